From an optimization exercise on the open Yosys and OpenROAD flow, aimed at small area, a short achievable clock period and few clock cycles per item; shortcuts taken in it are not production practice. At most, simulation tests tie the RTL to the original design; equivalence was not proved. Order is by start time. A run may have started before the one above it ended, and the first run may already hold edits. The series may have gaps, and a smaller design here may also do less where the tests do not look. Only the layout flow was run in runs 2 to 6, 9, 10, 13, 15, 16, 23 and 24; the RTL was not checked for function there.

[design/flow/config.mk]
export PLATFORM = sky130hd
export DESIGN_NAME = barrett_reduce_pipe
export DESIGN_NICKNAME = barrett_reduce_pipe
export VERILOG_FILES = /design/flow/design.v
export SDC_FILE = /design/flow/constraint.sdc
export NUM_CORES = 4
export LEC_CHECK = 0
export CAP_MARGIN = 20
export CORE_MARGIN = 2
export CORE_UTILIZATION = 40
export SLEW_MARGIN = 20
[design/flow/constraint.sdc]
create_clock -name core_clock -period 9.0 [get_ports {clk}]
set_input_delay 1.8000 -clock core_clock [delete_from_list [all_inputs] [get_ports {clk}]]
set_output_delay 1.8000 -clock core_clock [all_outputs]
set_load 0.01 [all_outputs]
[design/flow/design.v]
module barrett_reduce_pipe #(
    parameter logic [63:0] Q = 64'd998244353,
    parameter int          K = 30
) (
    input  logic        clk,
    input  logic        rst,
    input  logic        in_valid,
    input  logic [63:0] in_data,
    output logic        in_ready,
    output logic        out_valid,
    output logic [31:0] out_data,
    input  logic        out_ready,
    output logic        out_err
);
    localparam int             MUW  = K + 1;
    localparam int             RW   = K + 2;
    localparam logic [MUW-1:0] MU   = MUW'((128'd1 << (2 * K)) / {64'd0, Q});
    localparam logic [127:0]   MU_W = 128'(MU);
    localparam logic [RW-1:0]  QR   = RW'(Q);
    localparam logic [63:0]    QQ   = Q * Q;
    logic            r_v1, r_v2, r_v3;
    logic [RW-1:0]   r_x1, r_q3;
    logic            r_err1, r_err2, r_err3;
    logic [RW-1:0]   r_r2;
    logic [RW-1:0]   r_res;
    logic            w_rdy1, w_rdy2, w_rdy3;
    logic [RW-1:0]   w_q3;
    logic [RW-1:0]   w_r2;
    logic [RW-1:0]   w_c1, w_c2;
    assign w_rdy3   = !r_v3 || out_ready;
    assign w_rdy2   = !r_v2 || w_rdy3;
    assign w_rdy1   = !r_v1 || w_rdy2;
    assign in_ready = w_rdy1;
    assign w_q3 = RW'((({64'd0, in_data} >> (K - 1)) * MU_W) >> (K + 1));
    assign w_r2 = r_x1 - RW'(r_q3 * QR);
    assign w_c1 = (r_r2 >= QR) ? (r_r2 - QR) : r_r2;
    assign w_c2 = (w_c1 >= QR) ? (w_c1 - QR) : w_c1;
    always_ff @(posedge clk or posedge rst) begin
        if (rst) begin
            r_v1   <= 1'b0;
            r_x1   <= '0;
            r_q3   <= '0;
            r_err1 <= 1'b0;
        end else if (w_rdy1) begin
            r_v1   <= in_valid;
            r_x1   <= in_data[RW-1:0];
            r_q3   <= w_q3;
            r_err1 <= (in_data >= QQ);
        end
    end
    always_ff @(posedge clk or posedge rst) begin
        if (rst) begin
            r_v2   <= 1'b0;
            r_r2   <= '0;
            r_err2 <= 1'b0;
        end else if (w_rdy2) begin
            r_v2   <= r_v1;
            r_r2   <= w_r2;
            r_err2 <= r_err1;
        end
    end
    always_ff @(posedge clk or posedge rst) begin
        if (rst) begin
            r_v3   <= 1'b0;
            r_res  <= '0;
            r_err3 <= 1'b0;
        end else if (w_rdy3) begin
            r_v3   <= r_v2;
            r_res  <= w_c2;
            r_err3 <= r_err2;
        end
    end
    assign out_valid = r_v3;
    assign out_data  = r_v3 ? 32'(r_res) : 32'd0;
    assign out_err   = r_v3 && r_err3;
endmodule
[design/flow/run.sh]
#!/bin/bash
# synth_recipe.tcl (not shown) runs the flow's synth.tcl, then flattens the netlist and writes it again
# the make line also repeats each setting of config.mk as NAME=value (left out here)
make -C /OpenROAD-flow-scripts/flow DESIGN_CONFIG=/design/flow/config.mk WORK_HOME=/design/flow/orfs CLKGATE_MAP_FILE= SYNTH_SCRIPT=/design/flow/synth_recipe.tcl finish
==> results.json, run 1 <==
{
  "status": "no timing/DRC/antenna violations",
  "synth.largest_area_cell": "ha_1",
  "path_class": "in2reg",
  "r2r_cells": 21,
  "cts_tree": "done",
  "ys.flop_type": "dfrtp_1",
  "critPathMaxStageDelay_ns": 0.58,
  "cts_sinks": 134,
  "crit_path_top_delay_cell": "clkdlybuf4s50_1",
  "rows": 92,
  "finalHoldViolCount": 0,
  "antenna_found_initial": 3,
  "timing.rr.end": "r_r2[30]$_DFFE_PP0P_",
  "finalSetupViolations": 0,
  "place_hpwl_microns": 59700,
  "yosysTopAreaCellShare_pct": 27.3,
  "drt_wl_total_microns": 68800,
  "grt_max_degree": 95,
  "cap_violations": 0,
  "numPortBuffers": 102,
  "nNetsFinal": 3818,
  "min_period_ns": 8.67,
  "yosysSeqAreaShare_pct": 13.3,
  "crit_required_ns": 9.35,
  "tightest_slew_ns": 0.927,
  "placedCellCount": 3705,
  "grt_pass1_vias": 20100,
  "cts_root_buf": "clkbuf_16",
  "pin_count": 103,
  "first_iter_violations": 1166,
  "hp-class": "reg2reg",
  "r2r_slack_ns": 2.49,
  "dieArea_sq_um": 65200,
  "place.gp.congestion": 0.974,
  "hold_start": "r_v1$_DFFE_PP0P_",
  "synth_cells": 2687,
  "worstPathArrival_ns": 9.03,
  "path_common_cell": "fa_1",
  "drt_pass1_iterations": 5,
  "ys_ff_latch": 134,
  "hold_end": "r_v2$_DFFE_PP0P_",
  "whs_path_depth": 1,
  "area.growth.synth_to_final_pct": 13.9,
  "dpl_cell_area_sq_um": 28100,
  "finalClockSkew_ns": 0.0106,
  "grt_first_pass_wirelength_microns": 111000,
  "die_h_microns": 255,
  "critPathCaptureType": "register",
  "synth.avg_cell_area_sq_um": 9.41,
  "post-route-period-util_pct": 96.4,
  "clock_latency_ns": 0.44,
  "drc_errors": 0,
  "synth.area.top_cells": "ha_1 (27%), fa_1 (25%), dfrtp_1 (13%)",
  "fmax_ghz": 0.115,
  "clock_path_buffers": 2,
  "h-tree-depth": 4,
  "fin_area_sq_um": 28800,
  "via_per_inst": 5.07,
  "maxSlewViolCount": 0,
  "slew_headroom_pct": 38.2,
  "drive_gt1_share_pct": 6.92,
  "yosysMostFrequentCell": "inv_1",
  "cts_buffers": 17,
  "die_w_microns": 255,
  "layout.cells.non_filler": 3738,
  "clk_pin_slew_ns": 0.06,
  "synth_area_sq_um": 25300,
  "start_util_pct": 40.3,
  "grt_overflow": 0,
  "core_sq_um": 62700,
  "grt_util_all_layers_pct": 21.8,
  "r2r-start": "r_q3[0]$_DFFE_PP0P_",
  "cts_hold_buf": 0,
  "synth-edff-count": 0,
  "ys_types": 76,
  "startpoint_type": "primary input",
  "synthArstFlopShare_pct": 100,
  "synth_common_cells": "inv_1 (630), ha_1 (551), fa_1 (320)",
  "wire_per_inst_microns": 18.4,
  "yosys_warnings": 1,
  "antenna_left": 0,
  "crit_fanout": 10,
  "vias": 19000
}
-- worst max-delay path by stage --
stage,cells after the start,slack (ns),to,from
floorplan,24,0.84,r_q3[16]$_DFFE_PP0P_,in_data[41]
global route,29,-0.03,r_q3[31]$_DFFE_PP0P_,in_data[41]
global placement,26,-0.35,r_q3[16]$_DFFE_PP0P_,in_data[38]
finish,25,0.33,r_q3[17]$_DFFE_PP0P_,in_data[43]
CTS,26,0.12,r_q3[16]$_DFFE_PP0P_,in_data[38]
detailed placement,26,-0.46,r_q3[16]$_DFFE_PP0P_,in_data[38]
-- layout by cell type, fill, tap and decap left out, types with 25 or more instances in the layout --
master             n
a21oi_1          106
and2_1            41
buf_4            125
clkdlybuf4s50_1  100
dfrtp_1          134
fa_1             320
ha_1             551
inv_1            629
nand2_1          134
nand3_1           35
nor2_1           102
nor3_1            37
o21a_1            27
o21ai_0           84
o31ai_1           25
xnor2_1           72
xor2_1            37
-- stage by stage --
step | hold WS [ns] | TNS, ns | util, % | setup WS, ns
6_report | 0.458 | 0 | 45.9 | 0.327
5_1_grt | 0.496 | -0.0700 | 45.9 | -0.0316
4_1_cts | 0.459 | 0 | 45.8 | 0.120
3_5_place_dp | 0.443 | -4.11 | 44.8 | -0.458
3_3_place_gp | 0.440 | -2.78 | 44.8 | -0.348
2_1_floorplan | 0.426 | 0 | - | 0.837
-- sequential cells by signal, indices dropped and copies added (netlist names), 32 cells and up --
register and cells:
r_r2 32, r_x1 32, r_q3 32, r_res 32
-- cell type report --
type                    count  area (sq um)
fillers                  6006         33900
multi-input cells        1865         19400
flip-flops and latches    134          3350
inverters                 631          2370
repair buffers            230          2020
well taps                 846          1060
clock buffers              20           467
clock inverters            11           148
diodes                      1          2.50
-- cells by family (layout without fill, tap and decap cells) --
group	after synthesis	after routing	synth area share, %
buf+inv	688	892	10.3
other cells	0	1	0
flops	134	134	13.3
fa+ha+maj	871	871	52.6
mux	4	4	0.163
simple gates	489	489	9.87
xor+xnor	110	110	3.84
compound gates	391	391	9.93
-- worst max-delay path: cells and delay by family --
kind            cells  cell delay (ns)
fa+ha+maj           9             4.11
compound gates     11             1.96
buf+inv             5             1.13
-- per-layer routing --
metal,track usage (%),wire [microns],vias to the layer above
met5,0,0,-
met4,5.57,1550,0
met3,3.98,3680,63
met2,33.1,30300,401
met1,31.8,33200,9340
li1,-,-,9148
-- repair_timing --
action                                  4_1_cts  5_1_grt
setup buffers                                 0        1
pin swaps                                     0        5
resized for setup                             1       11
endpoints found under the hold margin         0        0
cloned                                        0        0
endpoints found under the setup margin        1       11
Testbench counts, summed over its fixed seeds: cycles 8,024, items 8,000.
Power of run 1 is left out: the tool's default activity adds up to more than one toggle a clock period on the data nets, which glitch-free logic cannot reach.
==> inputs of run 2 (changes only) <==
==> design/flow/design.v (replaced) <==
module barrett_reduce_pipe (
    input  logic        clk,
    input  logic        rst,
    input  logic        in_valid,
    input  logic [63:0] in_data,
    output logic        in_ready,
    output logic        out_valid,
    output logic [31:0] out_data,
    input  logic        out_ready,
    output logic        out_err
);
    wire [63:0] x = in_data;
    wire err = (x >= 64'h0DD4400077000001);    
    wire sp  = (x == 64'h0DD4400077000000);    
    wire m7_s1, m7_c1;
    csa_fa u_m71 (.a(x[23]), .b(x[26]), .c(x[29]), .s(m7_s1), .co(m7_c1));
    wire m7_s2, m7_c2;
    csa_fa u_m72 (.a(x[32]), .b(x[35]), .c(x[38]), .s(m7_s2), .co(m7_c2));
    wire m7_s3, m7_c3;
    csa_fa u_m73 (.a(x[41]), .b(x[44]), .c(x[47]), .s(m7_s3), .co(m7_c3));
    wire m7_s4, m7_c4;
    csa_fa u_m74 (.a(x[50]), .b(x[53]), .c(x[56]), .s(m7_s4), .co(m7_c4));
    wire m7_s5, m7_c5;
    csa_fa u_m75 (.a(x[24]), .b(x[27]), .c(x[30]), .s(m7_s5), .co(m7_c5));
    wire m7_s6, m7_c6;
    csa_fa u_m76 (.a(x[33]), .b(x[36]), .c(x[39]), .s(m7_s6), .co(m7_c6));
    wire m7_s7, m7_c7;
    csa_fa u_m77 (.a(x[42]), .b(x[45]), .c(x[48]), .s(m7_s7), .co(m7_c7));
    wire m7_s8, m7_c8;
    csa_fa u_m78 (.a(x[51]), .b(x[54]), .c(x[57]), .s(m7_s8), .co(m7_c8));
    wire m7_s9, m7_c9;
    csa_fa u_m79 (.a(x[25]), .b(x[28]), .c(x[31]), .s(m7_s9), .co(m7_c9));
    wire m7_s10, m7_c10;
    csa_fa u_m710 (.a(x[34]), .b(x[37]), .c(x[40]), .s(m7_s10), .co(m7_c10));
    wire m7_s11, m7_c11;
    csa_fa u_m711 (.a(x[43]), .b(x[46]), .c(x[49]), .s(m7_s11), .co(m7_c11));
    wire m7_s12, m7_c12;
    csa_fa u_m712 (.a(x[52]), .b(x[55]), .c(x[58]), .s(m7_s12), .co(m7_c12));
    wire m7_s13, m7_c13;
    csa_fa u_m713 (.a(x[59]), .b(m7_c9), .c(m7_c10), .s(m7_s13), .co(m7_c13));
    wire m7_s14, m7_c14;
    csa_fa u_m714 (.a(m7_c1), .b(m7_c2), .c(m7_c3), .s(m7_s14), .co(m7_c14));
    wire m7_s15, m7_c15;
    csa_fa u_m715 (.a(m7_c5), .b(m7_c6), .c(m7_c7), .s(m7_s15), .co(m7_c15));
    wire m7_s16, m7_c16;
    csa_fa u_m716 (.a(m7_c11), .b(m7_c12), .c(m7_s1), .s(m7_s16), .co(m7_c16));
    wire m7_s17, m7_c17;
    csa_fa u_m717 (.a(m7_s2), .b(m7_s3), .c(m7_s4), .s(m7_s17), .co(m7_c17));
    wire m7_s18, m7_c18;
    csa_fa u_m718 (.a(m7_c4), .b(m7_s5), .c(m7_s6), .s(m7_s18), .co(m7_c18));
    wire m7_s19, m7_c19;
    csa_fa u_m719 (.a(m7_c8), .b(m7_s9), .c(m7_s10), .s(m7_s19), .co(m7_c19));
    wire m7_s20, m7_c20;
    csa_fa u_m720 (.a(m7_s7), .b(m7_s8), .c(m7_c13), .s(m7_s20), .co(m7_c20));
    wire m7_s21, m7_c21;
    csa_fa u_m721 (.a(m7_s11), .b(m7_s12), .c(m7_c14), .s(m7_s21), .co(m7_c21));
    wire m7_s22, m7_c22;
    csa_fa u_m722 (.a(m7_c15), .b(m7_s13), .c(m7_c19), .s(m7_s22), .co(m7_c22));
    wire m7_s23, m7_c23;
    csa_fa u_m723 (.a(m7_s14), .b(m7_c16), .c(m7_c17), .s(m7_s23), .co(m7_c23));
    wire m7_s24, m7_c24;
    csa_fa u_m724 (.a(m7_s15), .b(m7_c18), .c(m7_s19), .s(m7_s24), .co(m7_c24));
    wire m7_s25, m7_c25;
    csa_fa u_m725 (.a(m7_s16), .b(m7_s17), .c(m7_c21), .s(m7_s25), .co(m7_c25));
    wire m7_s26, m7_c26;
    csa_fa u_m726 (.a(m7_s18), .b(m7_s20), .c(m7_c22), .s(m7_s26), .co(m7_c26));
    wire m7_s27, m7_c27;
    csa_fa u_m727 (.a(m7_c20), .b(m7_s21), .c(m7_c23), .s(m7_s27), .co(m7_c27));
    wire m7_s28, m7_c28;
    csa_fa u_m728 (.a(m7_s22), .b(m7_c24), .c(m7_c27), .s(m7_s28), .co(m7_c28));
    wire m7_s29, m7_c29;
    csa_fa u_m729 (.a(m7_s23), .b(m7_c25), .c(m7_s26), .s(m7_s29), .co(m7_c29));
    wire m7_s30, m7_c30;
    csa_fa u_m730 (.a(m7_s24), .b(m7_c26), .c(m7_s27), .s(m7_s30), .co(m7_c30));
    wire m7_s31, m7_c31;
    csa_fa u_m731 (.a(m7_s25), .b(m7_s28), .c(m7_c30), .s(m7_s31), .co(m7_c31));
    wire m7_s32, m7_c32;
    csa_fa u_m732 (.a(m7_c28), .b(m7_s29), .c(m7_c31), .s(m7_s32), .co(m7_c32));
    wire m7_s33, m7_c33;
    csa_fa u_m733 (.a(m7_c29), .b(m7_s30), .c(m7_c32), .s(m7_s33), .co(m7_c33));
    wire m17_s34, m17_c34;
    csa_fa u_m1734 (.a(x[23]), .b(~x[27]), .c(x[31]), .s(m17_s34), .co(m17_c34));
    wire m17_s35, m17_c35;
    csa_fa u_m1735 (.a(~x[35]), .b(x[39]), .c(~x[43]), .s(m17_s35), .co(m17_c35));
    wire m17_s36, m17_c36;
    csa_fa u_m1736 (.a(x[47]), .b(~x[51]), .c(x[55]), .s(m17_s36), .co(m17_c36));
    wire m17_s37, m17_c37;
    csa_fa u_m1737 (.a(x[24]), .b(~x[28]), .c(x[32]), .s(m17_s37), .co(m17_c37));
    wire m17_s38, m17_c38;
    csa_fa u_m1738 (.a(~x[36]), .b(x[40]), .c(~x[44]), .s(m17_s38), .co(m17_c38));
    wire m17_s39, m17_c39;
    csa_fa u_m1739 (.a(x[48]), .b(~x[52]), .c(x[56]), .s(m17_s39), .co(m17_c39));
    wire m17_s40, m17_c40;
    csa_fa u_m1740 (.a(x[25]), .b(~x[29]), .c(x[33]), .s(m17_s40), .co(m17_c40));
    wire m17_s41, m17_c41;
    csa_fa u_m1741 (.a(~x[37]), .b(x[41]), .c(~x[45]), .s(m17_s41), .co(m17_c41));
    wire m17_s42, m17_c42;
    csa_fa u_m1742 (.a(x[49]), .b(~x[53]), .c(x[57]), .s(m17_s42), .co(m17_c42));
    wire m17_s43, m17_c43;
    csa_fa u_m1743 (.a(x[26]), .b(~x[30]), .c(x[34]), .s(m17_s43), .co(m17_c43));
    wire m17_s44, m17_c44;
    csa_fa u_m1744 (.a(~x[38]), .b(x[42]), .c(~x[46]), .s(m17_s44), .co(m17_c44));
    wire m17_s45, m17_c45;
    csa_fa u_m1745 (.a(x[50]), .b(~x[54]), .c(x[58]), .s(m17_s45), .co(m17_c45));
    wire m17_s46, m17_c46;
    csa_fa u_m1746 (.a(~x[59]), .b(~m17_c43), .c(~m17_c44), .s(m17_s46), .co(m17_c46));
    wire m17_s47, m17_c47;
    csa_fa u_m1747 (.a(m17_c34), .b(m17_c35), .c(m17_c36), .s(m17_s47), .co(m17_c47));
    wire m17_s48, m17_c48;
    csa_fa u_m1748 (.a(m17_c37), .b(m17_c38), .c(m17_c39), .s(m17_s48), .co(m17_c48));
    wire m17_s49, m17_c49;
    csa_fa u_m1749 (.a(m17_c40), .b(m17_c41), .c(m17_c42), .s(m17_s49), .co(m17_c49));
    wire m17_s50, m17_c50;
    csa_fa u_m1750 (.a(~m17_c45), .b(m17_s34), .c(m17_s35), .s(m17_s50), .co(m17_c50));
    wire m17_s51, m17_c51;
    csa_fa u_m1751 (.a(m17_s37), .b(m17_s38), .c(m17_s39), .s(m17_s51), .co(m17_c51));
    wire m17_s52, m17_c52;
    csa_fa u_m1752 (.a(m17_s40), .b(m17_s41), .c(m17_s42), .s(m17_s52), .co(m17_c52));
    wire m17_s53, m17_c53;
    csa_fa u_m1753 (.a(m17_s43), .b(m17_s44), .c(m17_s45), .s(m17_s53), .co(m17_c53));
    wire m17_s54, m17_c54;
    csa_fa u_m1754 (.a(m17_s36), .b(~m17_c49), .c(m17_s46), .s(m17_s54), .co(m17_c54));
    wire m17_s55, m17_c55;
    csa_fa u_m1755 (.a(m17_c46), .b(m17_s47), .c(m17_c50), .s(m17_s55), .co(m17_c55));
    wire m17_s56, m17_c56;
    csa_fa u_m1756 (.a(m17_c47), .b(m17_s48), .c(m17_c51), .s(m17_s56), .co(m17_c56));
    wire m17_s57, m17_c57;
    csa_fa u_m1757 (.a(m17_c48), .b(m17_s49), .c(m17_c52), .s(m17_s57), .co(m17_c57));
    wire m17_s58, m17_c58;
    csa_fa u_m1758 (.a(~m17_c53), .b(m17_s50), .c(~m17_c57), .s(m17_s58), .co(m17_c58));
    wire m17_s59, m17_c59;
    csa_fa u_m1759 (.a(m17_s51), .b(m17_c54), .c(m17_s55), .s(m17_s59), .co(m17_c59));
    wire m17_s60, m17_c60;
    csa_fa u_m1760 (.a(m17_s52), .b(m17_c55), .c(m17_s56), .s(m17_s60), .co(m17_c60));
    wire m17_s61, m17_c61;
    csa_fa u_m1761 (.a(m17_s53), .b(m17_c56), .c(m17_s57), .s(m17_s61), .co(m17_c61));
    wire m17_s62, m17_c62;
    csa_fa u_m1762 (.a(m17_s54), .b(m17_s58), .c(~m17_c61), .s(m17_s62), .co(m17_c62));
    wire m17_s63, m17_c63;
    csa_fa u_m1763 (.a(m17_c58), .b(m17_s59), .c(m17_c62), .s(m17_s63), .co(m17_c63));
    wire m17_s64, m17_c64;
    csa_fa u_m1764 (.a(m17_c59), .b(m17_s60), .c(m17_c63), .s(m17_s64), .co(m17_c64));
    wire m17_s65, m17_c65;
    csa_fa u_m1765 (.a(m17_c60), .b(m17_s61), .c(m17_c64), .s(m17_s65), .co(m17_c65));
    wire [3:0] t7  = {1'b0, {m7_s33, m7_s32, m7_s31}} + {1'b0, {1'b0, 1'b0, m7_c33}};
    wire [2:0] m7  = t7[2:0] + {2'b0, t7[3]};
    wire [4:0] s17 = {1'b0, {m17_s65, m17_s64, m17_s63, m17_s62}} + {1'b0, {1'b0, 1'b0, 1'b0, ~m17_c65}};
    logic [6:0] bt;
    always_comb begin
        case ({m7, s17})
            8'd0: bt = 7'd84;
            8'd1: bt = 7'd0;
            8'd2: bt = 7'd35;
            8'd3: bt = 7'd70;
            8'd4: bt = 7'd105;
            8'd5: bt = 7'd21;
            8'd6: bt = 7'd56;
            8'd7: bt = 7'd91;
            8'd8: bt = 7'd7;
            8'd9: bt = 7'd42;
            8'd10: bt = 7'd77;
            8'd11: bt = 7'd112;
            8'd12: bt = 7'd28;
            8'd13: bt = 7'd63;
            8'd14: bt = 7'd98;
            8'd15: bt = 7'd14;
            8'd16: bt = 7'd49;
            8'd17: bt = 7'd84;
            8'd18: bt = 7'd0;
            8'd19: bt = 7'd35;
            8'd20: bt = 7'd70;
            8'd21: bt = 7'd105;
            8'd22: bt = 7'd21;
            8'd23: bt = 7'd56;
            8'd24: bt = 7'd91;
            8'd25: bt = 7'd7;
            8'd26: bt = 7'd42;
            8'd27: bt = 7'd77;
            8'd28: bt = 7'd112;
            8'd29: bt = 7'd28;
            8'd30: bt = 7'd63;
            8'd32: bt = 7'd50;
            8'd33: bt = 7'd85;
            8'd34: bt = 7'd1;
            8'd35: bt = 7'd36;
            8'd36: bt = 7'd71;
            8'd37: bt = 7'd106;
            8'd38: bt = 7'd22;
            8'd39: bt = 7'd57;
            8'd40: bt = 7'd92;
            8'd41: bt = 7'd8;
            8'd42: bt = 7'd43;
            8'd43: bt = 7'd78;
            8'd44: bt = 7'd113;
            8'd45: bt = 7'd29;
            8'd46: bt = 7'd64;
            8'd47: bt = 7'd99;
            8'd48: bt = 7'd15;
            8'd49: bt = 7'd50;
            8'd50: bt = 7'd85;
            8'd51: bt = 7'd1;
            8'd52: bt = 7'd36;
            8'd53: bt = 7'd71;
            8'd54: bt = 7'd106;
            8'd55: bt = 7'd22;
            8'd56: bt = 7'd57;
            8'd57: bt = 7'd92;
            8'd58: bt = 7'd8;
            8'd59: bt = 7'd43;
            8'd60: bt = 7'd78;
            8'd61: bt = 7'd113;
            8'd62: bt = 7'd29;
            8'd64: bt = 7'd16;
            8'd65: bt = 7'd51;
            8'd66: bt = 7'd86;
            8'd67: bt = 7'd2;
            8'd68: bt = 7'd37;
            8'd69: bt = 7'd72;
            8'd70: bt = 7'd107;
            8'd71: bt = 7'd23;
            8'd72: bt = 7'd58;
            8'd73: bt = 7'd93;
            8'd74: bt = 7'd9;
            8'd75: bt = 7'd44;
            8'd76: bt = 7'd79;
            8'd77: bt = 7'd114;
            8'd78: bt = 7'd30;
            8'd79: bt = 7'd65;
            8'd80: bt = 7'd100;
            8'd81: bt = 7'd16;
            8'd82: bt = 7'd51;
            8'd83: bt = 7'd86;
            8'd84: bt = 7'd2;
            8'd85: bt = 7'd37;
            8'd86: bt = 7'd72;
            8'd87: bt = 7'd107;
            8'd88: bt = 7'd23;
            8'd89: bt = 7'd58;
            8'd90: bt = 7'd93;
            8'd91: bt = 7'd9;
            8'd92: bt = 7'd44;
            8'd93: bt = 7'd79;
            8'd94: bt = 7'd114;
            8'd96: bt = 7'd101;
            8'd97: bt = 7'd17;
            8'd98: bt = 7'd52;
            8'd99: bt = 7'd87;
            8'd100: bt = 7'd3;
            8'd101: bt = 7'd38;
            8'd102: bt = 7'd73;
            8'd103: bt = 7'd108;
            8'd104: bt = 7'd24;
            8'd105: bt = 7'd59;
            8'd106: bt = 7'd94;
            8'd107: bt = 7'd10;
            8'd108: bt = 7'd45;
            8'd109: bt = 7'd80;
            8'd110: bt = 7'd115;
            8'd111: bt = 7'd31;
            8'd112: bt = 7'd66;
            8'd113: bt = 7'd101;
            8'd114: bt = 7'd17;
            8'd115: bt = 7'd52;
            8'd116: bt = 7'd87;
            8'd117: bt = 7'd3;
            8'd118: bt = 7'd38;
            8'd119: bt = 7'd73;
            8'd120: bt = 7'd108;
            8'd121: bt = 7'd24;
            8'd122: bt = 7'd59;
            8'd123: bt = 7'd94;
            8'd124: bt = 7'd10;
            8'd125: bt = 7'd45;
            8'd126: bt = 7'd80;
            8'd128: bt = 7'd67;
            8'd129: bt = 7'd102;
            8'd130: bt = 7'd18;
            8'd131: bt = 7'd53;
            8'd132: bt = 7'd88;
            8'd133: bt = 7'd4;
            8'd134: bt = 7'd39;
            8'd135: bt = 7'd74;
            8'd136: bt = 7'd109;
            8'd137: bt = 7'd25;
            8'd138: bt = 7'd60;
            8'd139: bt = 7'd95;
            8'd140: bt = 7'd11;
            8'd141: bt = 7'd46;
            8'd142: bt = 7'd81;
            8'd143: bt = 7'd116;
            8'd144: bt = 7'd32;
            8'd145: bt = 7'd67;
            8'd146: bt = 7'd102;
            8'd147: bt = 7'd18;
            8'd148: bt = 7'd53;
            8'd149: bt = 7'd88;
            8'd150: bt = 7'd4;
            8'd151: bt = 7'd39;
            8'd152: bt = 7'd74;
            8'd153: bt = 7'd109;
            8'd154: bt = 7'd25;
            8'd155: bt = 7'd60;
            8'd156: bt = 7'd95;
            8'd157: bt = 7'd11;
            8'd158: bt = 7'd46;
            8'd160: bt = 7'd33;
            8'd161: bt = 7'd68;
            8'd162: bt = 7'd103;
            8'd163: bt = 7'd19;
            8'd164: bt = 7'd54;
            8'd165: bt = 7'd89;
            8'd166: bt = 7'd5;
            8'd167: bt = 7'd40;
            8'd168: bt = 7'd75;
            8'd169: bt = 7'd110;
            8'd170: bt = 7'd26;
            8'd171: bt = 7'd61;
            8'd172: bt = 7'd96;
            8'd173: bt = 7'd12;
            8'd174: bt = 7'd47;
            8'd175: bt = 7'd82;
            8'd176: bt = 7'd117;
            8'd177: bt = 7'd33;
            8'd178: bt = 7'd68;
            8'd179: bt = 7'd103;
            8'd180: bt = 7'd19;
            8'd181: bt = 7'd54;
            8'd182: bt = 7'd89;
            8'd183: bt = 7'd5;
            8'd184: bt = 7'd40;
            8'd185: bt = 7'd75;
            8'd186: bt = 7'd110;
            8'd187: bt = 7'd26;
            8'd188: bt = 7'd61;
            8'd189: bt = 7'd96;
            8'd190: bt = 7'd12;
            8'd192: bt = 7'd118;
            8'd193: bt = 7'd34;
            8'd194: bt = 7'd69;
            8'd195: bt = 7'd104;
            8'd196: bt = 7'd20;
            8'd197: bt = 7'd55;
            8'd198: bt = 7'd90;
            8'd199: bt = 7'd6;
            8'd200: bt = 7'd41;
            8'd201: bt = 7'd76;
            8'd202: bt = 7'd111;
            8'd203: bt = 7'd27;
            8'd204: bt = 7'd62;
            8'd205: bt = 7'd97;
            8'd206: bt = 7'd13;
            8'd207: bt = 7'd48;
            8'd208: bt = 7'd83;
            8'd209: bt = 7'd118;
            8'd210: bt = 7'd34;
            8'd211: bt = 7'd69;
            8'd212: bt = 7'd104;
            8'd213: bt = 7'd20;
            8'd214: bt = 7'd55;
            8'd215: bt = 7'd90;
            8'd216: bt = 7'd6;
            8'd217: bt = 7'd41;
            8'd218: bt = 7'd76;
            8'd219: bt = 7'd111;
            8'd220: bt = 7'd27;
            8'd221: bt = 7'd62;
            8'd222: bt = 7'd97;
            8'd224: bt = 7'd84;
            8'd225: bt = 7'd0;
            8'd226: bt = 7'd35;
            8'd227: bt = 7'd70;
            8'd228: bt = 7'd105;
            8'd229: bt = 7'd21;
            8'd230: bt = 7'd56;
            8'd231: bt = 7'd91;
            8'd232: bt = 7'd7;
            8'd233: bt = 7'd42;
            8'd234: bt = 7'd77;
            8'd235: bt = 7'd112;
            8'd236: bt = 7'd28;
            8'd237: bt = 7'd63;
            8'd238: bt = 7'd98;
            8'd239: bt = 7'd14;
            8'd240: bt = 7'd49;
            8'd241: bt = 7'd84;
            8'd242: bt = 7'd0;
            8'd243: bt = 7'd35;
            8'd244: bt = 7'd70;
            8'd245: bt = 7'd105;
            8'd246: bt = 7'd21;
            8'd247: bt = 7'd56;
            8'd248: bt = 7'd91;
            8'd249: bt = 7'd7;
            8'd250: bt = 7'd42;
            8'd251: bt = 7'd77;
            8'd252: bt = 7'd112;
            8'd253: bt = 7'd28;
            8'd254: bt = 7'd63;
            default: bt = 7'd0;
        endcase
    end
    wire [6:0] b = sp ? 7'd119 : bt;
    wire c1_s66, c1_c66;
    csa_fa u_c166 (.a(1'b1), .b(x[23]), .c(x[0]), .s(c1_s66), .co(c1_c66));
    wire c1_s67, c1_c67;
    csa_fa u_c167 (.a(1'b1), .b(x[26]), .c(~x[23]), .s(c1_s67), .co(c1_c67));
    wire c1_s68, c1_c68;
    csa_fa u_c168 (.a(x[27]), .b(~x[24]), .c(x[4]), .s(c1_s68), .co(c1_c68));
    wire c1_s69, c1_c69;
    csa_fa u_c169 (.a(x[28]), .b(~x[25]), .c(x[5]), .s(c1_s69), .co(c1_c69));
    wire c1_s70, c1_c70;
    csa_fa u_c170 (.a(1'b1), .b(x[29]), .c(~x[26]), .s(c1_s70), .co(c1_c70));
    wire c1_s71, c1_c71;
    csa_fa u_c171 (.a(1'b1), .b(x[30]), .c(~x[27]), .s(c1_s71), .co(c1_c71));
    wire c1_s72, c1_c72;
    csa_fa u_c172 (.a(x[31]), .b(~x[28]), .c(~x[25]), .s(c1_s72), .co(c1_c72));
    wire c1_s73, c1_c73;
    csa_fa u_c173 (.a(x[32]), .b(~x[29]), .c(~x[26]), .s(c1_s73), .co(c1_c73));
    wire c1_s74, c1_c74;
    csa_fa u_c174 (.a(x[33]), .b(~x[30]), .c(~x[27]), .s(c1_s74), .co(c1_c74));
    wire c1_s75, c1_c75;
    csa_fa u_c175 (.a(1'b1), .b(x[34]), .c(~x[31]), .s(c1_s75), .co(c1_c75));
    wire c1_s76, c1_c76;
    csa_fa u_c176 (.a(~x[28]), .b(~x[26]), .c(x[23]), .s(c1_s76), .co(c1_c76));
    wire c1_s77, c1_c77;
    csa_fa u_c177 (.a(x[35]), .b(~x[32]), .c(~x[29]), .s(c1_s77), .co(c1_c77));
    wire c1_s78, c1_c78;
    csa_fa u_c178 (.a(~x[27]), .b(x[24]), .c(x[12]), .s(c1_s78), .co(c1_c78));
    wire c1_s79, c1_c79;
    csa_fa u_c179 (.a(1'b1), .b(x[36]), .c(~x[33]), .s(c1_s79), .co(c1_c79));
    wire c1_s80, c1_c80;
    csa_fa u_c180 (.a(~x[30]), .b(~x[28]), .c(x[25]), .s(c1_s80), .co(c1_c80));
    wire c1_s81, c1_c81;
    csa_fa u_c181 (.a(x[37]), .b(~x[34]), .c(~x[31]), .s(c1_s81), .co(c1_c81));
    wire c1_s82, c1_c82;
    csa_fa u_c182 (.a(~x[29]), .b(x[26]), .c(x[24]), .s(c1_s82), .co(c1_c82));
    wire c1_s83, c1_c83;
    csa_fa u_c183 (.a(x[38]), .b(~x[35]), .c(~x[32]), .s(c1_s83), .co(c1_c83));
    wire c1_s84, c1_c84;
    csa_fa u_c184 (.a(~x[30]), .b(x[27]), .c(x[25]), .s(c1_s84), .co(c1_c84));
    wire c1_s85, c1_c85;
    csa_fa u_c185 (.a(x[39]), .b(~x[36]), .c(~x[33]), .s(c1_s85), .co(c1_c85));
    wire c1_s86, c1_c86;
    csa_fa u_c186 (.a(~x[31]), .b(x[28]), .c(x[26]), .s(c1_s86), .co(c1_c86));
    wire c1_s87, c1_c87;
    csa_fa u_c187 (.a(1'b1), .b(x[40]), .c(~x[37]), .s(c1_s87), .co(c1_c87));
    wire c1_s88, c1_c88;
    csa_fa u_c188 (.a(~x[34]), .b(~x[32]), .c(x[29]), .s(c1_s88), .co(c1_c88));
    wire c1_s89, c1_c89;
    csa_fa u_c189 (.a(x[27]), .b(x[23]), .c(x[17]), .s(c1_s89), .co(c1_c89));
    wire c1_s90, c1_c90;
    csa_fa u_c190 (.a(1'b1), .b(x[41]), .c(~x[38]), .s(c1_s90), .co(c1_c90));
    wire c1_s91, c1_c91;
    csa_fa u_c191 (.a(~x[35]), .b(~x[33]), .c(x[30]), .s(c1_s91), .co(c1_c91));
    wire c1_s92, c1_c92;
    csa_fa u_c192 (.a(x[28]), .b(x[24]), .c(x[18]), .s(c1_s92), .co(c1_c92));
    wire c1_s93, c1_c93;
    csa_fa u_c193 (.a(1'b1), .b(x[42]), .c(~x[39]), .s(c1_s93), .co(c1_c93));
    wire c1_s94, c1_c94;
    csa_fa u_c194 (.a(~x[36]), .b(~x[34]), .c(x[31]), .s(c1_s94), .co(c1_c94));
    wire c1_s95, c1_c95;
    csa_fa u_c195 (.a(x[29]), .b(x[25]), .c(x[19]), .s(c1_s95), .co(c1_c95));
    wire c1_s96, c1_c96;
    csa_fa u_c196 (.a(x[43]), .b(~x[40]), .c(~x[37]), .s(c1_s96), .co(c1_c96));
    wire c1_s97, c1_c97;
    csa_fa u_c197 (.a(~x[35]), .b(x[32]), .c(x[30]), .s(c1_s97), .co(c1_c97));
    wire c1_s98, c1_c98;
    csa_fa u_c198 (.a(1'b1), .b(x[44]), .c(~x[41]), .s(c1_s98), .co(c1_c98));
    wire c1_s99, c1_c99;
    csa_fa u_c199 (.a(~x[38]), .b(~x[36]), .c(x[33]), .s(c1_s99), .co(c1_c99));
    wire c1_s100, c1_c100;
    csa_fa u_c1100 (.a(x[31]), .b(x[27]), .c(x[21]), .s(c1_s100), .co(c1_c100));
    wire c1_s101, c1_c101;
    csa_fa u_c1101 (.a(1'b1), .b(x[45]), .c(~x[42]), .s(c1_s101), .co(c1_c101));
    wire c1_s102, c1_c102;
    csa_fa u_c1102 (.a(~x[39]), .b(~x[37]), .c(x[34]), .s(c1_s102), .co(c1_c102));
    wire c1_s103, c1_c103;
    csa_fa u_c1103 (.a(x[32]), .b(x[28]), .c(x[22]), .s(c1_s103), .co(c1_c103));
    wire c1_s104, c1_c104;
    csa_fa u_c1104 (.a(x[46]), .b(~x[43]), .c(~x[40]), .s(c1_s104), .co(c1_c104));
    wire c1_s105, c1_c105;
    csa_fa u_c1105 (.a(~x[38]), .b(x[35]), .c(x[33]), .s(c1_s105), .co(c1_c105));
    wire c1_s106, c1_c106;
    csa_fa u_c1106 (.a(1'b1), .b(x[47]), .c(~x[44]), .s(c1_s106), .co(c1_c106));
    wire c1_s107, c1_c107;
    csa_fa u_c1107 (.a(~x[41]), .b(~x[39]), .c(x[36]), .s(c1_s107), .co(c1_c107));
    wire c1_s108, c1_c108;
    csa_fa u_c1108 (.a(x[34]), .b(x[30]), .c(x[23]), .s(c1_s108), .co(c1_c108));
    wire c1_s109, c1_c109;
    csa_fa u_c1109 (.a(1'b1), .b(x[48]), .c(~x[45]), .s(c1_s109), .co(c1_c109));
    wire c1_s110, c1_c110;
    csa_fa u_c1110 (.a(~x[42]), .b(~x[40]), .c(x[37]), .s(c1_s110), .co(c1_c110));
    wire c1_s111, c1_c111;
    csa_fa u_c1111 (.a(x[35]), .b(x[31]), .c(x[24]), .s(c1_s111), .co(c1_c111));
    wire c1_s112, c1_c112;
    csa_fa u_c1112 (.a(1'b1), .b(x[49]), .c(~x[46]), .s(c1_s112), .co(c1_c112));
    wire c1_s113, c1_c113;
    csa_fa u_c1113 (.a(~x[43]), .b(~x[41]), .c(x[38]), .s(c1_s113), .co(c1_c113));
    wire c1_s114, c1_c114;
    csa_fa u_c1114 (.a(x[36]), .b(x[32]), .c(x[25]), .s(c1_s114), .co(c1_c114));
    wire c1_s115, c1_c115;
    csa_fa u_c1115 (.a(x[50]), .b(~x[47]), .c(~x[44]), .s(c1_s115), .co(c1_c115));
    wire c1_s116, c1_c116;
    csa_fa u_c1116 (.a(~x[42]), .b(x[39]), .c(x[37]), .s(c1_s116), .co(c1_c116));
    wire c1_s117, c1_c117;
    csa_fa u_c1117 (.a(x[33]), .b(x[26]), .c(~x[23]), .s(c1_s117), .co(c1_c117));
    wire c1_s118, c1_c118;
    csa_fa u_c1118 (.a(x[51]), .b(~x[48]), .c(~x[45]), .s(c1_s118), .co(c1_c118));
    wire c1_s119, c1_c119;
    csa_fa u_c1119 (.a(~x[43]), .b(x[40]), .c(x[38]), .s(c1_s119), .co(c1_c119));
    wire c1_s120, c1_c120;
    csa_fa u_c1120 (.a(x[34]), .b(x[27]), .c(~x[24]), .s(c1_s120), .co(c1_c120));
    wire c1_s121, c1_c121;
    csa_fa u_c1121 (.a(x[52]), .b(~x[49]), .c(~x[46]), .s(c1_s121), .co(c1_c121));
    wire c1_s122, c1_c122;
    csa_fa u_c1122 (.a(~x[44]), .b(x[41]), .c(x[39]), .s(c1_s122), .co(c1_c122));
    wire c1_s123, c1_c123;
    csa_fa u_c1123 (.a(x[35]), .b(x[28]), .c(~x[25]), .s(c1_s123), .co(c1_c123));
    wire c1_s124, c1_c124;
    csa_fa u_c1124 (.a(1'b1), .b(x[53]), .c(~x[50]), .s(c1_s124), .co(c1_c124));
    wire c1_s125, c1_c125;
    csa_fa u_c1125 (.a(~x[47]), .b(~x[45]), .c(x[42]), .s(c1_s125), .co(c1_c125));
    wire c1_s126, c1_c126;
    csa_fa u_c1126 (.a(x[40]), .b(x[36]), .c(x[29]), .s(c1_s126), .co(c1_c126));
    wire c1_s127, c1_c127;
    csa_fa u_c1127 (.a(x[24]), .b(x[1]), .c(c1_c66), .s(c1_s127), .co(c1_c127));
    wire c1_s128, c1_c128;
    csa_fa u_c1128 (.a(~x[23]), .b(x[6]), .c(c1_c69), .s(c1_s128), .co(c1_c128));
    wire c1_s129, c1_c129;
    csa_fa u_c1129 (.a(~x[24]), .b(x[7]), .c(c1_c70), .s(c1_s129), .co(c1_c129));
    wire c1_s130, c1_c130;
    csa_fa u_c1130 (.a(~x[23]), .b(x[8]), .c(c1_c71), .s(c1_s130), .co(c1_c130));
    wire c1_s131, c1_c131;
    csa_fa u_c1131 (.a(~x[24]), .b(x[9]), .c(c1_c72), .s(c1_s131), .co(c1_c131));
    wire c1_s132, c1_c132;
    csa_fa u_c1132 (.a(~x[25]), .b(x[10]), .c(c1_c73), .s(c1_s132), .co(c1_c132));
    wire c1_s133, c1_c133;
    csa_fa u_c1133 (.a(x[23]), .b(x[13]), .c(c1_c77), .s(c1_s133), .co(c1_c133));
    wire c1_s134, c1_c134;
    csa_fa u_c1134 (.a(x[14]), .b(c1_c79), .c(c1_c80), .s(c1_s134), .co(c1_c134));
    wire c1_s135, c1_c135;
    csa_fa u_c1135 (.a(x[15]), .b(c1_c81), .c(c1_c82), .s(c1_s135), .co(c1_c135));
    wire c1_s136, c1_c136;
    csa_fa u_c1136 (.a(x[16]), .b(c1_c83), .c(c1_c84), .s(c1_s136), .co(c1_c136));
    wire c1_s137, c1_c137;
    csa_fa u_c1137 (.a(c1_c87), .b(c1_c88), .c(c1_c89), .s(c1_s137), .co(c1_c137));
    wire c1_s138, c1_c138;
    csa_fa u_c1138 (.a(c1_c90), .b(c1_c91), .c(c1_c92), .s(c1_s138), .co(c1_c138));
    wire c1_s139, c1_c139;
    csa_fa u_c1139 (.a(x[26]), .b(x[20]), .c(c1_c93), .s(c1_s139), .co(c1_c139));
    wire c1_s140, c1_c140;
    csa_fa u_c1140 (.a(c1_c98), .b(c1_c99), .c(c1_c100), .s(c1_s140), .co(c1_c140));
    wire c1_s141, c1_c141;
    csa_fa u_c1141 (.a(x[29]), .b(c1_c101), .c(c1_c102), .s(c1_s141), .co(c1_c141));
    wire c1_s142, c1_c142;
    csa_fa u_c1142 (.a(c1_c106), .b(c1_c107), .c(c1_c108), .s(c1_s142), .co(c1_c142));
    wire c1_s143, c1_c143;
    csa_fa u_c1143 (.a(c1_c109), .b(c1_c110), .c(c1_c111), .s(c1_s143), .co(c1_c143));
    wire c1_s144, c1_c144;
    csa_fa u_c1144 (.a(c1_c112), .b(c1_c113), .c(c1_c114), .s(c1_s144), .co(c1_c144));
    wire c1_s145, c1_c145;
    csa_fa u_c1145 (.a(c1_c115), .b(c1_c116), .c(c1_c117), .s(c1_s145), .co(c1_c145));
    wire c1_s146, c1_c146;
    csa_fa u_c1146 (.a(c1_c118), .b(c1_c119), .c(c1_c120), .s(c1_s146), .co(c1_c146));
    wire c1_s147, c1_c147;
    csa_fa u_c1147 (.a(~x[26]), .b(x[23]), .c(c1_c121), .s(c1_s147), .co(c1_c147));
    wire c1_s148, c1_c148;
    csa_fa u_c1148 (.a(x[11]), .b(c1_c74), .c(c1_s75), .s(c1_s148), .co(c1_c148));
    wire c1_s149, c1_c149;
    csa_fa u_c1149 (.a(c1_c75), .b(c1_c76), .c(c1_s77), .s(c1_s149), .co(c1_c149));
    wire c1_s150, c1_c150;
    csa_fa u_c1150 (.a(c1_c78), .b(c1_s79), .c(c1_s80), .s(c1_s150), .co(c1_c150));
    wire c1_s151, c1_c151;
    csa_fa u_c1151 (.a(c1_c85), .b(c1_c86), .c(c1_s87), .s(c1_s151), .co(c1_c151));
    wire c1_s152, c1_c152;
    csa_fa u_c1152 (.a(c1_s90), .b(c1_s91), .c(c1_s92), .s(c1_s152), .co(c1_c152));
    wire c1_s153, c1_c153;
    csa_fa u_c1153 (.a(c1_s93), .b(c1_s94), .c(c1_s95), .s(c1_s153), .co(c1_c153));
    wire c1_s154, c1_c154;
    csa_fa u_c1154 (.a(c1_c94), .b(c1_c95), .c(c1_s96), .s(c1_s154), .co(c1_c154));
    wire c1_s155, c1_c155;
    csa_fa u_c1155 (.a(c1_c96), .b(c1_c97), .c(c1_s98), .s(c1_s155), .co(c1_c155));
    wire c1_s156, c1_c156;
    csa_fa u_c1156 (.a(c1_s101), .b(c1_s102), .c(c1_s103), .s(c1_s156), .co(c1_c156));
    wire c1_s157, c1_c157;
    csa_fa u_c1157 (.a(c1_c103), .b(c1_s104), .c(c1_s105), .s(c1_s157), .co(c1_c157));
    wire c1_s158, c1_c158;
    csa_fa u_c1158 (.a(c1_c104), .b(c1_c105), .c(c1_s106), .s(c1_s158), .co(c1_c158));
    wire c1_s159, c1_c159;
    csa_fa u_c1159 (.a(c1_s109), .b(c1_s110), .c(c1_s111), .s(c1_s159), .co(c1_c159));
    wire c1_s160, c1_c160;
    csa_fa u_c1160 (.a(c1_s112), .b(c1_s113), .c(c1_s114), .s(c1_s160), .co(c1_c160));
    wire c1_s161, c1_c161;
    csa_fa u_c1161 (.a(c1_s115), .b(c1_s116), .c(c1_s117), .s(c1_s161), .co(c1_c161));
    wire c1_s162, c1_c162;
    csa_fa u_c1162 (.a(c1_s118), .b(c1_s119), .c(c1_s120), .s(c1_s162), .co(c1_c162));
    wire c1_s163, c1_c163;
    csa_fa u_c1163 (.a(c1_s121), .b(c1_s122), .c(c1_s123), .s(c1_s163), .co(c1_c163));
    wire c1_s164, c1_c164;
    csa_fa u_c1164 (.a(c1_c122), .b(c1_c123), .c(c1_s124), .s(c1_s164), .co(c1_c164));
    wire c1_s165, c1_c165;
    csa_fa u_c1165 (.a(x[25]), .b(x[2]), .c(c1_c127), .s(c1_s165), .co(c1_c165));
    wire c1_s166, c1_c166;
    csa_fa u_c1166 (.a(c1_s81), .b(c1_s82), .c(c1_c133), .s(c1_s166), .co(c1_c166));
    wire c1_s167, c1_c167;
    csa_fa u_c1167 (.a(c1_s83), .b(c1_s84), .c(c1_c134), .s(c1_s167), .co(c1_c167));
    wire c1_s168, c1_c168;
    csa_fa u_c1168 (.a(c1_s85), .b(c1_s86), .c(c1_c135), .s(c1_s168), .co(c1_c168));
    wire c1_s169, c1_c169;
    csa_fa u_c1169 (.a(c1_s88), .b(c1_s89), .c(c1_c136), .s(c1_s169), .co(c1_c169));
    wire c1_s170, c1_c170;
    csa_fa u_c1170 (.a(c1_s99), .b(c1_s100), .c(c1_c139), .s(c1_s170), .co(c1_c170));
    wire c1_s171, c1_c171;
    csa_fa u_c1171 (.a(c1_s107), .b(c1_s108), .c(c1_c141), .s(c1_s171), .co(c1_c171));
    wire c1_s172, c1_c172;
    csa_fa u_c1172 (.a(c1_s125), .b(c1_s126), .c(c1_c146), .s(c1_s172), .co(c1_c172));
    wire c1_s173, c1_c173;
    csa_fa u_c1173 (.a(c1_s71), .b(c1_c128), .c(c1_s129), .s(c1_s173), .co(c1_c173));
    wire c1_s174, c1_c174;
    csa_fa u_c1174 (.a(c1_s72), .b(c1_c129), .c(c1_s130), .s(c1_s174), .co(c1_c174));
    wire c1_s175, c1_c175;
    csa_fa u_c1175 (.a(c1_s73), .b(c1_c130), .c(c1_s131), .s(c1_s175), .co(c1_c175));
    wire c1_s176, c1_c176;
    csa_fa u_c1176 (.a(c1_s74), .b(c1_c131), .c(c1_s132), .s(c1_s176), .co(c1_c176));
    wire c1_s177, c1_c177;
    csa_fa u_c1177 (.a(c1_c137), .b(c1_s138), .c(c1_c152), .s(c1_s177), .co(c1_c177));
    wire c1_s178, c1_c178;
    csa_fa u_c1178 (.a(c1_s97), .b(c1_c138), .c(c1_s139), .s(c1_s178), .co(c1_c178));
    wire c1_s179, c1_c179;
    csa_fa u_c1179 (.a(c1_c140), .b(c1_s141), .c(c1_c156), .s(c1_s179), .co(c1_c179));
    wire c1_s180, c1_c180;
    csa_fa u_c1180 (.a(c1_c142), .b(c1_s143), .c(c1_c159), .s(c1_s180), .co(c1_c180));
    wire c1_s181, c1_c181;
    csa_fa u_c1181 (.a(c1_c143), .b(c1_s144), .c(c1_c160), .s(c1_s181), .co(c1_c181));
    wire c1_s182, c1_c182;
    csa_fa u_c1182 (.a(c1_c144), .b(c1_s145), .c(c1_c161), .s(c1_s182), .co(c1_c182));
    wire c1_s183, c1_c183;
    csa_fa u_c1183 (.a(c1_c145), .b(c1_s146), .c(c1_c162), .s(c1_s183), .co(c1_c183));
    wire c1_s184, c1_c184;
    csa_fa u_c1184 (.a(c1_s76), .b(c1_c132), .c(c1_s148), .s(c1_s184), .co(c1_c184));
    wire c1_s185, c1_c185;
    csa_fa u_c1185 (.a(c1_s78), .b(c1_c148), .c(c1_s149), .s(c1_s185), .co(c1_c185));
    wire c1_s186, c1_c186;
    csa_fa u_c1186 (.a(c1_s133), .b(c1_c149), .c(c1_s150), .s(c1_s186), .co(c1_c186));
    wire c1_s187, c1_c187;
    csa_fa u_c1187 (.a(c1_s137), .b(c1_c151), .c(c1_s152), .s(c1_s187), .co(c1_c187));
    wire c1_s188, c1_c188;
    csa_fa u_c1188 (.a(c1_s140), .b(c1_c155), .c(c1_s156), .s(c1_s188), .co(c1_c188));
    wire c1_s189, c1_c189;
    csa_fa u_c1189 (.a(c1_s142), .b(c1_c158), .c(c1_s159), .s(c1_s189), .co(c1_c189));
    wire c1_s190, c1_c190;
    csa_fa u_c1190 (.a(c1_s147), .b(c1_c163), .c(c1_s164), .s(c1_s190), .co(c1_c190));
    wire c1_s191, c1_c191;
    csa_fa u_c1191 (.a(x[3]), .b(c1_s67), .c(c1_c165), .s(c1_s191), .co(c1_c191));
    wire c1_s192, c1_c192;
    csa_fa u_c1192 (.a(c1_s134), .b(c1_c150), .c(c1_s166), .s(c1_s192), .co(c1_c192));
    wire c1_s193, c1_c193;
    csa_fa u_c1193 (.a(c1_s135), .b(c1_c166), .c(c1_s167), .s(c1_s193), .co(c1_c193));
    wire c1_s194, c1_c194;
    csa_fa u_c1194 (.a(c1_s136), .b(c1_c167), .c(c1_s168), .s(c1_s194), .co(c1_c194));
    wire c1_s195, c1_c195;
    csa_fa u_c1195 (.a(c1_s151), .b(c1_c168), .c(c1_s169), .s(c1_s195), .co(c1_c195));
    wire c1_s196, c1_c196;
    csa_fa u_c1196 (.a(c1_c153), .b(c1_s154), .c(c1_c177), .s(c1_s196), .co(c1_c196));
    wire c1_s197, c1_c197;
    csa_fa u_c1197 (.a(c1_c154), .b(c1_s155), .c(c1_s170), .s(c1_s197), .co(c1_c197));
    wire c1_s198, c1_c198;
    csa_fa u_c1198 (.a(c1_c157), .b(c1_s158), .c(c1_s171), .s(c1_s198), .co(c1_c198));
    wire c1_s199, c1_c199;
    csa_fa u_c1199 (.a(c1_s153), .b(c1_s177), .c(c1_c187), .s(c1_s199), .co(c1_c199));
    wire c1_s200, c1_c200;
    csa_fa u_c1200 (.a(c1_s157), .b(c1_s179), .c(c1_c188), .s(c1_s200), .co(c1_c200));
    wire c1_s201, c1_c201;
    csa_fa u_c1201 (.a(c1_s160), .b(c1_s180), .c(c1_c189), .s(c1_s201), .co(c1_c201));
    wire c1_s202, c1_c202;
    csa_fa u_c1202 (.a(c1_s161), .b(c1_c180), .c(c1_s181), .s(c1_s202), .co(c1_c202));
    wire c1_s203, c1_c203;
    csa_fa u_c1203 (.a(c1_s162), .b(c1_c181), .c(c1_s182), .s(c1_s203), .co(c1_c203));
    wire c1_s204, c1_c204;
    csa_fa u_c1204 (.a(c1_s163), .b(c1_c182), .c(c1_s183), .s(c1_s204), .co(c1_c204));
    wire c1_s205, c1_c205;
    csa_fa u_c1205 (.a(c1_s172), .b(c1_c183), .c(c1_s190), .s(c1_s205), .co(c1_c205));
    wire c1_s206, c1_c206;
    csa_fa u_c1206 (.a(c1_c67), .b(c1_s68), .c(c1_c191), .s(c1_s206), .co(c1_c206));
    wire c1_s207, c1_c207;
    csa_fa u_c1207 (.a(c1_c169), .b(c1_s187), .c(c1_c195), .s(c1_s207), .co(c1_c207));
    wire c1_s208, c1_c208;
    csa_fa u_c1208 (.a(c1_c170), .b(c1_s188), .c(c1_c197), .s(c1_s208), .co(c1_c208));
    wire c1_s209, c1_c209;
    csa_fa u_c1209 (.a(c1_c171), .b(c1_s189), .c(c1_c198), .s(c1_s209), .co(c1_c209));
    wire c1_s210, c1_c210;
    csa_fa u_c1210 (.a(c1_s178), .b(c1_s196), .c(c1_c199), .s(c1_s210), .co(c1_c210));
    wire c1_s211, c1_c211;
    csa_fa u_c1211 (.a(c1_c178), .b(c1_c196), .c(c1_s197), .s(c1_s211), .co(c1_c211));
    wire c1_s212, c1_c212;
    csa_fa u_c1212 (.a(c1_c179), .b(c1_s198), .c(c1_c200), .s(c1_s212), .co(c1_c212));
    wire c1_s213, c1_c213;
    csa_fa u_c1213 (.a(c1_c68), .b(c1_s69), .c(c1_c206), .s(c1_s213), .co(c1_c213));
    wire c1_s214, c1_c214;
    csa_fa u_c1214 (.a(c1_s70), .b(c1_s128), .c(c1_c213), .s(c1_s214), .co(c1_c214));
    wire [30:0] s1 = {c1_c204, c1_c203, c1_c202, c1_c201, c1_s201, c1_s209, c1_s212, c1_s200, c1_s208, c1_c210, c1_s210, c1_s199, c1_s207, c1_c194, c1_c193, c1_c192, c1_c186, c1_c185, c1_c184, c1_c176, c1_c175, c1_c174, c1_c173, c1_s173, c1_s214, c1_s213, c1_s206, c1_s191, c1_s165, c1_s127, c1_s66};
    wire [30:0] c1 = {c1_s205, c1_s204, c1_s203, c1_s202, c1_c209, c1_c212, 1'b0, c1_c208, c1_c211, c1_s211, 1'b0, c1_c207, 1'b0, c1_s195, c1_s194, c1_s193, c1_s192, c1_s186, c1_s185, c1_s184, c1_s176, c1_s175, c1_s174, c1_c214, 1'b0, 1'b0, 1'b0, 1'b0, 1'b0, 1'b0, 1'b0};
    logic        r_v1, r_v2;
    logic [30:0] q_s1, q_c1;
    logic [6:0]  q_b;
    logic        q_err, r_err;
    logic [29:0] r_res;
    wire         w_rdy2 = !r_v2 || out_ready;
    wire         w_rdy1 = !r_v1 || w_rdy2;
    assign in_ready = w_rdy1;
    always_ff @(posedge clk or posedge rst) begin
        if (rst) begin
            r_v1 <= 1'b0;
            r_v2 <= 1'b0;
        end else begin
            if (w_rdy1) r_v1 <= in_valid;
            if (w_rdy2) r_v2 <= r_v1;
        end
    end
    always_ff @(posedge clk) begin
        if (w_rdy1) begin
            q_s1  <= s1;
            q_c1  <= c1;
            q_b   <= b;
            q_err <= err;
        end
    end
    wire c2_s215, c2_c215;
    csa_fa u_c2215 (.a(q_s1[0]), .b(q_c1[0]), .c(~q_b[0]), .s(c2_s215), .co(c2_c215));
    wire c2_s216, c2_c216;
    csa_fa u_c2216 (.a(q_s1[1]), .b(q_c1[1]), .c(~q_b[1]), .s(c2_s216), .co(c2_c216));
    wire c2_s217, c2_c217;
    csa_fa u_c2217 (.a(q_s1[2]), .b(q_c1[2]), .c(~q_b[2]), .s(c2_s217), .co(c2_c217));
    wire c2_s218, c2_c218;
    csa_fa u_c2218 (.a(q_s1[3]), .b(q_c1[3]), .c(~q_b[3]), .s(c2_s218), .co(c2_c218));
    wire c2_s219, c2_c219;
    csa_fa u_c2219 (.a(q_s1[4]), .b(q_c1[4]), .c(~q_b[4]), .s(c2_s219), .co(c2_c219));
    wire c2_s220, c2_c220;
    csa_fa u_c2220 (.a(q_s1[5]), .b(q_c1[5]), .c(~q_b[5]), .s(c2_s220), .co(c2_c220));
    wire c2_s221, c2_c221;
    csa_fa u_c2221 (.a(q_s1[6]), .b(q_c1[6]), .c(~q_b[6]), .s(c2_s221), .co(c2_c221));
    wire c2_s222, c2_c222;
    csa_fa u_c2222 (.a(q_s1[7]), .b(q_c1[7]), .c(q_b[4]), .s(c2_s222), .co(c2_c222));
    wire c2_s223, c2_c223;
    csa_fa u_c2223 (.a(q_s1[8]), .b(q_c1[8]), .c(q_b[5]), .s(c2_s223), .co(c2_c223));
    wire c2_s224, c2_c224;
    csa_fa u_c2224 (.a(q_s1[9]), .b(q_c1[9]), .c(q_b[6]), .s(c2_s224), .co(c2_c224));
    wire c2_s225, c2_c225;
    csa_fa u_c2225 (.a(q_s1[10]), .b(q_c1[10]), .c(q_b[4]), .s(c2_s225), .co(c2_c225));
    wire c2_s226, c2_c226;
    csa_fa u_c2226 (.a(q_s1[11]), .b(q_c1[11]), .c(q_b[5]), .s(c2_s226), .co(c2_c226));
    wire c2_s227, c2_c227;
    csa_fa u_c2227 (.a(q_s1[12]), .b(q_c1[12]), .c(q_b[6]), .s(c2_s227), .co(c2_c227));
    wire c2_s228, c2_c228;
    csa_fa u_c2228 (.a(q_s1[13]), .b(q_c1[13]), .c(q_b[5]), .s(c2_s228), .co(c2_c228));
    wire c2_s229, c2_c229;
    csa_fa u_c2229 (.a(q_s1[14]), .b(q_c1[14]), .c(q_b[6]), .s(c2_s229), .co(c2_c229));
    wire c2_s230, c2_c230;
    csa_fa u_c2230 (.a(q_s1[15]), .b(q_c1[15]), .c(~q_b[4]), .s(c2_s230), .co(c2_c230));
    wire c2_s231, c2_c231;
    csa_fa u_c2231 (.a(q_s1[16]), .b(q_c1[16]), .c(~q_b[5]), .s(c2_s231), .co(c2_c231));
    wire c2_s232, c2_c232;
    csa_fa u_c2232 (.a(q_s1[17]), .b(q_c1[17]), .c(~q_b[6]), .s(c2_s232), .co(c2_c232));
    wire c2_s233, c2_c233;
    csa_fa u_c2233 (.a(q_s1[18]), .b(q_c1[18]), .c(~q_b[5]), .s(c2_s233), .co(c2_c233));
    wire c2_s234, c2_c234;
    csa_fa u_c2234 (.a(q_s1[19]), .b(q_c1[19]), .c(~q_b[6]), .s(c2_s234), .co(c2_c234));
    wire c2_s235, c2_c235;
    csa_fa u_c2235 (.a(q_s1[20]), .b(q_c1[20]), .c(~q_b[3]), .s(c2_s235), .co(c2_c235));
    wire c2_s236, c2_c236;
    csa_fa u_c2236 (.a(q_s1[21]), .b(q_c1[21]), .c(~q_b[4]), .s(c2_s236), .co(c2_c236));
    wire c2_s237, c2_c237;
    csa_fa u_c2237 (.a(q_s1[22]), .b(q_c1[22]), .c(~q_b[5]), .s(c2_s237), .co(c2_c237));
    wire c2_s238, c2_c238;
    csa_fa u_c2238 (.a(q_s1[23]), .b(q_c1[23]), .c(~q_b[6]), .s(c2_s238), .co(c2_c238));
    wire c2_s239, c2_c239;
    csa_fa u_c2239 (.a(q_s1[24]), .b(q_c1[24]), .c(~q_b[1]), .s(c2_s239), .co(c2_c239));
    wire c2_s240, c2_c240;
    csa_fa u_c2240 (.a(q_s1[25]), .b(q_c1[25]), .c(~q_b[2]), .s(c2_s240), .co(c2_c240));
    wire c2_s241, c2_c241;
    csa_fa u_c2241 (.a(q_s1[26]), .b(q_c1[26]), .c(~q_b[3]), .s(c2_s241), .co(c2_c241));
    wire c2_s242, c2_c242;
    csa_fa u_c2242 (.a(q_s1[27]), .b(q_c1[27]), .c(~q_b[4]), .s(c2_s242), .co(c2_c242));
    wire c2_s243, c2_c243;
    csa_fa u_c2243 (.a(q_s1[28]), .b(q_c1[28]), .c(~q_b[5]), .s(c2_s243), .co(c2_c243));
    wire c2_s244, c2_c244;
    csa_fa u_c2244 (.a(q_s1[29]), .b(q_c1[29]), .c(~q_b[6]), .s(c2_s244), .co(c2_c244));
    wire c2_s245, c2_c245;
    csa_fa u_c2245 (.a(q_s1[30]), .b(q_c1[30]), .c(q_b[3]), .s(c2_s245), .co(c2_c245));
    wire c2_s246, c2_c246;
    csa_fa u_c2246 (.a(q_b[3]), .b(q_b[0]), .c(c2_c220), .s(c2_s246), .co(c2_c246));
    wire c2_s247, c2_c247;
    csa_fa u_c2247 (.a(q_b[2]), .b(q_b[0]), .c(c2_c222), .s(c2_s247), .co(c2_c247));
    wire c2_s248, c2_c248;
    csa_fa u_c2248 (.a(q_b[3]), .b(q_b[1]), .c(c2_c223), .s(c2_s248), .co(c2_c248));
    wire c2_s249, c2_c249;
    csa_fa u_c2249 (.a(q_b[3]), .b(~q_b[0]), .c(c2_c225), .s(c2_s249), .co(c2_c249));
    wire c2_s250, c2_c250;
    csa_fa u_c2250 (.a(q_b[4]), .b(~q_b[1]), .c(c2_c226), .s(c2_s250), .co(c2_c250));
    wire c2_s251, c2_c251;
    csa_fa u_c2251 (.a(~q_b[2]), .b(~q_b[0]), .c(c2_c227), .s(c2_s251), .co(c2_c251));
    wire c2_s252, c2_c252;
    csa_fa u_c2252 (.a(~q_b[3]), .b(~q_b[1]), .c(c2_c228), .s(c2_s252), .co(c2_c252));
    wire c2_s253, c2_c253;
    csa_fa u_c2253 (.a(~q_b[4]), .b(~q_b[0]), .c(c2_c231), .s(c2_s253), .co(c2_c253));
    wire c2_s254, c2_c254;
    csa_fa u_c2254 (.a(q_b[0]), .b(c2_c217), .c(c2_s218), .s(c2_s254), .co(c2_c254));
    wire c2_s255, c2_c255;
    csa_fa u_c2255 (.a(q_b[1]), .b(c2_c218), .c(c2_s219), .s(c2_s255), .co(c2_c255));
    wire c2_s256, c2_c256;
    csa_fa u_c2256 (.a(q_b[2]), .b(c2_c219), .c(c2_s220), .s(c2_s256), .co(c2_c256));
    wire c2_s257, c2_c257;
    csa_fa u_c2257 (.a(q_b[1]), .b(c2_c221), .c(c2_s222), .s(c2_s257), .co(c2_c257));
    wire c2_s258, c2_c258;
    csa_fa u_c2258 (.a(q_b[2]), .b(c2_c224), .c(c2_s225), .s(c2_s258), .co(c2_c258));
    wire c2_s259, c2_c259;
    csa_fa u_c2259 (.a(~q_b[2]), .b(c2_c229), .c(c2_s230), .s(c2_s259), .co(c2_c259));
    wire c2_s260, c2_c260;
    csa_fa u_c2260 (.a(~q_b[3]), .b(c2_c230), .c(c2_s231), .s(c2_s260), .co(c2_c260));
    wire c2_s261, c2_c261;
    csa_fa u_c2261 (.a(~q_b[1]), .b(c2_c232), .c(c2_s233), .s(c2_s261), .co(c2_c261));
    wire c2_s262, c2_c262;
    csa_fa u_c2262 (.a(~q_b[2]), .b(c2_c233), .c(c2_s234), .s(c2_s262), .co(c2_c262));
    wire c2_s263, c2_c263;
    csa_fa u_c2263 (.a(~q_b[0]), .b(c2_c237), .c(c2_s238), .s(c2_s263), .co(c2_c263));
    wire c2_s264, c2_c264;
    csa_fa u_c2264 (.a(q_b[0]), .b(c2_c241), .c(c2_s242), .s(c2_s264), .co(c2_c264));
    wire c2_s265, c2_c265;
    csa_fa u_c2265 (.a(q_b[1]), .b(c2_c242), .c(c2_s243), .s(c2_s265), .co(c2_c265));
    wire c2_s266, c2_c266;
    csa_fa u_c2266 (.a(q_b[2]), .b(c2_c243), .c(c2_s244), .s(c2_s266), .co(c2_c266));
    wire c2_s267, c2_c267;
    csa_fa u_c2267 (.a(q_b[0]), .b(c2_c244), .c(c2_s245), .s(c2_s267), .co(c2_c267));
    wire c2_s268, c2_c268;
    csa_fa u_c2268 (.a(c2_s221), .b(c2_s246), .c(c2_c256), .s(c2_s268), .co(c2_c268));
    wire c2_s269, c2_c269;
    csa_fa u_c2269 (.a(c2_s223), .b(c2_s247), .c(c2_c257), .s(c2_s269), .co(c2_c269));
    wire c2_s270, c2_c270;
    csa_fa u_c2270 (.a(c2_s224), .b(c2_c247), .c(c2_s248), .s(c2_s270), .co(c2_c270));
    wire c2_s271, c2_c271;
    csa_fa u_c2271 (.a(c2_s226), .b(c2_s249), .c(c2_c258), .s(c2_s271), .co(c2_c271));
    wire c2_s272, c2_c272;
    csa_fa u_c2272 (.a(c2_s227), .b(c2_c249), .c(c2_s250), .s(c2_s272), .co(c2_c272));
    wire c2_s273, c2_c273;
    csa_fa u_c2273 (.a(c2_s228), .b(c2_c250), .c(c2_s251), .s(c2_s273), .co(c2_c273));
    wire c2_s274, c2_c274;
    csa_fa u_c2274 (.a(c2_s229), .b(c2_c251), .c(c2_s252), .s(c2_s274), .co(c2_c274));
    wire c2_s275, c2_c275;
    csa_fa u_c2275 (.a(c2_s232), .b(c2_s253), .c(c2_c260), .s(c2_s275), .co(c2_c275));
    wire c2_s276, c2_c276;
    csa_fa u_c2276 (.a(c2_c234), .b(c2_s235), .c(c2_c262), .s(c2_s276), .co(c2_c276));
    wire c2_s277, c2_c277;
    csa_fa u_c2277 (.a(c2_c238), .b(c2_s239), .c(c2_c263), .s(c2_s277), .co(c2_c277));
    wire c2_s278, c2_c278;
    csa_fa u_c2278 (.a(c2_c246), .b(c2_s257), .c(c2_c268), .s(c2_s278), .co(c2_c278));
    wire c2_s279, c2_c279;
    csa_fa u_c2279 (.a(c2_c248), .b(c2_s258), .c(c2_c270), .s(c2_s279), .co(c2_c279));
    wire c2_s280, c2_c280;
    csa_fa u_c2280 (.a(c2_c252), .b(c2_s259), .c(c2_c274), .s(c2_s280), .co(c2_c280));
    wire c2_s281, c2_c281;
    csa_fa u_c2281 (.a(c2_c253), .b(c2_s261), .c(c2_c275), .s(c2_s281), .co(c2_c281));
    wire c2_s282, c2_c282;
    csa_fa u_c2282 (.a(c2_c235), .b(c2_s236), .c(c2_c276), .s(c2_s282), .co(c2_c282));
    wire c2_s283, c2_c283;
    csa_fa u_c2283 (.a(c2_c239), .b(c2_s240), .c(c2_c277), .s(c2_s283), .co(c2_c283));
    wire c2_s284, c2_c284;
    csa_fa u_c2284 (.a(c2_c259), .b(c2_s260), .c(c2_c280), .s(c2_s284), .co(c2_c284));
    wire c2_s285, c2_c285;
    csa_fa u_c2285 (.a(c2_c261), .b(c2_s262), .c(c2_c281), .s(c2_s285), .co(c2_c285));
    wire c2_s286, c2_c286;
    csa_fa u_c2286 (.a(c2_c236), .b(c2_s237), .c(c2_c282), .s(c2_s286), .co(c2_c286));
    wire c2_s287, c2_c287;
    csa_fa u_c2287 (.a(c2_c240), .b(c2_s241), .c(c2_c283), .s(c2_s287), .co(c2_c287));
    wire [30:0] s2 = {c2_c266, c2_c265, c2_c264, c2_s264, c2_s287, c2_s283, c2_s277, c2_s263, c2_s286, c2_s282, c2_s276, c2_s285, c2_s281, c2_s275, c2_s284, c2_s280, c2_c273, c2_c272, c2_c271, c2_s271, c2_s279, c2_c269, c2_s269, c2_s278, c2_s268, c2_c255, c2_c254, c2_s254, c2_c216, c2_c215, c2_s215};
    wire [30:0] c2 = {c2_s267, c2_s266, c2_s265, c2_c287, 1'b0, 1'b0, 1'b0, c2_c286, 1'b0, 1'b0, c2_c285, 1'b0, 1'b0, c2_c284, 1'b0, 1'b0, c2_s274, c2_s273, c2_s272, c2_c279, 1'b0, c2_s270, c2_c278, 1'b0, 1'b0, c2_s256, c2_s255, 1'b0, c2_s217, c2_s216, 1'b0};
    wire [30:0] r   = s2 + c2;
    wire [29:0] rq  = r[29:0] + 30'h3B800001;
    wire [29:0] res = r[30] ? rq : r[29:0];
    always_ff @(posedge clk) begin
        if (w_rdy2) begin
            r_res <= res;
            r_err <= q_err;
        end
    end
    assign out_valid = r_v2;
    assign out_data  = {2'b0, r_res & {30{r_v2}}};
    assign out_err   = r_v2 & r_err;
endmodule
module csa_fa (
    input  logic a,
    input  logic b,
    input  logic c,
    output logic s,
    output logic co
);
    assign s  = a ^ b ^ c;
    assign co = (a & b) | (a & c) | (b & c);
endmodule
--- a/design/flow/config.mk
+++ b/design/flow/config.mk
@@ -10,2 +10,4 @@
 export CORE_UTILIZATION = 40
 export SLEW_MARGIN = 20
+export SYNTH_HIERARCHICAL = 1
+export SYNTH_MINIMUM_KEEP_SIZE = 0
==> results.json, run 2 <==
{
  "cts_root_buf": "clkbuf_16",
  "critPathCaptureType": "register",
  "synth.area.top_cells": "fa_1 (41%), edfxtp_1 (19%), ha_1 (3.1%)",
  "synth.largest_area_cell": "fa_1",
  "post-route-period-util_pct": 93.9,
  "setup_tns_ns": 0,
  "crit_fanout": 22,
  "cts_hold_buf": 0,
  "maxSlewViolCount": 0,
  "antenna_found_initial": 0,
  "n_antenna_cell": 0,
  "yosysTopAreaCellShare_pct": 40.7,
  "startpoint": "in_data[28]",
  "path_class": "in2reg",
  "ys.flop_type": "edfxtp_1",
  "via_per_inst": 5.75,
  "drt_pass1_iterations": 5,
  "use_met2_pct": 41.7,
  "synth.avg_cell_area_sq_um": 11.5,
  "status": "no timing/DRC/antenna violations",
  "die_h_microns": 192,
  "synth-simple-area-share_pct": 12.3,
  "cts-resized-gates": 0,
  "postCtsSetupBuffers": 0,
  "finalSetupViolations": 0,
  "gr-usage-met3_pct": 3.44,
  "area.growth.synth_to_final_pct": 15.9,
  "top_usage_layer": "met2",
  "worstPathArrival_ns": 8.68,
  "cts_tree": "done",
  "hold_start": "q_err$_DFFE_PP_",
  "synth_area_sq_um": 14200,
  "clk_pin_slew_ns": 0.08,
  "largest_reg_flops": 31,
  "place_hpwl_microns": 34400,
  "final_common_cell": "fa_1",
  "ys_ff_latch": 93,
  "finalClockSkew_ns": 0.0134,
  "holdWs_ns": 0.435,
  "layout.cells.non_filler": 1835,
  "drc_errors": 0,
  "h-tree-depth": 3,
  "yosysMostFrequentCell": "fa_1",
  "seq_area_sq_um": 2780,
  "crit_required_ns": 9.23,
  "synth_cells": 1235,
  "synth_comb_area_leader": "adder cells",
  "yosysSeqAreaShare_pct": 19.6,
  "cts_sinks": 93,
  "rows": 68,
  "grt_pass1_vias": 11100,
  "n_fill_cell": 3236,
  "yosys_warnings": 7,
  "synthAdderAreaFrac_pct": 43.8,
  "finalHoldViolCount": 0,
  "top_regs": "q_s1 x31, r_res x30, q_c1 x21",
  "pin_count": 103,
  "fmax_ghz": 0.118,
  "synth_common_cells": "fa_1 (288), edfxtp_1 (91), nand2_1 (86)",
  "wire_per_inst_microns": 22.8,
  "drt_wl_total_microns": 41900,
  "startpoint_type": "primary input",
  "grt_first_pass_wirelength_microns": 66000,
  "numPortBuffers": 100,
  "grt_util_all_layers_pct": 23.9,
  "placedCellCount": 1819,
  "place.gp.congestion": 0.927,
  "antenna_left": 0,
  "clock_path_buffers": 2,
  "core_sq_um": 34700,
  "dieArea_sq_um": 36900,
  "yosys-mux-area-fraction_pct": 2.26,
  "multiInputGateArea_sq_um": 10900,
  "top_register": "q_s1",
  "hp-class": "reg2reg",
  "first_iter_violations": 917,
  "nNetsFinal": 1766,
  "drive_gt1_share_pct": 10.1,
  "grt_max_degree": 63,
  "grt_overflow": 0,
  "final_cell_mix": "fa_1 (288), clkdlybuf4s50_1 (100), edfxtp_1 (91)",
  "synth_compound_area_share_pct": 14.2,
  "grt_use_met1_pct": 31.7,
  "cts_buffers": 9,
  "tightest_slew_ns": 0.908,
  "die_w_microns": 192,
  "slew_headroom_pct": 39.5,
  "clock_latency_ns": 0.36,
  "start_util_pct": 40.8,
  "cap_violations": 0,
  "synth-edff-count": 91,
  "synthXorXnorAreaFrac_pct": 3.72,
  "ys_types": 95,
  "rsz0062_at_grt": "false",
  "vias": 10600,
  "r2r-start": "q_b[6]$_SDFFCE_PN1P_",
  "synthArstFlopShare_pct": 2.15,
  "min_period_ns": 8.45
}
[run 2: changes by cell type after synthesis, moves of 32 or more]
cell,before,now
inv_1,630,70
fa_1,320,288
edfxtp_1,0,91
dfrtp_1,134,2
nand2_1,134,86
ha_1,551,35
xnor2_1,72,35
a21oi_1,108,42
o21ai_0,85,44
nor2_1,102,68
[run 2: through the flow]
step / instance area (sq um) / utilization, % / setup slack (ns)
after global routing: 16400 / 47.3 / 0.173
after detailed placement: 16100 / 46.5 / 0.183
after CTS: 16400 / 47.3 / 0.579
final: 16400 / 47.3 / 0.553
after global placement: 16100 / 46.5 / 0.239
after floorplan: 14300 / - / 0.865
[run 2: kinds of logic (layout without fill, tap and decap cells)]
| logic type | after synthesis | count (layout) |
|---|---|---|
| and+or+nand+nor | 328 | 328 |
| adders and majority gates | 323 | 323 |
| AOI/OAI and AO/OA | 273 | 273 |
| buffers and inverters | 140 | 260 |
| DFF | 93 | 93 |
| xor gates and xnor gates | 53 | 53 |
| muxes | 23 | 23 |
| other | 2 | 27 |
[run 2: path summary, 6_finish.rpt]
| check | cells past startpoint | to | slack (ns) |
|---|---|---|---|
| min | 0 | r_err$_DFFE_PP_ | 0.44 |
| max in group asynchronous | 2 | r_v2$_DFFE_PP0P_ | 7.30 |
| min in group asynchronous | 2 | r_v1$_DFFE_PP0P_ | 1.59 |
| min reg2reg | 0 | r_err$_DFFE_PP_ | 0.44 |
| max | 22 | q_b[0]$_SDFFCE_PN1P_ | 0.55 |
| max reg2reg | 16 | r_res[4]$_DFFE_PP_ | 3.01 |
[run 2: area by class of cell]
class | count | share of cell area, %
Tap cell | 455 | 3.47
Timing Repair Buffer | 172 | 9.69
Sequential cell | 93 | 16.9
Clock inverter | 7 | 0.465
Multi-Input combinational cell | 1027 | 66.4
Clock buffer | 9 | 1.37
Inverter | 72 | 1.65
[run 2: worst max-delay path, cell delays in order]
cell and delay (ns):
clkdlybuf4s50_1 0.48, inv_1 0.19, fa_1 0.47, fa_1 0.47, fa_1 0.43, inv_1 0.09
fa_1 0.44, fa_1 0.42, fa_1 0.38, fa_1 0.39, fa_1 0.36, inv_1 0.09
ha_1 0.18, ha_1 0.35, ha_1 0.35, buf_4 0.26, nor2_1 0.16, o311ai_0 0.37
o21ai_0 0.16, mux4_2 0.48, mux2_2 0.27, nand2_1 0.06
[run 2: Yosys stat by module (local to each module, per instance)]
module	cells inside	flip-flops and latches
csa_fa	1	0
barrett_reduce_pipe	948	93
[run 2: per-layer routing]
layer | wire length (microns) | share of wire [%]
met1 | 17400 | 41
met2 | 21100 | 50
met3 | 2610 | 6.2
met4 | 779 | 1.9
met5 | 0 | 0
Power of run 2 is left out for the same reason.
==> inputs of run 3 (changes only) <==
==> design/flow/design.v (replaced) <==
module barrett_reduce_pipe (
    input  logic        clk,
    input  logic        rst,
    input  logic        in_valid,
    input  logic [63:0] in_data,
    output logic        in_ready,
    output logic        out_valid,
    output logic [31:0] out_data,
    input  logic        out_ready,
    output logic        out_err
);
    wire [63:0] x = in_data;
    wire err = (x >= 64'h0DD4400077000001);    
    wire sp  = (x == 64'h0DD4400077000000);    
    logic        r_v1, r_v2, r_v3;
    wire         w_rdy3 = !r_v3 || out_ready;
    wire         w_rdy2 = !r_v2 || w_rdy3;
    wire         w_rdy1 = !r_v1 || w_rdy2;
    assign in_ready = w_rdy1;
    always_ff @(posedge clk or posedge rst) begin
        if (rst) begin
            r_v1 <= 1'b0;
            r_v2 <= 1'b0;
            r_v3 <= 1'b0;
        end else begin
            if (w_rdy1) r_v1 <= in_valid;
            if (w_rdy2) r_v2 <= r_v1;
            if (w_rdy3) r_v3 <= r_v2;
        end
    end
    wire m7_s1, m7_c1;
    csa_fa u_m71 (.a(x[23]), .b(x[26]), .c(x[29]), .s(m7_s1), .co(m7_c1));
    wire m7_s2, m7_c2;
    csa_fa u_m72 (.a(x[32]), .b(x[35]), .c(x[38]), .s(m7_s2), .co(m7_c2));
    wire m7_s3, m7_c3;
    csa_fa u_m73 (.a(x[41]), .b(x[44]), .c(x[47]), .s(m7_s3), .co(m7_c3));
    wire m7_s4, m7_c4;
    csa_fa u_m74 (.a(x[50]), .b(x[53]), .c(x[56]), .s(m7_s4), .co(m7_c4));
    wire m7_s5, m7_c5;
    csa_fa u_m75 (.a(x[24]), .b(x[27]), .c(x[30]), .s(m7_s5), .co(m7_c5));
    wire m7_s6, m7_c6;
    csa_fa u_m76 (.a(x[33]), .b(x[36]), .c(x[39]), .s(m7_s6), .co(m7_c6));
    wire m7_s7, m7_c7;
    csa_fa u_m77 (.a(x[42]), .b(x[45]), .c(x[48]), .s(m7_s7), .co(m7_c7));
    wire m7_s8, m7_c8;
    csa_fa u_m78 (.a(x[51]), .b(x[54]), .c(x[57]), .s(m7_s8), .co(m7_c8));
    wire m7_s9, m7_c9;
    csa_fa u_m79 (.a(x[25]), .b(x[28]), .c(x[31]), .s(m7_s9), .co(m7_c9));
    wire m7_s10, m7_c10;
    csa_fa u_m710 (.a(x[34]), .b(x[37]), .c(x[40]), .s(m7_s10), .co(m7_c10));
    wire m7_s11, m7_c11;
    csa_fa u_m711 (.a(x[43]), .b(x[46]), .c(x[49]), .s(m7_s11), .co(m7_c11));
    wire m7_s12, m7_c12;
    csa_fa u_m712 (.a(x[52]), .b(x[55]), .c(x[58]), .s(m7_s12), .co(m7_c12));
    wire m7_s13, m7_c13;
    csa_fa u_m713 (.a(x[59]), .b(m7_c9), .c(m7_c10), .s(m7_s13), .co(m7_c13));
    wire m7_s14, m7_c14;
    csa_fa u_m714 (.a(m7_c11), .b(m7_c12), .c(m7_s1), .s(m7_s14), .co(m7_c14));
    wire m7_s15, m7_c15;
    csa_fa u_m715 (.a(m7_s2), .b(m7_s3), .c(m7_s4), .s(m7_s15), .co(m7_c15));
    wire m7_s16, m7_c16;
    csa_fa u_m716 (.a(m7_c1), .b(m7_c2), .c(m7_c3), .s(m7_s16), .co(m7_c16));
    wire m7_s17, m7_c17;
    csa_fa u_m717 (.a(m7_c4), .b(m7_s5), .c(m7_s6), .s(m7_s17), .co(m7_c17));
    wire m7_s18, m7_c18;
    csa_fa u_m718 (.a(m7_c5), .b(m7_c6), .c(m7_c7), .s(m7_s18), .co(m7_c18));
    wire m7_s19, m7_c19;
    csa_fa u_m719 (.a(m7_c8), .b(m7_s9), .c(m7_s10), .s(m7_s19), .co(m7_c19));
    wire m7_s20, m7_c20;
    csa_fa u_m720 (.a(m7_c18), .b(m7_s13), .c(m7_c19), .s(m7_s20), .co(m7_c20));
    wire m7_s21, m7_c21;
    csa_fa u_m721 (.a(m7_s7), .b(m7_s8), .c(m7_c13), .s(m7_s21), .co(m7_c21));
    wire m7_s22, m7_c22;
    csa_fa u_m722 (.a(m7_c14), .b(m7_c15), .c(m7_s16), .s(m7_s22), .co(m7_c22));
    wire m7_s23, m7_c23;
    csa_fa u_m723 (.a(m7_s11), .b(m7_s12), .c(m7_c16), .s(m7_s23), .co(m7_c23));
    wire m7_s24, m7_c24;
    csa_fa u_m724 (.a(m7_c17), .b(m7_s18), .c(m7_s19), .s(m7_s24), .co(m7_c24));
    wire m7_s25, m7_c25;
    csa_fa u_m725 (.a(m7_s14), .b(m7_s15), .c(m7_c23), .s(m7_s25), .co(m7_c25));
    wire m7_s26, m7_c26;
    csa_fa u_m726 (.a(m7_s17), .b(m7_c20), .c(m7_s21), .s(m7_s26), .co(m7_c26));
    wire m7_s27, m7_c27;
    csa_fa u_m727 (.a(m7_c21), .b(m7_c22), .c(m7_s23), .s(m7_s27), .co(m7_c27));
    wire m7_s28, m7_c28;
    csa_fa u_m728 (.a(m7_s20), .b(m7_c24), .c(m7_c27), .s(m7_s28), .co(m7_c28));
    wire m7_s29, m7_c29;
    csa_fa u_m729 (.a(m7_s22), .b(m7_c25), .c(m7_s26), .s(m7_s29), .co(m7_c29));
    wire m7_s30, m7_c30;
    csa_fa u_m730 (.a(m7_s24), .b(m7_c26), .c(m7_s27), .s(m7_s30), .co(m7_c30));
    wire m17_s31, m17_c31;
    csa_fa u_m1731 (.a(x[23]), .b(~x[27]), .c(x[31]), .s(m17_s31), .co(m17_c31));
    wire m17_s32, m17_c32;
    csa_fa u_m1732 (.a(~x[35]), .b(x[39]), .c(~x[43]), .s(m17_s32), .co(m17_c32));
    wire m17_s33, m17_c33;
    csa_fa u_m1733 (.a(x[47]), .b(~x[51]), .c(x[55]), .s(m17_s33), .co(m17_c33));
    wire m17_s34, m17_c34;
    csa_fa u_m1734 (.a(x[24]), .b(~x[28]), .c(x[32]), .s(m17_s34), .co(m17_c34));
    wire m17_s35, m17_c35;
    csa_fa u_m1735 (.a(~x[36]), .b(x[40]), .c(~x[44]), .s(m17_s35), .co(m17_c35));
    wire m17_s36, m17_c36;
    csa_fa u_m1736 (.a(x[48]), .b(~x[52]), .c(x[56]), .s(m17_s36), .co(m17_c36));
    wire m17_s37, m17_c37;
    csa_fa u_m1737 (.a(x[25]), .b(~x[29]), .c(x[33]), .s(m17_s37), .co(m17_c37));
    wire m17_s38, m17_c38;
    csa_fa u_m1738 (.a(~x[37]), .b(x[41]), .c(~x[45]), .s(m17_s38), .co(m17_c38));
    wire m17_s39, m17_c39;
    csa_fa u_m1739 (.a(x[49]), .b(~x[53]), .c(x[57]), .s(m17_s39), .co(m17_c39));
    wire m17_s40, m17_c40;
    csa_fa u_m1740 (.a(x[26]), .b(~x[30]), .c(x[34]), .s(m17_s40), .co(m17_c40));
    wire m17_s41, m17_c41;
    csa_fa u_m1741 (.a(~x[38]), .b(x[42]), .c(~x[46]), .s(m17_s41), .co(m17_c41));
    wire m17_s42, m17_c42;
    csa_fa u_m1742 (.a(x[50]), .b(~x[54]), .c(x[58]), .s(m17_s42), .co(m17_c42));
    wire m17_s43, m17_c43;
    csa_fa u_m1743 (.a(~x[59]), .b(~m17_c40), .c(~m17_c41), .s(m17_s43), .co(m17_c43));
    wire m17_s44, m17_c44;
    csa_fa u_m1744 (.a(~m17_c42), .b(m17_s31), .c(m17_s32), .s(m17_s44), .co(m17_c44));
    wire m17_s45, m17_c45;
    csa_fa u_m1745 (.a(m17_c31), .b(m17_c32), .c(m17_c33), .s(m17_s45), .co(m17_c45));
    wire m17_s46, m17_c46;
    csa_fa u_m1746 (.a(m17_s34), .b(m17_s35), .c(m17_s36), .s(m17_s46), .co(m17_c46));
    wire m17_s47, m17_c47;
    csa_fa u_m1747 (.a(m17_c34), .b(m17_c35), .c(m17_c36), .s(m17_s47), .co(m17_c47));
    wire m17_s48, m17_c48;
    csa_fa u_m1748 (.a(m17_s37), .b(m17_s38), .c(m17_s39), .s(m17_s48), .co(m17_c48));
    wire m17_s49, m17_c49;
    csa_fa u_m1749 (.a(m17_c37), .b(m17_c38), .c(m17_c39), .s(m17_s49), .co(m17_c49));
    wire m17_s50, m17_c50;
    csa_fa u_m1750 (.a(m17_s40), .b(m17_s41), .c(m17_s42), .s(m17_s50), .co(m17_c50));
    wire m17_s51, m17_c51;
    csa_fa u_m1751 (.a(m17_s33), .b(~m17_c49), .c(m17_s43), .s(m17_s51), .co(m17_c51));
    wire m17_s52, m17_c52;
    csa_fa u_m1752 (.a(m17_c43), .b(m17_c44), .c(m17_s45), .s(m17_s52), .co(m17_c52));
    wire m17_s53, m17_c53;
    csa_fa u_m1753 (.a(m17_c45), .b(m17_c46), .c(m17_s47), .s(m17_s53), .co(m17_c53));
    wire m17_s54, m17_c54;
    csa_fa u_m1754 (.a(m17_c47), .b(m17_c48), .c(m17_s49), .s(m17_s54), .co(m17_c54));
    wire m17_s55, m17_c55;
    csa_fa u_m1755 (.a(~m17_c50), .b(m17_s44), .c(~m17_c54), .s(m17_s55), .co(m17_c55));
    wire m17_s56, m17_c56;
    csa_fa u_m1756 (.a(m17_s46), .b(m17_c51), .c(m17_s52), .s(m17_s56), .co(m17_c56));
    wire m17_s57, m17_c57;
    csa_fa u_m1757 (.a(m17_s48), .b(m17_c52), .c(m17_s53), .s(m17_s57), .co(m17_c57));
    wire m17_s58, m17_c58;
    csa_fa u_m1758 (.a(m17_s50), .b(m17_c53), .c(m17_s54), .s(m17_s58), .co(m17_c58));
    wire [6:0] m7v = {m7_c30, {m7_c29, m7_c28, m7_s28}};
    wire [2:0] m7w = {m7_s30, m7_s29, m7_s25};
    wire [8:0] m17v = {~m17_c58, {m17_c57, m17_c56, m17_c55, m17_s55}};
    wire [3:0] m17w = {m17_s58, m17_s57, m17_s56, m17_s51};
    wire c1_s59, c1_c59;
    assign c1_s59 = ~(x[23] ^ x[0]);
    assign c1_c59 = x[23] | x[0];
    wire c1_s60, c1_c60;
    assign c1_s60 = ~(x[26] ^ ~x[23]);
    assign c1_c60 = x[26] | ~x[23];
    wire c1_s61, c1_c61;
    csa_fa u_c161 (.a(x[27]), .b(~x[24]), .c(x[4]), .s(c1_s61), .co(c1_c61));
    wire c1_s62, c1_c62;
    csa_fa u_c162 (.a(x[28]), .b(~x[25]), .c(x[5]), .s(c1_s62), .co(c1_c62));
    wire c1_s63, c1_c63;
    assign c1_s63 = ~(x[29] ^ ~x[26]);
    assign c1_c63 = x[29] | ~x[26];
    wire c1_s64, c1_c64;
    assign c1_s64 = ~(x[30] ^ ~x[27]);
    assign c1_c64 = x[30] | ~x[27];
    wire c1_s65, c1_c65;
    csa_fa u_c165 (.a(x[31]), .b(~x[28]), .c(~x[25]), .s(c1_s65), .co(c1_c65));
    wire c1_s66, c1_c66;
    csa_fa u_c166 (.a(x[32]), .b(~x[29]), .c(~x[26]), .s(c1_s66), .co(c1_c66));
    wire c1_s67, c1_c67;
    csa_fa u_c167 (.a(x[33]), .b(~x[30]), .c(~x[27]), .s(c1_s67), .co(c1_c67));
    wire c1_s68, c1_c68;
    assign c1_s68 = ~(x[34] ^ ~x[31]);
    assign c1_c68 = x[34] | ~x[31];
    wire c1_s69, c1_c69;
    csa_fa u_c169 (.a(~x[28]), .b(~x[26]), .c(x[23]), .s(c1_s69), .co(c1_c69));
    wire c1_s70, c1_c70;
    csa_fa u_c170 (.a(x[35]), .b(~x[32]), .c(~x[29]), .s(c1_s70), .co(c1_c70));
    wire c1_s71, c1_c71;
    csa_fa u_c171 (.a(~x[27]), .b(x[24]), .c(x[12]), .s(c1_s71), .co(c1_c71));
    wire c1_s72, c1_c72;
    assign c1_s72 = ~(x[36] ^ ~x[33]);
    assign c1_c72 = x[36] | ~x[33];
    wire c1_s73, c1_c73;
    csa_fa u_c173 (.a(~x[30]), .b(~x[28]), .c(x[25]), .s(c1_s73), .co(c1_c73));
    wire c1_s74, c1_c74;
    csa_fa u_c174 (.a(x[37]), .b(~x[34]), .c(~x[31]), .s(c1_s74), .co(c1_c74));
    wire c1_s75, c1_c75;
    csa_fa u_c175 (.a(~x[29]), .b(x[26]), .c(x[24]), .s(c1_s75), .co(c1_c75));
    wire c1_s76, c1_c76;
    csa_fa u_c176 (.a(x[38]), .b(~x[35]), .c(~x[32]), .s(c1_s76), .co(c1_c76));
    wire c1_s77, c1_c77;
    csa_fa u_c177 (.a(~x[30]), .b(x[27]), .c(x[25]), .s(c1_s77), .co(c1_c77));
    wire c1_s78, c1_c78;
    csa_fa u_c178 (.a(x[39]), .b(~x[36]), .c(~x[33]), .s(c1_s78), .co(c1_c78));
    wire c1_s79, c1_c79;
    csa_fa u_c179 (.a(~x[31]), .b(x[28]), .c(x[26]), .s(c1_s79), .co(c1_c79));
    wire c1_s80, c1_c80;
    assign c1_s80 = ~(x[40] ^ ~x[37]);
    assign c1_c80 = x[40] | ~x[37];
    wire c1_s81, c1_c81;
    csa_fa u_c181 (.a(~x[34]), .b(~x[32]), .c(x[29]), .s(c1_s81), .co(c1_c81));
    wire c1_s82, c1_c82;
    csa_fa u_c182 (.a(x[27]), .b(x[23]), .c(x[17]), .s(c1_s82), .co(c1_c82));
    wire c1_s83, c1_c83;
    assign c1_s83 = ~(x[41] ^ ~x[38]);
    assign c1_c83 = x[41] | ~x[38];
    wire c1_s84, c1_c84;
    csa_fa u_c184 (.a(~x[35]), .b(~x[33]), .c(x[30]), .s(c1_s84), .co(c1_c84));
    wire c1_s85, c1_c85;
    csa_fa u_c185 (.a(x[28]), .b(x[24]), .c(x[18]), .s(c1_s85), .co(c1_c85));
    wire c1_s86, c1_c86;
    assign c1_s86 = ~(x[42] ^ ~x[39]);
    assign c1_c86 = x[42] | ~x[39];
    wire c1_s87, c1_c87;
    csa_fa u_c187 (.a(~x[36]), .b(~x[34]), .c(x[31]), .s(c1_s87), .co(c1_c87));
    wire c1_s88, c1_c88;
    csa_fa u_c188 (.a(x[29]), .b(x[25]), .c(x[19]), .s(c1_s88), .co(c1_c88));
    wire c1_s89, c1_c89;
    csa_fa u_c189 (.a(x[43]), .b(~x[40]), .c(~x[37]), .s(c1_s89), .co(c1_c89));
    wire c1_s90, c1_c90;
    csa_fa u_c190 (.a(~x[35]), .b(x[32]), .c(x[30]), .s(c1_s90), .co(c1_c90));
    wire c1_s91, c1_c91;
    assign c1_s91 = ~(x[44] ^ ~x[41]);
    assign c1_c91 = x[44] | ~x[41];
    wire c1_s92, c1_c92;
    csa_fa u_c192 (.a(~x[38]), .b(~x[36]), .c(x[33]), .s(c1_s92), .co(c1_c92));
    wire c1_s93, c1_c93;
    csa_fa u_c193 (.a(x[31]), .b(x[27]), .c(x[21]), .s(c1_s93), .co(c1_c93));
    wire c1_s94, c1_c94;
    assign c1_s94 = ~(x[45] ^ ~x[42]);
    assign c1_c94 = x[45] | ~x[42];
    wire c1_s95, c1_c95;
    csa_fa u_c195 (.a(~x[39]), .b(~x[37]), .c(x[34]), .s(c1_s95), .co(c1_c95));
    wire c1_s96, c1_c96;
    csa_fa u_c196 (.a(x[32]), .b(x[28]), .c(x[22]), .s(c1_s96), .co(c1_c96));
    wire c1_s97, c1_c97;
    csa_fa u_c197 (.a(x[46]), .b(~x[43]), .c(~x[40]), .s(c1_s97), .co(c1_c97));
    wire c1_s98, c1_c98;
    csa_fa u_c198 (.a(~x[38]), .b(x[35]), .c(x[33]), .s(c1_s98), .co(c1_c98));
    wire c1_s99, c1_c99;
    assign c1_s99 = ~(x[47] ^ ~x[44]);
    assign c1_c99 = x[47] | ~x[44];
    wire c1_s100, c1_c100;
    csa_fa u_c1100 (.a(~x[41]), .b(~x[39]), .c(x[36]), .s(c1_s100), .co(c1_c100));
    wire c1_s101, c1_c101;
    csa_fa u_c1101 (.a(x[34]), .b(x[30]), .c(x[23]), .s(c1_s101), .co(c1_c101));
    wire c1_s102, c1_c102;
    assign c1_s102 = ~(x[48] ^ ~x[45]);
    assign c1_c102 = x[48] | ~x[45];
    wire c1_s103, c1_c103;
    csa_fa u_c1103 (.a(~x[42]), .b(~x[40]), .c(x[37]), .s(c1_s103), .co(c1_c103));
    wire c1_s104, c1_c104;
    csa_fa u_c1104 (.a(x[35]), .b(x[31]), .c(x[24]), .s(c1_s104), .co(c1_c104));
    wire c1_s105, c1_c105;
    assign c1_s105 = ~(x[49] ^ ~x[46]);
    assign c1_c105 = x[49] | ~x[46];
    wire c1_s106, c1_c106;
    csa_fa u_c1106 (.a(~x[43]), .b(~x[41]), .c(x[38]), .s(c1_s106), .co(c1_c106));
    wire c1_s107, c1_c107;
    csa_fa u_c1107 (.a(x[36]), .b(x[32]), .c(x[25]), .s(c1_s107), .co(c1_c107));
    wire c1_s108, c1_c108;
    csa_fa u_c1108 (.a(x[50]), .b(~x[47]), .c(~x[44]), .s(c1_s108), .co(c1_c108));
    wire c1_s109, c1_c109;
    csa_fa u_c1109 (.a(~x[42]), .b(x[39]), .c(x[37]), .s(c1_s109), .co(c1_c109));
    wire c1_s110, c1_c110;
    csa_fa u_c1110 (.a(x[33]), .b(x[26]), .c(~x[23]), .s(c1_s110), .co(c1_c110));
    wire c1_s111, c1_c111;
    csa_fa u_c1111 (.a(x[51]), .b(~x[48]), .c(~x[45]), .s(c1_s111), .co(c1_c111));
    wire c1_s112, c1_c112;
    csa_fa u_c1112 (.a(~x[43]), .b(x[40]), .c(x[38]), .s(c1_s112), .co(c1_c112));
    wire c1_s113, c1_c113;
    csa_fa u_c1113 (.a(x[34]), .b(x[27]), .c(~x[24]), .s(c1_s113), .co(c1_c113));
    wire c1_s114, c1_c114;
    csa_fa u_c1114 (.a(x[52]), .b(~x[49]), .c(~x[46]), .s(c1_s114), .co(c1_c114));
    wire c1_s115, c1_c115;
    csa_fa u_c1115 (.a(~x[44]), .b(x[41]), .c(x[39]), .s(c1_s115), .co(c1_c115));
    wire c1_s116, c1_c116;
    csa_fa u_c1116 (.a(x[35]), .b(x[28]), .c(~x[25]), .s(c1_s116), .co(c1_c116));
    wire c1_s117, c1_c117;
    assign c1_s117 = ~(x[53] ^ ~x[50]);
    assign c1_c117 = x[53] | ~x[50];
    wire c1_s118, c1_c118;
    csa_fa u_c1118 (.a(~x[47]), .b(~x[45]), .c(x[42]), .s(c1_s118), .co(c1_c118));
    wire c1_s119, c1_c119;
    csa_fa u_c1119 (.a(x[40]), .b(x[36]), .c(x[29]), .s(c1_s119), .co(c1_c119));
    wire c1_s120, c1_c120;
    csa_fa u_c1120 (.a(x[24]), .b(x[1]), .c(c1_c59), .s(c1_s120), .co(c1_c120));
    wire c1_s121, c1_c121;
    csa_fa u_c1121 (.a(~x[23]), .b(x[6]), .c(c1_c62), .s(c1_s121), .co(c1_c121));
    wire c1_s122, c1_c122;
    csa_fa u_c1122 (.a(~x[24]), .b(x[7]), .c(c1_c63), .s(c1_s122), .co(c1_c122));
    wire c1_s123, c1_c123;
    csa_fa u_c1123 (.a(~x[23]), .b(x[8]), .c(c1_c64), .s(c1_s123), .co(c1_c123));
    wire c1_s124, c1_c124;
    csa_fa u_c1124 (.a(~x[24]), .b(x[9]), .c(c1_c65), .s(c1_s124), .co(c1_c124));
    wire c1_s125, c1_c125;
    csa_fa u_c1125 (.a(~x[25]), .b(x[10]), .c(c1_c66), .s(c1_s125), .co(c1_c125));
    wire c1_s126, c1_c126;
    csa_fa u_c1126 (.a(x[11]), .b(c1_c67), .c(c1_s68), .s(c1_s126), .co(c1_c126));
    wire c1_s127, c1_c127;
    csa_fa u_c1127 (.a(c1_c68), .b(c1_c69), .c(c1_s70), .s(c1_s127), .co(c1_c127));
    wire c1_s128, c1_c128;
    csa_fa u_c1128 (.a(x[23]), .b(x[13]), .c(c1_c70), .s(c1_s128), .co(c1_c128));
    wire c1_s129, c1_c129;
    csa_fa u_c1129 (.a(c1_c71), .b(c1_s72), .c(c1_s73), .s(c1_s129), .co(c1_c129));
    wire c1_s130, c1_c130;
    csa_fa u_c1130 (.a(x[14]), .b(c1_c72), .c(c1_c73), .s(c1_s130), .co(c1_c130));
    wire c1_s131, c1_c131;
    csa_fa u_c1131 (.a(x[15]), .b(c1_c74), .c(c1_c75), .s(c1_s131), .co(c1_c131));
    wire c1_s132, c1_c132;
    csa_fa u_c1132 (.a(x[16]), .b(c1_c76), .c(c1_c77), .s(c1_s132), .co(c1_c132));
    wire c1_s133, c1_c133;
    csa_fa u_c1133 (.a(c1_c78), .b(c1_c79), .c(c1_s80), .s(c1_s133), .co(c1_c133));
    wire c1_s134, c1_c134;
    csa_fa u_c1134 (.a(c1_c80), .b(c1_c81), .c(c1_c82), .s(c1_s134), .co(c1_c134));
    wire c1_s135, c1_c135;
    csa_fa u_c1135 (.a(c1_s83), .b(c1_s84), .c(c1_s85), .s(c1_s135), .co(c1_c135));
    wire c1_s136, c1_c136;
    csa_fa u_c1136 (.a(c1_c83), .b(c1_c84), .c(c1_c85), .s(c1_s136), .co(c1_c136));
    wire c1_s137, c1_c137;
    csa_fa u_c1137 (.a(c1_s86), .b(c1_s87), .c(c1_s88), .s(c1_s137), .co(c1_c137));
    wire c1_s138, c1_c138;
    csa_fa u_c1138 (.a(x[26]), .b(x[20]), .c(c1_c86), .s(c1_s138), .co(c1_c138));
    wire c1_s139, c1_c139;
    csa_fa u_c1139 (.a(c1_c87), .b(c1_c88), .c(c1_s89), .s(c1_s139), .co(c1_c139));
    wire c1_s140, c1_c140;
    csa_fa u_c1140 (.a(c1_c89), .b(c1_c90), .c(c1_s91), .s(c1_s140), .co(c1_c140));
    wire c1_s141, c1_c141;
    csa_fa u_c1141 (.a(c1_c91), .b(c1_c92), .c(c1_c93), .s(c1_s141), .co(c1_c141));
    wire c1_s142, c1_c142;
    csa_fa u_c1142 (.a(c1_s94), .b(c1_s95), .c(c1_s96), .s(c1_s142), .co(c1_c142));
    wire c1_s143, c1_c143;
    csa_fa u_c1143 (.a(x[29]), .b(c1_c94), .c(c1_c95), .s(c1_s143), .co(c1_c143));
    wire c1_s144, c1_c144;
    csa_fa u_c1144 (.a(c1_c96), .b(c1_s97), .c(c1_s98), .s(c1_s144), .co(c1_c144));
    wire c1_s145, c1_c145;
    csa_fa u_c1145 (.a(c1_c97), .b(c1_c98), .c(c1_s99), .s(c1_s145), .co(c1_c145));
    wire c1_s146, c1_c146;
    csa_fa u_c1146 (.a(c1_c99), .b(c1_c100), .c(c1_c101), .s(c1_s146), .co(c1_c146));
    wire c1_s147, c1_c147;
    csa_fa u_c1147 (.a(c1_s102), .b(c1_s103), .c(c1_s104), .s(c1_s147), .co(c1_c147));
    wire c1_s148, c1_c148;
    csa_fa u_c1148 (.a(c1_c102), .b(c1_c103), .c(c1_c104), .s(c1_s148), .co(c1_c148));
    wire c1_s149, c1_c149;
    csa_fa u_c1149 (.a(c1_s105), .b(c1_s106), .c(c1_s107), .s(c1_s149), .co(c1_c149));
    wire c1_s150, c1_c150;
    csa_fa u_c1150 (.a(c1_c105), .b(c1_c106), .c(c1_c107), .s(c1_s150), .co(c1_c150));
    wire c1_s151, c1_c151;
    csa_fa u_c1151 (.a(c1_s108), .b(c1_s109), .c(c1_s110), .s(c1_s151), .co(c1_c151));
    wire c1_s152, c1_c152;
    csa_fa u_c1152 (.a(c1_c108), .b(c1_c109), .c(c1_c110), .s(c1_s152), .co(c1_c152));
    wire c1_s153, c1_c153;
    csa_fa u_c1153 (.a(c1_s111), .b(c1_s112), .c(c1_s113), .s(c1_s153), .co(c1_c153));
    wire c1_s154, c1_c154;
    csa_fa u_c1154 (.a(c1_c111), .b(c1_c112), .c(c1_c113), .s(c1_s154), .co(c1_c154));
    wire c1_s155, c1_c155;
    csa_fa u_c1155 (.a(c1_s114), .b(c1_s115), .c(c1_s116), .s(c1_s155), .co(c1_c155));
    wire c1_s156, c1_c156;
    csa_fa u_c1156 (.a(~x[26]), .b(x[23]), .c(c1_c114), .s(c1_s156), .co(c1_c156));
    wire c1_s157, c1_c157;
    csa_fa u_c1157 (.a(c1_c115), .b(c1_c116), .c(c1_s117), .s(c1_s157), .co(c1_c157));
    wire c1_s158, c1_c158;
    csa_fa u_c1158 (.a(x[25]), .b(x[2]), .c(c1_c120), .s(c1_s158), .co(c1_c158));
    wire c1_s159, c1_c159;
    csa_fa u_c1159 (.a(c1_s64), .b(c1_c121), .c(c1_s122), .s(c1_s159), .co(c1_c159));
    wire c1_s160, c1_c160;
    csa_fa u_c1160 (.a(c1_s65), .b(c1_c122), .c(c1_s123), .s(c1_s160), .co(c1_c160));
    wire c1_s161, c1_c161;
    csa_fa u_c1161 (.a(c1_s66), .b(c1_c123), .c(c1_s124), .s(c1_s161), .co(c1_c161));
    wire c1_s162, c1_c162;
    csa_fa u_c1162 (.a(c1_s67), .b(c1_c124), .c(c1_s125), .s(c1_s162), .co(c1_c162));
    wire c1_s163, c1_c163;
    csa_fa u_c1163 (.a(c1_s69), .b(c1_c125), .c(c1_s126), .s(c1_s163), .co(c1_c163));
    wire c1_s164, c1_c164;
    csa_fa u_c1164 (.a(c1_s71), .b(c1_c126), .c(c1_s127), .s(c1_s164), .co(c1_c164));
    wire c1_s165, c1_c165;
    csa_fa u_c1165 (.a(c1_c127), .b(c1_s128), .c(c1_s129), .s(c1_s165), .co(c1_c165));
    wire c1_s166, c1_c166;
    csa_fa u_c1166 (.a(c1_s74), .b(c1_s75), .c(c1_c128), .s(c1_s166), .co(c1_c166));
    wire c1_s167, c1_c167;
    csa_fa u_c1167 (.a(c1_s76), .b(c1_s77), .c(c1_c130), .s(c1_s167), .co(c1_c167));
    wire c1_s168, c1_c168;
    csa_fa u_c1168 (.a(c1_s78), .b(c1_s79), .c(c1_c131), .s(c1_s168), .co(c1_c168));
    wire c1_s169, c1_c169;
    csa_fa u_c1169 (.a(c1_s81), .b(c1_s82), .c(c1_c132), .s(c1_s169), .co(c1_c169));
    wire c1_s170, c1_c170;
    csa_fa u_c1170 (.a(c1_c133), .b(c1_s134), .c(c1_s135), .s(c1_s170), .co(c1_c170));
    wire c1_s171, c1_c171;
    csa_fa u_c1171 (.a(c1_c134), .b(c1_c135), .c(c1_s136), .s(c1_s171), .co(c1_c171));
    wire c1_s172, c1_c172;
    csa_fa u_c1172 (.a(c1_s90), .b(c1_c136), .c(c1_c137), .s(c1_s172), .co(c1_c172));
    wire c1_s173, c1_c173;
    csa_fa u_c1173 (.a(c1_s92), .b(c1_s93), .c(c1_c138), .s(c1_s173), .co(c1_c173));
    wire c1_s174, c1_c174;
    csa_fa u_c1174 (.a(c1_c140), .b(c1_s141), .c(c1_s142), .s(c1_s174), .co(c1_c174));
    wire c1_s175, c1_c175;
    csa_fa u_c1175 (.a(c1_c141), .b(c1_c142), .c(c1_s143), .s(c1_s175), .co(c1_c175));
    wire c1_s176, c1_c176;
    csa_fa u_c1176 (.a(c1_s100), .b(c1_s101), .c(c1_c143), .s(c1_s176), .co(c1_c176));
    wire c1_s177, c1_c177;
    csa_fa u_c1177 (.a(c1_c145), .b(c1_s146), .c(c1_s147), .s(c1_s177), .co(c1_c177));
    wire c1_s178, c1_c178;
    csa_fa u_c1178 (.a(c1_c146), .b(c1_c147), .c(c1_s148), .s(c1_s178), .co(c1_c178));
    wire c1_s179, c1_c179;
    csa_fa u_c1179 (.a(c1_c148), .b(c1_c149), .c(c1_s150), .s(c1_s179), .co(c1_c179));
    wire c1_s180, c1_c180;
    csa_fa u_c1180 (.a(c1_c150), .b(c1_c151), .c(c1_s152), .s(c1_s180), .co(c1_c180));
    wire c1_s181, c1_c181;
    csa_fa u_c1181 (.a(c1_c152), .b(c1_c153), .c(c1_s154), .s(c1_s181), .co(c1_c181));
    wire c1_s182, c1_c182;
    csa_fa u_c1182 (.a(c1_s118), .b(c1_s119), .c(c1_c154), .s(c1_s182), .co(c1_c182));
    wire c1_s183, c1_c183;
    csa_fa u_c1183 (.a(c1_c155), .b(c1_s156), .c(c1_s157), .s(c1_s183), .co(c1_c183));
    wire c1_s184, c1_c184;
    csa_fa u_c1184 (.a(x[3]), .b(c1_s60), .c(c1_c158), .s(c1_s184), .co(c1_c184));
    wire c1_s185, c1_c185;
    csa_fa u_c1185 (.a(c1_c129), .b(c1_s130), .c(c1_s166), .s(c1_s185), .co(c1_c185));
    wire c1_s186, c1_c186;
    csa_fa u_c1186 (.a(c1_s131), .b(c1_c166), .c(c1_s167), .s(c1_s186), .co(c1_c186));
    wire c1_s187, c1_c187;
    csa_fa u_c1187 (.a(c1_s132), .b(c1_c167), .c(c1_s168), .s(c1_s187), .co(c1_c187));
    wire c1_s188, c1_c188;
    csa_fa u_c1188 (.a(c1_s133), .b(c1_c168), .c(c1_s169), .s(c1_s188), .co(c1_c188));
    wire c1_s189, c1_c189;
    csa_fa u_c1189 (.a(c1_s137), .b(c1_c170), .c(c1_s171), .s(c1_s189), .co(c1_c189));
    wire c1_s190, c1_c190;
    csa_fa u_c1190 (.a(c1_s138), .b(c1_s139), .c(c1_c171), .s(c1_s190), .co(c1_c190));
    wire c1_s191, c1_c191;
    csa_fa u_c1191 (.a(c1_c139), .b(c1_s140), .c(c1_c172), .s(c1_s191), .co(c1_c191));
    wire c1_s192, c1_c192;
    csa_fa u_c1192 (.a(c1_s144), .b(c1_c174), .c(c1_s175), .s(c1_s192), .co(c1_c192));
    wire c1_s193, c1_c193;
    csa_fa u_c1193 (.a(c1_c144), .b(c1_s145), .c(c1_c175), .s(c1_s193), .co(c1_c193));
    wire c1_s194, c1_c194;
    csa_fa u_c1194 (.a(c1_s149), .b(c1_c177), .c(c1_s178), .s(c1_s194), .co(c1_c194));
    wire c1_s195, c1_c195;
    csa_fa u_c1195 (.a(c1_s151), .b(c1_c178), .c(c1_s179), .s(c1_s195), .co(c1_c195));
    wire c1_s196, c1_c196;
    csa_fa u_c1196 (.a(c1_s153), .b(c1_c179), .c(c1_s180), .s(c1_s196), .co(c1_c196));
    wire c1_s197, c1_c197;
    csa_fa u_c1197 (.a(c1_s155), .b(c1_c180), .c(c1_s181), .s(c1_s197), .co(c1_c197));
    wire c1_s198, c1_c198;
    csa_fa u_c1198 (.a(c1_c181), .b(c1_s182), .c(c1_s183), .s(c1_s198), .co(c1_c198));
    wire c1_s199, c1_c199;
    csa_fa u_c1199 (.a(c1_c60), .b(c1_s61), .c(c1_c184), .s(c1_s199), .co(c1_c199));
    wire c1_s200, c1_c200;
    csa_fa u_c1200 (.a(c1_c169), .b(c1_s170), .c(c1_c188), .s(c1_s200), .co(c1_c200));
    wire c1_s201, c1_c201;
    csa_fa u_c1201 (.a(c1_s172), .b(c1_c189), .c(c1_s190), .s(c1_s201), .co(c1_c201));
    wire c1_s202, c1_c202;
    csa_fa u_c1202 (.a(c1_s173), .b(c1_c190), .c(c1_s191), .s(c1_s202), .co(c1_c202));
    wire c1_s203, c1_c203;
    csa_fa u_c1203 (.a(c1_c173), .b(c1_s174), .c(c1_c191), .s(c1_s203), .co(c1_c203));
    wire c1_s204, c1_c204;
    csa_fa u_c1204 (.a(c1_s176), .b(c1_c192), .c(c1_s193), .s(c1_s204), .co(c1_c204));
    wire c1_s205, c1_c205;
    csa_fa u_c1205 (.a(c1_c176), .b(c1_s177), .c(c1_c193), .s(c1_s205), .co(c1_c205));
    wire c1_s206, c1_c206;
    csa_fa u_c1206 (.a(c1_c61), .b(c1_s62), .c(c1_c199), .s(c1_s206), .co(c1_c206));
    wire c1_s207, c1_c207;
    csa_fa u_c1207 (.a(c1_s63), .b(c1_s121), .c(c1_c206), .s(c1_s207), .co(c1_c207));
    wire [30:0] s1 = {c1_c197, c1_c196, c1_c195, c1_c194, c1_s194, c1_s205, c1_s204, c1_s192, c1_s203, c1_c201, c1_s201, c1_s189, c1_s200, c1_c187, c1_c186, c1_c185, c1_c165, c1_c164, c1_c163, c1_c162, c1_c161, c1_c160, c1_c159, c1_c207, c1_s207, c1_s206, c1_s199, c1_s184, c1_s158, c1_s120, c1_s59};
    wire [30:0] c1 = {c1_s198, c1_s197, c1_s196, c1_s195, c1_c205, c1_c204, 1'b0, c1_c203, c1_c202, c1_s202, 1'b0, c1_c200, 1'b0, c1_s188, c1_s187, c1_s186, c1_s185, c1_s165, c1_s164, c1_s163, c1_s162, c1_s161, c1_s160, c1_s159, 1'b0, 1'b0, 1'b0, 1'b0, 1'b0, 1'b0, 1'b0};
    logic [3:0]  q_m7v;
    logic [2:0]  q_m7w;
    logic [4:0]  q_m17v;
    logic [3:0]  q_m17w;
    logic [30:0] q_s1, q_c1;
    logic        q_sp, q_err1;
    always_ff @(posedge clk) begin
        if (w_rdy1) begin
            q_m7v  <= m7v[3:0];
            q_m7w  <= m7w;
            q_m17v <= m17v[4:0];
            q_m17w <= m17w;
            q_s1   <= s1;
            q_c1   <= c1;
            q_sp   <= sp;
            q_err1 <= err;
        end
    end
    wire [3:0] t7  = {1'b0, q_m7v[2:0]} + {1'b0, q_m7w} + {3'b0, q_m7v[3]};
    wire [4:0] s17 = {1'b0, q_m17v[3:0]} + {1'b0, q_m17w} + {4'b0, q_m17v[4]};
    logic [6:0] bt;
    always_comb begin
        case ({t7, s17})
            9'd0: bt = 7'd0;
            9'd1: bt = 7'd35;
            9'd2: bt = 7'd70;
            9'd3: bt = 7'd105;
            9'd4: bt = 7'd21;
            9'd5: bt = 7'd56;
            9'd6: bt = 7'd91;
            9'd7: bt = 7'd7;
            9'd8: bt = 7'd42;
            9'd9: bt = 7'd77;
            9'd10: bt = 7'd112;
            9'd11: bt = 7'd28;
            9'd12: bt = 7'd63;
            9'd13: bt = 7'd98;
            9'd14: bt = 7'd14;
            9'd15: bt = 7'd49;
            9'd16: bt = 7'd84;
            9'd17: bt = 7'd0;
            9'd18: bt = 7'd35;
            9'd19: bt = 7'd70;
            9'd20: bt = 7'd105;
            9'd21: bt = 7'd21;
            9'd22: bt = 7'd56;
            9'd23: bt = 7'd91;
            9'd24: bt = 7'd7;
            9'd25: bt = 7'd42;
            9'd26: bt = 7'd77;
            9'd27: bt = 7'd112;
            9'd28: bt = 7'd28;
            9'd29: bt = 7'd63;
            9'd30: bt = 7'd98;
            9'd31: bt = 7'd14;
            9'd32: bt = 7'd85;
            9'd33: bt = 7'd1;
            9'd34: bt = 7'd36;
            9'd35: bt = 7'd71;
            9'd36: bt = 7'd106;
            9'd37: bt = 7'd22;
            9'd38: bt = 7'd57;
            9'd39: bt = 7'd92;
            9'd40: bt = 7'd8;
            9'd41: bt = 7'd43;
            9'd42: bt = 7'd78;
            9'd43: bt = 7'd113;
            9'd44: bt = 7'd29;
            9'd45: bt = 7'd64;
            9'd46: bt = 7'd99;
            9'd47: bt = 7'd15;
            9'd48: bt = 7'd50;
            9'd49: bt = 7'd85;
            9'd50: bt = 7'd1;
            9'd51: bt = 7'd36;
            9'd52: bt = 7'd71;
            9'd53: bt = 7'd106;
            9'd54: bt = 7'd22;
            9'd55: bt = 7'd57;
            9'd56: bt = 7'd92;
            9'd57: bt = 7'd8;
            9'd58: bt = 7'd43;
            9'd59: bt = 7'd78;
            9'd60: bt = 7'd113;
            9'd61: bt = 7'd29;
            9'd62: bt = 7'd64;
            9'd63: bt = 7'd99;
            9'd64: bt = 7'd51;
            9'd65: bt = 7'd86;
            9'd66: bt = 7'd2;
            9'd67: bt = 7'd37;
            9'd68: bt = 7'd72;
            9'd69: bt = 7'd107;
            9'd70: bt = 7'd23;
            9'd71: bt = 7'd58;
            9'd72: bt = 7'd93;
            9'd73: bt = 7'd9;
            9'd74: bt = 7'd44;
            9'd75: bt = 7'd79;
            9'd76: bt = 7'd114;
            9'd77: bt = 7'd30;
            9'd78: bt = 7'd65;
            9'd79: bt = 7'd100;
            9'd80: bt = 7'd16;
            9'd81: bt = 7'd51;
            9'd82: bt = 7'd86;
            9'd83: bt = 7'd2;
            9'd84: bt = 7'd37;
            9'd85: bt = 7'd72;
            9'd86: bt = 7'd107;
            9'd87: bt = 7'd23;
            9'd88: bt = 7'd58;
            9'd89: bt = 7'd93;
            9'd90: bt = 7'd9;
            9'd91: bt = 7'd44;
            9'd92: bt = 7'd79;
            9'd93: bt = 7'd114;
            9'd94: bt = 7'd30;
            9'd95: bt = 7'd65;
            9'd96: bt = 7'd17;
            9'd97: bt = 7'd52;
            9'd98: bt = 7'd87;
            9'd99: bt = 7'd3;
            9'd100: bt = 7'd38;
            9'd101: bt = 7'd73;
            9'd102: bt = 7'd108;
            9'd103: bt = 7'd24;
            9'd104: bt = 7'd59;
            9'd105: bt = 7'd94;
            9'd106: bt = 7'd10;
            9'd107: bt = 7'd45;
            9'd108: bt = 7'd80;
            9'd109: bt = 7'd115;
            9'd110: bt = 7'd31;
            9'd111: bt = 7'd66;
            9'd112: bt = 7'd101;
            9'd113: bt = 7'd17;
            9'd114: bt = 7'd52;
            9'd115: bt = 7'd87;
            9'd116: bt = 7'd3;
            9'd117: bt = 7'd38;
            9'd118: bt = 7'd73;
            9'd119: bt = 7'd108;
            9'd120: bt = 7'd24;
            9'd121: bt = 7'd59;
            9'd122: bt = 7'd94;
            9'd123: bt = 7'd10;
            9'd124: bt = 7'd45;
            9'd125: bt = 7'd80;
            9'd126: bt = 7'd115;
            9'd127: bt = 7'd31;
            9'd128: bt = 7'd102;
            9'd129: bt = 7'd18;
            9'd130: bt = 7'd53;
            9'd131: bt = 7'd88;
            9'd132: bt = 7'd4;
            9'd133: bt = 7'd39;
            9'd134: bt = 7'd74;
            9'd135: bt = 7'd109;
            9'd136: bt = 7'd25;
            9'd137: bt = 7'd60;
            9'd138: bt = 7'd95;
            9'd139: bt = 7'd11;
            9'd140: bt = 7'd46;
            9'd141: bt = 7'd81;
            9'd142: bt = 7'd116;
            9'd143: bt = 7'd32;
            9'd144: bt = 7'd67;
            9'd145: bt = 7'd102;
            9'd146: bt = 7'd18;
            9'd147: bt = 7'd53;
            9'd148: bt = 7'd88;
            9'd149: bt = 7'd4;
            9'd150: bt = 7'd39;
            9'd151: bt = 7'd74;
            9'd152: bt = 7'd109;
            9'd153: bt = 7'd25;
            9'd154: bt = 7'd60;
            9'd155: bt = 7'd95;
            9'd156: bt = 7'd11;
            9'd157: bt = 7'd46;
            9'd158: bt = 7'd81;
            9'd159: bt = 7'd116;
            9'd160: bt = 7'd68;
            9'd161: bt = 7'd103;
            9'd162: bt = 7'd19;
            9'd163: bt = 7'd54;
            9'd164: bt = 7'd89;
            9'd165: bt = 7'd5;
            9'd166: bt = 7'd40;
            9'd167: bt = 7'd75;
            9'd168: bt = 7'd110;
            9'd169: bt = 7'd26;
            9'd170: bt = 7'd61;
            9'd171: bt = 7'd96;
            9'd172: bt = 7'd12;
            9'd173: bt = 7'd47;
            9'd174: bt = 7'd82;
            9'd175: bt = 7'd117;
            9'd176: bt = 7'd33;
            9'd177: bt = 7'd68;
            9'd178: bt = 7'd103;
            9'd179: bt = 7'd19;
            9'd180: bt = 7'd54;
            9'd181: bt = 7'd89;
            9'd182: bt = 7'd5;
            9'd183: bt = 7'd40;
            9'd184: bt = 7'd75;
            9'd185: bt = 7'd110;
            9'd186: bt = 7'd26;
            9'd187: bt = 7'd61;
            9'd188: bt = 7'd96;
            9'd189: bt = 7'd12;
            9'd190: bt = 7'd47;
            9'd191: bt = 7'd82;
            9'd192: bt = 7'd34;
            9'd193: bt = 7'd69;
            9'd194: bt = 7'd104;
            9'd195: bt = 7'd20;
            9'd196: bt = 7'd55;
            9'd197: bt = 7'd90;
            9'd198: bt = 7'd6;
            9'd199: bt = 7'd41;
            9'd200: bt = 7'd76;
            9'd201: bt = 7'd111;
            9'd202: bt = 7'd27;
            9'd203: bt = 7'd62;
            9'd204: bt = 7'd97;
            9'd205: bt = 7'd13;
            9'd206: bt = 7'd48;
            9'd207: bt = 7'd83;
            9'd208: bt = 7'd118;
            9'd209: bt = 7'd34;
            9'd210: bt = 7'd69;
            9'd211: bt = 7'd104;
            9'd212: bt = 7'd20;
            9'd213: bt = 7'd55;
            9'd214: bt = 7'd90;
            9'd215: bt = 7'd6;
            9'd216: bt = 7'd41;
            9'd217: bt = 7'd76;
            9'd218: bt = 7'd111;
            9'd219: bt = 7'd27;
            9'd220: bt = 7'd62;
            9'd221: bt = 7'd97;
            9'd222: bt = 7'd13;
            9'd223: bt = 7'd48;
            9'd224: bt = 7'd0;
            9'd225: bt = 7'd35;
            9'd226: bt = 7'd70;
            9'd227: bt = 7'd105;
            9'd228: bt = 7'd21;
            9'd229: bt = 7'd56;
            9'd230: bt = 7'd91;
            9'd231: bt = 7'd7;
            9'd232: bt = 7'd42;
            9'd233: bt = 7'd77;
            9'd234: bt = 7'd112;
            9'd235: bt = 7'd28;
            9'd236: bt = 7'd63;
            9'd237: bt = 7'd98;
            9'd238: bt = 7'd14;
            9'd239: bt = 7'd49;
            9'd240: bt = 7'd84;
            9'd241: bt = 7'd0;
            9'd242: bt = 7'd35;
            9'd243: bt = 7'd70;
            9'd244: bt = 7'd105;
            9'd245: bt = 7'd21;
            9'd246: bt = 7'd56;
            9'd247: bt = 7'd91;
            9'd248: bt = 7'd7;
            9'd249: bt = 7'd42;
            9'd250: bt = 7'd77;
            9'd251: bt = 7'd112;
            9'd252: bt = 7'd28;
            9'd253: bt = 7'd63;
            9'd254: bt = 7'd98;
            9'd255: bt = 7'd14;
            9'd256: bt = 7'd85;
            9'd257: bt = 7'd1;
            9'd258: bt = 7'd36;
            9'd259: bt = 7'd71;
            9'd260: bt = 7'd106;
            9'd261: bt = 7'd22;
            9'd262: bt = 7'd57;
            9'd263: bt = 7'd92;
            9'd264: bt = 7'd8;
            9'd265: bt = 7'd43;
            9'd266: bt = 7'd78;
            9'd267: bt = 7'd113;
            9'd268: bt = 7'd29;
            9'd269: bt = 7'd64;
            9'd270: bt = 7'd99;
            9'd271: bt = 7'd15;
            9'd272: bt = 7'd50;
            9'd273: bt = 7'd85;
            9'd274: bt = 7'd1;
            9'd275: bt = 7'd36;
            9'd276: bt = 7'd71;
            9'd277: bt = 7'd106;
            9'd278: bt = 7'd22;
            9'd279: bt = 7'd57;
            9'd280: bt = 7'd92;
            9'd281: bt = 7'd8;
            9'd282: bt = 7'd43;
            9'd283: bt = 7'd78;
            9'd284: bt = 7'd113;
            9'd285: bt = 7'd29;
            9'd286: bt = 7'd64;
            9'd287: bt = 7'd99;
            9'd288: bt = 7'd51;
            9'd289: bt = 7'd86;
            9'd290: bt = 7'd2;
            9'd291: bt = 7'd37;
            9'd292: bt = 7'd72;
            9'd293: bt = 7'd107;
            9'd294: bt = 7'd23;
            9'd295: bt = 7'd58;
            9'd296: bt = 7'd93;
            9'd297: bt = 7'd9;
            9'd298: bt = 7'd44;
            9'd299: bt = 7'd79;
            9'd300: bt = 7'd114;
            9'd301: bt = 7'd30;
            9'd302: bt = 7'd65;
            9'd303: bt = 7'd100;
            9'd304: bt = 7'd16;
            9'd305: bt = 7'd51;
            9'd306: bt = 7'd86;
            9'd307: bt = 7'd2;
            9'd308: bt = 7'd37;
            9'd309: bt = 7'd72;
            9'd310: bt = 7'd107;
            9'd311: bt = 7'd23;
            9'd312: bt = 7'd58;
            9'd313: bt = 7'd93;
            9'd314: bt = 7'd9;
            9'd315: bt = 7'd44;
            9'd316: bt = 7'd79;
            9'd317: bt = 7'd114;
            9'd318: bt = 7'd30;
            9'd319: bt = 7'd65;
            9'd320: bt = 7'd17;
            9'd321: bt = 7'd52;
            9'd322: bt = 7'd87;
            9'd323: bt = 7'd3;
            9'd324: bt = 7'd38;
            9'd325: bt = 7'd73;
            9'd326: bt = 7'd108;
            9'd327: bt = 7'd24;
            9'd328: bt = 7'd59;
            9'd329: bt = 7'd94;
            9'd330: bt = 7'd10;
            9'd331: bt = 7'd45;
            9'd332: bt = 7'd80;
            9'd333: bt = 7'd115;
            9'd334: bt = 7'd31;
            9'd335: bt = 7'd66;
            9'd336: bt = 7'd101;
            9'd337: bt = 7'd17;
            9'd338: bt = 7'd52;
            9'd339: bt = 7'd87;
            9'd340: bt = 7'd3;
            9'd341: bt = 7'd38;
            9'd342: bt = 7'd73;
            9'd343: bt = 7'd108;
            9'd344: bt = 7'd24;
            9'd345: bt = 7'd59;
            9'd346: bt = 7'd94;
            9'd347: bt = 7'd10;
            9'd348: bt = 7'd45;
            9'd349: bt = 7'd80;
            9'd350: bt = 7'd115;
            9'd351: bt = 7'd31;
            9'd352: bt = 7'd102;
            9'd353: bt = 7'd18;
            9'd354: bt = 7'd53;
            9'd355: bt = 7'd88;
            9'd356: bt = 7'd4;
            9'd357: bt = 7'd39;
            9'd358: bt = 7'd74;
            9'd359: bt = 7'd109;
            9'd360: bt = 7'd25;
            9'd361: bt = 7'd60;
            9'd362: bt = 7'd95;
            9'd363: bt = 7'd11;
            9'd364: bt = 7'd46;
            9'd365: bt = 7'd81;
            9'd366: bt = 7'd116;
            9'd367: bt = 7'd32;
            9'd368: bt = 7'd67;
            9'd369: bt = 7'd102;
            9'd370: bt = 7'd18;
            9'd371: bt = 7'd53;
            9'd372: bt = 7'd88;
            9'd373: bt = 7'd4;
            9'd374: bt = 7'd39;
            9'd375: bt = 7'd74;
            9'd376: bt = 7'd109;
            9'd377: bt = 7'd25;
            9'd378: bt = 7'd60;
            9'd379: bt = 7'd95;
            9'd380: bt = 7'd11;
            9'd381: bt = 7'd46;
            9'd382: bt = 7'd81;
            9'd383: bt = 7'd116;
            9'd384: bt = 7'd68;
            9'd385: bt = 7'd103;
            9'd386: bt = 7'd19;
            9'd387: bt = 7'd54;
            9'd388: bt = 7'd89;
            9'd389: bt = 7'd5;
            9'd390: bt = 7'd40;
            9'd391: bt = 7'd75;
            9'd392: bt = 7'd110;
            9'd393: bt = 7'd26;
            9'd394: bt = 7'd61;
            9'd395: bt = 7'd96;
            9'd396: bt = 7'd12;
            9'd397: bt = 7'd47;
            9'd398: bt = 7'd82;
            9'd399: bt = 7'd117;
            9'd400: bt = 7'd33;
            9'd401: bt = 7'd68;
            9'd402: bt = 7'd103;
            9'd403: bt = 7'd19;
            9'd404: bt = 7'd54;
            9'd405: bt = 7'd89;
            9'd406: bt = 7'd5;
            9'd407: bt = 7'd40;
            9'd408: bt = 7'd75;
            9'd409: bt = 7'd110;
            9'd410: bt = 7'd26;
            9'd411: bt = 7'd61;
            9'd412: bt = 7'd96;
            9'd413: bt = 7'd12;
            9'd414: bt = 7'd47;
            9'd415: bt = 7'd82;
            9'd416: bt = 7'd34;
            9'd417: bt = 7'd69;
            9'd418: bt = 7'd104;
            9'd419: bt = 7'd20;
            9'd420: bt = 7'd55;
            9'd421: bt = 7'd90;
            9'd422: bt = 7'd6;
            9'd423: bt = 7'd41;
            9'd424: bt = 7'd76;
            9'd425: bt = 7'd111;
            9'd426: bt = 7'd27;
            9'd427: bt = 7'd62;
            9'd428: bt = 7'd97;
            9'd429: bt = 7'd13;
            9'd430: bt = 7'd48;
            9'd431: bt = 7'd83;
            9'd432: bt = 7'd118;
            9'd433: bt = 7'd34;
            9'd434: bt = 7'd69;
            9'd435: bt = 7'd104;
            9'd436: bt = 7'd20;
            9'd437: bt = 7'd55;
            9'd438: bt = 7'd90;
            9'd439: bt = 7'd6;
            9'd440: bt = 7'd41;
            9'd441: bt = 7'd76;
            9'd442: bt = 7'd111;
            9'd443: bt = 7'd27;
            9'd444: bt = 7'd62;
            9'd445: bt = 7'd97;
            9'd446: bt = 7'd13;
            9'd447: bt = 7'd48;
            9'd448: bt = 7'd0;
            9'd449: bt = 7'd35;
            9'd450: bt = 7'd70;
            9'd451: bt = 7'd105;
            9'd452: bt = 7'd21;
            9'd453: bt = 7'd56;
            9'd454: bt = 7'd91;
            9'd455: bt = 7'd7;
            9'd456: bt = 7'd42;
            9'd457: bt = 7'd77;
            9'd458: bt = 7'd112;
            9'd459: bt = 7'd28;
            9'd460: bt = 7'd63;
            9'd461: bt = 7'd98;
            9'd462: bt = 7'd14;
            9'd463: bt = 7'd49;
            9'd464: bt = 7'd84;
            9'd465: bt = 7'd0;
            9'd466: bt = 7'd35;
            9'd467: bt = 7'd70;
            9'd468: bt = 7'd105;
            9'd469: bt = 7'd21;
            9'd470: bt = 7'd56;
            9'd471: bt = 7'd91;
            9'd472: bt = 7'd7;
            9'd473: bt = 7'd42;
            9'd474: bt = 7'd77;
            9'd475: bt = 7'd112;
            9'd476: bt = 7'd28;
            9'd477: bt = 7'd63;
            9'd478: bt = 7'd98;
            9'd479: bt = 7'd14;
            9'd480: bt = 7'd85;
            9'd481: bt = 7'd1;
            9'd482: bt = 7'd36;
            9'd483: bt = 7'd71;
            9'd484: bt = 7'd106;
            9'd485: bt = 7'd22;
            9'd486: bt = 7'd57;
            9'd487: bt = 7'd92;
            9'd488: bt = 7'd8;
            9'd489: bt = 7'd43;
            9'd490: bt = 7'd78;
            9'd491: bt = 7'd113;
            9'd492: bt = 7'd29;
            9'd493: bt = 7'd64;
            9'd494: bt = 7'd99;
            9'd495: bt = 7'd15;
            9'd496: bt = 7'd50;
            9'd497: bt = 7'd85;
            9'd498: bt = 7'd1;
            9'd499: bt = 7'd36;
            9'd500: bt = 7'd71;
            9'd501: bt = 7'd106;
            9'd502: bt = 7'd22;
            9'd503: bt = 7'd57;
            9'd504: bt = 7'd92;
            9'd505: bt = 7'd8;
            9'd506: bt = 7'd43;
            9'd507: bt = 7'd78;
            9'd508: bt = 7'd113;
            9'd509: bt = 7'd29;
            9'd510: bt = 7'd64;
            9'd511: bt = 7'd99;
            default: bt = 7'd0;
        endcase
    end
    wire [6:0] b = q_sp ? 7'd119 : bt;
    wire c2_s208, c2_c208;
    csa_fa u_c2208 (.a(q_s1[0]), .b(q_c1[0]), .c(~b[0]), .s(c2_s208), .co(c2_c208));
    wire c2_s209, c2_c209;
    csa_fa u_c2209 (.a(q_s1[1]), .b(q_c1[1]), .c(~b[1]), .s(c2_s209), .co(c2_c209));
    wire c2_s210, c2_c210;
    csa_fa u_c2210 (.a(q_s1[2]), .b(q_c1[2]), .c(~b[2]), .s(c2_s210), .co(c2_c210));
    wire c2_s211, c2_c211;
    csa_fa u_c2211 (.a(q_s1[3]), .b(q_c1[3]), .c(~b[3]), .s(c2_s211), .co(c2_c211));
    wire c2_s212, c2_c212;
    csa_fa u_c2212 (.a(q_s1[4]), .b(q_c1[4]), .c(~b[4]), .s(c2_s212), .co(c2_c212));
    wire c2_s213, c2_c213;
    csa_fa u_c2213 (.a(q_s1[5]), .b(q_c1[5]), .c(~b[5]), .s(c2_s213), .co(c2_c213));
    wire c2_s214, c2_c214;
    csa_fa u_c2214 (.a(q_s1[6]), .b(q_c1[6]), .c(~b[6]), .s(c2_s214), .co(c2_c214));
    wire c2_s215, c2_c215;
    csa_fa u_c2215 (.a(q_s1[7]), .b(q_c1[7]), .c(b[4]), .s(c2_s215), .co(c2_c215));
    wire c2_s216, c2_c216;
    csa_fa u_c2216 (.a(q_s1[8]), .b(q_c1[8]), .c(b[5]), .s(c2_s216), .co(c2_c216));
    wire c2_s217, c2_c217;
    csa_fa u_c2217 (.a(q_s1[9]), .b(q_c1[9]), .c(b[6]), .s(c2_s217), .co(c2_c217));
    wire c2_s218, c2_c218;
    csa_fa u_c2218 (.a(q_s1[10]), .b(q_c1[10]), .c(b[4]), .s(c2_s218), .co(c2_c218));
    wire c2_s219, c2_c219;
    csa_fa u_c2219 (.a(q_s1[11]), .b(q_c1[11]), .c(b[5]), .s(c2_s219), .co(c2_c219));
    wire c2_s220, c2_c220;
    csa_fa u_c2220 (.a(q_s1[12]), .b(q_c1[12]), .c(b[6]), .s(c2_s220), .co(c2_c220));
    wire c2_s221, c2_c221;
    csa_fa u_c2221 (.a(q_s1[13]), .b(q_c1[13]), .c(b[5]), .s(c2_s221), .co(c2_c221));
    wire c2_s222, c2_c222;
    csa_fa u_c2222 (.a(q_s1[14]), .b(q_c1[14]), .c(b[6]), .s(c2_s222), .co(c2_c222));
    wire c2_s223, c2_c223;
    csa_fa u_c2223 (.a(q_s1[15]), .b(q_c1[15]), .c(~b[4]), .s(c2_s223), .co(c2_c223));
    wire c2_s224, c2_c224;
    csa_fa u_c2224 (.a(q_s1[16]), .b(q_c1[16]), .c(~b[5]), .s(c2_s224), .co(c2_c224));
    wire c2_s225, c2_c225;
    csa_fa u_c2225 (.a(q_s1[17]), .b(q_c1[17]), .c(~b[6]), .s(c2_s225), .co(c2_c225));
    wire c2_s226, c2_c226;
    csa_fa u_c2226 (.a(q_s1[18]), .b(q_c1[18]), .c(~b[5]), .s(c2_s226), .co(c2_c226));
    wire c2_s227, c2_c227;
    csa_fa u_c2227 (.a(q_s1[19]), .b(q_c1[19]), .c(~b[6]), .s(c2_s227), .co(c2_c227));
    wire c2_s228, c2_c228;
    csa_fa u_c2228 (.a(q_s1[20]), .b(q_c1[20]), .c(~b[3]), .s(c2_s228), .co(c2_c228));
    wire c2_s229, c2_c229;
    csa_fa u_c2229 (.a(q_s1[21]), .b(q_c1[21]), .c(~b[4]), .s(c2_s229), .co(c2_c229));
    wire c2_s230, c2_c230;
    csa_fa u_c2230 (.a(q_s1[22]), .b(q_c1[22]), .c(~b[5]), .s(c2_s230), .co(c2_c230));
    wire c2_s231, c2_c231;
    csa_fa u_c2231 (.a(q_s1[23]), .b(q_c1[23]), .c(~b[6]), .s(c2_s231), .co(c2_c231));
    wire c2_s232, c2_c232;
    csa_fa u_c2232 (.a(q_s1[24]), .b(q_c1[24]), .c(~b[1]), .s(c2_s232), .co(c2_c232));
    wire c2_s233, c2_c233;
    csa_fa u_c2233 (.a(q_s1[25]), .b(q_c1[25]), .c(~b[2]), .s(c2_s233), .co(c2_c233));
    wire c2_s234, c2_c234;
    csa_fa u_c2234 (.a(q_s1[26]), .b(q_c1[26]), .c(~b[3]), .s(c2_s234), .co(c2_c234));
    wire c2_s235, c2_c235;
    csa_fa u_c2235 (.a(q_s1[27]), .b(q_c1[27]), .c(~b[4]), .s(c2_s235), .co(c2_c235));
    wire c2_s236, c2_c236;
    csa_fa u_c2236 (.a(q_s1[28]), .b(q_c1[28]), .c(~b[5]), .s(c2_s236), .co(c2_c236));
    wire c2_s237, c2_c237;
    csa_fa u_c2237 (.a(q_s1[29]), .b(q_c1[29]), .c(~b[6]), .s(c2_s237), .co(c2_c237));
    wire c2_s238, c2_c238;
    csa_fa u_c2238 (.a(q_s1[30]), .b(q_c1[30]), .c(b[3]), .s(c2_s238), .co(c2_c238));
    wire c2_s239, c2_c239;
    csa_fa u_c2239 (.a(b[0]), .b(c2_c210), .c(c2_s211), .s(c2_s239), .co(c2_c239));
    wire c2_s240, c2_c240;
    csa_fa u_c2240 (.a(b[1]), .b(c2_c211), .c(c2_s212), .s(c2_s240), .co(c2_c240));
    wire c2_s241, c2_c241;
    csa_fa u_c2241 (.a(b[2]), .b(c2_c212), .c(c2_s213), .s(c2_s241), .co(c2_c241));
    wire c2_s242, c2_c242;
    csa_fa u_c2242 (.a(b[3]), .b(b[0]), .c(c2_c213), .s(c2_s242), .co(c2_c242));
    wire c2_s243, c2_c243;
    csa_fa u_c2243 (.a(b[1]), .b(c2_c214), .c(c2_s215), .s(c2_s243), .co(c2_c243));
    wire c2_s244, c2_c244;
    csa_fa u_c2244 (.a(b[2]), .b(b[0]), .c(c2_c215), .s(c2_s244), .co(c2_c244));
    wire c2_s245, c2_c245;
    csa_fa u_c2245 (.a(b[3]), .b(b[1]), .c(c2_c216), .s(c2_s245), .co(c2_c245));
    wire c2_s246, c2_c246;
    csa_fa u_c2246 (.a(b[2]), .b(c2_c217), .c(c2_s218), .s(c2_s246), .co(c2_c246));
    wire c2_s247, c2_c247;
    csa_fa u_c2247 (.a(b[3]), .b(~b[0]), .c(c2_c218), .s(c2_s247), .co(c2_c247));
    wire c2_s248, c2_c248;
    csa_fa u_c2248 (.a(b[4]), .b(~b[1]), .c(c2_c219), .s(c2_s248), .co(c2_c248));
    wire c2_s249, c2_c249;
    csa_fa u_c2249 (.a(~b[2]), .b(~b[0]), .c(c2_c220), .s(c2_s249), .co(c2_c249));
    wire c2_s250, c2_c250;
    csa_fa u_c2250 (.a(~b[3]), .b(~b[1]), .c(c2_c221), .s(c2_s250), .co(c2_c250));
    wire c2_s251, c2_c251;
    csa_fa u_c2251 (.a(~b[2]), .b(c2_c222), .c(c2_s223), .s(c2_s251), .co(c2_c251));
    wire c2_s252, c2_c252;
    csa_fa u_c2252 (.a(~b[3]), .b(c2_c223), .c(c2_s224), .s(c2_s252), .co(c2_c252));
    wire c2_s253, c2_c253;
    csa_fa u_c2253 (.a(~b[4]), .b(~b[0]), .c(c2_c224), .s(c2_s253), .co(c2_c253));
    wire c2_s254, c2_c254;
    csa_fa u_c2254 (.a(~b[1]), .b(c2_c225), .c(c2_s226), .s(c2_s254), .co(c2_c254));
    wire c2_s255, c2_c255;
    csa_fa u_c2255 (.a(~b[2]), .b(c2_c226), .c(c2_s227), .s(c2_s255), .co(c2_c255));
    wire c2_s256, c2_c256;
    csa_fa u_c2256 (.a(~b[0]), .b(c2_c230), .c(c2_s231), .s(c2_s256), .co(c2_c256));
    wire c2_s257, c2_c257;
    csa_fa u_c2257 (.a(b[0]), .b(c2_c234), .c(c2_s235), .s(c2_s257), .co(c2_c257));
    wire c2_s258, c2_c258;
    csa_fa u_c2258 (.a(b[1]), .b(c2_c235), .c(c2_s236), .s(c2_s258), .co(c2_c258));
    wire c2_s259, c2_c259;
    csa_fa u_c2259 (.a(b[2]), .b(c2_c236), .c(c2_s237), .s(c2_s259), .co(c2_c259));
    wire c2_s260, c2_c260;
    csa_fa u_c2260 (.a(b[0]), .b(c2_c237), .c(c2_s238), .s(c2_s260), .co(c2_c260));
    wire c2_s261, c2_c261;
    csa_fa u_c2261 (.a(c2_s214), .b(c2_c241), .c(c2_s242), .s(c2_s261), .co(c2_c261));
    wire c2_s262, c2_c262;
    csa_fa u_c2262 (.a(c2_s216), .b(c2_c243), .c(c2_s244), .s(c2_s262), .co(c2_c262));
    wire c2_s263, c2_c263;
    csa_fa u_c2263 (.a(c2_s217), .b(c2_c244), .c(c2_s245), .s(c2_s263), .co(c2_c263));
    wire c2_s264, c2_c264;
    csa_fa u_c2264 (.a(c2_s219), .b(c2_c246), .c(c2_s247), .s(c2_s264), .co(c2_c264));
    wire c2_s265, c2_c265;
    csa_fa u_c2265 (.a(c2_s220), .b(c2_c247), .c(c2_s248), .s(c2_s265), .co(c2_c265));
    wire c2_s266, c2_c266;
    csa_fa u_c2266 (.a(c2_s221), .b(c2_c248), .c(c2_s249), .s(c2_s266), .co(c2_c266));
    wire c2_s267, c2_c267;
    csa_fa u_c2267 (.a(c2_s222), .b(c2_c249), .c(c2_s250), .s(c2_s267), .co(c2_c267));
    wire c2_s268, c2_c268;
    csa_fa u_c2268 (.a(c2_s225), .b(c2_c252), .c(c2_s253), .s(c2_s268), .co(c2_c268));
    wire c2_s269, c2_c269;
    csa_fa u_c2269 (.a(c2_c227), .b(c2_s228), .c(c2_c255), .s(c2_s269), .co(c2_c269));
    wire c2_s270, c2_c270;
    csa_fa u_c2270 (.a(c2_c231), .b(c2_s232), .c(c2_c256), .s(c2_s270), .co(c2_c270));
    wire c2_s271, c2_c271;
    csa_fa u_c2271 (.a(c2_c242), .b(c2_s243), .c(c2_c261), .s(c2_s271), .co(c2_c271));
    wire c2_s272, c2_c272;
    csa_fa u_c2272 (.a(c2_c245), .b(c2_s246), .c(c2_c263), .s(c2_s272), .co(c2_c272));
    wire c2_s273, c2_c273;
    csa_fa u_c2273 (.a(c2_c250), .b(c2_s251), .c(c2_c267), .s(c2_s273), .co(c2_c273));
    wire c2_s274, c2_c274;
    csa_fa u_c2274 (.a(c2_c253), .b(c2_s254), .c(c2_c268), .s(c2_s274), .co(c2_c274));
    wire c2_s275, c2_c275;
    csa_fa u_c2275 (.a(c2_c228), .b(c2_s229), .c(c2_c269), .s(c2_s275), .co(c2_c275));
    wire c2_s276, c2_c276;
    csa_fa u_c2276 (.a(c2_c232), .b(c2_s233), .c(c2_c270), .s(c2_s276), .co(c2_c276));
    wire c2_s277, c2_c277;
    csa_fa u_c2277 (.a(c2_c251), .b(c2_s252), .c(c2_c273), .s(c2_s277), .co(c2_c277));
    wire c2_s278, c2_c278;
    csa_fa u_c2278 (.a(c2_c254), .b(c2_s255), .c(c2_c274), .s(c2_s278), .co(c2_c278));
    wire c2_s279, c2_c279;
    csa_fa u_c2279 (.a(c2_c229), .b(c2_s230), .c(c2_c275), .s(c2_s279), .co(c2_c279));
    wire c2_s280, c2_c280;
    csa_fa u_c2280 (.a(c2_c233), .b(c2_s234), .c(c2_c276), .s(c2_s280), .co(c2_c280));
    wire [30:0] s2 = {c2_c259, c2_c258, c2_c257, c2_c280, c2_s280, c2_s276, c2_s270, c2_c279, c2_s279, c2_s275, c2_c278, c2_s278, c2_s274, c2_c277, c2_s277, c2_s273, c2_c266, c2_c265, c2_c264, c2_s264, c2_s272, c2_c262, c2_s262, c2_s271, c2_s261, c2_c240, c2_c239, c2_s239, c2_c209, c2_c208, c2_s208};
    wire [30:0] c2 = {c2_s260, c2_s259, c2_s258, c2_s257, 1'b0, 1'b0, 1'b0, c2_s256, 1'b0, 1'b0, c2_s269, 1'b0, 1'b0, c2_s268, 1'b0, 1'b0, c2_s267, c2_s266, c2_s265, c2_c272, 1'b0, c2_s263, c2_c271, 1'b0, 1'b0, c2_s241, c2_s240, 1'b0, c2_s210, c2_s209, 1'b0};
    logic [30:0] q_s2, q_c2;
    logic        q_err2;
    always_ff @(posedge clk) begin
        if (w_rdy2) begin
            q_s2   <= s2;
            q_c2   <= c2;
            q_err2 <= q_err1;
        end
    end
    wire [30:0] r   = q_s2 + q_c2;
    wire [29:0] rq  = r[29:0] + 30'h3B800001;
    wire [29:0] res = r[30] ? rq : r[29:0];
    logic [29:0] q_res;
    logic        q_err3;
    always_ff @(posedge clk) begin
        if (w_rdy3) begin
            q_res  <= res;
            q_err3 <= q_err2;
        end
    end
    assign out_valid = r_v3;
    assign out_data  = {2'b0, q_res & {30{r_v3}}};
    assign out_err   = r_v3 & q_err3;
endmodule
module csa_fa (
    input  logic a,
    input  logic b,
    input  logic c,
    output logic s,
    output logic co
);
    assign s  = a ^ b ^ c;
    assign co = (a & b) | (a & c) | (b & c);
endmodule
==> results.json, run 3 <==
{
  "min_period_ns": 7.23,
  "yosysMostFrequentCell": "fa_1",
  "finalHoldViolCount": 0,
  "antenna_left": 0,
  "synth_cells": 1514,
  "cts_sinks": 153,
  "setup_ws_ns": 1.77,
  "dieArea_sq_um": 44400,
  "critPathCaptureType": "register",
  "grt_first_pass_wirelength_microns": 75500,
  "antenna_found_initial": 0,
  "cts-resized-gates": 0,
  "ys_ff_latch": 153,
  "numPortBuffers": 100,
  "area.growth.synth_to_final_pct": 11.9,
  "clock_latency_ns": 0.42,
  "holdWs_ns": 0.440,
  "startpoint": "q_m17v[0]$_DFFE_PP_",
  "finalSetupViolations": 0,
  "synth_common_cells": "fa_1 (270), edfxtp_1 (150), nand2_1 (101)",
  "drt_pass1_iterations": 8,
  "clock_path_buffers": 2,
  "post-route-period-util_pct": 80.4,
  "synth-edff-count": 150,
  "ys.flop_type": "edfxtp_1",
  "synth.largest_area_cell": "fa_1",
  "pin_count": 103,
  "wire_per_inst_microns": 22.4,
  "hold_start": "q_err1$_DFFE_PP_",
  "nNetsFinal": 1962,
  "grt_pass1_vias": 13000,
  "synth_area_sq_um": 17100,
  "die_w_microns": 211,
  "final_common_cell": "fa_1",
  "start_util_pct": 40.7,
  "cts_buffers": 17,
  "crit_fanout": 24,
  "vias": 12600,
  "synth.avg_cell_area_sq_um": 11.3,
  "cts_hold_buf": 0,
  "tightest_slew_ns": 0.974,
  "place_hpwl_microns": 37800,
  "h-tree-depth": 4,
  "via_per_inst": 5.90,
  "status": "no timing/DRC/antenna violations",
  "final_cell_mix": "fa_1 (270), edfxtp_1 (150), nand2_1 (101)",
  "cap_violations": 0,
  "cts_root_buf": "clkbuf_16",
  "crit_required_ns": 9.16,
  "r2r-start": "q_m17v[0]$_DFFE_PP_",
  "synth.area.top_cells": "fa_1 (32%), edfxtp_1 (26%), ha_1 (3.3%)",
  "cts_tree": "done",
  "slew_headroom_pct": 34.6,
  "rsz0062_at_grt": "false",
  "grt_overflow": 0,
  "postCtsSetupBuffers": 0,
  "dp_slack_ns": 1.87,
  "n_fill_cell": 3878,
  "yosysSeqAreaShare_pct": 26.8,
  "drc_errors": 0,
  "drt_wl_total_microns": 47700,
  "grt_util_all_layers_pct": 22.3,
  "first_iter_violations": 1070,
  "finalClockSkew_ns": 0.00929,
  "ys_types": 107,
  "clk_pin_slew_ns": 0.07,
  "worstPathArrival_ns": 7.39,
  "dpl_cell_area_sq_um": 18600,
  "startpoint_type": "register",
  "top_regs": "q_s1 x31, q_s2 x31, q_res x30",
  "die_h_microns": 211,
  "fmax_ghz": 0.138,
  "yosys_warnings": 7,
  "setup_tns_ns": 0,
  "grt_max_degree": 73,
  "place.gp.congestion": 0.933,
  "fin_area_sq_um": 19100,
  "hp-class": "reg2reg",
  "maxSlewViolCount": 0,
  "rows": 75,
  "yosysTopAreaCellShare_pct": 31.6,
  "n_antenna_cell": 0,
  "path_class": "reg2reg",
  "synthArstFlopShare_pct": 1.96,
  "core_sq_um": 42000,
  "drive_gt1_share_pct": 7.16
}
run 3: cell types whose count changed in the layout (fill, tap and decap cells not counted), moves of 14 or more:
cell      delta
buf_4       -44
conb_1      -15
edfxtp_1    +59
fa_1        -18
inv_1       +26
nand2_1     +15
nand4_1     +14
o21ai_0     +16
run 3: layout make-up:
type | instances | area [sq um] | area share (%)
multi-input combinational | 1185 | 11800 | 61.6
sequential | 153 | 4580 | 23.9
timing repair buffer | 124 | 1180 | 6.17
tap | 539 | 674 | 3.52
clock buffer | 18 | 429 | 2.24
inverter | 98 | 368 | 1.92
clock inverter | 14 | 113 | 0.588
run 3: per-stage QoR:
stage / cells / util, %
2_1_floorplan: 1525 / -
3_3_place_gp: 2099 / 44.3
3_5_place_dp: 2099 / 44.3
4_1_cts: 2131 / 45.5
5_1_grt: 2131 / 45.5
6_report: 2131 / 45.5
run 3: final timing paths:
kind / end / slack (ns) / cells past startpoint
setup / recovery: q_s2[16]$_DFFE_PP_ / 1.77 / 19
setup reg to reg: q_s2[16]$_DFFE_PP_ / 1.77 / 19
max in group asynchronous: r_v2$_DFFE_PP0P_ / 7.32 / 2
hold reg to reg: q_err2$_DFFE_PP_ / 0.44 / 0
min in group asynchronous: r_v3$_DFFE_PP0P_ / 1.55 / 2
hold / removal: q_err2$_DFFE_PP_ / 0.44 / 0
run 3: Yosys stat by module, one instance, submodules excluded:
| module | cells inside | flops+latches | copies in the design |
|---|---|---|---|
| barrett_reduce_pipe | 1249 | 153 | 1 |
| csa_fa | 1 | 0 | 265 |
run 3: critical path, cell delays in order (launching register included):
cell and delay (ns):
edfxtp_1 0.40, fa_1 0.47, inv_1 0.08, fa_1 0.40, buf_4 0.23, inv_1 0.42, ha_1 0.88, inv_1 0.26
a211oi_1 0.28, a211oi_1 0.08, o21ai_0 0.26, nand2_1 0.11, a31oi_1 0.30, o221ai_1 0.14, a21boi_0 0.28, a311o_1 0.49
fa_1 0.53, fa_1 0.47, fa_1 0.41, fa_1 0.45
run 3: cells by family after synthesis:
kind of cell	Yosys count	synth area share, %
buf+inv	187	4.69
simple gates	404	12.2
xor+xnor	60	3.41
compound gates	348	14.6
mux	45	3.37
other cells	1	0.0219
fa+ha+maj	316	34.9
flops	153	26.8
run 3: per-layer routing:
layer  global-route usage, %  up-vias  routed length (microns)
met5                       0        -                        0
met4                    8.60        0                     1780
met3                    3.55      101                     3210
met2                    34.7      595                    21800
met1                    31.3     6264                    21000
li1                        -     5618                        -
Power of run 3 is left out for the same reason.
==> inputs of run 4 (changes only) <==
--- a/design/flow/config.mk
+++ b/design/flow/config.mk
@@ -6,4 +6,5 @@
 export NUM_CORES = 4
 export LEC_CHECK = 0
+export ABC_CLOCK_PERIOD_IN_PS = 4000
 export CAP_MARGIN = 20
 export CORE_MARGIN = 2
==> results.json, run 4 <==
{
  "rsz0062_at_grt": "false",
  "cts_root_buf": "clkbuf_16",
  "cts-resized-gates": 0,
  "critPathMaxStageDelay_ns": 0.88,
  "crit_required_ns": 9.16,
  "place_hpwl_microns": 37800,
  "drt_wl_total_microns": 47700,
  "crit_fanout": 24,
  "top_regs": "q_s1 x31, q_s2 x31, q_res x30",
  "yosysTopAreaCellShare_pct": 31.6,
  "grt_overflow": 0,
  "ys.flop_type": "edfxtp_1",
  "status": "no timing/DRC/antenna violations",
  "vias": 12600,
  "cts_hold_buf": 0,
  "synthArstFlopShare_pct": 1.96,
  "synth_cells": 1514,
  "n_fill_cell": 3878,
  "grt_pass1_vias": 13000,
  "grt_max_degree": 73,
  "die_w_microns": 211,
  "postCtsSetupBuffers": 0,
  "drive_gt1_share_pct": 7.16,
  "antenna_left": 0,
  "worstPathArrival_ns": 7.39,
  "start_util_pct": 40.7,
  "ys_ff_latch": 153,
  "cts_tree": "done",
  "critPathCaptureType": "register",
  "finalClockSkew_ns": 0.00929,
  "die_h_microns": 211,
  "first_iter_violations": 1070,
  "synth-edff-count": 150,
  "grt_first_pass_wirelength_microns": 75500,
  "yosysSeqAreaShare_pct": 26.8,
  "ys_types": 107,
  "maxSlewViolCount": 0,
  "dieArea_sq_um": 44400,
  "cts_buffers": 17,
  "cap_violations": 0,
  "h-tree-depth": 4,
  "core_sq_um": 42000,
  "slew_headroom_pct": 34.6,
  "path_common_cell": "fa_1",
  "path_cells": "fa_1 > inv_1 > fa_1 > buf_4 > inv_1 > ha_1 > inv_1 > a211oi_1 > a211oi_1 > o21ai_0 > nand2_1 > a31oi_1 > o221ai_1 > a21boi_0 > a311o_1 > fa_1 > fa_1 > fa_1 > fa_1",
  "wire_per_inst_microns": 22.4,
  "place.gp.congestion": 0.933,
  "drc_errors": 0,
  "grt_util_all_layers_pct": 22.3,
  "startpoint_type": "register",
  "synth_common_cells": "fa_1 (270), edfxtp_1 (150), nand2_1 (101)",
  "drt_pass1_iterations": 8,
  "via_per_inst": 5.90,
  "finalSetupViolations": 0,
  "synth.avg_cell_area_sq_um": 11.3,
  "yosysMostFrequentCell": "fa_1",
  "tightest_slew_ns": 0.974,
  "setup_tns_ns": 0,
  "cts_sinks": 153,
  "clock_path_buffers": 2,
  "final_common_cell": "fa_1",
  "rows": 75,
  "synth.area.top_cells": "fa_1 (32%), edfxtp_1 (26%), ha_1 (3.3%)",
  "antenna_found_initial": 0,
  "fmax_ghz": 0.138,
  "hp-class": "reg2reg",
  "n_antenna_cell": 0,
  "synth_area_sq_um": 17100,
  "numPortBuffers": 100,
  "min_period_ns": 7.23,
  "path_class": "reg2reg",
  "synth.largest_area_cell": "fa_1",
  "final_cell_mix": "fa_1 (270), edfxtp_1 (150), nand2_1 (101)",
  "clk_pin_slew_ns": 0.07,
  "path_delay_family": "adder cells",
  "critPathBufInv": 4,
  "holdWs_ns": 0.440,
  "yosys_warnings": 7,
  "area.growth.synth_to_final_pct": 11.9,
  "post-route-period-util_pct": 80.4,
  "finalHoldViolCount": 0,
  "nNetsFinal": 1962,
  "pin_count": 103,
  "clock_latency_ns": 0.42,
  "crit_path_top_delay_cell": "ha_1"
}
-- run 4: cell counts after synthesis --
Identical to the previous run, type by type.
-- run 4: layout make-up --
cell class | count | area, sq um | share of cell area [%]
repair buffers | 124 | 1180 | 6.17
well taps | 539 | 674 | 3.52
multi-input cells | 1185 | 11800 | 61.6
inverters | 98 | 368 | 1.92
flip-flops and latches | 153 | 4580 | 23.9
clock inverters | 14 | 113 | 0.588
clock buffers | 18 | 429 | 2.24
-- run 4: modules after synthesis, one instance, submodules excluded --
module	times used	cell area (sq um)
csa_fa	265	20.0
barrett_reduce_pipe	1	11800
-- run 4: metal layers --
| metal | vias to the layer above | wire length, microns | track usage [%] |
|---|---|---|---|
| met4 | 0 | 1780 | 8.60 |
| met1 | 6264 | 21000 | 31.3 |
| met5 | - | 0 | 0 |
| li1 | 5618 | - | - |
| met2 | 595 | 21800 | 34.7 |
| met3 | 101 | 3210 | 3.55 |
-- run 4: logic make-up (layout without fill, tap and decap cells) --
logic type | count (synthesis) | in the layout | synth area share (%)
AOI/OAI and AO/OA | 348 | 348 | 14.6
DFF | 153 | 153 | 26.8
muxes | 45 | 45 | 3.37
buffers and inverters | 187 | 254 | 4.69
xor gates and xnor gates | 60 | 60 | 3.41
other | 1 | 12 | 0.0219
and+or+nand+nor | 404 | 404 | 12.2
adders and majority gates | 316 | 316 | 34.9
-- run 4: metrics by stage --
| step | instances | worst slack [ns] | area (sq um) | util (%) |
|---|---|---|---|---|
| after floorplan | 1525 | 2.38 | 17200 | - |
| after global placement | 2099 | 2.04 | 18600 | 44.3 |
| after detailed placement | 2099 | 1.87 | 18600 | 44.3 |
| after CTS | 2131 | 1.85 | 19100 | 45.5 |
| after global routing | 2131 | 1.25 | 19100 | 45.5 |
| final | 2131 | 1.77 | 19100 | 45.5 |
-- run 4: path summary, 6_finish.rpt --
path	startpoint	to	slack, ns	cells after the start
max	q_m17v[0]$_DFFE_PP_	q_s2[16]$_DFFE_PP_	1.77	19
min in group asynchronous	rst	r_v3$_DFFE_PP0P_	1.55	2
min	q_err1$_DFFE_PP_	q_err2$_DFFE_PP_	0.44	0
min reg2reg	q_err1$_DFFE_PP_	q_err2$_DFFE_PP_	0.44	0
max in group asynchronous	rst	r_v2$_DFFE_PP0P_	7.32	2
max reg2reg	q_m17v[0]$_DFFE_PP_	q_s2[16]$_DFFE_PP_	1.77	19
Power of run 4 is left out for the same reason.
==> inputs of run 5 (changes only) <==
--- a/design/flow/design.v
+++ b/design/flow/design.v
@@ -145,8 +145,7 @@
     wire m17_s58, m17_c58;
     csa_fa u_m1758 (.a(m17_s50), .b(m17_c53), .c(m17_s54), .s(m17_s58), .co(m17_c58));
-    wire [6:0] m7v = {m7_c30, {m7_c29, m7_c28, m7_s28}};
-    wire [2:0] m7w = {m7_s30, m7_s29, m7_s25};
-    wire [8:0] m17v = {~m17_c58, {m17_c57, m17_c56, m17_c55, m17_s55}};
-    wire [3:0] m17w = {m17_s58, m17_s57, m17_s56, m17_s51};
+    wire [3:0] t7  = {1'b0, {m7_c29, m7_c28, m7_s28}} + {1'b0, {m7_s30, m7_s29, m7_s25}} + {3'b0, m7_c30};
+    wire [2:0] m7  = 3'(t7 % 4'd7);
+    wire [4:0] s17 = {1'b0, {m17_c57, m17_c56, m17_c55, m17_s55}} + {1'b0, {m17_s58, m17_s57, m17_s56, m17_s51}} + {4'b0, ~m17_c58};
     wire c1_s59, c1_c59;
     assign c1_s59 = ~(x[23] ^ x[0]);
@@ -464,16 +463,12 @@
     wire [30:0] s1 = {c1_c197, c1_c196, c1_c195, c1_c194, c1_s194, c1_s205, c1_s204, c1_s192, c1_s203, c1_c201, c1_s201, c1_s189, c1_s200, c1_c187, c1_c186, c1_c185, c1_c165, c1_c164, c1_c163, c1_c162, c1_c161, c1_c160, c1_c159, c1_c207, c1_s207, c1_s206, c1_s199, c1_s184, c1_s158, c1_s120, c1_s59};
     wire [30:0] c1 = {c1_s198, c1_s197, c1_s196, c1_s195, c1_c205, c1_c204, 1'b0, c1_c203, c1_c202, c1_s202, 1'b0, c1_c200, 1'b0, c1_s188, c1_s187, c1_s186, c1_s185, c1_s165, c1_s164, c1_s163, c1_s162, c1_s161, c1_s160, c1_s159, 1'b0, 1'b0, 1'b0, 1'b0, 1'b0, 1'b0, 1'b0};
-    logic [3:0]  q_m7v;
-    logic [2:0]  q_m7w;
-    logic [4:0]  q_m17v;
-    logic [3:0]  q_m17w;
+    logic [2:0]  q_m7;
+    logic [4:0]  q_s17;
     logic [30:0] q_s1, q_c1;
     logic        q_sp, q_err1;
     always_ff @(posedge clk) begin
         if (w_rdy1) begin
-            q_m7v  <= m7v[3:0];
-            q_m7w  <= m7w;
-            q_m17v <= m17v[4:0];
-            q_m17w <= m17w;
+            q_m7   <= m7;
+            q_s17  <= s17;
             q_s1   <= s1;
             q_c1   <= c1;
@@ -482,521 +477,231 @@
         end
     end
-    wire [3:0] t7  = {1'b0, q_m7v[2:0]} + {1'b0, q_m7w} + {3'b0, q_m7v[3]};
-    wire [4:0] s17 = {1'b0, q_m17v[3:0]} + {1'b0, q_m17w} + {4'b0, q_m17v[4]};
     logic [6:0] bt;
     always_comb begin
-        case ({t7, s17})
-            9'd0: bt = 7'd0;
-            9'd1: bt = 7'd35;
-            9'd2: bt = 7'd70;
-            9'd3: bt = 7'd105;
-            9'd4: bt = 7'd21;
-            9'd5: bt = 7'd56;
-            9'd6: bt = 7'd91;
-            9'd7: bt = 7'd7;
-            9'd8: bt = 7'd42;
-            9'd9: bt = 7'd77;
-            9'd10: bt = 7'd112;
-            9'd11: bt = 7'd28;
-            9'd12: bt = 7'd63;
-            9'd13: bt = 7'd98;
-            9'd14: bt = 7'd14;
-            9'd15: bt = 7'd49;
-            9'd16: bt = 7'd84;
-            9'd17: bt = 7'd0;
-            9'd18: bt = 7'd35;
-            9'd19: bt = 7'd70;
-            9'd20: bt = 7'd105;
-            9'd21: bt = 7'd21;
-            9'd22: bt = 7'd56;
-            9'd23: bt = 7'd91;
-            9'd24: bt = 7'd7;
-            9'd25: bt = 7'd42;
-            9'd26: bt = 7'd77;
-            9'd27: bt = 7'd112;
-            9'd28: bt = 7'd28;
-            9'd29: bt = 7'd63;
-            9'd30: bt = 7'd98;
-            9'd31: bt = 7'd14;
-            9'd32: bt = 7'd85;
-            9'd33: bt = 7'd1;
-            9'd34: bt = 7'd36;
-            9'd35: bt = 7'd71;
-            9'd36: bt = 7'd106;
-            9'd37: bt = 7'd22;
-            9'd38: bt = 7'd57;
-            9'd39: bt = 7'd92;
-            9'd40: bt = 7'd8;
-            9'd41: bt = 7'd43;
-            9'd42: bt = 7'd78;
-            9'd43: bt = 7'd113;
-            9'd44: bt = 7'd29;
-            9'd45: bt = 7'd64;
-            9'd46: bt = 7'd99;
-            9'd47: bt = 7'd15;
-            9'd48: bt = 7'd50;
-            9'd49: bt = 7'd85;
-            9'd50: bt = 7'd1;
-            9'd51: bt = 7'd36;
-            9'd52: bt = 7'd71;
-            9'd53: bt = 7'd106;
-            9'd54: bt = 7'd22;
-            9'd55: bt = 7'd57;
-            9'd56: bt = 7'd92;
-            9'd57: bt = 7'd8;
-            9'd58: bt = 7'd43;
-            9'd59: bt = 7'd78;
-            9'd60: bt = 7'd113;
-            9'd61: bt = 7'd29;
-            9'd62: bt = 7'd64;
-            9'd63: bt = 7'd99;
-            9'd64: bt = 7'd51;
-            9'd65: bt = 7'd86;
-            9'd66: bt = 7'd2;
-            9'd67: bt = 7'd37;
-            9'd68: bt = 7'd72;
-            9'd69: bt = 7'd107;
-            9'd70: bt = 7'd23;
-            9'd71: bt = 7'd58;
-            9'd72: bt = 7'd93;
-            9'd73: bt = 7'd9;
-            9'd74: bt = 7'd44;
-            9'd75: bt = 7'd79;
-            9'd76: bt = 7'd114;
-            9'd77: bt = 7'd30;
-            9'd78: bt = 7'd65;
-            9'd79: bt = 7'd100;
-            9'd80: bt = 7'd16;
-            9'd81: bt = 7'd51;
-            9'd82: bt = 7'd86;
-            9'd83: bt = 7'd2;
-            9'd84: bt = 7'd37;
-            9'd85: bt = 7'd72;
-            9'd86: bt = 7'd107;
-            9'd87: bt = 7'd23;
-            9'd88: bt = 7'd58;
-            9'd89: bt = 7'd93;
-            9'd90: bt = 7'd9;
-            9'd91: bt = 7'd44;
-            9'd92: bt = 7'd79;
-            9'd93: bt = 7'd114;
-            9'd94: bt = 7'd30;
-            9'd95: bt = 7'd65;
-            9'd96: bt = 7'd17;
-            9'd97: bt = 7'd52;
-            9'd98: bt = 7'd87;
-            9'd99: bt = 7'd3;
-            9'd100: bt = 7'd38;
-            9'd101: bt = 7'd73;
-            9'd102: bt = 7'd108;
-            9'd103: bt = 7'd24;
-            9'd104: bt = 7'd59;
-            9'd105: bt = 7'd94;
-            9'd106: bt = 7'd10;
-            9'd107: bt = 7'd45;
-            9'd108: bt = 7'd80;
-            9'd109: bt = 7'd115;
-            9'd110: bt = 7'd31;
-            9'd111: bt = 7'd66;
-            9'd112: bt = 7'd101;
-            9'd113: bt = 7'd17;
-            9'd114: bt = 7'd52;
-            9'd115: bt = 7'd87;
-            9'd116: bt = 7'd3;
-            9'd117: bt = 7'd38;
-            9'd118: bt = 7'd73;
-            9'd119: bt = 7'd108;
-            9'd120: bt = 7'd24;
-            9'd121: bt = 7'd59;
-            9'd122: bt = 7'd94;
-            9'd123: bt = 7'd10;
-            9'd124: bt = 7'd45;
-            9'd125: bt = 7'd80;
-            9'd126: bt = 7'd115;
-            9'd127: bt = 7'd31;
-            9'd128: bt = 7'd102;
-            9'd129: bt = 7'd18;
-            9'd130: bt = 7'd53;
-            9'd131: bt = 7'd88;
-            9'd132: bt = 7'd4;
-            9'd133: bt = 7'd39;
-            9'd134: bt = 7'd74;
-            9'd135: bt = 7'd109;
-            9'd136: bt = 7'd25;
-            9'd137: bt = 7'd60;
-            9'd138: bt = 7'd95;
-            9'd139: bt = 7'd11;
-            9'd140: bt = 7'd46;
-            9'd141: bt = 7'd81;
-            9'd142: bt = 7'd116;
-            9'd143: bt = 7'd32;
-            9'd144: bt = 7'd67;
-            9'd145: bt = 7'd102;
-            9'd146: bt = 7'd18;
-            9'd147: bt = 7'd53;
-            9'd148: bt = 7'd88;
-            9'd149: bt = 7'd4;
-            9'd150: bt = 7'd39;
-            9'd151: bt = 7'd74;
-            9'd152: bt = 7'd109;
-            9'd153: bt = 7'd25;
-            9'd154: bt = 7'd60;
-            9'd155: bt = 7'd95;
-            9'd156: bt = 7'd11;
-            9'd157: bt = 7'd46;
-            9'd158: bt = 7'd81;
-            9'd159: bt = 7'd116;
-            9'd160: bt = 7'd68;
-            9'd161: bt = 7'd103;
-            9'd162: bt = 7'd19;
-            9'd163: bt = 7'd54;
-            9'd164: bt = 7'd89;
-            9'd165: bt = 7'd5;
-            9'd166: bt = 7'd40;
-            9'd167: bt = 7'd75;
-            9'd168: bt = 7'd110;
-            9'd169: bt = 7'd26;
-            9'd170: bt = 7'd61;
-            9'd171: bt = 7'd96;
-            9'd172: bt = 7'd12;
-            9'd173: bt = 7'd47;
-            9'd174: bt = 7'd82;
-            9'd175: bt = 7'd117;
-            9'd176: bt = 7'd33;
-            9'd177: bt = 7'd68;
-            9'd178: bt = 7'd103;
-            9'd179: bt = 7'd19;
-            9'd180: bt = 7'd54;
-            9'd181: bt = 7'd89;
-            9'd182: bt = 7'd5;
-            9'd183: bt = 7'd40;
-            9'd184: bt = 7'd75;
-            9'd185: bt = 7'd110;
-            9'd186: bt = 7'd26;
-            9'd187: bt = 7'd61;
-            9'd188: bt = 7'd96;
-            9'd189: bt = 7'd12;
-            9'd190: bt = 7'd47;
-            9'd191: bt = 7'd82;
-            9'd192: bt = 7'd34;
-            9'd193: bt = 7'd69;
-            9'd194: bt = 7'd104;
-            9'd195: bt = 7'd20;
-            9'd196: bt = 7'd55;
-            9'd197: bt = 7'd90;
-            9'd198: bt = 7'd6;
-            9'd199: bt = 7'd41;
-            9'd200: bt = 7'd76;
-            9'd201: bt = 7'd111;
-            9'd202: bt = 7'd27;
-            9'd203: bt = 7'd62;
-            9'd204: bt = 7'd97;
-            9'd205: bt = 7'd13;
-            9'd206: bt = 7'd48;
-            9'd207: bt = 7'd83;
-            9'd208: bt = 7'd118;
-            9'd209: bt = 7'd34;
-            9'd210: bt = 7'd69;
-            9'd211: bt = 7'd104;
-            9'd212: bt = 7'd20;
-            9'd213: bt = 7'd55;
-            9'd214: bt = 7'd90;
-            9'd215: bt = 7'd6;
-            9'd216: bt = 7'd41;
-            9'd217: bt = 7'd76;
-            9'd218: bt = 7'd111;
-            9'd219: bt = 7'd27;
-            9'd220: bt = 7'd62;
-            9'd221: bt = 7'd97;
-            9'd222: bt = 7'd13;
-            9'd223: bt = 7'd48;
-            9'd224: bt = 7'd0;
-            9'd225: bt = 7'd35;
-            9'd226: bt = 7'd70;
-            9'd227: bt = 7'd105;
-            9'd228: bt = 7'd21;
-            9'd229: bt = 7'd56;
-            9'd230: bt = 7'd91;
-            9'd231: bt = 7'd7;
-            9'd232: bt = 7'd42;
-            9'd233: bt = 7'd77;
-            9'd234: bt = 7'd112;
-            9'd235: bt = 7'd28;
-            9'd236: bt = 7'd63;
-            9'd237: bt = 7'd98;
-            9'd238: bt = 7'd14;
-            9'd239: bt = 7'd49;
-            9'd240: bt = 7'd84;
-            9'd241: bt = 7'd0;
-            9'd242: bt = 7'd35;
-            9'd243: bt = 7'd70;
-            9'd244: bt = 7'd105;
-            9'd245: bt = 7'd21;
-            9'd246: bt = 7'd56;
-            9'd247: bt = 7'd91;
-            9'd248: bt = 7'd7;
-            9'd249: bt = 7'd42;
-            9'd250: bt = 7'd77;
-            9'd251: bt = 7'd112;
-            9'd252: bt = 7'd28;
-            9'd253: bt = 7'd63;
-            9'd254: bt = 7'd98;
-            9'd255: bt = 7'd14;
-            9'd256: bt = 7'd85;
-            9'd257: bt = 7'd1;
-            9'd258: bt = 7'd36;
-            9'd259: bt = 7'd71;
-            9'd260: bt = 7'd106;
-            9'd261: bt = 7'd22;
-            9'd262: bt = 7'd57;
-            9'd263: bt = 7'd92;
-            9'd264: bt = 7'd8;
-            9'd265: bt = 7'd43;
-            9'd266: bt = 7'd78;
-            9'd267: bt = 7'd113;
-            9'd268: bt = 7'd29;
-            9'd269: bt = 7'd64;
-            9'd270: bt = 7'd99;
-            9'd271: bt = 7'd15;
-            9'd272: bt = 7'd50;
-            9'd273: bt = 7'd85;
-            9'd274: bt = 7'd1;
-            9'd275: bt = 7'd36;
-            9'd276: bt = 7'd71;
-            9'd277: bt = 7'd106;
-            9'd278: bt = 7'd22;
-            9'd279: bt = 7'd57;
-            9'd280: bt = 7'd92;
-            9'd281: bt = 7'd8;
-            9'd282: bt = 7'd43;
-            9'd283: bt = 7'd78;
-            9'd284: bt = 7'd113;
-            9'd285: bt = 7'd29;
-            9'd286: bt = 7'd64;
-            9'd287: bt = 7'd99;
-            9'd288: bt = 7'd51;
-            9'd289: bt = 7'd86;
-            9'd290: bt = 7'd2;
-            9'd291: bt = 7'd37;
-            9'd292: bt = 7'd72;
-            9'd293: bt = 7'd107;
-            9'd294: bt = 7'd23;
-            9'd295: bt = 7'd58;
-            9'd296: bt = 7'd93;
-            9'd297: bt = 7'd9;
-            9'd298: bt = 7'd44;
-            9'd299: bt = 7'd79;
-            9'd300: bt = 7'd114;
-            9'd301: bt = 7'd30;
-            9'd302: bt = 7'd65;
-            9'd303: bt = 7'd100;
-            9'd304: bt = 7'd16;
-            9'd305: bt = 7'd51;
-            9'd306: bt = 7'd86;
-            9'd307: bt = 7'd2;
-            9'd308: bt = 7'd37;
-            9'd309: bt = 7'd72;
-            9'd310: bt = 7'd107;
-            9'd311: bt = 7'd23;
-            9'd312: bt = 7'd58;
-            9'd313: bt = 7'd93;
-            9'd314: bt = 7'd9;
-            9'd315: bt = 7'd44;
-            9'd316: bt = 7'd79;
-            9'd317: bt = 7'd114;
-            9'd318: bt = 7'd30;
-            9'd319: bt = 7'd65;
-            9'd320: bt = 7'd17;
-            9'd321: bt = 7'd52;
-            9'd322: bt = 7'd87;
-            9'd323: bt = 7'd3;
-            9'd324: bt = 7'd38;
-            9'd325: bt = 7'd73;
-            9'd326: bt = 7'd108;
-            9'd327: bt = 7'd24;
-            9'd328: bt = 7'd59;
-            9'd329: bt = 7'd94;
-            9'd330: bt = 7'd10;
-            9'd331: bt = 7'd45;
-            9'd332: bt = 7'd80;
-            9'd333: bt = 7'd115;
-            9'd334: bt = 7'd31;
-            9'd335: bt = 7'd66;
-            9'd336: bt = 7'd101;
-            9'd337: bt = 7'd17;
-            9'd338: bt = 7'd52;
-            9'd339: bt = 7'd87;
-            9'd340: bt = 7'd3;
-            9'd341: bt = 7'd38;
-            9'd342: bt = 7'd73;
-            9'd343: bt = 7'd108;
-            9'd344: bt = 7'd24;
-            9'd345: bt = 7'd59;
-            9'd346: bt = 7'd94;
-            9'd347: bt = 7'd10;
-            9'd348: bt = 7'd45;
-            9'd349: bt = 7'd80;
-            9'd350: bt = 7'd115;
-            9'd351: bt = 7'd31;
-            9'd352: bt = 7'd102;
-            9'd353: bt = 7'd18;
-            9'd354: bt = 7'd53;
-            9'd355: bt = 7'd88;
-            9'd356: bt = 7'd4;
-            9'd357: bt = 7'd39;
-            9'd358: bt = 7'd74;
-            9'd359: bt = 7'd109;
-            9'd360: bt = 7'd25;
-            9'd361: bt = 7'd60;
-            9'd362: bt = 7'd95;
-            9'd363: bt = 7'd11;
-            9'd364: bt = 7'd46;
-            9'd365: bt = 7'd81;
-            9'd366: bt = 7'd116;
-            9'd367: bt = 7'd32;
-            9'd368: bt = 7'd67;
-            9'd369: bt = 7'd102;
-            9'd370: bt = 7'd18;
-            9'd371: bt = 7'd53;
-            9'd372: bt = 7'd88;
-            9'd373: bt = 7'd4;
-            9'd374: bt = 7'd39;
-            9'd375: bt = 7'd74;
-            9'd376: bt = 7'd109;
-            9'd377: bt = 7'd25;
-            9'd378: bt = 7'd60;
-            9'd379: bt = 7'd95;
-            9'd380: bt = 7'd11;
-            9'd381: bt = 7'd46;
-            9'd382: bt = 7'd81;
-            9'd383: bt = 7'd116;
-            9'd384: bt = 7'd68;
-            9'd385: bt = 7'd103;
-            9'd386: bt = 7'd19;
-            9'd387: bt = 7'd54;
-            9'd388: bt = 7'd89;
-            9'd389: bt = 7'd5;
-            9'd390: bt = 7'd40;
-            9'd391: bt = 7'd75;
-            9'd392: bt = 7'd110;
-            9'd393: bt = 7'd26;
-            9'd394: bt = 7'd61;
-            9'd395: bt = 7'd96;
-            9'd396: bt = 7'd12;
-            9'd397: bt = 7'd47;
-            9'd398: bt = 7'd82;
-            9'd399: bt = 7'd117;
-            9'd400: bt = 7'd33;
-            9'd401: bt = 7'd68;
-            9'd402: bt = 7'd103;
-            9'd403: bt = 7'd19;
-            9'd404: bt = 7'd54;
-            9'd405: bt = 7'd89;
-            9'd406: bt = 7'd5;
-            9'd407: bt = 7'd40;
-            9'd408: bt = 7'd75;
-            9'd409: bt = 7'd110;
-            9'd410: bt = 7'd26;
-            9'd411: bt = 7'd61;
-            9'd412: bt = 7'd96;
-            9'd413: bt = 7'd12;
-            9'd414: bt = 7'd47;
-            9'd415: bt = 7'd82;
-            9'd416: bt = 7'd34;
-            9'd417: bt = 7'd69;
-            9'd418: bt = 7'd104;
-            9'd419: bt = 7'd20;
-            9'd420: bt = 7'd55;
-            9'd421: bt = 7'd90;
-            9'd422: bt = 7'd6;
-            9'd423: bt = 7'd41;
-            9'd424: bt = 7'd76;
-            9'd425: bt = 7'd111;
-            9'd426: bt = 7'd27;
-            9'd427: bt = 7'd62;
-            9'd428: bt = 7'd97;
-            9'd429: bt = 7'd13;
-            9'd430: bt = 7'd48;
-            9'd431: bt = 7'd83;
-            9'd432: bt = 7'd118;
-            9'd433: bt = 7'd34;
-            9'd434: bt = 7'd69;
-            9'd435: bt = 7'd104;
-            9'd436: bt = 7'd20;
-            9'd437: bt = 7'd55;
-            9'd438: bt = 7'd90;
-            9'd439: bt = 7'd6;
-            9'd440: bt = 7'd41;
-            9'd441: bt = 7'd76;
-            9'd442: bt = 7'd111;
-            9'd443: bt = 7'd27;
-            9'd444: bt = 7'd62;
-            9'd445: bt = 7'd97;
-            9'd446: bt = 7'd13;
-            9'd447: bt = 7'd48;
-            9'd448: bt = 7'd0;
-            9'd449: bt = 7'd35;
-            9'd450: bt = 7'd70;
-            9'd451: bt = 7'd105;
-            9'd452: bt = 7'd21;
-            9'd453: bt = 7'd56;
-            9'd454: bt = 7'd91;
-            9'd455: bt = 7'd7;
-            9'd456: bt = 7'd42;
-            9'd457: bt = 7'd77;
-            9'd458: bt = 7'd112;
-            9'd459: bt = 7'd28;
-            9'd460: bt = 7'd63;
-            9'd461: bt = 7'd98;
-            9'd462: bt = 7'd14;
-            9'd463: bt = 7'd49;
-            9'd464: bt = 7'd84;
-            9'd465: bt = 7'd0;
-            9'd466: bt = 7'd35;
-            9'd467: bt = 7'd70;
-            9'd468: bt = 7'd105;
-            9'd469: bt = 7'd21;
-            9'd470: bt = 7'd56;
-            9'd471: bt = 7'd91;
-            9'd472: bt = 7'd7;
-            9'd473: bt = 7'd42;
-            9'd474: bt = 7'd77;
-            9'd475: bt = 7'd112;
-            9'd476: bt = 7'd28;
-            9'd477: bt = 7'd63;
-            9'd478: bt = 7'd98;
-            9'd479: bt = 7'd14;
-            9'd480: bt = 7'd85;
-            9'd481: bt = 7'd1;
-            9'd482: bt = 7'd36;
-            9'd483: bt = 7'd71;
-            9'd484: bt = 7'd106;
-            9'd485: bt = 7'd22;
-            9'd486: bt = 7'd57;
-            9'd487: bt = 7'd92;
-            9'd488: bt = 7'd8;
-            9'd489: bt = 7'd43;
-            9'd490: bt = 7'd78;
-            9'd491: bt = 7'd113;
-            9'd492: bt = 7'd29;
-            9'd493: bt = 7'd64;
-            9'd494: bt = 7'd99;
-            9'd495: bt = 7'd15;
-            9'd496: bt = 7'd50;
-            9'd497: bt = 7'd85;
-            9'd498: bt = 7'd1;
-            9'd499: bt = 7'd36;
-            9'd500: bt = 7'd71;
-            9'd501: bt = 7'd106;
-            9'd502: bt = 7'd22;
-            9'd503: bt = 7'd57;
-            9'd504: bt = 7'd92;
-            9'd505: bt = 7'd8;
-            9'd506: bt = 7'd43;
-            9'd507: bt = 7'd78;
-            9'd508: bt = 7'd113;
-            9'd509: bt = 7'd29;
-            9'd510: bt = 7'd64;
-            9'd511: bt = 7'd99;
+        case ({q_m7, q_s17})
+            8'd0: bt = 7'd0;
+            8'd1: bt = 7'd35;
+            8'd2: bt = 7'd70;
+            8'd3: bt = 7'd105;
+            8'd4: bt = 7'd21;
+            8'd5: bt = 7'd56;
+            8'd6: bt = 7'd91;
+            8'd7: bt = 7'd7;
+            8'd8: bt = 7'd42;
+            8'd9: bt = 7'd77;
+            8'd10: bt = 7'd112;
+            8'd11: bt = 7'd28;
+            8'd12: bt = 7'd63;
+            8'd13: bt = 7'd98;
+            8'd14: bt = 7'd14;
+            8'd15: bt = 7'd49;
+            8'd16: bt = 7'd84;
+            8'd17: bt = 7'd0;
+            8'd18: bt = 7'd35;
+            8'd19: bt = 7'd70;
+            8'd20: bt = 7'd105;
+            8'd21: bt = 7'd21;
+            8'd22: bt = 7'd56;
+            8'd23: bt = 7'd91;
+            8'd24: bt = 7'd7;
+            8'd25: bt = 7'd42;
+            8'd26: bt = 7'd77;
+            8'd27: bt = 7'd112;
+            8'd28: bt = 7'd28;
+            8'd29: bt = 7'd63;
+            8'd30: bt = 7'd98;
+            8'd31: bt = 7'd14;
+            8'd32: bt = 7'd85;
+            8'd33: bt = 7'd1;
+            8'd34: bt = 7'd36;
+            8'd35: bt = 7'd71;
+            8'd36: bt = 7'd106;
+            8'd37: bt = 7'd22;
+            8'd38: bt = 7'd57;
+            8'd39: bt = 7'd92;
+            8'd40: bt = 7'd8;
+            8'd41: bt = 7'd43;
+            8'd42: bt = 7'd78;
+            8'd43: bt = 7'd113;
+            8'd44: bt = 7'd29;
+            8'd45: bt = 7'd64;
+            8'd46: bt = 7'd99;
+            8'd47: bt = 7'd15;
+            8'd48: bt = 7'd50;
+            8'd49: bt = 7'd85;
+            8'd50: bt = 7'd1;
+            8'd51: bt = 7'd36;
+            8'd52: bt = 7'd71;
+            8'd53: bt = 7'd106;
+            8'd54: bt = 7'd22;
+            8'd55: bt = 7'd57;
+            8'd56: bt = 7'd92;
+            8'd57: bt = 7'd8;
+            8'd58: bt = 7'd43;
+            8'd59: bt = 7'd78;
+            8'd60: bt = 7'd113;
+            8'd61: bt = 7'd29;
+            8'd62: bt = 7'd64;
+            8'd63: bt = 7'd99;
+            8'd64: bt = 7'd51;
+            8'd65: bt = 7'd86;
+            8'd66: bt = 7'd2;
+            8'd67: bt = 7'd37;
+            8'd68: bt = 7'd72;
+            8'd69: bt = 7'd107;
+            8'd70: bt = 7'd23;
+            8'd71: bt = 7'd58;
+            8'd72: bt = 7'd93;
+            8'd73: bt = 7'd9;
+            8'd74: bt = 7'd44;
+            8'd75: bt = 7'd79;
+            8'd76: bt = 7'd114;
+            8'd77: bt = 7'd30;
+            8'd78: bt = 7'd65;
+            8'd79: bt = 7'd100;
+            8'd80: bt = 7'd16;
+            8'd81: bt = 7'd51;
+            8'd82: bt = 7'd86;
+            8'd83: bt = 7'd2;
+            8'd84: bt = 7'd37;
+            8'd85: bt = 7'd72;
+            8'd86: bt = 7'd107;
+            8'd87: bt = 7'd23;
+            8'd88: bt = 7'd58;
+            8'd89: bt = 7'd93;
+            8'd90: bt = 7'd9;
+            8'd91: bt = 7'd44;
+            8'd92: bt = 7'd79;
+            8'd93: bt = 7'd114;
+            8'd94: bt = 7'd30;
+            8'd95: bt = 7'd65;
+            8'd96: bt = 7'd17;
+            8'd97: bt = 7'd52;
+            8'd98: bt = 7'd87;
+            8'd99: bt = 7'd3;
+            8'd100: bt = 7'd38;
+            8'd101: bt = 7'd73;
+            8'd102: bt = 7'd108;
+            8'd103: bt = 7'd24;
+            8'd104: bt = 7'd59;
+            8'd105: bt = 7'd94;
+            8'd106: bt = 7'd10;
+            8'd107: bt = 7'd45;
+            8'd108: bt = 7'd80;
+            8'd109: bt = 7'd115;
+            8'd110: bt = 7'd31;
+            8'd111: bt = 7'd66;
+            8'd112: bt = 7'd101;
+            8'd113: bt = 7'd17;
+            8'd114: bt = 7'd52;
+            8'd115: bt = 7'd87;
+            8'd116: bt = 7'd3;
+            8'd117: bt = 7'd38;
+            8'd118: bt = 7'd73;
+            8'd119: bt = 7'd108;
+            8'd120: bt = 7'd24;
+            8'd121: bt = 7'd59;
+            8'd122: bt = 7'd94;
+            8'd123: bt = 7'd10;
+            8'd124: bt = 7'd45;
+            8'd125: bt = 7'd80;
+            8'd126: bt = 7'd115;
+            8'd127: bt = 7'd31;
+            8'd128: bt = 7'd102;
+            8'd129: bt = 7'd18;
+            8'd130: bt = 7'd53;
+            8'd131: bt = 7'd88;
+            8'd132: bt = 7'd4;
+            8'd133: bt = 7'd39;
+            8'd134: bt = 7'd74;
+            8'd135: bt = 7'd109;
+            8'd136: bt = 7'd25;
+            8'd137: bt = 7'd60;
+            8'd138: bt = 7'd95;
+            8'd139: bt = 7'd11;
+            8'd140: bt = 7'd46;
+            8'd141: bt = 7'd81;
+            8'd142: bt = 7'd116;
+            8'd143: bt = 7'd32;
+            8'd144: bt = 7'd67;
+            8'd145: bt = 7'd102;
+            8'd146: bt = 7'd18;
+            8'd147: bt = 7'd53;
+            8'd148: bt = 7'd88;
+            8'd149: bt = 7'd4;
+            8'd150: bt = 7'd39;
+            8'd151: bt = 7'd74;
+            8'd152: bt = 7'd109;
+            8'd153: bt = 7'd25;
+            8'd154: bt = 7'd60;
+            8'd155: bt = 7'd95;
+            8'd156: bt = 7'd11;
+            8'd157: bt = 7'd46;
+            8'd158: bt = 7'd81;
+            8'd159: bt = 7'd116;
+            8'd160: bt = 7'd68;
+            8'd161: bt = 7'd103;
+            8'd162: bt = 7'd19;
+            8'd163: bt = 7'd54;
+            8'd164: bt = 7'd89;
+            8'd165: bt = 7'd5;
+            8'd166: bt = 7'd40;
+            8'd167: bt = 7'd75;
+            8'd168: bt = 7'd110;
+            8'd169: bt = 7'd26;
+            8'd170: bt = 7'd61;
+            8'd171: bt = 7'd96;
+            8'd172: bt = 7'd12;
+            8'd173: bt = 7'd47;
+            8'd174: bt = 7'd82;
+            8'd175: bt = 7'd117;
+            8'd176: bt = 7'd33;
+            8'd177: bt = 7'd68;
+            8'd178: bt = 7'd103;
+            8'd179: bt = 7'd19;
+            8'd180: bt = 7'd54;
+            8'd181: bt = 7'd89;
+            8'd182: bt = 7'd5;
+            8'd183: bt = 7'd40;
+            8'd184: bt = 7'd75;
+            8'd185: bt = 7'd110;
+            8'd186: bt = 7'd26;
+            8'd187: bt = 7'd61;
+            8'd188: bt = 7'd96;
+            8'd189: bt = 7'd12;
+            8'd190: bt = 7'd47;
+            8'd191: bt = 7'd82;
+            8'd192: bt = 7'd34;
+            8'd193: bt = 7'd69;
+            8'd194: bt = 7'd104;
+            8'd195: bt = 7'd20;
+            8'd196: bt = 7'd55;
+            8'd197: bt = 7'd90;
+            8'd198: bt = 7'd6;
+            8'd199: bt = 7'd41;
+            8'd200: bt = 7'd76;
+            8'd201: bt = 7'd111;
+            8'd202: bt = 7'd27;
+            8'd203: bt = 7'd62;
+            8'd204: bt = 7'd97;
+            8'd205: bt = 7'd13;
+            8'd206: bt = 7'd48;
+            8'd207: bt = 7'd83;
+            8'd208: bt = 7'd118;
+            8'd209: bt = 7'd34;
+            8'd210: bt = 7'd69;
+            8'd211: bt = 7'd104;
+            8'd212: bt = 7'd20;
+            8'd213: bt = 7'd55;
+            8'd214: bt = 7'd90;
+            8'd215: bt = 7'd6;
+            8'd216: bt = 7'd41;
+            8'd217: bt = 7'd76;
+            8'd218: bt = 7'd111;
+            8'd219: bt = 7'd27;
+            8'd220: bt = 7'd62;
+            8'd221: bt = 7'd97;
+            8'd222: bt = 7'd13;
+            8'd223: bt = 7'd48;
             default: bt = 7'd0;
         endcase
--- a/design/flow/config.mk
+++ b/design/flow/config.mk
@@ -6,5 +6,4 @@
 export NUM_CORES = 4
 export LEC_CHECK = 0
-export ABC_CLOCK_PERIOD_IN_PS = 4000
 export CAP_MARGIN = 20
 export CORE_MARGIN = 2
==> results.json, run 5 <==
{
  "synthArstFlopShare_pct": 1.97,
  "n_fill_cell": 3629,
  "post-route-period-util_pct": 94.4,
  "cap_violations": 0,
  "grt_util_all_layers_pct": 21.8,
  "synth-simple-area-share_pct": 11.6,
  "synth.largest_area_cell": "fa_1",
  "antenna_left": 0,
  "clock_latency_ns": 0.44,
  "synth-edff-count": 142,
  "antenna_found_initial": 2,
  "whs_path_depth": 0,
  "synth.avg_cell_area_sq_um": 11.5,
  "rows": 73,
  "grt_overflow": 0,
  "finalHoldViolCount": 0,
  "synthXorXnorAreaFrac_pct": 2.98,
  "hold_start": "q_err2$_DFFE_PP_",
  "yosys_warnings": 7,
  "grt_pass1_vias": 11900,
  "yosysTopAreaCellShare_pct": 33.5,
  "dieArea_sq_um": 41900,
  "ys_ff_latch": 152,
  "synth_cells": 1399,
  "synth_area_sq_um": 16100,
  "cts_hold_buf": 0,
  "final_cell_mix": "fa_1 (270), edfxtp_1 (142), inv_1 (104)",
  "pin_count": 103,
  "synthAdderAreaFrac_pct": 37.5,
  "fmax_ghz": 0.118,
  "nNetsFinal": 1915,
  "synth_comb_area_leader": "adder cells",
  "cts_buffers": 17,
  "die_h_microns": 205,
  "rsz0062_at_grt": "false",
  "final_util_pct": 46.9,
  "tightest_slew_ns": 1.11,
  "drive_gt1_share_pct": 10.1,
  "path_class": "in2reg",
  "r2r_cells": 12,
  "vias": 11500,
  "drt_pass1_iterations": 5,
  "area.growth.synth_to_final_pct": 15.4,
  "cts_sinks": 152,
  "die_w_microns": 205,
  "ys_types": 102,
  "clock_path_buffers": 2,
  "hp-class": "reg2reg",
  "drt_wl_total_microns": 43800,
  "finalSetupViolations": 0,
  "status": "no timing/DRC/antenna violations",
  "slew_headroom_pct": 25.7,
  "synth_common_cells": "fa_1 (270), edfxtp_1 (142), inv_1 (104)",
  "crit_fanout": 12,
  "r2r_slack_ns": 4.42,
  "synth.area.top_cells": "fa_1 (34%), edfxtp_1 (26%), ha_1 (4.0%)",
  "drc_errors": 0,
  "core_sq_um": 39700,
  "grt_max_degree": 53,
  "r2r-start": "r_v3$_DFFE_PP0P_",
  "yosysMostFrequentCell": "fa_1",
  "h-tree-depth": 4,
  "worstPathArrival_ns": 8.84,
  "finalClockSkew_ns": 0.0128,
  "yosysSeqAreaShare_pct": 27.8,
  "startpoint_type": "primary input",
  "crit_required_ns": 9.34,
  "timing.rr.end": "bt[0]$_DFF_P_",
  "via_per_inst": 5.56,
  "synth_compound_area_share_pct": 14.1,
  "maxSlewViolCount": 0,
  "top_regs": "q_s1 x31, q_s2 x31, q_res x30",
  "first_iter_violations": 701,
  "start_util_pct": 40.6,
  "cts_tree": "done",
  "min_period_ns": 8.50,
  "clk_pin_slew_ns": 0.07,
  "cts-resized-gates": 0,
  "setup_tns_ns": 0,
  "yosys-mux-area-fraction_pct": 1.56,
  "critPathCaptureType": "register",
  "hold_end": "q_err3$_DFFE_PP_",
  "cts_root_buf": "clkbuf_16",
  "numPortBuffers": 100,
  "place_hpwl_microns": 35700,
  "postCtsSetupBuffers": 0,
  "grt_first_pass_wirelength_microns": 69300,
  "final_common_cell": "fa_1",
  "ys.flop_type": "edfxtp_1",
  "wire_per_inst_microns": 21.2,
  "place.gp.congestion": 0.953
}
[run 5: cell types whose count changed after synthesis, moves of 9 or more]
cell and delta:
clkbuf_1 -11, buf_2 -10, a21oi_1 +15, o21ai_0 -29
mux2i_1 -12, nand3_1 -9, o211ai_1 +10
[run 5: how the worst max path moves through the flow]
stage,startpoint,end,slack (ns),cells past startpoint
finish,in_data[43],bt[1]$_DFF_P_,0.50,23
CTS,in_data[43],bt[1]$_DFF_P_,0.57,23
floorplan,in_data[32],bt[0]$_DFF_P_,1.12,23
detailed placement,in_data[43],bt[1]$_DFF_P_,0.12,23
global route,in_data[43],bt[1]$_DFF_P_,0.17,23
global placement,in_data[29],bt[1]$_DFF_P_,0.27,23
[run 5: layout make-up]
class	count	area, sq um	share of cell area (%)
Clock buffer	18	429	2.31
Clock inverter	14	150	0.807
Multi-Input combinational cell	1085	11000	59.1
Timing Repair Buffer	163	1500	8.05
Antenna cell	1	2.50	0.0134
Inverter	107	403	2.16
Tap cell	525	657	3.53
Sequential cell	152	4480	24.1
[run 5: layer usage]
metal  part of all wire [%]  track usage, %  vias up
li1                       -               -     5235
met1                     45            30.0     5811
met2                     48            35.9      370
met3                    4.7            2.93       61
met4                    2.5            6.83        2
met5                  0.037               0        -
[run 5: modules after synthesis, one instance, submodules excluded]
module               cell area (sq um)  cells  times used  flip-flops and latches
barrett_reduce_pipe              10800   1134           1                     152
csa_fa                            20.0      1         265                       0
[run 5: kinds of logic (layout without fill, tap and decap cells)]
logic type	Yosys count	in the layout
other	1	13
flip-flops	152	152
XOR/XNOR	54	54
AND/OR/NAND/NOR	366	366
buffers and inverters	173	302
multiplexers	24	24
adder cells (fa/ha/maj)	321	321
AO/OA/AOI/OAI	308	308
[run 5: critical path, stage by stage]
cell and delay (ns):
clkdlybuf4s50_1 0.55, fa_1 0.50, fa_1 0.47, fa_1 0.48
fa_1 0.44, fa_1 0.47, fa_1 0.47, fa_1 0.40
xor2_1 0.21, ha_1 0.18, ha_1 0.28, xnor2_1 0.15
a21oi_1 0.08, ha_1 0.26, a21o_1 0.18, o22ai_1 0.33
a21o_1 0.19, and3_1 0.54, buf_4 0.26, nor2_1 0.07
a221oi_1 0.29, o21ai_0 0.14, o311ai_1 0.09
[run 5: per-stage QoR]
stage / hold WS [ns] / cells / cell area, sq um / setup slack, ns
2_1_floorplan: 0.400 / 1410 / 16200 / 1.12
3_3_place_gp: 0.439 / 2032 / 18000 / 0.266
3_5_place_dp: 0.428 / 2032 / 18000 / 0.125
4_1_cts: 0.445 / 2064 / 18600 / 0.574
5_1_grt: 0.475 / 2065 / 18600 / 0.167
6_report: 0.442 / 2065 / 18600 / 0.502
Power of run 5 is left out for the same reason.
==> inputs of run 6 (changes only) <==
--- a/design/flow/config.mk
+++ b/design/flow/config.mk
@@ -9,4 +9,5 @@
 export CORE_MARGIN = 2
 export CORE_UTILIZATION = 40
+export SETUP_SLACK_MARGIN = 4
 export SLEW_MARGIN = 20
 export SYNTH_HIERARCHICAL = 1
==> results.json, run 6 <==
{
  "path_delay_family": "adder cells",
  "die_w_microns": 205,
  "die_h_microns": 205,
  "critPathMaxStageDelay_ns": 0.47,
  "grt_max_degree": 54,
  "place.gp.congestion": 0.955,
  "yosysSeqAreaShare_pct": 27.8,
  "core_sq_um": 39700,
  "place_hpwl_microns": 36200,
  "path_common_cell": "fa_2",
  "yosys_warnings": 7,
  "clock_latency_ns": 0.44,
  "grt_overflow": 0,
  "post-route-period-util_pct": 80.0,
  "hp-class": "reg2reg",
  "critPathBufInv": 3,
  "synth_area_sq_um": 16100,
  "synth_common_cells": "fa_1 (270), edfxtp_1 (142), inv_1 (104)",
  "crit_required_ns": 9.31,
  "cts_tree": "done",
  "finalClockSkew_ns": 0.0169,
  "drt_wl_total_microns": 45500,
  "pin_count": 103,
  "grt_pass1_vias": 12300,
  "final_cell_mix": "fa_1 (232), edfxtp_1 (142), inv_1 (95)",
  "finalSetupViolations": 0,
  "path_class": "in2reg",
  "numPortBuffers": 100,
  "final_common_cell": "fa_1",
  "synth-edff-count": 142,
  "start_util_pct": 40.6,
  "first_iter_violations": 914,
  "h-tree-depth": 4,
  "antenna_found_initial": 2,
  "cts_root_buf": "clkbuf_16",
  "ys_ff_latch": 152,
  "n_fill_cell": 3624,
  "startpoint_type": "primary input",
  "status": "no timing/DRC/antenna violations",
  "top_regs": "q_s1 x31, q_s2 x31, q_res x30",
  "setup_tns_ns": 0,
  "slew_headroom_pct": 39.3,
  "synthArstFlopShare_pct": 1.97,
  "yosys-mux-area-fraction_pct": 1.56,
  "synthXorXnorAreaFrac_pct": 2.98,
  "grt_first_pass_wirelength_microns": 71500,
  "yosysMostFrequentCell": "fa_1",
  "cap_violations": 0,
  "synth-simple-area-share_pct": 11.6,
  "critPathCaptureType": "register",
  "dieArea_sq_um": 41900,
  "vias": 11800,
  "synth.area.top_cells": "fa_1 (34%), edfxtp_1 (26%), ha_1 (4.0%)",
  "crit_fanout": 8,
  "clock_path_buffers": 2,
  "wire_per_inst_microns": 21.6,
  "synth_comb_area_leader": "adder cells",
  "synth_cells": 1399,
  "cts_sinks": 152,
  "synthAdderAreaFrac_pct": 37.5,
  "drt_pass1_iterations": 5,
  "synth.largest_area_cell": "fa_1",
  "synth_compound_area_share_pct": 14.1,
  "finalHoldViolCount": 0,
  "tightest_slew_ns": 0.907,
  "layout.cells.non_filler": 2104,
  "yosysTopAreaCellShare_pct": 33.5,
  "antenna_left": 0,
  "path_cells": "buf_4 > fa_2 > fa_2 > fa_2 > fa_2 > fa_2 > fa_2 > fa_2 > xor2_4 > ha_4 > ha_4 > xnor2_2 > a21oi_2 > ha_2 > nand2_2 > or3_4 > a21o_1 > and3_4 > buf_12 > buf_6 > nand4_1 > nand4_1 > o21ai_1 > o311ai_1",
  "fmax_ghz": 0.139,
  "area.growth.synth_to_final_pct": 20.5,
  "rows": 73,
  "drive_gt1_share_pct": 19.7,
  "clk_pin_slew_ns": 0.07,
  "worstPathArrival_ns": 7.51,
  "min_period_ns": 7.20,
  "cts_buffers": 17,
  "rsz0062_at_grt": "true",
  "maxSlewViolCount": 0,
  "nNetsFinal": 1953,
  "ys_types": 102,
  "grt_util_all_layers_pct": 22.6,
  "ys.flop_type": "edfxtp_1",
  "drc_errors": 0,
  "crit_path_top_delay_cell": "fa_2",
  "synth.avg_cell_area_sq_um": 11.5,
  "via_per_inst": 5.62,
  "placedCellCount": 2029
}
-- run 6: changes by cell type in the layout (fill, tap and decap cells not counted), moves of 6 or more --
cell and delta:
fa_1 -38, clkdlybuf4s50_1 -37, a211oi_1 -8, buf_4 +27, buf_2 +7, buf_8 +6
dlygate4sd2_1 +9, fa_2 +38, nand2_1 -8, nand2_2 +8, buf_6 +8, inv_1 -9
clkinvlp_4 +10, a211oi_2 +8
-- run 6: per-stage QoR --
stage / worst slack, ns / hold WS [ns] / utilization (%) / cell area, sq um
final: 1.80 / 0.420 / 48.9 / 19400
after global routing: 1.67 / 0.439 / 48.9 / 19400
after CTS: 1.69 / 0.424 / 48.5 / 19300
after detailed placement: 0.408 / 0.410 / 45.8 / 18200
after global placement: 0.550 / 0.411 / 45.8 / 18200
after floorplan: 1.63 / 0.400 / - / 16400
-- run 6: path summary, 6_finish.rpt --
path | start | to | slack (ns) | cells after the start
setup / recovery | in_data[38] | bt[1]$_DFF_P_ | 1.80 | 24
hold / removal | q_err2$_DFFE_PP_ | q_err3$_DFFE_PP_ | 0.42 | 0
setup reg to reg | r_v3$_DFFE_PP0P_ | bt[1]$_DFF_P_ | 4.51 | 13
hold reg to reg | q_err2$_DFFE_PP_ | q_err3$_DFFE_PP_ | 0.42 | 0
max in group asynchronous | rst | r_v3$_DFFE_PP0P_ | 7.32 | 2
min in group asynchronous | rst | r_v1$_DFFE_PP0N_ | 1.55 | 2
-- run 6: final cells by class --
class | instances | area, sq um | share of cell area (%)
Multi-Input combinational cell | 1085 | 11400 | 58.8
Sequential cell | 152 | 4480 | 23.0
Timing Repair Buffer | 201 | 1860 | 9.57
Tap cell | 525 | 657 | 3.38
Clock buffer | 21 | 440 | 2.27
Inverter | 107 | 439 | 2.26
Clock inverter | 11 | 123 | 0.631
Antenna cell | 2 | 5.00 | 0.0258
-- run 6: routing by layer --
layer | track usage, % | wire [microns] | up-vias
met5 | 0 | 0 | -
met4 | 6.65 | 1120 | 0
met3 | 3.32 | 2700 | 68
met2 | 37.3 | 21800 | 495
met1 | 30.8 | 19900 | 5935
li1 | - | - | 5319
-- run 6: Yosys stat by module (local to each module, per instance) --
module               flip-flops and latches  copies in the design
csa_fa                                    0                   265
barrett_reduce_pipe                     152                     1
-- run 6: cell families after synthesis --
family | Yosys count
flip-flops | 152
XOR/XNOR | 54
AO/OA/AOI/OAI | 308
buffers and inverters | 173
AND/OR/NAND/NOR | 366
adder cells (fa/ha/maj) | 321
multiplexers | 24
other | 1
-- run 6: timing repair --
| action | in CTS | in global routing |
|---|---|---|
| pin swaps | 45 | 35 |
| hold buffers | 0 | 0 |
| setup buffers | 29 | 10 |
| cloned | 2 | 0 |
| setup endpoints to repair | 18 | 15 |
| resized for setup | 163 | 38 |
| hold endpoints to repair | 0 | 0 |
Power of run 6 is left out for the same reason.
==> inputs of run 7 (changes only) <==
==> design/flow/design.v (replaced) <==
module barrett_reduce_pipe (
    input  logic        clk,
    input  logic        rst,
    input  logic        in_valid,
    input  logic [63:0] in_data,
    output logic        in_ready,
    output logic        out_valid,
    output logic [31:0] out_data,
    input  logic        out_ready,
    output logic        out_err
);
    wire [63:0] x = in_data;
    wire err = (x >= 64'h0DD4400077000001);    
    wire sp  = (x == 64'h0DD4400077000000);    
    logic        r_v1, r_v2;
    wire         w_rdy2 = !r_v2 || out_ready;
    wire         w_rdy1 = !r_v1 || w_rdy2;
    assign in_ready = w_rdy1;
    always_ff @(posedge clk or posedge rst) begin
        if (rst) begin
            r_v1 <= 1'b0;
            r_v2 <= 1'b0;
        end else begin
            if (w_rdy1) r_v1 <= in_valid;
            if (w_rdy2) r_v2 <= r_v1;
        end
    end
    wire m7_s1, m7_c1;
    csa_fa u_m71 (.a(x[23]), .b(x[26]), .c(x[29]), .s(m7_s1), .co(m7_c1));
    wire m7_s2, m7_c2;
    csa_fa u_m72 (.a(x[32]), .b(x[35]), .c(x[38]), .s(m7_s2), .co(m7_c2));
    wire m7_s3, m7_c3;
    csa_fa u_m73 (.a(x[41]), .b(x[44]), .c(x[47]), .s(m7_s3), .co(m7_c3));
    wire m7_s4, m7_c4;
    csa_fa u_m74 (.a(x[50]), .b(x[53]), .c(x[56]), .s(m7_s4), .co(m7_c4));
    wire m7_s5, m7_c5;
    csa_fa u_m75 (.a(x[24]), .b(x[27]), .c(x[30]), .s(m7_s5), .co(m7_c5));
    wire m7_s6, m7_c6;
    csa_fa u_m76 (.a(x[33]), .b(x[36]), .c(x[39]), .s(m7_s6), .co(m7_c6));
    wire m7_s7, m7_c7;
    csa_fa u_m77 (.a(x[42]), .b(x[45]), .c(x[48]), .s(m7_s7), .co(m7_c7));
    wire m7_s8, m7_c8;
    csa_fa u_m78 (.a(x[51]), .b(x[54]), .c(x[57]), .s(m7_s8), .co(m7_c8));
    wire m7_s9, m7_c9;
    csa_fa u_m79 (.a(x[25]), .b(x[28]), .c(x[31]), .s(m7_s9), .co(m7_c9));
    wire m7_s10, m7_c10;
    csa_fa u_m710 (.a(x[34]), .b(x[37]), .c(x[40]), .s(m7_s10), .co(m7_c10));
    wire m7_s11, m7_c11;
    csa_fa u_m711 (.a(x[43]), .b(x[46]), .c(x[49]), .s(m7_s11), .co(m7_c11));
    wire m7_s12, m7_c12;
    csa_fa u_m712 (.a(x[52]), .b(x[55]), .c(x[58]), .s(m7_s12), .co(m7_c12));
    wire m7_s13, m7_c13;
    csa_fa u_m713 (.a(x[59]), .b(m7_c9), .c(m7_c10), .s(m7_s13), .co(m7_c13));
    wire m7_s14, m7_c14;
    csa_fa u_m714 (.a(m7_c11), .b(m7_c12), .c(m7_s1), .s(m7_s14), .co(m7_c14));
    wire m7_s15, m7_c15;
    csa_fa u_m715 (.a(m7_s2), .b(m7_s3), .c(m7_s4), .s(m7_s15), .co(m7_c15));
    wire m7_s16, m7_c16;
    csa_fa u_m716 (.a(m7_c1), .b(m7_c2), .c(m7_c3), .s(m7_s16), .co(m7_c16));
    wire m7_s17, m7_c17;
    csa_fa u_m717 (.a(m7_c4), .b(m7_s5), .c(m7_s6), .s(m7_s17), .co(m7_c17));
    wire m7_s18, m7_c18;
    csa_fa u_m718 (.a(m7_c5), .b(m7_c6), .c(m7_c7), .s(m7_s18), .co(m7_c18));
    wire m7_s19, m7_c19;
    csa_fa u_m719 (.a(m7_c8), .b(m7_s9), .c(m7_s10), .s(m7_s19), .co(m7_c19));
    wire m7_s20, m7_c20;
    csa_fa u_m720 (.a(m7_c18), .b(m7_s13), .c(m7_c19), .s(m7_s20), .co(m7_c20));
    wire m7_s21, m7_c21;
    csa_fa u_m721 (.a(m7_s7), .b(m7_s8), .c(m7_c13), .s(m7_s21), .co(m7_c21));
    wire m7_s22, m7_c22;
    csa_fa u_m722 (.a(m7_c14), .b(m7_c15), .c(m7_s16), .s(m7_s22), .co(m7_c22));
    wire m7_s23, m7_c23;
    csa_fa u_m723 (.a(m7_s11), .b(m7_s12), .c(m7_c16), .s(m7_s23), .co(m7_c23));
    wire m7_s24, m7_c24;
    csa_fa u_m724 (.a(m7_c17), .b(m7_s18), .c(m7_s19), .s(m7_s24), .co(m7_c24));
    wire m7_s25, m7_c25;
    csa_fa u_m725 (.a(m7_s14), .b(m7_s15), .c(m7_c23), .s(m7_s25), .co(m7_c25));
    wire m7_s26, m7_c26;
    csa_fa u_m726 (.a(m7_s17), .b(m7_c20), .c(m7_s21), .s(m7_s26), .co(m7_c26));
    wire m7_s27, m7_c27;
    csa_fa u_m727 (.a(m7_c21), .b(m7_c22), .c(m7_s23), .s(m7_s27), .co(m7_c27));
    wire m7_s28, m7_c28;
    csa_fa u_m728 (.a(m7_s20), .b(m7_c24), .c(m7_c27), .s(m7_s28), .co(m7_c28));
    wire m7_s29, m7_c29;
    csa_fa u_m729 (.a(m7_s22), .b(m7_c25), .c(m7_s26), .s(m7_s29), .co(m7_c29));
    wire m7_s30, m7_c30;
    csa_fa u_m730 (.a(m7_s24), .b(m7_c26), .c(m7_s27), .s(m7_s30), .co(m7_c30));
    wire m17_s31, m17_c31;
    csa_fa u_m1731 (.a(x[23]), .b(~x[27]), .c(x[31]), .s(m17_s31), .co(m17_c31));
    wire m17_s32, m17_c32;
    csa_fa u_m1732 (.a(~x[35]), .b(x[39]), .c(~x[43]), .s(m17_s32), .co(m17_c32));
    wire m17_s33, m17_c33;
    csa_fa u_m1733 (.a(x[47]), .b(~x[51]), .c(x[55]), .s(m17_s33), .co(m17_c33));
    wire m17_s34, m17_c34;
    csa_fa u_m1734 (.a(x[24]), .b(~x[28]), .c(x[32]), .s(m17_s34), .co(m17_c34));
    wire m17_s35, m17_c35;
    csa_fa u_m1735 (.a(~x[36]), .b(x[40]), .c(~x[44]), .s(m17_s35), .co(m17_c35));
    wire m17_s36, m17_c36;
    csa_fa u_m1736 (.a(x[48]), .b(~x[52]), .c(x[56]), .s(m17_s36), .co(m17_c36));
    wire m17_s37, m17_c37;
    csa_fa u_m1737 (.a(x[25]), .b(~x[29]), .c(x[33]), .s(m17_s37), .co(m17_c37));
    wire m17_s38, m17_c38;
    csa_fa u_m1738 (.a(~x[37]), .b(x[41]), .c(~x[45]), .s(m17_s38), .co(m17_c38));
    wire m17_s39, m17_c39;
    csa_fa u_m1739 (.a(x[49]), .b(~x[53]), .c(x[57]), .s(m17_s39), .co(m17_c39));
    wire m17_s40, m17_c40;
    csa_fa u_m1740 (.a(x[26]), .b(~x[30]), .c(x[34]), .s(m17_s40), .co(m17_c40));
    wire m17_s41, m17_c41;
    csa_fa u_m1741 (.a(~x[38]), .b(x[42]), .c(~x[46]), .s(m17_s41), .co(m17_c41));
    wire m17_s42, m17_c42;
    csa_fa u_m1742 (.a(x[50]), .b(~x[54]), .c(x[58]), .s(m17_s42), .co(m17_c42));
    wire m17_s43, m17_c43;
    csa_fa u_m1743 (.a(~x[59]), .b(~m17_c40), .c(~m17_c41), .s(m17_s43), .co(m17_c43));
    wire m17_s44, m17_c44;
    csa_fa u_m1744 (.a(~m17_c42), .b(m17_s31), .c(m17_s32), .s(m17_s44), .co(m17_c44));
    wire m17_s45, m17_c45;
    csa_fa u_m1745 (.a(m17_c31), .b(m17_c32), .c(m17_c33), .s(m17_s45), .co(m17_c45));
    wire m17_s46, m17_c46;
    csa_fa u_m1746 (.a(m17_s34), .b(m17_s35), .c(m17_s36), .s(m17_s46), .co(m17_c46));
    wire m17_s47, m17_c47;
    csa_fa u_m1747 (.a(m17_c34), .b(m17_c35), .c(m17_c36), .s(m17_s47), .co(m17_c47));
    wire m17_s48, m17_c48;
    csa_fa u_m1748 (.a(m17_s37), .b(m17_s38), .c(m17_s39), .s(m17_s48), .co(m17_c48));
    wire m17_s49, m17_c49;
    csa_fa u_m1749 (.a(m17_c37), .b(m17_c38), .c(m17_c39), .s(m17_s49), .co(m17_c49));
    wire m17_s50, m17_c50;
    csa_fa u_m1750 (.a(m17_s40), .b(m17_s41), .c(m17_s42), .s(m17_s50), .co(m17_c50));
    wire m17_s51, m17_c51;
    csa_fa u_m1751 (.a(m17_s33), .b(~m17_c49), .c(m17_s43), .s(m17_s51), .co(m17_c51));
    wire m17_s52, m17_c52;
    csa_fa u_m1752 (.a(m17_c43), .b(m17_c44), .c(m17_s45), .s(m17_s52), .co(m17_c52));
    wire m17_s53, m17_c53;
    csa_fa u_m1753 (.a(m17_c45), .b(m17_c46), .c(m17_s47), .s(m17_s53), .co(m17_c53));
    wire m17_s54, m17_c54;
    csa_fa u_m1754 (.a(m17_c47), .b(m17_c48), .c(m17_s49), .s(m17_s54), .co(m17_c54));
    wire m17_s55, m17_c55;
    csa_fa u_m1755 (.a(~m17_c50), .b(m17_s44), .c(~m17_c54), .s(m17_s55), .co(m17_c55));
    wire m17_s56, m17_c56;
    csa_fa u_m1756 (.a(m17_s46), .b(m17_c51), .c(m17_s52), .s(m17_s56), .co(m17_c56));
    wire m17_s57, m17_c57;
    csa_fa u_m1757 (.a(m17_s48), .b(m17_c52), .c(m17_s53), .s(m17_s57), .co(m17_c57));
    wire m17_s58, m17_c58;
    csa_fa u_m1758 (.a(m17_s50), .b(m17_c53), .c(m17_s54), .s(m17_s58), .co(m17_c58));
    wire [3:0] m7v = {m7_c30, {m7_c29, m7_c28, m7_s28}};
    wire [2:0] m7w = {m7_s30, m7_s29, m7_s25};
    wire [4:0] m17v = {~m17_c58, {m17_c57, m17_c56, m17_c55, m17_s55}};
    wire [3:0] m17w = {m17_s58, m17_s57, m17_s56, m17_s51};
    wire c1_s59, c1_c59;
    assign c1_s59 = ~(x[26] ^ ~x[23]);
    assign c1_c59 = x[26] | ~x[23];
    wire c1_s60, c1_c60;
    csa_fa u_c160 (.a(x[27]), .b(~x[24]), .c(x[4]), .s(c1_s60), .co(c1_c60));
    wire c1_s61, c1_c61;
    csa_fa u_c161 (.a(x[28]), .b(~x[25]), .c(x[5]), .s(c1_s61), .co(c1_c61));
    wire c1_s62, c1_c62;
    assign c1_s62 = ~(x[29] ^ ~x[26]);
    assign c1_c62 = x[29] | ~x[26];
    wire c1_s63, c1_c63;
    csa_fa u_c163 (.a(x[30]), .b(~x[27]), .c(~x[24]), .s(c1_s63), .co(c1_c63));
    wire c1_s64, c1_c64;
    assign c1_s64 = ~(x[31] ^ ~x[28]);
    assign c1_c64 = x[31] | ~x[28];
    wire c1_s65, c1_c65;
    csa_fa u_c165 (.a(~x[25]), .b(~x[23]), .c(x[8]), .s(c1_s65), .co(c1_c65));
    wire c1_s66, c1_c66;
    csa_fa u_c166 (.a(x[32]), .b(~x[29]), .c(~x[26]), .s(c1_s66), .co(c1_c66));
    wire c1_s67, c1_c67;
    csa_fa u_c167 (.a(x[33]), .b(~x[30]), .c(~x[27]), .s(c1_s67), .co(c1_c67));
    wire c1_s68, c1_c68;
    csa_fa u_c168 (.a(x[34]), .b(~x[31]), .c(~x[28]), .s(c1_s68), .co(c1_c68));
    wire c1_s69, c1_c69;
    csa_fa u_c169 (.a(~x[26]), .b(x[23]), .c(x[11]), .s(c1_s69), .co(c1_c69));
    wire c1_s70, c1_c70;
    csa_fa u_c170 (.a(x[35]), .b(~x[32]), .c(~x[29]), .s(c1_s70), .co(c1_c70));
    wire c1_s71, c1_c71;
    csa_fa u_c171 (.a(~x[27]), .b(x[24]), .c(x[12]), .s(c1_s71), .co(c1_c71));
    wire c1_s72, c1_c72;
    csa_fa u_c172 (.a(x[36]), .b(~x[33]), .c(~x[30]), .s(c1_s72), .co(c1_c72));
    wire c1_s73, c1_c73;
    csa_fa u_c173 (.a(~x[28]), .b(x[25]), .c(x[23]), .s(c1_s73), .co(c1_c73));
    wire c1_s74, c1_c74;
    csa_fa u_c174 (.a(x[37]), .b(~x[34]), .c(~x[31]), .s(c1_s74), .co(c1_c74));
    wire c1_s75, c1_c75;
    csa_fa u_c175 (.a(~x[29]), .b(x[26]), .c(x[24]), .s(c1_s75), .co(c1_c75));
    wire c1_s76, c1_c76;
    csa_fa u_c176 (.a(x[38]), .b(~x[35]), .c(~x[32]), .s(c1_s76), .co(c1_c76));
    wire c1_s77, c1_c77;
    csa_fa u_c177 (.a(~x[30]), .b(x[27]), .c(x[25]), .s(c1_s77), .co(c1_c77));
    wire c1_s78, c1_c78;
    csa_fa u_c178 (.a(x[39]), .b(~x[36]), .c(~x[33]), .s(c1_s78), .co(c1_c78));
    wire c1_s79, c1_c79;
    csa_fa u_c179 (.a(~x[31]), .b(x[28]), .c(x[26]), .s(c1_s79), .co(c1_c79));
    wire c1_s80, c1_c80;
    csa_fa u_c180 (.a(x[40]), .b(~x[37]), .c(~x[34]), .s(c1_s80), .co(c1_c80));
    wire c1_s81, c1_c81;
    csa_fa u_c181 (.a(~x[32]), .b(x[29]), .c(x[27]), .s(c1_s81), .co(c1_c81));
    wire c1_s82, c1_c82;
    csa_fa u_c182 (.a(x[41]), .b(~x[38]), .c(~x[35]), .s(c1_s82), .co(c1_c82));
    wire c1_s83, c1_c83;
    csa_fa u_c183 (.a(~x[33]), .b(x[30]), .c(x[28]), .s(c1_s83), .co(c1_c83));
    wire c1_s84, c1_c84;
    csa_fa u_c184 (.a(x[42]), .b(~x[39]), .c(~x[36]), .s(c1_s84), .co(c1_c84));
    wire c1_s85, c1_c85;
    csa_fa u_c185 (.a(~x[34]), .b(x[31]), .c(x[29]), .s(c1_s85), .co(c1_c85));
    wire c1_s86, c1_c86;
    csa_fa u_c186 (.a(x[43]), .b(~x[40]), .c(~x[37]), .s(c1_s86), .co(c1_c86));
    wire c1_s87, c1_c87;
    csa_fa u_c187 (.a(~x[35]), .b(x[32]), .c(x[30]), .s(c1_s87), .co(c1_c87));
    wire c1_s88, c1_c88;
    csa_fa u_c188 (.a(x[44]), .b(~x[41]), .c(~x[38]), .s(c1_s88), .co(c1_c88));
    wire c1_s89, c1_c89;
    csa_fa u_c189 (.a(~x[36]), .b(x[33]), .c(x[31]), .s(c1_s89), .co(c1_c89));
    wire c1_s90, c1_c90;
    csa_fa u_c190 (.a(x[45]), .b(~x[42]), .c(~x[39]), .s(c1_s90), .co(c1_c90));
    wire c1_s91, c1_c91;
    csa_fa u_c191 (.a(~x[37]), .b(x[34]), .c(x[32]), .s(c1_s91), .co(c1_c91));
    wire c1_s92, c1_c92;
    csa_fa u_c192 (.a(x[46]), .b(~x[43]), .c(~x[40]), .s(c1_s92), .co(c1_c92));
    wire c1_s93, c1_c93;
    csa_fa u_c193 (.a(~x[38]), .b(x[35]), .c(x[33]), .s(c1_s93), .co(c1_c93));
    wire c1_s94, c1_c94;
    csa_fa u_c194 (.a(x[47]), .b(~x[44]), .c(~x[41]), .s(c1_s94), .co(c1_c94));
    wire c1_s95, c1_c95;
    csa_fa u_c195 (.a(~x[39]), .b(x[36]), .c(x[34]), .s(c1_s95), .co(c1_c95));
    wire c1_s96, c1_c96;
    csa_fa u_c196 (.a(x[48]), .b(~x[45]), .c(~x[42]), .s(c1_s96), .co(c1_c96));
    wire c1_s97, c1_c97;
    csa_fa u_c197 (.a(~x[40]), .b(x[37]), .c(x[35]), .s(c1_s97), .co(c1_c97));
    wire c1_s98, c1_c98;
    csa_fa u_c198 (.a(x[49]), .b(~x[46]), .c(~x[43]), .s(c1_s98), .co(c1_c98));
    wire c1_s99, c1_c99;
    csa_fa u_c199 (.a(~x[41]), .b(x[38]), .c(x[36]), .s(c1_s99), .co(c1_c99));
    wire c1_s100, c1_c100;
    assign c1_s100 = ~(x[50] ^ ~x[47]);
    assign c1_c100 = x[50] | ~x[47];
    wire c1_s101, c1_c101;
    csa_fa u_c1101 (.a(~x[44]), .b(~x[42]), .c(x[39]), .s(c1_s101), .co(c1_c101));
    wire c1_s102, c1_c102;
    csa_fa u_c1102 (.a(x[37]), .b(x[33]), .c(x[26]), .s(c1_s102), .co(c1_c102));
    wire c1_s103, c1_c103;
    csa_fa u_c1103 (.a(x[51]), .b(~x[48]), .c(~x[45]), .s(c1_s103), .co(c1_c103));
    wire c1_s104, c1_c104;
    csa_fa u_c1104 (.a(~x[43]), .b(x[40]), .c(x[38]), .s(c1_s104), .co(c1_c104));
    wire c1_s105, c1_c105;
    csa_fa u_c1105 (.a(x[34]), .b(x[27]), .c(~x[24]), .s(c1_s105), .co(c1_c105));
    wire c1_s106, c1_c106;
    csa_fa u_c1106 (.a(x[52]), .b(~x[49]), .c(~x[46]), .s(c1_s106), .co(c1_c106));
    wire c1_s107, c1_c107;
    csa_fa u_c1107 (.a(~x[44]), .b(x[41]), .c(x[39]), .s(c1_s107), .co(c1_c107));
    wire c1_s108, c1_c108;
    csa_fa u_c1108 (.a(x[35]), .b(x[28]), .c(~x[25]), .s(c1_s108), .co(c1_c108));
    wire c1_s109, c1_c109;
    csa_fa u_c1109 (.a(x[53]), .b(~x[50]), .c(~x[47]), .s(c1_s109), .co(c1_c109));
    wire c1_s110, c1_c110;
    csa_fa u_c1110 (.a(~x[45]), .b(x[42]), .c(x[40]), .s(c1_s110), .co(c1_c110));
    wire c1_s111, c1_c111;
    csa_fa u_c1111 (.a(x[36]), .b(x[29]), .c(~x[26]), .s(c1_s111), .co(c1_c111));
    wire c1_s112, c1_c112;
    csa_fa u_c1112 (.a(~x[23]), .b(x[6]), .c(c1_c61), .s(c1_s112), .co(c1_c112));
    wire c1_s113, c1_c113;
    csa_fa u_c1113 (.a(x[7]), .b(c1_c62), .c(c1_s63), .s(c1_s113), .co(c1_c113));
    wire c1_s114, c1_c114;
    csa_fa u_c1114 (.a(c1_c63), .b(c1_s64), .c(c1_s65), .s(c1_s114), .co(c1_c114));
    wire c1_s115, c1_c115;
    csa_fa u_c1115 (.a(~x[24]), .b(x[9]), .c(c1_c64), .s(c1_s115), .co(c1_c115));
    wire c1_s116, c1_c116;
    csa_fa u_c1116 (.a(~x[25]), .b(x[10]), .c(c1_c66), .s(c1_s116), .co(c1_c116));
    wire c1_s117, c1_c117;
    csa_fa u_c1117 (.a(c1_c67), .b(c1_s68), .c(c1_s69), .s(c1_s117), .co(c1_c117));
    wire c1_s118, c1_c118;
    csa_fa u_c1118 (.a(c1_c68), .b(c1_c69), .c(c1_s70), .s(c1_s118), .co(c1_c118));
    wire c1_s119, c1_c119;
    csa_fa u_c1119 (.a(x[13]), .b(c1_c70), .c(c1_c71), .s(c1_s119), .co(c1_c119));
    wire c1_s120, c1_c120;
    csa_fa u_c1120 (.a(x[14]), .b(c1_c72), .c(c1_c73), .s(c1_s120), .co(c1_c120));
    wire c1_s121, c1_c121;
    csa_fa u_c1121 (.a(x[15]), .b(c1_c74), .c(c1_c75), .s(c1_s121), .co(c1_c121));
    wire c1_s122, c1_c122;
    csa_fa u_c1122 (.a(x[16]), .b(c1_c76), .c(c1_c77), .s(c1_s122), .co(c1_c122));
    wire c1_s123, c1_c123;
    csa_fa u_c1123 (.a(x[23]), .b(x[17]), .c(c1_c78), .s(c1_s123), .co(c1_c123));
    wire c1_s124, c1_c124;
    csa_fa u_c1124 (.a(c1_c79), .b(c1_s80), .c(c1_s81), .s(c1_s124), .co(c1_c124));
    wire c1_s125, c1_c125;
    csa_fa u_c1125 (.a(x[24]), .b(x[18]), .c(c1_c80), .s(c1_s125), .co(c1_c125));
    wire c1_s126, c1_c126;
    csa_fa u_c1126 (.a(c1_c81), .b(c1_s82), .c(c1_s83), .s(c1_s126), .co(c1_c126));
    wire c1_s127, c1_c127;
    csa_fa u_c1127 (.a(x[25]), .b(x[19]), .c(c1_c82), .s(c1_s127), .co(c1_c127));
    wire c1_s128, c1_c128;
    csa_fa u_c1128 (.a(c1_c83), .b(c1_s84), .c(c1_s85), .s(c1_s128), .co(c1_c128));
    wire c1_s129, c1_c129;
    csa_fa u_c1129 (.a(x[26]), .b(x[20]), .c(c1_c84), .s(c1_s129), .co(c1_c129));
    wire c1_s130, c1_c130;
    csa_fa u_c1130 (.a(c1_c85), .b(c1_s86), .c(c1_s87), .s(c1_s130), .co(c1_c130));
    wire c1_s131, c1_c131;
    csa_fa u_c1131 (.a(x[27]), .b(x[21]), .c(c1_c86), .s(c1_s131), .co(c1_c131));
    wire c1_s132, c1_c132;
    csa_fa u_c1132 (.a(c1_c87), .b(c1_s88), .c(c1_s89), .s(c1_s132), .co(c1_c132));
    wire c1_s133, c1_c133;
    csa_fa u_c1133 (.a(x[28]), .b(x[22]), .c(c1_c88), .s(c1_s133), .co(c1_c133));
    wire c1_s134, c1_c134;
    csa_fa u_c1134 (.a(c1_c89), .b(c1_s90), .c(c1_s91), .s(c1_s134), .co(c1_c134));
    wire c1_s135, c1_c135;
    csa_fa u_c1135 (.a(x[29]), .b(c1_c90), .c(c1_c91), .s(c1_s135), .co(c1_c135));
    wire c1_s136, c1_c136;
    csa_fa u_c1136 (.a(x[30]), .b(x[23]), .c(c1_c92), .s(c1_s136), .co(c1_c136));
    wire c1_s137, c1_c137;
    csa_fa u_c1137 (.a(c1_c93), .b(c1_s94), .c(c1_s95), .s(c1_s137), .co(c1_c137));
    wire c1_s138, c1_c138;
    csa_fa u_c1138 (.a(x[31]), .b(x[24]), .c(c1_c94), .s(c1_s138), .co(c1_c138));
    wire c1_s139, c1_c139;
    csa_fa u_c1139 (.a(c1_c95), .b(c1_s96), .c(c1_s97), .s(c1_s139), .co(c1_c139));
    wire c1_s140, c1_c140;
    csa_fa u_c1140 (.a(x[32]), .b(x[25]), .c(c1_c96), .s(c1_s140), .co(c1_c140));
    wire c1_s141, c1_c141;
    csa_fa u_c1141 (.a(c1_c97), .b(c1_s98), .c(c1_s99), .s(c1_s141), .co(c1_c141));
    wire c1_s142, c1_c142;
    csa_fa u_c1142 (.a(~x[23]), .b(c1_c98), .c(c1_c99), .s(c1_s142), .co(c1_c142));
    wire c1_s143, c1_c143;
    csa_fa u_c1143 (.a(c1_s100), .b(c1_s101), .c(c1_s102), .s(c1_s143), .co(c1_c143));
    wire c1_s144, c1_c144;
    csa_fa u_c1144 (.a(c1_c100), .b(c1_c101), .c(c1_c102), .s(c1_s144), .co(c1_c144));
    wire c1_s145, c1_c145;
    csa_fa u_c1145 (.a(c1_s103), .b(c1_s104), .c(c1_s105), .s(c1_s145), .co(c1_c145));
    wire c1_s146, c1_c146;
    csa_fa u_c1146 (.a(c1_c103), .b(c1_c104), .c(c1_c105), .s(c1_s146), .co(c1_c146));
    wire c1_s147, c1_c147;
    csa_fa u_c1147 (.a(c1_s106), .b(c1_s107), .c(c1_s108), .s(c1_s147), .co(c1_c147));
    wire c1_s148, c1_c148;
    csa_fa u_c1148 (.a(x[23]), .b(c1_c106), .c(c1_c107), .s(c1_s148), .co(c1_c148));
    wire c1_s149, c1_c149;
    csa_fa u_c1149 (.a(c1_c108), .b(c1_s109), .c(c1_s110), .s(c1_s149), .co(c1_c149));
    wire c1_s150, c1_c150;
    csa_fa u_c1150 (.a(c1_c65), .b(c1_s66), .c(c1_c114), .s(c1_s150), .co(c1_c150));
    wire c1_s151, c1_c151;
    csa_fa u_c1151 (.a(c1_s67), .b(c1_c115), .c(c1_s116), .s(c1_s151), .co(c1_c151));
    wire c1_s152, c1_c152;
    csa_fa u_c1152 (.a(c1_s71), .b(c1_c117), .c(c1_s118), .s(c1_s152), .co(c1_c152));
    wire c1_s153, c1_c153;
    csa_fa u_c1153 (.a(c1_s72), .b(c1_s73), .c(c1_c118), .s(c1_s153), .co(c1_c153));
    wire c1_s154, c1_c154;
    csa_fa u_c1154 (.a(c1_s74), .b(c1_s75), .c(c1_c119), .s(c1_s154), .co(c1_c154));
    wire c1_s155, c1_c155;
    csa_fa u_c1155 (.a(c1_s76), .b(c1_s77), .c(c1_c120), .s(c1_s155), .co(c1_c155));
    wire c1_s156, c1_c156;
    csa_fa u_c1156 (.a(c1_s78), .b(c1_s79), .c(c1_c121), .s(c1_s156), .co(c1_c156));
    wire c1_s157, c1_c157;
    csa_fa u_c1157 (.a(c1_c122), .b(c1_s123), .c(c1_s124), .s(c1_s157), .co(c1_c157));
    wire c1_s158, c1_c158;
    csa_fa u_c1158 (.a(c1_c123), .b(c1_c124), .c(c1_s125), .s(c1_s158), .co(c1_c158));
    wire c1_s159, c1_c159;
    csa_fa u_c1159 (.a(c1_c125), .b(c1_c126), .c(c1_s127), .s(c1_s159), .co(c1_c159));
    wire c1_s160, c1_c160;
    csa_fa u_c1160 (.a(c1_c127), .b(c1_c128), .c(c1_s129), .s(c1_s160), .co(c1_c160));
    wire c1_s161, c1_c161;
    csa_fa u_c1161 (.a(c1_c129), .b(c1_c130), .c(c1_s131), .s(c1_s161), .co(c1_c161));
    wire c1_s162, c1_c162;
    csa_fa u_c1162 (.a(c1_c131), .b(c1_c132), .c(c1_s133), .s(c1_s162), .co(c1_c162));
    wire c1_s163, c1_c163;
    csa_fa u_c1163 (.a(c1_s92), .b(c1_s93), .c(c1_c133), .s(c1_s163), .co(c1_c163));
    wire c1_s164, c1_c164;
    csa_fa u_c1164 (.a(c1_c135), .b(c1_s136), .c(c1_s137), .s(c1_s164), .co(c1_c164));
    wire c1_s165, c1_c165;
    csa_fa u_c1165 (.a(c1_c136), .b(c1_c137), .c(c1_s138), .s(c1_s165), .co(c1_c165));
    wire c1_s166, c1_c166;
    csa_fa u_c1166 (.a(c1_c138), .b(c1_c139), .c(c1_s140), .s(c1_s166), .co(c1_c166));
    wire c1_s167, c1_c167;
    csa_fa u_c1167 (.a(c1_c140), .b(c1_c141), .c(c1_s142), .s(c1_s167), .co(c1_c167));
    wire c1_s168, c1_c168;
    csa_fa u_c1168 (.a(c1_c142), .b(c1_c143), .c(c1_s144), .s(c1_s168), .co(c1_c168));
    wire c1_s169, c1_c169;
    csa_fa u_c1169 (.a(c1_c144), .b(c1_c145), .c(c1_s146), .s(c1_s169), .co(c1_c169));
    wire c1_s170, c1_c170;
    csa_fa u_c1170 (.a(c1_s111), .b(c1_c146), .c(c1_c147), .s(c1_s170), .co(c1_c170));
    wire c1_s171, c1_c171;
    csa_fa u_c1171 (.a(c1_c116), .b(c1_s117), .c(c1_c151), .s(c1_s171), .co(c1_c171));
    wire c1_s172, c1_c172;
    csa_fa u_c1172 (.a(c1_s119), .b(c1_c152), .c(c1_s153), .s(c1_s172), .co(c1_c172));
    wire c1_s173, c1_c173;
    csa_fa u_c1173 (.a(c1_s120), .b(c1_c153), .c(c1_s154), .s(c1_s173), .co(c1_c173));
    wire c1_s174, c1_c174;
    csa_fa u_c1174 (.a(c1_s121), .b(c1_c154), .c(c1_s155), .s(c1_s174), .co(c1_c174));
    wire c1_s175, c1_c175;
    csa_fa u_c1175 (.a(c1_s122), .b(c1_c155), .c(c1_s156), .s(c1_s175), .co(c1_c175));
    wire c1_s176, c1_c176;
    csa_fa u_c1176 (.a(c1_s126), .b(c1_c157), .c(c1_s158), .s(c1_s176), .co(c1_c176));
    wire c1_s177, c1_c177;
    csa_fa u_c1177 (.a(c1_s128), .b(c1_c158), .c(c1_s159), .s(c1_s177), .co(c1_c177));
    wire c1_s178, c1_c178;
    csa_fa u_c1178 (.a(c1_s130), .b(c1_c159), .c(c1_s160), .s(c1_s178), .co(c1_c178));
    wire c1_s179, c1_c179;
    csa_fa u_c1179 (.a(c1_s132), .b(c1_c160), .c(c1_s161), .s(c1_s179), .co(c1_c179));
    wire c1_s180, c1_c180;
    csa_fa u_c1180 (.a(c1_s134), .b(c1_c161), .c(c1_s162), .s(c1_s180), .co(c1_c180));
    wire c1_s181, c1_c181;
    csa_fa u_c1181 (.a(c1_c134), .b(c1_s135), .c(c1_c162), .s(c1_s181), .co(c1_c181));
    wire c1_s182, c1_c182;
    csa_fa u_c1182 (.a(c1_s139), .b(c1_c164), .c(c1_s165), .s(c1_s182), .co(c1_c182));
    wire c1_s183, c1_c183;
    csa_fa u_c1183 (.a(c1_s141), .b(c1_c165), .c(c1_s166), .s(c1_s183), .co(c1_c183));
    wire c1_s184, c1_c184;
    csa_fa u_c1184 (.a(c1_s143), .b(c1_c166), .c(c1_s167), .s(c1_s184), .co(c1_c184));
    wire c1_s185, c1_c185;
    csa_fa u_c1185 (.a(c1_s145), .b(c1_c167), .c(c1_s168), .s(c1_s185), .co(c1_c185));
    wire c1_s186, c1_c186;
    csa_fa u_c1186 (.a(c1_s147), .b(c1_c168), .c(c1_s169), .s(c1_s186), .co(c1_c186));
    wire c1_s187, c1_c187;
    csa_fa u_c1187 (.a(c1_s148), .b(c1_s149), .c(c1_c169), .s(c1_s187), .co(c1_c187));
    wire c1_s188, c1_c188;
    csa_fa u_c1188 (.a(c1_c156), .b(c1_s157), .c(c1_c175), .s(c1_s188), .co(c1_c188));
    wire c1_s189, c1_c189;
    csa_fa u_c1189 (.a(c1_s163), .b(c1_c180), .c(c1_s181), .s(c1_s189), .co(c1_c189));
    wire c1_s190, c1_c190;
    csa_fa u_c1190 (.a(c1_c163), .b(c1_s164), .c(c1_c181), .s(c1_s190), .co(c1_c190));
    wire c1_s191, c1_c191;
    csa_fa u_c1191 (.a(c1_s170), .b(c1_c186), .c(c1_s187), .s(c1_s191), .co(c1_c191));
    wire [30:0] s1 = {c1_s191, c1_c185, c1_c184, c1_c183, c1_c182, c1_c190, c1_c189, c1_s189, c1_c179, c1_c178, c1_c177, c1_c176, c1_c188, c1_s188, c1_c174, c1_c173, c1_c172, c1_s172, c1_s152, c1_s171, c1_c150, c1_s115, c1_c113, c1_c112, c1_s62, c1_c60, c1_c59, x[3], x[25], x[24], x[23]};
    wire [30:0] c1 = {1'b0, c1_s186, c1_s185, c1_s184, c1_s183, c1_s182, c1_s190, 1'b0, c1_s180, c1_s179, c1_s178, c1_s177, c1_s176, 1'b0, c1_s175, c1_s174, c1_s173, 1'b0, c1_c171, 1'b0, c1_s151, c1_s150, c1_s114, c1_s113, c1_s112, c1_s61, c1_s60, c1_s59, x[2], x[1], x[0]};
    logic [3:0]  q_m7v;
    logic [2:0]  q_m7w;
    logic [4:0]  q_m17v;
    logic [3:0]  q_m17w;
    logic [30:0] q_s1, q_c1;
    logic        q_sp, q_err1;
    always_ff @(posedge clk) begin
        if (w_rdy1) begin
            q_m7v  <= m7v;
            q_m7w  <= m7w;
            q_m17v <= m17v;
            q_m17w <= m17w;
            q_s1   <= s1;
            q_c1   <= c1;
            q_sp   <= sp;
            q_err1 <= err;
        end
    end
    wire [3:0] t7  = {1'b0, q_m7v[2:0]} + {1'b0, q_m7w} + {3'b0, q_m7v[3]};
    wire [4:0] s17 = {1'b0, q_m17v[3:0]} + {1'b0, q_m17w} + {4'b0, q_m17v[4]};
    localparam logic [47:0] TA_T = 48'h2358d11ac688;
    wire [2:0] ta = TA_T[t7 * 3 +: 3];
    localparam logic [95:0] TC_T = 96'h1ac688d634422358d11ac688;
    wire [2:0] tc = TC_T[s17 * 3 +: 3];
    localparam logic [191:0] TQ_T = 192'h159d1042b3a2885674d10ace3a215967442bace885159d10;
    wire [2:0] tq = TQ_T[{ta, tc} * 3 +: 3];
    wire [2:0] t = q_sp ? 3'd7 : tq;
    localparam logic [991:0] MK_T = 992'hd1c3c3c48590226ecf317aa1268560d95d4f98c0db28dfddf7651c7470f0f159e62f5595d4f98cefbb28e56798bd51df7651d1df7651c000000077dd947060bf7653a38787890b2044dd9e62f5424d0ac1b2ba9f3181b651bfbbeeca38e8e1e1e2b3cc5eab2ba9f319df7651cacf317aa3beeca3a3beeca380000000;
    wire [30:0] mk = MK_T[s17 * 31 +: 31];
    localparam logic [247:0] TK_T = 248'h77000003f0924929e649249fd6db6dc7c24924bfadb6db9fadb6db80000000;
    wire [30:0] tk = TK_T[t * 31 +: 31];
    wire c2_s192, c2_c192;
    csa_fa u_c2192 (.a(q_s1[0]), .b(q_c1[0]), .c(mk[0]), .s(c2_s192), .co(c2_c192));
    wire c2_s193, c2_c193;
    csa_fa u_c2193 (.a(q_s1[1]), .b(q_c1[1]), .c(mk[1]), .s(c2_s193), .co(c2_c193));
    wire c2_s194, c2_c194;
    csa_fa u_c2194 (.a(q_s1[2]), .b(q_c1[2]), .c(mk[2]), .s(c2_s194), .co(c2_c194));
    wire c2_s195, c2_c195;
    csa_fa u_c2195 (.a(q_s1[3]), .b(q_c1[3]), .c(mk[3]), .s(c2_s195), .co(c2_c195));
    wire c2_s196, c2_c196;
    csa_fa u_c2196 (.a(q_s1[4]), .b(q_c1[4]), .c(mk[4]), .s(c2_s196), .co(c2_c196));
    wire c2_s197, c2_c197;
    csa_fa u_c2197 (.a(q_s1[5]), .b(q_c1[5]), .c(mk[5]), .s(c2_s197), .co(c2_c197));
    wire c2_s198, c2_c198;
    csa_fa u_c2198 (.a(q_s1[6]), .b(q_c1[6]), .c(mk[6]), .s(c2_s198), .co(c2_c198));
    wire c2_s199, c2_c199;
    csa_fa u_c2199 (.a(q_s1[7]), .b(q_c1[7]), .c(mk[7]), .s(c2_s199), .co(c2_c199));
    wire c2_s200, c2_c200;
    csa_fa u_c2200 (.a(q_s1[8]), .b(q_c1[8]), .c(mk[8]), .s(c2_s200), .co(c2_c200));
    wire c2_s201, c2_c201;
    csa_fa u_c2201 (.a(q_s1[9]), .b(q_c1[9]), .c(mk[9]), .s(c2_s201), .co(c2_c201));
    wire c2_s202, c2_c202;
    csa_fa u_c2202 (.a(q_s1[10]), .b(q_c1[10]), .c(mk[10]), .s(c2_s202), .co(c2_c202));
    wire c2_s203, c2_c203;
    csa_fa u_c2203 (.a(q_s1[11]), .b(q_c1[11]), .c(mk[11]), .s(c2_s203), .co(c2_c203));
    wire c2_s204, c2_c204;
    csa_fa u_c2204 (.a(q_s1[12]), .b(q_c1[12]), .c(mk[12]), .s(c2_s204), .co(c2_c204));
    wire c2_s205, c2_c205;
    csa_fa u_c2205 (.a(q_s1[13]), .b(q_c1[13]), .c(mk[13]), .s(c2_s205), .co(c2_c205));
    wire c2_s206, c2_c206;
    csa_fa u_c2206 (.a(q_s1[14]), .b(q_c1[14]), .c(mk[14]), .s(c2_s206), .co(c2_c206));
    wire c2_s207, c2_c207;
    csa_fa u_c2207 (.a(q_s1[15]), .b(q_c1[15]), .c(mk[15]), .s(c2_s207), .co(c2_c207));
    wire c2_s208, c2_c208;
    csa_fa u_c2208 (.a(q_s1[16]), .b(q_c1[16]), .c(mk[16]), .s(c2_s208), .co(c2_c208));
    wire c2_s209, c2_c209;
    csa_fa u_c2209 (.a(q_s1[17]), .b(q_c1[17]), .c(mk[17]), .s(c2_s209), .co(c2_c209));
    wire c2_s210, c2_c210;
    csa_fa u_c2210 (.a(q_s1[18]), .b(q_c1[18]), .c(mk[18]), .s(c2_s210), .co(c2_c210));
    wire c2_s211, c2_c211;
    csa_fa u_c2211 (.a(q_s1[19]), .b(q_c1[19]), .c(mk[19]), .s(c2_s211), .co(c2_c211));
    wire c2_s212, c2_c212;
    csa_fa u_c2212 (.a(q_s1[20]), .b(q_c1[20]), .c(mk[20]), .s(c2_s212), .co(c2_c212));
    wire c2_s213, c2_c213;
    csa_fa u_c2213 (.a(q_s1[21]), .b(q_c1[21]), .c(mk[21]), .s(c2_s213), .co(c2_c213));
    wire c2_s214, c2_c214;
    csa_fa u_c2214 (.a(q_s1[22]), .b(q_c1[22]), .c(mk[22]), .s(c2_s214), .co(c2_c214));
    wire c2_s215, c2_c215;
    csa_fa u_c2215 (.a(q_s1[23]), .b(q_c1[23]), .c(mk[23]), .s(c2_s215), .co(c2_c215));
    wire c2_s216, c2_c216;
    csa_fa u_c2216 (.a(q_s1[24]), .b(q_c1[24]), .c(mk[24]), .s(c2_s216), .co(c2_c216));
    wire c2_s217, c2_c217;
    csa_fa u_c2217 (.a(q_s1[25]), .b(q_c1[25]), .c(mk[25]), .s(c2_s217), .co(c2_c217));
    wire c2_s218, c2_c218;
    csa_fa u_c2218 (.a(q_s1[26]), .b(q_c1[26]), .c(mk[26]), .s(c2_s218), .co(c2_c218));
    wire c2_s219, c2_c219;
    csa_fa u_c2219 (.a(q_s1[27]), .b(q_c1[27]), .c(mk[27]), .s(c2_s219), .co(c2_c219));
    wire c2_s220, c2_c220;
    csa_fa u_c2220 (.a(q_s1[28]), .b(q_c1[28]), .c(mk[28]), .s(c2_s220), .co(c2_c220));
    wire c2_s221, c2_c221;
    csa_fa u_c2221 (.a(q_s1[29]), .b(q_c1[29]), .c(mk[29]), .s(c2_s221), .co(c2_c221));
    wire c2_s222, c2_c222;
    csa_fa u_c2222 (.a(q_s1[30]), .b(q_c1[30]), .c(mk[30]), .s(c2_s222), .co(c2_c222));
    wire c2_s223, c2_c223;
    csa_fa u_c2223 (.a(c2_c192), .b(c2_s193), .c(tk[1]), .s(c2_s223), .co(c2_c223));
    wire c2_s224, c2_c224;
    csa_fa u_c2224 (.a(c2_c193), .b(c2_s194), .c(tk[2]), .s(c2_s224), .co(c2_c224));
    wire c2_s225, c2_c225;
    csa_fa u_c2225 (.a(c2_c194), .b(c2_s195), .c(tk[3]), .s(c2_s225), .co(c2_c225));
    wire c2_s226, c2_c226;
    csa_fa u_c2226 (.a(c2_c195), .b(c2_s196), .c(tk[4]), .s(c2_s226), .co(c2_c226));
    wire c2_s227, c2_c227;
    csa_fa u_c2227 (.a(c2_c196), .b(c2_s197), .c(tk[5]), .s(c2_s227), .co(c2_c227));
    wire c2_s228, c2_c228;
    csa_fa u_c2228 (.a(c2_c197), .b(c2_s198), .c(tk[6]), .s(c2_s228), .co(c2_c228));
    wire c2_s229, c2_c229;
    csa_fa u_c2229 (.a(c2_c198), .b(c2_s199), .c(tk[7]), .s(c2_s229), .co(c2_c229));
    wire c2_s230, c2_c230;
    csa_fa u_c2230 (.a(c2_c199), .b(c2_s200), .c(tk[8]), .s(c2_s230), .co(c2_c230));
    wire c2_s231, c2_c231;
    csa_fa u_c2231 (.a(c2_c200), .b(c2_s201), .c(tk[9]), .s(c2_s231), .co(c2_c231));
    wire c2_s232, c2_c232;
    csa_fa u_c2232 (.a(c2_c201), .b(c2_s202), .c(tk[10]), .s(c2_s232), .co(c2_c232));
    wire c2_s233, c2_c233;
    csa_fa u_c2233 (.a(c2_c202), .b(c2_s203), .c(tk[11]), .s(c2_s233), .co(c2_c233));
    wire c2_s234, c2_c234;
    csa_fa u_c2234 (.a(c2_c203), .b(c2_s204), .c(tk[12]), .s(c2_s234), .co(c2_c234));
    wire c2_s235, c2_c235;
    csa_fa u_c2235 (.a(c2_c204), .b(c2_s205), .c(tk[13]), .s(c2_s235), .co(c2_c235));
    wire c2_s236, c2_c236;
    csa_fa u_c2236 (.a(c2_c205), .b(c2_s206), .c(tk[14]), .s(c2_s236), .co(c2_c236));
    wire c2_s237, c2_c237;
    csa_fa u_c2237 (.a(c2_c206), .b(c2_s207), .c(tk[15]), .s(c2_s237), .co(c2_c237));
    wire c2_s238, c2_c238;
    csa_fa u_c2238 (.a(c2_c207), .b(c2_s208), .c(tk[16]), .s(c2_s238), .co(c2_c238));
    wire c2_s239, c2_c239;
    csa_fa u_c2239 (.a(c2_c208), .b(c2_s209), .c(tk[17]), .s(c2_s239), .co(c2_c239));
    wire c2_s240, c2_c240;
    csa_fa u_c2240 (.a(c2_c209), .b(c2_s210), .c(tk[18]), .s(c2_s240), .co(c2_c240));
    wire c2_s241, c2_c241;
    csa_fa u_c2241 (.a(c2_c210), .b(c2_s211), .c(tk[19]), .s(c2_s241), .co(c2_c241));
    wire c2_s242, c2_c242;
    csa_fa u_c2242 (.a(c2_c211), .b(c2_s212), .c(tk[20]), .s(c2_s242), .co(c2_c242));
    wire c2_s243, c2_c243;
    csa_fa u_c2243 (.a(c2_c212), .b(c2_s213), .c(tk[21]), .s(c2_s243), .co(c2_c243));
    wire c2_s244, c2_c244;
    csa_fa u_c2244 (.a(c2_c213), .b(c2_s214), .c(tk[22]), .s(c2_s244), .co(c2_c244));
    wire c2_s245, c2_c245;
    csa_fa u_c2245 (.a(c2_c214), .b(c2_s215), .c(tk[23]), .s(c2_s245), .co(c2_c245));
    wire c2_s246, c2_c246;
    csa_fa u_c2246 (.a(c2_c215), .b(c2_s216), .c(tk[24]), .s(c2_s246), .co(c2_c246));
    wire c2_s247, c2_c247;
    csa_fa u_c2247 (.a(c2_c216), .b(c2_s217), .c(tk[25]), .s(c2_s247), .co(c2_c247));
    wire c2_s248, c2_c248;
    csa_fa u_c2248 (.a(c2_c217), .b(c2_s218), .c(tk[26]), .s(c2_s248), .co(c2_c248));
    wire c2_s249, c2_c249;
    csa_fa u_c2249 (.a(c2_c218), .b(c2_s219), .c(tk[27]), .s(c2_s249), .co(c2_c249));
    wire c2_s250, c2_c250;
    csa_fa u_c2250 (.a(c2_c219), .b(c2_s220), .c(tk[28]), .s(c2_s250), .co(c2_c250));
    wire c2_s251, c2_c251;
    csa_fa u_c2251 (.a(c2_c220), .b(c2_s221), .c(tk[29]), .s(c2_s251), .co(c2_c251));
    wire c2_s252, c2_c252;
    csa_fa u_c2252 (.a(c2_c221), .b(c2_s222), .c(tk[30]), .s(c2_s252), .co(c2_c252));
    wire [30:0] s2 = {c2_c251, c2_c250, c2_c249, c2_c248, c2_c247, c2_c246, c2_c245, c2_c244, c2_c243, c2_c242, c2_c241, c2_c240, c2_c239, c2_c238, c2_c237, c2_c236, c2_c235, c2_c234, c2_c233, c2_c232, c2_c231, c2_c230, c2_c229, c2_c228, c2_c227, c2_c226, c2_c225, c2_c224, c2_c223, c2_s223, c2_s192};
    wire [30:0] c2 = {c2_s252, c2_s251, c2_s250, c2_s249, c2_s248, c2_s247, c2_s246, c2_s245, c2_s244, c2_s243, c2_s242, c2_s241, c2_s240, c2_s239, c2_s238, c2_s237, c2_s236, c2_s235, c2_s234, c2_s233, c2_s232, c2_s231, c2_s230, c2_s229, c2_s228, c2_s227, c2_s226, c2_s225, c2_s224, 1'b0, tk[0]};
    wire [30:0] ca_p = s2 ^ c2;
    wire [30:0] ca_g = s2 & c2;
    wire ca_G1 = ca_g[1] | (ca_p[1] & ca_g[0]);
    wire ca_G2 = ca_g[3] | (ca_p[3] & ca_g[2]);
    wire ca_P2 = ca_p[3] & ca_p[2];
    wire ca_G3 = ca_g[5] | (ca_p[5] & ca_g[4]);
    wire ca_P3 = ca_p[5] & ca_p[4];
    wire ca_G4 = ca_g[7] | (ca_p[7] & ca_g[6]);
    wire ca_P4 = ca_p[7] & ca_p[6];
    wire ca_G5 = ca_g[9] | (ca_p[9] & ca_g[8]);
    wire ca_P5 = ca_p[9] & ca_p[8];
    wire ca_G6 = ca_g[11] | (ca_p[11] & ca_g[10]);
    wire ca_P6 = ca_p[11] & ca_p[10];
    wire ca_G7 = ca_g[13] | (ca_p[13] & ca_g[12]);
    wire ca_P7 = ca_p[13] & ca_p[12];
    wire ca_G8 = ca_g[15] | (ca_p[15] & ca_g[14]);
    wire ca_P8 = ca_p[15] & ca_p[14];
    wire ca_G9 = ca_g[17] | (ca_p[17] & ca_g[16]);
    wire ca_P9 = ca_p[17] & ca_p[16];
    wire ca_G10 = ca_g[19] | (ca_p[19] & ca_g[18]);
    wire ca_P10 = ca_p[19] & ca_p[18];
    wire ca_G11 = ca_g[21] | (ca_p[21] & ca_g[20]);
    wire ca_P11 = ca_p[21] & ca_p[20];
    wire ca_G12 = ca_g[23] | (ca_p[23] & ca_g[22]);
    wire ca_P12 = ca_p[23] & ca_p[22];
    wire ca_G13 = ca_g[25] | (ca_p[25] & ca_g[24]);
    wire ca_P13 = ca_p[25] & ca_p[24];
    wire ca_G14 = ca_g[27] | (ca_p[27] & ca_g[26]);
    wire ca_P14 = ca_p[27] & ca_p[26];
    wire ca_G15 = ca_g[29] | (ca_p[29] & ca_g[28]);
    wire ca_P15 = ca_p[29] & ca_p[28];
    wire ca_G16 = ca_G2 | (ca_P2 & ca_G1);
    wire ca_G17 = ca_G4 | (ca_P4 & ca_G3);
    wire ca_P17 = ca_P4 & ca_P3;
    wire ca_G18 = ca_G6 | (ca_P6 & ca_G5);
    wire ca_P18 = ca_P6 & ca_P5;
    wire ca_G19 = ca_G8 | (ca_P8 & ca_G7);
    wire ca_P19 = ca_P8 & ca_P7;
    wire ca_G20 = ca_G10 | (ca_P10 & ca_G9);
    wire ca_P20 = ca_P10 & ca_P9;
    wire ca_G21 = ca_G12 | (ca_P12 & ca_G11);
    wire ca_P21 = ca_P12 & ca_P11;
    wire ca_G22 = ca_G14 | (ca_P14 & ca_G13);
    wire ca_P22 = ca_P14 & ca_P13;
    wire ca_G23 = ca_G17 | (ca_P17 & ca_G16);
    wire ca_G24 = ca_G19 | (ca_P19 & ca_G18);
    wire ca_P24 = ca_P19 & ca_P18;
    wire ca_G25 = ca_G21 | (ca_P21 & ca_G20);
    wire ca_P25 = ca_P21 & ca_P20;
    wire ca_G26 = ca_G24 | (ca_P24 & ca_G23);
    wire ca_G27 = ca_G25 | (ca_P25 & ca_G26);
    wire ca_G28 = ca_G18 | (ca_P18 & ca_G23);
    wire ca_G29 = ca_G20 | (ca_P20 & ca_G26);
    wire ca_G30 = ca_G22 | (ca_P22 & ca_G27);
    wire ca_G31 = ca_G3 | (ca_P3 & ca_G16);
    wire ca_G32 = ca_G5 | (ca_P5 & ca_G23);
    wire ca_G33 = ca_G7 | (ca_P7 & ca_G28);
    wire ca_G34 = ca_G9 | (ca_P9 & ca_G26);
    wire ca_G35 = ca_G11 | (ca_P11 & ca_G29);
    wire ca_G36 = ca_G13 | (ca_P13 & ca_G27);
    wire ca_G37 = ca_G15 | (ca_P15 & ca_G30);
    wire ca_G38 = ca_g[2] | (ca_p[2] & ca_G1);
    wire ca_G39 = ca_g[4] | (ca_p[4] & ca_G16);
    wire ca_G40 = ca_g[6] | (ca_p[6] & ca_G31);
    wire ca_G41 = ca_g[8] | (ca_p[8] & ca_G23);
    wire ca_G42 = ca_g[10] | (ca_p[10] & ca_G32);
    wire ca_G43 = ca_g[12] | (ca_p[12] & ca_G28);
    wire ca_G44 = ca_g[14] | (ca_p[14] & ca_G33);
    wire ca_G45 = ca_g[16] | (ca_p[16] & ca_G26);
    wire ca_G46 = ca_g[18] | (ca_p[18] & ca_G34);
    wire ca_G47 = ca_g[20] | (ca_p[20] & ca_G29);
    wire ca_G48 = ca_g[22] | (ca_p[22] & ca_G35);
    wire ca_G49 = ca_g[24] | (ca_p[24] & ca_G27);
    wire ca_G50 = ca_g[26] | (ca_p[26] & ca_G36);
    wire ca_G51 = ca_g[28] | (ca_p[28] & ca_G30);
    wire ca_G52 = ca_g[30] | (ca_p[30] & ca_G37);
    wire [30:0] r = ca_p ^ {ca_G37, ca_G51, ca_G30, ca_G50, ca_G36, ca_G49, ca_G27, ca_G48, ca_G35, ca_G47, ca_G29, ca_G46, ca_G34, ca_G45, ca_G26, ca_G44, ca_G33, ca_G43, ca_G28, ca_G42, ca_G32, ca_G41, ca_G23, ca_G40, ca_G31, ca_G39, ca_G16, ca_G38, ca_G1, ca_g[0], 1'b0};
    logic [30:0] q_r;
    logic        q_err2;
    always_ff @(posedge clk) begin
        if (w_rdy2) begin
            q_r    <= r;
            q_err2 <= q_err1;
        end
    end
    wire        neg = q_r[30];
    wire [22:0] inc_p = q_r[22:0] ^ {22'd0, neg};
    wire [22:0] inc_g = q_r[22:0] & {22'd0, neg};
    wire inc_G1 = inc_g[1] | (inc_p[1] & inc_g[0]);
    wire inc_G2 = inc_g[3] | (inc_p[3] & inc_g[2]);
    wire inc_P2 = inc_p[3] & inc_p[2];
    wire inc_G3 = inc_g[5] | (inc_p[5] & inc_g[4]);
    wire inc_P3 = inc_p[5] & inc_p[4];
    wire inc_G4 = inc_g[7] | (inc_p[7] & inc_g[6]);
    wire inc_P4 = inc_p[7] & inc_p[6];
    wire inc_G5 = inc_g[9] | (inc_p[9] & inc_g[8]);
    wire inc_P5 = inc_p[9] & inc_p[8];
    wire inc_G6 = inc_g[11] | (inc_p[11] & inc_g[10]);
    wire inc_P6 = inc_p[11] & inc_p[10];
    wire inc_G7 = inc_g[13] | (inc_p[13] & inc_g[12]);
    wire inc_P7 = inc_p[13] & inc_p[12];
    wire inc_G8 = inc_g[15] | (inc_p[15] & inc_g[14]);
    wire inc_P8 = inc_p[15] & inc_p[14];
    wire inc_G9 = inc_g[17] | (inc_p[17] & inc_g[16]);
    wire inc_P9 = inc_p[17] & inc_p[16];
    wire inc_G10 = inc_g[19] | (inc_p[19] & inc_g[18]);
    wire inc_P10 = inc_p[19] & inc_p[18];
    wire inc_G11 = inc_g[21] | (inc_p[21] & inc_g[20]);
    wire inc_P11 = inc_p[21] & inc_p[20];
    wire inc_G12 = inc_G2 | (inc_P2 & inc_G1);
    wire inc_G13 = inc_G4 | (inc_P4 & inc_G3);
    wire inc_P13 = inc_P4 & inc_P3;
    wire inc_G14 = inc_G6 | (inc_P6 & inc_G5);
    wire inc_P14 = inc_P6 & inc_P5;
    wire inc_G15 = inc_G8 | (inc_P8 & inc_G7);
    wire inc_P15 = inc_P8 & inc_P7;
    wire inc_G16 = inc_G10 | (inc_P10 & inc_G9);
    wire inc_P16 = inc_P10 & inc_P9;
    wire inc_G17 = inc_G13 | (inc_P13 & inc_G12);
    wire inc_G18 = inc_G15 | (inc_P15 & inc_G14);
    wire inc_P18 = inc_P15 & inc_P14;
    wire inc_G19 = inc_G18 | (inc_P18 & inc_G17);
    wire inc_G20 = inc_G14 | (inc_P14 & inc_G17);
    wire inc_G21 = inc_G16 | (inc_P16 & inc_G19);
    wire inc_G22 = inc_G3 | (inc_P3 & inc_G12);
    wire inc_G23 = inc_G5 | (inc_P5 & inc_G17);
    wire inc_G24 = inc_G7 | (inc_P7 & inc_G20);
    wire inc_G25 = inc_G9 | (inc_P9 & inc_G19);
    wire inc_G26 = inc_G11 | (inc_P11 & inc_G21);
    wire inc_G27 = inc_g[2] | (inc_p[2] & inc_G1);
    wire inc_G28 = inc_g[4] | (inc_p[4] & inc_G12);
    wire inc_G29 = inc_g[6] | (inc_p[6] & inc_G22);
    wire inc_G30 = inc_g[8] | (inc_p[8] & inc_G17);
    wire inc_G31 = inc_g[10] | (inc_p[10] & inc_G23);
    wire inc_G32 = inc_g[12] | (inc_p[12] & inc_G20);
    wire inc_G33 = inc_g[14] | (inc_p[14] & inc_G24);
    wire inc_G34 = inc_g[16] | (inc_p[16] & inc_G19);
    wire inc_G35 = inc_g[18] | (inc_p[18] & inc_G25);
    wire inc_G36 = inc_g[20] | (inc_p[20] & inc_G21);
    wire inc_G37 = inc_g[22] | (inc_p[22] & inc_G26);
    wire [22:0] lo = inc_p ^ {inc_G26, inc_G36, inc_G21, inc_G35, inc_G25, inc_G34, inc_G19, inc_G33, inc_G24, inc_G32, inc_G20, inc_G31, inc_G23, inc_G30, inc_G17, inc_G29, inc_G22, inc_G28, inc_G12, inc_G27, inc_G1, inc_g[0], 1'b0};
    wire        lo_c = neg & (&q_r[22:0]);
    wire [7:0]  hi  = {1'b0, q_r[29:23]} + {1'b0, {3{neg}}, 1'b0, {3{neg}}} + {7'd0, lo_c};
    wire [29:0] res = {hi[6:0], lo};
    assign out_valid = r_v2;
    assign out_data  = {2'b0, res & {30{r_v2}}};
    assign out_err   = r_v2 & q_err2;
endmodule
module csa_fa (
    input  logic a,
    input  logic b,
    input  logic c,
    output logic s,
    output logic co
);
    assign s  = a ^ b ^ c;
    assign co = (a & b) | (a & c) | (b & c);
endmodule
--- a/design/flow/config.mk
+++ b/design/flow/config.mk
@@ -9,5 +9,4 @@
 export CORE_MARGIN = 2
 export CORE_UTILIZATION = 40
-export SETUP_SLACK_MARGIN = 4
 export SLEW_MARGIN = 20
 export SYNTH_HIERARCHICAL = 1
==> results.json, run 7 <==
{
  "nNetsFinal": 1600,
  "area.growth.synth_to_final_pct": 13.7,
  "placedCellCount": 1612,
  "first_iter_violations": 735,
  "clk_pin_slew_ns": 0.07,
  "drt_wl_total_microns": 33700,
  "cts_tree": "done",
  "critPathCaptureType": "register",
  "die_w_microns": 187,
  "place_hpwl_microns": 28100,
  "layout.cells.non_filler": 1628,
  "timing.rr.end": "q_r[27]$_DFFE_PP_",
  "synth_common_cells": "fa_1 (268), edfxtp_1 (107), ha_1 (83)",
  "final_cell_mix": "fa_1 (268), edfxtp_1 (107), clkdlybuf4s50_1 (100)",
  "rsz0062_at_grt": "false",
  "post-route-period-util_pct": 93.4,
  "ys_ff_latch": 109,
  "rows": 66,
  "synth.area.top_cells": "fa_1 (40%), edfxtp_1 (24%), ha_1 (7.8%)",
  "numPortBuffers": 100,
  "crit_path_top_delay_cell": "or4_1",
  "antenna_found_initial": 0,
  "synth.avg_cell_area_sq_um": 12.3,
  "synth.largest_area_cell": "fa_1",
  "die_h_microns": 187,
  "core_sq_um": 32700,
  "yosys_warnings": 7,
  "r2r-start": "q_m17v[0]$_DFFE_PP_",
  "clock_latency_ns": 0.36,
  "h-tree-depth": 3,
  "pin_count": 103,
  "finalClockSkew_ns": 0.00839,
  "setup_tns_ns": 0,
  "fmax_ghz": 0.119,
  "cts_root_buf": "clkbuf_16",
  "maxSlewViolCount": 0,
  "drt_pass1_iterations": 5,
  "drc_errors": 0,
  "r2r_cells": 30,
  "dp_slack_ns": 0.495,
  "vias": 8835,
  "dieArea_sq_um": 34800,
  "cts_sinks": 109,
  "synth_cells": 1086,
  "critPathMaxStageDelay_ns": 0.53,
  "synthArstFlopShare_pct": 1.83,
  "startpoint": "q_m17v[0]$_DFFE_PP_",
  "top_regs": "q_r x31, q_s1 x31, q_c1 x26",
  "start_util_pct": 40.7,
  "place.gp.congestion": 0.908,
  "crit_end": "q_r[27]$_DFFE_PP_",
  "yosysMostFrequentCell": "fa_1",
  "cap_violations": 0,
  "status": "no timing/DRC/antenna violations",
  "drive_gt1_share_pct": 4.72,
  "synth_area_sq_um": 13300,
  "n_antenna_cell": 0,
  "synth_comb_area_leader": "adder cells",
  "synthXorXnorAreaFrac_pct": 2.65,
  "yosysTopAreaCellShare_pct": 40.3,
  "ys.flop_type": "edfxtp_1",
  "grt_pass1_vias": 9286,
  "tightest_slew_ns": 1.03,
  "min_period_ns": 8.40,
  "grt_first_pass_wirelength_microns": 52500,
  "final_common_cell": "fa_1",
  "synth-simple-area-share_pct": 9.88,
  "finalSetupViolations": 0,
  "clock_path_buffers": 2,
  "final_util_pct": 46.3,
  "slew_headroom_pct": 31.6,
  "path_class": "reg2reg",
  "crit_required_ns": 9.11,
  "hp-class": "reg2reg",
  "grt_max_degree": 77,
  "yosysSeqAreaShare_pct": 24.5,
  "antenna_left": 0,
  "yosys-mux-area-fraction_pct": 1.33,
  "synthAdderAreaFrac_pct": 48.1,
  "crit_fanout": 14,
  "synth-edff-count": 107,
  "ys_types": 72,
  "finalHoldViolCount": 0,
  "cts_buffers": 9,
  "r2r_slack_ns": 0.60,
  "startpoint_type": "register",
  "synth_compound_area_share_pct": 10.1,
  "grt_util_all_layers_pct": 19.8,
  "grt_overflow": 0,
  "worstPathArrival_ns": 8.52,
  "setup_ws_ns": 0.595,
  "via_per_inst": 5.43,
  "wire_per_inst_microns": 20.7
}
run 7: cell types whose count changed in the layout (fill, tap and decap cells not counted), moves of 20 or more:
cell	previous run	this run
a21oi_1	65	39
buf_4	88	13
clkdlybuf4s50_1	63	100
edfxtp_1	142	107
fa_1	232	268
fa_2	38	0
ha_1	46	83
nand2_1	89	62
nor2_1	75	55
xnor2_1	30	7
run 7: timing repair:
action / CTS / global route
hold buffers: 0 / 0
setup buffers: 0 / 0
resized for setup: 0 / 2
endpoints found under the setup margin: 0 / 3
run 7: per-stage QoR:
step	hold WS (ns)	area [sq um]
floorplan	0.400	13300
global placement	0.463	14800
detailed placement	0.465	14800
CTS	0.483	15100
global route	0.496	15200
finish	0.480	15200
run 7: how the worst min path moves through the flow:
stage | from | end | slack [ns] | cells past startpoint
2_1_floorplan | q_err1$_DFFE_PP_ | q_err2$_DFFE_PP_ | 0.40 | 0
3_3_place_gp | r_v1$_DFFE_PP0P_ | r_v2$_DFFE_PP0P_ | 0.46 | 1
3_5_place_dp | r_v1$_DFFE_PP0P_ | r_v2$_DFFE_PP0P_ | 0.47 | 1
4_1_cts | r_v1$_DFFE_PP0P_ | r_v2$_DFFE_PP0P_ | 0.48 | 1
5_1_grt | r_v1$_DFFE_PP0P_ | r_v2$_DFFE_PP0P_ | 0.50 | 1
6_report | r_v1$_DFFE_PP0P_ | r_v2$_DFFE_PP0P_ | 0.48 | 1
run 7: cells by family (layout without fill, tap and decap cells):
kind of cell | after synthesis | after routing
mux | 15 | 15
flops | 109 | 109
simple gates | 259 | 259
buf+inv | 117 | 211
other cells | 1 | 7
xor+xnor | 37 | 37
fa+ha+maj | 351 | 351
compound gates | 197 | 197
run 7: modules after synthesis, one instance, submodules excluded:
module | copies in the design | flip-flops and latches
csa_fa | 248 | 0
barrett_reduce_pipe | 1 | 109
run 7: metal layers:
layer  GRT usage (%)  vias to the layer above  share of wire (%)
met5               0                        -                  0
met4            7.69                        0                4.0
met3            3.78                       63                5.7
met2            31.8                      325                 46
met1            26.7                     4500                 44
li1                -                     3947                  -
run 7: worst max-delay path, delay by kind of cell, from the launching register on:
family | cells | cell delay [ns]
xor+xnor | 1 | 0.17
fa+ha+maj | 8 | 3.06
buf+inv | 3 | 0.42
mux | 1 | 0.36
simple gates | 3 | 0.80
compound gates | 14 | 3.03
flops | 1 | 0.32
run 7: area by class of cell:
class / instances / area, sq um
clock buffer: 11 / 233
clock inverter: 5 / 60.1
fill: 3029 / 17500
inverter: 82 / 309
multi-input combinational: 866 / 9640
sequential: 109 / 3260
tap: 442 / 553
timing repair buffer: 113 / 1100
Testbench counts for the RTL of run 7, summed over its fixed seeds: cycles 8,016, items 8,000.
Power of run 7 is left out for the same reason.
==> inputs of run 8 (changes only) <==
--- a/design/flow/config.mk
+++ b/design/flow/config.mk
@@ -9,4 +9,5 @@
 export CORE_MARGIN = 2
 export CORE_UTILIZATION = 40
+export SETUP_SLACK_MARGIN = 3.5
 export SLEW_MARGIN = 20
 export SYNTH_HIERARCHICAL = 1
==> results.json, run 8 <==
{
  "status": "no timing/DRC/antenna violations",
  "hold_end": "r_v2$_DFFE_PP0P_",
  "grt_util_all_layers_pct": 21.0,
  "finalSetupViolations": 0,
  "place_hpwl_microns": 28000,
  "wl_met1_microns": 15200,
  "startpoint": "q_m17v[0]$_DFFE_PP_",
  "nNetsFinal": 1686,
  "drt_wl_total_microns": 36000,
  "yosysSeqAreaShare_pct": 24.5,
  "top_layer": "met5",
  "synth-simple-area-share_pct": 9.88,
  "grt_overflow": 0,
  "numPortBuffers": 100,
  "min_period_ns": 7.30,
  "vias": 9385,
  "synth_cells": 1086,
  "clock_latency_ns": 0.36,
  "yosys_warnings": 7,
  "synth-edff-count": 107,
  "rows": 66,
  "cts_tree": "done",
  "grt_pass1_vias": 9983,
  "ys.flop_type": "edfxtp_1",
  "yosysTopAreaCellShare_pct": 40.3,
  "top_regs": "q_r x31, q_s1 x31, q_c1 x26",
  "slew_headroom_pct": 33.9,
  "wl_met3_microns": 2420,
  "hold_start": "r_v1$_DFFE_PP0P_",
  "path_class": "reg2reg",
  "fmax_ghz": 0.137,
  "place.gp.congestion": 0.909,
  "drc_errors": 0,
  "grt_first_pass_wirelength_microns": 56400,
  "cts_sinks": 109,
  "ys_types": 72,
  "yosysMostFrequentCell": "fa_1",
  "r2r_slack_ns": 1.70,
  "synth_common_cells": "fa_1 (268), edfxtp_1 (107), ha_1 (83)",
  "cts_buffers": 9,
  "cts_hold_buf": 0,
  "antenna_left": 0,
  "drive_gt1_share_pct": 18.7,
  "antenna_found_initial": 1,
  "cap_violations": 0,
  "setup_ws_ns": 1.70,
  "seq_area_sq_um": 3260,
  "h-tree-depth": 3,
  "die_w_microns": 187,
  "rsz0062_at_grt": "true",
  "synth.area.top_cells": "fa_1 (40%), edfxtp_1 (24%), ha_1 (7.8%)",
  "wire_per_inst_microns": 21.0,
  "cts_root_buf": "clkbuf_16",
  "whs_path_depth": 1,
  "post-route-period-util_pct": 81.1,
  "start_util_pct": 40.7,
  "dieArea_sq_um": 34800,
  "hp-class": "reg2reg",
  "drt_pass1_iterations": 6,
  "finalHoldViolCount": 0,
  "worstPathArrival_ns": 7.42,
  "first_iter_violations": 764,
  "synth_area_sq_um": 13300,
  "area.growth.synth_to_final_pct": 23.8,
  "final_common_cell": "fa_1",
  "synthAdderAreaFrac_pct": 48.1,
  "die_h_microns": 187,
  "synth.avg_cell_area_sq_um": 12.3,
  "tightest_slew_ns": 0.991,
  "yosys-mux-area-fraction_pct": 1.33,
  "met2_length_microns": 17000,
  "ys_ff_latch": 109,
  "finalClockSkew_ns": 0.0142,
  "synthArstFlopShare_pct": 1.83,
  "crit_required_ns": 9.12,
  "timing.rr.end": "q_r[29]$_DFFE_PP_",
  "crit_path_top_delay_cell": "fa_2",
  "core_sq_um": 32700,
  "critPathMaxStageDelay_ns": 0.61,
  "synthXorXnorAreaFrac_pct": 2.65,
  "pin_count": 103,
  "r2r_cells": 31,
  "crit_fanout": 6,
  "n_fill_cell": 2808,
  "multiInputGateArea_sq_um": 10300,
  "n_antenna_cell": 0,
  "synth.largest_area_cell": "fa_1",
  "critPathCaptureType": "register",
  "critPathBufInv": 5,
  "startpoint_type": "register",
  "clock_path_buffers": 2,
  "maxSlewViolCount": 0,
  "path_delay_family": "adder cells",
  "dp_slack_ns": 0.858,
  "synth_compound_area_share_pct": 10.1,
  "via_per_inst": 5.48,
  "setup_tns_ns": 0,
  "r2r-start": "q_m17v[0]$_DFFE_PP_",
  "grt_max_degree": 77,
  "synth_comb_area_leader": "adder cells",
  "path_common_cell": "ha_4",
  "final_cell_mix": "fa_1 (247), edfxtp_1 (107), clkdlybuf4s50_1 (99)",
  "clk_pin_slew_ns": 0.08
}
[run 8: cell types whose count changed in the layout (fill, tap and decap cells not counted), sizes merged]
cell	before	now
dlymetal6s2s	0	1
clkbuf	11	9
buf	13	99
clkdlybuf4s50	100	99
clkinvlp	1	2
clkinv	2	4
inv	83	82
[run 8: cells by family after synthesis]
kind of cell	after synthesis
compound gates	197
flops	109
fa+ha+maj	351
other cells	1
simple gates	259
xor+xnor	37
mux	15
buf+inv	117
[run 8: timing repair]
action | in CTS | in global routing
endpoints found under the setup margin | 30 | 30
resized for setup | 77 | 28
setup buffers | 75 | 16
hold endpoints to repair | 0 | 0
pin swaps | 58 | 43
[run 8: worst max path at each step]
stage	slack (ns)	endpoint	depth (start not counted)
floorplan	1.75	q_r[29]$_DFFE_PP_	30
global placement	0.96	q_r[29]$_DFFE_PP_	30
detailed placement	0.86	q_r[29]$_DFFE_PP_	30
CTS	1.90	q_r[29]$_DFFE_PP_	32
global route	1.51	q_r[26]$_DFFE_PP_	32
finish	1.70	q_r[29]$_DFFE_PP_	31
[run 8: through the flow]
stage               hold slack, ns  std cells  cell area (sq um)  util (%)
CTS                          0.483       1698              16200      49.7
finish                       0.481       1714              16500      50.5
detailed placement           0.462       1607              15000      45.8
floorplan                    0.400       1092              13500         -
global route                 0.512       1714              16500      50.5
global placement             0.459       1607              15000      45.8
[run 8: area by class of cell]
cell class,instances,share of cell area (%)
multi-input combinational,866,62.2
inverter,82,1.93
sequential,109,19.8
tap,442,3.35
clock inverter,7,0.447
timing repair buffer,199,10.9
clock buffer,9,1.36
[run 8: layer usage]
layer | vias up | global-route usage, %
met1 | 4729 | 28.8
met2 | 453 | 33.9
met3 | 81 | 3.16
met4 | 2 | 8.39
met5 | - | 0
li1 | 4120 | -
[run 8: modules after synthesis (local to each module, per instance)]
| module | copies in the design | flip-flops and latches | cell area (sq um) | cells |
|---|---|---|---|---|
| csa_fa | 248 | 0 | 20.0 | 1 |
| barrett_reduce_pipe | 1 | 109 | 8360 | 838 |
Power of run 8 is left out for the same reason.
==> inputs of run 9 (changes only) <==
--- a/design/flow/design.v
+++ b/design/flow/design.v
@@ -17,4 +17,6 @@
     wire         w_rdy1 = !r_v1 || w_rdy2;
     assign in_ready = w_rdy1;
+    wire         w_ld1  = w_rdy1 && in_valid;
+    wire         w_ld2  = w_rdy2 && r_v1;
     always_ff @(posedge clk or posedge rst) begin
         if (rst) begin
@@ -142,8 +144,10 @@
     wire m17_s58, m17_c58;
     csa_fa u_m1758 (.a(m17_s50), .b(m17_c53), .c(m17_s54), .s(m17_s58), .co(m17_c58));
-    wire [3:0] m7v = {m7_c30, {m7_c29, m7_c28, m7_s28}};
-    wire [2:0] m7w = {m7_s30, m7_s29, m7_s25};
-    wire [4:0] m17v = {~m17_c58, {m17_c57, m17_c56, m17_c55, m17_s55}};
-    wire [3:0] m17w = {m17_s58, m17_s57, m17_s56, m17_s51};
+    wire [3:0] t7  = {1'b0, {m7_c29, m7_c28, m7_s28}} + {1'b0, {m7_s30, m7_s29, m7_s25}} + {3'b0, m7_c30};
+    wire [4:0] e_s17 = {1'b0, {m17_c57, m17_c56, m17_c55, m17_s55}} + {1'b0, {m17_s58, m17_s57, m17_s56, m17_s51}} + {4'b0, ~m17_c58};
+    localparam logic [47:0] E_TA_T = 48'h2358d11ac688;
+    wire [2:0] e_ta = E_TA_T[t7 * 3 +: 3];
+    localparam logic [95:0] E_TC_T = 96'h1ac688d634422358d11ac688;
+    wire [2:0] e_tc = E_TC_T[e_s17 * 3 +: 3];
     wire c1_s59, c1_c59;
     assign c1_s59 = ~(x[26] ^ ~x[23]);
@@ -418,16 +422,13 @@
     wire [30:0] s1 = {c1_s191, c1_c185, c1_c184, c1_c183, c1_c182, c1_c190, c1_c189, c1_s189, c1_c179, c1_c178, c1_c177, c1_c176, c1_c188, c1_s188, c1_c174, c1_c173, c1_c172, c1_s172, c1_s152, c1_s171, c1_c150, c1_s115, c1_c113, c1_c112, c1_s62, c1_c60, c1_c59, x[3], x[25], x[24], x[23]};
     wire [30:0] c1 = {1'b0, c1_s186, c1_s185, c1_s184, c1_s183, c1_s182, c1_s190, 1'b0, c1_s180, c1_s179, c1_s178, c1_s177, c1_s176, 1'b0, c1_s175, c1_s174, c1_s173, 1'b0, c1_c171, 1'b0, c1_s151, c1_s150, c1_s114, c1_s113, c1_s112, c1_s61, c1_s60, c1_s59, x[2], x[1], x[0]};
-    logic [3:0]  q_m7v;
-    logic [2:0]  q_m7w;
-    logic [4:0]  q_m17v;
-    logic [3:0]  q_m17w;
+    logic [2:0]  q_ta, q_tc;
+    logic [4:0]  q_s17;
     logic [30:0] q_s1, q_c1;
     logic        q_sp, q_err1;
     always_ff @(posedge clk) begin
-        if (w_rdy1) begin
-            q_m7v  <= m7v;
-            q_m7w  <= m7w;
-            q_m17v <= m17v;
-            q_m17w <= m17w;
+        if (w_ld1) begin
+            q_ta   <= e_ta;
+            q_tc   <= e_tc;
+            q_s17  <= e_s17;
             q_s1   <= s1;
             q_c1   <= c1;
@@ -436,10 +437,7 @@
         end
     end
-    wire [3:0] t7  = {1'b0, q_m7v[2:0]} + {1'b0, q_m7w} + {3'b0, q_m7v[3]};
-    wire [4:0] s17 = {1'b0, q_m17v[3:0]} + {1'b0, q_m17w} + {4'b0, q_m17v[4]};
-    localparam logic [47:0] TA_T = 48'h2358d11ac688;
-    wire [2:0] ta = TA_T[t7 * 3 +: 3];
-    localparam logic [95:0] TC_T = 96'h1ac688d634422358d11ac688;
-    wire [2:0] tc = TC_T[s17 * 3 +: 3];
+    wire [4:0] s17 = q_s17;
+    wire [2:0] ta = q_ta;
+    wire [2:0] tc = q_tc;
     localparam logic [191:0] TQ_T = 192'h159d1042b3a2885674d10ace3a215967442bace885159d10;
     wire [2:0] tq = TQ_T[{ta, tc} * 3 +: 3];
@@ -653,5 +651,5 @@
     logic        q_err2;
     always_ff @(posedge clk) begin
-        if (w_rdy2) begin
+        if (w_ld2) begin
             q_r    <= r;
             q_err2 <= q_err1;
--- a/design/flow/config.mk
+++ b/design/flow/config.mk
@@ -9,5 +9,5 @@
 export CORE_MARGIN = 2
 export CORE_UTILIZATION = 40
-export SETUP_SLACK_MARGIN = 3.5
+export SETUP_SLACK_MARGIN = 2.5
 export SLEW_MARGIN = 20
 export SYNTH_HIERARCHICAL = 1
==> results.json, run 9 <==
{
  "rsz0062_at_grt": "false",
  "min_period_ns": 6.32,
  "drc_errors": 0,
  "r2r-start": "q_s17[1]$_DFFE_PP_",
  "cts_sinks": 104,
  "drive_gt1_share_pct": 5.08,
  "clock_latency_ns": 0.37,
  "wire_per_inst_microns": 20.1,
  "yosysTopAreaCellShare_pct": 40.9,
  "yosys_warnings": 7,
  "final_cell_mix": "fa_1 (266), edfxtp_1 (102), ha_1 (92)",
  "antenna_left": 0,
  "path_class": "in2reg",
  "place.gp.congestion": 0.923,
  "dpl_cell_area_sq_um": 14600,
  "yosysSeqAreaShare_pct": 23.7,
  "finalClockSkew_ns": 0.0195,
  "dieArea_sq_um": 34300,
  "grt_max_degree": 71,
  "vias": 8598,
  "drt_pass1_iterations": 5,
  "final_common_cell": "fa_1",
  "synth_area_sq_um": 13100,
  "cts_hold_buf": 0,
  "synth_common_cells": "fa_1 (268), edfxtp_1 (102), ha_1 (93)",
  "ys_ff_latch": 104,
  "hp-class": "reg2reg",
  "cts_buffers": 9,
  "die_w_microns": 185,
  "r2r_slack_ns": 2.88,
  "cts_root_buf": "clkbuf_16",
  "ys_types": 63,
  "ys.flop_type": "edfxtp_1",
  "hold_start": "q_err1$_DFFE_PP_",
  "numPortBuffers": 100,
  "first_iter_violations": 679,
  "grt_first_pass_wirelength_microns": 52000,
  "start_util_pct": 40.5,
  "critPathCaptureType": "register",
  "nNetsFinal": 1605,
  "synth-edff-count": 102,
  "startpoint_type": "primary input",
  "rows": 66,
  "r2r_cells": 19,
  "clock_path_buffers": 2,
  "grt_pass1_vias": 9021,
  "antenna_found_initial": 0,
  "top_regs": "q_r x31, q_s1 x31, q_c1 x26",
  "drt_wl_total_microns": 32700,
  "synth.avg_cell_area_sq_um": 12.2,
  "cap_violations": 0,
  "slew_headroom_pct": 38.1,
  "setup_tns_ns": 0,
  "status": "no timing/DRC/antenna violations",
  "crit_required_ns": 9.11,
  "via_per_inst": 5.30,
  "whs_path_depth": 0,
  "area.growth.synth_to_final_pct": 14.4,
  "crit_fanout": 6,
  "timing.rr.end": "q_r[23]$_DFFE_PP_",
  "clk_pin_slew_ns": 0.08,
  "grt_overflow": 0,
  "h-tree-depth": 3,
  "cts_tree": "done",
  "die_h_microns": 185,
  "fmax_ghz": 0.158,
  "synth.area.top_cells": "fa_1 (41%), edfxtp_1 (23%), ha_1 (8.9%)",
  "finalSetupViolations": 0,
  "synthArstFlopShare_pct": 1.92,
  "hold_end": "q_err2$_DFFE_PP_",
  "pin_count": 103,
  "synth.largest_area_cell": "fa_1",
  "yosysMostFrequentCell": "fa_1",
  "synth_cells": 1080,
  "place_hpwl_microns": 27200,
  "worstPathArrival_ns": 6.42,
  "finalHoldViolCount": 0,
  "maxSlewViolCount": 0,
  "tightest_slew_ns": 0.928,
  "holdWs_ns": 0.441,
  "grt_util_all_layers_pct": 20.4,
  "n_antenna_cell": 0,
  "post-route-period-util_pct": 70.2,
  "core_sq_um": 32500,
  "fin_area_sq_um": 15000
}
run 9: what timing repair did:
| action | CTS | global route |
|---|---|---|
| setup endpoints to repair | 7 | 8 |
| pin swaps | 0 | 2 |
| gates resized for setup | 16 | 30 |
| setup buffers | 0 | 9 |
run 9: how the worst max path moves through the flow:
stage	end	cells past startpoint	slack [ns]	startpoint
2_1_floorplan	q_ta[1]$_DFFE_PP_	9	2.98	in_data[32]
3_3_place_gp	q_tc[0]$_DFFE_PP_	18	1.75	in_data[28]
3_5_place_dp	q_tc[0]$_DFFE_PP_	18	1.59	in_data[28]
4_1_cts	q_tc[0]$_DFFE_PP_	18	2.45	in_data[37]
5_1_grt	q_r[23]$_DFFE_PP_	19	2.51	q_s17[1]$_DFFE_PP_
6_report	q_ta[1]$_DFFE_PP_	11	2.68	in_data[38]
run 9: logic make-up after synthesis:
family	share of synthesized area (%)
flops	23.7
mux	1.56
other cells	0.0286
simple gates	9.24
buf+inv	3.57
fa+ha+maj	49.7
xor+xnor	2.79
compound gates	9.38
run 9: cell type report:
class,instances,area [sq um]
Clock inverter,7,86.3
Inverter,85,319
Clock buffer,9,225
Timing Repair Buffer,115,1120
Fill cell,2934,17400
Tap cell,442,553
Multi-Input combinational cell,861,9610
Sequential cell,104,3110
run 9: routing by layer:
metal  share of wire, %  global-route usage, %  up-vias
met2                 47                   32.5      310
met5                  0                      0        -
met3                5.8                   3.13       44
met1                 46                   29.0     4362
li1                   -                      -     3882
met4                2.0                   5.75        0
run 9: stage by stage:
stage / util (%) / setup WS, ns / std cells
2_1_floorplan: - / 2.98 / 1086
3_3_place_gp: 45.0 / 1.75 / 1598
3_5_place_dp: 45.0 / 1.59 / 1598
4_1_cts: 45.9 / 2.45 / 1614
5_1_grt: 46.3 / 2.51 / 1623
6_report: 46.3 / 2.68 / 1623
run 9: per-module statistics from Yosys, one instance, submodules excluded:
| module | area (sq um) | flip-flops and latches |
|---|---|---|
| barrett_reduce_pipe | 8170 | 104 |
| csa_fa | 20.0 | 0 |
run 9: worst max-delay path, stage by stage:
cell and delay, ns:
dlygate4sd2_1 0.58, fa_1 0.56, fa_1 0.46, fa_1 0.43
fa_1 0.42, fa_1 0.48, fa_2 0.40, fa_2 0.60
inv_1 0.06, ha_1 0.20, mux4_2 0.44
Power of run 9 is left out for the same reason.
==> inputs of run 10 (changes only) <==
==> design/flow/flow/run.sh (new file) <==
#!/bin/bash
set -e
export BUFFER_PORTS_ARGS="-buffer_cell sky130_fd_sc_hd__buf_2"
bash standard.sh > standard.log 2>&1
==> design/flow/standard.sh (new file) <==
#!/bin/bash
# synth_recipe.tcl (not shown) runs the flow's synth.tcl, then flattens the netlist and writes it again
# the make line also repeats each setting of config.mk as NAME=value (left out here)
make -C /OpenROAD-flow-scripts/flow DESIGN_CONFIG=/design/flow/config.mk WORK_HOME=/design/flow/orfs CLKGATE_MAP_FILE= SYNTH_SCRIPT=/design/flow/synth_recipe.tcl "${@:-finish}"
removed: design/flow/run.sh
==> results.json, run 10 <==
{
  "final_cell_mix": "fa_1 (268), edfxtp_1 (102), buf_2 (100)",
  "die_h_microns": 185,
  "layout.cells.non_filler": 1615,
  "synthArstFlopShare_pct": 1.92,
  "synth.area.top_cells": "fa_1 (41%), edfxtp_1 (23%), ha_1 (8.9%)",
  "grt_first_pass_wirelength_microns": 50400,
  "area.growth.synth_to_final_pct": 10.0,
  "critPathCaptureType": "register",
  "vias": 8346,
  "hold_end": "q_err2$_DFFE_PP_",
  "yosys_warnings": 7,
  "antenna_found_initial": 0,
  "crit_fanout": 11,
  "tightest_slew_ns": 0.953,
  "numPortBuffers": 100,
  "cts_root_buf": "clkbuf_16",
  "via_per_inst": 5.17,
  "r2r-start": "q_s17[0]$_DFFE_PP_",
  "synth_cells": 1080,
  "hp-class": "reg2reg",
  "clock_latency_ns": 0.38,
  "n_antenna_cell": 0,
  "fmax_ghz": 0.162,
  "setup_tns_ns": 0,
  "yosysMostFrequentCell": "fa_1",
  "first_iter_violations": 710,
  "top_regs": "q_r x31, q_s1 x31, q_c1 x26",
  "whs_path_depth": 0,
  "synth.largest_area_cell": "fa_1",
  "yosysSeqAreaShare_pct": 23.7,
  "setup_ws_ns": 2.81,
  "die_w_microns": 185,
  "drc_errors": 0,
  "grt_util_all_layers_pct": 19.7,
  "antenna_left": 0,
  "min_period_ns": 6.19,
  "core_sq_um": 32500,
  "cts_tree": "done",
  "cts_hold_buf": 0,
  "grt_overflow": 0,
  "drt_pass1_iterations": 5,
  "cts_sinks": 104,
  "synth_area_sq_um": 13100,
  "final_common_cell": "fa_1",
  "ys_ff_latch": 104,
  "maxSlewViolCount": 0,
  "synth.avg_cell_area_sq_um": 12.2,
  "clock_path_buffers": 2,
  "grt_pass1_vias": 8760,
  "cap_violations": 0,
  "ys.flop_type": "edfxtp_1",
  "rsz0062_at_grt": "true",
  "h-tree-depth": 3,
  "grt_max_degree": 71,
  "dp_slack_ns": 2.34,
  "r2r_cells": 18,
  "hold_start": "q_err1$_DFFE_PP_",
  "worstPathArrival_ns": 6.30,
  "timing.rr.end": "q_r[23]$_DFFE_PP_",
  "slew_headroom_pct": 36.5,
  "placedCellCount": 1597,
  "yosysTopAreaCellShare_pct": 40.9,
  "place_hpwl_microns": 26700,
  "drt_wl_total_microns": 31800,
  "place.gp.congestion": 0.969,
  "start_util_pct": 40.5,
  "r2r_slack_ns": 2.81,
  "finalSetupViolations": 0,
  "crit_required_ns": 9.11,
  "finalClockSkew_ns": 0.0213,
  "synth-edff-count": 102,
  "wire_per_inst_microns": 19.7,
  "finalHoldViolCount": 0,
  "post-route-period-util_pct": 68.8,
  "path_class": "in2reg",
  "startpoint_type": "primary input",
  "drive_gt1_share_pct": 12.3,
  "ys_types": 63,
  "pin_count": 103,
  "dieArea_sq_um": 34300,
  "status": "no timing/DRC/antenna violations",
  "clk_pin_slew_ns": 0.08,
  "cts_buffers": 9,
  "rows": 66,
  "synth_common_cells": "fa_1 (268), edfxtp_1 (102), ha_1 (93)",
  "nNetsFinal": 1597
}
==> run 10: cell counts after synthesis <==
Identical to the previous run, type by type.
==> run 10: modules after synthesis (local to each module, per instance) <==
module	cell area (sq um)	flops+latches	times used	cells
barrett_reduce_pipe	8170	104	1	832
csa_fa	20.0	0	248	1
==> run 10: what timing repair did <==
item	in CTS	in global routing
endpoints found under the setup margin	1	3
setup buffers	0	2
resized for setup	1	2
pin swaps	0	0
hold endpoints to repair	0	0
==> run 10: worst max-delay path, stage by stage <==
cell	delay, ns
buf_2	0.37
fa_1	0.50
fa_1	0.41
fa_1	0.48
fa_1	0.43
fa_1	0.47
fa_1	0.47
fa_1	0.63
ha_1	0.28
mux4_2	0.47
==> run 10: layer usage <==
layer / part of all wire (%) / GRT usage [%] / up-vias
li1: - / - / 3867
met1: 46 / 28.5 / 4158
met2: 46 / 31.6 / 295
met3: 6.2 / 2.97 / 26
met4: 1.3 / 4.35 / 0
met5: 0 / 0 / -
==> run 10: worst max path at each step <==
stage                 startpoint           endpoint  cells past startpoint
2_1_floorplan        in_data[32]  q_ta[1]$_DFFE_PP_                      9
3_3_place_gp         in_data[28]  q_tc[0]$_DFFE_PP_                     18
3_5_place_dp         in_data[28]  q_tc[0]$_DFFE_PP_                     18
4_1_cts        q_tc[1]$_DFFE_PP_  q_r[23]$_DFFE_PP_                     21
5_1_grt        q_tc[0]$_DFFE_PP_  q_r[23]$_DFFE_PP_                     22
6_report             in_data[23]  q_ta[1]$_DFFE_PP_                     10
==> run 10: per-stage QoR <==
stage	utilization, %	hold slack (ns)	area (sq um)
2_1_floorplan	-	0.400	13200
3_3_place_gp	43.4	0.413	14100
3_5_place_dp	43.4	0.415	14100
4_1_cts	44.4	0.433	14400
5_1_grt	44.5	0.443	14400
6_report	44.5	0.431	14400
==> run 10: logic make-up (layout without fill, tap and decap cells) <==
| logic type | Yosys count | in the layout | synth area share (%) |
|---|---|---|---|
| AO/OA/AOI/OAI | 193 | 193 | 9.38 |
| XOR/XNOR | 41 | 41 | 2.79 |
| adder cells (fa/ha/maj) | 361 | 361 | 49.7 |
| buffers and inverters | 121 | 208 | 3.57 |
| flip-flops | 104 | 104 | 23.7 |
| multiplexers | 17 | 17 | 1.56 |
| other | 1 | 7 | 0.0286 |
| AND/OR/NAND/NOR | 242 | 242 | 9.24 |
==> run 10: area by class of cell <==
| type | instances | area [sq um] |
|---|---|---|
| fillers | 3018 | 18000 |
| multi-input cells | 861 | 9590 |
| flip-flops and latches | 104 | 3110 |
| repair buffers | 107 | 553 |
| well taps | 442 | 553 |
| inverters | 85 | 319 |
| clock buffers | 9 | 225 |
| clock inverters | 7 | 96.3 |
Power of run 10 is left out for the same reason.
==> inputs of run 11 (changes only) <==
--- a/design/flow/design.v
+++ b/design/flow/design.v
@@ -602,50 +602,96 @@
     wire ca_G15 = ca_g[29] | (ca_p[29] & ca_g[28]);
     wire ca_P15 = ca_p[29] & ca_p[28];
-    wire ca_G16 = ca_G2 | (ca_P2 & ca_G1);
-    wire ca_G17 = ca_G4 | (ca_P4 & ca_G3);
-    wire ca_P17 = ca_P4 & ca_P3;
-    wire ca_G18 = ca_G6 | (ca_P6 & ca_G5);
-    wire ca_P18 = ca_P6 & ca_P5;
-    wire ca_G19 = ca_G8 | (ca_P8 & ca_G7);
-    wire ca_P19 = ca_P8 & ca_P7;
-    wire ca_G20 = ca_G10 | (ca_P10 & ca_G9);
-    wire ca_P20 = ca_P10 & ca_P9;
-    wire ca_G21 = ca_G12 | (ca_P12 & ca_G11);
-    wire ca_P21 = ca_P12 & ca_P11;
-    wire ca_G22 = ca_G14 | (ca_P14 & ca_G13);
-    wire ca_P22 = ca_P14 & ca_P13;
-    wire ca_G23 = ca_G17 | (ca_P17 & ca_G16);
-    wire ca_G24 = ca_G19 | (ca_P19 & ca_G18);
-    wire ca_P24 = ca_P19 & ca_P18;
-    wire ca_G25 = ca_G21 | (ca_P21 & ca_G20);
-    wire ca_P25 = ca_P21 & ca_P20;
-    wire ca_G26 = ca_G24 | (ca_P24 & ca_G23);
-    wire ca_G27 = ca_G25 | (ca_P25 & ca_G26);
-    wire ca_G28 = ca_G18 | (ca_P18 & ca_G23);
-    wire ca_G29 = ca_G20 | (ca_P20 & ca_G26);
-    wire ca_G30 = ca_G22 | (ca_P22 & ca_G27);
-    wire ca_G31 = ca_G3 | (ca_P3 & ca_G16);
-    wire ca_G32 = ca_G5 | (ca_P5 & ca_G23);
-    wire ca_G33 = ca_G7 | (ca_P7 & ca_G28);
-    wire ca_G34 = ca_G9 | (ca_P9 & ca_G26);
-    wire ca_G35 = ca_G11 | (ca_P11 & ca_G29);
-    wire ca_G36 = ca_G13 | (ca_P13 & ca_G27);
-    wire ca_G37 = ca_G15 | (ca_P15 & ca_G30);
-    wire ca_G38 = ca_g[2] | (ca_p[2] & ca_G1);
-    wire ca_G39 = ca_g[4] | (ca_p[4] & ca_G16);
-    wire ca_G40 = ca_g[6] | (ca_p[6] & ca_G31);
-    wire ca_G41 = ca_g[8] | (ca_p[8] & ca_G23);
-    wire ca_G42 = ca_g[10] | (ca_p[10] & ca_G32);
-    wire ca_G43 = ca_g[12] | (ca_p[12] & ca_G28);
-    wire ca_G44 = ca_g[14] | (ca_p[14] & ca_G33);
-    wire ca_G45 = ca_g[16] | (ca_p[16] & ca_G26);
-    wire ca_G46 = ca_g[18] | (ca_p[18] & ca_G34);
-    wire ca_G47 = ca_g[20] | (ca_p[20] & ca_G29);
-    wire ca_G48 = ca_g[22] | (ca_p[22] & ca_G35);
-    wire ca_G49 = ca_g[24] | (ca_p[24] & ca_G27);
-    wire ca_G50 = ca_g[26] | (ca_p[26] & ca_G36);
-    wire ca_G51 = ca_g[28] | (ca_p[28] & ca_G30);
-    wire ca_G52 = ca_g[30] | (ca_p[30] & ca_G37);
-    wire [30:0] r = ca_p ^ {ca_G37, ca_G51, ca_G30, ca_G50, ca_G36, ca_G49, ca_G27, ca_G48, ca_G35, ca_G47, ca_G29, ca_G46, ca_G34, ca_G45, ca_G26, ca_G44, ca_G33, ca_G43, ca_G28, ca_G42, ca_G32, ca_G41, ca_G23, ca_G40, ca_G31, ca_G39, ca_G16, ca_G38, ca_G1, ca_g[0], 1'b0};
+    wire ca_G16 = ca_g[2] | (ca_p[2] & ca_G1);
+    wire ca_G17 = ca_G2 | (ca_P2 & ca_G1);
+    wire ca_G18 = ca_g[6] | (ca_p[6] & ca_G3);
+    wire ca_P18 = ca_p[6] & ca_P3;
+    wire ca_G19 = ca_G4 | (ca_P4 & ca_G3);
+    wire ca_P19 = ca_P4 & ca_P3;
+    wire ca_G20 = ca_g[10] | (ca_p[10] & ca_G5);
+    wire ca_P20 = ca_p[10] & ca_P5;
+    wire ca_G21 = ca_G6 | (ca_P6 & ca_G5);
+    wire ca_P21 = ca_P6 & ca_P5;
+    wire ca_G22 = ca_g[14] | (ca_p[14] & ca_G7);
+    wire ca_P22 = ca_p[14] & ca_P7;
+    wire ca_G23 = ca_G8 | (ca_P8 & ca_G7);
+    wire ca_P23 = ca_P8 & ca_P7;
+    wire ca_G24 = ca_g[18] | (ca_p[18] & ca_G9);
+    wire ca_P24 = ca_p[18] & ca_P9;
+    wire ca_G25 = ca_G10 | (ca_P10 & ca_G9);
+    wire ca_P25 = ca_P10 & ca_P9;
+    wire ca_G26 = ca_g[22] | (ca_p[22] & ca_G11);
+    wire ca_P26 = ca_p[22] & ca_P11;
+    wire ca_G27 = ca_G12 | (ca_P12 & ca_G11);
+    wire ca_P27 = ca_P12 & ca_P11;
+    wire ca_G28 = ca_g[26] | (ca_p[26] & ca_G13);
+    wire ca_P28 = ca_p[26] & ca_P13;
+    wire ca_G29 = ca_G14 | (ca_P14 & ca_G13);
+    wire ca_P29 = ca_P14 & ca_P13;
+    wire ca_G30 = ca_g[30] | (ca_p[30] & ca_G15);
+    wire ca_P30 = ca_p[30] & ca_P15;
+    wire ca_G31 = ca_g[4] | (ca_p[4] & ca_G17);
+    wire ca_G32 = ca_G3 | (ca_P3 & ca_G17);
+    wire ca_G33 = ca_G18 | (ca_P18 & ca_G17);
+    wire ca_G34 = ca_G19 | (ca_P19 & ca_G17);
+    wire ca_G35 = ca_g[12] | (ca_p[12] & ca_G21);
+    wire ca_P35 = ca_p[12] & ca_P21;
+    wire ca_G36 = ca_G7 | (ca_P7 & ca_G21);
+    wire ca_P36 = ca_P7 & ca_P21;
+    wire ca_G37 = ca_G22 | (ca_P22 & ca_G21);
+    wire ca_P37 = ca_P22 & ca_P21;
+    wire ca_G38 = ca_G23 | (ca_P23 & ca_G21);
+    wire ca_P38 = ca_P23 & ca_P21;
+    wire ca_G39 = ca_g[20] | (ca_p[20] & ca_G25);
+    wire ca_P39 = ca_p[20] & ca_P25;
+    wire ca_G40 = ca_G11 | (ca_P11 & ca_G25);
+    wire ca_P40 = ca_P11 & ca_P25;
+    wire ca_G41 = ca_G26 | (ca_P26 & ca_G25);
+    wire ca_P41 = ca_P26 & ca_P25;
+    wire ca_G42 = ca_G27 | (ca_P27 & ca_G25);
+    wire ca_P42 = ca_P27 & ca_P25;
+    wire ca_G43 = ca_g[28] | (ca_p[28] & ca_G29);
+    wire ca_P43 = ca_p[28] & ca_P29;
+    wire ca_G44 = ca_G15 | (ca_P15 & ca_G29);
+    wire ca_P44 = ca_P15 & ca_P29;
+    wire ca_G45 = ca_G30 | (ca_P30 & ca_G29);
+    wire ca_P45 = ca_P30 & ca_P29;
+    wire ca_G46 = ca_g[8] | (ca_p[8] & ca_G34);
+    wire ca_G47 = ca_G5 | (ca_P5 & ca_G34);
+    wire ca_G48 = ca_G20 | (ca_P20 & ca_G34);
+    wire ca_G49 = ca_G21 | (ca_P21 & ca_G34);
+    wire ca_G50 = ca_G35 | (ca_P35 & ca_G34);
+    wire ca_G51 = ca_G36 | (ca_P36 & ca_G34);
+    wire ca_G52 = ca_G37 | (ca_P37 & ca_G34);
+    wire ca_G53 = ca_G38 | (ca_P38 & ca_G34);
+    wire ca_G54 = ca_g[24] | (ca_p[24] & ca_G42);
+    wire ca_P54 = ca_p[24] & ca_P42;
+    wire ca_G55 = ca_G13 | (ca_P13 & ca_G42);
+    wire ca_P55 = ca_P13 & ca_P42;
+    wire ca_G56 = ca_G28 | (ca_P28 & ca_G42);
+    wire ca_P56 = ca_P28 & ca_P42;
+    wire ca_G57 = ca_G29 | (ca_P29 & ca_G42);
+    wire ca_P57 = ca_P29 & ca_P42;
+    wire ca_G58 = ca_G43 | (ca_P43 & ca_G42);
+    wire ca_P58 = ca_P43 & ca_P42;
+    wire ca_G59 = ca_G44 | (ca_P44 & ca_G42);
+    wire ca_P59 = ca_P44 & ca_P42;
+    wire ca_G60 = ca_G45 | (ca_P45 & ca_G42);
+    wire ca_P60 = ca_P45 & ca_P42;
+    wire ca_G61 = ca_g[16] | (ca_p[16] & ca_G53);
+    wire ca_G62 = ca_G9 | (ca_P9 & ca_G53);
+    wire ca_G63 = ca_G24 | (ca_P24 & ca_G53);
+    wire ca_G64 = ca_G25 | (ca_P25 & ca_G53);
+    wire ca_G65 = ca_G39 | (ca_P39 & ca_G53);
+    wire ca_G66 = ca_G40 | (ca_P40 & ca_G53);
+    wire ca_G67 = ca_G41 | (ca_P41 & ca_G53);
+    wire ca_G68 = ca_G42 | (ca_P42 & ca_G53);
+    wire ca_G69 = ca_G54 | (ca_P54 & ca_G53);
+    wire ca_G70 = ca_G55 | (ca_P55 & ca_G53);
+    wire ca_G71 = ca_G56 | (ca_P56 & ca_G53);
+    wire ca_G72 = ca_G57 | (ca_P57 & ca_G53);
+    wire ca_G73 = ca_G58 | (ca_P58 & ca_G53);
+    wire ca_G74 = ca_G59 | (ca_P59 & ca_G53);
+    wire ca_G75 = ca_G60 | (ca_P60 & ca_G53);
+    wire [30:0] r = ca_p ^ {ca_G74, ca_G73, ca_G72, ca_G71, ca_G70, ca_G69, ca_G68, ca_G67, ca_G66, ca_G65, ca_G64, ca_G63, ca_G62, ca_G61, ca_G53, ca_G52, ca_G51, ca_G50, ca_G49, ca_G48, ca_G47, ca_G46, ca_G34, ca_G33, ca_G32, ca_G31, ca_G17, ca_G16, ca_G1, ca_g[0], 1'b0};
     logic [30:0] q_r;
     logic        q_err2;
@@ -680,36 +726,58 @@
     wire inc_G11 = inc_g[21] | (inc_p[21] & inc_g[20]);
     wire inc_P11 = inc_p[21] & inc_p[20];
-    wire inc_G12 = inc_G2 | (inc_P2 & inc_G1);
-    wire inc_G13 = inc_G4 | (inc_P4 & inc_G3);
-    wire inc_P13 = inc_P4 & inc_P3;
-    wire inc_G14 = inc_G6 | (inc_P6 & inc_G5);
-    wire inc_P14 = inc_P6 & inc_P5;
-    wire inc_G15 = inc_G8 | (inc_P8 & inc_G7);
-    wire inc_P15 = inc_P8 & inc_P7;
-    wire inc_G16 = inc_G10 | (inc_P10 & inc_G9);
-    wire inc_P16 = inc_P10 & inc_P9;
-    wire inc_G17 = inc_G13 | (inc_P13 & inc_G12);
-    wire inc_G18 = inc_G15 | (inc_P15 & inc_G14);
-    wire inc_P18 = inc_P15 & inc_P14;
-    wire inc_G19 = inc_G18 | (inc_P18 & inc_G17);
-    wire inc_G20 = inc_G14 | (inc_P14 & inc_G17);
-    wire inc_G21 = inc_G16 | (inc_P16 & inc_G19);
-    wire inc_G22 = inc_G3 | (inc_P3 & inc_G12);
-    wire inc_G23 = inc_G5 | (inc_P5 & inc_G17);
-    wire inc_G24 = inc_G7 | (inc_P7 & inc_G20);
-    wire inc_G25 = inc_G9 | (inc_P9 & inc_G19);
-    wire inc_G26 = inc_G11 | (inc_P11 & inc_G21);
-    wire inc_G27 = inc_g[2] | (inc_p[2] & inc_G1);
-    wire inc_G28 = inc_g[4] | (inc_p[4] & inc_G12);
-    wire inc_G29 = inc_g[6] | (inc_p[6] & inc_G22);
-    wire inc_G30 = inc_g[8] | (inc_p[8] & inc_G17);
-    wire inc_G31 = inc_g[10] | (inc_p[10] & inc_G23);
-    wire inc_G32 = inc_g[12] | (inc_p[12] & inc_G20);
-    wire inc_G33 = inc_g[14] | (inc_p[14] & inc_G24);
-    wire inc_G34 = inc_g[16] | (inc_p[16] & inc_G19);
-    wire inc_G35 = inc_g[18] | (inc_p[18] & inc_G25);
-    wire inc_G36 = inc_g[20] | (inc_p[20] & inc_G21);
-    wire inc_G37 = inc_g[22] | (inc_p[22] & inc_G26);
-    wire [22:0] lo = inc_p ^ {inc_G26, inc_G36, inc_G21, inc_G35, inc_G25, inc_G34, inc_G19, inc_G33, inc_G24, inc_G32, inc_G20, inc_G31, inc_G23, inc_G30, inc_G17, inc_G29, inc_G22, inc_G28, inc_G12, inc_G27, inc_G1, inc_g[0], 1'b0};
+    wire inc_G12 = inc_g[2] | (inc_p[2] & inc_G1);
+    wire inc_G13 = inc_G2 | (inc_P2 & inc_G1);
+    wire inc_G14 = inc_g[6] | (inc_p[6] & inc_G3);
+    wire inc_P14 = inc_p[6] & inc_P3;
+    wire inc_G15 = inc_G4 | (inc_P4 & inc_G3);
+    wire inc_P15 = inc_P4 & inc_P3;
+    wire inc_G16 = inc_g[10] | (inc_p[10] & inc_G5);
+    wire inc_P16 = inc_p[10] & inc_P5;
+    wire inc_G17 = inc_G6 | (inc_P6 & inc_G5);
+    wire inc_P17 = inc_P6 & inc_P5;
+    wire inc_G18 = inc_g[14] | (inc_p[14] & inc_G7);
+    wire inc_P18 = inc_p[14] & inc_P7;
+    wire inc_G19 = inc_G8 | (inc_P8 & inc_G7);
+    wire inc_P19 = inc_P8 & inc_P7;
+    wire inc_G20 = inc_g[18] | (inc_p[18] & inc_G9);
+    wire inc_P20 = inc_p[18] & inc_P9;
+    wire inc_G21 = inc_G10 | (inc_P10 & inc_G9);
+    wire inc_P21 = inc_P10 & inc_P9;
+    wire inc_G22 = inc_g[22] | (inc_p[22] & inc_G11);
+    wire inc_P22 = inc_p[22] & inc_P11;
+    wire inc_G23 = inc_g[4] | (inc_p[4] & inc_G13);
+    wire inc_G24 = inc_G3 | (inc_P3 & inc_G13);
+    wire inc_G25 = inc_G14 | (inc_P14 & inc_G13);
+    wire inc_G26 = inc_G15 | (inc_P15 & inc_G13);
+    wire inc_G27 = inc_g[12] | (inc_p[12] & inc_G17);
+    wire inc_P27 = inc_p[12] & inc_P17;
+    wire inc_G28 = inc_G7 | (inc_P7 & inc_G17);
+    wire inc_P28 = inc_P7 & inc_P17;
+    wire inc_G29 = inc_G18 | (inc_P18 & inc_G17);
+    wire inc_P29 = inc_P18 & inc_P17;
+    wire inc_G30 = inc_G19 | (inc_P19 & inc_G17);
+    wire inc_P30 = inc_P19 & inc_P17;
+    wire inc_G31 = inc_g[20] | (inc_p[20] & inc_G21);
+    wire inc_P31 = inc_p[20] & inc_P21;
+    wire inc_G32 = inc_G11 | (inc_P11 & inc_G21);
+    wire inc_P32 = inc_P11 & inc_P21;
+    wire inc_G33 = inc_G22 | (inc_P22 & inc_G21);
+    wire inc_P33 = inc_P22 & inc_P21;
+    wire inc_G34 = inc_g[8] | (inc_p[8] & inc_G26);
+    wire inc_G35 = inc_G5 | (inc_P5 & inc_G26);
+    wire inc_G36 = inc_G16 | (inc_P16 & inc_G26);
+    wire inc_G37 = inc_G17 | (inc_P17 & inc_G26);
+    wire inc_G38 = inc_G27 | (inc_P27 & inc_G26);
+    wire inc_G39 = inc_G28 | (inc_P28 & inc_G26);
+    wire inc_G40 = inc_G29 | (inc_P29 & inc_G26);
+    wire inc_G41 = inc_G30 | (inc_P30 & inc_G26);
+    wire inc_G42 = inc_g[16] | (inc_p[16] & inc_G41);
+    wire inc_G43 = inc_G9 | (inc_P9 & inc_G41);
+    wire inc_G44 = inc_G20 | (inc_P20 & inc_G41);
+    wire inc_G45 = inc_G21 | (inc_P21 & inc_G41);
+    wire inc_G46 = inc_G31 | (inc_P31 & inc_G41);
+    wire inc_G47 = inc_G32 | (inc_P32 & inc_G41);
+    wire inc_G48 = inc_G33 | (inc_P33 & inc_G41);
+    wire [22:0] lo = inc_p ^ {inc_G47, inc_G46, inc_G45, inc_G44, inc_G43, inc_G42, inc_G41, inc_G40, inc_G39, inc_G38, inc_G37, inc_G36, inc_G35, inc_G34, inc_G26, inc_G25, inc_G24, inc_G23, inc_G13, inc_G12, inc_G1, inc_g[0], 1'b0};
     wire        lo_c = neg & (&q_r[22:0]);
     wire [7:0]  hi  = {1'b0, q_r[29:23]} + {1'b0, {3{neg}}, 1'b0, {3{neg}}} + {7'd0, lo_c};
--- a/design/flow/config.mk
+++ b/design/flow/config.mk
@@ -9,5 +9,5 @@
 export CORE_MARGIN = 2
 export CORE_UTILIZATION = 40
-export SETUP_SLACK_MARGIN = 2.5
+export SETUP_SLACK_MARGIN = 3.6
 export SLEW_MARGIN = 20
 export SYNTH_HIERARCHICAL = 1
==> results.json, run 11 <==
{
  "wire_per_inst_microns": 19.3,
  "post-route-period-util_pct": 63.0,
  "drt_pass1_iterations": 5,
  "yosys-mux-area-fraction_pct": 1.41,
  "path_cells": "buf_12 > fa_2 > fa_2 > fa_2 > fa_2 > fa_1 > inv_1 > fa_2 > inv_2 > fa_2 > ha_4 > inv_4 > mux4_2",
  "place_hpwl_microns": 26900,
  "synth_compound_area_share_pct": 9.76,
  "ys.flop_type": "edfxtp_1",
  "pin_count": 103,
  "first_iter_violations": 737,
  "synth_common_cells": "fa_1 (258), edfxtp_1 (102), inv_1 (93)",
  "maxSlewViolCount": 0,
  "finalHoldViolCount": 0,
  "crit_required_ns": 9.11,
  "setup_tns_ns": 0,
  "rows": 66,
  "yosysTopAreaCellShare_pct": 39.6,
  "clk_pin_slew_ns": 0.08,
  "synth.avg_cell_area_sq_um": 11.8,
  "yosys_warnings": 7,
  "die_w_microns": 185,
  "cap_violations": 0,
  "min_period_ns": 5.67,
  "grt_util_all_layers_pct": 20.0,
  "finalSetupViolations": 0,
  "place.gp.congestion": 0.940,
  "dieArea_sq_um": 34000,
  "grt_first_pass_wirelength_microns": 51000,
  "yosysMostFrequentCell": "fa_1",
  "holdWs_ns": 0.424,
  "synth.largest_area_cell": "fa_1",
  "antenna_found_initial": 0,
  "drive_gt1_share_pct": 22.2,
  "cts_root_buf": "clkbuf_16",
  "cts_sinks": 104,
  "status": "no timing/DRC/antenna violations",
  "finalClockSkew_ns": 0.0181,
  "cts_tree": "done",
  "path_class": "in2reg",
  "critPathCaptureType": "register",
  "synth.area.top_cells": "fa_1 (40%), edfxtp_1 (23%), ha_1 (8.4%)",
  "synthArstFlopShare_pct": 1.92,
  "multiInputGateArea_sq_um": 9710,
  "synth_cells": 1102,
  "area.growth.synth_to_final_pct": 17.6,
  "die_h_microns": 185,
  "r2r-start": "q_s17[0]$_DFFE_PP_",
  "drt_wl_total_microns": 32700,
  "yosysSeqAreaShare_pct": 23.9,
  "numPortBuffers": 100,
  "grt_pass1_vias": 9146,
  "synthAdderAreaFrac_pct": 48.0,
  "seq_area_sq_um": 3110,
  "startpoint": "in_data[44]",
  "synth_area_sq_um": 13000,
  "via_per_inst": 5.21,
  "fmax_ghz": 0.176,
  "n_fill_cell": 2891,
  "synth-edff-count": 102,
  "worstPathArrival_ns": 5.78,
  "h-tree-depth": 3,
  "synth-simple-area-share_pct": 9.49,
  "synthXorXnorAreaFrac_pct": 3.62,
  "critPathMaxStageDelay_ns": 0.51,
  "path_common_cell": "fa_2",
  "rsz0062_at_grt": "true",
  "final_common_cell": "fa_1",
  "clock_latency_ns": 0.37,
  "grt_max_degree": 71,
  "ys_ff_latch": 104,
  "hold_start": "q_err1$_DFFE_PP_",
  "drc_errors": 0,
  "crit_path_top_delay_cell": "fa_2",
  "nNetsFinal": 1662,
  "hp-class": "reg2reg",
  "clock_path_buffers": 2,
  "final_cell_mix": "fa_1 (220), edfxtp_1 (102), ha_1 (81)",
  "ys_types": 63,
  "path_delay_family": "adder cells",
  "top_regs": "q_r x31, q_s1 x31, q_c1 x26",
  "cts_hold_buf": 0,
  "grt_overflow": 0,
  "critPathBufInv": 4,
  "synth_comb_area_leader": "adder cells",
  "cts_buffers": 9,
  "start_util_pct": 40.4,
  "vias": 8836,
  "antenna_left": 0,
  "crit_fanout": 4,
  "startpoint_type": "primary input",
  "slew_headroom_pct": 38.9,
  "n_antenna_cell": 0,
  "tightest_slew_ns": 0.916,
  "core_sq_um": 32300
}
run 11: cell count changes after synthesis, moves of 7 or more:
cell | before | now
xnor2_1 | 11 | 29
inv_1 | 82 | 93
o21ai_0 | 38 | 49
fa_1 | 268 | 258
nand3_1 | 14 | 24
a21o_1 | 19 | 12
run 11: path summary, 6_finish.rpt:
check	depth (start not counted)	slack [ns]	end
max in group asynchronous	2	7.61	r_v1$_DFFE_PP0N_
setup reg to reg	17	3.86	q_r[29]$_DFFE_PP_
setup / recovery	13	3.33	q_ta[1]$_DFFE_PP_
hold / removal	0	0.42	q_err2$_DFFE_PP_
hold reg to reg	0	0.42	q_err2$_DFFE_PP_
min in group asynchronous	2	1.28	r_v2$_DFFE_PP0P_
run 11: Yosys stat by module, one instance, submodules excluded:
| module | cells | flip-flops and latches |
|---|---|---|
| barrett_reduce_pipe | 854 | 104 |
| csa_fa | 1 | 0 |
run 11: logic make-up after synthesis:
group	count (synthesis)
adder cells (fa/ha/maj)	345
AND/OR/NAND/NOR	251
AO/OA/AOI/OAI	204
buffers and inverters	129
flip-flops	104
XOR/XNOR	53
multiplexers	15
other	1
run 11: final cells by class:
class,count,share of cell area (%)
flip-flops and latches,104,20.3
clock buffers,9,1.47
clock inverters,7,0.628
inverters,96,2.65
multi-input cells,875,63.3
repair buffers,163,8.03
well taps,442,3.61
run 11: what timing repair did:
item | in CTS | in global routing
setup buffers | 27 | 29
endpoints found under the setup margin | 23 | 25
hold endpoints to repair | 0 | 0
pin swaps | 18 | 29
gates resized for setup | 86 | 48
run 11: metrics by stage:
step | worst slack (ns) | std cells | cell area (sq um) | util [%]
final | 3.33 | 1696 | 15300 | 47.5
after CTS | 3.36 | 1667 | 14900 | 46.3
after detailed placement | 2.59 | 1624 | 14100 | 43.8
after global placement | 2.65 | 1624 | 14100 | 43.8
after floorplan | 3.14 | 1108 | 13200 | -
after global routing | 3.29 | 1696 | 15300 | 47.5
run 11: worst register-to-register path, delay by kind of cell (launching register included):
family | cells | cell delay, ns
compound gates | 9 | 1.90
xor+xnor | 1 | 0.15
flops | 1 | 0.33
buf+inv | 2 | 0.38
fa+ha+maj | 4 | 1.86
simple gates | 1 | 0.27
run 11: per-layer routing:
| layer | up-vias | GRT usage (%) | part of all wire [%] | wire [microns] |
|---|---|---|---|---|
| met5 | - | 0 | 0 | 0 |
| met4 | 0 | 6.94 | 3.2 | 1050 |
| met3 | 61 | 3.04 | 6.1 | 1990 |
| met2 | 330 | 31.7 | 46 | 15000 |
| met1 | 4393 | 28.0 | 45 | 14700 |
| li1 | 4052 | - | - | - |
Testbench counts for the RTL of run 11, summed over its fixed seeds: cycles 8,016, items 8,000.
Power of run 11 is left out for the same reason.
==> inputs of run 12 (changes only) <==
--- a/design/flow/config.mk
+++ b/design/flow/config.mk
@@ -9,5 +9,5 @@
 export CORE_MARGIN = 2
 export CORE_UTILIZATION = 40
-export SETUP_SLACK_MARGIN = 3.6
+export SETUP_SLACK_MARGIN = 3.0
 export SLEW_MARGIN = 20
 export SYNTH_HIERARCHICAL = 1
==> results.json, run 12 <==
{
  "crit_path_top_delay_cell": "fa_2",
  "antenna_left": 0,
  "h-tree-depth": 3,
  "drt_wl_total_microns": 31700,
  "setup_tns_ns": 0,
  "path_common_cell": "fa_2",
  "synth.area.top_cells": "fa_1 (40%), edfxtp_1 (23%), ha_1 (8.4%)",
  "r2r-start": "q_s17[0]$_DFFE_PP_",
  "path_delay_family": "adder cells",
  "critPathCaptureType": "register",
  "finalHoldViolCount": 0,
  "clk_pin_slew_ns": 0.08,
  "core_sq_um": 32300,
  "yosysTopAreaCellShare_pct": 39.6,
  "finalSetupViolations": 0,
  "multiInputGateArea_sq_um": 9490,
  "place_hpwl_microns": 26700,
  "synth_common_cells": "fa_1 (258), edfxtp_1 (102), inv_1 (93)",
  "timing.rr.end": "q_r[29]$_DFFE_PP_",
  "yosysMostFrequentCell": "fa_1",
  "hp-class": "reg2reg",
  "ys_types": 63,
  "ys.flop_type": "edfxtp_1",
  "status": "no timing/DRC/antenna violations",
  "cts_sinks": 104,
  "nNetsFinal": 1615,
  "maxSlewViolCount": 0,
  "drive_gt1_share_pct": 13.9,
  "grt_max_degree": 71,
  "start_util_pct": 40.4,
  "fin_area_sq_um": 14500,
  "synthArstFlopShare_pct": 1.92,
  "dieArea_sq_um": 34000,
  "post-route-period-util_pct": 65.8,
  "n_antenna_cell": 0,
  "first_iter_violations": 713,
  "clock_path_buffers": 2,
  "drc_errors": 0,
  "crit_fanout": 8,
  "ys_ff_latch": 104,
  "grt_overflow": 0,
  "startpoint_type": "primary input",
  "top_regs": "q_r x31, q_s1 x31, q_c1 x26",
  "min_period_ns": 5.92,
  "synth.avg_cell_area_sq_um": 11.8,
  "yosysSeqAreaShare_pct": 23.9,
  "seq_area_sq_um": 3110,
  "synth.largest_area_cell": "fa_1",
  "synth_cells": 1102,
  "fmax_ghz": 0.169,
  "holdWs_ns": 0.426,
  "critPathMaxStageDelay_ns": 0.53,
  "vias": 8546,
  "cts_hold_buf": 0,
  "crit_required_ns": 9.11,
  "path_cells": "clkbuf_4 > fa_2 > fa_2 > fa_2 > fa_2 > fa_1 > inv_1 > fa_1 > inv_2 > fa_2 > ha_1 > inv_1 > mux4_2",
  "wire_per_inst_microns": 19.2,
  "n_fill_cell": 3010,
  "clock_latency_ns": 0.37,
  "synth_area_sq_um": 13000,
  "finalClockSkew_ns": 0.0215,
  "rsz0062_at_grt": "false",
  "path_class": "in2reg",
  "critPathBufInv": 4,
  "tightest_slew_ns": 0.934,
  "yosys_warnings": 7,
  "synth-edff-count": 102,
  "dp_slack_ns": 2.38,
  "r2r_slack_ns": 3.46,
  "pin_count": 103,
  "hold_start": "q_err1$_DFFE_PP_",
  "grt_first_pass_wirelength_microns": 49300,
  "grt_util_all_layers_pct": 19.5,
  "antenna_found_initial": 0,
  "final_common_cell": "fa_1",
  "place.gp.congestion": 0.949,
  "via_per_inst": 5.18,
  "final_cell_mix": "fa_1 (249), edfxtp_1 (102), buf_2 (88)",
  "dpl_cell_area_sq_um": 14000,
  "area.growth.synth_to_final_pct": 11.2,
  "die_h_microns": 185,
  "cts_buffers": 9,
  "hold_end": "q_err2$_DFFE_PP_",
  "slew_headroom_pct": 37.7,
  "cts_root_buf": "clkbuf_16",
  "drt_pass1_iterations": 5,
  "setup_ws_ns": 3.08,
  "r2r_cells": 16,
  "whs_path_depth": 0,
  "numPortBuffers": 100,
  "grt_pass1_vias": 8713,
  "die_w_microns": 185,
  "rows": 66,
  "worstPathArrival_ns": 6.03,
  "cap_violations": 0,
  "cts_tree": "done"
}
## run 12: cell types whose count changed in the layout (fill, tap and decap cells not counted), sizes merged
cell	change
buf	-55
inv	+6
clkinvlp	-6
clkbuf	+8
## run 12: cell type report
| cell class | count | area share, % |
|---|---|---|
| clock buffer | 9 | 1.55 |
| clock inverter | 7 | 0.647 |
| inverter | 96 | 2.61 |
| multi-input combinational | 875 | 65.4 |
| sequential | 104 | 21.5 |
| tap | 442 | 3.81 |
| timing repair buffer | 116 | 4.49 |
## run 12: worst max-delay path by stage
| stage | startpoint | endpoint | slack [ns] | cells past startpoint |
|---|---|---|---|---|
| after floorplan | in_data[23] | q_ta[1]$_DFFE_PP_ | 3.03 | 12 |
| after global placement | in_data[29] | q_tc[0]$_DFFE_PP_ | 2.50 | 18 |
| after detailed placement | in_data[28] | q_tc[0]$_DFFE_PP_ | 2.38 | 18 |
| after CTS | in_data[25] | q_ta[1]$_DFFE_PP_ | 2.99 | 13 |
| after global routing | in_data[27] | q_tc[1]$_DFFE_PP_ | 3.00 | 16 |
| final | in_data[32] | q_ta[1]$_DFFE_PP_ | 3.08 | 13 |
## run 12: routing by layer
metal	track usage [%]	wire, microns	vias up	share of wire, %
li1	-	-	3961	-
met1	28.4	14500	4235	46
met2	30.3	14500	316	46
met3	2.19	1930	34	6.1
met4	6.69	752	0	2.4
met5	0	0	-	0
## run 12: what timing repair did
action | in CTS | in global routing
pin swaps | 0 | 2
resized for setup | 2 | 24
endpoints found under the setup margin | 3 | 4
setup buffers | 0 | 10
## run 12: logic make-up (layout without fill, tap and decap cells)
family          after synthesis  after routing  share of synthesized area, %
buf+inv                     129            228                          3.83
flops                       104            104                          23.9
compound gates              204            204                          9.76
fa+ha+maj                   345            345                          48.0
other cells                   1              7                        0.0288
simple gates                251            251                          9.49
xor+xnor                     53             53                          3.62
mux                          15             15                          1.41
## run 12: metrics by stage
stage,std cells,utilization (%)
floorplan,1108,-
CTS,1639,44.5
finish,1649,44.9
global route,1649,44.9
global placement,1623,43.5
detailed placement,1623,43.5
## run 12: modules after synthesis (local to each module, per instance)
| module | flops+latches | cells |
|---|---|---|
| barrett_reduce_pipe | 104 | 854 |
| csa_fa | 0 | 1 |
Power of run 12 is left out for the same reason.
==> inputs of run 13 (changes only) <==
--- a/design/flow/design.v
+++ b/design/flow/design.v
@@ -13,17 +13,21 @@
     wire err = (x >= 64'h0DD4400077000001);    
     wire sp  = (x == 64'h0DD4400077000000);    
-    logic        r_v1, r_v2;
-    wire         w_rdy2 = !r_v2 || out_ready;
+    logic        r_v1, r_v2, r_v3;
+    wire         w_rdy3 = !r_v3 || out_ready;
+    wire         w_rdy2 = !r_v2 || w_rdy3;
     wire         w_rdy1 = !r_v1 || w_rdy2;
     assign in_ready = w_rdy1;
     wire         w_ld1  = w_rdy1 && in_valid;
     wire         w_ld2  = w_rdy2 && r_v1;
+    wire         w_ld3  = w_rdy3 && r_v2;
     always_ff @(posedge clk or posedge rst) begin
         if (rst) begin
             r_v1 <= 1'b0;
             r_v2 <= 1'b0;
+            r_v3 <= 1'b0;
         end else begin
             if (w_rdy1) r_v1 <= in_valid;
             if (w_rdy2) r_v2 <= r_v1;
+            if (w_rdy3) r_v3 <= r_v2;
         end
     end
@@ -144,10 +148,8 @@
     wire m17_s58, m17_c58;
     csa_fa u_m1758 (.a(m17_s50), .b(m17_c53), .c(m17_s54), .s(m17_s58), .co(m17_c58));
-    wire [3:0] t7  = {1'b0, {m7_c29, m7_c28, m7_s28}} + {1'b0, {m7_s30, m7_s29, m7_s25}} + {3'b0, m7_c30};
-    wire [4:0] e_s17 = {1'b0, {m17_c57, m17_c56, m17_c55, m17_s55}} + {1'b0, {m17_s58, m17_s57, m17_s56, m17_s51}} + {4'b0, ~m17_c58};
-    localparam logic [47:0] E_TA_T = 48'h2358d11ac688;
-    wire [2:0] e_ta = E_TA_T[t7 * 3 +: 3];
-    localparam logic [95:0] E_TC_T = 96'h1ac688d634422358d11ac688;
-    wire [2:0] e_tc = E_TC_T[e_s17 * 3 +: 3];
+    wire [3:0] m7v = {m7_c30, {m7_c29, m7_c28, m7_s28}};
+    wire [2:0] m7w = {m7_s30, m7_s29, m7_s25};
+    wire [4:0] m17v = {~m17_c58, {m17_c57, m17_c56, m17_c55, m17_s55}};
+    wire [3:0] m17w = {m17_s58, m17_s57, m17_s56, m17_s51};
     wire c1_s59, c1_c59;
     assign c1_s59 = ~(x[26] ^ ~x[23]);
@@ -422,13 +424,16 @@
     wire [30:0] s1 = {c1_s191, c1_c185, c1_c184, c1_c183, c1_c182, c1_c190, c1_c189, c1_s189, c1_c179, c1_c178, c1_c177, c1_c176, c1_c188, c1_s188, c1_c174, c1_c173, c1_c172, c1_s172, c1_s152, c1_s171, c1_c150, c1_s115, c1_c113, c1_c112, c1_s62, c1_c60, c1_c59, x[3], x[25], x[24], x[23]};
     wire [30:0] c1 = {1'b0, c1_s186, c1_s185, c1_s184, c1_s183, c1_s182, c1_s190, 1'b0, c1_s180, c1_s179, c1_s178, c1_s177, c1_s176, 1'b0, c1_s175, c1_s174, c1_s173, 1'b0, c1_c171, 1'b0, c1_s151, c1_s150, c1_s114, c1_s113, c1_s112, c1_s61, c1_s60, c1_s59, x[2], x[1], x[0]};
-    logic [2:0]  q_ta, q_tc;
-    logic [4:0]  q_s17;
+    logic [3:0]  q_m7v;
+    logic [2:0]  q_m7w;
+    logic [4:0]  q_m17v;
+    logic [3:0]  q_m17w;
     logic [30:0] q_s1, q_c1;
     logic        q_sp, q_err1;
     always_ff @(posedge clk) begin
         if (w_ld1) begin
-            q_ta   <= e_ta;
-            q_tc   <= e_tc;
-            q_s17  <= e_s17;
+            q_m7v  <= m7v;
+            q_m7w  <= m7w;
+            q_m17v <= m17v;
+            q_m17w <= m17w;
             q_s1   <= s1;
             q_c1   <= c1;
@@ -437,7 +442,10 @@
         end
     end
-    wire [4:0] s17 = q_s17;
-    wire [2:0] ta = q_ta;
-    wire [2:0] tc = q_tc;
+    wire [3:0] t7  = {1'b0, q_m7v[2:0]} + {1'b0, q_m7w} + {3'b0, q_m7v[3]};
+    wire [4:0] s17 = {1'b0, q_m17v[3:0]} + {1'b0, q_m17w} + {4'b0, q_m17v[4]};
+    localparam logic [47:0] TA_T = 48'h2358d11ac688;
+    wire [2:0] ta = TA_T[t7 * 3 +: 3];
+    localparam logic [95:0] TC_T = 96'h1ac688d634422358d11ac688;
+    wire [2:0] tc = TC_T[s17 * 3 +: 3];
     localparam logic [191:0] TQ_T = 192'h159d1042b3a2885674d10ace3a215967442bace885159d10;
     wire [2:0] tq = TQ_T[{ta, tc} * 3 +: 3];
@@ -571,6 +579,15 @@
     wire [30:0] s2 = {c2_c251, c2_c250, c2_c249, c2_c248, c2_c247, c2_c246, c2_c245, c2_c244, c2_c243, c2_c242, c2_c241, c2_c240, c2_c239, c2_c238, c2_c237, c2_c236, c2_c235, c2_c234, c2_c233, c2_c232, c2_c231, c2_c230, c2_c229, c2_c228, c2_c227, c2_c226, c2_c225, c2_c224, c2_c223, c2_s223, c2_s192};
     wire [30:0] c2 = {c2_s252, c2_s251, c2_s250, c2_s249, c2_s248, c2_s247, c2_s246, c2_s245, c2_s244, c2_s243, c2_s242, c2_s241, c2_s240, c2_s239, c2_s238, c2_s237, c2_s236, c2_s235, c2_s234, c2_s233, c2_s232, c2_s231, c2_s230, c2_s229, c2_s228, c2_s227, c2_s226, c2_s225, c2_s224, 1'b0, tk[0]};
-    wire [30:0] ca_p = s2 ^ c2;
-    wire [30:0] ca_g = s2 & c2;
+    logic [30:0] q_s2, q_c2;
+    logic        q_err2;
+    always_ff @(posedge clk) begin
+        if (w_ld2) begin
+            q_s2   <= s2;
+            q_c2   <= c2;
+            q_err2 <= q_err1;
+        end
+    end
+    wire [30:0] ca_p = q_s2 ^ q_c2;
+    wire [30:0] ca_g = q_s2 & q_c2;
     wire ca_G1 = ca_g[1] | (ca_p[1] & ca_g[0]);
     wire ca_G2 = ca_g[3] | (ca_p[3] & ca_g[2]);
@@ -694,15 +711,7 @@
     wire ca_G75 = ca_G60 | (ca_P60 & ca_G53);
     wire [30:0] r = ca_p ^ {ca_G74, ca_G73, ca_G72, ca_G71, ca_G70, ca_G69, ca_G68, ca_G67, ca_G66, ca_G65, ca_G64, ca_G63, ca_G62, ca_G61, ca_G53, ca_G52, ca_G51, ca_G50, ca_G49, ca_G48, ca_G47, ca_G46, ca_G34, ca_G33, ca_G32, ca_G31, ca_G17, ca_G16, ca_G1, ca_g[0], 1'b0};
-    logic [30:0] q_r;
-    logic        q_err2;
-    always_ff @(posedge clk) begin
-        if (w_ld2) begin
-            q_r    <= r;
-            q_err2 <= q_err1;
-        end
-    end
-    wire        neg = q_r[30];
-    wire [22:0] inc_p = q_r[22:0] ^ {22'd0, neg};
-    wire [22:0] inc_g = q_r[22:0] & {22'd0, neg};
+    wire        neg = r[30];
+    wire [22:0] inc_p = r[22:0] ^ {22'd0, neg};
+    wire [22:0] inc_g = r[22:0] & {22'd0, neg};
     wire inc_G1 = inc_g[1] | (inc_p[1] & inc_g[0]);
     wire inc_G2 = inc_g[3] | (inc_p[3] & inc_g[2]);
@@ -780,10 +789,18 @@
     wire inc_G48 = inc_G33 | (inc_P33 & inc_G41);
     wire [22:0] lo = inc_p ^ {inc_G47, inc_G46, inc_G45, inc_G44, inc_G43, inc_G42, inc_G41, inc_G40, inc_G39, inc_G38, inc_G37, inc_G36, inc_G35, inc_G34, inc_G26, inc_G25, inc_G24, inc_G23, inc_G13, inc_G12, inc_G1, inc_g[0], 1'b0};
-    wire        lo_c = neg & (&q_r[22:0]);
-    wire [7:0]  hi  = {1'b0, q_r[29:23]} + {1'b0, {3{neg}}, 1'b0, {3{neg}}} + {7'd0, lo_c};
+    wire        lo_c = neg & (&r[22:0]);
+    wire [7:0]  hi  = {1'b0, r[29:23]} + {1'b0, {3{neg}}, 1'b0, {3{neg}}} + {7'd0, lo_c};
     wire [29:0] res = {hi[6:0], lo};
-    assign out_valid = r_v2;
-    assign out_data  = {2'b0, res & {30{r_v2}}};
-    assign out_err   = r_v2 & q_err2;
+    logic [29:0] q_res;
+    logic        q_err3;
+    always_ff @(posedge clk) begin
+        if (w_ld3) begin
+            q_res  <= res;
+            q_err3 <= q_err2;
+        end
+    end
+    assign out_valid = r_v3;
+    assign out_data  = {2'b0, q_res & {30{r_v3}}};
+    assign out_err   = r_v3 & q_err3;
 endmodule
 module csa_fa (
--- a/design/flow/config.mk
+++ b/design/flow/config.mk
@@ -9,5 +9,5 @@
 export CORE_MARGIN = 2
 export CORE_UTILIZATION = 40
-export SETUP_SLACK_MARGIN = 3.0
+export SETUP_SLACK_MARGIN = 4.3
 export SLEW_MARGIN = 20
 export SYNTH_HIERARCHICAL = 1
==> results.json, run 13 <==
{
  "place_hpwl_microns": 29400,
  "crit_path_top_delay_cell": "fa_2",
  "yosys-mux-area-fraction_pct": 1.81,
  "cts_root_buf": "clkbuf_16",
  "rows": 71,
  "antenna_left": 0,
  "path_cells": "inv_2 > fa_2 > fa_2 > inv_4 > ha_4 > nor2_4 > a211oi_4 > a31oi_2 > a21boi_2 > buf_4 > ha_4 > nor2b_4 > a211oi_1 > a21oi_2 > mux2i_4 > mux2i_2 > nor2_2 > ha_4 > or3b_4 > a21oi_4 > buf_12 > fa_2",
  "top_regs": "q_s1 x31, q_s2 x31",
  "dp_slack_ns": 2.56,
  "first_iter_violations": 693,
  "grt_first_pass_wirelength_microns": 60300,
  "tightest_slew_ns": 1.03,
  "finalHoldViolCount": 0,
  "startpoint_type": "register",
  "maxSlewViolCount": 0,
  "clk_pin_slew_ns": 0.07,
  "numPortBuffers": 100,
  "synth_cells": 1181,
  "synthAdderAreaFrac_pct": 40.3,
  "final_cell_mix": "fa_1 (225), edfxtp_1 (168), buf_2 (100)",
  "grt_pass1_vias": 10600,
  "crit_required_ns": 9.17,
  "cts_sinks": 171,
  "synth.avg_cell_area_sq_um": 12.8,
  "vias": 10000,
  "synthXorXnorAreaFrac_pct": 3.28,
  "hold_start": "q_err1$_DFFE_PP_",
  "crit_fanout": 7,
  "status": "no timing/DRC/antenna violations",
  "drive_gt1_share_pct": 27.4,
  "wire_per_inst_microns": 20.6,
  "nNetsFinal": 1774,
  "ys_types": 70,
  "r2r-start": "q_m17v[0]$_DFFE_PP_",
  "dpl_cell_area_sq_um": 16300,
  "finalSetupViolations": 0,
  "dieArea_sq_um": 39500,
  "n_fill_cell": 3343,
  "yosys_warnings": 7,
  "grt_max_degree": 70,
  "synth.area.top_cells": "fa_1 (34%), edfxtp_1 (33%), ha_1 (6.2%)",
  "rsz0062_at_grt": "true",
  "ys.flop_type": "edfxtp_1",
  "yosysTopAreaCellShare_pct": 34.1,
  "setup_tns_ns": 0,
  "synth_common_cells": "fa_1 (258), edfxtp_1 (168), inv_1 (88)",
  "die_w_microns": 199,
  "drc_errors": 0,
  "synth_area_sq_um": 15200,
  "synth-edff-count": 168,
  "worstPathArrival_ns": 5.40,
  "via_per_inst": 5.27,
  "startpoint": "q_m17v[0]$_DFFE_PP_",
  "antenna_found_initial": 0,
  "synthArstFlopShare_pct": 1.75,
  "yosysSeqAreaShare_pct": 33.8,
  "synth_compound_area_share_pct": 7.94,
  "path_class": "reg2reg",
  "cts_buffers": 17,
  "grt_util_all_layers_pct": 20.6,
  "finalClockSkew_ns": 0.0140,
  "fmax_ghz": 0.191,
  "synth.largest_area_cell": "fa_1",
  "critPathMaxStageDelay_ns": 0.67,
  "area.growth.synth_to_final_pct": 21.5,
  "setup_ws_ns": 3.77,
  "fin_area_sq_um": 18400,
  "slew_headroom_pct": 30.7,
  "seq_area_sq_um": 5120,
  "clock_latency_ns": 0.44,
  "drt_wl_total_microns": 39100,
  "n_antenna_cell": 0,
  "clock_path_buffers": 2,
  "multiInputGateArea_sq_um": 10400,
  "pin_count": 103,
  "ys_ff_latch": 171,
  "synth_comb_area_leader": "adder cells",
  "critPathBufInv": 4,
  "critPathCaptureType": "register",
  "die_h_microns": 199,
  "cap_violations": 0,
  "start_util_pct": 40.4,
  "core_sq_um": 37500,
  "min_period_ns": 5.23,
  "hp-class": "reg2reg",
  "h-tree-depth": 4,
  "synth-simple-area-share_pct": 9.66,
  "place.gp.congestion": 0.911,
  "grt_overflow": 0,
  "post-route-period-util_pct": 58.1,
  "yosysMostFrequentCell": "fa_1",
  "path_delay_family": "adder cells",
  "drt_pass1_iterations": 5,
  "final_common_cell": "fa_1",
  "cts_tree": "done"
}
[run 13: cell count changes after synthesis, sizes merged, moves of 6 or more]
cell and change:
or4 +6, edfxtp +66, mux2i +6, nand3b +10, a211oi -7, and2 +7
ha -12, nand3 -8, inv -7, o21ai -20
[run 13: final timing paths]
check	end	slack, ns	depth (start not counted)
hold / removal	q_err2$_DFFE_PP_	0.42	0
max in group asynchronous	r_v2$_DFFE_PP0P_	7.62	2
min in group asynchronous	r_v1$_DFFE_PP0N_	1.24	2
hold reg to reg	q_err2$_DFFE_PP_	0.42	0
setup / recovery	q_c2[19]$_DFFE_PP_	3.77	22
setup reg to reg	q_c2[19]$_DFFE_PP_	3.77	22
[run 13: cell type report]
class	count	area share [%]
Timing Repair Buffer	200	7.38
Clock buffer	19	2.35
Sequential cell	171	27.8
Tap cell	511	3.47
Multi-Input combinational cell	894	56.3
Inverter	89	1.89
Clock inverter	12	0.748
[run 13: through the flow]
stage	hold slack (ns)	util [%]	cells
2_1_floorplan	0.400	-	1187
3_3_place_gp	0.412	43.6	1769
3_5_place_dp	0.407	43.6	1769
4_1_cts	0.422	48.2	1878
5_1_grt	0.432	49.1	1896
6_report	0.420	49.1	1896
[run 13: cells by family after synthesis]
family / count (synthesis)
mux: 24
other cells: 1
fa+ha+maj: 333
simple gates: 284
buf+inv: 125
xor+xnor: 55
flops: 171
compound gates: 188
[run 13: what timing repair did]
item / in CTS / in global routing
gates resized for setup: 123 / 41
endpoints found under the setup margin: 79 / 67
setup buffers: 74 / 18
cloned: 4 / 0
hold buffers: 0 / 0
pin swaps: 45 / 25
[run 13: metal layers]
layer	wire length, microns	track usage, %	vias up
met1	17100	27.8	5041
li1	-	-	4490
met2	18500	33.4	382
met4	1610	8.87	0
met5	0	0	-
met3	1920	2.76	87
[run 13: Yosys stat by module (local to each module, per instance)]
| module | cell area [sq um] | cells |
|---|---|---|
| barrett_reduce_pipe | 10200 | 933 |
| csa_fa | 20.0 | 1 |
Power of run 13 is left out for the same reason.
==> inputs of run 14 (changes only) <==
==> design/flow/design.v: back to that of run 11 <==
--- a/design/flow/config.mk
+++ b/design/flow/config.mk
@@ -6,8 +6,10 @@
 export NUM_CORES = 4
 export LEC_CHECK = 0
+export ABC_AREA = 1
 export CAP_MARGIN = 20
 export CORE_MARGIN = 2
-export CORE_UTILIZATION = 40
-export SETUP_SLACK_MARGIN = 4.3
+export CORE_UTILIZATION = 60
+export CTS_BUF_LIST = sky130_fd_sc_hd__clkbuf_4 sky130_fd_sc_hd__clkbuf_8
+export SETUP_SLACK_MARGIN = 3.0
 export SLEW_MARGIN = 20
 export SYNTH_HIERARCHICAL = 1
==> results.json, run 14 <==
{
  "seq_area_sq_um": 3110,
  "start_util_pct": 61.6,
  "critPathMaxStageDelay_ns": 0.50,
  "nNetsFinal": 1875,
  "synth-edff-count": 102,
  "vias": 9674,
  "cap_violations": 0,
  "whs_path_depth": 0,
  "crit_path_top_delay_cell": "fa_1",
  "ys.flop_type": "edfxtp_1",
  "synth_compound_area_share_pct": 6.56,
  "post-route-period-util_pct": 64.1,
  "synthAdderAreaFrac_pct": 46.2,
  "place.gp.congestion": 0.957,
  "cts_tree": "done",
  "synth.avg_cell_area_sq_um": 9.94,
  "crit_fanout": 7,
  "multiInputGateArea_sq_um": 9590,
  "path_cells": "buf_2 > clkinvlp_4 > fa_1 > fa_1 > fa_1 > inv_1 > fa_1 > fa_1 > inv_1 > fa_1 > inv_1 > ha_1 > inv_1 > o21ai_0 > o211ai_1 > nand2_1",
  "synth_common_cells": "nand2_1 (273), fa_1 (258), inv_1 (187)",
  "startpoint_type": "primary input",
  "yosys-mux-area-fraction_pct": 0,
  "first_iter_violations": 852,
  "timing.rr.end": "q_r[16]$_DFFE_PP_",
  "crit_required_ns": 9.16,
  "critPathCaptureType": "register",
  "fmax_ghz": 0.173,
  "finalClockSkew_ns": 0.0160,
  "yosys_warnings": 7,
  "maxSlewViolCount": 0,
  "die_w_microns": 154,
  "tightest_slew_ns": 0.951,
  "drt_pass1_iterations": 6,
  "core_sq_um": 22000,
  "pin_count": 103,
  "r2r_cells": 21,
  "dp_slack_ns": 2.69,
  "antenna_left": 0,
  "n_fill_cell": 1771,
  "finalHoldViolCount": 0,
  "final_cell_mix": "nand2_1 (273), fa_1 (257), inv_1 (184)",
  "synth-simple-area-share_pct": 16.7,
  "antenna_found_initial": 0,
  "hold_start": "q_err1$_DFFE_PP_",
  "setup_tns_ns": 0,
  "place_hpwl_microns": 27900,
  "synth.area.top_cells": "fa_1 (38%), edfxtp_1 (23%), ha_1 (8.0%)",
  "grt_pass1_vias": 9608,
  "hold_end": "q_err2$_DFFE_PP_",
  "finalSetupViolations": 0,
  "r2r_slack_ns": 3.74,
  "hp-class": "reg2reg",
  "final_common_cell": "nand2_1",
  "setup_ws_ns": 3.23,
  "status": "no timing/DRC/antenna violations",
  "h-tree-depth": 3,
  "synth.largest_area_cell": "fa_1",
  "min_period_ns": 5.77,
  "path_class": "in2reg",
  "drt_wl_total_microns": 32700,
  "wire_per_inst_microns": 18.7,
  "cts_hold_buf": 0,
  "grt_first_pass_wirelength_microns": 51900,
  "grt_util_all_layers_pct": 29.1,
  "cts_root_buf": "clkbuf_8",
  "rsz0062_at_grt": "true",
  "synth_cells": 1361,
  "die_h_microns": 154,
  "path_common_cell": "fa_1",
  "top_regs": "q_r x31, q_s1 x31, q_c1 x26",
  "yosysMostFrequentCell": "nand2_1",
  "clock_latency_ns": 0.40,
  "numPortBuffers": 100,
  "n_antenna_cell": 0,
  "yosysSeqAreaShare_pct": 23.0,
  "synth_area_sq_um": 13500,
  "dieArea_sq_um": 23800,
  "cts_buffers": 9,
  "synthXorXnorAreaFrac_pct": 1.16,
  "drive_gt1_share_pct": 11.1,
  "slew_headroom_pct": 36.4,
  "synthArstFlopShare_pct": 1.92,
  "drc_errors": 0,
  "ys_ff_latch": 104,
  "grt_max_degree": 68,
  "clk_pin_slew_ns": 0.11,
  "clock_path_buffers": 2,
  "cts_sinks": 104,
  "synth_comb_area_leader": "adder cells",
  "r2r-start": "q_s17[0]$_DFFE_PP_",
  "grt_overflow": 0,
  "via_per_inst": 5.54,
  "worstPathArrival_ns": 5.93,
  "rows": 54,
  "area.growth.synth_to_final_pct": 7.93,
  "ys_types": 54,
  "yosysTopAreaCellShare_pct": 38.2
}
## run 14: changes by cell type in the layout (fill, tap and decap cells not counted), moves of 17 or more
cell,previous run,this run
nand3_1,15,67
fa_2,33,1
xnor2_1,27,8
clkbuf_16,17,0
ha_1,51,87
o21ai_0,34,56
and2_1,37,1
inv_1,81,184
ha_4,18,0
nor2_1,57,110
edfxtp_1,168,102
buf_4,84,7
fa_1,225,257
nand2_1,63,273
## run 14: layout make-up
| cell class | instances | share of cell area [%] |
|---|---|---|
| clock buffer | 9 | 0.848 |
| clock inverter | 7 | 0.788 |
| inverter | 194 | 5.05 |
| multi-input combinational | 1046 | 65.7 |
| sequential | 104 | 21.3 |
| tap | 280 | 2.40 |
| timing repair buffer | 107 | 3.89 |
## run 14: worst max-delay path, delay by kind of cell
family | cells | cell delay (ns)
AND/OR/NAND/NOR | 1 | 0.07
AO/OA/AOI/OAI | 2 | 0.25
buffers and inverters | 6 | 0.88
adder cells (fa/ha/maj) | 7 | 2.94
## run 14: how the worst max path moves through the flow
stage	start	end	slack (ns)	cells after the start
2_1_floorplan	in_data[32]	q_ta[0]$_DFFE_PP_	3.21	12
3_3_place_gp	in_data[29]	q_tc[1]$_DFFE_PP_	2.76	16
3_5_place_dp	in_data[23]	q_ta[0]$_DFFE_PP_	2.69	13
4_1_cts	in_data[23]	q_ta[0]$_DFFE_PP_	3.14	13
5_1_grt	in_data[32]	q_ta[0]$_DFFE_PP_	2.99	13
6_report	in_data[29]	q_tc[1]$_DFFE_PP_	3.23	16
## run 14: Yosys stat by module (local to each module, per instance)
| module | area (sq um) | cells inside |
|---|---|---|
| csa_fa | 20.0 | 1 |
| barrett_reduce_pipe | 8560 | 1113 |
## run 14: per-stage QoR
step / cells / hold slack (ns) / cell area [sq um] / utilization (%)
global placement: 1727 / 0.447 / 14300 / 65.1
global route: 1747 / 0.484 / 14600 / 66.5
finish: 1747 / 0.454 / 14600 / 66.5
detailed placement: 1727 / 0.432 / 14300 / 65.1
floorplan: 1367 / 0.400 / 13500 / -
CTS: 1743 / 0.472 / 14500 / 66.2
## run 14: logic make-up after synthesis
logic type | count (synthesis)
other | 1
xor gates and xnor gates | 17
adders and majority gates | 345
and+or+nand+nor | 520
buffers and inverters | 217
AOI/OAI and AO/OA | 157
DFF | 104
## run 14: repair_timing
item / in CTS / in global routing
setup buffers: 0 / 4
endpoints found under the setup margin: 0 / 4
endpoints found under the hold margin: 0 / 0
gates resized for setup: 0 / 9
## run 14: routing by layer
metal  GRT usage (%)  part of all wire, %
met3            5.24                  6.6
met2            46.0                   46
met5               0                    0
met1            42.0                   45
met4            8.10                  2.7
Testbench counts for the RTL of run 14, summed over its fixed seeds: cycles 8,016, items 8,000.
Power of run 14 is left out for the same reason.
==> inputs of run 15 (changes only) <==
--- a/design/flow/design.v
+++ b/design/flow/design.v
@@ -144,8 +144,7 @@
     wire m17_s58, m17_c58;
     csa_fa u_m1758 (.a(m17_s50), .b(m17_c53), .c(m17_s54), .s(m17_s58), .co(m17_c58));
-    wire [3:0] t7  = {1'b0, {m7_c29, m7_c28, m7_s28}} + {1'b0, {m7_s30, m7_s29, m7_s25}} + {3'b0, m7_c30};
     wire [4:0] e_s17 = {1'b0, {m17_c57, m17_c56, m17_c55, m17_s55}} + {1'b0, {m17_s58, m17_s57, m17_s56, m17_s51}} + {4'b0, ~m17_c58};
-    localparam logic [47:0] E_TA_T = 48'h2358d11ac688;
-    wire [2:0] e_ta = E_TA_T[t7 * 3 +: 3];
+    localparam logic [383:0] E_TA_T = 384'h2358d11ac688d63446b1a2358d11ac688d63446b1a2358d11ac688d63446b1a2358d11ac688d63446b1a2358d11ac688;
+    wire [2:0] e_ta = E_TA_T[{m7_c30, {m7_s30, m7_s29, m7_s25}, {m7_c29, m7_c28, m7_s28}} * 3 +: 3];
     localparam logic [95:0] E_TC_T = 96'h1ac688d634422358d11ac688;
     wire [2:0] e_tc = E_TC_T[e_s17 * 3 +: 3];
--- a/design/flow/config.mk
+++ b/design/flow/config.mk
@@ -6,9 +6,8 @@
 export NUM_CORES = 4
 export LEC_CHECK = 0
-export ABC_AREA = 1
 export CAP_MARGIN = 20
 export CORE_MARGIN = 2
 export CORE_UTILIZATION = 60
-export CTS_BUF_LIST = sky130_fd_sc_hd__clkbuf_4 sky130_fd_sc_hd__clkbuf_8
+export CTS_BUF_LIST = sky130_fd_sc_hd__clkbuf_8
 export SETUP_SLACK_MARGIN = 3.0
 export SLEW_MARGIN = 20
==> results.json, run 15 <==
{
  "drt_wl_total_microns": 33200,
  "ys.flop_type": "edfxtp_1",
  "core_sq_um": 22500,
  "rows": 55,
  "cap_violations": 0,
  "synth_area_sq_um": 13700,
  "fmax_ghz": 0.170,
  "startpoint": "in_data[36]",
  "hold_start": "q_err1$_DFFE_PP_",
  "tightest_slew_ns": 0.914,
  "finalSetupViolations": 0,
  "placedCellCount": 1548,
  "h-tree-depth": 3,
  "rsz0062_at_grt": "false",
  "start_util_pct": 60.9,
  "top_regs": "q_r x31, q_s1 x31, q_c1 x26",
  "pin_count": 103,
  "cts_hold_buf": 0,
  "synth.area.top_cells": "fa_1 (37%), edfxtp_1 (22%), ha_1 (7.8%)",
  "synth-edff-count": 102,
  "area.growth.synth_to_final_pct": 8.51,
  "clk_pin_slew_ns": 0.10,
  "ys_types": 75,
  "numPortBuffers": 100,
  "grt_util_all_layers_pct": 28.8,
  "via_per_inst": 6.02,
  "synth_cells": 1197,
  "crit_required_ns": 9.12,
  "hp-class": "reg2reg",
  "post-route-period-util_pct": 65.3,
  "antenna_left": 0,
  "vias": 9476,
  "cts_sinks": 104,
  "setup_tns_ns": 0,
  "worstPathArrival_ns": 6.00,
  "grt_overflow": 0,
  "yosysSeqAreaShare_pct": 22.7,
  "final_cell_mix": "fa_1 (251), edfxtp_1 (102), buf_2 (90)",
  "dieArea_sq_um": 24100,
  "die_h_microns": 155,
  "grt_max_degree": 71,
  "slew_headroom_pct": 39.1,
  "yosysTopAreaCellShare_pct": 37.4,
  "drc_errors": 0,
  "place.gp.congestion": 0.949,
  "cts_root_buf": "clkbuf_8",
  "cts_tree": "done",
  "grt_first_pass_wirelength_microns": 52000,
  "clock_path_buffers": 2,
  "final_common_cell": "fa_1",
  "maxSlewViolCount": 0,
  "nNetsFinal": 1694,
  "die_w_microns": 155,
  "synthArstFlopShare_pct": 1.92,
  "n_fill_cell": 1761,
  "ys_ff_latch": 104,
  "r2r-start": "q_tc[0]$_DFFE_PP_",
  "min_period_ns": 5.88,
  "yosys_warnings": 7,
  "synth_common_cells": "fa_1 (256), edfxtp_1 (102), inv_1 (88)",
  "crit_fanout": 7,
  "path_class": "in2reg",
  "critPathCaptureType": "register",
  "cts_buffers": 9,
  "drive_gt1_share_pct": 13.6,
  "drt_pass1_iterations": 5,
  "status": "no timing/DRC/antenna violations",
  "yosysMostFrequentCell": "fa_1",
  "clock_latency_ns": 0.41,
  "first_iter_violations": 729,
  "place_hpwl_microns": 27700,
  "grt_pass1_vias": 9585,
  "dpl_cell_area_sq_um": 14400,
  "synth.largest_area_cell": "fa_1",
  "wire_per_inst_microns": 21.1,
  "finalHoldViolCount": 0,
  "fin_area_sq_um": 14900,
  "layout.cells.non_filler": 1575,
  "finalClockSkew_ns": 0.0274,
  "synth.avg_cell_area_sq_um": 11.5,
  "startpoint_type": "primary input",
  "antenna_found_initial": 0,
  "n_antenna_cell": 0
}
## run 15: cell types whose count changed in the layout (fill, tap and decap cells not counted), sizes merged, moves of 21 or more
cell,previous run,this run
nand2,288,69
inv,193,89
nor2,112,69
nand3,69,27
and2,1,34
xnor2,9,30
## run 15: area by class of cell
type | count | area, sq um | share of cell area [%]
inverters | 92 | 360 | 2.42
clock inverters | 7 | 80.1 | 0.538
repair buffers | 118 | 661 | 4.44
flip-flops and latches | 104 | 3110 | 20.9
multi-input cells | 960 | 10200 | 68.4
clock buffers | 9 | 124 | 0.833
well taps | 285 | 357 | 2.40
## run 15: routing by layer
layer,routed length (microns),track usage (%),vias up
met5,0,0,-
met4,1120,11.2,0
met2,16700,49.6,359
li1,-,-,4332
met1,13500,37.6,4736
met3,1960,3.82,49
## run 15: through the flow
stage,hold WS (ns),util [%],worst slack (ns)
final,0.437,66.1,3.12
after global routing,0.444,66.1,2.98
after CTS,0.440,65.4,3.01
after detailed placement,0.415,64.2,2.06
after global placement,0.404,64.2,2.12
after floorplan,0.400,-,3.04
## run 15: path summary, 6_finish.rpt
kind                            slack, ns                end  cells past startpoint
worst min-delay path                 0.44   q_err2$_DFFE_PP_                      0
max in group asynchronous            7.66   r_v1$_DFFE_PP0N_                      2
min in group asynchronous            1.23   r_v2$_DFFE_PP0P_                      2
worst max-delay path                 3.12  q_tc[0]$_DFFE_PP_                     15
worst min register to register       0.44   q_err2$_DFFE_PP_                      0
worst max register to register       3.34  q_r[25]$_DFFE_PP_                     17
## run 15: critical path, cell delays in order
cell	delay [ns]
buf_2	0.27
clkinvlp_4	0.19
fa_1	0.46
fa_1	0.44
fa_1	0.52
fa_1	0.37
inv_1	0.08
fa_2	0.20
inv_1	0.06
fa_2	0.56
inv_1	0.11
ha_1	0.25
o211a_1	0.23
a2111oi_1	0.34
a31oi_1	0.10
## run 15: timing repair
action / CTS / global route
pin swaps: 1 / 1
endpoints found under the hold margin: 0 / 0
setup buffers: 2 / 9
resized for setup: 13 / 21
setup endpoints to repair: 4 / 13
## run 15: per-module statistics from Yosys (local to each module, per instance)
module	copies in the design	flops+latches
barrett_reduce_pipe	1	104
csa_fa	248	0
## run 15: kinds of logic after synthesis
family          share of synthesized area (%)
simple gates                             10.7
flops                                    22.7
mux                                      2.98
fa+ha+maj                                45.1
other cells                            0.0274
buf+inv                                  3.97
xor+xnor                                 3.26
compound gates                           11.2
Power of run 15 is left out for the same reason.
==> inputs of run 16 (changes only) <==
--- a/design/flow/config.mk
+++ b/design/flow/config.mk
@@ -10,5 +10,5 @@
 export CORE_UTILIZATION = 60
 export CTS_BUF_LIST = sky130_fd_sc_hd__clkbuf_8
-export SETUP_SLACK_MARGIN = 3.0
+export SETUP_SLACK_MARGIN = 3.4
 export SLEW_MARGIN = 20
 export SYNTH_HIERARCHICAL = 1
==> results.json, run 16 <==
{
  "status": "no timing/DRC/antenna violations",
  "finalHoldViolCount": 0,
  "core_sq_um": 22500,
  "cts_buffers": 9,
  "n_antenna_cell": 0,
  "antenna_found_initial": 0,
  "synthArstFlopShare_pct": 1.92,
  "crit_required_ns": 9.15,
  "cts_sinks": 104,
  "pin_count": 103,
  "path_delay_family": "adder cells",
  "path_cells": "buf_4 > clkinvlp_4 > fa_2 > fa_1 > fa_1 > fa_2 > inv_2 > fa_2 > inv_2 > fa_2 > inv_2 > ha_2 > o211a_1 > a2111oi_4 > a31oi_1",
  "synth_cells": 1197,
  "met2_length_microns": 17800,
  "crit_path_top_delay_cell": "fa_2",
  "path_common_cell": "fa_2",
  "die_w_microns": 155,
  "maxSlewViolCount": 0,
  "drc_errors": 0,
  "wl_met3_microns": 1960,
  "drt_pass1_iterations": 7,
  "start_util_pct": 60.9,
  "finalClockSkew_ns": 0.0130,
  "via_per_inst": 6.06,
  "r2r_slack_ns": 3.64,
  "wl_met1_microns": 14100,
  "synth-edff-count": 102,
  "place.gp.congestion": 0.936,
  "final_common_cell": "fa_1",
  "top_regs": "q_r x31, q_s1 x31, q_c1 x26",
  "crit_fanout": 5,
  "ys.flop_type": "edfxtp_1",
  "min_period_ns": 5.55,
  "grt_max_degree": 71,
  "cts_tree": "done",
  "grt_overflow": 0,
  "post-route-period-util_pct": 61.6,
  "nNetsFinal": 1723,
  "r2r-start": "q_tc[0]$_DFFE_PP_",
  "yosysSeqAreaShare_pct": 22.7,
  "vias": 9721,
  "drive_gt1_share_pct": 19.9,
  "synth.largest_area_cell": "fa_1",
  "placedCellCount": 1548,
  "fin_area_sq_um": 15400,
  "synth.area.top_cells": "fa_1 (37%), edfxtp_1 (22%), ha_1 (7.8%)",
  "final_cell_mix": "fa_1 (225), edfxtp_1 (102), ha_1 (80)",
  "fmax_ghz": 0.180,
  "area.growth.synth_to_final_pct": 12.1,
  "startpoint_type": "primary input",
  "rsz0062_at_grt": "true",
  "crit_end": "q_tc[0]$_DFFE_PP_",
  "critPathMaxStageDelay_ns": 0.57,
  "critPathCaptureType": "register",
  "yosysTopAreaCellShare_pct": 37.4,
  "rows": 55,
  "worstPathArrival_ns": 5.69,
  "finalSetupViolations": 0,
  "top_layer": "met4",
  "critPathBufInv": 5,
  "hp-class": "reg2reg",
  "clk_pin_slew_ns": 0.11,
  "h-tree-depth": 3,
  "numPortBuffers": 100,
  "synth_common_cells": "fa_1 (256), edfxtp_1 (102), inv_1 (88)",
  "setup_tns_ns": 0,
  "yosys_warnings": 7,
  "cap_violations": 0,
  "dieArea_sq_um": 24100,
  "antenna_left": 0,
  "cp.depth": 15,
  "drt_wl_total_microns": 35000,
  "ys_ff_latch": 104,
  "yosysMostFrequentCell": "fa_1",
  "slew_headroom_pct": 35.8,
  "n_fill_cell": 1729,
  "place_hpwl_microns": 28100,
  "grt_first_pass_wirelength_microns": 55000,
  "synth.avg_cell_area_sq_um": 11.5,
  "startpoint": "in_data[45]",
  "clock_path_buffers": 2,
  "layout.cells.non_filler": 1604,
  "tightest_slew_ns": 0.963,
  "path_class": "in2reg",
  "ys_types": 75,
  "wire_per_inst_microns": 21.8,
  "synth_area_sq_um": 13700,
  "cts_hold_buf": 0,
  "grt_pass1_vias": 9903,
  "timing.rr.end": "q_r[27]$_DFFE_PP_",
  "first_iter_violations": 909,
  "clock_latency_ns": 0.39,
  "cts_root_buf": "clkbuf_8",
  "r2r_cells": 15,
  "grt_util_all_layers_pct": 30.4,
  "dpl_cell_area_sq_um": 14500,
  "die_h_microns": 155
}
run 16: layout make-up:
class / count / area [sq um] / share of cell area [%]
clock buffers: 9 / 124 / 0.806
multi-input cells: 960 / 10400 / 67.4
repair buffers: 147 / 958 / 6.24
flip-flops and latches: 104 / 3110 / 20.3
clock inverters: 7 / 65.1 / 0.423
inverters: 92 / 394 / 2.57
well taps: 285 / 357 / 2.32
run 16: per-module statistics from Yosys (local to each module, per instance):
module,copies in the design,flip-flops and latches,area [sq um]
barrett_reduce_pipe,1,104,8740
csa_fa,248,0,20.0
run 16: worst min path at each step:
stage | startpoint | end | slack, ns | cells past startpoint
2_1_floorplan | q_err1$_DFFE_PP_ | q_err2$_DFFE_PP_ | 0.40 | 0
3_3_place_gp | q_err1$_DFFE_PP_ | q_err2$_DFFE_PP_ | 0.40 | 0
3_5_place_dp | q_err1$_DFFE_PP_ | q_err2$_DFFE_PP_ | 0.41 | 0
4_1_cts | q_err1$_DFFE_PP_ | q_err2$_DFFE_PP_ | 0.44 | 0
5_1_grt | q_err1$_DFFE_PP_ | q_err2$_DFFE_PP_ | 0.45 | 0
6_report | q_err1$_DFFE_PP_ | q_err2$_DFFE_PP_ | 0.44 | 0
run 16: kinds of logic after synthesis:
family,share of synthesized area [%]
other,0.0274
and+or+nand+nor,10.7
buffers and inverters,3.97
xor gates and xnor gates,3.26
muxes,2.98
adders and majority gates,45.1
AOI/OAI and AO/OA,11.2
DFF,22.7
run 16: timing repair:
| item | CTS | global route |
|---|---|---|
| pin swaps | 5 | 22 |
| setup endpoints to repair | 20 | 25 |
| resized for setup | 30 | 71 |
| setup buffers | 20 | 20 |
run 16: layer usage:
metal	track usage [%]	vias up
li1	-	4400
met1	39.8	4836
met2	53.4	406
met3	4.29	79
met4	9.13	0
met5	0	-
run 16: worst reg2reg max path, cell delays in order, from the launching register on:
cell and delay [ns]:
edfxtp_1 0.49, inv_2 0.14, ha_1 0.30, mux4_1 0.51, mux4_2 0.60, nor2_4 0.17
inv_2 0.11, mux2_4 0.40, fa_1 0.45, ha_1 0.36, and2_1 0.26, a221o_1 0.42
a221o_1 0.44, or2_0 0.24, o22ai_1 0.14, xnor2_1 0.08
run 16: per-stage QoR:
stage          hold WS [ns]  utilization [%]  setup slack (ns)
2_1_floorplan         0.400                -              3.30
3_3_place_gp          0.404             64.7              2.17
3_5_place_dp          0.413             64.7              2.09
4_1_cts               0.438             66.6              3.31
5_1_grt               0.453             68.3              3.35
6_report              0.440             68.3              3.45
Power of run 16 is left out for the same reason.
==> inputs of run 17 (changes only) <==
--- a/design/flow/design.v
+++ b/design/flow/design.v
@@ -144,7 +144,8 @@
     wire m17_s58, m17_c58;
     csa_fa u_m1758 (.a(m17_s50), .b(m17_c53), .c(m17_s54), .s(m17_s58), .co(m17_c58));
+    wire [3:0] t7  = {1'b0, {m7_c29, m7_c28, m7_s28}} + {1'b0, {m7_s30, m7_s29, m7_s25}} + {3'b0, m7_c30};
     wire [4:0] e_s17 = {1'b0, {m17_c57, m17_c56, m17_c55, m17_s55}} + {1'b0, {m17_s58, m17_s57, m17_s56, m17_s51}} + {4'b0, ~m17_c58};
-    localparam logic [383:0] E_TA_T = 384'h2358d11ac688d63446b1a2358d11ac688d63446b1a2358d11ac688d63446b1a2358d11ac688d63446b1a2358d11ac688;
-    wire [2:0] e_ta = E_TA_T[{m7_c30, {m7_s30, m7_s29, m7_s25}, {m7_c29, m7_c28, m7_s28}} * 3 +: 3];
+    localparam logic [47:0] E_TA_T = 48'h2358d11ac688;
+    wire [2:0] e_ta = E_TA_T[t7 * 3 +: 3];
     localparam logic [95:0] E_TC_T = 96'h1ac688d634422358d11ac688;
     wire [2:0] e_tc = E_TC_T[e_s17 * 3 +: 3];
==> design/flow/flow/run.sh (replaced) <==
#!/bin/bash
set -e
export BUFFER_PORTS_ARGS="-buffer_cell sky130_fd_sc_hd__buf_1"
bash standard.sh > standard.log 2>&1
--- a/design/flow/config.mk
+++ b/design/flow/config.mk
@@ -8,7 +8,6 @@
 export CAP_MARGIN = 20
 export CORE_MARGIN = 2
-export CORE_UTILIZATION = 60
-export CTS_BUF_LIST = sky130_fd_sc_hd__clkbuf_8
-export SETUP_SLACK_MARGIN = 3.4
+export CORE_UTILIZATION = 40
+export SETUP_SLACK_MARGIN = 3.0
 export SLEW_MARGIN = 20
 export SYNTH_HIERARCHICAL = 1
==> results.json, run 17 <==
{
  "core_sq_um": 32300,
  "synth.area.top_cells": "fa_1 (40%), edfxtp_1 (23%), ha_1 (8.4%)",
  "top_regs": "q_r x31, q_s1 x31, q_c1 x26",
  "synth.largest_area_cell": "fa_1",
  "timing.rr.end": "q_r[28]$_DFFE_PP_",
  "synth.avg_cell_area_sq_um": 11.8,
  "cap_violations": 0,
  "n_fill_cell": 3007,
  "h-tree-depth": 3,
  "layout.cells.non_filler": 1657,
  "synth_area_sq_um": 13000,
  "placedCellCount": 1625,
  "vias": 8556,
  "critPathCaptureType": "register",
  "post-route-period-util_pct": 65.1,
  "n_antenna_cell": 0,
  "via_per_inst": 5.16,
  "cts_buffers": 9,
  "whs_path_depth": 0,
  "grt_util_all_layers_pct": 19.2,
  "finalClockSkew_ns": 0.0252,
  "fmax_ghz": 0.171,
  "clock_latency_ns": 0.36,
  "setup_tns_ns": 0,
  "wl_met1_microns": 14200,
  "rows": 66,
  "finalSetupViolations": 0,
  "synth_cells": 1102,
  "clk_pin_slew_ns": 0.08,
  "drt_wl_total_microns": 31400,
  "crit_end": "q_ta[1]$_DFFE_PP_",
  "drt_pass1_iterations": 5,
  "nNetsFinal": 1623,
  "status": "no timing/DRC/antenna violations",
  "pin_count": 103,
  "grt_overflow": 0,
  "min_period_ns": 5.85,
  "top_layer": "met4",
  "maxSlewViolCount": 0,
  "cts_sinks": 104,
  "finalHoldViolCount": 0,
  "yosysTopAreaCellShare_pct": 39.6,
  "grt_pass1_vias": 8728,
  "drc_errors": 0,
  "final_common_cell": "fa_1",
  "wire_per_inst_microns": 19.0,
  "area.growth.synth_to_final_pct": 11.2,
  "grt_max_degree": 71,
  "r2r_cells": 16,
  "clock_path_buffers": 2,
  "yosysMostFrequentCell": "fa_1",
  "start_util_pct": 40.4,
  "synth_common_cells": "fa_1 (258), edfxtp_1 (102), inv_1 (93)",
  "tightest_slew_ns": 0.951,
  "yosysSeqAreaShare_pct": 23.9,
  "antenna_found_initial": 0,
  "cts_root_buf": "clkbuf_16",
  "synth-edff-count": 102,
  "numPortBuffers": 100,
  "hp-class": "reg2reg",
  "die_w_microns": 185,
  "die_h_microns": 185,
  "yosys_warnings": 7,
  "r2r-start": "q_s17[1]$_DFFE_PP_",
  "hold_start": "q_err1$_DFFE_PP_",
  "startpoint_type": "primary input",
  "drive_gt1_share_pct": 8.56,
  "path_class": "in2reg",
  "startpoint": "in_data[34]",
  "crit_fanout": 8,
  "ys_types": 63,
  "wl_met3_microns": 2180,
  "final_cell_mix": "fa_1 (246), edfxtp_1 (102), inv_1 (87)",
  "met2_length_microns": 14400,
  "first_iter_violations": 673,
  "antenna_left": 0,
  "cts_tree": "done",
  "place.gp.congestion": 0.943,
  "grt_first_pass_wirelength_microns": 49000,
  "dieArea_sq_um": 34000,
  "ys_ff_latch": 104,
  "synthArstFlopShare_pct": 1.92,
  "ys.flop_type": "edfxtp_1",
  "r2r_slack_ns": 3.42,
  "worstPathArrival_ns": 5.95,
  "slew_headroom_pct": 36.6,
  "cts_hold_buf": 0,
  "crit_required_ns": 9.10,
  "rsz0062_at_grt": "false",
  "place_hpwl_microns": 26200
}
[run 17: cell count changes after synthesis, moves of 5 or more]
cell,change
nor2_1,-7
o22ai_1,-6
o21ai_0,-13
mux2_2,-6
clkbuf_1,-9
nand2b_1,-9
nor3_1,-5
mux2i_1,-7
nand2_1,-6
inv_1,+5
nor2b_1,-5
o21ai_1,+12
[run 17: kinds of logic after synthesis]
logic type	share of synthesized area [%]
XOR/XNOR	3.62
AND/OR/NAND/NOR	9.49
flip-flops	23.9
AO/OA/AOI/OAI	9.76
buffers and inverters	3.83
other	0.0288
adder cells (fa/ha/maj)	48.0
multiplexers	1.41
[run 17: how the worst min path moves through the flow]
stage / endpoint / slack, ns
floorplan: q_err2$_DFFE_PP_ / 0.40
global placement: q_err2$_DFFE_PP_ / 0.41
detailed placement: q_err2$_DFFE_PP_ / 0.42
CTS: q_err2$_DFFE_PP_ / 0.43
global route: q_err2$_DFFE_PP_ / 0.45
finish: q_err2$_DFFE_PP_ / 0.43
[run 17: layer usage]
metal  track usage, %  vias up
met5                0        -
met1             27.1     4258
met2             30.4      304
li1                 -     3959
met4             5.18        0
met3             3.77       35
[run 17: per-stage QoR]
step / utilization, % / hold slack [ns] / instance area, sq um / setup WS, ns
after detailed placement: 43.1 / 0.416 / 13900 / 1.95
after global routing: 44.9 / 0.449 / 14500 / 2.99
after CTS: 44.2 / 0.435 / 14300 / 2.99
after global placement: 43.1 / 0.414 / 13900 / 2.08
final: 44.9 / 0.430 / 14500 / 3.15
after floorplan: - / 0.400 / 13100 / 3.03
[run 17: final cells by class]
type                            count  area (sq um)  share of cell area, %
Tap cell                          442           553                   3.82
Multi-Input combinational cell    875          9510                   65.6
Clock inverter                      7          86.3                  0.596
Inverter                           96           379                   2.62
Clock buffer                        9           225                   1.55
Sequential cell                   104          3110                   21.5
Timing Repair Buffer              124           624                   4.31
[run 17: modules after synthesis (local to each module, per instance)]
module | cells inside | flops+latches
csa_fa | 1 | 0
barrett_reduce_pipe | 854 | 104
[run 17: critical path, cell delays in order]
cell      delay [ns]
clkbuf_4        0.20
fa_1            0.48
fa_1            0.41
fa_2            0.37
fa_2            0.39
fa_1            0.49
inv_1           0.05
fa_1            0.40
inv_2           0.08
fa_2            0.48
ha_1            0.30
inv_1           0.05
mux4_2          0.45
[run 17: repair_timing]
action,in CTS,in global routing
pin swaps,0,5
setup endpoints to repair,7,4
setup buffers,0,16
resized for setup,24,37
Testbench counts for the RTL of run 17, summed over its fixed seeds: cycles 8,016, items 8,000.
Power of run 17 is left out for the same reason.
==> inputs of run 18 (changes only) <==
--- a/design/flow/config.mk
+++ b/design/flow/config.mk
@@ -9,5 +9,5 @@
 export CORE_MARGIN = 2
 export CORE_UTILIZATION = 40
-export SETUP_SLACK_MARGIN = 3.0
+export SETUP_SLACK_MARGIN = 2.8
 export SLEW_MARGIN = 20
 export SYNTH_HIERARCHICAL = 1
==> results.json, run 18 <==
{
  "finalHoldViolCount": 0,
  "hp-class": "reg2reg",
  "whs_path_depth": 0,
  "synth_area_sq_um": 13000,
  "r2r_cells": 20,
  "yosysTopAreaCellShare_pct": 39.6,
  "grt_first_pass_wirelength_microns": 49200,
  "startpoint_type": "primary input",
  "synthArstFlopShare_pct": 1.92,
  "cts_hold_buf": 0,
  "grt_overflow": 0,
  "timing.rr.end": "q_r[30]$_DFFE_PP_",
  "clock_path_buffers": 2,
  "fmax_ghz": 0.166,
  "synth_comb_area_leader": "adder cells",
  "nNetsFinal": 1608,
  "place.gp.congestion": 0.934,
  "rows": 66,
  "cap_violations": 0,
  "pin_count": 103,
  "wire_per_inst_microns": 18.8,
  "hold_end": "q_err2$_DFFE_PP_",
  "yosysSeqAreaShare_pct": 23.9,
  "setup_tns_ns": 0,
  "numPortBuffers": 100,
  "place_hpwl_microns": 26100,
  "core_sq_um": 32300,
  "n_antenna_cell": 0,
  "yosys_warnings": 7,
  "synthXorXnorAreaFrac_pct": 3.62,
  "antenna_left": 0,
  "final_cell_mix": "fa_1 (253), edfxtp_1 (102), inv_1 (93)",
  "cts_tree": "done",
  "synth-simple-area-share_pct": 9.49,
  "drt_pass1_iterations": 5,
  "drc_errors": 0,
  "maxSlewViolCount": 0,
  "tightest_slew_ns": 0.907,
  "top_regs": "q_r x31, q_s1 x31, q_c1 x26",
  "ys_types": 63,
  "path_class": "in2reg",
  "finalClockSkew_ns": 0.0166,
  "drt_wl_total_microns": 30800,
  "vias": 8520,
  "ys.flop_type": "edfxtp_1",
  "synth_common_cells": "fa_1 (258), edfxtp_1 (102), inv_1 (93)",
  "hold_start": "q_err1$_DFFE_PP_",
  "h-tree-depth": 3,
  "synth.largest_area_cell": "fa_1",
  "synth-edff-count": 102,
  "synthAdderAreaFrac_pct": 48.0,
  "synth.avg_cell_area_sq_um": 11.8,
  "slew_headroom_pct": 39.5,
  "die_h_microns": 185,
  "postCtsSetupBuffers": 0,
  "die_w_microns": 185,
  "via_per_inst": 5.19,
  "final_common_cell": "fa_1",
  "clk_pin_slew_ns": 0.08,
  "cts_buffers": 9,
  "yosysMostFrequentCell": "fa_1",
  "grt_util_all_layers_pct": 19.1,
  "synth_cells": 1102,
  "drive_gt1_share_pct": 5.50,
  "post-route-period-util_pct": 67.1,
  "start_util_pct": 40.4,
  "r2r-start": "q_tc[1]$_DFFE_PP_",
  "clock_latency_ns": 0.37,
  "grt_max_degree": 71,
  "ys_ff_latch": 104,
  "worstPathArrival_ns": 6.14,
  "cts_root_buf": "clkbuf_16",
  "r2r_slack_ns": 3.31,
  "finalSetupViolations": 0,
  "synth_compound_area_share_pct": 9.76,
  "area.growth.synth_to_final_pct": 9.68,
  "synth.area.top_cells": "fa_1 (40%), edfxtp_1 (23%), ha_1 (8.4%)",
  "min_period_ns": 6.04,
  "grt_pass1_vias": 8892,
  "critPathCaptureType": "register",
  "first_iter_violations": 620,
  "yosys-mux-area-fraction_pct": 1.41,
  "crit_required_ns": 9.10,
  "cts_sinks": 104,
  "rsz0062_at_grt": "false",
  "dieArea_sq_um": 34000,
  "antenna_found_initial": 0,
  "status": "no timing/DRC/antenna violations",
  "crit_fanout": 11
}
==> run 18: area by class of cell <==
cell class	instances	area, sq um
Sequential cell	104	3110
Multi-Input combinational cell	875	9470
Clock inverter	7	96.3
Timing Repair Buffer	109	482
Tap cell	442	553
Clock buffer	9	225
Inverter	96	360
Fill cell	3010	18000
==> run 18: logic make-up (layout without fill, tap and decap cells) <==
family / count (synthesis) / after routing
AOI/OAI and AO/OA: 204 / 204
xor gates and xnor gates: 53 / 53
adders and majority gates: 345 / 345
buffers and inverters: 129 / 221
DFF: 104 / 104
muxes: 15 / 15
other: 1 / 7
and+or+nand+nor: 251 / 251
==> run 18: worst max-delay path by stage <==
stage           startpoint                end  cells after the start  slack (ns)
2_1_floorplan  in_data[32]  q_ta[1]$_DFFE_PP_                     12        2.93
3_3_place_gp   in_data[28]  q_tc[0]$_DFFE_PP_                     18        2.06
3_5_place_dp   in_data[28]  q_tc[0]$_DFFE_PP_                     18        1.90
4_1_cts        in_data[44]  q_ta[1]$_DFFE_PP_                     13        2.83
5_1_grt        in_data[23]  q_ta[1]$_DFFE_PP_                     14        2.80
6_report       in_data[23]  q_ta[1]$_DFFE_PP_                     14        2.96
==> run 18: layer usage <==
metal | up-vias | GRT usage, % | routed length, microns
li1 | 3944 | - | -
met2 | 342 | 30.8 | 14100
met1 | 4203 | 27.3 | 14100
met5 | - | 0 | 0
met4 | 0 | 4.48 | 511
met3 | 31 | 3.18 | 2060
==> run 18: what timing repair did <==
item	CTS	global route
setup endpoints to repair	6	4
pin swaps	0	1
resized for setup	13	17
==> run 18: worst max-delay path, cell delays in order <==
cell	delay, ns
buf_1	0.10
buf_8	0.20
fa_2	0.45
fa_1	0.41
fa_2	0.41
fa_1	0.43
fa_1	0.50
inv_1	0.05
fa_1	0.38
inv_1	0.10
fa_2	0.49
ha_1	0.30
inv_1	0.04
mux4_2	0.46
==> run 18: Yosys stat by module (local to each module, per instance) <==
module               copies in the design  area, sq um
barrett_reduce_pipe                     1         8070
csa_fa                                248         20.0
==> run 18: metrics by stage <==
stage	hold WS, ns	setup slack, ns	instances	util, %	instance area, sq um
finish	0.434	2.96	1642	44.3	14300
global route	0.454	2.80	1642	44.3	14300
CTS	0.433	2.83	1642	44.1	14300
detailed placement	0.414	1.90	1626	43.1	13900
global placement	0.415	2.06	1626	43.1	13900
floorplan	0.400	2.93	1108	-	13100
Power of run 18 is left out for the same reason.
==> inputs of run 19 (changes only) <==
--- a/design/flow/config.mk
+++ b/design/flow/config.mk
@@ -8,6 +8,8 @@
 export CAP_MARGIN = 20
 export CORE_MARGIN = 2
-export CORE_UTILIZATION = 40
-export SETUP_SLACK_MARGIN = 2.8
+export CORE_UTILIZATION = 55
+export CTS_BUF_LIST = sky130_fd_sc_hd__clkbuf_8 sky130_fd_sc_hd__clkbuf_16
+export PLACE_DENSITY = 0.75
+export SETUP_SLACK_MARGIN = 3.5
 export SLEW_MARGIN = 20
 export SYNTH_HIERARCHICAL = 1
==> results.json, run 19 <==
{
  "yosysSeqAreaShare_pct": 23.9,
  "maxSlewViolCount": 0,
  "synth-edff-count": 102,
  "setup_tns_ns": 0,
  "timing.rr.end": "q_r[29]$_DFFE_PP_",
  "final_common_cell": "fa_1",
  "n_fill_cell": 1794,
  "synth_cells": 1102,
  "yosysTopAreaCellShare_pct": 39.6,
  "yosysMostFrequentCell": "fa_1",
  "grt_first_pass_wirelength_microns": 48900,
  "clock_path_buffers": 2,
  "pin_count": 103,
  "die_h_microns": 158,
  "hold_start": "q_err1$_DFFE_PP_",
  "drive_gt1_share_pct": 15.8,
  "dieArea_sq_um": 24900,
  "post-route-period-util_pct": 62.7,
  "finalSetupViolations": 0,
  "synth.area.top_cells": "fa_1 (40%), edfxtp_1 (23%), ha_1 (8.4%)",
  "hp-class": "reg2reg",
  "drt_pass1_iterations": 7,
  "path_class": "in2reg",
  "finalHoldViolCount": 0,
  "critPathBufInv": 5,
  "final_cell_mix": "fa_1 (220), edfxtp_1 (102), ha_1 (80)",
  "synth_common_cells": "fa_1 (258), edfxtp_1 (102), inv_1 (93)",
  "grt_use_met1_pct": 36.9,
  "grt_pass1_vias": 8987,
  "start_util_pct": 55.7,
  "cap_violations": 0,
  "cts_sinks": 104,
  "nNetsFinal": 1649,
  "ys_types": 63,
  "antenna_found_initial": 0,
  "numPortBuffers": 100,
  "tightest_slew_ns": 0.936,
  "path_cells": "buf_6 > buf_6 > fa_2 > fa_2 > fa_2 > fa_2 > fa_1 > inv_2 > fa_2 > inv_2 > fa_2 > ha_4 > inv_2 > mux4_2",
  "clk_pin_slew_ns": 0.08,
  "r2r-start": "q_s17[1]$_DFFE_PP_",
  "crit_fanout": 3,
  "holdWs_ns": 0.424,
  "hold_end": "q_err2$_DFFE_PP_",
  "synth.largest_area_cell": "fa_1",
  "drt_wl_total_microns": 31400,
  "top_regs": "q_r x31, q_s1 x31, q_c1 x26",
  "ys.flop_type": "edfxtp_1",
  "clock_latency_ns": 0.37,
  "rsz0062_at_grt": "true",
  "r2r_cells": 17,
  "drc_errors": 0,
  "via_per_inst": 5.70,
  "place_hpwl_microns": 25300,
  "yosys_warnings": 7,
  "cts_root_buf": "clkbuf_16",
  "fmax_ghz": 0.177,
  "whs_path_depth": 0,
  "place.gp.congestion": 0.984,
  "rows": 56,
  "status": "no timing/DRC/antenna violations",
  "crit_required_ns": 9.10,
  "ys_ff_latch": 104,
  "critPathMaxStageDelay_ns": 0.50,
  "finalClockSkew_ns": 0.0161,
  "path_common_cell": "fa_2",
  "startpoint_type": "primary input",
  "antenna_left": 0,
  "setup_ws_ns": 3.36,
  "die_w_microns": 158,
  "dp_slack_ns": 2.09,
  "grt_max_degree": 71,
  "slew_headroom_pct": 37.6,
  "min_period_ns": 5.64,
  "final_util_pct": 63.7,
  "synth_area_sq_um": 13000,
  "grt_util_all_layers_pct": 26.3,
  "gr-usage-met3_pct": 4.52,
  "r2r_slack_ns": 3.93,
  "area.growth.synth_to_final_pct": 14.4,
  "first_iter_violations": 651,
  "use_met2_pct": 42.9,
  "synth.avg_cell_area_sq_um": 11.8,
  "vias": 8887,
  "worstPathArrival_ns": 5.74,
  "critPathCaptureType": "register",
  "crit_path_top_delay_cell": "fa_1",
  "cts_hold_buf": 0,
  "core_sq_um": 23400,
  "n_antenna_cell": 0,
  "top_usage_layer": "met2",
  "grt_overflow": 0,
  "path_delay_family": "adder cells",
  "cts_tree": "done",
  "h-tree-depth": 3,
  "wire_per_inst_microns": 20.1,
  "cts_buffers": 9,
  "synthArstFlopShare_pct": 1.92
}
## run 19: Yosys stat by module (local to each module, per instance)
module	times used	area [sq um]	flip-flops and latches	cells inside
csa_fa	248	20.0	0	1
barrett_reduce_pipe	1	8070	104	854
## run 19: how the worst max path moves through the flow
| stage | start | to | slack [ns] | cells after the start |
|---|---|---|---|---|
| 4_1_cts | in_data[23] | q_ta[1]$_DFFE_PP_ | 3.24 | 14 |
| 2_1_floorplan | in_data[29] | q_ta[1]$_DFFE_PP_ | 3.14 | 12 |
| 6_report | in_data[23] | q_ta[1]$_DFFE_PP_ | 3.36 | 14 |
| 3_5_place_dp | in_data[36] | q_tc[0]$_DFFE_PP_ | 2.09 | 18 |
| 3_3_place_gp | in_data[36] | q_tc[0]$_DFFE_PP_ | 2.27 | 18 |
| 5_1_grt | in_data[23] | q_ta[1]$_DFFE_PP_ | 3.26 | 14 |
## run 19: area by class of cell
cell class | count | area, sq um | share of cell area, %
clock buffer | 9 | 225 | 1.51
multi-input combinational | 875 | 9720 | 65.2
sequential | 104 | 3110 | 20.9
timing repair buffer | 150 | 977 | 6.55
inverter | 96 | 404 | 2.71
tap | 319 | 399 | 2.68
clock inverter | 7 | 73.8 | 0.495
## run 19: cell families (layout without fill, tap and decap cells)
group                    Yosys count  in the layout  synth area share, %
XOR/XNOR                          53             53                 3.62
AO/OA/AOI/OAI                    204            204                 9.76
other                              1              7               0.0288
buffers and inverters            129            262                 3.83
flip-flops                       104            104                 23.9
AND/OR/NAND/NOR                  251            251                 9.49
multiplexers                      15             15                 1.41
adder cells (fa/ha/maj)          345            345                 48.0
## run 19: worst register-to-register path, stage by stage (launching register included)
cell and delay, ns:
edfxtp_1 0.36, buf_4 0.19, inv_1 0.24, ha_1 0.41, and2_1 0.26, o21ai_0 0.24
o21ai_0 0.14, a21oi_1 0.27, fa_1 0.53, fa_1 0.50, ha_1 0.36, a21oi_1 0.20
a21boi_1 0.11, a311oi_2 0.35, a21o_1 0.22, a21o_1 0.18, a31oi_1 0.10, xor2_1 0.15
## run 19: repair_timing
action | in CTS | in global routing
gates resized for setup | 56 | 100
pin swaps | 9 | 32
setup endpoints to repair | 16 | 23
setup buffers | 15 | 27
## run 19: routing by layer
layer,vias up,part of all wire [%]
li1,4023,-
met4,0,2.5
met3,59,8.2
met5,-,0
met2,424,48
met1,4381,41
## run 19: through the flow
stage | cell area (sq um) | instances
after floorplan | 13100 | 1108
after global placement | 13800 | 1502
after detailed placement | 13800 | 1502
after CTS | 14400 | 1533
after global routing | 14900 | 1560
final | 14900 | 1560
Power of run 19 is left out for the same reason.
==> inputs of run 20 (changes only) <==
--- a/design/flow/config.mk
+++ b/design/flow/config.mk
@@ -8,8 +8,8 @@
 export CAP_MARGIN = 20
 export CORE_MARGIN = 2
-export CORE_UTILIZATION = 55
+export CORE_UTILIZATION = 65
 export CTS_BUF_LIST = sky130_fd_sc_hd__clkbuf_8 sky130_fd_sc_hd__clkbuf_16
-export PLACE_DENSITY = 0.75
-export SETUP_SLACK_MARGIN = 3.5
+export PLACE_DENSITY = 0.85
+export SETUP_SLACK_MARGIN = 3.2
 export SLEW_MARGIN = 20
 export SYNTH_HIERARCHICAL = 1
==> results.json, run 20 <==
{
  "start_util_pct": 66.5,
  "drive_gt1_share_pct": 10.5,
  "cts_sinks": 104,
  "die_w_microns": 146,
  "hp-class": "reg2reg",
  "vias": 8847,
  "whs_path_depth": 0,
  "top_regs": "q_r x31, q_s1 x31, q_c1 x26",
  "core_sq_um": 19600,
  "fmax_ghz": 0.174,
  "critPathCaptureType": "register",
  "clock_path_buffers": 2,
  "drt_wl_total_microns": 30100,
  "clock_latency_ns": 0.36,
  "synth_comb_area_leader": "adder cells",
  "synth_area_sq_um": 13000,
  "layout.cells.non_filler": 1483,
  "n_fill_cell": 1280,
  "timing.rr.end": "q_r[29]$_DFFE_PP_",
  "status": "no timing/DRC/antenna violations",
  "place_hpwl_microns": 24100,
  "die_h_microns": 146,
  "h-tree-depth": 3,
  "slew_headroom_pct": 40.9,
  "maxSlewViolCount": 0,
  "clk_pin_slew_ns": 0.07,
  "r2r-start": "q_s17[0]$_DFFE_PP_",
  "synth-edff-count": 102,
  "setup_tns_ns": 0,
  "synthAdderAreaFrac_pct": 48.0,
  "synth_compound_area_share_pct": 9.76,
  "synth.largest_area_cell": "fa_1",
  "yosysSeqAreaShare_pct": 23.9,
  "grt_max_degree": 71,
  "synth_common_cells": "fa_1 (258), edfxtp_1 (102), inv_1 (93)",
  "placedCellCount": 1447,
  "crit_required_ns": 9.09,
  "n_antenna_cell": 0,
  "drt_pass1_iterations": 5,
  "ys.flop_type": "edfxtp_1",
  "cts_hold_buf": 0,
  "nNetsFinal": 1626,
  "synthXorXnorAreaFrac_pct": 3.62,
  "grt_pass1_vias": 8955,
  "grt_overflow": 0,
  "worstPathArrival_ns": 5.85,
  "synth.avg_cell_area_sq_um": 11.8,
  "cts_root_buf": "clkbuf_16",
  "yosys_warnings": 7,
  "post-route-period-util_pct": 63.9,
  "antenna_left": 0,
  "synthArstFlopShare_pct": 1.92,
  "final_common_cell": "fa_1",
  "tightest_slew_ns": 0.887,
  "hold_start": "q_err1$_DFFE_PP_",
  "first_iter_violations": 644,
  "cap_violations": 0,
  "synth_cells": 1102,
  "setup_ws_ns": 3.25,
  "pin_count": 103,
  "area.growth.synth_to_final_pct": 10.2,
  "rsz0062_at_grt": "true",
  "yosysTopAreaCellShare_pct": 39.6,
  "yosysMostFrequentCell": "fa_1",
  "finalHoldViolCount": 0,
  "startpoint_type": "primary input",
  "drc_errors": 0,
  "final_cell_mix": "fa_1 (235), edfxtp_1 (102), ha_1 (85)",
  "finalSetupViolations": 0,
  "dp_slack_ns": 1.87,
  "r2r_cells": 16,
  "finalClockSkew_ns": 0.0142,
  "path_class": "in2reg",
  "startpoint": "in_data[45]",
  "yosys-mux-area-fraction_pct": 1.41,
  "cts_buffers": 9,
  "ys_types": 63,
  "crit_fanout": 5,
  "grt_first_pass_wirelength_microns": 47500,
  "numPortBuffers": 100,
  "place.gp.congestion": 0.998,
  "synth-simple-area-share_pct": 9.49,
  "dieArea_sq_um": 21200,
  "cts_tree": "done",
  "r2r_slack_ns": 3.62,
  "ys_ff_latch": 104,
  "synth.area.top_cells": "fa_1 (40%), edfxtp_1 (23%), ha_1 (8.4%)",
  "final_util_pct": 73.3,
  "antenna_found_initial": 0,
  "rows": 51,
  "via_per_inst": 5.97,
  "grt_util_all_layers_pct": 29.3,
  "hold_end": "q_err2$_DFFE_PP_",
  "wire_per_inst_microns": 20.3,
  "min_period_ns": 5.75
}
==> run 20: cell counts after synthesis <==
No cell type changed its count.
==> run 20: kinds of logic (layout without fill, tap and decap cells) <==
| kind of cell | Yosys count | count (layout) |
|---|---|---|
| adders and majority gates | 345 | 345 |
| other | 1 | 7 |
| buffers and inverters | 129 | 239 |
| AOI/OAI and AO/OA | 204 | 204 |
| DFF | 104 | 104 |
| and+or+nand+nor | 251 | 251 |
| muxes | 15 | 15 |
| xor gates and xnor gates | 53 | 53 |
==> run 20: how the worst max path moves through the flow <==
stage	slack, ns	end	cells past startpoint
after floorplan	3.14	q_ta[1]$_DFFE_PP_	12
after global placement	2.05	q_tc[0]$_DFFE_PP_	18
after detailed placement	1.87	q_tc[0]$_DFFE_PP_	18
after CTS	3.20	q_tc[0]$_DFFE_PP_	18
after global routing	3.11	q_tc[0]$_DFFE_PP_	15
final	3.25	q_tc[0]$_DFFE_PP_	15
==> run 20: final cells by class <==
| type | count | area, sq um | share of cell area, % |
|---|---|---|---|
| Multi-Input combinational cell | 875 | 9560 | 66.5 |
| Sequential cell | 104 | 3110 | 21.7 |
| Timing Repair Buffer | 127 | 672 | 4.68 |
| Inverter | 96 | 390 | 2.72 |
| Tap cell | 265 | 332 | 2.31 |
| Clock buffer | 9 | 225 | 1.57 |
| Clock inverter | 7 | 73.8 | 0.514 |
==> run 20: repair_timing <==
action,4_1_cts,5_1_grt
gates cloned,0,0
resized for setup,53,32
setup buffers,8,12
pin swaps,0,9
setup endpoints to repair,8,14
==> run 20: Yosys stat by module (local to each module, per instance) <==
module,cells inside,cell area [sq um]
barrett_reduce_pipe,854,8070
csa_fa,1,20.0
==> run 20: per-stage QoR <==
stage          instance area (sq um)  hold slack, ns
3_3_place_gp                   13700           0.417
4_1_cts                        14200           0.444
6_report                       14400           0.440
2_1_floorplan                  13100           0.400
5_1_grt                        14400           0.442
3_5_place_dp                   13700           0.428
==> run 20: worst max-delay path, cell delays in order <==
cell and delay (ns):
buf_2 0.21, clkinvlp_4 0.16, fa_1 0.40, fa_1 0.49, fa_1 0.37, inv_1 0.08, fa_1 0.44, fa_1 0.46
inv_1 0.12, fa_2 0.47, ha_2 0.24, o211ai_1 0.19, o21ai_1 0.12, a211oi_2 0.22, a21oi_1 0.06
==> run 20: routing by layer <==
layer / global-route usage, % / vias to the layer above / share of wire (%)
li1: - / 3980 / -
met1: 40.7 / 4298 / 40
met2: 47.1 / 491 / 47
met3: 4.80 / 78 / 9.5
met4: 11.6 / 0 / 3.7
met5: 0 / - / 0
Power of run 20 is left out for the same reason.
==> inputs of run 21 (changes only) <==
--- a/design/flow/config.mk
+++ b/design/flow/config.mk
@@ -8,7 +8,7 @@
 export CAP_MARGIN = 20
 export CORE_MARGIN = 2
-export CORE_UTILIZATION = 65
+export CORE_UTILIZATION = 55
 export CTS_BUF_LIST = sky130_fd_sc_hd__clkbuf_8 sky130_fd_sc_hd__clkbuf_16
-export PLACE_DENSITY = 0.85
+export PLACE_DENSITY = 0.75
 export SETUP_SLACK_MARGIN = 3.2
 export SLEW_MARGIN = 20
==> results.json, run 21 <==
{
  "synth.avg_cell_area_sq_um": 11.8,
  "setup_tns_ns": 0,
  "numPortBuffers": 100,
  "cts_sinks": 104,
  "place.gp.congestion": 0.978,
  "ys_ff_latch": 104,
  "via_per_inst": 5.61,
  "start_util_pct": 55.7,
  "final_common_cell": "fa_1",
  "worstPathArrival_ns": 5.83,
  "area.growth.synth_to_final_pct": 10.9,
  "n_antenna_cell": 0,
  "synthArstFlopShare_pct": 1.92,
  "die_w_microns": 158,
  "r2r_cells": 16,
  "yosysSeqAreaShare_pct": 23.9,
  "nNetsFinal": 1632,
  "crit_required_ns": 9.11,
  "grt_max_degree": 71,
  "synth.largest_area_cell": "fa_1",
  "critPathBufInv": 4,
  "grt_pass1_vias": 8943,
  "hold_start": "q_err1$_DFFE_PP_",
  "drc_errors": 0,
  "maxSlewViolCount": 0,
  "slew_headroom_pct": 38.9,
  "core_sq_um": 23400,
  "seq_area_sq_um": 3110,
  "cap_violations": 0,
  "synth-edff-count": 102,
  "tightest_slew_ns": 0.916,
  "pin_count": 103,
  "crit_fanout": 6,
  "first_iter_violations": 559,
  "place_hpwl_microns": 25600,
  "wire_per_inst_microns": 19.8,
  "finalHoldViolCount": 0,
  "r2r-start": "q_s17[1]$_DFFE_PP_",
  "synth.area.top_cells": "fa_1 (40%), edfxtp_1 (23%), ha_1 (8.4%)",
  "h-tree-depth": 3,
  "startpoint_type": "primary input",
  "dieArea_sq_um": 24900,
  "cts_buffers": 9,
  "multiInputGateArea_sq_um": 9530,
  "status": "no timing/DRC/antenna violations",
  "post-route-period-util_pct": 63.7,
  "final_cell_mix": "fa_1 (237), edfxtp_1 (102), ha_1 (86)",
  "hold_end": "q_err2$_DFFE_PP_",
  "cts_tree": "done",
  "min_period_ns": 5.73,
  "hp-class": "reg2reg",
  "ys_types": 63,
  "r2r_slack_ns": 3.73,
  "finalClockSkew_ns": 0.0186,
  "synth_common_cells": "fa_1 (258), edfxtp_1 (102), inv_1 (93)",
  "fmax_ghz": 0.175,
  "ys.flop_type": "edfxtp_1",
  "yosysMostFrequentCell": "fa_1",
  "clock_latency_ns": 0.36,
  "vias": 8653,
  "grt_util_all_layers_pct": 26.3,
  "cts_root_buf": "clkbuf_16",
  "timing.rr.end": "q_r[29]$_DFFE_PP_",
  "path_cells": "clkbuf_4 > fa_2 > fa_2 > fa_2 > fa_2 > fa_1 > inv_1 > fa_2 > inv_2 > fa_2 > ha_1 > inv_1 > mux4_2",
  "crit_path_top_delay_cell": "fa_2",
  "whs_path_depth": 0,
  "top_regs": "q_r x31, q_s1 x31, q_c1 x26",
  "path_common_cell": "fa_2",
  "drt_wl_total_microns": 30500,
  "rows": 56,
  "antenna_found_initial": 0,
  "critPathMaxStageDelay_ns": 0.49,
  "grt_overflow": 0,
  "critPathCaptureType": "register",
  "antenna_left": 0,
  "clock_path_buffers": 2,
  "path_delay_family": "adder cells",
  "yosys_warnings": 7,
  "die_h_microns": 158,
  "clk_pin_slew_ns": 0.08,
  "synth_area_sq_um": 13000,
  "drt_pass1_iterations": 5,
  "grt_first_pass_wirelength_microns": 48600,
  "rsz0062_at_grt": "false",
  "finalSetupViolations": 0,
  "final_util_pct": 61.8,
  "cts_hold_buf": 0,
  "n_fill_cell": 1906,
  "yosysTopAreaCellShare_pct": 39.6,
  "synth_cells": 1102,
  "drive_gt1_share_pct": 10.6,
  "path_class": "in2reg"
}
==> run 21: per-stage QoR <==
stage / instances / hold slack, ns / instance area (sq um) / worst slack [ns]
floorplan: 1108 / 0.400 / 13100 / 3.14
global placement: 1503 / 0.410 / 13800 / 2.15
detailed placement: 1503 / 0.422 / 13800 / 1.91
CTS: 1528 / 0.439 / 14300 / 3.21
global route: 1543 / 0.451 / 14500 / 3.20
finish: 1543 / 0.433 / 14500 / 3.27
==> run 21: timing repair <==
item                       4_1_cts  5_1_grt
cloned                           0        0
gates resized for setup         49       28
pin swaps                        2       10
hold endpoints to repair         0        0
setup endpoints to repair        8       15
setup buffers                    9       15
==> run 21: modules after synthesis, one instance, submodules excluded <==
module	cells	times used	flops+latches	cell area, sq um
csa_fa	1	248	0	20.0
barrett_reduce_pipe	854	1	104	8070
==> run 21: routing by layer <==
| metal | vias to the layer above | routed length, microns | global-route usage, % |
|---|---|---|---|
| met5 | - | 0 | 0 |
| met4 | 0 | 540 | 6.78 |
| met3 | 34 | 2350 | 5.09 |
| met2 | 336 | 14600 | 42.8 |
| met1 | 4293 | 13000 | 36.9 |
| li1 | 3990 | - | - |
==> run 21: layout make-up <==
| cell class | count | share of cell area [%] |
|---|---|---|
| Clock inverter | 7 | 0.589 |
| Sequential cell | 104 | 21.5 |
| Multi-Input combinational cell | 875 | 65.9 |
| Tap cell | 319 | 2.76 |
| Clock buffer | 9 | 1.56 |
| Inverter | 96 | 2.65 |
| Timing Repair Buffer | 133 | 5.00 |
==> run 21: worst register-to-register path, stage by stage (launching register included) <==
cell      delay, ns
edfxtp_1       0.56
inv_1          0.25
ha_1           0.46
and2_1         0.26
o21ai_0        0.27
o21ai_0        0.14
a21oi_1        0.26
fa_1           0.53
fa_1           0.49
ha_1           0.36
a21oi_1        0.20
a21boi_1       0.09
a311oi_1       0.46
a21o_1         0.25
a21o_1         0.18
a31oi_1        0.11
xor2_1         0.16
==> run 21: worst max-delay path by stage <==
| stage | from | to | slack [ns] | cells after the start |
|---|---|---|---|---|
| after global placement | in_data[28] | q_tc[0]$_DFFE_PP_ | 2.15 | 18 |
| after CTS | in_data[29] | q_ta[1]$_DFFE_PP_ | 3.21 | 13 |
| after detailed placement | in_data[28] | q_tc[0]$_DFFE_PP_ | 1.91 | 18 |
| after global routing | in_data[38] | q_ta[1]$_DFFE_PP_ | 3.20 | 13 |
| final | in_data[38] | q_ta[1]$_DFFE_PP_ | 3.27 | 13 |
| after floorplan | in_data[29] | q_ta[1]$_DFFE_PP_ | 3.14 | 12 |
==> run 21: logic make-up after synthesis <==
| group | after synthesis | share of synthesized area (%) |
|---|---|---|
| buf+inv | 129 | 3.83 |
| mux | 15 | 1.41 |
| other cells | 1 | 0.0288 |
| flops | 104 | 23.9 |
| xor+xnor | 53 | 3.62 |
| fa+ha+maj | 345 | 48.0 |
| compound gates | 204 | 9.76 |
| simple gates | 251 | 9.49 |
Power of run 21 is left out for the same reason.
==> inputs of run 22 (changes only) <==
--- a/design/flow/config.mk
+++ b/design/flow/config.mk
@@ -11,5 +11,5 @@
 export CTS_BUF_LIST = sky130_fd_sc_hd__clkbuf_8 sky130_fd_sc_hd__clkbuf_16
 export PLACE_DENSITY = 0.75
-export SETUP_SLACK_MARGIN = 3.2
+export SETUP_SLACK_MARGIN = 3.35
 export SLEW_MARGIN = 20
 export SYNTH_HIERARCHICAL = 1
==> results.json, run 22 <==
{
  "status": "no timing/DRC/antenna violations",
  "ys_types": 63,
  "final_cell_mix": "fa_1 (229), edfxtp_1 (102), ha_1 (85)",
  "crit_fanout": 4,
  "critPathMaxStageDelay_ns": 0.50,
  "top_regs": "q_r x31, q_s1 x31, q_c1 x26",
  "crit_path_top_delay_cell": "fa_1",
  "drive_gt1_share_pct": 12.8,
  "cts_hold_buf": 0,
  "cts_sinks": 104,
  "numPortBuffers": 100,
  "clk_pin_slew_ns": 0.08,
  "yosysMostFrequentCell": "fa_1",
  "rsz0062_at_grt": "true",
  "finalClockSkew_ns": 0.0191,
  "drc_errors": 0,
  "final_common_cell": "fa_1",
  "cts_tree": "done",
  "hp-class": "reg2reg",
  "grt_util_all_layers_pct": 26.0,
  "path_cells": "clkbuf_2 > buf_6 > fa_2 > fa_2 > fa_2 > fa_2 > fa_1 > inv_2 > fa_2 > inv_2 > fa_2 > ha_4 > inv_2 > mux4_2",
  "cap_violations": 0,
  "clock_path_buffers": 2,
  "setup_tns_ns": 0,
  "grt_max_degree": 71,
  "path_delay_family": "adder cells",
  "rows": 56,
  "die_w_microns": 158,
  "grt_pass1_vias": 8742,
  "synth_common_cells": "fa_1 (258), edfxtp_1 (102), inv_1 (93)",
  "worstPathArrival_ns": 5.77,
  "yosysSeqAreaShare_pct": 23.9,
  "slew_headroom_pct": 38.3,
  "finalSetupViolations": 0,
  "first_iter_violations": 660,
  "via_per_inst": 5.65,
  "layout.cells.non_filler": 1550,
  "synth.area.top_cells": "fa_1 (40%), edfxtp_1 (23%), ha_1 (8.4%)",
  "ys_ff_latch": 104,
  "path_class": "in2reg",
  "synth.avg_cell_area_sq_um": 11.8,
  "yosysTopAreaCellShare_pct": 39.6,
  "grt_overflow": 0,
  "post-route-period-util_pct": 63.0,
  "fmax_ghz": 0.176,
  "synthArstFlopShare_pct": 1.92,
  "place_hpwl_microns": 25200,
  "drt_pass1_iterations": 6,
  "finalHoldViolCount": 0,
  "critPathCaptureType": "register",
  "cts_buffers": 9,
  "h-tree-depth": 3,
  "critPathBufInv": 5,
  "synth.largest_area_cell": "fa_1",
  "dieArea_sq_um": 24900,
  "start_util_pct": 55.7,
  "startpoint_type": "primary input",
  "maxSlewViolCount": 0,
  "yosys_warnings": 7,
  "placedCellCount": 1504,
  "min_period_ns": 5.67,
  "die_h_microns": 158,
  "pin_count": 103,
  "antenna_found_initial": 0,
  "nNetsFinal": 1639,
  "crit_required_ns": 9.11,
  "grt_first_pass_wirelength_microns": 47900,
  "wire_per_inst_microns": 19.8,
  "ys.flop_type": "edfxtp_1",
  "vias": 8757,
  "path_common_cell": "fa_2",
  "area.growth.synth_to_final_pct": 12.2,
  "final_util_pct": 62.5,
  "drt_wl_total_microns": 30700,
  "antenna_left": 0,
  "synth_area_sq_um": 13000,
  "synth_cells": 1102,
  "synth-edff-count": 102,
  "n_fill_cell": 1894,
  "core_sq_um": 23400,
  "place.gp.congestion": 0.958,
  "clock_latency_ns": 0.37,
  "n_antenna_cell": 0,
  "tightest_slew_ns": 0.925,
  "cts_root_buf": "clkbuf_16"
}
-- run 22: stage by stage --
step / hold WS (ns) / worst slack, ns / cell area [sq um]
CTS: 0.423 / 3.33 / 14400
finish: 0.423 / 3.33 / 14600
global route: 0.444 / 3.25 / 14600
global placement: 0.409 / 2.09 / 13800
detailed placement: 0.405 / 1.95 / 13800
floorplan: 0.400 / 3.14 / 13100
-- run 22: worst reg2reg max path, stage by stage, from the launching register on --
cell	delay [ns]
edfxtp_1	0.54
inv_1	0.31
ha_1	0.44
inv_1	0.14
ha_1	0.23
a32oi_1	0.18
o21ai_0	0.23
a31o_2	0.29
fa_1	0.51
fa_1	0.42
ha_1	0.35
a21oi_1	0.17
o21ai_1	0.12
a221oi_1	0.44
a21o_1	0.23
a31oi_1	0.11
xor2_1	0.15
-- run 22: layout make-up --
type / count / area (sq um) / share of cell area, %
repair buffers: 140 / 810 / 5.54
clock inverters: 7 / 93.8 / 0.642
multi-input cells: 875 / 9590 / 65.6
well taps: 319 / 399 / 2.73
clock buffers: 9 / 225 / 1.54
inverters: 96 / 390 / 2.67
flip-flops and latches: 104 / 3110 / 21.3
-- run 22: final timing paths --
kind                                          from                 to  slack (ns)  cells after the start
worst max-delay path                   in_data[23]  q_ta[1]$_DFFE_PP_        3.33                     14
worst min-delay path              q_err1$_DFFE_PP_   q_err2$_DFFE_PP_        0.42                      0
worst max register to register  q_s17[1]$_DFFE_PP_  q_r[29]$_DFFE_PP_        3.86                     16
worst min register to register    q_err1$_DFFE_PP_   q_err2$_DFFE_PP_        0.42                      0
max in group asynchronous                      rst   r_v2$_DFFE_PP0P_        7.63                      2
min in group asynchronous                      rst   r_v1$_DFFE_PP0N_        1.25                      2
-- run 22: modules after synthesis (local to each module, per instance) --
module               cell area [sq um]  flops+latches  cells
csa_fa                            20.0              0      1
barrett_reduce_pipe               8070            104    854
-- run 22: what timing repair did --
| item | 4_1_cts | 5_1_grt |
|---|---|---|
| setup buffers | 13 | 17 |
| gates resized for setup | 68 | 34 |
| pin swaps | 12 | 10 |
| setup endpoints to repair | 8 | 25 |
-- run 22: layer usage --
layer / wire length (microns) / up-vias / track usage [%] / share of wire (%)
li1: - / 4010 / - / -
met1: 12900 / 4291 / 36.6 / 42
met2: 14500 / 412 / 42.4 / 47
met3: 2460 / 44 / 4.24 / 8.0
met4: 769 / 0 / 7.59 / 2.5
met5: 0 / - / 0 / 0
-- run 22: kinds of logic (layout without fill, tap and decap cells) --
kind of cell / count (synthesis) / after routing / synth area share, %
adder cells (fa/ha/maj): 345 / 345 / 48.0
other: 1 / 7 / 0.0288
flip-flops: 104 / 104 / 23.9
buffers and inverters: 129 / 252 / 3.83
AND/OR/NAND/NOR: 251 / 251 / 9.49
AO/OA/AOI/OAI: 204 / 204 / 9.76
multiplexers: 15 / 15 / 1.41
XOR/XNOR: 53 / 53 / 3.62
Power of run 22 is left out for the same reason.
==> inputs of run 23 (changes only) <==
--- a/design/flow/design.v
+++ b/design/flow/design.v
@@ -144,6 +144,23 @@
     wire m17_s58, m17_c58;
     csa_fa u_m1758 (.a(m17_s50), .b(m17_c53), .c(m17_s54), .s(m17_s58), .co(m17_c58));
-    wire [3:0] t7  = {1'b0, {m7_c29, m7_c28, m7_s28}} + {1'b0, {m7_s30, m7_s29, m7_s25}} + {3'b0, m7_c30};
-    wire [4:0] e_s17 = {1'b0, {m17_c57, m17_c56, m17_c55, m17_s55}} + {1'b0, {m17_s58, m17_s57, m17_s56, m17_s51}} + {4'b0, ~m17_c58};
+    wire [4:0] a17_p = {1'b0, {m17_c57, m17_c56, m17_c55, m17_s55}} ^ {1'b0, {m17_s58, m17_s57, m17_s56, m17_s51}};
+    wire [4:0] a17_g = {1'b0, {m17_c57, m17_c56, m17_c55, m17_s55}} & {1'b0, {m17_s58, m17_s57, m17_s56, m17_s51}};
+    wire a17_g0c = a17_g[0] | (a17_p[0] & ~m17_c58);
+    wire a17_G1 = a17_g[1] | (a17_p[1] & a17_g0c);
+    wire a17_G2 = a17_g[3] | (a17_p[3] & a17_g[2]);
+    wire a17_P2 = a17_p[3] & a17_p[2];
+    wire a17_G3 = a17_g[2] | (a17_p[2] & a17_G1);
+    wire a17_G4 = a17_G2 | (a17_P2 & a17_G1);
+    wire a17_G5 = a17_g[4] | (a17_p[4] & a17_G4);
+    wire [4:0] e_s17 = a17_p ^ {a17_G4, a17_G3, a17_G1, a17_g0c, ~m17_c58};
+    wire [3:0] a7_p = {1'b0, {m7_c29, m7_c28, m7_s28}} ^ {1'b0, {m7_s30, m7_s29, m7_s25}};
+    wire [3:0] a7_g = {1'b0, {m7_c29, m7_c28, m7_s28}} & {1'b0, {m7_s30, m7_s29, m7_s25}};
+    wire a7_g0c = a7_g[0] | (a7_p[0] & m7_c30);
+    wire a7_G1 = a7_g[1] | (a7_p[1] & a7_g0c);
+    wire a7_G2 = a7_g[3] | (a7_p[3] & a7_g[2]);
+    wire a7_P2 = a7_p[3] & a7_p[2];
+    wire a7_G3 = a7_g[2] | (a7_p[2] & a7_G1);
+    wire a7_G4 = a7_G2 | (a7_P2 & a7_G1);
+    wire [3:0] t7 = a7_p ^ {a7_G3, a7_G1, a7_g0c, m7_c30};
     localparam logic [47:0] E_TA_T = 48'h2358d11ac688;
     wire [2:0] e_ta = E_TA_T[t7 * 3 +: 3];
--- a/design/flow/config.mk
+++ b/design/flow/config.mk
@@ -10,6 +10,7 @@
 export CORE_UTILIZATION = 55
 export CTS_BUF_LIST = sky130_fd_sc_hd__clkbuf_8 sky130_fd_sc_hd__clkbuf_16
+export GPL_ROUTABILITY_DRIVEN = 0
 export PLACE_DENSITY = 0.75
-export SETUP_SLACK_MARGIN = 3.35
+export SETUP_SLACK_MARGIN = 3.2
 export SLEW_MARGIN = 20
 export SYNTH_HIERARCHICAL = 1
==> results.json, run 23 <==
{
  "via_per_inst": 5.78,
  "antenna_left": 0,
  "holdWs_ns": 0.426,
  "synth_compound_area_share_pct": 9.36,
  "synth_cells": 1090,
  "rows": 56,
  "antenna_found_initial": 0,
  "place_hpwl_microns": 25700,
  "met2_length_microns": 14900,
  "startpoint_type": "primary input",
  "hp-class": "reg2reg",
  "grt_util_all_layers_pct": 26.3,
  "finalHoldViolCount": 0,
  "slew_headroom_pct": 40.8,
  "yosysTopAreaCellShare_pct": 40.0,
  "hold_end": "q_err2$_DFFE_PP_",
  "worstPathArrival_ns": 5.93,
  "first_iter_violations": 909,
  "drive_gt1_share_pct": 10.7,
  "clock_path_buffers": 2,
  "ys_types": 70,
  "start_util_pct": 55.7,
  "numPortBuffers": 100,
  "synth.largest_area_cell": "fa_1",
  "clock_latency_ns": 0.36,
  "path_class": "in2reg",
  "synthArstFlopShare_pct": 1.92,
  "setup_tns_ns": 0,
  "core_sq_um": 23300,
  "wl_met1_microns": 12000,
  "h-tree-depth": 3,
  "synth_common_cells": "fa_1 (260), edfxtp_1 (102), inv_1 (99)",
  "crit_fanout": 7,
  "final_cell_mix": "fa_1 (242), edfxtp_1 (102), inv_1 (86)",
  "yosys-mux-area-fraction_pct": 1.87,
  "r2r_slack_ns": 3.55,
  "drt_pass1_iterations": 6,
  "whs_path_depth": 0,
  "final_common_cell": "fa_1",
  "drt_wl_total_microns": 30900,
  "maxSlewViolCount": 0,
  "status": "no timing/DRC/antenna violations",
  "hold_start": "q_err1$_DFFE_PP_",
  "min_period_ns": 5.82,
  "clk_pin_slew_ns": 0.08,
  "finalSetupViolations": 0,
  "ys_ff_latch": 104,
  "die_w_microns": 158,
  "seq_area_sq_um": 3110,
  "grt_pass1_vias": 9245,
  "synth_area_sq_um": 13000,
  "area.growth.synth_to_final_pct": 10.9,
  "synth_comb_area_leader": "adder cells",
  "grt_first_pass_wirelength_microns": 48800,
  "synth.avg_cell_area_sq_um": 11.9,
  "n_fill_cell": 1814,
  "synth-simple-area-share_pct": 9.50,
  "yosysSeqAreaShare_pct": 23.9,
  "top_regs": "q_r x31, q_s1 x31, q_c1 x26",
  "pin_count": 103,
  "timing.rr.end": "q_r[9]$_DFFE_PP_",
  "wire_per_inst_microns": 20.4,
  "finalClockSkew_ns": 0.0134,
  "r2r_cells": 19,
  "drc_errors": 0,
  "cts_hold_buf": 0,
  "ys.flop_type": "edfxtp_1",
  "multiInputGateArea_sq_um": 9510,
  "vias": 8790,
  "cts_tree": "done",
  "die_h_microns": 158,
  "fmax_ghz": 0.172,
  "post-route-period-util_pct": 64.6,
  "cts_buffers": 9,
  "synthXorXnorAreaFrac_pct": 3.37,
  "dieArea_sq_um": 24900,
  "yosysMostFrequentCell": "fa_1",
  "cts_sinks": 104,
  "top_layer": "met4",
  "wl_met3_microns": 2940,
  "crit_required_ns": 9.11,
  "yosys_warnings": 7,
  "critPathCaptureType": "register",
  "cts_root_buf": "clkbuf_16",
  "r2r-start": "q_tc[0]$_DFFE_PP_",
  "synth-edff-count": 102,
  "cap_violations": 0,
  "nNetsFinal": 1606,
  "grt_max_degree": 71,
  "synthAdderAreaFrac_pct": 47.9,
  "rsz0062_at_grt": "true",
  "tightest_slew_ns": 0.887,
  "n_antenna_cell": 0,
  "synth.area.top_cells": "fa_1 (40%), edfxtp_1 (24%), ha_1 (7.9%)",
  "grt_overflow": 0
}
==> run 23: what timing repair did <==
action,CTS,global route
setup buffers,6,10
setup endpoints to repair,22,15
cloned,0,1
pin swaps,6,8
resized for setup,45,43
==> run 23: per-module statistics from Yosys (local to each module, per instance) <==
module,flops+latches,copies in the design,cells
barrett_reduce_pipe,104,1,842
csa_fa,0,248,1
==> run 23: worst max path at each step <==
stage                   endpoint  slack, ns  cells past startpoint         from
5_1_grt        q_ta[1]$_DFFE_PP_       3.09                     11  in_data[44]
6_report       q_ta[1]$_DFFE_PP_       3.18                     11  in_data[35]
3_5_place_dp   q_tc[0]$_DFFE_PP_       2.15                     17  in_data[29]
4_1_cts        q_ta[1]$_DFFE_PP_       3.14                     12  in_data[23]
3_3_place_gp   q_tc[0]$_DFFE_PP_       2.21                     17  in_data[29]
2_1_floorplan  q_ta[1]$_DFFE_PP_       2.99                     10  in_data[29]
==> run 23: critical path: stages <==
cell and delay [ns]:
buf_6 0.16, fa_2 0.48, fa_2 0.41, fa_2 0.41, fa_2 0.37, fa_1 0.51
inv_2 0.04, fa_2 0.34, fa_2 0.35, fa_2 0.57, mux4_2 0.49
==> run 23: cell type report <==
| class | count | share of cell area, % |
|---|---|---|
| clock buffers | 9 | 1.56 |
| inverters | 99 | 2.76 |
| repair buffers | 124 | 4.69 |
| well taps | 319 | 2.77 |
| multi-input cells | 858 | 65.9 |
| clock inverters | 7 | 0.694 |
| flip-flops and latches | 104 | 21.6 |
==> run 23: per-layer routing <==
| metal | GRT usage [%] | vias to the layer above |
|---|---|---|
| li1 | - | 3929 |
| met1 | 34.2 | 4290 |
| met2 | 43.5 | 485 |
| met3 | 6.65 | 86 |
| met4 | 8.83 | 0 |
| met5 | 0 | - |
==> run 23: logic make-up (layout without fill, tap and decap cells) <==
group | after synthesis | in the layout
compound gates | 191 | 191
xor+xnor | 50 | 51
fa+ha+maj | 342 | 342
buf+inv | 135 | 239
flops | 104 | 104
mux | 20 | 20
other cells | 1 | 7
simple gates | 247 | 247
==> run 23: metrics by stage <==
step           std cells  worst slack [ns]  util, %  area (sq um)
2_1_floorplan       1096              2.99        -         13100
3_3_place_gp        1487              2.21     59.0         13800
3_5_place_dp        1487              2.15     59.0         13800
4_1_cts             1509              3.14     60.9         14200
5_1_grt             1520              3.09     61.8         14400
6_report            1520              3.18     61.8         14400
Power of run 23 is left out for the same reason.
==> inputs of run 24 (changes only) <==
--- a/design/flow/config.mk
+++ b/design/flow/config.mk
@@ -12,5 +12,5 @@
 export GPL_ROUTABILITY_DRIVEN = 0
 export PLACE_DENSITY = 0.75
-export SETUP_SLACK_MARGIN = 3.2
+export SETUP_SLACK_MARGIN = 3.6
 export SLEW_MARGIN = 20
 export SYNTH_HIERARCHICAL = 1
==> results.json, run 24 <==
{
  "nNetsFinal": 1617,
  "finalClockSkew_ns": 0.0157,
  "pin_count": 103,
  "synth_comb_area_leader": "adder cells",
  "grt_first_pass_wirelength_microns": 48100,
  "n_fill_cell": 1823,
  "maxSlewViolCount": 0,
  "cts_hold_buf": 0,
  "synth-edff-count": 102,
  "synthAdderAreaFrac_pct": 47.9,
  "top_regs": "q_r x31, q_s1 x31, q_c1 x26",
  "drt_wl_total_microns": 30700,
  "ys.flop_type": "edfxtp_1",
  "crit_fanout": 2,
  "path_class": "in2reg",
  "yosysMostFrequentCell": "fa_1",
  "grt_max_degree": 71,
  "cts_root_buf": "clkbuf_16",
  "tightest_slew_ns": 0.936,
  "final_cell_mix": "fa_1 (233), edfxtp_1 (102), inv_1 (83)",
  "hold_end": "q_err2$_DFFE_PP_",
  "first_iter_violations": 868,
  "rsz0062_at_grt": "true",
  "synth_cells": 1090,
  "vias": 8855,
  "cts_sinks": 104,
  "via_per_inst": 5.78,
  "clk_pin_slew_ns": 0.08,
  "cap_violations": 0,
  "slew_headroom_pct": 37.6,
  "met2_length_microns": 15000,
  "h-tree-depth": 3,
  "finalHoldViolCount": 0,
  "wire_per_inst_microns": 20.1,
  "rows": 56,
  "r2r-start": "q_tc[0]$_DFFE_PP_",
  "final_common_cell": "fa_1",
  "die_h_microns": 158,
  "top_layer": "met4",
  "worstPathArrival_ns": 5.87,
  "hold_start": "q_err1$_DFFE_PP_",
  "crit_required_ns": 9.11,
  "drt_pass1_iterations": 6,
  "antenna_left": 0,
  "min_period_ns": 5.76,
  "yosys_warnings": 7,
  "wl_met3_microns": 2600,
  "clock_latency_ns": 0.36,
  "synth_common_cells": "fa_1 (260), edfxtp_1 (102), inv_1 (99)",
  "startpoint_type": "primary input",
  "r2r_slack_ns": 3.85,
  "ys_ff_latch": 104,
  "clock_path_buffers": 2,
  "synth-simple-area-share_pct": 9.50,
  "layout.cells.non_filler": 1531,
  "synthArstFlopShare_pct": 1.92,
  "die_w_microns": 158,
  "drive_gt1_share_pct": 12.9,
  "grt_util_all_layers_pct": 26.0,
  "synth_compound_area_share_pct": 9.36,
  "synth.largest_area_cell": "fa_1",
  "r2r_cells": 20,
  "synth.avg_cell_area_sq_um": 11.9,
  "synth_area_sq_um": 13000,
  "n_antenna_cell": 0,
  "setup_tns_ns": 0,
  "core_sq_um": 23300,
  "fmax_ghz": 0.174,
  "area.growth.synth_to_final_pct": 11.6,
  "post-route-period-util_pct": 64.0,
  "yosysTopAreaCellShare_pct": 40.0,
  "antenna_found_initial": 1,
  "synthXorXnorAreaFrac_pct": 3.37,
  "multiInputGateArea_sq_um": 9530,
  "grt_pass1_vias": 8974,
  "synth.area.top_cells": "fa_1 (40%), edfxtp_1 (24%), ha_1 (7.9%)",
  "seq_area_sq_um": 3110,
  "grt_overflow": 0,
  "finalSetupViolations": 0,
  "drc_errors": 0,
  "yosysSeqAreaShare_pct": 23.9,
  "place_hpwl_microns": 25100,
  "placedCellCount": 1488,
  "status": "no timing/DRC/antenna violations",
  "whs_path_depth": 0,
  "start_util_pct": 55.7,
  "dieArea_sq_um": 24900,
  "cts_tree": "done",
  "timing.rr.end": "q_r[27]$_DFFE_PP_",
  "critPathCaptureType": "register",
  "ys_types": 70,
  "wl_met1_microns": 12000,
  "hp-class": "reg2reg",
  "numPortBuffers": 100,
  "cts_buffers": 9,
  "yosys-mux-area-fraction_pct": 1.87
}
run 24: timing repair:
item,CTS,global route
pin swaps,10,5
resized for setup,56,27
gates cloned,0,0
setup endpoints to repair,31,24
setup buffers,16,11
run 24: cell families after synthesis:
group	Yosys count
AOI/OAI and AO/OA	191
xor gates and xnor gates	50
adders and majority gates	342
buffers and inverters	135
DFF	104
muxes	20
other	1
and+or+nand+nor	247
run 24: Yosys stat by module, one instance, submodules excluded:
| module | flops+latches | cell area (sq um) | cells inside | copies in the design |
|---|---|---|---|---|
| barrett_reduce_pipe | 104 | 8040 | 842 | 1 |
| csa_fa | 0 | 20.0 | 1 | 248 |
run 24: cell type report:
| type | instances | area share, % |
|---|---|---|
| Multi-Input combinational cell | 857 | 65.7 |
| Sequential cell | 104 | 21.5 |
| Timing Repair Buffer | 136 | 5.16 |
| Inverter | 99 | 2.85 |
| Tap cell | 319 | 2.75 |
| Clock buffer | 9 | 1.55 |
| Clock inverter | 7 | 0.569 |
run 24: worst max-delay path: stages:
cell	delay (ns)
buf_1	0.08
buf_6	0.12
fa_2	0.46
fa_2	0.37
fa_2	0.40
fa_2	0.36
fa_1	0.51
inv_2	0.04
fa_2	0.33
fa_2	0.35
fa_2	0.56
mux4_2	0.48
run 24: per-layer routing:
layer  vias to the layer above  global-route usage (%)
met5                         -                       0
met3                        73                    4.11
met2                       488                    43.9
met1                      4364                    34.0
met4                         0                    9.83
li1                       3930                       -
run 24: worst max path at each step:
stage,start,end,slack [ns],depth (start not counted)
6_report,in_data[23],q_ta[1]$_DFFE_PP_,3.24,12
5_1_grt,in_data[23],q_ta[1]$_DFFE_PP_,3.14,14
4_1_cts,in_data[23],q_ta[1]$_DFFE_PP_,3.22,12
3_5_place_dp,in_data[27],q_tc[0]$_DFFE_PP_,2.22,15
3_3_place_gp,in_data[26],q_ta[1]$_DFFE_PP_,2.32,11
2_1_floorplan,in_data[29],q_ta[1]$_DFFE_PP_,3.00,10
run 24: stage by stage:
stage	hold WS, ns	setup slack [ns]	util (%)	area [sq um]
after detailed placement	0.417	2.22	59.2	13800
after global routing	0.443	3.14	62.2	14500
after CTS	0.433	3.22	61.5	14400
after floorplan	0.400	3.00	-	13100
after global placement	0.407	2.32	59.2	13800
final	0.433	3.24	62.2	14500
Power of run 24 is left out for the same reason.
==> inputs of run 25 (changes only) <==
--- a/design/flow/design.v
+++ b/design/flow/design.v
@@ -144,23 +144,6 @@
     wire m17_s58, m17_c58;
     csa_fa u_m1758 (.a(m17_s50), .b(m17_c53), .c(m17_s54), .s(m17_s58), .co(m17_c58));
-    wire [4:0] a17_p = {1'b0, {m17_c57, m17_c56, m17_c55, m17_s55}} ^ {1'b0, {m17_s58, m17_s57, m17_s56, m17_s51}};
-    wire [4:0] a17_g = {1'b0, {m17_c57, m17_c56, m17_c55, m17_s55}} & {1'b0, {m17_s58, m17_s57, m17_s56, m17_s51}};
-    wire a17_g0c = a17_g[0] | (a17_p[0] & ~m17_c58);
-    wire a17_G1 = a17_g[1] | (a17_p[1] & a17_g0c);
-    wire a17_G2 = a17_g[3] | (a17_p[3] & a17_g[2]);
-    wire a17_P2 = a17_p[3] & a17_p[2];
-    wire a17_G3 = a17_g[2] | (a17_p[2] & a17_G1);
-    wire a17_G4 = a17_G2 | (a17_P2 & a17_G1);
-    wire a17_G5 = a17_g[4] | (a17_p[4] & a17_G4);
-    wire [4:0] e_s17 = a17_p ^ {a17_G4, a17_G3, a17_G1, a17_g0c, ~m17_c58};
-    wire [3:0] a7_p = {1'b0, {m7_c29, m7_c28, m7_s28}} ^ {1'b0, {m7_s30, m7_s29, m7_s25}};
-    wire [3:0] a7_g = {1'b0, {m7_c29, m7_c28, m7_s28}} & {1'b0, {m7_s30, m7_s29, m7_s25}};
-    wire a7_g0c = a7_g[0] | (a7_p[0] & m7_c30);
-    wire a7_G1 = a7_g[1] | (a7_p[1] & a7_g0c);
-    wire a7_G2 = a7_g[3] | (a7_p[3] & a7_g[2]);
-    wire a7_P2 = a7_p[3] & a7_p[2];
-    wire a7_G3 = a7_g[2] | (a7_p[2] & a7_G1);
-    wire a7_G4 = a7_G2 | (a7_P2 & a7_G1);
-    wire [3:0] t7 = a7_p ^ {a7_G3, a7_G1, a7_g0c, m7_c30};
+    wire [3:0] t7  = {1'b0, {m7_c29, m7_c28, m7_s28}} + {1'b0, {m7_s30, m7_s29, m7_s25}} + {3'b0, m7_c30};
+    wire [4:0] e_s17 = {1'b0, {m17_c57, m17_c56, m17_c55, m17_s55}} + {1'b0, {m17_s58, m17_s57, m17_s56, m17_s51}} + {4'b0, ~m17_c58};
     localparam logic [47:0] E_TA_T = 48'h2358d11ac688;
     wire [2:0] e_ta = E_TA_T[t7 * 3 +: 3];
--- a/design/flow/config.mk
+++ b/design/flow/config.mk
@@ -12,5 +12,5 @@
 export GPL_ROUTABILITY_DRIVEN = 0
 export PLACE_DENSITY = 0.75
-export SETUP_SLACK_MARGIN = 3.6
+export SETUP_SLACK_MARGIN = 3.2
 export SLEW_MARGIN = 20
 export SYNTH_HIERARCHICAL = 1
==> results.json, run 25 <==
{
  "fmax_ghz": 0.175,
  "grt_util_all_layers_pct": 24.9,
  "first_iter_violations": 615,
  "startpoint_type": "primary input",
  "path_class": "in2reg",
  "min_period_ns": 5.70,
  "synth_cells": 1102,
  "area.growth.synth_to_final_pct": 10.3,
  "setup_ws_ns": 3.30,
  "wire_per_inst_microns": 19.2,
  "numPortBuffers": 100,
  "antenna_found_initial": 0,
  "hp-class": "reg2reg",
  "cts_sinks": 104,
  "cap_violations": 0,
  "post-route-period-util_pct": 63.3,
  "die_h_microns": 158,
  "status": "no timing/DRC/antenna violations",
  "worstPathArrival_ns": 5.81,
  "yosys_warnings": 7,
  "setup_tns_ns": 0,
  "final_cell_mix": "fa_1 (242), edfxtp_1 (102), ha_1 (86)",
  "crit_path_top_delay_cell": "fa_1",
  "rsz0062_at_grt": "true",
  "yosysTopAreaCellShare_pct": 39.6,
  "start_util_pct": 55.7,
  "via_per_inst": 5.65,
  "critPathCaptureType": "register",
  "critPathBufInv": 5,
  "yosysSeqAreaShare_pct": 23.9,
  "path_cells": "buf_1 > buf_6 > fa_2 > fa_2 > fa_1 > fa_2 > fa_1 > inv_1 > fa_2 > inv_2 > fa_2 > ha_1 > inv_1 > mux4_2",
  "ys.flop_type": "edfxtp_1",
  "critPathMaxStageDelay_ns": 0.49,
  "finalHoldViolCount": 0,
  "finalSetupViolations": 0,
  "core_sq_um": 23400,
  "n_fill_cell": 1872,
  "clk_pin_slew_ns": 0.08,
  "final_common_cell": "fa_1",
  "n_antenna_cell": 0,
  "top_regs": "q_r x31, q_s1 x31, q_c1 x26",
  "antenna_left": 0,
  "clock_path_buffers": 2,
  "grt_overflow": 0,
  "synth_area_sq_um": 13000,
  "dieArea_sq_um": 24900,
  "seq_area_sq_um": 3110,
  "crit_required_ns": 9.11,
  "slew_headroom_pct": 39.0,
  "yosysMostFrequentCell": "fa_1",
  "place_hpwl_microns": 24500,
  "maxSlewViolCount": 0,
  "synth.area.top_cells": "fa_1 (40%), edfxtp_1 (23%), ha_1 (8.4%)",
  "cts_tree": "done",
  "finalClockSkew_ns": 0.0192,
  "grt_first_pass_wirelength_microns": 46500,
  "h-tree-depth": 3,
  "grt_pass1_vias": 8881,
  "pin_count": 103,
  "synthArstFlopShare_pct": 1.92,
  "ys_types": 63,
  "crit_fanout": 3,
  "clock_latency_ns": 0.37,
  "dp_slack_ns": 1.95,
  "drive_gt1_share_pct": 9.61,
  "path_common_cell": "fa_2",
  "rows": 56,
  "die_w_microns": 158,
  "synth.largest_area_cell": "fa_1",
  "drt_pass1_iterations": 5,
  "synth-edff-count": 102,
  "synth_common_cells": "fa_1 (258), edfxtp_1 (102), inv_1 (93)",
  "vias": 8681,
  "nNetsFinal": 1625,
  "ys_ff_latch": 104,
  "synth.avg_cell_area_sq_um": 11.8,
  "cts_root_buf": "clkbuf_16",
  "cts_hold_buf": 0,
  "multiInputGateArea_sq_um": 9520,
  "drc_errors": 0,
  "grt_max_degree": 71,
  "path_delay_family": "adder cells",
  "drt_wl_total_microns": 29500,
  "tightest_slew_ns": 0.914,
  "cts_buffers": 9
}
-- run 25: cell count changes in the layout (fill, tap and decap cells not counted), sizes merged, moves of 8 or more --
cell      change
nor2         +11
nand3        +10
buf          -20
clkinvlp      -8
nand2        -10
clkbuf       +10
-- run 25: worst paths after layout --
| kind | from | to | slack [ns] | depth (start not counted) |
|---|---|---|---|---|
| max in group asynchronous | rst | r_v1$_DFFE_PP0N_ | 7.65 | 2 |
| min reg2reg | q_err1$_DFFE_PP_ | q_err2$_DFFE_PP_ | 0.42 | 0 |
| max | in_data[23] | q_ta[1]$_DFFE_PP_ | 3.30 | 14 |
| max reg2reg | q_s17[1]$_DFFE_PP_ | q_r[29]$_DFFE_PP_ | 3.54 | 16 |
| min in group asynchronous | rst | r_v2$_DFFE_PP0P_ | 1.25 | 2 |
| min | q_err1$_DFFE_PP_ | q_err2$_DFFE_PP_ | 0.42 | 0 |
-- run 25: Yosys stat by module (local to each module, per instance) --
module | area (sq um) | cells inside
barrett_reduce_pipe | 8070 | 854
csa_fa | 20.0 | 1
-- run 25: metal layers --
metal	vias to the layer above	GRT usage [%]	wire (microns)
li1	3970	-	-
met1	4257	33.6	12100
met2	398	40.4	13800
met3	56	5.47	2630
met4	0	8.49	991
met5	-	0	0
-- run 25: cells by family after synthesis --
| logic type | share of synthesized area [%] |
|---|---|
| AND/OR/NAND/NOR | 9.49 |
| AO/OA/AOI/OAI | 9.76 |
| multiplexers | 1.41 |
| buffers and inverters | 3.83 |
| adder cells (fa/ha/maj) | 48.0 |
| flip-flops | 23.9 |
| other | 0.0288 |
| XOR/XNOR | 3.62 |
-- run 25: area by class of cell --
class | count | area share [%]
multi-input combinational | 875 | 66.2
inverter | 96 | 2.61
sequential | 104 | 21.6
clock inverter | 7 | 0.696
tap | 319 | 2.78
clock buffer | 9 | 1.57
timing repair buffer | 126 | 4.53
-- run 25: repair_timing --
item                                    CTS  global route
endpoints found under the setup margin    8            16
resized for setup                        35            31
gates cloned                              0             0
setup buffers                             5            12
pin swaps                                 3             7
-- run 25: per-stage QoR --
stage	utilization, %	std cells	cell area, sq um	hold WS [ns]
3_3_place_gp	58.9	1503	13800	0.416
6_report	61.5	1536	14400	0.424
4_1_cts	60.7	1524	14200	0.423
3_5_place_dp	58.9	1503	13800	0.406
5_1_grt	61.5	1536	14400	0.448
2_1_floorplan	-	1108	13100	0.400
Testbench counts for the RTL of run 25, summed over its fixed seeds: cycles 8,016, items 8,000.
Power of run 25 is left out for the same reason.
==> inputs of run 26 (changes only) <==
--- a/design/flow/config.mk
+++ b/design/flow/config.mk
@@ -6,5 +6,5 @@
 export NUM_CORES = 4
 export LEC_CHECK = 0
-export CAP_MARGIN = 20
+export CAP_MARGIN = 10
 export CORE_MARGIN = 2
 export CORE_UTILIZATION = 55
@@ -13,5 +13,5 @@
 export PLACE_DENSITY = 0.75
 export SETUP_SLACK_MARGIN = 3.2
-export SLEW_MARGIN = 20
+export SLEW_MARGIN = 10
 export SYNTH_HIERARCHICAL = 1
 export SYNTH_MINIMUM_KEEP_SIZE = 0
==> results.json, run 26 <==
{
  "status": "no timing/DRC/antenna violations",
  "via_per_inst": 5.65,
  "synth.area.top_cells": "fa_1 (40%), edfxtp_1 (23%), ha_1 (8.4%)",
  "hp-class": "reg2reg",
  "post-route-period-util_pct": 63.3,
  "setup_ws_ns": 3.30,
  "final_common_cell": "fa_1",
  "finalHoldViolCount": 0,
  "multiInputGateArea_sq_um": 9520,
  "top_regs": "q_r x31, q_s1 x31, q_c1 x26",
  "wire_per_inst_microns": 19.2,
  "cts_hold_buf": 0,
  "grt_max_degree": 71,
  "core_sq_um": 23400,
  "antenna_found_initial": 0,
  "first_iter_violations": 615,
  "grt_pass1_vias": 8881,
  "place_hpwl_microns": 24500,
  "clock_latency_ns": 0.37,
  "yosysSeqAreaShare_pct": 23.9,
  "ys.flop_type": "edfxtp_1",
  "start_util_pct": 55.7,
  "yosysMostFrequentCell": "fa_1",
  "dieArea_sq_um": 24900,
  "finalClockSkew_ns": 0.0192,
  "die_w_microns": 158,
  "startpoint_type": "primary input",
  "cts_tree": "done",
  "whs_path_depth": 0,
  "antenna_left": 0,
  "r2r_cells": 16,
  "cap_violations": 0,
  "seq_area_sq_um": 3110,
  "rows": 56,
  "die_h_microns": 158,
  "tightest_slew_ns": 0.914,
  "setup_tns_ns": 0,
  "grt_util_all_layers_pct": 24.9,
  "n_antenna_cell": 0,
  "worstPathArrival_ns": 5.81,
  "cts_root_buf": "clkbuf_16",
  "nNetsFinal": 1625,
  "ys_types": 63,
  "synth-edff-count": 102,
  "clock_path_buffers": 2,
  "critPathCaptureType": "register",
  "slew_headroom_pct": 39.0,
  "fmax_ghz": 0.175,
  "crit_required_ns": 9.11,
  "path_class": "in2reg",
  "ys_ff_latch": 104,
  "crit_fanout": 3,
  "drive_gt1_share_pct": 9.61,
  "numPortBuffers": 100,
  "rsz0062_at_grt": "true",
  "maxSlewViolCount": 0,
  "min_period_ns": 5.70,
  "yosysTopAreaCellShare_pct": 39.6,
  "final_cell_mix": "fa_1 (242), edfxtp_1 (102), ha_1 (86)",
  "synth_common_cells": "fa_1 (258), edfxtp_1 (102), inv_1 (93)",
  "vias": 8681,
  "pin_count": 103,
  "drt_pass1_iterations": 5,
  "n_fill_cell": 1872,
  "area.growth.synth_to_final_pct": 10.3,
  "cts_buffers": 9,
  "synthArstFlopShare_pct": 1.92,
  "synth_area_sq_um": 13000,
  "drt_wl_total_microns": 29500,
  "h-tree-depth": 3,
  "synth.avg_cell_area_sq_um": 11.8,
  "synth.largest_area_cell": "fa_1",
  "grt_overflow": 0,
  "clk_pin_slew_ns": 0.08,
  "drc_errors": 0,
  "grt_first_pass_wirelength_microns": 46500,
  "yosys_warnings": 7,
  "dp_slack_ns": 1.95,
  "synth_cells": 1102,
  "cts_sinks": 104,
  "finalSetupViolations": 0
}
-- run 26: cell type report --
type	instances	area share [%]
multi-input cells	875	66.2
flip-flops and latches	104	21.6
repair buffers	126	4.53
well taps	319	2.78
inverters	96	2.61
clock buffers	9	1.57
clock inverters	7	0.696
-- run 26: what timing repair did --
action / CTS / global route
setup endpoints to repair: 8 / 16
resized for setup: 35 / 31
pin swaps: 3 / 7
setup buffers: 5 / 12
-- run 26: cell families (layout without fill, tap and decap cells) --
kind of cell | Yosys count | count (layout) | synth area share (%)
muxes | 15 | 15 | 1.41
AOI/OAI and AO/OA | 204 | 204 | 9.76
other | 1 | 7 | 0.0288
xor gates and xnor gates | 53 | 53 | 3.62
and+or+nand+nor | 251 | 251 | 9.49
adders and majority gates | 345 | 345 | 48.0
buffers and inverters | 129 | 238 | 3.83
DFF | 104 | 104 | 23.9
-- run 26: per-stage QoR --
step / area, sq um / hold WS (ns) / utilization (%) / instances
floorplan: 13100 / 0.400 / - / 1108
global placement: 13800 / 0.416 / 58.9 / 1503
detailed placement: 13800 / 0.406 / 58.9 / 1503
CTS: 14200 / 0.423 / 60.7 / 1524
global route: 14400 / 0.448 / 61.5 / 1536
finish: 14400 / 0.424 / 61.5 / 1536
-- run 26: path summary, 6_finish.rpt --
| kind | start | end | slack [ns] |
|---|---|---|---|
| max | in_data[23] | q_ta[1]$_DFFE_PP_ | 3.30 |
| min | q_err1$_DFFE_PP_ | q_err2$_DFFE_PP_ | 0.42 |
| max reg2reg | q_s17[1]$_DFFE_PP_ | q_r[29]$_DFFE_PP_ | 3.54 |
| min reg2reg | q_err1$_DFFE_PP_ | q_err2$_DFFE_PP_ | 0.42 |
| max in group asynchronous | rst | r_v1$_DFFE_PP0N_ | 7.65 |
| min in group asynchronous | rst | r_v2$_DFFE_PP0P_ | 1.25 |
-- run 26: critical path, cell delays in order --
cell and delay [ns]:
buf_1 0.09, buf_6 0.12, fa_2 0.34, fa_2 0.41, fa_1 0.48, fa_2 0.37, fa_1 0.49, inv_1 0.05
fa_2 0.33, inv_2 0.07, fa_2 0.45, ha_1 0.29, inv_1 0.05, mux4_2 0.45
-- run 26: per-module statistics from Yosys, one instance, submodules excluded --
module	times used	cells inside	area (sq um)
barrett_reduce_pipe	1	854	8070
csa_fa	248	1	20.0
-- run 26: routing by layer --
layer	GRT usage, %	wire length (microns)
met4	8.49	991
met5	0	0
met3	5.47	2630
met2	40.4	13800
met1	33.6	12100
Power of run 26 is left out for the same reason.

separate check: timing with driven ports:
No port has a modelled driver above. Below, the same layouts with a new extraction and two added sets of constraints.
Step 1: set_driving_cell puts a clkbuf_16 on clk and a buf_2 on each other input, an assumption about the parent block.
Step 2, shift: input delay + t, output delay - t, t = (earliest + latest rising clock arrival at the registers) / 2. This alone moves slack from input paths to output paths.
Slacks: no drivers / after step 1 / after step 2; pairs: no drivers / after step 1.
run | shift t [ns] | setup WS [ns] | latest minus earliest clock arrival (ns) | worst register clock-pin slew, ns
run 1 | 0.486 | 0.327 / 0.350 / -0.136 | 0.010 / 0.011 | 0.07 / 0.07
run 2 | 0.406 | 0.553 / 0.578 / 0.172 | 0.013 / 0.014 | 0.08 / 0.08
run 3 | 0.468 | 1.768 / 1.768 / 1.768 | 0.010 / 0.010 | 0.07 / 0.07
run 4 | 0.468 | 1.768 / 1.768 / 1.768 | 0.010 / 0.010 | 0.07 / 0.07
run 5 | 0.475 | 0.502 / 0.526 / 0.051 | 0.014 / 0.014 | 0.07 / 0.07
run 6 | 0.477 | 1.802 / 1.820 / 1.342 | 0.017 / 0.017 | 0.07 / 0.07
run 7 | 0.403 | 0.595 / 0.595 / 0.595 | 0.012 / 0.012 | 0.07 / 0.07
run 8 | 0.406 | 1.698 / 1.698 / 1.698 | 0.014 / 0.014 | 0.08 / 0.08
run 9 | 0.407 | 2.684 / 2.709 / 2.302 | 0.019 / 0.020 | 0.09 / 0.09
run 10 | 0.412 | 2.810 / 2.811 / 2.420 | 0.022 / 0.021 | 0.10 / 0.10
run 11 | 0.409 | 3.333 / 3.334 / 2.925 | 0.019 / 0.018 | 0.09 / 0.09
run 12 | 0.409 | 3.078 / 3.104 / 2.695 | 0.025 / 0.024 | 0.10 / 0.10
run 13 | 0.479 | 3.772 / 3.772 / 3.772 | 0.014 / 0.015 | 0.07 / 0.07
run 14 | 0.431 | 3.230 / 3.248 / 2.817 | 0.016 / 0.016 | 0.12 / 0.12
run 15 | 0.435 | 3.120 / 3.138 / 2.703 | 0.027 / 0.028 | 0.12 / 0.12
run 16 | 0.428 | 3.453 / 3.452 / 3.024 | 0.020 / 0.020 | 0.11 / 0.11
run 17 | 0.395 | 3.145 / 3.163 / 2.768 | 0.025 / 0.025 | 0.09 / 0.09
run 18 | 0.406 | 2.961 / 2.978 / 2.571 | 0.022 / 0.023 | 0.09 / 0.09
run 19 | 0.398 | 3.360 / 3.356 / 2.957 | 0.016 / 0.017 | 0.09 / 0.09
run 20 | 0.394 | 3.245 / 3.249 / 2.856 | 0.014 / 0.015 | 0.08 / 0.08
run 21 | 0.402 | 3.271 / 3.289 / 2.886 | 0.019 / 0.019 | 0.08 / 0.08
run 22 | 0.407 | 3.334 / 3.353 / 2.945 | 0.023 / 0.023 | 0.09 / 0.09
run 23 | 0.403 | 3.182 / 3.191 / 2.788 | 0.014 / 0.014 | 0.08 / 0.08
run 24 | 0.398 | 3.238 / 3.256 / 2.858 | 0.015 / 0.016 | 0.08 / 0.08
run 25 | 0.402 | 3.301 / 3.324 / 2.922 | 0.021 / 0.020 | 0.09 / 0.09
run 26 | 0.402 | 3.301 / 3.324 / 2.922 | 0.021 / 0.020 | 0.09 / 0.09
Met with ideal ports but missed after step 2: setup timing in run 1. For run 1, which loses most, drivers alone change the setup slack by +0.023 ns; drivers and shift together by -0.463 ns.
